Source: an optimization exercise on an open RTL-to-GDS flow (aim: small area, a short achievable clock period and few clock cycles per item). Production flows keep margins and buffers that such runs may drop. RTL that was checked went through simulation tests only; none was proved equivalent to the original. Runs are listed by start time; runs that overlapped did not see each other's results, and the first one shown may already differ from the original design. Not every run is shown, and edits may drop behaviour that the tests do not exercise. Function not checked in runs 2 to 11, 19 to 21, 23 to 31, 36 to 45, 49, 50, 60 and 61: the RTL went through the layout flow alone.

### config.mk
export PLATFORM = sky130hd
export DESIGN_NAME = tx_zc_phase_gen
export DESIGN_NICKNAME = tx_zc_phase_gen
export VERILOG_FILES = /design/flow/design.v
export SDC_FILE = /design/flow/constraint.sdc
export NUM_CORES = 4
export LEC_CHECK = 0
export CAP_MARGIN = 20
export CORE_MARGIN = 2
export CORE_UTILIZATION = 40
export SLEW_MARGIN = 20
### constraint.sdc
create_clock -name core_clock -period 8.0 [get_ports {sys_clk}]
set_input_delay 1.6000 -clock core_clock [delete_from_list [all_inputs] [get_ports {sys_clk}]]
set_output_delay 1.6000 -clock core_clock [all_outputs]
set_load 0.01 [all_outputs]
### design.v
package tx_zc_pkg;
    localparam int ZC_NZC_W_DEF = 12;
    localparam int ZC_OUT_W_DEF = 12;
    localparam int ZC_INV_W_DEF = 18;
    localparam int ZC_T_MULT = 24;
    typedef enum logic [1:0] {
        ST_IDLE,
        ST_LATCH,
        ST_RUN,
        ST_DRAIN
    } zc_state_t;
endpackage
module tx_zc_mod_add #(
    parameter int PH_W = 17,
    parameter bit SUB  = 1'b0
) (
    input  logic [PH_W-1:0] i_a,
    input  logic [PH_W-1:0] i_b,
    input  logic [PH_W-1:0] i_t,
    output logic [PH_W-1:0] o_y
);
    logic [PH_W:0] w_sum;
    logic [PH_W:0] w_dif;
    always_comb begin
        w_sum = {1'b0, i_a} + {1'b0, i_b};
        w_dif = {1'b0, i_a} - {1'b0, i_b};
        if (SUB) begin
            o_y = w_dif[PH_W] ? PH_W'(w_dif + {1'b0, i_t}) : w_dif[PH_W-1:0];
        end else begin
            o_y = (w_sum >= {1'b0, i_t}) ? PH_W'(w_sum - {1'b0, i_t}) : w_sum[PH_W-1:0];
        end
    end
endmodule
module tx_zc_phase_gen #(
    parameter int NZC_W  = tx_zc_pkg::ZC_NZC_W_DEF,
    parameter int OUT_W  = tx_zc_pkg::ZC_OUT_W_DEF,
    parameter int INV_W  = tx_zc_pkg::ZC_INV_W_DEF,
    parameter int PH_W   = NZC_W + 5
) (
    input  logic             sys_clk,
    input  logic             rst,
    input  logic             start,
    input  logic             abort,
    input  logic [NZC_W-1:0] zc_N_zc,
    input  logic [NZC_W-1:0] zc_len,
    input  logic [NZC_W-1:0] zc_start_index,
    input  logic [PH_W-1:0]  zc_Q,
    input  logic [PH_W-1:0]  zc_P,
    input  logic [INV_W-1:0] zc_inv_T,
    input  logic             theta_ready,
    output logic             theta_valid,
    output logic [OUT_W-1:0] theta_data,
    output logic             theta_last,
    output logic             busy,
    output logic             cfg_err
);
    localparam int SH     = INV_W - OUT_W;
    localparam int PROD_W = PH_W + INV_W + 2;
    localparam logic signed [PROD_W-1:0] RND_HALF = PROD_W'(1 << (SH - 1));
    localparam logic signed [PROD_W-1:0] SAT_MAX  = PROD_W'((1 << (OUT_W - 1)) - 1);
    localparam logic signed [PROD_W-1:0] SAT_MIN  = PROD_W'(-(1 << (OUT_W - 1)));
    tx_zc_pkg::zc_state_t r_state;
    tx_zc_pkg::zc_state_t w_state_nxt;
    logic [NZC_W-1:0] r_nzc, r_len, r_sidx, r_n, r_m;
    logic [PH_W-1:0]  r_t, r_q, r_p, r_q2;
    logic [INV_W-1:0] r_inv_t;
    logic [PH_W-1:0]  r_beta, r_yita, r_d;
    logic                    r_s1_valid, r_s1_last;
    logic signed [PH_W:0]    r_s1_theta;
    logic                    r_out_valid, r_out_last, r_cfg_err;
    logic [OUT_W-1:0]        r_out_data;
    logic [PH_W-1:0]         w_t_in, w_half, w_q2, w_theta;
    logic [PH_W-1:0]         w_beta_nxt, w_yita_nxt, w_d_nxt;
    logic signed [PH_W:0]    w_theta_s;
    logic signed [PROD_W-1:0] w_prod, w_rnd, w_inv_s;
    logic [OUT_W-1:0]        w_sat;
    logic                    w_cfg_ok, w_adv, w_accept;
    assign w_t_in   = PH_W'(zc_N_zc) * PH_W'(tx_zc_pkg::ZC_T_MULT);
    assign w_cfg_ok = (zc_N_zc >= NZC_W'(3)) && (zc_len != '0) &&
                      (zc_start_index < zc_len) && (zc_Q < w_t_in) && (zc_P < w_t_in);
    assign w_accept = (r_state == tx_zc_pkg::ST_IDLE) && start && w_cfg_ok;
    assign w_adv    = !(r_out_valid && !theta_ready);
    assign w_half   = r_t >> 1;
    tx_zc_mod_add #(.PH_W(PH_W), .SUB(1'b0)) u_q2 (
        .i_a(r_q), .i_b(r_q), .i_t(r_t), .o_y(w_q2)
    );
    tx_zc_mod_add #(.PH_W(PH_W), .SUB(1'b0)) u_beta (
        .i_a(r_beta), .i_b(r_p), .i_t(r_t), .o_y(w_beta_nxt)
    );
    tx_zc_mod_add #(.PH_W(PH_W), .SUB(1'b0)) u_yita (
        .i_a(r_yita), .i_b(r_d), .i_t(r_t), .o_y(w_yita_nxt)
    );
    tx_zc_mod_add #(.PH_W(PH_W), .SUB(1'b0)) u_d (
        .i_a(r_d), .i_b(r_q2), .i_t(r_t), .o_y(w_d_nxt)
    );
    tx_zc_mod_add #(.PH_W(PH_W), .SUB(1'b1)) u_theta (
        .i_a(r_beta), .i_b(r_yita), .i_t(r_t), .o_y(w_theta)
    );
    always_ff @(posedge sys_clk) begin
        if (rst) begin
            r_state <= tx_zc_pkg::ST_IDLE;
        end else begin
            r_state <= w_state_nxt;
        end
    end
    always_comb begin
        w_state_nxt = r_state;
        case (r_state)
            tx_zc_pkg::ST_IDLE:  if (w_accept) w_state_nxt = tx_zc_pkg::ST_LATCH;
            tx_zc_pkg::ST_LATCH: w_state_nxt = tx_zc_pkg::ST_RUN;
            tx_zc_pkg::ST_RUN:   if (w_adv && (r_n == r_len - NZC_W'(1))) w_state_nxt = tx_zc_pkg::ST_DRAIN;
            tx_zc_pkg::ST_DRAIN: if (r_out_valid && r_out_last && theta_ready) w_state_nxt = tx_zc_pkg::ST_IDLE;
            default:  w_state_nxt = tx_zc_pkg::ST_IDLE;
        endcase
        if (abort) w_state_nxt = tx_zc_pkg::ST_IDLE;
    end
    always_comb begin
        w_theta_s = $signed({1'b0, w_theta});
        if (w_theta >= w_half) begin
            w_theta_s = $signed({1'b0, w_theta}) - $signed({1'b0, r_t});
        end
        w_inv_s = $signed(PROD_W'(r_inv_t));
        w_prod  = PROD_W'(r_s1_theta) * w_inv_s;
        w_rnd   = (w_prod + RND_HALF) >>> SH;
        if (w_rnd > SAT_MAX) begin
            w_sat = SAT_MAX[OUT_W-1:0];
        end else if (w_rnd < SAT_MIN) begin
            w_sat = SAT_MIN[OUT_W-1:0];
        end else begin
            w_sat = w_rnd[OUT_W-1:0];
        end
    end
    always_ff @(posedge sys_clk) begin
        if (rst) begin
            r_nzc <= '0; r_len <= '0; r_sidx <= '0; r_n <= '0; r_m <= '0;
            r_t <= '0; r_q <= '0; r_p <= '0; r_q2 <= '0; r_inv_t <= '0;
            r_beta <= '0; r_yita <= '0; r_d <= '0;
            r_s1_valid <= 1'b0; r_s1_last <= 1'b0; r_s1_theta <= '0;
            r_out_valid <= 1'b0; r_out_last <= 1'b0; r_out_data <= '0;
            r_cfg_err <= 1'b0;
        end else if (abort) begin
            r_s1_valid <= 1'b0; r_s1_last <= 1'b0;
            r_out_valid <= 1'b0; r_out_last <= 1'b0; r_out_data <= '0;
            r_cfg_err <= 1'b0;
        end else begin
            r_cfg_err <= (r_state == tx_zc_pkg::ST_IDLE) && start && !w_cfg_ok;
            if (w_accept) begin
                r_nzc   <= zc_N_zc;
                r_len   <= zc_len;
                r_sidx  <= zc_start_index;
                r_t     <= w_t_in;
                r_q     <= zc_Q;
                r_p     <= zc_P;
                r_inv_t <= zc_inv_T;
            end
            if (r_state == tx_zc_pkg::ST_LATCH) begin
                r_q2   <= w_q2;
                r_d    <= w_q2;
                r_beta <= '0;
                r_yita <= '0;
                r_n    <= '0;
                r_m    <= '0;
            end
            if (w_adv) begin
                r_out_valid <= r_s1_valid;
                r_out_last  <= r_s1_last;
                r_out_data  <= r_s1_valid ? w_sat : '0;
                if (r_state == tx_zc_pkg::ST_RUN) begin
                    r_s1_valid <= (r_n >= r_sidx);
                    r_s1_last  <= (r_n == r_len - NZC_W'(1));
                    r_s1_theta <= w_theta_s;
                    r_n        <= r_n + NZC_W'(1);
                    r_beta     <= w_beta_nxt;
                    if (r_m == r_nzc - NZC_W'(1)) begin
                        r_m    <= '0;
                        r_yita <= '0;
                        r_d    <= r_q2;
                    end else begin
                        r_m    <= r_m + NZC_W'(1);
                        r_yita <= w_yita_nxt;
                        r_d    <= w_d_nxt;
                    end
                end else begin
                    r_s1_valid <= 1'b0;
                    r_s1_last  <= 1'b0;
                end
            end
        end
    end
    assign theta_valid = r_out_valid;
    assign theta_data  = r_out_data;
    assign theta_last  = r_out_last;
    assign busy        = (r_state != tx_zc_pkg::ST_IDLE);
    assign cfg_err     = r_cfg_err;
endmodule
### run.sh
#!/bin/bash
# synth_recipe.tcl (not shown) runs the flow's synth.tcl, then flattens the netlist and writes it again
# the make line also repeats each setting of config.mk as NAME=value (left out here)
make -C /OpenROAD-flow-scripts/flow DESIGN_CONFIG=/design/flow/config.mk WORK_HOME=/design/flow/orfs CLKGATE_MAP_FILE= SYNTH_SCRIPT=/design/flow/synth_recipe.tcl finish
==> out/results.tsv, run 1 <==
stage	metric	value	unit
yosys	Mapped Nets	4439	
critical_path	crit path kind	register to register	
floorplan	Starting Density	40.24	%
clock_network	TritonCTS Sinks	229	
yosys	xor/xnor cell area share of the yosys netlist	5.171	%
sta	RSZ-0062 raised after global routing	false	
yosys	Primary FF master, synth	dfxtp_1	
critical_path	worst path cell trace	and2_1, fa_1, fa_1, ha_1, fa_1, inv_1, fa_1, fa_1, inv_1, ha_1, and3_1, a221o_1, a211o_1, a211o_1, and4_4, o32ai_1, xor2_1, or3b_2, nor4_2, buf_4, nor3b_1, a211oi_1	
yosys	Syn Inst Count	3708	
global_routing	initial antenna violation count	0	
yosys	multiplexer share of the synthesized area	2.363	%
sta	Fin. Hold Viols	0	
clock_network	# Post-CTS Setup Buffers	0	
sta	Final setup viols	0	
yosys	Synth async-reset ratio	0	%
drt	first-iteration detailed-routing DRC count	1783	
clock_network	CTS Buffer Depth	3	
critical_path	CP dominant cell by count	fa_1	
yosys	largest family of logic cells by synthesized area	adder cells	
critical_path	Worst setup EP type	register	
floorplan	die area	76720	sq um
critical_path	Critical Path Fanout Max	18	
finish	Area Growth Syn to Fin	10.64	%
yosys	Seq/Total Area, Yosys	15.38	%
clock_network	Reg clk slew, reported paths	60	ps
place	Placed Instances	4683	
yosys	compound-gate portion of the synthesized area	16.17	%
critical_path	CP delay by family, top	adder cells	
critical_path	Worst EP required	8500	ps
sta	Final Skew	45.38	ps
sta	crit path time final	7528	ps
critical_path	CP max stage delay	760	ps
yosys	simple-gate portion of the synthesized area	19.62	%
yosys	synth warn	3	
finish	diode count	0	
drt	ANT nets after route	0	
place	dpl hpwl	67.84	mm
drt	drc violations	0	
yosys	adder-cell share of the synthesized area	33.53	%
sta	Slew Limit Fails	0	
sta	worst setup margin	472.3	ps
critical_path	Startpoint Class	register	
finish	final net count	4477	
finish	commonest non-fill, non-tap cell in the layout	nand2_1	
finish	most frequent cells in the layout	nand2_1, inv_1, ha_1	
critical_path	Crit path buffers/inverters	3	
place	port buffer count	108	
drt	via count	25200	
sta	Final TNS setup	0	ps
clock_network	H-tree Lvls	1	
yosys	Synth Register Bits	229	
clock_network	CTS root buffer	clkbuf_16	
floorplan	Core Box Area	74070	sq um
global_routing	pin count of the biggest net entering global routing	82	
critical_path	Arr. time, crit path	8030	ps
drt	Detailed Route WL	84.53	mm
worst_hold_path	Hold Crit Class	register to register	
global_routing	All-Layer GR Usage	21.99	%
global_routing	first-pass GRT wire length	136.0	mm
place	Setup WS pre-CTS	311.3	ps
finish	Finished Layout Cells	4737	
floorplan	Top-Level Pins	109	
yosys	EDFF count, synth	0	
place	routability cong.	0.9023	
clock_network	CTS Buf Count	30	
global_routing	vias in the first global route	24750	
yosys	Synth cell types	80	
finish	fraction of layout cells with a size suffix above 1	4.406	%
finish	Final Util	44.53	%
clock_network	CTS tree	built	
clock_network	clk latency of the worst-skew pair	630	ps
floorplan	Die Width	277.0	um
floorplan	Site Rows	100	
critical_path	CP max-delay cell	dfxtp_1	
drt	number of vias per cell	5.320	
yosys	syn avg cell area	8.039	sq um
drt	Routed WL per cell	17.84	um
sta	Tcrit/Tclk final	94.10	%
sta	achievable frequency	132.8	MHz
outcome	status	complete, no violations	
drt	Pre-antenna DRT Iters	7	
global_routing	Congestion Overflow GR	0	
floorplan	Die Ht	277.0	um
job	Max-cap violations	0	
sta	worst slew pin tran	1139	ps
yosys	Netlist Area Pre-Place	29810	sq um
sta	slew margin rel.	24.09	%
-- worst min-delay path: stages (launching register included) --
cell and delay (ps):
dfxtp_1 310, nand2_1 50, a21oi_1 50
-- synth_stat cells, types with 12 or more instances --
master / instances / area, sq um
o31ai_1: 15 / 112.6
or3_1: 20 / 125.1
ha_1: 370 / 4629
xnor2_1: 115 / 1007
mux2i_1: 67 / 670.6
nor2b_1: 39 / 244.0
nand4_1: 27 / 168.9
dfxtp_1: 229 / 4584
nor2_1: 222 / 833.3
nor3_1: 61 / 305.3
and3_1: 34 / 212.7
nand2_1: 478 / 1794
a21oi_1: 270 / 1351
nor4_1: 19 / 118.9
o21a_1: 21 / 157.7
o21bai_1: 22 / 165.2
a21boi_0: 12 / 90.09
a211o_1: 14 / 122.6
inv_1: 455 / 1708
a211oi_1: 45 / 337.8
nand2b_1: 29 / 181.4
a31oi_1: 24 / 150.1
xor2_1: 61 / 534.3
nand3_1: 36 / 180.2
fa_1: 268 / 5365
o21ai_0: 162 / 810.8
clkbuf_1: 139 / 521.8
and2_1: 198 / 1239
a21o_1: 58 / 435.4
-- layer usage --
metal	track usage (%)	wire length (um)
met1	29.68	39360
met2	35.85	37530
met3	3.079	4341
met4	7.957	3302
met5	0	0
-- area by class of cell --
cell class / instances / area [sq um]
multi-input combinational: 2866 / 22950
sequential: 229 / 4606
clock buffer: 39 / 804.5
fill: 7464 / 41090
clock inverter: 15 / 172.7
inverter: 456 / 1712
tap: 969 / 1212
timing repair buffer: 163 / 1524
-- sequential cells by signal, summed over array words and instances (netlist names), 13 cells and up --
signal,cells
r_beta,17
r_yita,17
r_q,17
r_p,17
r_inv_t,18
r_q2,16
r_s1_theta,18
r_d,17
r_t,13
-- timing repair --
action,CTS,global route
gates resized for setup,0,17
setup endpoints to repair,0,11
hold buffers,0,0
endpoints found under the hold margin,0,0
-- kinds of logic (layout without fill, tap and decap cells) --
kind of cell / after synthesis / in the layout
buf+inv: 613 / 673
mux: 70 / 70
compound gates: 763 / 763
simple gates: 1219 / 1219
flops: 229 / 229
fa+ha+maj: 638 / 638
xor+xnor: 176 / 176
-- path summary, 6_finish.rpt --
| kind | cells past startpoint | slack, ps | start | end |
|---|---|---|---|---|
| min reg2reg | 2 | 450 | r_sidx[8] | r_sidx[8] |
| max reg2reg | 22 | 470 | r_s1_theta[0] | r_out_data[8] |
| min | 2 | 450 | r_sidx[8] | r_sidx[8] |
| max | 22 | 470 | r_s1_theta[0] | r_out_data[8] |
-- metrics by stage --
step,hold WS [ps],area (sq um)
after CTS,457.4,32960
after global routing,478.4,32980
after floorplan,429.1,29810
final,454.7,32980
after detailed placement,449.1,31980
after global placement,444.7,31970
Testbench counts, summed over its fixed seeds: cycles 46,932, items 46,621.
Power of run 1 is not shown: the default activity estimate is doubtful for this run.
## Run 2: large edit since run 1, in outline
design.v: 195 -> 943 lines; modules unchanged: 0
  tx_zc_mul: new, 729 lines, shown in part
  tx_zc_phase_gen: edited, 162 -> 208 lines, not shown
  removed: tx_zc_mod_add
  code outside the modules changed too, not shown
==> module tx_zc_mul as of run 2, first 103 of 729 lines <==
module tx_zc_mul (
    input  logic        clk,
    input  logic        i_en,
    input  logic        i_ld,
    input  logic [16:0] i_th,
    input  logic [17:0] i_inv,
    output logic [11:0] o_y,
    output logic [16:0] o_p
);
    logic [18:0] thx;
    logic [8:0]  w_neg, w_one, w_two;
    logic [8:0]  neg, one, two;
    logic        r_dsgn;
    logic [18:0] w_invm1;
    logic [18:0] pp0;
    logic [18:0] pp1;
    logic [18:0] pp2;
    logic [18:0] pp3;
    logic [18:0] pp4;
    logic [18:0] pp5;
    logic [18:0] pp6;
    logic [18:0] pp7;
    logic [18:0] pp8;
    logic [34:0] ra, rb;
    logic [34:0] r_a, r_b;
    logic        r_sgn;
    logic s1;
    logic c2;
    logic s3;
    logic c4;
    logic s5;
    logic c6;
    logic s7;
    logic c8;
    logic s9;
    logic c10;
    logic s11;
    logic c12;
    logic s13;
    logic c14;
    logic s15;
    logic c16;
    logic s17;
    logic c18;
    logic s19;
    logic c20;
    logic s21;
    logic c22;
    logic s23;
    logic c24;
    logic s25;
    logic c26;
    logic s27;
    logic c28;
    logic s29;
    logic c30;
    logic s31;
    logic c32;
    logic s33;
    logic c34;
    logic s35;
    logic c36;
    logic s37;
    logic c38;
    logic s39;
    logic c40;
    logic s41;
    logic c42;
    logic s43;
    logic c44;
    logic s45;
    logic c46;
    logic s47;
    logic c48;
    logic s49;
    logic c50;
    logic s51;
    logic c52;
    logic s53;
    logic c54;
    logic s55;
    logic c56;
    logic s57;
    logic c58;
    logic s59;
    logic c60;
    logic s61;
    logic c62;
    logic s63;
    logic c64;
    logic s65;
    logic c66;
    logic s67;
    logic c68;
    logic s69;
    logic c70;
    logic s71;
    logic c72;
    logic s73;
    logic c74;
    logic s75;
    logic c76;
    logic s77;
==> run 2 against run 1 <==
  * The layout now fails its checks (negative setup slack)
  * Synthesized area fell by 12%
  * Die area fell by 12%
  * Global-route usage fell by 0.58 points
  * Hold slack improved by 34 ps
  * Via count fell by 22%
  * Clock-buffer cell count rose by 2
  * Cell area fell by 10%
  * Non-clock buffer count fell by 13
  * Register-to-register slack got worse by 1100 ps
  * Worst setup slack got worse by 1100 ps
  * Wire length fell by 15%
  * Final cell count fell by 24%
  * Critical endpoint is now r_z[3]
  * Highest routed layer unchanged
==> out/results.tsv, run 2 <==
stage	metric	value	unit	change
outcome	status	failed layout checks		was complete, no violations
outcome	violated checks	negative setup slack		
critical_path	Arr. time, crit path	9050	ps	was 8030 ps
finish	Regs by FF count	u_mul.r_a x35, u_mul.r_b x34, r_inv x18		was r_inv_t x18, r_s1_theta x18
sta	Tcrit/Tclk final	108.0	%	was 94.10%
yosys	area leader, netlist	edfxtp_1		was fa_1
drt	DR WL met3	4.007	mm	was 4.341 mm
finish	Largest Register	u_mul.r_a		
yosys	Primary FF master, synth	edfxtp_1		was dfxtp_1
sta	worst setup margin	-637.1	ps	was 472.3 ps
yosys	Seq/Total Area, Yosys	30.30	%	was 15.38%
drt	Pre-antenna DRT Iters	7		unchanged
job	Max-cap violations	0		unchanged
yosys	Netlist Area Pre-Place	26100	sq um	was 29,810 sq um
floorplan	Die Width	259.4	um	was 277.0 um
drt	Detailed Route WL	71.89	mm	was 84.53 mm
drt	Routed WL per cell	20.05	um	was 17.84 um
yosys	Syn Inst Count	2629		was 3,708
sta	RSZ-0062 raised after global routing	true		was false
yosys	Mapped Nets	3157		was 4,439
sta	worst slew pin tran	1001	ps	was 1139 ps
sta	achievable frequency	115.8	MHz	was 132.8 MHz
drt	first-iteration detailed-routing DRC count	1302		was 1,783
finish	most frequent cells in the layout	inv_1, edfxtp_1, ha_1		was nand2_1, inv_1, ha_1
drt	routed wl met2	34.13	mm	was 37.53 mm
drt	top layer in use	met4		unchanged
clock_network	Post-CTS Hold Buffers	0		unchanged
critical_path	crit path kind	register to register		unchanged
critical_path	Worst EP required	8410	ps	was 8500 ps
global_routing	Congestion Overflow GR	0		unchanged
clock_network	TritonCTS Sinks	268		was 229
sta	Final setup viols	2		was 0
yosys	synth warn	2		was 3
drt	ANT nets after route	0		unchanged
worst_hold_path	Hold Crit Class	register to register		unchanged
critical_path	Startpoint Class	register		unchanged
finish	Area Growth Syn to Fin	13.57	%	was 10.64%
sta	slew margin rel.	33.25	%	was 24.09%
critical_path	CP max-delay cell	fa_2		was dfxtp_1
finish	FILL cells	6057		was 7,464
drt	number of vias per cell	5.487		was 5.320
critical_path	CP max stage delay	610	ps	was 760 ps
drt	DRT met1 WL	31.55	mm	was 39.36 mm
sta	Fin. Hold Viols	0		unchanged
yosys	synth top area cells	edfxtp_1, fa_1, ha_1		was fa_1, ha_1, dfxtp_1
floorplan	Top-Level Pins	109		unchanged
sta	Final Skew	22.18	ps	was 45.38 ps
clock_network	H-tree Lvls	2		was 1
yosys	most common cell in the netlist	inv_1		was nand2_1
clock_network	CTS tree	built		unchanged
place	Placed Instances	3510		was 4,683
finish	Finished Layout Cells	3585		was 4,737
global_routing	vias in the first global route	20420		was 24.75k
clock_network	clk latency of the worst-skew pair	570	ps	was 630 ps
critical_path	Critical Path Fanout Max	5		was 18
yosys	syn avg cell area	9.927	sq um	was 8.039 sq um
finish	commonest non-fill, non-tap cell in the layout	inv_1		was nand2_1
yosys	Synth top cells by count	inv_1, ha_1, edfxtp_1		was nand2_1, inv_1, ha_1
critical_path	CP dominant cell by count	ha_2		was fa_1
clock_network	Reg clk slew, reported paths	60	ps	about the same
place	routability cong.	0.8695		was 0.9023
finish	diode count	0		unchanged
place	dpl hpwl	55.26	mm	was 67.84 mm
global_routing	All-Layer GR Usage	21.41	%	was 21.99%
global_routing	initial antenna violation count	0		unchanged
clock_network	CTS Buf Count	37		was 30
floorplan	Die Ht	259.4	um	was 277.0 um
floorplan	Site Rows	93		was 100
yosys	Synth async-reset ratio	0	%	unchanged
clock_network	CTS root buffer	clkbuf_16		unchanged
sta	crit path time final	8637	ps	was 7528 ps
run 2: timing repair:
action / in CTS / in global routing
resized for setup: 22 / 22
setup endpoints to repair: 2 / 2
setup buffers: 3 / 3
pin swaps: 11 / 15
run 2: logic make-up after synthesis:
kind of cell | Yosys count | share of synthesized area (%)
mux | 64 | 2.637
flops | 268 | 30.30
xor+xnor | 307 | 10.33
compound gates | 552 | 14.01
fa+ha+maj | 435 | 25.95
simple gates | 525 | 9.866
buf+inv | 478 | 6.908
run 2: final cells by class:
type                       instances  area, sq um  area share [%]
clock buffer                      41        940.9           3.174
tap                              855         1070           3.609
inverter                         361         1356           4.576
clock inverter                    27        311.5           1.051
timing repair buffer             150         1424           4.804
multi-input combinational       1883        16630           56.10
sequential                       268         7909           26.68
run 2: worst paths after layout:
kind	startpoint	end	slack, ps	cells past startpoint
worst max-delay path	r_p[6]	r_z[3]	-640	39
worst max register to register	r_p[6]	r_z[3]	-640	39
worst min-delay path	r_s1_valid	r_out_valid	490	1
worst min register to register	r_s1_valid	r_out_valid	490	1
run 2: worst max-delay path: cells and delay by family (launching register included):
family,cells,cell delay [ps]
adders and majority gates,17,5320
buffers and inverters,2,260
DFF,1,440
muxes,1,190
AOI/OAI and AO/OA,9,1440
and+or+nand+nor,10,790
run 2: through the flow:
stage	instance area, sq um	setup slack [ps]	hold WS (ps)	utilization, %	setup TNS, ps
floorplan	26130	-121.0	424.4	-	-121.0
global placement	28120	-477.4	452.9	43.62	-855.5
detailed placement	28130	-691.6	482.4	43.63	-1261
CTS	29460	-491.1	490.1	45.70	-835.8
global route	29640	-916.7	531.0	45.98	-1665
finish	29640	-637.1	488.8	45.98	-1065
run 2: per-layer routing:
metal	track usage (%)	up-vias
li1	-	9263
met1	28.21	9718
met2	36.40	559
met3	3.183	130
met4	6.322	0
met5	0	-
Power of run 2 is not shown: the default activity estimate is doubtful for this run.
==> run 3, diff against run 2 <==
--- a/config.mk
+++ b/config.mk
@@ -10,2 +10,3 @@
 export CORE_UTILIZATION = 40
+export SETUP_SLACK_MARGIN = 4.6
 export SLEW_MARGIN = 20
==> run 3 against run 2 <==
  * Still fails the layout checks on negative setup slack
  * Cell area grew 17%
  * Non-clock buffer count grew 234
  * Worst setup slack gained 72 ps
  * Final cell count grew 6.8%
  * Clock-buffer cell count grew 5
  * Critical endpoint unchanged
==> out/results.tsv, run 3 <==
stage	metric	value	unit	change
outcome	status	failed layout checks		unchanged
outcome	violated checks	negative setup slack		unchanged
finish	final net count	3481		was 3,229
finish	diode count	0		unchanged
sta	Slew Limit Fails	0		unchanged
sta	Fin Hold WS	489.0	ps	was 488.8 ps
finish	Regs by FF count	u_mul.r_a x35, u_mul.r_b x34, r_inv x18		unchanged
global_routing	vias in the first global route	22030		was 20.42k
global_routing	Congestion Overflow GR	0		unchanged
yosys	Synth top cells by count	inv_1, ha_1, edfxtp_1		unchanged
floorplan	Starting Density	40.49	%	unchanged
sta	Final setup viols	2		unchanged
drt	first-iteration detailed-routing DRC count	1666		was 1,302
finish	most frequent cells in the layout	inv_1, edfxtp_1, ha_1		unchanged
critical_path	CP max stage delay	560	ps	was 610 ps
drt	Pre-antenna DRT Iters	5		was 7
critical_path	crit path kind	register to register		unchanged
yosys	Syn Inst Count	2629		unchanged
clock_network	TritonCTS Sinks	268		unchanged
sta	achievable frequency	116.8	MHz	was 115.8 MHz
clock_network	CTS tree	built		unchanged
floorplan	Die Ht	259.4	um	unchanged
global_routing	initial antenna violation count	2		was 0
global_routing	pin count of the biggest net entering global routing	91		was 79
sta	Tcrit/Tclk final	107.1	%	was 108.0%
sta	Final Skew	26.43	ps	was 22.18 ps
drt	drc violations	0		unchanged
clock_network	Post-CTS Hold Buffers	0		unchanged
finish	commonest non-fill, non-tap cell in the layout	inv_1		unchanged
critical_path	Worst EP required	8480	ps	was 8410 ps
critical_path	Worst setup EP type	register		unchanged
sta	RSZ-0062 raised after global routing	true		unchanged
sta	Fin. Hold Viols	0		unchanged
yosys	area leader, netlist	edfxtp_1		unchanged
critical_path	R2R cell count	41		was 39
place	Setup WS pre-CTS	-689.5	ps	was -691.6 ps
sta	worst setup margin	-565.1	ps	was -637.1 ps
clock_network	Reg clk slew, reported paths	60	ps	about the same
finish	Largest Register	u_mul.r_a		unchanged
floorplan	Top-Level Pins	109		unchanged
yosys	synth top area cells	edfxtp_1, fa_1, ha_1		unchanged
clock_network	H-tree Lvls	2		unchanged
critical_path	Startpoint Class	register		unchanged
finish	Area Growth Syn to Fin	33.34	%	was 13.57%
finish	fraction of layout cells with a size suffix above 1	29.75	%	was 7.363%
clock_network	clk latency of the worst-skew pair	560	ps	was 570 ps
sta	crit path time final	8565	ps	was 8637 ps
clock_network	CTS root buffer	clkbuf_16		unchanged
finish	post-layout instance area	34800	sq um	was 29,640 sq um
yosys	syn avg cell area	9.927	sq um	unchanged
clock_network	CTS Buffer Depth	3		unchanged
floorplan	Die Width	259.4	um	unchanged
global_routing	first-pass GRT wire length	125.9	mm	was 113.1 mm
yosys	synth warn	2		unchanged
finish	FILL cells	5465		was 6,057
yosys	Primary FF master, synth	edfxtp_1		unchanged
drt	via count	21480		was 19.67k
critical_path	CP max-delay cell	fa_2		unchanged
drt	number of vias per cell	5.608		was 5.487
critical_path	Arr. time, crit path	9050	ps	about the same
place	routability cong.	0.8930		was 0.8695
yosys	Synth async-reset ratio	0	%	unchanged
worst_hold_path	hold path depth	1		unchanged
job	Max-cap violations	0		unchanged
place	Placed Instances	3507		was 3,510
worst_hold_path	Hold Crit Class	register to register		unchanged
yosys	Netlist Area Pre-Place	26100	sq um	unchanged
yosys	EDFF count, synth	254		unchanged
yosys	Synth cell types	73		unchanged
place	dpl hpwl	55.24	mm	was 55.26 mm
global_routing	All-Layer GR Usage	24.06	%	was 21.41%
==> run 3: cell type report <==
type / instances / area [sq um] / share of cell area (%)
Tap cell: 855 / 1070 / 3.074
Inverter: 361 / 1390 / 3.995
Clock inverter: 15 / 98.84 / 0.2840
Sequential cell: 268 / 7920 / 22.76
Timing Repair Buffer: 384 / 3925 / 11.28
Clock buffer: 46 / 969.7 / 2.786
Multi-Input combinational cell: 1901 / 19430 / 55.82
==> run 3: worst paths after layout <==
path | from | endpoint | slack (ps)
setup / recovery | r_p[3] | r_z[3] | -570
hold / removal | r_s1_valid | r_out_valid | 490
setup reg to reg | r_p[3] | r_z[3] | -570
hold reg to reg | r_s1_valid | r_out_valid | 490
==> run 3: kinds of logic (layout without fill, tap and decap cells) <==
family          after synthesis  count (layout)  synth area share [%]
xor+xnor                    307             307                 10.33
buf+inv                     478             806                 6.908
simple gates                525             532                 9.866
flops                       268             268                 30.30
fa+ha+maj                   435             435                 25.95
compound gates              552             552                 14.01
mux                          64              75                 2.637
==> run 3: critical path, delay by kind of cell, from the launching register on <==
| kind | cells | cell delay [ps] |
|---|---|---|
| adders and majority gates | 19 | 5770 |
| AOI/OAI and AO/OA | 9 | 1330 |
| and+or+nand+nor | 11 | 800 |
| DFF | 1 | 380 |
| buffers and inverters | 1 | 130 |
| muxes | 1 | 80 |
==> run 3: metal layers <==
layer / GRT usage (%) / share of wire, % / vias to the layer above
li1: - / - / 9800
met1: 30.77 / 40 / 10590
met2: 40.73 / 48 / 875
met3: 4.755 / 7.6 / 214
met4: 7.918 / 4.0 / 2
met5: 0 / 0.018 / -
==> run 3: what timing repair did <==
action                                  4_1_cts  5_1_grt
pin swaps                                   237      197
setup buffers                               169       65
resized for setup                           380      252
endpoints found under the setup margin      225      181
gates cloned                                 22        6
Power of run 3 is not shown: the default activity estimate is doubtful for this run.
==> run 4, diff against run 3 <==
--- a/design.v
+++ b/design.v
@@ -758,10 +758,8 @@
 );
-    localparam logic [2:0] PH_Q2  = 3'd0,   
-                           PH_E0  = 3'd1,   
-                           PH_RUN = 3'd2,   
-                           PH_W1  = 3'd3,   
-                           PH_W2  = 3'd4,   
-                           PH_END = 3'd5;   
     logic        r_busy, r_cfg_err;
-    logic [2:0]  r_ph;
+    logic        r_ph_q2;    
+    logic        r_ph_e0;    
+    logic        r_ph_run;   
+    logic        r_ph_w1;    
+    logic        r_ph_w2;    
     logic        r_s1_valid, r_s1_last, r_out_valid, r_out_last;
@@ -781,3 +779,5 @@
     logic [13:0] w_3n_in;
-    logic        w_cfg_ok, w_accept, w_adv, w_step, w_done;
+    logic [14:0] w_qc_a, w_qc_b, w_qc_s, w_qc_c, w_qc_r;
+    logic [14:0] w_pc_a, w_pc_b, w_pc_s, w_pc_c, w_pc_r;
+    logic        w_cfg_ok, w_accept, w_adv, w_step, w_done, w_last_step;
     logic [16:0] w_t, w_half;
@@ -787,2 +787,3 @@
     logic [16:0] w_th_nxt;
+    logic        w_usep;
     logic [16:0] w_ea;
@@ -790,4 +791,2 @@
     logic [16:0] w_e_nxt;
-    logic        w_th_ld;
-    logic [16:0] w_th_d;
     logic [1:0]  w_p3;
@@ -796,3 +795,3 @@
     logic [4:0]  w_z_nxt;
-    logic signed [16:0] w_zth;
+    logic [16:0] w_zth;
     logic [17:0] w_mul_b;
@@ -800,9 +799,22 @@
     logic [16:0] w_prod;
+    logic        w_th_ld;
+    logic [16:0] w_th_d;
     assign w_3n_in  = 14'(zc_N_zc) + {1'b0, zc_N_zc, 1'b0};
-    assign w_cfg_ok = (zc_N_zc >= 12'd3) && (zc_len != '0) && (zc_start_index < zc_len) &&
-                      (zc_Q[16:3] < w_3n_in) && (zc_P[16:3] < w_3n_in);
+    assign w_qc_a   = {3'b000, zc_N_zc};
+    assign w_qc_b   = {2'b00, zc_N_zc, 1'b0};
+    assign w_qc_s   = w_qc_a ^ w_qc_b ^ ~{1'b0, zc_Q[16:3]};
+    assign w_qc_c   = {(w_qc_a[13:0] & w_qc_b[13:0]) | ((w_qc_a[13:0] | w_qc_b[13:0]) & ~zc_Q[16:3]), 1'b0};
+    assign w_qc_r   = w_qc_s + w_qc_c;
+    assign w_pc_a   = w_qc_a;
+    assign w_pc_b   = w_qc_b;
+    assign w_pc_s   = w_pc_a ^ w_pc_b ^ ~{1'b0, zc_P[16:3]};
+    assign w_pc_c   = {(w_pc_a[13:0] & w_pc_b[13:0]) | ((w_pc_a[13:0] | w_pc_b[13:0]) & ~zc_P[16:3]), 1'b0};
+    assign w_pc_r   = w_pc_s + w_pc_c;
+    assign w_cfg_ok = (zc_N_zc[11:2] != '0 || zc_N_zc[1:0] == 2'd3) && (zc_len != '0) &&
+                      (zc_start_index < zc_len) && !w_qc_r[14] && !w_pc_r[14];
     assign w_accept = !r_busy && start && w_cfg_ok;
-    assign w_adv    = !(r_out_valid && !theta_ready);
-    assign w_step   = w_adv && (r_ph == PH_RUN);
-    assign w_done   = r_out_valid && r_out_last && theta_ready;
+    assign w_adv       = !(r_out_valid && !theta_ready);
+    assign w_step      = w_adv && r_ph_run;
+    assign w_last_step = (r_rem == 12'd1);
+    assign w_done      = r_out_valid && r_out_last && theta_ready;
     assign w_t    = {r_t3, 3'b000};
@@ -823,3 +835,4 @@
     assign w_th_nxt = w_thc[18] ? w_ths[16:0] : w_ths_m[16:0];
-    assign w_ea   = (r_ph == PH_RUN && !r_wrap) ? r_e : r_p;
+    assign w_usep = r_ph_e0 || r_wrap;
+    assign w_ea   = w_usep ? r_p : r_e;
     assign w_eq   = ~{2'b00, r_q};
@@ -831,11 +844,18 @@
     assign w_e_nxt = w_ed[18] ? w_edt[16:0] : w_ed[16:0];
+    function automatic logic [1:0] add3(input logic [1:0] a, input logic [1:0] b);
+        logic [2:0] s;
+        s = {1'b0, a} + {1'b0, b};
+        if (s >= 3'd3) add3 = s[1:0] - 2'd3;
+        else           add3 = s[1:0];
+    endfunction
+    function automatic logic [1:0] red3(input logic [1:0] g);
+        if (g == 2'd3) red3 = 2'd0;
+        else           red3 = g;
+    endfunction
     always_comb begin
-        w_p3 = 2'd0;
-        for (int i = 3; i < 17; i += 2) begin
-            logic [2:0] s;
-            logic [1:0] g;
-            g = (i + 1 < 17) ? {r_p[i+1], r_p[i]} : {1'b0, r_p[i]};
-            s = 3'(w_p3) + 3'((g == 2'd3) ? 2'd0 : g);
-            w_p3 = (s >= 3'd3) ? 2'(s - 3'd3) : s[1:0];
-        end
+        logic [1:0] r0, r1, r2, r3, r4, r5, r6;
+        r0 = red3(r_p[4:3]);   r1 = red3(r_p[6:5]);   r2 = red3(r_p[8:7]);
+        r3 = red3(r_p[10:9]);  r4 = red3(r_p[12:11]); r5 = red3(r_p[14:13]);
+        r6 = red3(r_p[16:15]);
+        w_p3 = add3(add3(add3(r0, r1), add3(r2, r3)), add3(add3(r4, r5), r6));
     end
@@ -845,3 +865,2 @@
     assign w_zth   = (r_z >= 5'd12) ? 17'($signed({1'b0, r_z}) - 17'sd24) : 17'($signed({1'b0, r_z}));
-    assign w_mul_b = (r_ph == PH_W1) ? {r_nzc, 6'b000000} : r_inv;
     always_comb begin
@@ -849,8 +868,9 @@
         w_th_d  = w_th_nxt;
-        if (r_ph == PH_Q2)                 w_th_d = '0;
-        else if (w_step && r_wrap)         w_th_d = w_zth;
-        else if (w_step)                   w_th_d = w_th_nxt;
-        else if (w_adv && r_ph == PH_W2)   w_th_d = w_prod;
-        else                               w_th_ld = 1'b0;
+        if (r_ph_q2)                  w_th_d = '0;
+        else if (w_step && r_wrap)    w_th_d = w_zth;
+        else if (w_step)              w_th_d = w_th_nxt;
+        else if (w_adv && r_ph_w2)    w_th_d = w_prod;
+        else                          w_th_ld = 1'b0;
     end
+    assign w_mul_b = r_ph_w1 ? {r_nzc, 6'b000000} : r_inv;
     tx_zc_mul u_mul (.clk(sys_clk), .i_en(w_adv), .i_ld(w_th_ld), .i_th(w_th_d), .i_inv(w_mul_b),
@@ -860,2 +880,7 @@
             r_busy      <= 1'b0;
+            r_ph_q2     <= 1'b0;
+            r_ph_e0     <= 1'b0;
+            r_ph_run    <= 1'b0;
+            r_ph_w1     <= 1'b0;
+            r_ph_w2     <= 1'b0;
             r_s1_valid  <= 1'b0;
@@ -865,3 +890,2 @@
             r_cfg_err   <= 1'b0;
-            r_ph        <= PH_Q2;
         end else begin
@@ -869,17 +893,15 @@
             if (!r_busy) begin
-                r_busy <= w_accept;
-                r_ph   <= PH_Q2;
+                r_busy  <= w_accept;
+                r_ph_q2 <= w_accept;
             end else begin
                 if (w_done) r_busy <= 1'b0;
-                case (r_ph)
-                    PH_Q2:  r_ph <= PH_E0;
-                    PH_E0:  r_ph <= PH_RUN;
-                    PH_RUN: if (w_adv) begin
-                                if (r_rem == 12'd1) r_ph <= PH_END;
-                                else if (r_wrap)    r_ph <= PH_W1;
-                            end
-                    PH_W1:  if (w_adv) r_ph <= PH_W2;
-                    PH_W2:  if (w_adv) r_ph <= PH_RUN;
-                    default: ;
-                endcase
+                r_ph_q2 <= 1'b0;
+                r_ph_e0 <= r_ph_q2;
+                if (r_ph_e0) r_ph_run <= 1'b1;
+                if (w_adv) begin
+                    if (r_ph_run && (w_last_step || r_wrap)) r_ph_run <= 1'b0;
+                    r_ph_w1 <= r_ph_run && !w_last_step && r_wrap;
+                    r_ph_w2 <= r_ph_w1;
+                    if (r_ph_w2) r_ph_run <= 1'b1;
+                end
             end
@@ -887,3 +909,3 @@
                 r_s1_valid  <= w_step && (r_skip == '0);
-                r_s1_last   <= (r_rem == 12'd1);
+                r_s1_last   <= w_last_step;
                 r_out_valid <= r_s1_valid;
@@ -903,3 +925,3 @@
         end else begin
-            if (r_ph == PH_Q2) r_q <= w_q2;
+            if (r_ph_q2) r_q <= w_q2;
             if (w_step) begin
@@ -914,3 +936,3 @@
         end
-        if (r_ph == PH_Q2) begin
+        if (r_ph_q2) begin
             r_mc   <= r_nzc;
@@ -919,3 +941,3 @@
         end
-        if (r_ph == PH_E0) begin
+        if (r_ph_e0) begin
             r_e <= w_e_nxt;
--- a/config.mk
+++ b/config.mk
@@ -10,3 +10,2 @@
 export CORE_UTILIZATION = 40
-export SETUP_SLACK_MARGIN = 4.6
 export SLEW_MARGIN = 20
==> run 4 against run 3 <==
  * The run now finishes clean
  * Cell area decreased by 14%
  * Register-to-register slack improved by 2900 ps
  * Clock skew decreased by 5.1 ps
  * Critical endpoint unchanged
  * Highest routed layer unchanged
==> out/results.tsv, run 4 <==
stage	metric	value	unit	change
place	dpl hpwl	56.65	mm	was 55.24 mm
drt	first-iteration detailed-routing DRC count	1487		was 1,666
floorplan	die area	69010	sq um	was 67,310 sq um
drt	ANT nets after route	0		unchanged
clock_network	Post-CTS Hold Buffers	0		unchanged
critical_path	reg2reg start	r_p[3]		unchanged
yosys	synth warn	2		unchanged
yosys	Seq/Total Area, Yosys	29.69	%	was 30.30%
floorplan	Die Width	262.7	um	was 259.4 um
sta	Tcrit/Tclk final	71.39	%	was 107.1%
yosys	EDFF count, synth	254		unchanged
clock_network	TritonCTS Sinks	270		was 268
drt	Detailed Route WL	73.73	mm	was 83.25 mm
global_routing	met2 usage	35.56	%	was 40.73%
floorplan	Top-Level Pins	109		unchanged
worst_hold_path	Hold EP	r_out_last		was r_out_valid
global_routing	pin count of the biggest net entering global routing	86		was 91
drt	drc violations	0		unchanged
global_routing	met3 Resource Use GR	4.104	%	was 4.755%
worst_hold_path	Hold Crit Class	register to register		unchanged
global_routing	GRT Max-Usage Layer	met2		unchanged
global_routing	first-pass GRT wire length	115.4	mm	was 125.9 mm
global_routing	met1 GRT Util	27.91	%	was 30.77%
yosys	Mapped Nets	3208		was 3,157
finish	most frequent cells in the layout	inv_1, ha_1, edfxtp_1		was inv_1, edfxtp_1, ha_1
drt	Routed WL per cell	20.54	um	was 21.73 um
sta	Final TNS setup	0	ps	was -1077 ps
critical_path	crit path kind	register to register		unchanged
global_routing	Congestion Overflow GR	0		unchanged
yosys	Yosys top cell area share	28.49	%	was 29.22%
sta	Fin. Hold Viols	0		unchanged
place	port buffer count	108		unchanged
yosys	area leader, netlist	edfxtp_1		unchanged
finish	commonest non-fill, non-tap cell in the layout	inv_1		unchanged
critical_path	R2R setup slack	2290	ps	was -570 ps
clock_network	CTS tree	built		unchanged
place	routability cong.	0.8802		was 0.8930
finish	fraction of layout cells with a size suffix above 1	5.431	%	was 29.75%
critical_path	R2R cell count	24		was 41
yosys	Synth async-reset ratio	0	%	unchanged
worst_hold_path	hold path depth	2		was 1
yosys	synth top area cells	edfxtp_1, fa_1, ha_1		unchanged
critical_path	Worst setup EP type	register		unchanged
sta	worst slew pin tran	1084	ps	was 1092 ps
yosys	Synth top cells by count	inv_1, ha_1, edfxtp_1		unchanged
floorplan	Core Box Area	65980	sq um	was 64,460 sq um
drt	Pre-antenna DRT Iters	7		was 5
drt	number of vias per cell	5.555		was 5.608
sta	crit path time final	5711	ps	was 8565 ps
floorplan	Starting Density	40.57	%	was 40.49%
global_routing	All-Layer GR Usage	21.17	%	was 24.06%
sta	Slew Limit Fails	0		unchanged
critical_path	Startpoint Class	register		unchanged
yosys	Primary FF master, synth	edfxtp_1		unchanged
clock_network	CTS root buffer	clkbuf_16		unchanged
critical_path	Worst EP required	8470	ps	was 8480 ps
job	Max-cap violations	0		unchanged
clock_network	CTS Buffer Depth	3		unchanged
finish	FILL cells	6151		was 5,465
finish	Register Area	7949	sq um	was 7920 sq um
yosys	syn avg cell area	10.08	sq um	was 9.927 sq um
outcome	status	complete, no violations		was failed layout checks
yosys	Synth cell types	86		was 73
clock_network	CTS Buf Count	35		was 37
sta	RSZ-0062 raised after global routing	false		was true
sta	achievable frequency	175.1	MHz	was 116.8 MHz
clock_network	post-cts resize count	0		was 380
finish	max reg flops	35		unchanged
yosys	Netlist Area Pre-Place	26770	sq um	was 26,100 sq um
floorplan	Die Ht	262.7	um	was 259.4 um
critical_path	Critical Path Fanout Max	6		was 5
-- run 4: area by class of cell --
| type | instances | share of cell area (%) |
|---|---|---|
| timing repair buffer | 128 | 4.149 |
| clock inverter | 16 | 0.4708 |
| multi-input combinational | 1889 | 57.01 |
| inverter | 377 | 4.758 |
| clock buffer | 45 | 3.274 |
| tap | 864 | 3.632 |
| sequential | 270 | 26.70 |
-- run 4: worst max path at each step --
stage	cells after the start	from	end	slack, ps
3_3_place_gp	24	r_p[3]	r_z[3]	2460
4_1_cts	24	r_p[3]	r_z[3]	2240
6_report	24	r_p[3]	r_z[3]	2290
5_1_grt	25	r_p[7]	r_z[3]	1650
2_1_floorplan	7	theta_ready	r_th[0]	1210
3_5_place_dp	24	r_p[3]	r_z[3]	2280
-- run 4: kinds of logic after synthesis --
logic type / synth area share [%]
AO/OA/AOI/OAI: 13.54
AND/OR/NAND/NOR: 9.572
buffers and inverters: 6.983
adder cells (fa/ha/maj): 27.08
XOR/XNOR: 10.01
flip-flops: 29.69
multiplexers: 3.127
-- run 4: metal layers --
metal / wire length (um) / vias to the layer above
met3: 5487 / 109
li1: - / 9256
met1: 31740 / 9867
met2: 34830 / 704
met5: 13 / -
met4: 1658 / 2
-- run 4: metrics by stage --
step	util (%)	cells	setup WS (ps)	hold WS, ps	instance area, sq um
floorplan	-	2655	1214	424.4	26770
global placement	43.41	3528	2457	447.3	28650
detailed placement	43.41	3528	2281	456.6	28650
CTS	45.10	3589	2244	469.8	29760
global route	45.12	3589	1654	480.1	29770
finish	45.12	3589	2289	467.6	29770
-- run 4: worst max-delay path, cell delays in order, from the launching register on --
cell	delay [ps]
edfxtp_1	400
nor2b_1	150
ha_1	200
fa_1	530
ha_1	210
nor2_1	70
nand3b_1	70
o21ai_0	90
ha_1	220
fa_1	540
ha_1	220
nor2_1	70
o21ai_0	330
ha_1	230
fa_1	450
ha_1	230
nor2_1	120
nand3b_1	80
o21ai_0	130
ha_1	360
a21oi_1	220
xnor2_1	110
a2111oi_0	370
o21ai_0	150
o21ai_0	100
Power of run 4 is not shown: the default activity estimate is doubtful for this run.
==> run 5, diff against run 4 <==
--- a/config.mk
+++ b/config.mk
@@ -10,2 +10,3 @@
 export CORE_UTILIZATION = 40
+export SETUP_SLACK_MARGIN = 4.6
 export SLEW_MARGIN = 20
==> run 5 against run 4 <==
  * Die area unchanged
  * Global-route usage increased by 2.7 points
  * Worst setup slack improved by 480 ps
  * Utilization increased by 8.0 points
  * Sequential share of layout area decreased by 4.0 points
  * Critical endpoint unchanged
  * Synthesized area unchanged
  * Final cell count increased by 8.2%
  * Fmax increased by 9.3%
  * Synthesized cell count unchanged
  * Non-clock buffer count increased by 279
  * Still clean on timing, DRC and antenna
  * Via count increased by 9.9%
  * Highest routed layer unchanged
==> out/results.tsv, run 5 <==
stage	metric	value	unit	change
sta	Slew Limit Fails	0		unchanged
yosys	Syn Inst Count	2655		unchanged
drt	DR WL met3	7.511	mm	was 5.487 mm
global_routing	vias in the first global route	22440		was 20.62k
critical_path	Startpoint Class	register		unchanged
critical_path	Arr. time, crit path	5720	ps	was 6180 ps
sta	slew margin rel.	26.73	%	was 27.72%
place	dpl hpwl	58.01	mm	was 56.65 mm
critical_path	worst path cell trace	nor2b_4, ha_2, fa_1, buf_4, buf_4, nand3b_1, o21ai_1, ha_2, fa_2, ha_4, nor2_4, nand3b_1, o21ai_1, ha_2, fa_2, ha_4, nor3_2, o32a_1, ha_4, xnor2_2, a2111oi_2, o21ai_1, o21ai_1		was nor2b_1, ha_1, fa_1, ha_1, nor2_1, nand3b_1, o21ai_0, ha_1, fa_1, ha_1, nor2_1, o21ai_0, ha_1, fa_1, ha_1, nor2_1, nand3b_1, o21ai_0, ha_1, a21oi_1, xnor2_1, a2111oi_0, o21ai_0, o21ai_0
yosys	area leader, netlist	edfxtp_1		unchanged
outcome	status	complete, no violations		unchanged
drt	Routed WL per cell	22.07	um	was 20.54 um
global_routing	met1 GRT Util	30.34	%	was 27.91%
yosys	most common cell in the netlist	inv_1		unchanged
yosys	Mapped Nets	3208		unchanged
global_routing	GRT Max-Usage Layer	met2		unchanged
finish	post-layout instance area	35070	sq um	was 29,770 sq um
place	port buffer count	108		unchanged
global_routing	initial antenna violation count	5		was 2
floorplan	die area	69010	sq um	unchanged
clock_network	TritonCTS Sinks	270		unchanged
finish	fraction of layout cells with a size suffix above 1	28.99	%	was 5.431%
drt	DRT met1 WL	34.49	mm	was 31.74 mm
finish	final net count	3544		was 3,254
drt	Pre-antenna DRT Iters	7		unchanged
clock_network	CTS Buf Count	35		unchanged
critical_path	CP delay by family, top	adder cells		unchanged
critical_path	Critical Path Fanout Max	5		was 6
floorplan	Die Width	262.7	um	unchanged
sta	Fin Hold WS	466.6	ps	was 467.6 ps
yosys	Synth Register Bits	270		unchanged
global_routing	All-Layer GR Usage	23.87	%	was 21.17%
yosys	Synth async-reset ratio	0	%	unchanged
yosys	Synth top cells by count	inv_1, ha_1, edfxtp_1		unchanged
finish	Regs by FF count	u_mul.r_a x35, u_mul.r_b x34, r_inv x18		unchanged
yosys	EDFF count, synth	254		unchanged
drt	ANT nets after route	0		unchanged
global_routing	Congestion Overflow GR	0		unchanged
sta	Tcrit/Tclk final	65.33	%	was 71.39%
worst_hold_path	Hold Crit Class	register to register		unchanged
drt	drc violations	0		unchanged
critical_path	Setup crit start	r_p[12]		was r_p[3]
clock_network	CTS root buffer	clkbuf_16		unchanged
global_routing	pin count of the biggest net entering global routing	83		was 86
critical_path	Worst path depth	23		was 24
global_routing	met2 usage	39.82	%	was 35.56%
sta	worst slew pin tran	1099	ps	was 1084 ps
global_routing	first-pass GRT wire length	128.5	mm	was 115.4 mm
critical_path	CP dominant cell by count	o21ai_1		was ha_1
==> run 5: cell types whose count changed in the layout (fill, tap and decap cells not counted), sizes merged, moves of 2 or more <==
cell           delta
buf             +284
clkdlybuf4s15     +6
clkdlybuf4s50    -25
clkinv            +7
clkinvlp          +2
dlygate4sd2       +8
mux2              +9
nand2b            +2
==> run 5: through the flow <==
| stage | cells | utilization [%] | setup WS, ps |
|---|---|---|---|
| 2_1_floorplan | 2655 | - | 3076 |
| 3_3_place_gp | 3533 | 44.55 | 2697 |
| 3_5_place_dp | 3533 | 44.55 | 2665 |
| 4_1_cts | 3795 | 50.79 | 3013 |
| 5_1_grt | 3883 | 53.15 | 2670 |
| 6_report | 3883 | 53.15 | 2774 |
==> run 5: worst min path at each step <==
| stage | start | end | slack, ps | cells after the start |
|---|---|---|---|---|
| after CTS | r_s1_valid | r_s1_valid | 470 | 2 |
| after global routing | r_s1_last | r_out_last | 500 | 2 |
| after detailed placement | r_s1_valid | r_s1_valid | 460 | 2 |
| after floorplan | u_mul.neg[1] | u_mul.r_a[2] | 420 | 0 |
| final | r_s1_valid | r_s1_valid | 470 | 2 |
| after global placement | r_s1_valid | r_s1_valid | 450 | 2 |
==> run 5: timing repair <==
action,CTS,global route
hold buffers,0,0
setup buffers,182,79
resized for setup,377,200
pin swaps,163,170
endpoints found under the setup margin,206,199
cloned,16,7
==> run 5: logic make-up after synthesis <==
logic type / after synthesis / share of synthesized area, %
AO/OA/AOI/OAI: 534 / 13.54
AND/OR/NAND/NOR: 511 / 9.572
buffers and inverters: 496 / 6.983
adder cells (fa/ha/maj): 460 / 27.08
XOR/XNOR: 306 / 10.01
flip-flops: 270 / 29.69
multiplexers: 78 / 3.127
==> run 5: cell type report <==
type	count	area [sq um]
fill	5600	30910
multi-input combinational	1900	19390
sequential	270	7955
timing repair buffer	407	4064
inverter	377	1460
tap	864	1081
clock buffer	39	922.1
clock inverter	25	197.7
antenna	1	2.502
Power of run 5 is not shown: the default activity estimate is doubtful for this run.
--- run 6: outline of the changes from run 5 ---
design.v: 965 -> 992 lines; modules unchanged: 0
  tx_zc_mul: edited, 729 -> 751 lines, shown in part
  tx_zc_phase_gen: edited, 230 -> 235 lines, not shown
==> module tx_zc_mul, changes in run 6, first 47 of 758 lines <==
@@ -13,3 +13,2 @@
     logic        r_dsgn;
-    logic [18:0] w_invm1;
     logic [18:0] pp0;
@@ -320,2 +319,14 @@
     logic c294;
+    logic s295;
+    logic c296;
+    logic s297;
+    logic c298;
+    logic s299;
+    logic c300;
+    logic s301;
+    logic c302;
+    logic s303;
+    logic c304;
+    logic s305;
+    logic c306;
     assign thx = {i_th[16], i_th, 1'b0};
@@ -344,298 +355,309 @@
     assign pp7 = (({19{one[7]}} & {1'b0, i_inv}) | ({19{two[7]}} & {i_inv, 1'b0})) ^ {19{neg[7]}};
-    assign w_invm1 = {1'b0, i_inv} - 19'd1;
-    assign pp8 = neg[8] ? ~w_invm1 : ({19{one[8]}} & {1'b0, i_inv});
-    assign s1 = pp0[10] ^ pp1[8];
-    assign c2 = pp0[10] & pp1[8];
-    assign s3 = pp0[11] ^ pp1[9];
-    assign c4 = pp0[11] & pp1[9];
-    assign s5 = pp0[12] ^ pp1[10] ^ pp2[8];
-    assign c6 = (pp0[12] & pp1[10]) | (pp0[12] & pp2[8]) | (pp1[10] & pp2[8]);
-    assign s7 = pp3[6] ^ pp4[4];
-    assign c8 = pp3[6] & pp4[4];
-    assign s9 = pp0[13] ^ pp1[11] ^ pp2[9];
-    assign c10 = (pp0[13] & pp1[11]) | (pp0[13] & pp2[9]) | (pp1[11] & pp2[9]);
-    assign s11 = pp3[7] ^ pp4[5];
-    assign c12 = pp3[7] & pp4[5];
-    assign s13 = pp0[14] ^ pp1[12] ^ pp2[10];
-    assign c14 = (pp0[14] & pp1[12]) | (pp0[14] & pp2[10]) | (pp1[12] & pp2[10]);
-    assign s15 = pp3[8] ^ pp4[6] ^ pp5[4];
-    assign c16 = (pp3[8] & pp4[6]) | (pp3[8] & pp5[4]) | (pp4[6] & pp5[4]);
-    assign s17 = pp6[2] ^ pp7[0];
-    assign c18 = pp6[2] & pp7[0];
-    assign s19 = pp0[15] ^ pp1[13] ^ pp2[11];
-    assign c20 = (pp0[15] & pp1[13]) | (pp0[15] & pp2[11]) | (pp1[13] & pp2[11]);
-    assign s21 = pp3[9] ^ pp4[7] ^ pp5[5];
-    assign c22 = (pp3[9] & pp4[7]) | (pp3[9] & pp5[5]) | (pp4[7] & pp5[5]);
-    assign s23 = pp6[3] ^ pp7[1];
-    assign c24 = pp6[3] & pp7[1];
--- a/config.mk
+++ b/config.mk
@@ -10,3 +10,3 @@
 export CORE_UTILIZATION = 40
-export SETUP_SLACK_MARGIN = 4.6
+export SETUP_SLACK_MARGIN = 3.6
 export SLEW_MARGIN = 20
==> run 6 against run 5 <==
  * Sequential share of layout area rose by 4.4 points
  * Wire length fell by 14%
  * Hold slack improved by 1.1 ps
  * Critical path type is now primary input to register
  * Highest routed layer unchanged
==> out/results.tsv, run 6 <==
stage	metric	value	unit	change
place	routability cong.	0.8711		was 0.8888
drt	ANT nets after route	0		unchanged
floorplan	Die Width	262.2	um	was 262.7 um
floorplan	Core Box Area	65860	sq um	was 65,980 sq um
critical_path	Worst EP required	8280	ps	was 8490 ps
yosys	Netlist Area Pre-Place	26670	sq um	was 26,770 sq um
clock_network	Post-CTS Hold Buffers	0		unchanged
critical_path	Setup crit start	theta_ready		was r_p[12]
critical_path	Crit path buffers/inverters	3		was 2
worst_hold_path	Hold Crit Class	register to register		unchanged
sta	Fin. Hold Viols	0		unchanged
clock_network	CTS tree	built		unchanged
yosys	Synth Register Bits	275		was 270
critical_path	Worst setup EP type	register		unchanged
yosys	Synth top cells by count	inv_1, edfxtp_1, ha_1		was inv_1, ha_1, edfxtp_1
global_routing	Congestion Overflow GR	0		unchanged
drt	Routed WL per cell	20.48	um	was 22.07 um
floorplan	Starting Density	40.49	%	was 40.57%
global_routing	initial antenna violation count	1		was 5
sta	Final TNS setup	0	ps	unchanged
sta	Slew Limit Fails	0		unchanged
drt	first-iteration detailed-routing DRC count	1431		was 1,732
yosys	EDFF count, synth	259		was 254
critical_path	reg2reg start	r_wrap		was r_p[12]
critical_path	CP max stage delay	570	ps	was 470 ps
clock_network	Reg clk slew, reported paths	60	ps	about the same
sta	Tcrit/Tclk final	54.18	%	was 65.33%
place	Placed Instances	3518		was 3,533
place	dpl cell area	28550	sq um	was 29,390 sq um
global_routing	first-pass GRT wire length	115.6	mm	was 128.5 mm
place	dpl hpwl	56.92	mm	was 58.01 mm
place	port buffer count	108		unchanged
floorplan	die area	68750	sq um	was 69,010 sq um
global_routing	pin count of the biggest net entering global routing	50		was 83
sta	achievable frequency	230.7	MHz	was 191.3 MHz
finish	fraction of layout cells with a size suffix above 1	6.378	%	was 28.99%
critical_path	CP max-delay cell	nor2_1		was fa_2
job	Max-cap violations	0		unchanged
clock_network	H-tree Lvls	2		unchanged
finish	max reg flops	35		unchanged
critical_path	crit path kind	primary input to register		was register to register
clock_network	CTS Buffer Depth	3		unchanged
finish	diode count	0		was 1
global_routing	vias in the first global route	20450		was 22.44k
yosys	most common cell in the netlist	inv_1		unchanged
finish	Final Util	45.49	%	was 53.15%
drt	via count	19480		was 21.91k
critical_path	worst flop-to-flop path endpoint	r_e[16]		was r_z[3]
yosys	syn avg cell area	10.10	sq um	was 10.08 sq um
global_routing	All-Layer GR Usage	21.27	%	was 23.87%
yosys	Synth cell types	88		was 86
finish	Finished Layout Cells	3592		was 3,883
outcome	status	complete, no violations		unchanged
floorplan	Die Ht	262.2	um	was 262.7 um
critical_path	R2R cell count	16		was 23
floorplan	Site Rows	94		unchanged
yosys	area leader, netlist	edfxtp_1		unchanged
clock_network	CTS root buffer	clkbuf_16		unchanged
finish	Largest Register	u_mul.r_a		unchanged
critical_path	Critical Path Sink	u_mul.one[2]		was r_z[3]
critical_path	worst path cell trace	clkdlybuf4s50_1, nor2b_4, clkinv_4, and3_1, nor2_1, nand2_1, nand3_1, inv_1, ha_1		was nor2b_4, ha_2, fa_1, buf_4, buf_4, nand3b_1, o21ai_1, ha_2, fa_2, ha_4, nor2_4, nand3b_1, o21ai_1, ha_2, fa_2, ha_4, nor3_2, o32a_1, ha_4, xnor2_2, a2111oi_2, o21ai_1, o21ai_1
critical_path	R2R setup slack	3730	ps	was 2770 ps
yosys	Yosys top cell area share	29.16	%	was 28.49%
drt	number of vias per cell	5.423		was 5.643
yosys	synth warn	2		unchanged
yosys	Primary FF master, synth	edfxtp_1		unchanged
sta	crit path time final	4334	ps	was 5226 ps
yosys	Mapped Nets	3185		was 3,208
finish	Regs by FF count	u_mul.r_a x35, u_mul.r_b x34, r_inv x18		unchanged
drt	Pre-antenna DRT Iters	7		unchanged
finish	post-layout instance area	29960	sq um	was 35,070 sq um
## run 6: cell count changes after synthesis, moves of 15 or more
cell     delta
o21ai_0    -15
nor2b_1    -24
o21ai_1    +25
nand2_1    +44
a21oi_1    -16
nor3_1     -17
xor2_1     +23
## run 6: worst min-delay path, delay by kind of cell, from the launching register on
kind | cells | cell delay [ps]
DFF | 1 | 310
and+or+nand+nor | 1 | 50
AOI/OAI and AO/OA | 1 | 60
## run 6: cells by family after synthesis
kind of cell,synth area share [%]
AOI/OAI and AO/OA,13.13
muxes,3.476
xor gates and xnor gates,10.63
DFF,30.36
adders and majority gates,26.56
and+or+nand+nor,8.778
buffers and inverters,7.056
## run 6: cell type report
| type | count | area, sq um |
|---|---|---|
| multi-input cells | 1869 | 16820 |
| well taps | 864 | 1081 |
| clock buffers | 42 | 923.4 |
| clock inverters | 23 | 231.5 |
| repair buffers | 137 | 1359 |
| flip-flops and latches | 275 | 8103 |
| repair inverters | 1 | 5.005 |
| inverters | 381 | 1435 |
| fillers | 6190 | 35900 |
## run 6: metal layers
layer | global-route usage, % | vias up | share of wire (%)
met5 | 0 | - | 0.018
met4 | 5.851 | 2 | 2.6
met3 | 2.816 | 106 | 5.3
met2 | 35.95 | 577 | 48
met1 | 28.59 | 9598 | 44
li1 | - | 9196 | -
## run 6: repair_timing
item,4_1_cts,5_1_grt
hold endpoints to repair,0,0
endpoints found under the setup margin,147,38
resized for setup,12,23
pin swaps,1,2
gates cloned,1,0
setup buffers,7,0
## run 6: worst min-delay path by stage
stage	depth (start not counted)	start	to
3_3_place_gp	2	r_s1_last	r_out_last
4_1_cts	2	r_s1_last	r_out_last
3_5_place_dp	2	r_s1_last	r_out_last
2_1_floorplan	0	u_mul.neg[1]	u_mul.r_a[2]
5_1_grt	2	r_s1_last	r_out_last
6_report	2	r_s1_last	r_out_last
Power of run 6 is not shown: the default activity estimate is doubtful for this run.
==> run 7, diff against run 6 <==
--- a/config.mk
+++ b/config.mk
@@ -10,3 +10,2 @@
 export CORE_UTILIZATION = 40
-export SETUP_SLACK_MARGIN = 3.6
 export SLEW_MARGIN = 20
==> run 7 against run 6 <==
  * Non-clock buffer count decreased by 6
  * Highest routed layer unchanged
  * Clock skew increased by 4.7 ps
  * Wire length decreased by 0.95%
  * Hold slack got worse by 2.0 ps
  * Largest cell class unchanged
==> out/results.tsv, run 7 <==
stage	metric	value	unit	change
finish	Area Growth Syn to Fin	11.43	%	was 12.34%
critical_path	Worst EP required	8300	ps	was 8280 ps
finish	fraction of layout cells with a size suffix above 1	5.404	%	was 6.378%
outcome	status	complete, no violations		unchanged
critical_path	Arr. time, crit path	5210	ps	was 4620 ps
sta	Final TNS setup	0	ps	unchanged
place	routability cong.	0.8821		was 0.8711
critical_path	Startpoint Class	register		was primary input
finish	Regs by FF count	u_mul.r_a x35, u_mul.r_b x34, r_inv x18		unchanged
global_routing	Congestion Overflow GR	0		unchanged
yosys	Syn Inst Count	2641		unchanged
finish	diode count	0		unchanged
drt	number of vias per cell	5.459		was 5.423
clock_network	Post-CTS Hold Buffers	0		unchanged
finish	Largest Register	u_mul.r_a		unchanged
floorplan	Die Ht	262.2	um	unchanged
floorplan	Core Box Area	65860	sq um	unchanged
place	port buffer count	108		unchanged
drt	first-iteration detailed-routing DRC count	1631		was 1,431
global_routing	vias in the first global route	20410		was 20.45k
yosys	Synth top cells by count	inv_1, edfxtp_1, ha_1		unchanged
drt	via count	19570		was 19.48k
sta	RSZ-0062 raised after global routing	false		was true
clock_network	H-tree Lvls	2		unchanged
yosys	Primary FF master, synth	edfxtp_1		unchanged
yosys	Seq/Total Area, Yosys	30.36	%	unchanged
yosys	Mapped Nets	3185		unchanged
yosys	synth top area cells	edfxtp_1, fa_1, ha_1		unchanged
yosys	area leader, netlist	edfxtp_1		unchanged
clock_network	CTS Buf Count	35		was 36
floorplan	die area	68750	sq um	unchanged
yosys	Yosys top cell area share	29.16	%	unchanged
drt	drc violations	0		unchanged
sta	Tcrit/Tclk final	61.29	%	was 54.18%
critical_path	Worst setup EP type	register		unchanged
yosys	Netlist Area Pre-Place	26670	sq um	unchanged
floorplan	Die Width	262.2	um	unchanged
sta	Fin Hold WS	465.8	ps	was 467.8 ps
clock_network	CTS root buffer	clkbuf_16		unchanged
critical_path	crit path kind	register to register		was primary input to register
sta	Final Skew	43.25	ps	was 38.51 ps
drt	ANT nets after route	0		unchanged
yosys	Synth async-reset ratio	0	%	unchanged
critical_path	Setup crit start	r_wrap		was theta_ready
clock_network	Reg clk slew, reported paths	60	ps	about the same
clock_network	clk latency of the worst-skew pair	570	ps	about the same
place	dpl cell area	28540	sq um	was 28,550 sq um
global_routing	initial antenna violation count	2		was 1
job	Max-cap violations	0		unchanged
sta	worst setup margin	3097	ps	was 3666 ps
finish	FILL cells	6210		was 6,190
finish	final net count	3237		was 3,245
yosys	syn avg cell area	10.10	sq um	unchanged
floorplan	Starting Density	40.49	%	unchanged
finish	max reg flops	35		unchanged
critical_path	reg2reg start	r_wrap		unchanged
yosys	EDFF count, synth	259		unchanged
critical_path	worst flop-to-flop path endpoint	r_e[16]		unchanged
sta	achievable frequency	204.0	MHz	was 230.7 MHz
finish	commonest non-fill, non-tap cell in the layout	inv_1		unchanged
sta	Slew Limit Fails	0		unchanged
critical_path	R2R cell count	13		was 16
place	dpl hpwl	57.29	mm	was 56.92 mm
drt	Detailed Route WL	72.86	mm	was 73.56 mm
sta	worst slew pin tran	1031	ps	was 984.1 ps
floorplan	Top-Level Pins	109		unchanged
drt	Routed WL per cell	20.33	um	was 20.48 um
sta	Final setup viols	0		unchanged
sta	crit path time final	4903	ps	was 4334 ps
floorplan	Site Rows	94		unchanged
finish	post-layout instance area	29720	sq um	was 29,960 sq um
==> run 7: per-layer routing <==
metal	share of wire [%]	up-vias	GRT usage (%)	wire length, um
li1	-	9187	-	-
met1	43	9612	28.15	31320
met2	48	641	35.50	34730
met3	6.3	124	3.060	4614
met4	3.0	2	6.849	2186
met5	0.023	-	0	17
==> run 7: worst min-delay path by stage <==
stage / slack, ps / start / end / cells after the start
after floorplan: 420 / u_mul.neg[1] / u_mul.r_a[2] / 0
after global placement: 450 / r_s1_valid / r_s1_valid / 2
after detailed placement: 450 / r_s1_valid / r_s1_valid / 2
after CTS: 460 / r_s1_valid / r_s1_valid / 2
after global routing: 500 / r_s1_valid / r_s1_valid / 2
final: 470 / r_s1_valid / r_s1_valid / 2
==> run 7: stage by stage <==
step | std cells | utilization [%]
final | 3584 | 45.12
after global routing | 3584 | 45.12
after CTS | 3582 | 45.02
after detailed placement | 3518 | 43.34
after global placement | 3518 | 43.34
after floorplan | 2641 | -
==> run 7: final cells by class <==
cell class / instances / area [sq um] / share of cell area, %
Clock inverter: 20 / 163.9 / 0.5515
Tap cell: 864 / 1081 / 3.638
Clock buffer: 44 / 939.7 / 3.162
Multi-Input combinational cell: 1869 / 16710 / 56.23
Timing Repair Buffer: 131 / 1294 / 4.353
Inverter: 381 / 1431 / 4.816
Sequential cell: 275 / 8099 / 27.25
==> run 7: cells by family after synthesis <==
group	Yosys count	share of synthesized area [%]
mux	86	3.476
compound gates	525	13.13
flops	275	30.36
xor+xnor	322	10.63
buf+inv	497	7.056
fa+ha+maj	451	26.56
simple gates	485	8.778
==> run 7: critical path, cell delays in order (launching register included) <==
cell and delay [ps]:
edfxtp_1 470, nor2_1 700, mux2_2 450, ha_1 230, fa_1 390, a21oi_1 150, a21boi_1 100, o21ai_1 240
o221ai_1 240, a211oi_1 380, o31ai_1 190, a31o_2 460, o41a_1 500, xor2_1 150
Power of run 7 is not shown: the default activity estimate is doubtful for this run.
==> run 8, diff against run 7 <==
--- a/config.mk
+++ b/config.mk
@@ -10,2 +10,3 @@
 export CORE_UTILIZATION = 40
+export SETUP_SLACK_MARGIN = 4.0
 export SLEW_MARGIN = 20
==> run 8 against run 7 <==
  * Final cell count up 2.0%
  * Global-route usage up 0.33 points
  * Die area unchanged
  * Critical path depth up 2
  * Critical path type unchanged
==> out/results.tsv, run 8 <==
stage	metric	value	unit	change
drt	first-iteration detailed-routing DRC count	1561		was 1,631
finish	Area Growth Syn to Fin	16.16	%	was 11.43%
drt	drc violations	0		unchanged
floorplan	Die Width	262.2	um	unchanged
clock_network	Reg clk slew, reported paths	60	ps	about the same
floorplan	Top-Level Pins	109		unchanged
place	routability cong.	0.8925		was 0.8821
yosys	most common cell in the netlist	inv_1		unchanged
global_routing	Congestion Overflow GR	0		unchanged
critical_path	R2R setup slack	3980	ps	was 3100 ps
yosys	Synth top cells by count	inv_1, edfxtp_1, ha_1		unchanged
sta	RSZ-0062 raised after global routing	true		was false
yosys	adder-cell share of the synthesized area	26.56	%	unchanged
yosys	simple-gate portion of the synthesized area	8.778	%	unchanged
yosys	Synth async-reset ratio	0	%	unchanged
finish	most frequent cells in the layout	inv_1, edfxtp_1, ha_1		was inv_1, ha_1, edfxtp_1
drt	via count	20000		was 19.57k
critical_path	Startpoint Class	register		unchanged
clock_network	TritonCTS Sinks	275		unchanged
global_routing	initial antenna violation count	1		was 2
yosys	Seq/Total Area, Yosys	30.36	%	unchanged
finish	Largest Register	u_mul.r_a		unchanged
drt	Routed WL per cell	20.57	um	was 20.33 um
yosys	area leader, netlist	edfxtp_1		unchanged
sta	worst slew pin tran	1009	ps	was 1031 ps
worst_hold_path	Hold EP	r_out_last		was r_s1_valid
outcome	status	complete, no violations		unchanged
yosys	Netlist Area Pre-Place	26670	sq um	unchanged
yosys	EDFF count, synth	259		unchanged
critical_path	worst flop-to-flop path endpoint	r_e[16]		unchanged
finish	Regs by FF count	u_mul.r_a x35, u_mul.r_b x34, r_inv x18		unchanged
drt	number of vias per cell	5.469		was 5.459
place	Placed Instances	3517		was 3,518
sta	Final Skew	27.08	ps	was 43.25 ps
finish	Finished Layout Cells	3657		was 3,584
sta	Slew Limit Fails	0		unchanged
global_routing	vias in the first global route	20580		was 20.41k
sta	Fin. Hold Viols	0		unchanged
finish	Register Area	8103	sq um	was 8099 sq um
critical_path	R2R cell count	15		was 13
critical_path	Critical Path Fanout Max	7		was 31
sta	achievable frequency	248.9	MHz	was 204.0 MHz
yosys	Synth cell types	88		unchanged
global_routing	first-pass GRT wire length	116.9	mm	was 115.2 mm
yosys	multiplexer share of the synthesized area	3.476	%	unchanged
yosys	xor/xnor cell area share of the yosys netlist	10.63	%	unchanged
job	Max-cap violations	0		unchanged
floorplan	die area	68750	sq um	unchanged
clock_network	CTS tree	built		unchanged
yosys	Syn Inst Count	2641		unchanged
clock_network	H-tree Lvls	2		unchanged
critical_path	worst path cell trace	nor2_4, buf_12, mux2_4, fa_1, ha_4, o21ai_4, a21oi_2, o41a_1, nand4_1, a31oi_2, a21o_1, a21o_4, and4_1, o41a_1, xor2_1		was nor2_1, mux2_2, ha_1, fa_1, a21oi_1, a21boi_1, o21ai_1, o221ai_1, a211oi_1, o31ai_1, a31o_2, o41a_1, xor2_1
critical_path	Crit path buffers/inverters	1		was 0
critical_path	Worst EP required	8300	ps	about the same
place	port buffer count	108		unchanged
clock_network	CTS Buf Count	36		was 35
critical_path	crit path kind	register to register		unchanged
sta	slew margin rel.	32.64	%	was 30.98%
worst_hold_path	hold path start	r_s1_last		was r_s1_valid
yosys	Synth Register Bits	275		unchanged
finish	diode count	0		unchanged
yosys	largest family of logic cells by synthesized area	adder cells		unchanged
yosys	Primary FF master, synth	edfxtp_1		unchanged
finish	commonest non-fill, non-tap cell in the layout	inv_1		unchanged
yosys	compound-gate portion of the synthesized area	13.13	%	unchanged
clock_network	clk latency of the worst-skew pair	560	ps	was 570 ps
critical_path	CP max stage delay	530	ps	was 700 ps
floorplan	Starting Density	40.49	%	unchanged
yosys	synth warn	2		unchanged
global_routing	pin count of the biggest net entering global routing	87		was 83
global_routing	All-Layer GR Usage	21.52	%	was 21.18%
## run 8: cell counts after synthesis
No cell type changed its count.
## run 8: metal layers
metal | track usage [%] | up-vias | wire length, um
li1 | - | 9325 | -
met1 | 28.08 | 9814 | 31740
met2 | 35.89 | 722 | 35710
met5 | 0 | - | 19
met3 | 3.876 | 136 | 5348
met4 | 7.417 | 2 | 2409
## run 8: how the worst max path moves through the flow
stage / startpoint / end / slack (ps) / cells after the start
floorplan: r_ph_w1 / u_mul.r_a[17] / 4010 / 13
global placement: theta_ready / u_mul.one[8] / 2140 / 9
detailed placement: theta_ready / u_mul.one[1] / 2280 / 8
CTS: r_wrap / r_e[16] / 3970 / 15
global route: r_th[1] / u_mul.one[8] / 3910 / 17
finish: r_wrap / r_e[16] / 3980 / 15
## run 8: layout make-up
type	count	area share, %
inverters	381	4.657
clock inverters	22	0.5776
repair buffers	201	6.341
multi-input cells	1870	55.74
clock buffers	44	3.037
well taps	864	3.490
flip-flops and latches	275	26.16
## run 8: stage by stage
stage	setup WS, ps	util (%)	hold WS (ps)	instance area (sq um)
after detailed placement	2277	43.39	453.2	28570
after global routing	3912	47.03	487.5	30980
after floorplan	4012	-	424.4	26740
final	3982	47.03	464.0	30980
after CTS	3970	45.92	466.9	30240
after global placement	2140	43.34	446.0	28540
## run 8: kinds of logic (layout without fill, tap and decap cells)
| logic type | after synthesis | count (layout) |
|---|---|---|
| flops | 275 | 275 |
| xor+xnor | 322 | 322 |
| fa+ha+maj | 451 | 451 |
| compound gates | 525 | 526 |
| simple gates | 485 | 485 |
| buf+inv | 497 | 648 |
| mux | 86 | 86 |
## run 8: repair_timing
| item | in CTS | in global routing |
|---|---|---|
| gates resized for setup | 65 | 89 |
| pin swaps | 20 | 28 |
| cloned | 2 | 0 |
| endpoints found under the setup margin | 108 | 70 |
| setup buffers | 31 | 40 |
| endpoints found under the hold margin | 0 | 0 |
Power of run 8 is not shown: the default activity estimate is doubtful for this run.
==> run 9, diff against run 8 <==
--- a/config.mk
+++ b/config.mk
@@ -10,3 +10,3 @@
 export CORE_UTILIZATION = 40
-export SETUP_SLACK_MARGIN = 4.0
+export SETUP_SLACK_MARGIN = 4.4
 export SLEW_MARGIN = 20
==> run 9 against run 8 <==
  * Synthesized area unchanged
  * Via count increased by 5.5%
  * Cell area increased by 11%
  * First-iteration DRC count decreased by 9.7%
  * Sequential cell count stayed put
  * Die area is the same
  * Non-clock buffer count increased by 166
  * Clock skew increased by 19 ps
==> out/results.tsv, run 9 <==
stage	metric	value	unit	change
outcome	status	complete, no violations		unchanged
yosys	xor/xnor cell area share of the yosys netlist	10.63	%	unchanged
critical_path	worst flop-to-flop path endpoint	r_e[16]		unchanged
clock_network	TritonCTS Sinks	275		unchanged
finish	Largest Register	u_mul.r_a		unchanged
floorplan	Core Box Area	65860	sq um	unchanged
floorplan	Starting Density	40.49	%	unchanged
yosys	Seq/Total Area, Yosys	30.36	%	unchanged
sta	achievable frequency	242.5	MHz	was 248.9 MHz
finish	Register Area	8107	sq um	was 8103 sq um
sta	crit path time final	4123	ps	was 4018 ps
sta	slew margin rel.	22.02	%	was 32.64%
critical_path	Critical Path Fanout Max	4		was 7
drt	drc violations	0		unchanged
sta	Tcrit/Tclk final	51.54	%	was 50.22%
yosys	synth top area cells	edfxtp_1, fa_1, ha_1		unchanged
floorplan	Die Width	262.2	um	unchanged
critical_path	Startpoint Class	register		unchanged
floorplan	tap cells	864		unchanged
critical_path	CP max-delay cell	fa_1		unchanged
finish	Inverters excl. clock	381		unchanged
finish	comb_multi_in	1880		was 1,870
finish	fraction of layout cells with a size suffix above 1	25.25	%	was 10.85%
drt	ANT nets after route	0		unchanged
sta	Final Skew	46.53	ps	was 27.08 ps
global_routing	initial antenna violation count	0		was 1
critical_path	Critical Path Sink	r_e[16]		unchanged
sta	worst slew pin tran	1152	ps	was 1009 ps
global_routing	All-Layer GR Usage	22.83	%	was 21.52%
drt	first-iteration detailed-routing DRC count	1409		was 1,561
finish	multi-input combinational area share	54.77	%	was 55.74%
critical_path	crit path kind	register to register		unchanged
drt	Pre-antenna DRT Iters	5		unchanged
yosys	largest family of logic cells by synthesized area	adder cells		unchanged
critical_path	Worst EP required	8300	ps	about the same
drt	Routed WL per cell	21.12	um	was 20.57 um
global_routing	pin count of the biggest net entering global routing	64		was 87
critical_path	Arr. time, crit path	4420	ps	was 4320 ps
drt	number of vias per cell	5.511		was 5.469
critical_path	R2R setup slack	3880	ps	was 3980 ps
finish	Signal buffers	367		was 201
yosys	Syn Inst Count	2641		unchanged
clock_network	CTS Buf Count	35		was 36
finish	commonest non-fill, non-tap cell in the layout	inv_1		unchanged
yosys	Primary FF master, synth	edfxtp_1		unchanged
yosys	syn avg cell area	10.10	sq um	unchanged
yosys	Netlist Area Pre-Place	26670	sq um	unchanged
clock_network	CTS root buffer	clkbuf_16		unchanged
critical_path	CP delay by family, top	compound AO/OA/AOI/OAI gates		unchanged
floorplan	Site Rows	94		unchanged
floorplan	die area	68750	sq um	unchanged
finish	Seq/total area	23.58	%	was 26.16%
yosys	area leader, netlist	edfxtp_1		unchanged
yosys	compound-gate portion of the synthesized area	13.13	%	unchanged
place	port buffer count	108		unchanged
floorplan	Die Ht	262.2	um	unchanged
yosys	simple-gate portion of the synthesized area	8.778	%	unchanged
critical_path	reg2reg start	r_wrap		unchanged
sta	Final setup viols	0		unchanged
critical_path	R2R cell count	15		unchanged
critical_path	Worst setup EP type	register		unchanged
finish	fraction of area in clock buffers and inverters	3.290	%	was 3.615%
critical_path	Worst path depth	15		unchanged
yosys	Synth cell types	88		unchanged
clock_network	CTS Buffer Depth	3		unchanged
critical_path	Setup crit start	r_wrap		unchanged
sta	Slew Limit Fails	0		unchanged
sta	Fin. Hold Viols	0		unchanged
sta	RSZ-0062 raised after global routing	true		unchanged
critical_path	CP max stage delay	560	ps	was 530 ps
finish	CLK BUF	39		was 44
[run 9: cell types whose count changed in the layout (fill, tap and decap cells not counted), moves of 34 or more]
| cell | before | now |
|---|---|---|
| inv_1 | 373 | 335 |
| a22oi_2 | 4 | 74 |
| a22oi_1 | 134 | 64 |
| buf_6 | 3 | 47 |
| buf_4 | 77 | 168 |
| inv_2 | 5 | 39 |
[run 9: per-stage QoR]
step	setup slack (ps)	cells	hold slack [ps]	area, sq um	util (%)
after global placement	2753	3513	445.4	28780	43.70
final	3877	3830	484.5	34380	52.19
after floorplan	4059	2641	424.4	27090	-
after CTS	3859	3752	464.7	32820	49.83
after detailed placement	2627	3513	455.3	28780	43.70
after global routing	3760	3830	499.9	34380	52.19
[run 9: worst min-delay path by stage]
stage / startpoint / endpoint / slack, ps / cells past startpoint
2_1_floorplan: u_mul.neg[1] / u_mul.r_a[2] / 420 / 0
3_3_place_gp: r_s1_valid / r_s1_valid / 450 / 2
3_5_place_dp: r_s1_valid / r_s1_valid / 460 / 2
4_1_cts: r_s1_valid / r_s1_valid / 460 / 2
5_1_grt: r_s1_valid / r_s1_valid / 500 / 2
6_report: r_s1_valid / r_s1_valid / 480 / 2
[run 9: cell families after synthesis]
group / after synthesis
AOI/OAI and AO/OA: 525
DFF: 275
muxes: 86
buffers and inverters: 497
adders and majority gates: 451
and+or+nand+nor: 485
xor gates and xnor gates: 322
[run 9: routing by layer]
layer  routed length (um)  GRT usage (%)  vias to the layer above
met5                    0              0                        -
met4                 3259          8.922                        0
met3                 5492          3.858                      202
met2                38790          38.19                      802
met1                33360          29.44                    10400
li1                     -              -                     9699
[run 9: what timing repair did]
| action | 4_1_cts | 5_1_grt |
|---|---|---|
| resized for setup | 324 | 197 |
| hold buffers | 0 | 0 |
| gates cloned | 13 | 0 |
| setup buffers | 163 | 78 |
| setup endpoints to repair | 168 | 104 |
| pin swaps | 152 | 154 |
Power of run 9 is not shown: the default activity estimate is doubtful for this run.
==> run 10, diff against run 9 <==
--- a/design.v
+++ b/design.v
@@ -9,3 +9,2 @@
     input  logic        i_en,
-    input  logic        i_ld,
     input  logic [16:0] i_th,
@@ -346,3 +345,3 @@
     always_ff @(posedge clk) begin
-        if (i_ld) begin
+        if (i_en) begin
             neg    <= w_neg;
@@ -780,3 +779,3 @@
 );
-    logic        r_busy, r_cfg_err;
+    logic        r_busy, r_idle, r_cfg_err;
     logic        r_ph_q2;    
@@ -786,3 +785,4 @@
     logic        r_ph_w2;    
-    logic        r_s1_valid, r_s1_last, r_out_valid, r_out_last;
+    logic        r_ph_w3;    
+    logic        r_s1_valid, r_s1_last, r_s2_valid, r_s2_last, r_out_valid, r_out_last;
     logic [11:0] r_out_data;
@@ -797,2 +797,3 @@
     logic               r_wrap;  
+    logic               r_usep;  
     logic signed [16:0] r_th;    
@@ -810,3 +811,3 @@
     logic [16:0] w_th_nxt;
-    logic        w_usep;
+    logic        w_wrap_nxt, w_e0_nxt;
     logic [16:0] w_ea;
@@ -858,4 +859,3 @@
     assign w_th_nxt = w_thc[18] ? w_ths[16:0] : w_ths_m[16:0];
-    assign w_usep = r_ph_e0 || r_wrap;
-    assign w_ea   = w_usep ? r_p : r_e;
+    assign w_ea   = r_usep ? r_p : r_e;
     assign w_eq   = ~{2'b00, r_q};
@@ -897,8 +897,10 @@
         else if (w_step)              w_th_d = w_th_nxt;
-        else if (w_adv && r_ph_w2)    w_th_d = w_prod;
+        else if (w_adv && r_ph_w3)    w_th_d = w_prod;
         else                          w_th_ld = 1'b0;
     end
-    assign w_mul_b = r_ph_w1 ? {r_nzc, 6'b000000} : r_inv;
-    tx_zc_mul u_mul (.clk(sys_clk), .i_en(w_adv), .i_ld(w_th_ld), .i_th(w_th_d), .i_inv(w_mul_b),
+    assign w_mul_b = r_ph_w2 ? {r_nzc, 6'b000000} : r_inv;
+    tx_zc_mul u_mul (.clk(sys_clk), .i_en(w_adv), .i_th(r_th), .i_inv(w_mul_b),
                      .o_y(w_sat), .o_p(w_prod));
+    assign w_e0_nxt   = !rst && !abort && r_busy && r_ph_q2;
+    assign w_wrap_nxt = r_ph_q2 ? 1'b0 : (w_step ? (!r_wrap && r_mc == 12'd2) : r_wrap);
     always_ff @(posedge sys_clk) begin
@@ -906,2 +908,3 @@
             r_busy      <= 1'b0;
+            r_idle      <= 1'b1;
             r_ph_q2     <= 1'b0;
@@ -911,4 +914,7 @@
             r_ph_w2     <= 1'b0;
+            r_ph_w3     <= 1'b0;
             r_s1_valid  <= 1'b0;
             r_s1_last   <= 1'b0;
+            r_s2_valid  <= 1'b0;
+            r_s2_last   <= 1'b0;
             r_out_valid <= 1'b0;
@@ -920,5 +926,9 @@
                 r_busy  <= w_accept;
+                r_idle  <= !w_accept;
                 r_ph_q2 <= w_accept;
             end else begin
-                if (w_done) r_busy <= 1'b0;
+                if (w_done) begin
+                    r_busy <= 1'b0;
+                    r_idle <= 1'b1;
+                end
                 r_ph_q2 <= 1'b0;
@@ -930,3 +940,4 @@
                     r_ph_w2 <= r_ph_w1;
-                    if (r_ph_w2) r_ph_run <= 1'b1;
+                    r_ph_w3 <= r_ph_w2;
+                    if (r_ph_w3) r_ph_run <= 1'b1;
                 end
@@ -936,4 +947,6 @@
                 r_s1_last   <= w_last_step;
-                r_out_valid <= r_s1_valid;
-                r_out_last  <= r_s1_last;
+                r_s2_valid  <= r_s1_valid;
+                r_s2_last   <= r_s1_last;
+                r_out_valid <= r_s2_valid;
+                r_out_last  <= r_s2_last;
             end
@@ -942,3 +955,3 @@
     always_ff @(posedge sys_clk) begin
-        if (!r_busy) begin
+        if (r_idle) begin
             r_nzc  <= zc_N_zc;
@@ -962,5 +975,6 @@
         end
+        r_wrap <= w_wrap_nxt;
+        r_usep <= w_e0_nxt || w_wrap_nxt;
         if (r_ph_q2) begin
             r_mc   <= r_nzc;
-            r_wrap <= 1'b0;
             r_pm   <= w_pm;
@@ -976,6 +990,4 @@
                 r_mc   <= r_nzc;
-                r_wrap <= 1'b0;
             end else begin
                 r_mc   <= r_mc - 12'd1;
-                r_wrap <= (r_mc == 12'd2);
             end
--- a/config.mk
+++ b/config.mk
@@ -10,3 +10,3 @@
 export CORE_UTILIZATION = 40
-export SETUP_SLACK_MARGIN = 4.4
+export SETUP_SLACK_MARGIN = 4.0
 export SLEW_MARGIN = 20
==> run 10 against run 9 <==
  * Final cell count shrank 3.4%
  * Via count shrank 5.8%
  * Critical path type unchanged
  * Register-to-register slack gained 90 ps
  * Sequential cell count grew 8
  * Largest cell class unchanged
  * First-iteration DRC count grew 6.0%
  * Still clean on timing, DRC and antenna
  * Global-route usage shrank 2.2 points
==> out/results.tsv, run 10 <==
stage	metric	value	unit	change
outcome	status	complete, no violations		unchanged
yosys	syn avg cell area	9.960	sq um	was 10.10 sq um
place	routability cong.	0.8769		was 0.9146
yosys	synth top area cells	edfxtp_1, fa_1, ha_1		unchanged
drt	via count	19880		was 21.11k
yosys	Yosys top cell area share	29.18	%	was 29.16%
critical_path	CP max-delay cell	edfxtp_1		was fa_1
floorplan	Die Width	263.1	um	was 262.2 um
drt	Detailed Route WL	72.09	mm	was 80.89 mm
place	port buffer count	108		unchanged
drt	drc violations	0		unchanged
clock_network	CTS tree	built		unchanged
clock_network	Reg clk slew, reported paths	60	ps	about the same
finish	Regs by FF count	u_mul.r_a x35, u_mul.r_b x34, r_inv x18		unchanged
floorplan	Site Rows	95		was 94
sta	Final Skew	25.77	ps	was 46.53 ps
critical_path	R2R cell count	9		was 15
global_routing	All-Layer GR Usage	20.61	%	was 22.83%
yosys	Synth Register Bits	283		was 275
yosys	Synth top cells by count	inv_1, edfxtp_1, ha_1		unchanged
critical_path	reg2reg start	u_mul.two[0]		was r_wrap
sta	slew margin rel.	32.13	%	was 22.02%
yosys	Netlist Area Pre-Place	26860	sq um	was 26,670 sq um
yosys	Seq/Total Area, Yosys	30.82	%	was 30.36%
yosys	Synth async-reset ratio	0	%	unchanged
yosys	EDFF count, synth	261		was 259
clock_network	H-tree Lvls	2		unchanged
finish	diode count	0		unchanged
clock_network	CTS root buffer	clkbuf_16		unchanged
finish	final net count	3344		was 3,484
critical_path	worst flop-to-flop path endpoint	u_mul.r_a[17]		was r_e[16]
yosys	synth warn	2		unchanged
critical_path	Startpoint Class	register		unchanged
global_routing	initial antenna violation count	1		was 0
clock_network	CTS Buf Count	36		was 35
floorplan	Starting Density	40.21	%	was 40.49%
yosys	area leader, netlist	edfxtp_1		unchanged
sta	Tcrit/Tclk final	50.37	%	was 51.54%
drt	Pre-antenna DRT Iters	7		was 5
global_routing	first-pass GRT wire length	112.9	mm	was 123.9 mm
worst_hold_path	hold path depth	0		was 2
finish	Area Growth Syn to Fin	14.60	%	was 28.90%
finish	max reg flops	35		unchanged
worst_hold_path	Hold Crit Class	register to register		unchanged
sta	RSZ-0062 raised after global routing	true		unchanged
global_routing	vias in the first global route	21090		was 21.75k
sta	Final setup viols	0		unchanged
clock_network	TritonCTS Sinks	283		was 275
drt	number of vias per cell	5.372		was 5.511
finish	Largest Register	u_mul.r_a		unchanged
critical_path	Arr. time, crit path	4320	ps	was 4420 ps
finish	Finished Layout Cells	3701		was 3,830
clock_network	Post-CTS Hold Buffers	0		unchanged
finish	fraction of layout cells with a size suffix above 1	7.673	%	was 25.25%
global_routing	Congestion Overflow GR	0		unchanged
worst_hold_path	Hold EP	u_mul.r_sgn		was r_s1_valid
finish	Final Util	46.08	%	was 52.19%
sta	achievable frequency	248.2	MHz	was 242.5 MHz
floorplan	Top-Level Pins	109		unchanged
sta	Fin. Hold Viols	0		unchanged
critical_path	worst path cell trace	a22oi_1, xnor2_1, ha_1, inv_1, fa_1, fa_2, fa_1, inv_1, fa_1		was nor2_4, buf_6, mux2_4, fa_1, ha_4, o21ai_2, a21oi_2, o41a_1, nand4_1, a31oi_4, a21o_1, a21o_1, and4_1, o41a_1, xor2_1
worst_hold_path	hold path start	u_mul.r_dsgn		was r_s1_valid
job	Max-cap violations	0		unchanged
yosys	Mapped Nets	3241		was 3,185
critical_path	Worst EP required	8290	ps	was 8300 ps
sta	Final TNS setup	0	ps	unchanged
critical_path	Worst setup EP type	register		unchanged
floorplan	Die Ht	263.1	um	was 262.2 um
yosys	Syn Inst Count	2697		was 2,641
critical_path	Critical Path Fanout Max	18		was 4
clock_network	CTS Buffer Depth	3		unchanged
[run 10: kinds of logic after synthesis]
family,after synthesis,synth area share [%]
buf+inv,539,7.574
xor+xnor,328,10.76
mux,59,2.320
simple gates,502,8.789
fa+ha+maj,451,26.37
compound gates,535,13.36
flops,283,30.82
[run 10: final cells by class]
class / count / area [sq um]
fillers: 6227 / 36020
multi-input cells: 1877 / 16820
flip-flops and latches: 283 / 8285
repair buffers: 180 / 1754
inverters: 422 / 1587
well taps: 873 / 1092
clock buffers: 43 / 968.4
clock inverters: 23 / 279.0
[run 10: what timing repair did]
action,in CTS,in global routing
setup buffers,10,38
gates cloned,1,2
resized for setup,29,54
pin swaps,0,22
endpoints found under the setup margin,65,70
[run 10: worst reg2reg max path, stage by stage, from the launching register on]
cell,delay [ps]
edfxtp_1,910
a22oi_1,240
xnor2_1,180
ha_1,290
inv_1,50
fa_1,530
fa_2,480
fa_1,570
inv_1,60
fa_1,450
[run 10: how the worst max path moves through the flow]
stage | startpoint | to | cells past startpoint
2_1_floorplan | r_ph_w2 | u_mul.r_a[20] | 13
3_3_place_gp | zc_N_zc[10] | r_busy | 12
3_5_place_dp | theta_ready | r_th[16] | 6
4_1_cts | u_mul.one[2] | u_mul.r_a[20] | 9
5_1_grt | u_mul.two[0] | u_mul.r_a[17] | 9
6_report | u_mul.two[0] | u_mul.r_a[17] | 9
[run 10: layer usage]
layer | vias up | wire, um | GRT usage (%)
met5 | - | 0 | 0
met4 | 0 | 2235 | 7.660
met3 | 144 | 3961 | 3.143
met2 | 611 | 36230 | 36.97
met1 | 9760 | 29660 | 24.92
li1 | 9367 | - | -
[run 10: stage by stage]
| step | hold slack (ps) | setup WS, ps | area, sq um |
|---|---|---|---|
| global route | 437.2 | 3899 | 30780 |
| finish | 426.1 | 3970 | 30780 |
| floorplan | 400.3 | 3998 | 26910 |
| detailed placement | 410.4 | 3097 | 28800 |
| CTS | 427.6 | 3956 | 30230 |
| global placement | 404.3 | 3152 | 28790 |
Power of run 10 is not shown: the default activity estimate is doubtful for this run.
==> run 11, diff against run 10 <==
--- a/config.mk
+++ b/config.mk
@@ -10,3 +10,3 @@
 export CORE_UTILIZATION = 40
-export SETUP_SLACK_MARGIN = 4.0
+export SETUP_SLACK_MARGIN = 4.3
 export SLEW_MARGIN = 20
==> run 11 against run 10 <==
  * Still clean on timing, DRC and antenna
  * Final cell count up 3.0%
  * Via count up 4.5%
  * Synthesized cell count is the same
  * Global-route usage is 1.2 points higher
  * Sequential cell count did not move
  * Synthesized area did not move
  * Clock skew rose by 3.0 ps
  * Fmax rose by 3.9%
  * Clock-buffer cell count increased by 4
  * Hold slack worse by 8.7 ps
  * Register-to-register slack improved by 150 ps
  * Critical path depth up 3
  * Critical endpoint is now u_mul.r_a[13]
==> out/results.tsv, run 11 <==
stage	metric	value	unit	change
critical_path	Startpoint Class	register		unchanged
yosys	Synth top cells by count	inv_1, edfxtp_1, ha_1		unchanged
critical_path	Critical Path Fanout Max	5		was 18
critical_path	CP delay by family, top	adder cells		unchanged
global_routing	met1 GRT Util	26.54	%	was 24.92%
global_routing	vias in the first global route	21430		was 21.09k
sta	RSZ-0062 raised after global routing	true		unchanged
sta	slew margin rel.	32.07	%	was 32.13%
floorplan	die area	69240	sq um	unchanged
yosys	Synth Register Bits	283		unchanged
place	dpl hpwl	54.68	mm	was 54.90 mm
clock_network	clk latency of the worst-skew pair	580	ps	was 570 ps
global_routing	All-Layer GR Usage	21.85	%	was 20.61%
global_routing	GRT Max-Usage Layer	met2		unchanged
yosys	most common cell in the netlist	inv_1		unchanged
yosys	Netlist Area Pre-Place	26860	sq um	unchanged
global_routing	Congestion Overflow GR	0		unchanged
clock_network	CTS Buffer Depth	3		unchanged
drt	Detailed Route WL	77.50	mm	was 72.09 mm
yosys	Seq/Total Area, Yosys	30.82	%	unchanged
critical_path	Crit path buffers/inverters	5		was 2
critical_path	Arr. time, crit path	4180	ps	was 4320 ps
clock_network	TritonCTS Sinks	283		unchanged
floorplan	Top-Level Pins	109		unchanged
global_routing	initial antenna violation count	0		was 1
yosys	Primary FF master, synth	edfxtp_1		unchanged
global_routing	pin count of the biggest net entering global routing	89		was 78
floorplan	Starting Density	40.21	%	unchanged
yosys	Synth async-reset ratio	0	%	unchanged
yosys	Yosys top cell area share	29.18	%	unchanged
global_routing	met3 Resource Use GR	3.283	%	was 3.143%
finish	commonest non-fill, non-tap cell in the layout	inv_1		unchanged
sta	crit path time final	3877	ps	was 4030 ps
yosys	EDFF count, synth	261		unchanged
finish	most frequent cells in the layout	inv_1, edfxtp_1, ha_1		unchanged
finish	max reg flops	35		unchanged
yosys	Synth cell types	79		unchanged
finish	Area Growth Syn to Fin	21.40	%	was 14.60%
global_routing	first-pass GRT wire length	118.7	mm	was 112.9 mm
sta	Tcrit/Tclk final	48.47	%	was 50.37%
sta	Final TNS setup	0	ps	unchanged
finish	fraction of layout cells with a size suffix above 1	16.00	%	was 7.673%
drt	first-iteration detailed-routing DRC count	1729		was 1,494
sta	achievable frequency	257.9	MHz	was 248.2 MHz
sta	Slew Limit Fails	0		unchanged
yosys	area leader, netlist	edfxtp_1		unchanged
drt	via count	20790		was 19.88k
floorplan	Die Ht	263.1	um	unchanged
finish	Regs by FF count	u_mul.r_a x35, u_mul.r_b x34, r_inv x18		unchanged
floorplan	Site Rows	95		unchanged
job	Max-cap violations	0		unchanged
critical_path	Worst EP required	8300	ps	was 8290 ps
sta	Fin. Hold Viols	0		unchanged
clock_network	Reg clk slew, reported paths	60	ps	about the same
clock_network	CTS tree	built		unchanged
yosys	syn avg cell area	9.960	sq um	unchanged
drt	drc violations	0		unchanged
clock_network	CTS root buffer	clkbuf_16		unchanged
clock_network	Post-CTS Hold Buffers	0		unchanged
yosys	Mapped Nets	3241		unchanged
outcome	status	complete, no violations		unchanged
sta	Final setup viols	0		unchanged
critical_path	Worst setup EP type	register		unchanged
drt	ANT nets after route	0		unchanged
critical_path	worst path cell trace	buf_8, buf_4, mux2_4, a22oi_2, xor2_1, fa_1, inv_1, fa_1, inv_1, fa_1, inv_1, fa_2		was a22oi_1, xnor2_1, ha_1, inv_1, fa_1, fa_2, fa_1, inv_1, fa_1
finish	Largest Register	u_mul.r_a		unchanged
yosys	synth warn	2		unchanged
finish	area of the multi-input gates	17550	sq um	was 16,820 sq um
finish	FILL cells	6048		was 6,227
drt	number of vias per cell	5.453		was 5.372
critical_path	crit path kind	register to register		unchanged
## run 11: metal layers
layer  vias to the layer above  part of all wire, %
li1                       9607                    -
met1                     10250                   40
met2                       717                   49
met5                         -                    0
met3                       214                  5.7
met4                         0                  4.6
## run 11: logic make-up (layout without fill, tap and decap cells)
logic type / Yosys count / in the layout / synth area share (%)
mux: 59 / 62 / 2.320
flops: 283 / 283 / 30.82
simple gates: 502 / 502 / 8.789
compound gates: 535 / 537 / 13.36
xor+xnor: 328 / 328 / 10.76
buf+inv: 539 / 775 / 7.574
fa+ha+maj: 451 / 451 / 26.37
other cells: 0 / 1 / 0
## run 11: area by class of cell
cell class | count | share of cell area, %
sequential | 283 | 25.42
clock inverter | 20 | 0.7865
antenna | 1 | 0.007673
timing repair buffer | 286 | 8.652
tap | 873 | 3.349
clock buffer | 47 | 3.085
inverter | 422 | 4.876
multi-input combinational | 1880 | 53.83
## run 11: worst paths after layout
check                           depth (start not counted)          from            end
worst max-delay path                                   12       r_ph_w2  u_mul.r_a[13]
worst min-delay path                                    0  u_mul.r_dsgn    u_mul.r_sgn
worst max register to register                         12       r_ph_w2  u_mul.r_a[13]
worst min register to register                          0  u_mul.r_dsgn    u_mul.r_sgn
## run 11: what timing repair did
item / CTS / global route
gates resized for setup: 150 / 150
pin swaps: 69 / 88
endpoints found under the setup margin: 111 / 105
cloned: 6 / 6
setup buffers: 105 / 44
## run 11: metrics by stage
step                utilization, %  hold WS (ps)  instance area [sq um]  setup WS, ps  instances
global route                 48.81         419.4                  32610          4009       3811
finish                       48.82         417.4                  32610          4123       3812
global placement             43.16         403.4                  28830          3153       3583
detailed placement           43.16         408.4                  28830          3112       3583
floorplan                        -         400.3                  26990          4146       2697
CTS                          47.35         421.4                  31630          4124       3761
Power of run 11 is not shown: the default activity estimate is doubtful for this run.
==> run 12, diff against run 11 <==
--- a/design.v
+++ b/design.v
@@ -28,4 +28,5 @@
     logic [34:0] ra, rb;
-    logic [34:0] r_a, r_b;
-    logic        r_sgn;
+    logic [34:6] r_a, r_b;
+    logic        r_sgn, r_c6;
+    logic [6:0]  w_l6;
     logic s1;
@@ -737,11 +738,15 @@
     assign rb[34] = c304;
+    assign w_l6 = {1'b0, ra[5:0]} + {1'b0, rb[5:0]};
     always_ff @(posedge clk) begin
         if (i_en) begin
-            r_a   <= ra[34:0];
-            r_b   <= rb[34:0];
+            r_a   <= ra[34:6];
+            r_b   <= rb[34:6];
             r_sgn <= r_dsgn;
+            r_c6  <= w_l6[6];
         end
     end
-    logic [22:0] w_lo;
-    assign w_lo = r_a[22:0] + r_b[22:0];
+    logic [22:6] w_lo;
+    logic [17:0] w_sum;
+    assign w_sum = {r_a[22:6], r_c6} + {r_b[22:6], r_c6};
+    assign w_lo  = w_sum[17:1];
     assign o_p  = w_lo[22:6];
@@ -802,8 +807,8 @@
     logic [4:0]         r_pm;    
-    logic [13:0] w_3n_in;
+    logic [13:0] w_3n;
     logic [14:0] w_qc_a, w_qc_b, w_qc_s, w_qc_c, w_qc_r;
-    logic [14:0] w_pc_a, w_pc_b, w_pc_s, w_pc_c, w_pc_r;
+    logic [14:0] w_pc_s, w_pc_c, w_pc_r;
+    logic [15:0] w_q2_a, w_q2_b, w_q2_s, w_q2_c, w_q2x;
     logic        w_cfg_ok, w_accept, w_adv, w_step, w_done, w_last_step;
     logic [16:0] w_t, w_half;
-    logic [17:0] w_q2x;
     logic [16:0] w_q2;
@@ -825,15 +830,12 @@
     logic [16:0] w_th_d;
-    assign w_3n_in  = 14'(zc_N_zc) + {1'b0, zc_N_zc, 1'b0};
     assign w_qc_a   = {3'b000, zc_N_zc};
-    assign w_qc_b   = {2'b00, zc_N_zc, 1'b0};
-    assign w_qc_s   = w_qc_a ^ w_qc_b ^ ~{1'b0, zc_Q[16:3]};
-    assign w_qc_c   = {(w_qc_a[13:0] & w_qc_b[13:0]) | ((w_qc_a[13:0] | w_qc_b[13:0]) & ~zc_Q[16:3]), 1'b0};
+    assign w_qc_b   = ~{1'b0, zc_N_zc, 2'b00};
+    assign w_qc_s   = w_qc_a ^ w_qc_b ^ {1'b0, zc_Q[16:3]};
+    assign w_qc_c   = {(w_qc_a[13:0] & w_qc_b[13:0]) | ((w_qc_a[13:0] | w_qc_b[13:0]) & zc_Q[16:3]), 1'b1};
     assign w_qc_r   = w_qc_s + w_qc_c;
-    assign w_pc_a   = w_qc_a;
-    assign w_pc_b   = w_qc_b;
-    assign w_pc_s   = w_pc_a ^ w_pc_b ^ ~{1'b0, zc_P[16:3]};
-    assign w_pc_c   = {(w_pc_a[13:0] & w_pc_b[13:0]) | ((w_pc_a[13:0] | w_pc_b[13:0]) & ~zc_P[16:3]), 1'b0};
+    assign w_pc_s   = w_qc_a ^ w_qc_b ^ {1'b0, zc_P[16:3]};
+    assign w_pc_c   = {(w_qc_a[13:0] & w_qc_b[13:0]) | ((w_qc_a[13:0] | w_qc_b[13:0]) & zc_P[16:3]), 1'b1};
     assign w_pc_r   = w_pc_s + w_pc_c;
     assign w_cfg_ok = (zc_N_zc[11:2] != '0 || zc_N_zc[1:0] == 2'd3) && (zc_len != '0) &&
-                      (zc_start_index < zc_len) && !w_qc_r[14] && !w_pc_r[14];
+                      (zc_start_index < zc_len) && w_qc_r[14] && w_pc_r[14];
     assign w_accept = !r_busy && start && w_cfg_ok;
@@ -845,4 +847,9 @@
     assign w_half = {1'b0, r_t3, 2'b00};
-    assign w_q2x = {r_q, 1'b0} - {1'b0, w_t};
-    assign w_q2  = w_q2x[17] ? {r_q[15:0], 1'b0} : w_q2x[16:0];
+    assign w_3n    = 14'(r_nzc) + {1'b0, r_nzc, 1'b0};
+    assign w_q2_a  = {4'b0000, r_nzc};
+    assign w_q2_b  = ~{2'b00, r_nzc, 2'b00};
+    assign w_q2_s  = w_q2_a ^ w_q2_b ^ {1'b0, r_q[16:2]};
+    assign w_q2_c  = {(w_q2_a[14:0] & w_q2_b[14:0]) | ((w_q2_a[14:0] | w_q2_b[14:0]) & r_q[16:2]), 1'b1};
+    assign w_q2x   = w_q2_s + w_q2_c;
+    assign w_q2    = w_q2x[15] ? {r_q[15:0], 1'b0} : {w_q2x[13:0], r_q[1:0], 1'b0};
     assign w_tha  = {r_th[16], r_th[16], r_th};
@@ -892,10 +899,8 @@
     always_comb begin
-        w_th_ld = 1'b1;
-        w_th_d  = w_th_nxt;
-        if (r_ph_q2)                  w_th_d = '0;
-        else if (w_step && r_wrap)    w_th_d = w_zth;
-        else if (w_step)              w_th_d = w_th_nxt;
-        else if (w_adv && r_ph_w3)    w_th_d = w_prod;
-        else                          w_th_ld = 1'b0;
+        if (r_ph_q2)      w_th_d = '0;
+        else if (r_ph_w3) w_th_d = w_prod;
+        else if (r_wrap)  w_th_d = w_zth;
+        else              w_th_d = w_th_nxt;
     end
+    assign w_th_ld = r_ph_q2 || (w_adv && (r_ph_run || r_ph_w3));
     assign w_mul_b = r_ph_w2 ? {r_nzc, 6'b000000} : r_inv;
@@ -957,3 +962,2 @@
             r_nzc  <= zc_N_zc;
-            r_t3   <= w_3n_in;
             r_q    <= zc_Q;
@@ -964,3 +968,6 @@
         end else begin
-            if (r_ph_q2) r_q <= w_q2;
+            if (r_ph_q2) begin
+                r_q  <= w_q2;
+                r_t3 <= w_3n;
+            end
             if (w_step) begin
==> run 12 against run 11 <==
  * Wire length decreased by 3.2%
  * Critical endpoint is now u_mul.r_a[20]
  * Via count increased by 0.13%
  * First-iteration DRC count decreased by 10%
  * Global-route usage decreased by 0.61 points
  * Fmax decreased by 1.0%
  * Hold slack improved by 40 ps
  * Die area increased by 1.6%
  * Register-to-register slack got worse by 40 ps
==> out/results.tsv, run 12 <==
stage	metric	value	unit	change
clock_network	Reg clk slew, reported paths	60	ps	about the same
sta	crit path time final	3917	ps	was 3877 ps
global_routing	Congestion Overflow GR	0		unchanged
drt	first-iteration detailed-routing DRC count	1552		was 1,729
finish	FILL cells	6131		was 6,048
yosys	Syn Inst Count	2793		was 2,697
outcome	status	complete, no violations		unchanged
clock_network	Post-CTS Hold Buffers	0		unchanged
drt	drc violations	0		unchanged
critical_path	worst path cell trace	mux2_4, buf_4, a22oi_2, xnor2_1, ha_1, fa_1, inv_2, fa_2, fa_1, inv_1, fa_2		was buf_8, buf_4, mux2_4, a22oi_2, xor2_1, fa_1, inv_1, fa_1, inv_1, fa_1, inv_1, fa_2
finish	Area Growth Syn to Fin	18.35	%	was 21.40%
yosys	Netlist Area Pre-Place	27290	sq um	was 26,860 sq um
yosys	synth warn	2		unchanged
critical_path	CP max stage delay	530	ps	was 590 ps
global_routing	initial antenna violation count	0		unchanged
drt	Detailed Route WL	75.04	mm	was 77.50 mm
floorplan	Top-Level Pins	109		unchanged
sta	worst slew pin tran	918.7	ps	was 1019 ps
yosys	syn avg cell area	9.770	sq um	was 9.960 sq um
global_routing	pin count of the biggest net entering global routing	68		was 89
yosys	Yosys top cell area share	27.73	%	was 29.18%
drt	number of vias per cell	5.385		was 5.453
global_routing	vias in the first global route	21570		was 21.43k
yosys	Mapped Nets	3347		was 3,241
yosys	Synth Register Bits	274		was 283
place	routability cong.	0.9098		was 0.8701
sta	RSZ-0062 raised after global routing	true		unchanged
global_routing	All-Layer GR Usage	21.24	%	was 21.85%
sta	Slew Limit Fails	0		unchanged
critical_path	CP max-delay cell	fa_1		unchanged
place	dpl hpwl	55.00	mm	was 54.68 mm
floorplan	die area	70320	sq um	was 69,240 sq um
yosys	xor/xnor cell area share of the yosys netlist	10.27	%	was 10.76%
yosys	Synth cell types	80		was 79
critical_path	crit path kind	register to register		unchanged
finish	Regs by FF count	u_mul.r_a x29, u_mul.r_b x29, r_inv x18		was u_mul.r_a x35, u_mul.r_b x34, r_inv x18
critical_path	CP delay by family, top	adder cells		unchanged
finish	most frequent cells in the layout	inv_1, edfxtp_1, ha_1		unchanged
clock_network	CTS Buf Count	36		was 38
clock_network	clk latency of the worst-skew pair	570	ps	was 580 ps
yosys	Seq/Total Area, Yosys	29.35	%	was 30.82%
yosys	largest family of logic cells by synthesized area	adder cells		unchanged
critical_path	Worst EP required	8310	ps	was 8300 ps
clock_network	CTS root buffer	clkbuf_16		unchanged
clock_network	TritonCTS Sinks	274		was 283
sta	achievable frequency	255.3	MHz	was 257.9 MHz
sta	Final setup viols	0		unchanged
finish	commonest non-fill, non-tap cell in the layout	inv_1		unchanged
sta	Tcrit/Tclk final	48.96	%	was 48.47%
-- run 12: cell count changes after synthesis, sizes merged, moves of 9 or more --
cell	previous run	this run
inv	421	456
mux2i	36	57
nor2	119	132
clkbuf	74	84
nor2b	22	32
edfxtp	261	252
fa	192	201
-- run 12: worst min-delay path, cell delays in order (launching register included) --
cell	delay, ps
dfxtp_1	310
nand2_1	50
a21oi_1	50
-- run 12: what timing repair did --
item,in CTS,in global routing
gates resized for setup,134,128
pin swaps,78,78
setup buffers,67,45
setup endpoints to repair,113,115
gates cloned,6,2
-- run 12: logic make-up (layout without fill, tap and decap cells) --
group | after synthesis | in the layout
DFF | 274 | 274
adders and majority gates | 461 | 461
buffers and inverters | 576 | 769
other | 0 | 1
xor gates and xnor gates | 320 | 320
AOI/OAI and AO/OA | 539 | 539
and+or+nand+nor | 547 | 547
muxes | 76 | 81
-- run 12: routing by layer --
layer / wire length [um] / GRT usage (%)
met2: 36790 / 36.72
met1: 31540 / 26.72
met3: 3912 / 2.990
met5: 0 / 0
met4: 2797 / 8.627
-- run 12: stage by stage --
step           hold slack, ps  instances  setup WS, ps  instance area [sq um]
2_1_floorplan           400.3       2793          4148                  27430
3_3_place_gp            439.5       3678          3153                  29260
3_5_place_dp            450.2       3678          3127                  29260
4_1_cts                 459.2       3817          4131                  31490
5_1_grt                 479.9       3864          4026                  32290
6_report                457.6       3865          4083                  32290
-- run 12: worst paths after layout --
kind	startpoint	end	slack, ps	cells after the start
max reg2reg	r_nzc[10]	u_mul.r_a[20]	4080	11
min	r_s2_last	r_s2_last	460	2
max	r_nzc[10]	u_mul.r_a[20]	4080	11
min reg2reg	r_s2_last	r_s2_last	460	2
-- run 12: cell type report --
type	instances	share of cell area, %
Multi-Input combinational cell	1948	55.19
Antenna cell	1	0.007749
Tap cell	873	3.382
Timing Repair Buffer	247	7.505
Sequential cell	274	24.83
Clock inverter	25	0.8795
Inverter	456	5.354
Clock buffer	41	2.848
Testbench counts for the RTL of run 12, summed over its fixed seeds: cycles 47,060, items 46,621.
Power of run 12 is not shown: the default activity estimate is doubtful for this run.
==> run 13, diff against run 12 <==
--- a/config.mk
+++ b/config.mk
@@ -9,4 +9,4 @@
 export CORE_MARGIN = 2
-export CORE_UTILIZATION = 40
-export SETUP_SLACK_MARGIN = 4.3
+export CORE_UTILIZATION = 65
+export SETUP_SLACK_MARGIN = 4.0
 export SLEW_MARGIN = 20
==> run 13 against run 12 <==
  * Critical path depth increased by 3
  * Clock skew about the same
  * Global-route usage increased by 11 points
  * Hold slack got worse by 4.1 ps
  * Non-clock buffer count decreased by 75
  * Utilization increased by 25 points
  * Register-to-register slack got worse by 20 ps
  * Still clean
==> out/results.tsv, run 13 <==
stage	metric	value	unit	change
outcome	status	complete, no violations		unchanged
worst_hold_path	Hold Crit Class	register to register		unchanged
sta	Final setup viols	0		unchanged
sta	RSZ-0062 raised after global routing	true		unchanged
critical_path	R2R cell count	14		was 11
worst_hold_path	hold path start	r_s1_valid		was r_s2_last
yosys	adder-cell share of the synthesized area	26.67	%	unchanged
critical_path	Crit path buffers/inverters	2		was 3
sta	Final Skew	13.43	ps	was 13.50 ps
finish	post-layout instance area	30510	sq um	was 32,290 sq um
yosys	largest family of logic cells by synthesized area	adder cells		unchanged
yosys	Synth top cells by count	inv_1, ha_1, edfxtp_1		unchanged
clock_network	H-tree Lvls	2		unchanged
drt	Detailed Route WL	68.30	mm	was 75.04 mm
critical_path	crit path kind	register to register		unchanged
global_routing	initial antenna violation count	0		unchanged
yosys	synth top area cells	edfxtp_1, fa_1, ha_1		unchanged
clock_network	CTS Buf Count	35		was 36
yosys	Synth async-reset ratio	0	%	unchanged
global_routing	pin count of the biggest net entering global routing	74		was 68
yosys	simple-gate portion of the synthesized area	9.496	%	unchanged
drt	Routed WL per cell	19.81	um	was 19.42 um
sta	achievable frequency	253.9	MHz	was 255.3 MHz
sta	worst setup margin	4062	ps	was 4083 ps
critical_path	CP max stage delay	440	ps	was 530 ps
place	Placed Instances	3338		was 3,678
floorplan	Core Box Area	41670	sq um	was 67,400 sq um
yosys	Syn Inst Count	2793		unchanged
yosys	syn avg cell area	9.770	sq um	unchanged
yosys	Yosys top cell area share	27.73	%	unchanged
critical_path	worst path cell trace	buf_12, o21a_1, inv_1, ha_1, fa_1, nor2b_1, o31a_1, o41ai_4, o2111ai_2, a41o_1, a21oi_1, xnor2_1, mux2i_1, xor2_1		was mux2_4, buf_4, a22oi_2, xnor2_1, ha_1, fa_1, inv_2, fa_2, fa_1, inv_1, fa_2
finish	fraction of layout cells with a size suffix above 1	6.396	%	was 13.21%
sta	Fin. Hold Viols	0		unchanged
finish	diode count	0		was 1
worst_hold_path	Hold EP	r_s1_valid		was r_s2_last
worst_hold_path	hold path depth	2		unchanged
yosys	Primary FF master, synth	edfxtp_1		unchanged
finish	Regs by FF count	u_mul.r_a x29, u_mul.r_b x29, r_inv x18		unchanged
sta	worst slew pin tran	949.6	ps	was 918.7 ps
critical_path	Arr. time, crit path	4240	ps	was 4230 ps
drt	Pre-antenna DRT Iters	6		was 5
global_routing	vias in the first global route	21160		was 21.57k
global_routing	first-pass GRT wire length	109.6	mm	was 117.8 mm
yosys	synth warn	2		unchanged
place	routability cong.	0.9369		was 0.9098
clock_network	CTS tree	built		unchanged
sta	Slew Limit Fails	0		unchanged
drt	number of vias per cell	6.011		was 5.385
drt	via count	20720		was 20.81k
clock_network	Post-CTS Hold Buffers	0		unchanged
floorplan	Die Width	208.9	um	was 265.2 um
yosys	multiplexer share of the synthesized area	2.875	%	unchanged
finish	commonest non-fill, non-tap cell in the layout	inv_1		unchanged
critical_path	Worst setup EP type	register		unchanged
job	Max-cap violations	0		unchanged
place	dpl cell area	28780	sq um	was 29,260 sq um
critical_path	worst flop-to-flop path endpoint	r_e[16]		was u_mul.r_a[20]
critical_path	CP max-delay cell	o41ai_4		was fa_1
yosys	EDFF count, synth	252		unchanged
place	dpl hpwl	52.82	mm	was 55.00 mm
critical_path	Startpoint Class	register		unchanged
finish	Area Growth Syn to Fin	11.82	%	was 18.35%
clock_network	Reg clk slew, reported paths	60	ps	about the same
critical_path	CP delay by family, top	compound AO/OA/AOI/OAI gates		was adder cells
global_routing	All-Layer GR Usage	31.90	%	was 21.24%
sta	slew margin rel.	35.06	%	was 38.75%
critical_path	R2R setup slack	4060	ps	was 4080 ps
place	port buffer count	108		unchanged
sta	Fin Hold WS	453.4	ps	was 457.6 ps
floorplan	Die Ht	208.9	um	was 265.2 um
floorplan	Site Rows	75		was 95
-- run 13: cell types whose count changed in the layout (fill, tap and decap cells not counted), sizes merged, moves of 2 or more --
cell / previous run / this run
buf: 140 / 64
clkdlybuf4s15: 0 / 3
clkdlybuf4s50: 82 / 93
clkinv: 15 / 6
clkinvlp: 4 / 2
dlymetal6s2s: 5 / 1
mux2: 24 / 20
-- run 13: how the worst max path moves through the flow --
| stage | from | end | slack (ps) | cells after the start |
|---|---|---|---|---|
| floorplan | u_mul.neg[2] | u_mul.r_a[19] | 4010 | 10 |
| global placement | zc_N_zc[2] | r_idle | 3110 | 13 |
| detailed placement | zc_N_zc[2] | r_idle | 3100 | 13 |
| CTS | r_ph_w2 | u_mul.r_a[20] | 3990 | 10 |
| global route | r_usep | r_e[16] | 3850 | 14 |
| finish | r_usep | r_e[16] | 4060 | 14 |
-- run 13: logic make-up (layout without fill, tap and decap cells) --
kind of cell,count (synthesis),count (layout)
buf+inv,576,690
simple gates,547,547
compound gates,539,539
fa+ha+maj,461,461
xor+xnor,320,320
flops,274,274
mux,76,77
-- run 13: per-layer routing --
layer	track usage, %	vias to the layer above	routed length [um]
met2	56.45	769	34200
li1	-	9654	-
met3	3.802	209	4217
met5	0	-	0
met1	39.97	10090	26960
met4	12.68	0	2916
-- run 13: timing repair --
| item | in CTS | in global routing |
|---|---|---|
| pin swaps | 4 | 6 |
| endpoints found under the setup margin | 50 | 43 |
| gates cloned | 0 | 1 |
| gates resized for setup | 29 | 32 |
| setup buffers | 9 | 36 |
-- run 13: layout make-up --
| cell class | count | area, sq um |
|---|---|---|
| clock inverters | 14 | 210.2 |
| clock buffers | 48 | 977.2 |
| fillers | 3107 | 11150 |
| well taps | 539 | 674.4 |
| repair buffers | 172 | 1649 |
| flip-flops and latches | 274 | 8015 |
| inverters | 456 | 1714 |
| multi-input cells | 1944 | 17270 |
Power of run 13 is not shown: the default activity estimate is doubtful for this run.
==> run 14, diff against run 13 <==
--- a/config.mk
+++ b/config.mk
@@ -10,3 +10,4 @@
 export CORE_UTILIZATION = 65
-export SETUP_SLACK_MARGIN = 4.0
+export GPL_TIMING_DRIVEN = 1
+export SETUP_SLACK_MARGIN = 4.2
 export SLEW_MARGIN = 20
==> run 14 against run 13 <==
  * Sequential cell count is the same
  * Non-clock buffer count increased by 35
  * Via count increased by 1.1%
  * Hold slack improved by 12 ps
  * Clock-buffer cell count shrank 7
  * Register-to-register slack gained 80 ps
  * Utilization up 1.2 points
  * Global-route usage rose by 0.42 points
  * Final cell count grew 0.93%
  * Cell area rose by 1.7%
  * Critical path type unchanged
  * Critical path depth increased by 3
  * Worst setup slack better by 76 ps
==> out/results.tsv, run 14 <==
stage	metric	value	unit	change
outcome	status	complete, no violations		unchanged
floorplan	Die Ht	208.9	um	unchanged
sta	Fin Hold WS	465.5	ps	was 453.4 ps
yosys	Synth Register Bits	274		unchanged
sta	Fin. Hold Viols	0		unchanged
finish	post-layout instance area	31030	sq um	was 30,510 sq um
critical_path	crit path kind	register to register		unchanged
floorplan	Starting Density	65.49	%	unchanged
worst_hold_path	hold path start	r_s2_last		was r_s1_valid
critical_path	R2R setup slack	4140	ps	was 4060 ps
drt	first-iteration detailed-routing DRC count	1534		was 1,784
sta	Slew Limit Fails	0		unchanged
critical_path	Worst EP required	8310	ps	was 8300 ps
place	port buffer count	108		unchanged
yosys	Primary FF master, synth	edfxtp_1		unchanged
clock_network	clk latency of the worst-skew pair	590	ps	was 560 ps
yosys	Yosys top cell area share	27.73	%	unchanged
finish	commonest non-fill, non-tap cell in the layout	inv_1		unchanged
critical_path	Startpoint Class	register		unchanged
floorplan	die area	43640	sq um	unchanged
global_routing	All-Layer GR Usage	32.33	%	was 31.90%
sta	worst slew pin tran	959.4	ps	was 949.6 ps
critical_path	Worst setup EP type	register		unchanged
sta	RSZ-0062 raised after global routing	true		unchanged
yosys	syn avg cell area	9.770	sq um	unchanged
critical_path	reg2reg start	r_nzc[3]		was r_usep
global_routing	vias in the first global route	21620		was 21.16k
clock_network	Reg clk slew, reported paths	60	ps	about the same
drt	via count	20940		was 20.72k
global_routing	initial antenna violation count	0		unchanged
drt	Pre-antenna DRT Iters	6		unchanged
critical_path	Arr. time, crit path	4170	ps	was 4240 ps
worst_hold_path	hold path depth	2		unchanged
global_routing	Congestion Overflow GR	0		unchanged
sta	Tcrit/Tclk final	48.28	%	was 49.22%
finish	final net count	3470		was 3,437
global_routing	pin count of the biggest net entering global routing	68		was 74
yosys	synth warn	2		unchanged
clock_network	CTS tree	built		unchanged
drt	Routed WL per cell	20.63	um	was 19.81 um
clock_network	CTS Buf Count	31		was 35
place	Setup WS pre-CTS	3074	ps	was 3103 ps
place	dpl cell area	28800	sq um	was 28,780 sq um
yosys	most common cell in the netlist	inv_1		unchanged
critical_path	Crit path buffers/inverters	6		was 2
clock_network	H-tree Lvls	1		was 2
critical_path	Critical Path Fanout Max	8		was 34
job	Max-cap violations	0		unchanged
yosys	Synth cell types	80		unchanged
-- run 14: cell counts after synthesis --
No cell type changed its count.
-- run 14: worst max path at each step --
| stage | cells past startpoint | slack [ps] | from | to |
|---|---|---|---|---|
| 3_5_place_dp | 13 | 3070 | zc_N_zc[2] | r_idle |
| 3_3_place_gp | 13 | 3160 | zc_N_zc[2] | r_idle |
| 5_1_grt | 12 | 4050 | r_ph_w2 | u_mul.r_a[18] |
| 2_1_floorplan | 13 | 4150 | zc_N_zc[1] | r_idle |
| 6_report | 17 | 4140 | r_nzc[3] | r_q[4] |
| 4_1_cts | 14 | 4110 | zc_N_zc[1] | r_idle |
-- run 14: worst min-delay path, delay by kind of cell (launching register included) --
| kind | cells | cell delay [ps] |
|---|---|---|
| flops | 1 | 310 |
| simple gates | 1 | 50 |
| compound gates | 1 | 50 |
-- run 14: kinds of logic after synthesis --
family	synth area share [%]
buffers and inverters	7.974
and+or+nand+nor	9.496
adders and majority gates	26.67
AOI/OAI and AO/OA	13.37
xor gates and xnor gates	10.27
muxes	2.875
DFF	29.35
-- run 14: repair_timing --
action                     4_1_cts  5_1_grt
resized for setup               71      116
hold endpoints to repair         0        0
cloned                           2        4
setup endpoints to repair       53       77
setup buffers                   53       24
pin swaps                       35       60
-- run 14: per-layer routing --
| metal | share of wire, % | up-vias | GRT usage, % |
|---|---|---|---|
| met4 | 4.6 | 0 | 16.35 |
| met1 | 39 | 10200 | 39.20 |
| li1 | - | 9725 | - |
| met5 | 0 | - | 0 |
| met2 | 51 | 784 | 57.05 |
| met3 | 5.9 | 230 | 3.832 |
-- run 14: final cells by class --
cell class	instances	area [sq um]	share of cell area, %
flip-flops and latches	274	8019	25.84
repair buffers	207	1969	6.347
inverters	456	1717	5.532
clock inverters	16	192.7	0.6209
multi-input cells	1946	17630	56.80
clock buffers	41	833.3	2.685
well taps	539	674.4	2.173
Power of run 14 is not shown: the default activity estimate is doubtful for this run.
==> run 15, diff against run 14 <==
--- a/config.mk
+++ b/config.mk
@@ -9,5 +9,4 @@
 export CORE_MARGIN = 2
-export CORE_UTILIZATION = 65
-export GPL_TIMING_DRIVEN = 1
-export SETUP_SLACK_MARGIN = 4.2
+export CORE_UTILIZATION = 40
+export SETUP_SLACK_MARGIN = 4.0
 export SLEW_MARGIN = 20
==> run 15 against run 14 <==
  * First-iteration DRC count down 5.9%
  * Largest cell class unchanged
  * Register-to-register slack worse by 60 ps
  * Sequential cell count unchanged
  * Non-clock buffer count down 33
  * Final cell count up 8.8%
  * Via count down 4.2%
  * Die area up 61%
  * Worst setup slack worse by 55 ps
  * Sequential share of layout area up 0.089 points
  * Critical endpoint is now u_mul.r_a[20]
  * Fmax down 1.4%
  * Clock skew down 9.8 ps
  * Clock-buffer cell count down 1
==> out/results.tsv, run 15 <==
stage	metric	value	unit	change
floorplan	Die Width	265.2	um	was 208.9 um
yosys	Primary FF master, synth	edfxtp_1		unchanged
critical_path	worst path cell trace	mux2_4, a22oi_1, xnor2_1, ha_1, fa_1, inv_1, fa_1, fa_1, inv_1, fa_1		was buf_4, buf_6, inv_4, fa_1, inv_2, ha_4, o21a_1, o31a_1, o41ai_4, buf_4, o211ai_1, a41oi_2, nand3b_1, nand3_4, buf_12, mux2i_4, o21ai_1
finish	fraction of layout cells with a size suffix above 1	6.696	%	was 10.24%
finish	Regs by FF count	u_mul.r_a x29, u_mul.r_b x29, r_inv x18		unchanged
yosys	Synth cell types	80		unchanged
drt	Detailed Route WL	70.79	mm	was 71.76 mm
finish	Finished Layout Cells	3785		was 3,479
global_routing	Congestion Overflow GR	0		unchanged
finish	commonest non-fill, non-tap cell in the layout	inv_1		unchanged
critical_path	Critical Path Fanout Max	10		was 8
place	port buffer count	108		unchanged
place	dpl cell area	29180	sq um	was 28,800 sq um
sta	slew margin rel.	39.16	%	was 36.04%
finish	final net count	3441		was 3,470
drt	DRT met1 WL	30.68	mm	was 27.89 mm
drt	Routed WL per cell	18.70	um	was 20.63 um
yosys	area leader, netlist	edfxtp_1		unchanged
floorplan	Starting Density	40.49	%	was 65.49%
place	Placed Instances	3673		was 3,339
yosys	EDFF count, synth	252		unchanged
sta	Final TNS setup	0	ps	unchanged
place	routability cong.	0.9199		was 0.9594
critical_path	CP delay by family, top	adder cells		was compound AO/OA/AOI/OAI gates
yosys	Seq/Total Area, Yosys	29.35	%	unchanged
yosys	Netlist Area Pre-Place	27290	sq um	unchanged
drt	ANT nets after route	0		unchanged
yosys	simple-gate portion of the synthesized area	9.496	%	unchanged
sta	Tcrit/Tclk final	48.97	%	was 48.28%
outcome	status	complete, no violations		unchanged
finish	most frequent cells in the layout	inv_1, ha_1, edfxtp_1		unchanged
place	dpl hpwl	54.86	mm	was 53.29 mm
critical_path	Arr. time, crit path	4210	ps	was 4170 ps
critical_path	CP max-delay cell	fa_1		was edfxtp_1
drt	number of vias per cell	5.299		was 6.019
yosys	Synth top cells by count	inv_1, ha_1, edfxtp_1		unchanged
sta	worst setup margin	4082	ps	was 4138 ps
sta	Slew Limit Fails	0		unchanged
floorplan	die area	70320	sq um	was 43,640 sq um
critical_path	CP dominant cell by count	fa_1		was buf_4
global_routing	vias in the first global route	21080		was 21.62k
place	Setup WS pre-CTS	3087	ps	was 3074 ps
global_routing	initial antenna violation count	0		unchanged
drt	first-iteration detailed-routing DRC count	1444		was 1,534
yosys	Synth Register Bits	274		unchanged
clock_network	CTS root buffer	clkbuf_16		unchanged
sta	Final setup viols	0		unchanged
clock_network	H-tree Lvls	2		was 1
floorplan	Die Ht	265.2	um	was 208.9 um
==> run 15: changes by cell type in the layout (fill, tap and decap cells not counted), sizes merged <==
| cell | previous run | this run |
|---|---|---|
| buf | 99 | 66 |
| bufbuf | 1 | 0 |
| clkbuf | 53 | 43 |
| clkdlybuf4s15 | 1 | 2 |
| clkdlybuf4s50 | 83 | 93 |
| clkinv | 9 | 16 |
| dlygate4sd2 | 1 | 6 |
| dlymetal6s2s | 10 | 4 |
| mux2 | 22 | 21 |
==> run 15: final timing paths <==
check | startpoint | endpoint | depth (start not counted)
worst max-delay path | r_nzc[9] | u_mul.r_a[20] | 10
worst min-delay path | r_s1_valid | r_s1_valid | 2
worst max register to register | r_nzc[9] | u_mul.r_a[20] | 10
worst min register to register | r_s1_valid | r_s1_valid | 2
==> run 15: timing repair <==
action	in CTS	in global routing
gates cloned	0	3
hold endpoints to repair	0	0
gates resized for setup	27	35
setup endpoints to repair	49	45
pin swaps	4	13
hold buffers	0	0
setup buffers	12	34
==> run 15: cell families (layout without fill, tap and decap cells) <==
logic type / Yosys count / count (layout)
buf+inv: 576 / 693
simple gates: 547 / 547
compound gates: 539 / 539
fa+ha+maj: 461 / 461
xor+xnor: 320 / 320
flops: 274 / 274
mux: 76 / 78
==> run 15: final cells by class <==
class                      count  area, sq um
tap                          873         1092
multi-input combinational   1945        17300
inverter                     456         1714
fill                        6319        36480
timing repair buffer         174         1635
clock buffer                  40        937.1
sequential                   274         8016
clock inverter                23        217.7
==> run 15: worst register-to-register path, cell delays in order (launching register included) <==
cell and delay, ps:
edfxtp_1 520, mux2_4 390, a22oi_1 240, xnor2_1 150, ha_1 270, fa_1 540, inv_1 50, fa_1 460
fa_1 540, inv_1 50, fa_1 430
==> run 15: per-layer routing <==
metal  vias up  GRT usage [%]
met2       518          34.70
met3       142          2.898
li1       9658              -
met5         -              0
met4         0          7.528
met1      9738          25.58
Power of run 15 is not shown: the default activity estimate is doubtful for this run.
==> run 16, diff against run 15 <==
--- a/config.mk
+++ b/config.mk
@@ -10,2 +10,4 @@
 export CORE_UTILIZATION = 40
+export CTS_BUF_LIST = sky130_fd_sc_hd__clkbuf_8
+export CTS_CLUSTER_SIZE = 40
 export SETUP_SLACK_MARGIN = 4.0
==> run 16 against run 15 <==
  * Wire length increased by 2.0%
  * Clock skew increased by 36 ps
  * Clock-buffer cell count increased by 17
  * Synthesized area unchanged
  * Final cell count increased by 1.0%
  * First-iteration DRC count increased by 8.9%
  * Via count increased by 1.4%
  * Sequential share of layout area about the same
  * Critical path type unchanged
  * Largest cell class unchanged
==> out/results.tsv, run 16 <==
stage	metric	value	unit	change
clock_network	CTS root buffer	clkbuf_8		was clkbuf_16
floorplan	Starting Density	40.49	%	unchanged
clock_network	H-tree Lvls	2		unchanged
finish	FILL cells	6318		was 6,319
clock_network	post-cts resize count	14		was 27
place	dpl hpwl	54.86	mm	unchanged
yosys	Synth async-reset ratio	0	%	unchanged
clock_network	Post-CTS Hold Buffers	0		unchanged
critical_path	CP dominant cell by count	fa_1		unchanged
floorplan	Die Width	265.2	um	unchanged
yosys	Synth cell types	80		unchanged
sta	worst slew pin tran	895.8	ps	was 912.6 ps
yosys	syn avg cell area	9.770	sq um	unchanged
critical_path	Critical Path Sink	u_mul.r_a[14]		was u_mul.r_a[20]
sta	achievable frequency	252.1	MHz	was 255.3 MHz
critical_path	Critical Path Fanout Max	13		was 10
finish	final net count	3462		was 3,441
critical_path	reg2reg start	u_mul.neg[3]		was r_nzc[9]
drt	via count	20330		was 20.06k
drt	number of vias per cell	5.317		was 5.299
global_routing	Congestion Overflow GR	0		unchanged
yosys	Synth top cells by count	inv_1, ha_1, edfxtp_1		unchanged
drt	ANT nets after route	0		unchanged
sta	crit path time final	3966	ps	was 3918 ps
finish	Area Growth Syn to Fin	13.30	%	was 13.29%
yosys	Yosys top cell area share	27.73	%	unchanged
yosys	most common cell in the netlist	inv_1		unchanged
critical_path	Arr. time, crit path	4340	ps	was 4210 ps
critical_path	Worst EP required	8380	ps	was 8290 ps
finish	most frequent cells in the layout	inv_1, ha_1, edfxtp_1		unchanged
sta	Final TNS setup	0	ps	unchanged
critical_path	Setup crit start	u_mul.neg[3]		was r_nzc[9]
global_routing	initial antenna violation count	1		was 0
yosys	Syn Inst Count	2793		unchanged
yosys	Netlist Area Pre-Place	27290	sq um	unchanged
floorplan	Top-Level Pins	109		unchanged
global_routing	All-Layer GR Usage	20.20	%	was 20.12%
drt	Routed WL per cell	18.88	um	was 18.70 um
outcome	status	complete, no violations		unchanged
floorplan	die area	70320	sq um	unchanged
finish	diode count	0		unchanged
critical_path	crit path kind	register to register		unchanged
floorplan	Site Rows	95		unchanged
yosys	Mapped Nets	3347		unchanged
critical_path	CP max stage delay	920	ps	was 540 ps
finish	fraction of layout cells with a size suffix above 1	7.286	%	was 6.696%
sta	RSZ-0062 raised after global routing	true		unchanged
critical_path	worst path cell trace	inv_2, xnor2_1, fa_1, inv_1, fa_1, inv_1, fa_1, inv_1, fa_1		was mux2_4, a22oi_1, xnor2_1, ha_1, fa_1, inv_1, fa_1, fa_1, inv_1, fa_1
finish	commonest non-fill, non-tap cell in the layout	inv_1		unchanged
yosys	Synth Register Bits	274		unchanged
drt	Pre-antenna DRT Iters	5		was 6
critical_path	CP max-delay cell	edfxtp_1		was fa_1
worst_hold_path	Hold Crit Class	register to register		unchanged
yosys	Seq/Total Area, Yosys	29.35	%	unchanged
drt	Detailed Route WL	72.19	mm	was 70.79 mm
drt	first-iteration detailed-routing DRC count	1572		was 1,444
job	Max-cap violations	0		unchanged
clock_network	# Post-CTS Setup Buffers	10		was 12
clock_network	CTS Buffer Depth	3		unchanged
floorplan	Die Ht	265.2	um	unchanged
global_routing	pin count of the biggest net entering global routing	68		unchanged
drt	drc violations	0		unchanged
clock_network	CTS tree	built		unchanged
critical_path	R2R setup slack	4030	ps	was 4080 ps
critical_path	Startpoint Class	register		unchanged
sta	Tcrit/Tclk final	49.58	%	was 48.97%
critical_path	Worst setup EP type	register		unchanged
yosys	EDFF count, synth	252		unchanged
sta	Final setup viols	0		unchanged
sta	Slew Limit Fails	0		unchanged
sta	Final Skew	47.81	ps	was 11.82 ps
run 16: kinds of logic after synthesis:
family | Yosys count | share of synthesized area, %
adders and majority gates | 461 | 26.67
xor gates and xnor gates | 320 | 10.27
DFF | 274 | 29.35
AOI/OAI and AO/OA | 539 | 13.37
and+or+nand+nor | 547 | 9.496
muxes | 76 | 2.875
buffers and inverters | 576 | 7.974
run 16: worst min-delay path by stage:
| stage | start | end | slack [ps] | depth (start not counted) |
|---|---|---|---|---|
| floorplan | u_mul.r_dsgn | u_mul.r_sgn | 400 | 0 |
| global placement | r_s2_last | r_s2_last | 440 | 2 |
| detailed placement | r_s1_valid | r_s1_valid | 450 | 2 |
| CTS | r_s1_valid | r_s1_valid | 460 | 2 |
| global route | r_s1_valid | r_s1_valid | 480 | 2 |
| finish | r_s1_valid | r_s1_valid | 450 | 2 |
run 16: per-stage QoR:
stage	util [%]	cells	area [sq um]	worst slack, ps	hold slack (ps)
4_1_cts	45.05	3779	30360	3971	457.5
3_3_place_gp	43.30	3673	29180	3125	440.9
3_5_place_dp	43.30	3673	29180	3087	449.6
2_1_floorplan	-	2793	27360	4012	400.3
5_1_grt	45.87	3824	30920	3935	484.1
6_report	45.87	3824	30920	4034	453.1
run 16: worst max-delay path: cells and delay by family (launching register included):
kind                     cells  cell delay (ps)
flip-flops                   1              920
adder cells (fa/ha/maj)      4             2030
buffers and inverters        4              510
XOR/XNOR                     1              250
run 16: final cells by class:
| cell class | count | area (sq um) | area share (%) |
|---|---|---|---|
| Sequential cell | 274 | 8019 | 25.94 |
| Inverter | 456 | 1714 | 5.545 |
| Multi-Input combinational cell | 1948 | 17340 | 56.08 |
| Clock inverter | 39 | 257.7 | 0.8337 |
| Clock buffer | 57 | 784.5 | 2.538 |
| Tap cell | 873 | 1092 | 3.533 |
| Timing Repair Buffer | 177 | 1712 | 5.536 |
run 16: metal layers:
metal	track usage, %	share of wire, %
met5	0	0
met4	7.604	3.7
met3	2.851	5.0
met2	34.84	48
met1	25.70	43
Power of run 16 is not shown: the default activity estimate is doubtful for this run.
==> run 17, diff against run 16 <==
==> flow/run.sh (new file) <==
#!/bin/bash
# The standard layout, with the ports buffered by buf_2 cells instead of the
# default choice of buffer cell.
set -euo pipefail
export BUFFER_PORTS_ARGS="-buffer_cell sky130_fd_sc_hd__buf_2"
bash standard.sh > standard.log 2>&1
==> standard.sh (new file) <==
#!/bin/bash
# synth_recipe.tcl (not shown) runs the flow's synth.tcl, then flattens the netlist and writes it again
# the make line also repeats each setting of config.mk as NAME=value (left out here)
make -C /OpenROAD-flow-scripts/flow DESIGN_CONFIG=/design/flow/config.mk WORK_HOME=/design/flow/orfs CLKGATE_MAP_FILE= SYNTH_SCRIPT=/design/flow/synth_recipe.tcl "${@:-finish}"
--- a/config.mk
+++ b/config.mk
@@ -10,4 +10,2 @@
 export CORE_UTILIZATION = 40
-export CTS_BUF_LIST = sky130_fd_sc_hd__clkbuf_8
-export CTS_CLUSTER_SIZE = 40
 export SETUP_SLACK_MARGIN = 4.0
removed: run.sh
==> run 17 against run 16 <==
  * Register-to-register slack improved by 30 ps
  * Clock-buffer cell count shrank 7
  * Sequential cell count unchanged
  * Wire length is 1.7% lower
  * Die area unchanged
  * Synthesized cell count is the same
  * Synthesized area did not move
  * Clock skew fell by 14 ps
  * Fmax rose by 0.74%
  * Global-route usage fell by 0.052 points
  * Utilization fell by 0.91 points
  * Sequential share of layout area grew 0.51 points
  * Critical path type unchanged
  * Critical endpoint is now r_e[16]
  * Largest cell class unchanged
==> out/results.tsv, run 17 <==
stage	metric	value	unit	change
global_routing	pin count of the biggest net entering global routing	77		was 68
drt	Detailed Route WL	70.96	mm	was 72.19 mm
place	routability cong.	0.9154		was 0.9199
yosys	Yosys top cell area share	27.73	%	unchanged
clock_network	CTS Buffer Depth	3		unchanged
sta	RSZ-0062 raised after global routing	true		unchanged
floorplan	Site Rows	95		unchanged
yosys	xor/xnor cell area share of the yosys netlist	10.27	%	unchanged
floorplan	Top-Level Pins	109		unchanged
drt	number of vias per cell	5.315		was 5.317
yosys	Mapped Nets	3347		unchanged
yosys	synth warn	2		unchanged
finish	most frequent cells in the layout	inv_1, ha_1, edfxtp_1		unchanged
yosys	Syn Inst Count	2793		unchanged
clock_network	CTS tree	built		unchanged
clock_network	Reg clk slew, reported paths	60	ps	about the same
worst_hold_path	Hold Crit Class	register to register		unchanged
sta	achievable frequency	254.0	MHz	was 252.1 MHz
drt	Routed WL per cell	18.76	um	was 18.88 um
yosys	compound-gate portion of the synthesized area	13.37	%	unchanged
clock_network	CTS root buffer	clkbuf_16		was clkbuf_8
global_routing	All-Layer GR Usage	20.14	%	was 20.20%
finish	commonest non-fill, non-tap cell in the layout	inv_1		unchanged
sta	Final TNS setup	0	ps	unchanged
clock_network	TritonCTS Sinks	274		unchanged
global_routing	initial antenna violation count	1		unchanged
drt	drc violations	0		unchanged
yosys	area leader, netlist	edfxtp_1		unchanged
clock_network	Post-CTS Hold Buffers	0		unchanged
critical_path	Startpoint Class	register		unchanged
outcome	status	complete, no violations		unchanged
place	port buffer count	108		unchanged
floorplan	Starting Density	40.49	%	unchanged
sta	worst slew pin tran	1058	ps	was 895.8 ps
finish	Regs by FF count	u_mul.r_a x29, u_mul.r_b x29, r_inv x18		unchanged
yosys	Synth async-reset ratio	0	%	unchanged
drt	via count	20100		was 20.33k
place	dpl hpwl	55.53	mm	was 54.86 mm
drt	ANT nets after route	0		unchanged
yosys	largest family of logic cells by synthesized area	adder cells		unchanged
place	dpl cell area	28700	sq um	was 29,180 sq um
yosys	multiplexer share of the synthesized area	2.875	%	unchanged
clock_network	CTS Buf Count	37		was 51
floorplan	Core Box Area	67400	sq um	unchanged
sta	Final setup viols	0		unchanged
finish	final net count	3437		was 3,462
sta	slew margin rel.	29.50	%	was 40.28%
finish	fraction of layout cells with a size suffix above 1	9.732	%	was 7.286%
sta	Final Skew	33.46	ps	was 47.81 ps
yosys	Synth cell types	80		unchanged
critical_path	Arr. time, crit path	4230	ps	was 4340 ps
yosys	Seq/Total Area, Yosys	29.35	%	unchanged
finish	Area Growth Syn to Fin	11.06	%	was 13.30%
yosys	most common cell in the netlist	inv_1		unchanged
floorplan	Die Width	265.2	um	unchanged
sta	Fin. Hold Viols	0		unchanged
drt	first-iteration detailed-routing DRC count	1346		was 1,572
global_routing	vias in the first global route	20880		was 21.28k
clock_network	H-tree Lvls	2		unchanged
finish	post-layout instance area	30300	sq um	was 30,920 sq um
drt	Pre-antenna DRT Iters	5		unchanged
critical_path	crit path kind	register to register		unchanged
yosys	Primary FF master, synth	edfxtp_1		unchanged
yosys	EDFF count, synth	252		unchanged
yosys	Netlist Area Pre-Place	27290	sq um	unchanged
critical_path	Critical Path Fanout Max	34		was 13
sta	Tcrit/Tclk final	49.22	%	was 49.58%
yosys	simple-gate portion of the synthesized area	9.496	%	unchanged
sta	Fin Hold WS	434.3	ps	was 453.1 ps
yosys	Synth top cells by count	inv_1, ha_1, edfxtp_1		unchanged
critical_path	Worst setup EP type	register		unchanged
==> run 17: changes by cell type in the layout (fill, tap and decap cells not counted), sizes merged, moves of 3 or more <==
cell,delta
clkbuf,-8
dlymetal6s2s,-9
clkinv,-7
dlygate4sd2,-4
mux2,-5
inv,-21
clkinvlp,+3
buf,+102
clkdlybuf4s50,-94
==> run 17: per-stage QoR <==
step,utilization (%),instances,setup slack [ps]
after floorplan,-,2793,4012
after global placement,42.51,3676,3609
after detailed placement,42.58,3678,3497
after CTS,44.49,3752,4002
after global routing,44.96,3781,3888
final,44.96,3782,4063
==> run 17: final timing paths <==
check        startpoint    endpoint  slack (ps)  cells after the start
min reg2reg   r_s2_last  r_out_last         430                      2
max              r_usep     r_e[16]        4060                     14
max reg2reg      r_usep     r_e[16]        4060                     14
min           r_s2_last  r_out_last         430                      2
==> run 17: per-layer routing <==
layer / GRT usage, % / share of wire [%] / routed length [um]
met1: 25.98 / 44 / 31160
met2: 34.95 / 49 / 34690
met3: 2.333 / 4.0 / 2852
met4: 7.131 / 3.2 / 2246
met5: 0 / 0.018 / 13
==> run 17: repair_timing <==
item                       4_1_cts  5_1_grt
gates cloned                     0        0
resized for setup                9       16
setup endpoints to repair       43       40
setup buffers                   10       29
pin swaps                        0        5
==> run 17: layout make-up <==
class,instances,area (sq um),area share (%)
multi-input combinational,1943,17230,56.85
sequential,274,8015,26.45
inverter,456,1714,5.656
tap,873,1092,3.604
timing repair buffer,171,1082,3.571
clock buffer,50,1005,3.315
clock inverter,14,165.2,0.5450
antenna,1,2.502,0.008258
==> run 17: critical path: stages, from the launching register on <==
cell       delay, ps
dfxtp_1          320
buf_6            270
o21a_1           250
inv_1             60
ha_1             330
fa_1             460
nor2b_1          170
o31a_1           300
o41ai_4          320
o2111ai_1        290
a41o_1           300
a21oi_1          190
xnor2_1          130
mux2i_1           90
xor2_1           160
Power of run 17 is not shown: the default activity estimate is doubtful for this run.
==> run 18, diff against run 17 <==
--- a/config.mk
+++ b/config.mk
@@ -10,3 +10,3 @@
 export CORE_UTILIZATION = 40
-export SETUP_SLACK_MARGIN = 4.0
+export SETUP_SLACK_MARGIN = 4.2
 export SLEW_MARGIN = 20
==> run 18 against run 17 <==
  * Utilization rose by 1.6 points
  * Hold slack better by 23 ps
  * Sequential share of layout area decreased by 0.93 points
  * Worst setup slack improved by 57 ps
  * Clock-buffer cell count shrank 9
  * Die area stayed put
  * Critical path type unchanged
  * Register-to-register slack better by 60 ps
  * Still clean on timing, DRC and antenna
  * Critical path depth decreased by 5
  * Final cell count up 1.9%
  * Synthesized cell count stayed put
  * Synthesized area did not move
==> out/results.tsv, run 18 <==
stage	metric	value	unit	change
critical_path	Startpoint Class	register		unchanged
drt	first-iteration detailed-routing DRC count	1608		was 1,346
place	port buffer count	108		unchanged
outcome	status	complete, no violations		unchanged
yosys	syn avg cell area	9.770	sq um	unchanged
finish	Regs by FF count	u_mul.r_a x29, u_mul.r_b x29, r_inv x18		unchanged
sta	Final Skew	26.16	ps	was 33.46 ps
clock_network	CTS tree	built		unchanged
yosys	Netlist Area Pre-Place	27290	sq um	unchanged
finish	commonest non-fill, non-tap cell in the layout	inv_1		unchanged
yosys	Syn Inst Count	2793		unchanged
sta	achievable frequency	257.7	MHz	was 254.0 MHz
finish	FILL cells	6243		was 6,388
yosys	simple-gate portion of the synthesized area	9.496	%	unchanged
yosys	most common cell in the netlist	inv_1		unchanged
finish	Final Util	46.60	%	was 44.96%
finish	Register Area	8016	sq um	was 8015 sq um
clock_network	CTS Buffer Depth	3		unchanged
critical_path	Arr. time, crit path	4190	ps	was 4230 ps
yosys	Yosys top cell area share	27.73	%	unchanged
critical_path	R2R setup slack	4120	ps	was 4060 ps
worst_hold_path	hold path depth	2		unchanged
global_routing	All-Layer GR Usage	20.87	%	was 20.14%
floorplan	Starting Density	40.49	%	unchanged
sta	Slew Limit Fails	0		unchanged
global_routing	pin count of the biggest net entering global routing	74		was 77
global_routing	Congestion Overflow GR	0		unchanged
job	Max-cap violations	0		unchanged
sta	worst slew pin tran	1075	ps	was 1058 ps
yosys	adder-cell share of the synthesized area	26.67	%	unchanged
floorplan	die area	70320	sq um	unchanged
finish	area of the multi-input gates	17690	sq um	was 17,230 sq um
floorplan	Die Width	265.2	um	unchanged
yosys	Seq/Total Area, Yosys	29.35	%	unchanged
yosys	area leader, netlist	edfxtp_1		unchanged
critical_path	crit path kind	register to register		unchanged
finish	fraction of layout cells with a size suffix above 1	14.63	%	was 9.732%
drt	Pre-antenna DRT Iters	5		unchanged
yosys	Synth cell types	80		unchanged
clock_network	Post-CTS Hold Buffers	0		unchanged
yosys	Mapped Nets	3347		unchanged
clock_network	CTS root buffer	clkbuf_16		unchanged
drt	ANT nets after route	0		unchanged
floorplan	Site Rows	95		unchanged
global_routing	first-pass GRT wire length	116.1	mm	was 112.3 mm
drt	number of vias per cell	5.403		was 5.315
sta	Tcrit/Tclk final	48.50	%	was 49.22%
yosys	Synth Register Bits	274		unchanged
sta	Fin. Hold Viols	0		unchanged
critical_path	R2R cell count	9		was 14
yosys	synth top area cells	edfxtp_1, fa_1, ha_1		unchanged
worst_hold_path	Hold EP	r_s1_valid		was r_out_last
yosys	largest family of logic cells by synthesized area	adder cells		unchanged
drt	Routed WL per cell	19.58	um	was 18.76 um
critical_path	Worst EP required	8310	ps	was 8290 ps
place	dpl hpwl	55.41	mm	was 55.53 mm
sta	crit path time final	3880	ps	was 3937 ps
finish	final net count	3509		was 3,437
critical_path	Worst setup EP type	register		unchanged
sta	RSZ-0062 raised after global routing	true		unchanged
sta	Final TNS setup	0	ps	unchanged
clock_network	H-tree Lvls	2		unchanged
finish	Area Growth Syn to Fin	15.10	%	was 11.06%
sta	slew margin rel.	28.19	%	was 29.50%
floorplan	Die Ht	265.2	um	unchanged
global_routing	initial antenna violation count	2		was 1
floorplan	Top-Level Pins	109		unchanged
yosys	Primary FF master, synth	edfxtp_1		unchanged
yosys	Synth async-reset ratio	0	%	unchanged
critical_path	reg2reg start	u_mul.two[2]		was r_usep
critical_path	worst flop-to-flop path endpoint	u_mul.r_a[20]		was r_e[16]
run 18: cell counts after synthesis:
Identical to the previous run, type by type.
run 18: worst max path at each step:
stage / startpoint / endpoint / cells after the start
after floorplan: zc_N_zc[1] / r_idle / 13
after global placement: zc_N_zc[2] / r_idle / 13
after global routing: u_mul.two[2] / u_mul.r_a[20] / 9
after detailed placement: zc_N_zc[2] / r_idle / 13
after CTS: r_nzc[5] / u_mul.r_a[16] / 9
final: u_mul.two[2] / u_mul.r_a[20] / 9
run 18: logic make-up after synthesis:
kind of cell / Yosys count
simple gates: 547
buf+inv: 576
fa+ha+maj: 461
flops: 274
mux: 76
compound gates: 539
xor+xnor: 320
run 18: timing repair:
action                                  in CTS  in global routing
pin swaps                                   19                 53
cloned                                       3                  6
endpoints found under the setup margin      45                 60
endpoints found under the hold margin        0                  0
gates resized for setup                     21                112
setup buffers                               46                 58
run 18: critical path, cell delays in order (launching register included):
cell and delay (ps):
edfxtp_1 880, a22oi_2 180, xnor2_1 250, ha_1 300, fa_1 530, inv_1 60
fa_2 540, fa_1 400, inv_1 80, fa_1 400
run 18: layer usage:
| metal | vias up | part of all wire, % | global-route usage, % |
|---|---|---|---|
| met2 | 614 | 49 | 36.76 |
| met1 | 10210 | 42 | 26.72 |
| li1 | 9816 | - | - |
| met4 | 2 | 3.7 | 6.764 |
| met5 | - | 0.017 | 0 |
| met3 | 176 | 5.0 | 2.370 |
run 18: layout make-up:
class	count	share of cell area [%]
multi-input combinational	1949	56.31
sequential	274	25.52
timing repair buffer	239	5.681
inverter	456	5.489
tap	873	3.478
clock buffer	41	2.860
clock inverter	22	0.6613
run 18: through the flow:
step | std cells | setup slack (ps) | hold WS (ps)
final | 3854 | 4120 | 456.9
after floorplan | 2793 | 4148 | 400.3
after global placement | 3678 | 3653 | 444.2
after global routing | 3854 | 4010 | 486.1
after detailed placement | 3678 | 3616 | 449.5
after CTS | 3790 | 4164 | 457.3
Power of run 18 is not shown: the default activity estimate is doubtful for this run.
==> run 19, diff against run 18 <==
--- a/design.v
+++ b/design.v
@@ -786,2 +786,3 @@
     logic        r_ph_q2;    
+    logic        r_ph_q2b;   
     logic        r_ph_e0;    
@@ -794,3 +795,3 @@
     logic [11:0] r_nzc;          
-    logic [13:0] r_t3;           
+    logic [13:0] r_nt3;          
     logic [16:0] r_q;            
@@ -812,3 +813,3 @@
     logic        w_cfg_ok, w_accept, w_adv, w_step, w_done, w_last_step;
-    logic [16:0] w_t, w_half;
+    logic [16:0] w_t;
     logic [16:0] w_q2;
@@ -845,4 +846,3 @@
     assign w_done      = r_out_valid && r_out_last && theta_ready;
-    assign w_t    = {r_t3, 3'b000};
-    assign w_half = {1'b0, r_t3, 2'b00};
+    assign w_t    = ~{r_nt3, 3'b111};
     assign w_3n    = 14'(r_nzc) + {1'b0, r_nzc, 1'b0};
@@ -853,7 +853,7 @@
     assign w_q2x   = w_q2_s + w_q2_c;
-    assign w_q2    = w_q2x[15] ? {r_q[15:0], 1'b0} : {w_q2x[13:0], r_q[1:0], 1'b0};
+    assign w_q2    = r_e[15] ? {r_q[15:0], 1'b0} : {r_e[13:0], r_q[1:0], 1'b0};
     assign w_tha  = {r_th[16], r_th[16], r_th};
     assign w_thb  = {2'b00, r_e};
-    assign w_tnx  = ~{2'b00, w_t};
-    assign w_hnx  = ~{2'b00, w_half};
+    assign w_tnx  = {2'b11, r_nt3, 3'b111};
+    assign w_hnx  = {3'b111, r_nt3, 2'b11};
     assign w_ths  = w_tha + w_thb;
@@ -867,5 +867,5 @@
     assign w_ea   = r_usep ? r_p : r_e;
-    assign w_eq   = ~{2'b00, r_q};
+    assign w_eq   = {2'b11, r_q};
     assign w_tx   = {2'b00, w_t};
-    assign w_ed   = {2'b00, w_ea} - {2'b00, r_q};
+    assign w_ed   = {2'b00, w_ea} + w_eq + 19'd1;
     assign w_s3   = {2'b00, w_ea} ^ w_eq ^ w_tx;
@@ -908,3 +908,3 @@
                      .o_y(w_sat), .o_p(w_prod));
-    assign w_e0_nxt   = !rst && !abort && r_busy && r_ph_q2;
+    assign w_e0_nxt   = !rst && !abort && r_busy && r_ph_q2b;
     assign w_wrap_nxt = r_ph_q2 ? 1'b0 : (w_step ? (!r_wrap && r_mc == 12'd2) : r_wrap);
@@ -915,2 +915,3 @@
             r_ph_q2     <= 1'b0;
+            r_ph_q2b    <= 1'b0;
             r_ph_e0     <= 1'b0;
@@ -938,4 +939,5 @@
                 end
-                r_ph_q2 <= 1'b0;
-                r_ph_e0 <= r_ph_q2;
+                r_ph_q2  <= 1'b0;
+                r_ph_q2b <= r_ph_q2;
+                r_ph_e0  <= r_ph_q2b;
                 if (r_ph_e0) r_ph_run <= 1'b1;
@@ -968,6 +970,4 @@
         end else begin
-            if (r_ph_q2) begin
-                r_q  <= w_q2;
-                r_t3 <= w_3n;
-            end
+            if (r_ph_q2)  r_nt3 <= ~w_3n;
+            if (r_ph_q2b) r_q   <= ~w_q2;
             if (w_step) begin
@@ -989,2 +989,5 @@
         end
+        if (r_ph_q2) begin
+            r_e <= {1'b0, w_q2x};
+        end
         if (r_ph_e0) begin
--- a/config.mk
+++ b/config.mk
@@ -10,3 +10,3 @@
 export CORE_UTILIZATION = 40
-export SETUP_SLACK_MARGIN = 4.2
+export SETUP_SLACK_MARGIN = 4.0
 export SLEW_MARGIN = 20
==> run 19 against run 18 <==
  * Still clean
  * Sequential cell count up 1
  * Critical path depth up 3
  * Die area up 0.11%
  * Sequential share of layout area up 0.72 points
  * Fmax down 2.6%
  * Worst setup slack worse by 100 ps
  * Critical endpoint is now u_mul.r_a[25]
  * Highest routed layer is now met4
==> out/results.tsv, run 19 <==
stage	metric	value	unit	change
drt	Pre-antenna DRT Iters	7		was 5
critical_path	Worst setup EP type	register		unchanged
yosys	Primary FF master, synth	edfxtp_1		unchanged
sta	Tcrit/Tclk final	49.78	%	was 48.50%
critical_path	Worst EP required	8300	ps	was 8310 ps
drt	first-iteration detailed-routing DRC count	1656		was 1,608
global_routing	vias in the first global route	21770		was 21.58k
clock_network	H-tree Lvls	2		unchanged
floorplan	die area	70400	sq um	was 70,320 sq um
floorplan	Die Ht	265.3	um	was 265.2 um
place	port buffer count	108		unchanged
yosys	Synth async-reset ratio	0	%	unchanged
sta	Final setup viols	0		unchanged
sta	Final TNS setup	0	ps	unchanged
drt	Routed WL per cell	20.42	um	was 19.58 um
finish	commonest non-fill, non-tap cell in the layout	inv_1		unchanged
outcome	status	complete, no violations		unchanged
yosys	most common cell in the netlist	inv_1		unchanged
yosys	synth top area cells	edfxtp_1, fa_1, ha_1		unchanged
finish	Regs by FF count	u_mul.r_a x29, u_mul.r_b x29, r_inv x18		unchanged
sta	Fin. Hold Viols	0		unchanged
drt	ANT nets after route	0		unchanged
finish	fraction of layout cells with a size suffix above 1	11.15	%	was 14.63%
clock_network	Post-CTS Hold Buffers	0		unchanged
sta	achievable frequency	251.1	MHz	was 257.7 MHz
finish	Area Growth Syn to Fin	12.06	%	was 15.10%
clock_network	Reg clk slew, reported paths	60	ps	about the same
critical_path	Critical Path Fanout Max	8		was 18
place	routability cong.	0.9400		was 0.9012
sta	Final Skew	23.51	ps	was 26.16 ps
clock_network	CTS Buf Count	36		was 35
yosys	syn avg cell area	9.891	sq um	was 9.770 sq um
worst_hold_path	Hold Crit Class	register to register		unchanged
drt	via count	21020		was 20.82k
floorplan	Core Box Area	67400	sq um	unchanged
finish	Register Area	8035	sq um	was 8016 sq um
finish	multi-input combinational area share	57.23	%	was 56.31%
global_routing	first-pass GRT wire length	120.1	mm	was 116.1 mm
finish	final net count	3432		was 3,509
floorplan	Site Rows	95		unchanged
yosys	Netlist Area Pre-Place	27320	sq um	was 27,290 sq um
critical_path	crit path kind	register to register		unchanged
yosys	synth warn	2		unchanged
drt	drc violations	0		unchanged
global_routing	pin count of the biggest net entering global routing	72		was 74
sta	slew margin rel.	29.23	%	was 28.19%
job	Max-cap violations	0		unchanged
sta	RSZ-0062 raised after global routing	true		unchanged
finish	area of the multi-input gates	17520	sq um	was 17,690 sq um
clock_network	TritonCTS Sinks	275		was 274
sta	Slew Limit Fails	0		unchanged
yosys	Synth top cells by count	inv_1, ha_1, edfxtp_1		unchanged
floorplan	Top-Level Pins	109		unchanged
clock_network	CTS Buffer Depth	3		unchanged
drt	Detailed Route WL	77.20	mm	was 75.47 mm
finish	Area-dominant class	multi-input combinational cells		unchanged
sta	crit path time final	3982	ps	was 3880 ps
finish	comb_multi_in	1961		was 1,949
finish	Seq/total area	26.25	%	was 25.52%
finish	diode count	1		was 0
finish	CLK BUF	47		was 41
yosys	Seq/Total Area, Yosys	29.39	%	was 29.35%
yosys	area leader, netlist	edfxtp_1		unchanged
sta	worst slew pin tran	1061	ps	was 1075 ps
finish	fraction of area in clock buffers and inverters	3.854	%	was 3.521%
clock_network	CTS tree	built		unchanged
global_routing	initial antenna violation count	0		was 2
global_routing	All-Layer GR Usage	21.68	%	was 20.87%
finish	Inverters excl. clock	411		was 456
clock_network	clk latency of the worst-skew pair	570	ps	about the same
yosys	Synth cell types	83		was 80
-- run 19: cell families after synthesis --
logic type,after synthesis,share of synthesized area [%]
buffers and inverters,529,7.305
and+or+nand+nor,527,9.178
AOI/OAI and AO/OA,573,14.27
xor gates and xnor gates,316,10.13
DFF,275,29.39
adders and majority gates,460,26.59
muxes,82,3.142
-- run 19: path summary, 6_finish.rpt --
| check | start | end | slack [ps] | cells after the start |
|---|---|---|---|---|
| max | r_ph_w2 | u_mul.r_a[25] | 4020 | 12 |
| min | u_mul.r_dsgn | u_mul.r_sgn | 430 | 0 |
| max reg2reg | r_ph_w2 | u_mul.r_a[25] | 4020 | 12 |
| min reg2reg | u_mul.r_dsgn | u_mul.r_sgn | 430 | 0 |
-- run 19: per-layer routing --
| layer | track usage [%] | wire length [um] | vias to the layer above |
|---|---|---|---|
| li1 | - | - | 9785 |
| met1 | 27.95 | 33140 | 10370 |
| met2 | 37.61 | 37160 | 732 |
| met3 | 2.648 | 4371 | 135 |
| met4 | 7.360 | 2536 | 0 |
| met5 | 0 | 0 | - |
-- run 19: worst max-delay path, stage by stage (launching register included) --
cell and delay [ps]:
dfxtp_4 410, buf_8 150, mux2_4 370, buf_4 160, buf_4 130, a22oi_1 230, xnor2_1 180, fa_1 480
fa_1 550, inv_1 50, fa_1 490, inv_1 50, fa_1 440
-- run 19: metrics by stage --
stage                     worst slack [ps]  cells  util [%]  instance area [sq um]  hold slack [ps]
after CTS                             3989   3735     44.68                  30110            421.2
final                                 4018   3781     45.42                  30610            427.2
after floorplan                       3990   2762         -                  27360            400.3
after global routing                  3929   3780     45.42                  30610            427.6
after global placement                3247   3652     42.62                  28730            407.3
after detailed placement              3373   3653     42.64                  28740            408.0
-- run 19: what timing repair did --
item / 4_1_cts / 5_1_grt
gates resized for setup: 14 / 37
cloned: 0 / 3
pin swaps: 2 / 12
setup endpoints to repair: 54 / 45
setup buffers: 16 / 42
Power of run 19 is not shown: the default activity estimate is doubtful for this run.
==> run 20, diff against run 19 <==
--- a/design.v
+++ b/design.v
@@ -803,3 +803,2 @@
     logic               r_wrap;  
-    logic               r_usep;  
     logic signed [16:0] r_th;    
@@ -817,3 +816,3 @@
     logic [16:0] w_th_nxt;
-    logic        w_wrap_nxt, w_e0_nxt;
+    logic        w_wrap_nxt;
     logic [16:0] w_ea;
@@ -866,3 +865,3 @@
     assign w_th_nxt = w_thc[18] ? w_ths[16:0] : w_ths_m[16:0];
-    assign w_ea   = r_usep ? r_p : r_e;
+    assign w_ea   = r_e;
     assign w_eq   = {2'b11, r_q};
@@ -908,3 +907,2 @@
                      .o_y(w_sat), .o_p(w_prod));
-    assign w_e0_nxt   = !rst && !abort && r_busy && r_ph_q2b;
     assign w_wrap_nxt = r_ph_q2 ? 1'b0 : (w_step ? (!r_wrap && r_mc == 12'd2) : r_wrap);
@@ -972,2 +970,3 @@
             if (r_ph_q2b) r_q   <= ~w_q2;
+            if (r_ph_e0)  r_p   <= w_e_nxt;
             if (w_step) begin
@@ -983,3 +982,2 @@
         r_wrap <= w_wrap_nxt;
-        r_usep <= w_e0_nxt || w_wrap_nxt;
         if (r_ph_q2) begin
@@ -992,2 +990,5 @@
         end
+        if (r_ph_q2b) begin
+            r_e <= r_p;
+        end
         if (r_ph_e0) begin
@@ -996,3 +997,3 @@
         if (w_step) begin
-            r_e <= w_e_nxt;
+            r_e <= r_wrap ? r_p : w_e_nxt;
             if (r_wrap) begin
==> run 20 against run 19 <==
  * Hold slack got worse by 8.1 ps
  * Critical path depth fell by 1
  * Utilization increased by 0.34 points
  * Clock skew is 5.0 ps higher
  * Register-to-register slack improved by 30 ps
  * Fmax up 0.65%
  * First-iteration DRC count decreased by 11%
  * Clock-buffer cell count is the same
  * Critical endpoint is now u_mul.r_a[21]
  * Final cell count up 0.37%
  * Wire length increased by 4.0%
  * Worst setup slack better by 26 ps
  * Sequential share of layout area is 0.26 points lower
==> out/results.tsv, run 20 <==
stage	metric	value	unit	change
outcome	status	complete, no violations		unchanged
floorplan	Die Width	265.3	um	about the same
sta	Final Skew	28.52	ps	was 23.51 ps
sta	crit path time final	3957	ps	was 3982 ps
yosys	synth warn	2		unchanged
yosys	Synth async-reset ratio	0	%	unchanged
job	Max-cap violations	0		unchanged
drt	Routed WL per cell	21.15	um	was 20.42 um
global_routing	first-pass GRT wire length	122.8	mm	was 120.1 mm
clock_network	CTS root buffer	clkbuf_16		unchanged
finish	Regs by FF count	u_mul.r_a x29, u_mul.r_b x29, r_inv x18		unchanged
clock_network	CTS Buffer Depth	3		unchanged
clock_network	TritonCTS Sinks	274		was 275
place	port buffer count	108		unchanged
yosys	most common cell in the netlist	inv_1		unchanged
floorplan	Starting Density	40.52	%	was 40.53%
clock_network	CTS tree	built		unchanged
drt	ANT nets after route	0		unchanged
global_routing	All-Layer GR Usage	22.56	%	was 21.68%
critical_path	Worst EP required	8290	ps	was 8300 ps
place	routability cong.	0.9125		was 0.9400
yosys	Syn Inst Count	2759		was 2,762
sta	Final TNS setup	0	ps	unchanged
drt	via count	20950		was 21.02k
yosys	Synth cell types	91		was 83
critical_path	Arr. time, crit path	4240	ps	was 4290 ps
critical_path	crit path kind	register to register		unchanged
critical_path	Worst setup EP type	register		unchanged
yosys	Seq/Total Area, Yosys	29.32	%	was 29.39%
finish	diode count	0		was 1
finish	Finished Layout Cells	3795		was 3,781
worst_hold_path	Hold Crit Class	register to register		unchanged
sta	Final setup viols	0		unchanged
clock_network	Reg clk slew, reported paths	60	ps	about the same
global_routing	Congestion Overflow GR	0		unchanged
finish	fraction of layout cells with a size suffix above 1	13.18	%	was 11.15%
drt	first-iteration detailed-routing DRC count	1482		was 1,656
place	Placed Instances	3649		was 3,653
clock_network	clk latency of the worst-skew pair	570	ps	about the same
sta	worst slew pin tran	1022	ps	was 1061 ps
critical_path	Startpoint Class	register		unchanged
yosys	syn avg cell area	9.898	sq um	was 9.891 sq um
yosys	Mapped Nets	3312		was 3,315
drt	Pre-antenna DRT Iters	6		was 7
global_routing	vias in the first global route	21260		was 21.77k
floorplan	Site Rows	95		unchanged
place	dpl hpwl	61.21	mm	was 59.55 mm
sta	achievable frequency	252.7	MHz	was 251.1 MHz
yosys	Yosys top cell area share	27.71	%	was 27.70%
floorplan	Core Box Area	67400	sq um	unchanged
critical_path	reg2reg start	r_ph_w2		unchanged
yosys	Synth top cells by count	inv_1, ha_1, edfxtp_1		unchanged
global_routing	pin count of the biggest net entering global routing	77		was 72
sta	Tcrit/Tclk final	49.46	%	was 49.78%
drt	Detailed Route WL	80.27	mm	was 77.20 mm
finish	Area Growth Syn to Fin	12.93	%	was 12.06%
sta	Fin. Hold Viols	0		unchanged
finish	Final Util	45.76	%	was 45.42%
clock_network	CTS Buf Count	36		unchanged
finish	final net count	3447		was 3,432
yosys	synth top area cells	edfxtp_1, fa_1, ha_1		unchanged
yosys	Synth Register Bits	274		was 275
finish	most frequent cells in the layout	inv_1, ha_1, edfxtp_1		unchanged
finish	FILL cells	6297		was 6,274
yosys	Primary FF master, synth	edfxtp_1		unchanged
finish	commonest non-fill, non-tap cell in the layout	inv_1		unchanged
floorplan	Top-Level Pins	109		unchanged
worst_hold_path	hold path start	u_mul.r_dsgn		unchanged
drt	drc violations	0		unchanged
sta	Slew Limit Fails	0		unchanged
yosys	area leader, netlist	edfxtp_1		unchanged
## run 20: what timing repair did
item                       in CTS  in global routing
setup endpoints to repair     126                 65
resized for setup              15                 46
setup buffers                  11                 66
gates cloned                    1                  2
pin swaps                       0                 25
hold buffers                    0                  0
## run 20: worst paths after layout
path              endpoint  slack, ps  cells after the start
max reg2reg  u_mul.r_a[21]       4040                     11
min            u_mul.r_sgn        420                      0
min reg2reg    u_mul.r_sgn        420                      0
max          u_mul.r_a[21]       4040                     11
## run 20: cell families after synthesis
family	count (synthesis)	share of synthesized area [%]
xor+xnor	321	10.29
simple gates	519	9.003
buf+inv	518	7.225
mux	79	3.060
flops	274	29.32
compound gates	588	14.50
fa+ha+maj	460	26.60
## run 20: through the flow
stage	hold slack [ps]	area, sq um	setup slack [ps]
6_report	419.1	30840	4043
5_1_grt	437.7	30840	3787
4_1_cts	419.8	30060	4001
3_5_place_dp	417.6	28720	2484
3_3_place_gp	412.5	28720	2571
2_1_floorplan	400.3	27360	4004
## run 20: critical path, cell delays in order (launching register included)
cell,delay [ps]
dfxtp_4,420
buf_6,150
buf_4,140
mux2_4,390
a22oi_2,240
xnor2_1,130
fa_1,540
inv_1,60
fa_1,530
fa_1,560
inv_1,70
fa_1,460
## run 20: layout make-up
cell class	instances	area, sq um	share of cell area (%)
clock buffer	47	1026	3.327
clock inverter	19	168.9	0.5477
timing repair inverter	1	8.758	0.02840
multi-input combinational	1969	17590	57.04
sequential	274	8015	25.99
timing repair buffer	216	1440	4.670
inverter	396	1499	4.860
tap	873	1092	3.542
## run 20: metal layers
layer	GRT usage, %	routed length [um]	up-vias
met5	0	14	-
met2	36.54	36820	808
met3	3.647	5854	148
met4	7.604	2523	2
li1	-	-	9783
met1	30.72	35060	10210
Power of run 20 is not shown: the default activity estimate is doubtful for this run.
==> run 21, diff against run 20 <==
--- a/config.mk
+++ b/config.mk
@@ -10,2 +10,5 @@
 export CORE_UTILIZATION = 40
+export CTS_BUF_LIST = sky130_fd_sc_hd__clkbuf_8
+export CTS_CLUSTER_DIAMETER = 60
+export CTS_CLUSTER_SIZE = 20
 export SETUP_SLACK_MARGIN = 4.0
==> run 21 against run 20 <==
  * First-iteration DRC count shrank 1.6%
  * Synthesized area unchanged
  * Utilization is 1.1 points lower
  * Die area unchanged
  * Hold slack improved by 5.7 ps
  * Synthesized cell count is the same
  * Still clean
  * Wire length shrank 1.4%
  * Register-to-register slack barely moved
==> out/results.tsv, run 21 <==
stage	metric	value	unit	change
outcome	status	complete, no violations		unchanged
finish	final net count	3421		was 3,447
sta	Tcrit/Tclk final	49.59	%	was 49.46%
yosys	Syn Inst Count	2759		unchanged
yosys	Synth cell types	91		unchanged
floorplan	Die Ht	265.3	um	unchanged
place	routability cong.	0.9125		unchanged
place	dpl hpwl	61.21	mm	unchanged
sta	worst setup margin	4033	ps	was 4043 ps
yosys	Synth Register Bits	274		unchanged
clock_network	CTS Buffer Depth	3		unchanged
place	port buffer count	108		unchanged
finish	diode count	0		unchanged
sta	Final setup viols	0		unchanged
yosys	area leader, netlist	edfxtp_1		unchanged
yosys	synth warn	2		unchanged
yosys	Mapped Nets	3312		unchanged
floorplan	die area	70380	sq um	unchanged
floorplan	Die Width	265.3	um	unchanged
global_routing	pin count of the biggest net entering global routing	77		unchanged
floorplan	Top-Level Pins	109		unchanged
global_routing	vias in the first global route	21140		was 21.26k
yosys	syn avg cell area	9.898	sq um	unchanged
clock_network	CTS tree	built		unchanged
drt	via count	20910		was 20.95k
yosys	Primary FF master, synth	edfxtp_1		unchanged
critical_path	Crit path buffers/inverters	3		was 4
yosys	Synth async-reset ratio	0	%	unchanged
critical_path	R2R setup slack	4030	ps	was 4040 ps
finish	area of the multi-input gates	17490	sq um	was 17,590 sq um
critical_path	CP max-delay cell	fa_1		unchanged
clock_network	TritonCTS Sinks	274		unchanged
worst_hold_path	hold path depth	0		unchanged
job	Max-cap violations	0		unchanged
critical_path	Critical Path Fanout Max	9		was 7
critical_path	Startpoint Class	register		unchanged
yosys	Netlist Area Pre-Place	27310	sq um	unchanged
sta	Fin. Hold Viols	0		unchanged
critical_path	worst flop-to-flop path endpoint	u_mul.r_a[23]		was u_mul.r_a[21]
finish	fraction of layout cells with a size suffix above 1	12.06	%	was 13.18%
drt	number of vias per cell	5.552		was 5.521
critical_path	Arr. time, crit path	4350	ps	was 4240 ps
yosys	Synth top cells by count	inv_1, ha_1, edfxtp_1		unchanged
drt	first-iteration detailed-routing DRC count	1458		was 1,482
clock_network	H-tree Lvls	1		was 2
sta	Final Skew	50.49	ps	was 28.52 ps
yosys	synth top area cells	edfxtp_1, fa_1, ha_1		unchanged
worst_hold_path	Hold EP	u_mul.r_sgn		unchanged
sta	crit path time final	3967	ps	was 3957 ps
critical_path	Worst EP required	8380	ps	was 8290 ps
worst_hold_path	hold path start	u_mul.r_dsgn		unchanged
sta	Final TNS setup	0	ps	unchanged
finish	Regs by FF count	u_mul.r_a x29, u_mul.r_b x29, r_inv x18		unchanged
critical_path	CP delay by family, top	adder cells		unchanged
global_routing	first-pass GRT wire length	122.3	mm	was 122.8 mm
global_routing	Congestion Overflow GR	0		unchanged
sta	Slew Limit Fails	0		unchanged
global_routing	All-Layer GR Usage	22.30	%	was 22.56%
finish	Register Area	8015	sq um	unchanged
drt	drc violations	0		unchanged
clock_network	clk latency of the worst-skew pair	690	ps	was 570 ps
critical_path	R2R cell count	10		was 11
clock_network	Reg clk slew, reported paths	90	ps	was 60 ps
place	Setup WS pre-CTS	2484	ps	unchanged
drt	Routed WL per cell	21.01	um	was 21.15 um
critical_path	reg2reg start	r_nzc[8]		was r_ph_w2
yosys	most common cell in the netlist	inv_1		unchanged
sta	RSZ-0062 raised after global routing	true		unchanged
yosys	Seq/Total Area, Yosys	29.32	%	unchanged
drt	Pre-antenna DRT Iters	6		unchanged
place	dpl cell area	28720	sq um	unchanged
run 21: worst max-delay path by stage:
stage,endpoint,cells after the start,startpoint
3_3_place_gp,r_e[4],8,theta_ready
5_1_grt,r_th[15],14,r_th[11]
4_1_cts,u_mul.r_a[16],9,r_ph_w2
2_1_floorplan,u_mul.r_a[19],13,r_ph_w2
6_report,u_mul.r_a[23],10,r_nzc[8]
3_5_place_dp,r_e[8],8,theta_ready
run 21: kinds of logic after synthesis:
family / after synthesis / synth area share, %
AO/OA/AOI/OAI: 588 / 14.50
AND/OR/NAND/NOR: 519 / 9.003
buffers and inverters: 518 / 7.225
adder cells (fa/ha/maj): 460 / 26.60
XOR/XNOR: 321 / 10.29
flip-flops: 274 / 29.32
multiplexers: 79 / 3.060
run 21: layout make-up:
cell class,count,area share (%)
clock inverters,27,0.9303
repair buffers,197,4.381
multi-input cells,1967,58.04
well taps,873,3.626
clock buffers,31,1.416
inverters,396,4.975
repair inverters,1,0.02907
flip-flops and latches,274,26.60
run 21: per-layer routing:
metal | global-route usage (%) | vias to the layer above | wire length (um)
li1 | - | 9711 | -
met1 | 30.57 | 10230 | 34590
met2 | 36.60 | 841 | 36490
met3 | 3.277 | 123 | 5661
met4 | 6.535 | 0 | 2377
met5 | 0 | - | 0
run 21: stage by stage:
| stage | hold slack, ps | utilization, % | std cells |
|---|---|---|---|
| 2_1_floorplan | 400.3 | - | 2759 |
| 3_3_place_gp | 412.5 | 42.61 | 3649 |
| 3_5_place_dp | 417.6 | 42.61 | 3649 |
| 4_1_cts | 428.0 | 43.84 | 3716 |
| 5_1_grt | 447.5 | 44.70 | 3766 |
| 6_report | 424.8 | 44.70 | 3766 |
run 21: timing repair:
item	in CTS	in global routing
setup endpoints to repair	73	49
hold buffers	0	0
pin swaps	0	4
setup buffers	8	50
gates resized for setup	13	26
cloned	1	0
Power of run 21 is not shown: the default activity estimate is doubtful for this run.
==> run 22, diff against run 21 <==
==> design.v: back to that of run 12 <==
==> run 22 against run 21 <==
  * First-iteration DRC count shrank 16%
  * Clock skew down 27 ps
  * Critical path type unchanged
  * Non-clock buffer count is 21 lower
  * Clock-buffer cell count increased by 5
  * Still clean
  * Wire length fell by 9.9%
  * Sequential share of layout area is 0.14 points higher
==> out/results.tsv, run 22 <==
stage	metric	value	unit	change
sta	Fin Hold WS	449.8	ps	was 424.8 ps
finish	most frequent cells in the layout	inv_1, ha_1, edfxtp_1		unchanged
global_routing	initial antenna violation count	1		was 2
sta	Fin. Hold Viols	0		unchanged
clock_network	TritonCTS Sinks	274		unchanged
yosys	synth warn	2		unchanged
yosys	Synth Register Bits	274		unchanged
critical_path	Worst setup EP type	register		unchanged
floorplan	die area	70320	sq um	was 70,380 sq um
outcome	status	complete, no violations		unchanged
yosys	Primary FF master, synth	edfxtp_1		unchanged
drt	drc violations	0		unchanged
critical_path	R2R cell count	14		was 10
clock_network	CTS Buffer Depth	3		unchanged
clock_network	CTS Buf Count	35		was 31
drt	DR WL met3	3.174	mm	was 5.661 mm
global_routing	met3 Resource Use GR	2.407	%	was 3.277%
global_routing	All-Layer GR Usage	20.19	%	was 22.30%
yosys	EDFF count, synth	252		unchanged
global_routing	vias in the first global route	20850		was 21.14k
critical_path	Worst EP required	8380	ps	about the same
finish	final net count	3441		was 3,421
clock_network	H-tree Lvls	2		was 1
sta	worst slew pin tran	1055	ps	was 1020 ps
worst_hold_path	Hold EP	r_out_last		was u_mul.r_sgn
floorplan	Starting Density	40.49	%	was 40.52%
drt	routed wl met2	34.71	mm	was 36.49 mm
job	Max-cap violations	0		unchanged
drt	via count	20230		was 20.91k
yosys	syn avg cell area	9.770	sq um	was 9.898 sq um
yosys	Yosys top cell area share	27.73	%	was 27.71%
clock_network	CTS tree	built		unchanged
finish	Area Growth Syn to Fin	9.831	%	was 10.32%
critical_path	reg2reg start	r_usep		was r_nzc[8]
global_routing	pin count of the biggest net entering global routing	77		unchanged
yosys	Synth async-reset ratio	0	%	unchanged
drt	Detailed Route WL	71.29	mm	was 79.12 mm
yosys	largest family of logic cells by synthesized area	adder cells		unchanged
worst_hold_path	Hold Crit Class	register to register		unchanged
clock_network	clk latency of the worst-skew pair	630	ps	was 690 ps
drt	ANT nets after route	0		unchanged
yosys	area leader, netlist	edfxtp_1		unchanged
drt	DRT met1 WL	31.10	mm	was 34.59 mm
sta	Final setup viols	0		unchanged
critical_path	R2R setup slack	4070	ps	was 4030 ps
yosys	synth top area cells	edfxtp_1, fa_1, ha_1		unchanged
yosys	Synth cell types	80		was 91
global_routing	GRT Max-Usage Layer	met2		unchanged
yosys	Netlist Area Pre-Place	27290	sq um	was 27,310 sq um
yosys	most common cell in the netlist	inv_1		unchanged
clock_network	CTS root buffer	clkbuf_8		unchanged
sta	Final TNS setup	0	ps	unchanged
yosys	Synth top cells by count	inv_1, ha_1, edfxtp_1		unchanged
place	port buffer count	108		unchanged
worst_hold_path	hold path depth	2		was 0
finish	FILL cells	6409		was 6,392
floorplan	Die Ht	265.2	um	was 265.3 um
floorplan	Site Rows	95		unchanged
finish	Regs by FF count	u_mul.r_a x29, u_mul.r_b x29, r_inv x18		unchanged
yosys	Seq/Total Area, Yosys	29.35	%	was 29.32%
place	routability cong.	0.9154		was 0.9125
critical_path	Arr. time, crit path	4300	ps	was 4350 ps
worst_hold_path	hold path start	r_s2_last		was u_mul.r_dsgn
sta	RSZ-0062 raised after global routing	true		unchanged
sta	Slew Limit Fails	0		unchanged
drt	Routed WL per cell	18.83	um	was 21.01 um
sta	achievable frequency	254.7	MHz	was 252.1 MHz
critical_path	Critical Path Fanout Max	34		was 9
place	dpl hpwl	55.53	mm	was 61.21 mm
sta	slew margin rel.	29.68	%	was 32.03%
drt	first-iteration detailed-routing DRC count	1231		was 1,458
-- run 22: worst max path at each step --
stage                       from       endpoint  slack (ps)  cells past startpoint
detailed placement    zc_N_zc[2]         r_idle        3500                     13
finish                    r_usep        r_e[16]        4070                     14
CTS                    r_nzc[10]  u_mul.r_a[21]        4000                     10
global placement      zc_N_zc[2]         r_idle        3610                     13
floorplan           u_mul.neg[2]  u_mul.r_a[19]        4010                     10
global route              r_usep        r_e[16]        3880                     14
-- run 22: area by class of cell --
type,instances,area [sq um],share of cell area [%]
Tap cell,873,1092,3.645
Timing Repair Buffer,176,1130,3.770
Clock buffer,36,495.5,1.653
Inverter,456,1714,5.720
Multi-Input combinational cell,1944,17220,57.47
Clock inverter,28,300.3,1.002
Sequential cell,274,8015,26.74
-- run 22: cell families after synthesis --
group           count (synthesis)
mux                            76
fa+ha+maj                     461
simple gates                  547
compound gates                539
flops                         274
buf+inv                       576
xor+xnor                      320
-- run 22: per-stage QoR --
| stage | instance area (sq um) | setup WS, ps | utilization (%) | instances |
|---|---|---|---|---|
| after global routing | 29970 | 3884 | 44.47 | 3787 |
| after CTS | 29630 | 4002 | 43.97 | 3754 |
| after floorplan | 27360 | 4012 | - | 2793 |
| after detailed placement | 28700 | 3497 | 42.58 | 3678 |
| final | 29970 | 4074 | 44.47 | 3787 |
| after global placement | 28650 | 3609 | 42.51 | 3676 |
-- run 22: what timing repair did --
item	4_1_cts	5_1_grt
gates cloned	0	1
setup endpoints to repair	43	37
resized for setup	8	10
setup buffers	12	32
endpoints found under the hold margin	0	0
pin swaps	0	5
-- run 22: worst max-delay path: stages (launching register included) --
cell and delay, ps:
dfxtp_1 340, buf_6 270, o21a_1 250, inv_1 60
ha_1 330, fa_1 460, nor2b_1 170, o31a_1 300
o41ai_4 320, o2111ai_1 280, a41o_1 300, a21oi_1 190
xnor2_1 130, mux2i_1 90, xor2_1 150
Testbench counts for the RTL of run 22, summed over its fixed seeds: cycles 47,060, items 46,621.
Power of run 22 is not shown: the default activity estimate is doubtful for this run.
==> run 23, diff against run 22 <==
--- a/design.v
+++ b/design.v
@@ -16,3 +16,4 @@
     logic [8:0]  w_neg, w_one, w_two;
-    logic [8:0]  neg, one, two;
+    logic [8:0]  neg, one, two;         
+    logic [8:0]  negbn, onebn, twobn;   
     logic        r_dsgn;
@@ -350,2 +351,5 @@
             two    <= w_two;
+            negbn  <= ~w_neg;
+            onebn  <= ~w_one;
+            twobn  <= ~w_two;
             r_dsgn <= i_th[16];
@@ -353,11 +357,20 @@
     end
-    assign pp0 = (({19{one[0]}} & {1'b0, i_inv}) | ({19{two[0]}} & {i_inv, 1'b0})) ^ {19{neg[0]}};
-    assign pp1 = (({19{one[1]}} & {1'b0, i_inv}) | ({19{two[1]}} & {i_inv, 1'b0})) ^ {19{neg[1]}};
-    assign pp2 = (({19{one[2]}} & {1'b0, i_inv}) | ({19{two[2]}} & {i_inv, 1'b0})) ^ {19{neg[2]}};
-    assign pp3 = (({19{one[3]}} & {1'b0, i_inv}) | ({19{two[3]}} & {i_inv, 1'b0})) ^ {19{neg[3]}};
-    assign pp4 = (({19{one[4]}} & {1'b0, i_inv}) | ({19{two[4]}} & {i_inv, 1'b0})) ^ {19{neg[4]}};
-    assign pp5 = (({19{one[5]}} & {1'b0, i_inv}) | ({19{two[5]}} & {i_inv, 1'b0})) ^ {19{neg[5]}};
-    assign pp6 = (({19{one[6]}} & {1'b0, i_inv}) | ({19{two[6]}} & {i_inv, 1'b0})) ^ {19{neg[6]}};
-    assign pp7 = (({19{one[7]}} & {1'b0, i_inv}) | ({19{two[7]}} & {i_inv, 1'b0})) ^ {19{neg[7]}};
-    assign pp8 = (({19{one[8]}} & {1'b0, i_inv}) | ({19{two[8]}} & {i_inv, 1'b0})) ^ {19{neg[8]}};
+    assign pp0[9:0]  = (({10{one[0]}} & i_inv[9:0]) | ({10{two[0]}} & {i_inv[8:0], 1'b0})) ^ {10{neg[0]}};
+    assign pp0[18:10] = (({9{~onebn[0]}} & {1'b0, i_inv[17:10]}) | ({9{~twobn[0]}} & i_inv[17:9])) ^ {9{~negbn[0]}};
+    assign pp1[9:0]  = (({10{one[1]}} & i_inv[9:0]) | ({10{two[1]}} & {i_inv[8:0], 1'b0})) ^ {10{neg[1]}};
+    assign pp1[18:10] = (({9{~onebn[1]}} & {1'b0, i_inv[17:10]}) | ({9{~twobn[1]}} & i_inv[17:9])) ^ {9{~negbn[1]}};
+    assign pp2[9:0]  = (({10{one[2]}} & i_inv[9:0]) | ({10{two[2]}} & {i_inv[8:0], 1'b0})) ^ {10{neg[2]}};
+    assign pp2[18:10] = (({9{~onebn[2]}} & {1'b0, i_inv[17:10]}) | ({9{~twobn[2]}} & i_inv[17:9])) ^ {9{~negbn[2]}};
+    assign pp3[9:0]  = (({10{one[3]}} & i_inv[9:0]) | ({10{two[3]}} & {i_inv[8:0], 1'b0})) ^ {10{neg[3]}};
+    assign pp3[18:10] = (({9{~onebn[3]}} & {1'b0, i_inv[17:10]}) | ({9{~twobn[3]}} & i_inv[17:9])) ^ {9{~negbn[3]}};
+    assign pp4[9:0]  = (({10{one[4]}} & i_inv[9:0]) | ({10{two[4]}} & {i_inv[8:0], 1'b0})) ^ {10{neg[4]}};
+    assign pp4[18:10] = (({9{~onebn[4]}} & {1'b0, i_inv[17:10]}) | ({9{~twobn[4]}} & i_inv[17:9])) ^ {9{~negbn[4]}};
+    assign pp5[9:0]  = (({10{one[5]}} & i_inv[9:0]) | ({10{two[5]}} & {i_inv[8:0], 1'b0})) ^ {10{neg[5]}};
+    assign pp5[18:10] = (({9{~onebn[5]}} & {1'b0, i_inv[17:10]}) | ({9{~twobn[5]}} & i_inv[17:9])) ^ {9{~negbn[5]}};
+    assign pp6[9:0]  = (({10{one[6]}} & i_inv[9:0]) | ({10{two[6]}} & {i_inv[8:0], 1'b0})) ^ {10{neg[6]}};
+    assign pp6[18:10] = (({9{~onebn[6]}} & {1'b0, i_inv[17:10]}) | ({9{~twobn[6]}} & i_inv[17:9])) ^ {9{~negbn[6]}};
+    assign pp7[9:0]  = (({10{one[7]}} & i_inv[9:0]) | ({10{two[7]}} & {i_inv[8:0], 1'b0})) ^ {10{neg[7]}};
+    assign pp7[18:10] = (({9{~onebn[7]}} & {1'b0, i_inv[17:10]}) | ({9{~twobn[7]}} & i_inv[17:9])) ^ {9{~negbn[7]}};
+    assign pp8[9:0]  = (({10{one[8]}} & i_inv[9:0]) | ({10{two[8]}} & {i_inv[8:0], 1'b0})) ^ {10{neg[8]}};
+    assign pp8[18:10] = (({9{~onebn[8]}} & {1'b0, i_inv[17:10]}) | ({9{~twobn[8]}} & i_inv[17:9])) ^ {9{~negbn[8]}};
     assign s1 = pp0[16] ^ pp1[14];
@@ -372,4 +385,4 @@
     assign c10 = pp1[18] & pp2[16];
-    assign s11 = ~neg[1] ^ pp2[17];
-    assign c12 = ~neg[1] & pp2[17];
+    assign s11 = negbn[1] ^ pp2[17];
+    assign c12 = negbn[1] & pp2[17];
     assign s13 = pp0[10] ^ pp1[8];
@@ -420,4 +433,4 @@
     assign c58 = (pp6[7] & pp7[5]) | (pp6[7] & pp8[3]) | (pp7[5] & pp8[3]);
-    assign s59 = neg[0] ^ s7 ^ c6;
-    assign c60 = (neg[0] & s7) | (neg[0] & c6) | (s7 & c6);
+    assign s59 = ~negbn[0] ^ s7 ^ c6;
+    assign c60 = (~negbn[0] & s7) | (~negbn[0] & c6) | (s7 & c6);
     assign s61 = pp3[14] ^ pp4[12] ^ pp5[10];
@@ -426,4 +439,4 @@
     assign c64 = (pp6[8] & pp7[6]) | (pp6[8] & pp8[4]) | (pp7[6] & pp8[4]);
-    assign s65 = neg[0] ^ s9 ^ c8;
-    assign c66 = (neg[0] & s9) | (neg[0] & c8) | (s9 & c8);
+    assign s65 = ~negbn[0] ^ s9 ^ c8;
+    assign c66 = (~negbn[0] & s9) | (~negbn[0] & c8) | (s9 & c8);
     assign s67 = pp3[15] ^ pp4[13] ^ pp5[11];
@@ -432,4 +445,4 @@
     assign c70 = (pp6[9] & pp7[7]) | (pp6[9] & pp8[5]) | (pp7[7] & pp8[5]);
-    assign s71 = ~neg[0] ^ s11 ^ c10;
-    assign c72 = (~neg[0] & s11) | (~neg[0] & c10) | (s11 & c10);
+    assign s71 = negbn[0] ^ s11 ^ c10;
+    assign c72 = (negbn[0] & s11) | (negbn[0] & c10) | (s11 & c10);
     assign s73 = pp2[18] ^ pp3[16] ^ pp4[14];
@@ -440,4 +453,4 @@
     assign c78 = pp8[6] | c12;
-    assign s79 = ~neg[2] ^ pp3[17] ^ pp4[15];
-    assign c80 = (~neg[2] & pp3[17]) | (~neg[2] & pp4[15]) | (pp3[17] & pp4[15]);
+    assign s79 = negbn[2] ^ pp3[17] ^ pp4[15];
+    assign c80 = (negbn[2] & pp3[17]) | (negbn[2] & pp4[15]) | (pp3[17] & pp4[15]);
     assign s81 = pp5[13] ^ pp6[11] ^ pp7[9];
@@ -448,4 +461,4 @@
     assign c86 = pp6[12] & pp7[10];
-    assign s87 = ~neg[3] ^ pp4[17] ^ pp5[15];
-    assign c88 = (~neg[3] & pp4[17]) | (~neg[3] & pp5[15]) | (pp4[17] & pp5[15]);
+    assign s87 = negbn[3] ^ pp4[17] ^ pp5[15];
+    assign c88 = (negbn[3] & pp4[17]) | (negbn[3] & pp5[15]) | (pp4[17] & pp5[15]);
     assign s89 = pp4[18] ^ pp5[16];
@@ -532,4 +545,4 @@
     assign c170 = s89 | c88;
-    assign s171 = ~neg[4] ^ pp5[17] ^ pp6[15];
-    assign c172 = (~neg[4] & pp5[17]) | (~neg[4] & pp6[15]) | (pp5[17] & pp6[15]);
+    assign s171 = negbn[4] ^ pp5[17] ^ pp6[15];
+    assign c172 = (negbn[4] & pp5[17]) | (negbn[4] & pp6[15]) | (pp5[17] & pp6[15]);
     assign s173 = pp7[13] ^ pp8[11] ^ c90;
@@ -540,4 +553,4 @@
     assign c178 = pp8[12];
-    assign s179 = ~neg[5] ^ pp6[17] ^ pp7[15];
-    assign c180 = (~neg[5] & pp6[17]) | (~neg[5] & pp7[15]) | (pp6[17] & pp7[15]);
+    assign s179 = negbn[5] ^ pp6[17] ^ pp7[15];
+    assign c180 = (negbn[5] & pp6[17]) | (negbn[5] & pp7[15]) | (pp6[17] & pp7[15]);
     assign s181 = pp6[18] ^ pp7[16];
@@ -598,4 +611,4 @@
     assign c236 = pp8[14] | s181;
-    assign s237 = ~neg[6] ^ pp7[17] ^ pp8[15];
-    assign c238 = (~neg[6] & pp7[17]) | (~neg[6] & pp8[15]) | (pp7[17] & pp8[15]);
+    assign s237 = negbn[6] ^ pp7[17] ^ pp8[15];
+    assign c238 = (negbn[6] & pp7[17]) | (negbn[6] & pp8[15]) | (pp7[17] & pp8[15]);
     assign s239 = pp7[18] ^ pp8[16];
@@ -664,4 +677,4 @@
     assign c302 = s239 | c238;
-    assign s303 = ~neg[7] ^ pp8[17] ^ c240;
-    assign c304 = (~neg[7] & pp8[17]) | (~neg[7] & c240) | (pp8[17] & c240);
+    assign s303 = negbn[7] ^ pp8[17] ^ c240;
+    assign c304 = (negbn[7] & pp8[17]) | (negbn[7] & c240) | (pp8[17] & c240);
     assign s305 = ~pp8[18];
@@ -786,2 +799,3 @@
     logic        r_ph_q2;    
+    logic        r_ph_q2b;   
     logic        r_ph_e0;    
@@ -794,3 +808,3 @@
     logic [11:0] r_nzc;          
-    logic [13:0] r_t3;           
+    logic [13:0] r_nt3;          
     logic [16:0] r_q;            
@@ -802,3 +816,2 @@
     logic               r_wrap;  
-    logic               r_usep;  
     logic signed [16:0] r_th;    
@@ -812,3 +825,3 @@
     logic        w_cfg_ok, w_accept, w_adv, w_step, w_done, w_last_step;
-    logic [16:0] w_t, w_half;
+    logic [16:0] w_t;
     logic [16:0] w_q2;
@@ -816,3 +829,3 @@
     logic [16:0] w_th_nxt;
-    logic        w_wrap_nxt, w_e0_nxt;
+    logic        w_wrap_nxt;
     logic [16:0] w_ea;
@@ -845,4 +858,3 @@
     assign w_done      = r_out_valid && r_out_last && theta_ready;
-    assign w_t    = {r_t3, 3'b000};
-    assign w_half = {1'b0, r_t3, 2'b00};
+    assign w_t    = ~{r_nt3, 3'b111};
     assign w_3n    = 14'(r_nzc) + {1'b0, r_nzc, 1'b0};
@@ -853,7 +865,7 @@
     assign w_q2x   = w_q2_s + w_q2_c;
-    assign w_q2    = w_q2x[15] ? {r_q[15:0], 1'b0} : {w_q2x[13:0], r_q[1:0], 1'b0};
+    assign w_q2    = r_e[15] ? {r_q[15:0], 1'b0} : {r_e[13:0], r_q[1:0], 1'b0};
     assign w_tha  = {r_th[16], r_th[16], r_th};
     assign w_thb  = {2'b00, r_e};
-    assign w_tnx  = ~{2'b00, w_t};
-    assign w_hnx  = ~{2'b00, w_half};
+    assign w_tnx  = {2'b11, r_nt3, 3'b111};
+    assign w_hnx  = {3'b111, r_nt3, 2'b11};
     assign w_ths  = w_tha + w_thb;
@@ -866,6 +878,6 @@
     assign w_th_nxt = w_thc[18] ? w_ths[16:0] : w_ths_m[16:0];
-    assign w_ea   = r_usep ? r_p : r_e;
-    assign w_eq   = ~{2'b00, r_q};
+    assign w_ea   = r_e;
+    assign w_eq   = {2'b11, r_q};
     assign w_tx   = {2'b00, w_t};
-    assign w_ed   = {2'b00, w_ea} - {2'b00, r_q};
+    assign w_ed   = {2'b00, w_ea} + w_eq + 19'd1;
     assign w_s3   = {2'b00, w_ea} ^ w_eq ^ w_tx;
@@ -908,3 +920,2 @@
                      .o_y(w_sat), .o_p(w_prod));
-    assign w_e0_nxt   = !rst && !abort && r_busy && r_ph_q2;
     assign w_wrap_nxt = r_ph_q2 ? 1'b0 : (w_step ? (!r_wrap && r_mc == 12'd2) : r_wrap);
@@ -915,2 +926,3 @@
             r_ph_q2     <= 1'b0;
+            r_ph_q2b    <= 1'b0;
             r_ph_e0     <= 1'b0;
@@ -938,4 +950,5 @@
                 end
-                r_ph_q2 <= 1'b0;
-                r_ph_e0 <= r_ph_q2;
+                r_ph_q2  <= 1'b0;
+                r_ph_q2b <= r_ph_q2;
+                r_ph_e0  <= r_ph_q2b;
                 if (r_ph_e0) r_ph_run <= 1'b1;
@@ -968,6 +981,5 @@
         end else begin
-            if (r_ph_q2) begin
-                r_q  <= w_q2;
-                r_t3 <= w_3n;
-            end
+            if (r_ph_q2)  r_nt3 <= ~w_3n;
+            if (r_ph_q2b) r_q   <= ~w_q2;
+            if (r_ph_e0)  r_p   <= w_e_nxt;
             if (w_step) begin
@@ -983,3 +995,2 @@
         r_wrap <= w_wrap_nxt;
-        r_usep <= w_e0_nxt || w_wrap_nxt;
         if (r_ph_q2) begin
@@ -989,2 +1000,8 @@
         end
+        if (r_ph_q2) begin
+            r_e <= {1'b0, w_q2x};
+        end
+        if (r_ph_q2b) begin
+            r_e <= r_p;
+        end
         if (r_ph_e0) begin
@@ -993,3 +1010,3 @@
         if (w_step) begin
-            r_e <= w_e_nxt;
+            r_e <= r_wrap ? r_p : w_e_nxt;
             if (r_wrap) begin
==> run 23 against run 22 <==
  * Register-to-register slack got worse by 30 ps
  * Synthesized cell count rose by 0.75%
  * Clock skew increased by 26 ps
==> out/results.tsv, run 23 <==
stage	metric	value	unit	change
clock_network	CTS root buffer	clkbuf_8		unchanged
global_routing	initial antenna violation count	0		was 1
critical_path	Worst EP required	8360	ps	was 8380 ps
yosys	Netlist Area Pre-Place	28160	sq um	was 27,290 sq um
drt	drc violations	0		unchanged
critical_path	Worst setup EP type	register		unchanged
yosys	most common cell in the netlist	inv_1		unchanged
yosys	compound-gate portion of the synthesized area	14.33	%	was 13.37%
floorplan	Die Width	269.3	um	was 265.2 um
yosys	multiplexer share of the synthesized area	3.226	%	was 2.875%
critical_path	CP max-delay cell	fa_1		unchanged
floorplan	Die Ht	269.3	um	was 265.2 um
yosys	largest family of logic cells by synthesized area	adder cells		unchanged
drt	Routed WL per cell	19.41	um	was 18.83 um
clock_network	clk latency of the worst-skew pair	640	ps	was 630 ps
sta	worst slew pin tran	1117	ps	was 1055 ps
critical_path	CP delay by family, top	adder cells		was compound AO/OA/AOI/OAI gates
critical_path	CP dominant cell by count	fa_1		
yosys	Synth cell types	84		was 80
finish	Area Growth Syn to Fin	9.947	%	was 9.831%
place	port buffer count	108		unchanged
floorplan	Starting Density	40.28	%	was 40.49%
critical_path	R2R setup slack	4040	ps	was 4070 ps
global_routing	Congestion Overflow GR	0		unchanged
finish	commonest non-fill, non-tap cell in the layout	inv_1		unchanged
sta	Tcrit/Tclk final	49.48	%	was 49.08%
yosys	Mapped Nets	3367		was 3,347
global_routing	GRT Max-Usage Layer	met2		unchanged
global_routing	pin count of the biggest net entering global routing	77		unchanged
yosys	area leader, netlist	edfxtp_1		unchanged
clock_network	H-tree Lvls	2		unchanged
critical_path	Critical Path Fanout Max	10		was 34
drt	Pre-antenna DRT Iters	7		was 6
place	dpl hpwl	60.06	mm	was 55.53 mm
yosys	Synth async-reset ratio	0	%	unchanged
yosys	Yosys top cell area share	29.64	%	was 27.73%
global_routing	first-pass GRT wire length	117.4	mm	was 112.6 mm
global_routing	met3 Resource Use GR	2.057	%	was 2.407%
sta	Final setup viols	0		unchanged
clock_network	CTS Buf Count	35		unchanged
sta	Fin. Hold Viols	0		unchanged
worst_hold_path	Hold Crit Class	register to register		unchanged
job	Max-cap violations	0		unchanged
floorplan	Top-Level Pins	109		unchanged
clock_network	TritonCTS Sinks	300		was 274
drt	Detailed Route WL	75.03	mm	was 71.29 mm
yosys	Synth Register Bits	300		was 274
finish	final net count	3452		was 3,441
yosys	Syn Inst Count	2814		was 2,793
sta	Final Skew	49.72	ps	was 23.59 ps
critical_path	Crit path buffers/inverters	3		was 2
clock_network	Post-CTS Hold Buffers	0		unchanged
sta	Final TNS setup	0	ps	unchanged
yosys	Seq/Total Area, Yosys	31.21	%	was 29.35%
critical_path	R2R cell count	11		was 14
floorplan	Core Box Area	69910	sq um	was 67,400 sq um
sta	Slew Limit Fails	0		unchanged
critical_path	Startpoint Class	register		unchanged
drt	first-iteration detailed-routing DRC count	1528		was 1,231
worst_hold_path	hold path start	u_mul.r_dsgn		was r_s2_last
sta	slew margin rel.	24.88	%	was 29.68%
yosys	xor/xnor cell area share of the yosys netlist	10.01	%	was 10.27%
yosys	Synth top cells by count	inv_1, edfxtp_1, ha_1		was inv_1, ha_1, edfxtp_1
global_routing	met1 GRT Util	26.85	%	was 26.02%
outcome	status	complete, no violations		unchanged
yosys	adder-cell share of the synthesized area	25.80	%	was 26.67%
place	routability cong.	0.9102		was 0.9154
sta	achievable frequency	252.6	MHz	was 254.7 MHz
critical_path	CP max stage delay	540	ps	was 460 ps
global_routing	vias in the first global route	21240		was 20.85k
critical_path	worst flop-to-flop path endpoint	u_mul.r_a[21]		was r_e[16]
[run 23: final cells by class]
cell class                 count  area, sq um
fill                        6649        38940
multi-input combinational   1973        17510
sequential                   300         8796
inverter                     422         1592
tap                          940         1176
timing repair buffer         167         1060
clock buffer                  36        495.5
clock inverter                28        334.1
[run 23: metrics by stage]
step / hold WS [ps] / util [%] / worst slack, ps / area (sq um) / std cells
6_report: 425.5 / 44.29 / 4042 / 30960 / 3866
5_1_grt: 461.7 / 44.29 / 3916 / 30960 / 3866
4_1_cts: 427.7 / 43.93 / 3983 / 30710 / 3844
3_5_place_dp: 407.4 / 42.37 / 3343 / 29620 / 3760
3_3_place_gp: 404.5 / 42.33 / 3416 / 29590 / 3759
2_1_floorplan: 400.3 / - / 4009 / 28240 / 2814
[run 23: worst reg2reg max path, stage by stage (launching register included)]
cell     delay (ps)
dfxtp_4         390
buf_12          160
mux2i_4         420
o22ai_1         150
xnor2_1         160
ha_1            330
fa_1            540
inv_1            50
fa_1            460
fa_1            540
inv_1            50
fa_1            430
[run 23: per-layer routing]
| metal | wire length (um) | part of all wire (%) |
|---|---|---|
| met5 | 0 | 0 |
| met4 | 2274 | 3.0 |
| met3 | 3051 | 4.1 |
| met2 | 36340 | 48 |
| met1 | 33360 | 44 |
[run 23: worst max-delay path by stage]
stage                          endpoint     from  cells past startpoint
after floorplan           u_mul.r_a[19]  r_ph_w2                     13
after global placement    u_mul.r_a[21]  r_ph_w2                     11
after detailed placement  u_mul.r_a[20]  r_ph_w2                     11
after CTS                 u_mul.r_a[21]  r_ph_w2                     11
after global routing      u_mul.r_a[20]  r_ph_w2                     11
final                     u_mul.r_a[21]  r_ph_w2                     11
[run 23: repair_timing]
| item | 4_1_cts | 5_1_grt |
|---|---|---|
| gates cloned | 2 | 1 |
| gates resized for setup | 14 | 19 |
| setup buffers | 18 | 21 |
| setup endpoints to repair | 52 | 60 |
| pin swaps | 1 | 3 |
Power of run 23 is not shown: the default activity estimate is doubtful for this run.
==> run 24, diff against run 23 <==
--- a/config.mk
+++ b/config.mk
@@ -13,3 +13,3 @@
 export CTS_CLUSTER_SIZE = 20
-export SETUP_SLACK_MARGIN = 4.0
+export SETUP_SLACK_MARGIN = 4.3
 export SLEW_MARGIN = 20
==> run 24 against run 23 <==
  * Via count up 1.6%
  * Utilization up 1.2 points
  * Hold slack better by 6.9 ps
  * Final cell count up 1.8%
  * Sequential cell count unchanged
  * Clock skew about the same
  * Cell area up 2.7%
  * Worst setup slack better by 29 ps
  * Highest routed layer unchanged
==> out/results.tsv, run 24 <==
stage	metric	value	unit	change
clock_network	Reg clk slew, reported paths	110	ps	was 90 ps
critical_path	Arr. time, crit path	4360	ps	was 4320 ps
yosys	Primary FF master, synth	edfxtp_1		unchanged
finish	Area Growth Syn to Fin	12.96	%	was 9.947%
yosys	synth warn	2		unchanged
sta	Fin. Hold Viols	0		unchanged
job	Max-cap violations	0		unchanged
place	port buffer count	108		unchanged
yosys	largest family of logic cells by synthesized area	adder cells		unchanged
clock_network	CTS root buffer	clkbuf_8		unchanged
clock_network	clk latency of the worst-skew pair	700	ps	was 640 ps
sta	RSZ-0062 raised after global routing	true		unchanged
finish	Regs by FF count	u_mul.r_a x29, u_mul.r_b x29, r_inv x18		unchanged
yosys	Synth async-reset ratio	0	%	unchanged
yosys	Yosys top cell area share	29.64	%	unchanged
place	routability cong.	0.8893		was 0.9102
finish	post-layout instance area	31810	sq um	was 30,960 sq um
yosys	Synth top cells by count	inv_1, edfxtp_1, ha_1		unchanged
floorplan	Top-Level Pins	109		unchanged
critical_path	Startpoint Class	register		unchanged
sta	Final setup viols	0		unchanged
sta	worst slew pin tran	1042	ps	was 1117 ps
floorplan	Die Width	269.3	um	unchanged
floorplan	Core Box Area	69910	sq um	unchanged
sta	achievable frequency	254.5	MHz	was 252.6 MHz
place	dpl cell area	29660	sq um	was 29,620 sq um
yosys	xor/xnor cell area share of the yosys netlist	10.01	%	unchanged
yosys	synth top area cells	edfxtp_1, fa_1, ha_1		unchanged
place	Setup WS pre-CTS	3333	ps	was 3343 ps
worst_hold_path	Hold Crit Class	register to register		unchanged
critical_path	R2R cell count	12		was 11
sta	Slew Limit Fails	0		unchanged
yosys	area leader, netlist	edfxtp_1		unchanged
drt	via count	21160		was 20.82k
yosys	compound-gate portion of the synthesized area	14.33	%	unchanged
clock_network	CTS Buf Count	31		was 35
sta	slew margin rel.	30.12	%	was 24.88%
drt	Pre-antenna DRT Iters	6		was 7
global_routing	pin count of the biggest net entering global routing	135		was 77
global_routing	first-pass GRT wire length	121.3	mm	was 117.4 mm
sta	worst setup margin	4070	ps	was 4042 ps
clock_network	TritonCTS Sinks	300		unchanged
clock_network	H-tree Lvls	1		was 2
global_routing	vias in the first global route	21760		was 21.24k
finish	FILL cells	6679		was 6,649
clock_network	CTS Buffer Depth	3		unchanged
global_routing	initial antenna violation count	0		unchanged
floorplan	Die Ht	269.3	um	unchanged
sta	Tcrit/Tclk final	49.12	%	was 49.48%
drt	Detailed Route WL	77.46	mm	was 75.03 mm
critical_path	crit path kind	register to register		unchanged
yosys	multiplexer share of the synthesized area	3.226	%	unchanged
yosys	Seq/Total Area, Yosys	31.21	%	unchanged
worst_hold_path	hold path depth	0		unchanged
yosys	Synth cell types	84		unchanged
finish	fraction of layout cells with a size suffix above 1	13.89	%	was 10.15%
global_routing	Congestion Overflow GR	0		unchanged
finish	final net count	3523		was 3,452
floorplan	die area	72540	sq um	unchanged
yosys	adder-cell share of the synthesized area	25.80	%	unchanged
critical_path	Critical Path Fanout Max	5		was 10
global_routing	All-Layer GR Usage	21.03	%	was 20.35%
clock_network	Post-CTS Hold Buffers	0		unchanged
place	dpl hpwl	60.86	mm	was 60.06 mm
finish	Finished Layout Cells	3934		was 3,866
drt	Routed WL per cell	19.69	um	was 19.41 um
sta	crit path time final	3930	ps	was 3958 ps
yosys	Synth Register Bits	300		unchanged
clock_network	CTS tree	built		unchanged
yosys	Syn Inst Count	2814		unchanged
outcome	status	complete, no violations		unchanged
[run 24: cell counts after synthesis]
No cell type changed its count.
[run 24: metal layers]
layer / GRT usage, % / share of wire [%] / up-vias
li1: - / - / 9978
met1: 27.14 / 43 / 10460
met2: 37.22 / 49 / 591
met3: 2.431 / 5.1 / 137
met4: 5.702 / 3.2 / 0
met5: 0 / 0 / -
[run 24: worst max-delay path: stages (launching register included)]
cell and delay (ps):
edfxtp_1 610, mux2i_4 350, buf_4 170, buf_6 100
o22ai_1 80, xnor2_1 170, fa_1 540, inv_1 60
fa_1 520, inv_1 60, fa_1 510, inv_1 60
fa_1 440
[run 24: repair_timing]
item / 4_1_cts / 5_1_grt
setup endpoints to repair: 84 / 60
setup buffers: 72 / 46
endpoints found under the hold margin: 0 / 0
pin swaps: 8 / 40
gates resized for setup: 29 / 62
gates cloned: 1 / 0
[run 24: worst paths after layout]
path / startpoint / slack (ps) / end
max: r_nzc[10] / 4070 / u_mul.r_a[25]
min reg2reg: u_mul.r_dsgn / 430 / u_mul.r_sgn
min: u_mul.r_dsgn / 430 / u_mul.r_sgn
max reg2reg: r_nzc[10] / 4070 / u_mul.r_a[25]
[run 24: cells by family after synthesis]
kind of cell / count (synthesis)
AOI/OAI and AO/OA: 611
xor gates and xnor gates: 322
adders and majority gates: 460
buffers and inverters: 543
DFF: 300
muxes: 87
and+or+nand+nor: 491
[run 24: cell type report]
cell class                      instances  area, sq um  share of cell area [%]
Sequential cell                       300         8796                   27.65
Clock buffer                           31        426.7                   1.341
Inverter                              422         1600                   5.031
Timing Repair Buffer                  243         1714                   5.389
Clock inverter                         26        360.3                   1.133
Multi-Input combinational cell       1972        17740                   55.76
Tap cell                              940         1176                   3.697
[run 24: through the flow]
stage	util (%)	hold WS, ps
global route	45.50	440.7
floorplan	-	400.3
detailed placement	42.43	407.1
global placement	42.43	404.1
CTS	44.64	434.5
finish	45.50	432.3
Power of run 24 is not shown: the default activity estimate is doubtful for this run.
==> run 25, diff against run 24 <==
--- a/design.v
+++ b/design.v
@@ -797,4 +797,6 @@
 );
-    logic        r_busy, r_idle, r_cfg_err;
-    logic        r_ph_q2;    
+    logic        r_busy, r_pend;
+    logic        r_ck_n3, r_ck_lnz;             
+    logic [2:0]  r_ck_sl;                       
+    logic [2:0]  r_ck_q, r_ck_p;                
     logic        r_ph_q2b;   
@@ -821,4 +823,7 @@
     logic [13:0] w_3n;
-    logic [14:0] w_qc_a, w_qc_b, w_qc_s, w_qc_c, w_qc_r;
-    logic [14:0] w_pc_s, w_pc_c, w_pc_r;
+    logic [14:0] w_qc_a, w_qc_b, w_qc_s, w_qc_c;
+    logic [14:0] w_pc_s, w_pc_c;
+    logic [8:0]  w_qc_lo, w_pc_lo;
+    logic [6:0]  w_qc_h0, w_qc_h1, w_pc_h0, w_pc_h1;
+    logic        w_idle;
     logic [15:0] w_q2_a, w_q2_b, w_q2_s, w_q2_c, w_q2x;
@@ -838,3 +843,3 @@
     logic [16:0] w_zth;
-    logic [17:0] w_mul_b;
+    logic [17:0] r_mul_b;        
     logic [11:0] w_sat;
@@ -847,9 +852,16 @@
     assign w_qc_c   = {(w_qc_a[13:0] & w_qc_b[13:0]) | ((w_qc_a[13:0] | w_qc_b[13:0]) & zc_Q[16:3]), 1'b1};
-    assign w_qc_r   = w_qc_s + w_qc_c;
     assign w_pc_s   = w_qc_a ^ w_qc_b ^ {1'b0, zc_P[16:3]};
     assign w_pc_c   = {(w_qc_a[13:0] & w_qc_b[13:0]) | ((w_qc_a[13:0] | w_qc_b[13:0]) & zc_P[16:3]), 1'b1};
-    assign w_pc_r   = w_pc_s + w_pc_c;
-    assign w_cfg_ok = (zc_N_zc[11:2] != '0 || zc_N_zc[1:0] == 2'd3) && (zc_len != '0) &&
-                      (zc_start_index < zc_len) && w_qc_r[14] && w_pc_r[14];
-    assign w_accept = !r_busy && start && w_cfg_ok;
+    assign w_qc_lo  = {1'b0, w_qc_s[7:0]} + {1'b0, w_qc_c[7:0]};
+    assign w_qc_h0  = w_qc_s[14:8] + w_qc_c[14:8];
+    assign w_qc_h1  = w_qc_s[14:8] + w_qc_c[14:8] + 7'd1;
+    assign w_pc_lo  = {1'b0, w_pc_s[7:0]} + {1'b0, w_pc_c[7:0]};
+    assign w_pc_h0  = w_pc_s[14:8] + w_pc_c[14:8];
+    assign w_pc_h1  = w_pc_s[14:8] + w_pc_c[14:8] + 7'd1;
+    assign w_cfg_ok = r_ck_n3 && r_ck_lnz &&
+                      (r_ck_sl[2] || (r_ck_sl[1] && r_ck_sl[0])) &&
+                      (r_ck_q[2] ? r_ck_q[1] : r_ck_q[0]) &&
+                      (r_ck_p[2] ? r_ck_p[1] : r_ck_p[0]);
+    assign w_accept = r_pend && w_cfg_ok;
+    assign w_idle   = !r_busy && !w_accept;
     assign w_adv       = !(r_out_valid && !theta_ready);
@@ -911,3 +923,3 @@
     always_comb begin
-        if (r_ph_q2)      w_th_d = '0;
+        if (r_pend)       w_th_d = '0;
         else if (r_ph_w3) w_th_d = w_prod;
@@ -916,7 +928,9 @@
     end
-    assign w_th_ld = r_ph_q2 || (w_adv && (r_ph_run || r_ph_w3));
-    assign w_mul_b = r_ph_w2 ? {r_nzc, 6'b000000} : r_inv;
-    tx_zc_mul u_mul (.clk(sys_clk), .i_en(w_adv), .i_th(r_th), .i_inv(w_mul_b),
+    assign w_th_ld = r_pend || (w_adv && (r_ph_run || r_ph_w3));
+    always_ff @(posedge sys_clk) begin
+        r_mul_b <= ((r_ph_w1 && w_adv) || (r_ph_w2 && !w_adv)) ? {r_nzc, 6'b000000} : r_inv;
+    end
+    tx_zc_mul u_mul (.clk(sys_clk), .i_en(w_adv), .i_th(r_th), .i_inv(r_mul_b),
                      .o_y(w_sat), .o_p(w_prod));
-    assign w_wrap_nxt = r_ph_q2 ? 1'b0 : (w_step ? (!r_wrap && r_mc == 12'd2) : r_wrap);
+    assign w_wrap_nxt = r_pend ? 1'b0 : (w_step ? (!r_wrap && r_mc == 12'd2) : r_wrap);
     always_ff @(posedge sys_clk) begin
@@ -924,4 +938,3 @@
             r_busy      <= 1'b0;
-            r_idle      <= 1'b1;
-            r_ph_q2     <= 1'b0;
+            r_pend      <= 1'b0;
             r_ph_q2b    <= 1'b0;
@@ -938,16 +951,9 @@
             r_out_last  <= 1'b0;
-            r_cfg_err   <= 1'b0;
         end else begin
-            r_cfg_err <= !r_busy && start && !w_cfg_ok;
-            if (!r_busy) begin
-                r_busy  <= w_accept;
-                r_idle  <= !w_accept;
-                r_ph_q2 <= w_accept;
-            end else begin
-                if (w_done) begin
-                    r_busy <= 1'b0;
-                    r_idle <= 1'b1;
-                end
-                r_ph_q2  <= 1'b0;
-                r_ph_q2b <= r_ph_q2;
+            r_pend   <= w_idle && start;
+            r_ph_q2b <= w_accept;
+            if (w_accept) begin
+                r_busy <= 1'b1;
+            end else if (r_busy) begin
+                if (w_done) r_busy <= 1'b0;
                 r_ph_e0  <= r_ph_q2b;
@@ -973,3 +979,3 @@
     always_ff @(posedge sys_clk) begin
-        if (r_idle) begin
+        if (w_idle) begin
             r_nzc  <= zc_N_zc;
@@ -981,3 +987,2 @@
         end else begin
-            if (r_ph_q2)  r_nt3 <= ~w_3n;
             if (r_ph_q2b) r_q   <= ~w_q2;
@@ -995,3 +1000,10 @@
         r_wrap <= w_wrap_nxt;
-        if (r_ph_q2) begin
+        r_ck_n3  <= (zc_N_zc[11:2] != '0) || (zc_N_zc[1:0] == 2'd3);
+        r_ck_lnz <= (zc_len != '0);
+        r_ck_sl  <= {zc_start_index[11:6] < zc_len[11:6], zc_start_index[11:6] == zc_len[11:6],
+                     zc_start_index[5:0] < zc_len[5:0]};
+        r_ck_q   <= {w_qc_lo[8], w_qc_h1[6], w_qc_h0[6]};
+        r_ck_p   <= {w_pc_lo[8], w_pc_h1[6], w_pc_h0[6]};
+        if (r_pend) begin
+            r_nt3  <= ~w_3n;
             r_mc   <= r_nzc;
@@ -1000,3 +1012,3 @@
         end
-        if (r_ph_q2) begin
+        if (r_pend) begin
             r_e <= {1'b0, w_q2x};
@@ -1025,4 +1037,4 @@
     assign theta_last  = r_out_last;
-    assign busy        = r_busy;
-    assign cfg_err     = r_cfg_err;
+    assign busy        = r_busy || w_accept;
+    assign cfg_err     = r_pend && !w_cfg_ok;
 endmodule
--- a/config.mk
+++ b/config.mk
@@ -13,3 +13,3 @@
 export CTS_CLUSTER_SIZE = 20
-export SETUP_SLACK_MARGIN = 4.3
+export SETUP_SLACK_MARGIN = 4.0
 export SLEW_MARGIN = 20
==> run 25 against run 24 <==
  * Still clean
  * Sequential share of layout area is 2.1 points higher
  * Clock skew is 7.9 ps lower
  * Worst setup slack better by 56 ps
  * Critical endpoint is now busy
  * Largest cell class unchanged
==> out/results.tsv, run 25 <==
stage	metric	value	unit	change
floorplan	Core Box Area	71730	sq um	was 69,910 sq um
drt	Detailed Route WL	72.86	mm	was 77.46 mm
global_routing	vias in the first global route	20560		was 21.76k
yosys	synth warn	2		unchanged
critical_path	R2R setup slack	4180	ps	was 4070 ps
critical_path	Worst setup EP type	output port		was register
sta	Final Skew	41.31	ps	was 49.23 ps
finish	Regs by FF count	u_mul.r_a x29, u_mul.r_b x29		was u_mul.r_a x29, u_mul.r_b x29, r_inv x18
yosys	area leader, netlist	edfxtp_1		unchanged
sta	slew margin rel.	39.49	%	was 30.12%
clock_network	CTS Buf Count	31		unchanged
yosys	Synth top cells by count	inv_1, edfxtp_1, ha_1		unchanged
finish	most frequent cells in the layout	inv_1, edfxtp_1, ha_1		unchanged
yosys	Synth async-reset ratio	0	%	unchanged
clock_network	TritonCTS Sinks	327		was 300
clock_network	Reg clk slew, reported paths	110	ps	about the same
finish	post-layout instance area	31350	sq um	was 31,810 sq um
sta	Tcrit/Tclk final	48.42	%	was 49.12%
yosys	Syn Inst Count	2937		was 2,814
drt	ANT nets after route	0		unchanged
critical_path	CP delay by family, top	simple AND/OR/NAND/NOR gates		was adder cells
place	routability cong.	0.9443		was 0.8893
clock_network	CTS tree	built		unchanged
worst_hold_path	hold path start	r_inv[1]		was u_mul.r_dsgn
finish	Area Growth Syn to Fin	7.908	%	was 12.96%
critical_path	Critical Path Fanout Max	19		was 5
worst_hold_path	Hold EP	r_mul_b[1]		was u_mul.r_sgn
critical_path	Crit path buffers/inverters	3		was 5
sta	Final setup viols	0		unchanged
yosys	Yosys top cell area share	28.74	%	was 29.64%
yosys	most common cell in the netlist	inv_1		unchanged
finish	final net count	3537		was 3,523
place	dpl hpwl	58.44	mm	was 60.86 mm
yosys	largest family of logic cells by synthesized area	adder cells		unchanged
yosys	synth top area cells	edfxtp_1, fa_1, ha_1		unchanged
critical_path	R2R cell count	12		unchanged
sta	RSZ-0062 raised after global routing	true		unchanged
finish	diode count	0		unchanged
critical_path	CP max-delay cell	dfxtp_1		was edfxtp_1
floorplan	Die Ht	273.5	um	was 269.3 um
clock_network	CTS root buffer	clkbuf_8		unchanged
yosys	simple-gate portion of the synthesized area	8.825	%	was 8.113%
global_routing	All-Layer GR Usage	19.30	%	was 21.03%
critical_path	crit path kind	register to output port		was register to register
place	port buffer count	108		unchanged
drt	via count	20790		was 21.16k
clock_network	CTS Buffer Depth	3		unchanged
yosys	xor/xnor cell area share of the yosys netlist	9.708	%	was 10.01%
job	Max-cap violations	0		unchanged
yosys	multiplexer share of the synthesized area	2.356	%	was 3.226%
global_routing	first-pass GRT wire length	114.1	mm	was 121.3 mm
worst_hold_path	hold path depth	1		was 0
sta	Fin. Hold Viols	0		unchanged
critical_path	Arr. time, crit path	2270	ps	was 4360 ps
global_routing	pin count of the biggest net entering global routing	132		was 135
drt	first-iteration detailed-routing DRC count	1290		was 1,606
place	dpl cell area	30470	sq um	was 29,660 sq um
worst_hold_path	Hold Crit Class	register to register		unchanged
floorplan	Die Width	273.5	um	was 269.3 um
global_routing	initial antenna violation count	0		unchanged
outcome	status	complete, no violations		unchanged
clock_network	H-tree Lvls	1		unchanged
yosys	compound-gate portion of the synthesized area	14.10	%	was 14.33%
drt	drc violations	0		unchanged
drt	Routed WL per cell	18.41	um	was 19.69 um
yosys	Seq/Total Area, Yosys	32.11	%	was 31.21%
yosys	Synth Register Bits	327		was 300
finish	commonest non-fill, non-tap cell in the layout	inv_1		unchanged
critical_path	reg2reg start	r_e[6]		was r_nzc[10]
yosys	syn avg cell area	9.891	sq um	was 10.01 sq um
floorplan	Top-Level Pins	109		unchanged
==> run 25: area by class of cell <==
class | instances | area (sq um) | share of cell area (%)
clock buffers | 31 | 426.7 | 1.361
clock inverters | 27 | 329.1 | 1.050
inverters | 481 | 1828 | 5.831
multi-input cells | 2012 | 17510 | 55.84
flip-flops and latches | 327 | 9330 | 29.76
well taps | 950 | 1189 | 3.792
repair buffers | 129 | 739.5 | 2.359
==> run 25: per-layer routing <==
layer | share of wire, % | wire (um) | track usage, %
met5 | 0 | 0 | 0
met2 | 47 | 34350 | 32.42
met3 | 4.4 | 3241 | 2.070
met4 | 2.4 | 1730 | 4.472
met1 | 46 | 33540 | 26.75
==> run 25: worst max path at each step <==
stage / from / endpoint / cells past startpoint
final: r_ck_p[2] / busy / 7
after global routing: r_th[3] / r_th[14] / 12
after CTS: r_ck_p[2] / busy / 7
after detailed placement: theta_ready / r_e[13] / 10
after global placement: theta_ready / r_e[13] / 11
after floorplan: theta_ready / r_e[14] / 7
==> run 25: stage by stage <==
step / std cells / setup WS (ps) / utilization [%] / hold WS, ps
after CTS: 3952 / 4006 / 43.63 / 465.3
after floorplan: 2937 / 4017 / - / 400.3
after global routing: 3957 / 3977 / 43.70 / 481.1
final: 3957 / 4127 / 43.70 / 459.7
after detailed placement: 3892 / 3619 / 42.48 / 435.7
after global placement: 3892 / 3643 / 42.48 / 433.1
==> run 25: cell families (layout without fill, tap and decap cells) <==
family          count (synthesis)  in the layout
flops                         327            327
xor+xnor                      322            322
compound gates                626            626
fa+ha+maj                     462            462
buf+inv                       598            668
mux                            65             65
simple gates                  537            537
==> run 25: what timing repair did <==
| action | CTS | global route |
|---|---|---|
| gates cloned | 1 | 0 |
| gates resized for setup | 6 | 4 |
| hold endpoints to repair | 0 | 0 |
| setup endpoints to repair | 1 | 17 |
| setup buffers | 1 | 5 |
| pin swaps | 1 | 0 |
| hold buffers | 0 | 0 |
Power of run 25 is not shown: the default activity estimate is doubtful for this run.
==> run 26, diff against run 25 <==
--- a/config.mk
+++ b/config.mk
@@ -13,3 +13,3 @@
 export CTS_CLUSTER_SIZE = 20
-export SETUP_SLACK_MARGIN = 4.0
+export SETUP_SLACK_MARGIN = 4.3
 export SLEW_MARGIN = 20
==> run 26 against run 25 <==
  * Clock skew fell by 8.8 ps
  * Non-clock buffer count rose by 85
  * Synthesized area did not move
  * Clock-buffer cell count rose by 1
  * Critical path type unchanged
  * Largest cell class unchanged
==> out/results.tsv, run 26 <==
stage	metric	value	unit	change
sta	Tcrit/Tclk final	46.45	%	was 48.42%
global_routing	vias in the first global route	20800		was 20.56k
sta	Fin Hold WS	431.6	ps	was 459.7 ps
critical_path	reg2reg start	r_nt3[3]		was r_e[6]
drt	Routed WL per cell	18.38	um	was 18.41 um
drt	ANT nets after route	0		unchanged
yosys	Seq/Total Area, Yosys	32.11	%	unchanged
critical_path	Setup crit start	r_ck_p[2]		unchanged
floorplan	Starting Density	40.50	%	unchanged
clock_network	Reg clk slew, reported paths	110	ps	about the same
critical_path	CP max-delay cell	dfxtp_2		was dfxtp_1
clock_network	CTS Buffer Depth	3		unchanged
floorplan	Top-Level Pins	109		unchanged
place	routability cong.	0.9166		was 0.9443
clock_network	clk latency of the worst-skew pair	680	ps	was 700 ps
critical_path	Worst setup EP type	output port		unchanged
yosys	Synth cell types	80		unchanged
finish	Regs by FF count	u_mul.r_a x29, u_mul.r_b x29		unchanged
yosys	Primary FF master, synth	edfxtp_1		unchanged
clock_network	# Post-CTS Setup Buffers	7		was 1
finish	Area Growth Syn to Fin	11.06	%	was 7.908%
critical_path	Critical Path Fanout Max	6		was 19
yosys	Mapped Nets	3492		unchanged
yosys	Synth Register Bits	327		unchanged
critical_path	Startpoint Class	register		unchanged
floorplan	Site Rows	98		unchanged
yosys	synth top area cells	edfxtp_1, fa_1, ha_1		unchanged
place	dpl hpwl	58.60	mm	was 58.44 mm
sta	achievable frequency	269.1	MHz	was 258.2 MHz
global_routing	Congestion Overflow GR	0		unchanged
floorplan	die area	74800	sq um	unchanged
clock_network	H-tree Lvls	1		unchanged
yosys	EDFF count, synth	278		unchanged
finish	commonest non-fill, non-tap cell in the layout	inv_1		unchanged
finish	Finished Layout Cells	4043		was 3,957
place	Placed Instances	3891		was 3,892
global_routing	All-Layer GR Usage	19.47	%	was 19.30%
critical_path	CP max stage delay	350	ps	was 330 ps
sta	Final Skew	32.48	ps	was 41.31 ps
clock_network	TritonCTS Sinks	327		unchanged
drt	via count	21240		was 20.79k
clock_network	post-cts resize count	21		was 6
clock_network	CTS tree	built		unchanged
outcome	status	complete, no violations		unchanged
sta	Final setup viols	0		unchanged
finish	fraction of layout cells with a size suffix above 1	11.99	%	was 7.815%
yosys	Synth top cells by count	inv_1, edfxtp_1, ha_1		unchanged
drt	Pre-antenna DRT Iters	5		unchanged
drt	number of vias per cell	5.254		was 5.255
drt	drc violations	0		unchanged
floorplan	Core Box Area	71730	sq um	unchanged
yosys	most common cell in the netlist	inv_1		unchanged
clock_network	Post-CTS Hold Buffers	0		unchanged
clock_network	CTS Buf Count	30		was 31
sta	Fin. Hold Viols	0		unchanged
global_routing	initial antenna violation count	0		unchanged
yosys	synth warn	2		unchanged
critical_path	crit path kind	register to output port		unchanged
yosys	Yosys top cell area share	28.74	%	unchanged
yosys	area leader, netlist	edfxtp_1		unchanged
yosys	Netlist Area Pre-Place	29050	sq um	unchanged
global_routing	pin count of the biggest net entering global routing	68		was 132
finish	final net count	3624		was 3,537
clock_network	CTS root buffer	clkbuf_8		unchanged
sta	Slew Limit Fails	0		unchanged
worst_hold_path	hold path start	u_mul.r_dsgn		was r_inv[1]
place	port buffer count	108		unchanged
sta	worst slew pin tran	883.7	ps	was 888.7 ps
finish	diode count	0		unchanged
sta	slew margin rel.	39.83	%	was 39.49%
sta	crit path time final	3716	ps	was 3873 ps
==> run 26: layout make-up <==
class	instances	area, sq um	area share [%]
Clock buffer	32	440.4	1.365
Tap cell	950	1189	3.684
Clock inverter	24	296.5	0.9191
Multi-Input combinational cell	2012	17700	54.87
Timing Repair inverter	3	23.77	0.07368
Timing Repair Buffer	214	1410	4.370
Inverter	481	1851	5.735
Sequential cell	327	9351	28.98
==> run 26: kinds of logic (layout without fill, tap and decap cells) <==
kind of cell	Yosys count	count (layout)	share of synthesized area, %
muxes	65	65	2.356
AOI/OAI and AO/OA	626	626	14.10
adders and majority gates	462	462	25.14
DFF	327	327	32.11
xor gates and xnor gates	322	322	9.708
buffers and inverters	598	754	7.757
and+or+nand+nor	537	537	8.825
==> run 26: through the flow <==
step,setup WS [ps],utilization [%],area (sq um)
6_report,4284,44.98,32260
5_1_grt,4161,44.98,32260
4_1_cts,3960,43.69,31340
3_5_place_dp,3222,42.48,30470
3_3_place_gp,3224,42.48,30470
2_1_floorplan,4306,-,29080
==> run 26: metal layers <==
| layer | share of wire (%) | routed length (um) | vias to the layer above | global-route usage, % |
|---|---|---|---|---|
| met1 | 45 | 33500 | 10330 | 27.03 |
| met5 | 0 | 0 | - | 0 |
| li1 | - | - | 10290 | - |
| met2 | 47 | 35290 | 532 | 32.73 |
| met4 | 2.2 | 1653 | 0 | 3.897 |
| met3 | 5.2 | 3865 | 86 | 2.342 |
==> run 26: critical path, delay by kind of cell, from the launching register on <==
family / cells / cell delay [ps]
flip-flops: 1 / 350
AND/OR/NAND/NOR: 3 / 660
buffers and inverters: 2 / 210
multiplexers: 1 / 200
==> run 26: final timing paths <==
| kind | depth (start not counted) | endpoint | slack [ps] |
|---|---|---|---|
| min | 0 | u_mul.r_sgn | 430 |
| max reg2reg | 11 | r_th[13] | 4390 |
| min reg2reg | 0 | u_mul.r_sgn | 430 |
| max | 6 | busy | 4280 |
Power of run 26 is not shown: the default activity estimate is doubtful for this run.
==> run 27, diff against run 26 <==
--- a/config.mk
+++ b/config.mk
@@ -13,3 +13,3 @@
 export CTS_CLUSTER_SIZE = 20
-export SETUP_SLACK_MARGIN = 4.3
+export SETUP_SLACK_MARGIN = 4.6
 export SLEW_MARGIN = 20
==> run 27 against run 26 <==
  * Fmax is 4.3% higher
  * Register-to-register slack better by 50 ps
  * Clock-buffer cell count rose by 5
  * Largest cell class unchanged
  * Hold slack worse by 5.2 ps
  * Non-clock buffer count increased by 86
  * Global-route usage grew 0.87 points
  * First-iteration DRC count rose by 14%
  * Final cell count increased by 2.3%
  * Cell area up 5.4%
  * Still clean on timing, DRC and antenna
  * Worst setup slack gained 150 ps
  * Via count grew 3.0%
==> out/results.tsv, run 27 <==
stage	metric	value	unit	change
sta	crit path time final	3562	ps	was 3716 ps
sta	Slew Limit Fails	0		unchanged
yosys	Synth async-reset ratio	0	%	unchanged
job	Max-cap violations	0		unchanged
drt	Pre-antenna DRT Iters	6		was 5
yosys	area leader, netlist	edfxtp_1		unchanged
critical_path	CP delay by family, top	compound AO/OA/AOI/OAI gates		was simple AND/OR/NAND/NOR gates
sta	Final Skew	42.45	ps	was 32.48 ps
sta	achievable frequency	280.7	MHz	was 269.1 MHz
floorplan	Site Rows	98		unchanged
sta	worst slew pin tran	934.0	ps	was 883.7 ps
clock_network	Post-CTS Hold Buffers	0		unchanged
global_routing	first-pass GRT wire length	119.4	mm	was 114.9 mm
yosys	Synth Register Bits	327		unchanged
critical_path	CP dominant cell by count	or3b_4		
place	Placed Instances	3890		was 3,891
yosys	Yosys top cell area share	28.74	%	unchanged
critical_path	Worst setup EP type	register		was output port
finish	most frequent cells in the layout	inv_1, edfxtp_1, ha_1		unchanged
outcome	status	complete, no violations		unchanged
finish	FILL cells	6696		was 6,910
critical_path	worst path cell trace	inv_2, ha_4, fa_2, a211oi_2, o211ai_2, a2111o_1, or3b_4, a21oi_2, or3b_4, o21a_1, o311ai_2		was mux2i_4, nor4_4, nand2_2, nand2b_4, buf_12, buf_6
place	port buffer count	108		unchanged
critical_path	CP max stage delay	490	ps	was 350 ps
yosys	synth top area cells	edfxtp_1, fa_1, ha_1		unchanged
floorplan	Starting Density	40.50	%	unchanged
critical_path	Startpoint Class	register		unchanged
yosys	Seq/Total Area, Yosys	32.11	%	unchanged
sta	Final setup viols	0		unchanged
critical_path	Crit path buffers/inverters	1		was 2
global_routing	initial antenna violation count	0		unchanged
clock_network	clk latency of the worst-skew pair	630	ps	was 680 ps
yosys	most common cell in the netlist	inv_1		unchanged
finish	fraction of layout cells with a size suffix above 1	19.52	%	was 11.99%
critical_path	CP max-delay cell	edfxtp_1		was dfxtp_2
yosys	Syn Inst Count	2937		unchanged
yosys	EDFF count, synth	278		unchanged
global_routing	met3 Resource Use GR	2.316	%	was 2.342%
global_routing	Congestion Overflow GR	0		unchanged
critical_path	reg2reg start	r_e[0]		was r_nt3[3]
worst_hold_path	hold path start	u_mul.r_dsgn		unchanged
drt	DRT met1 WL	34.30	mm	was 33.50 mm
floorplan	Die Width	273.5	um	unchanged
drt	ANT nets after route	0		unchanged
yosys	synth warn	2		unchanged
drt	number of vias per cell	5.285		was 5.254
yosys	syn avg cell area	9.891	sq um	unchanged
global_routing	All-Layer GR Usage	20.34	%	was 19.47%
finish	Finished Layout Cells	4138		was 4,043
floorplan	Die Ht	273.5	um	unchanged
critical_path	Arr. time, crit path	3980	ps	was 2120 ps
yosys	Primary FF master, synth	edfxtp_1		unchanged
clock_network	TritonCTS Sinks	327		unchanged
finish	final net count	3714		was 3,624
sta	Fin. Hold Viols	0		unchanged
clock_network	H-tree Lvls	2		was 1
critical_path	R2R setup slack	4440	ps	was 4390 ps
drt	first-iteration detailed-routing DRC count	1512		was 1,330
clock_network	Reg clk slew, reported paths	100	ps	was 110 ps
drt	top layer in use	met4		unchanged
critical_path	R2R cell count	11		unchanged
floorplan	Core Box Area	71730	sq um	unchanged
global_routing	met1 GRT Util	27.87	%	was 27.03%
finish	Area Growth Syn to Fin	17.01	%	was 11.06%
drt	Routed WL per cell	18.71	um	was 18.38 um
finish	commonest non-fill, non-tap cell in the layout	inv_1		unchanged
drt	Detailed Route WL	77.44	mm	was 74.31 mm
sta	Final TNS setup	0	ps	unchanged
floorplan	die area	74800	sq um	unchanged
place	routability cong.	0.9130		was 0.9166
global_routing	vias in the first global route	21510		was 20.80k
[run 27: cell counts after synthesis]
No cell type changed its count.
[run 27: final cells by class]
type	count	area, sq um	area share, %
Sequential cell	327	9365	27.55
Timing Repair Buffer	300	2307	6.787
Tap cell	950	1189	3.497
Clock inverter	27	331.6	0.9754
Multi-Input combinational cell	2012	18360	54.01
Antenna cell	2	5.005	0.01472
Inverter	481	1902	5.595
Timing Repair inverter	2	23.77	0.06994
Clock buffer	37	509.2	1.498
[run 27: how the worst max path moves through the flow]
stage	from	to	slack, ps	cells past startpoint
after floorplan	zc_N_zc[8]	r_ck_q[1]	4440	13
after global placement	theta_ready	r_e[13]	3860	9
after detailed placement	theta_ready	r_e[13]	3760	9
after CTS	r_ck_p[2]	busy	4390	7
after global routing	r_ck_q[2]	busy	4340	7
final	r_e[0]	r_e[16]	4440	11
[run 27: cell families (layout without fill, tap and decap cells)]
kind of cell / after synthesis / count (layout) / synth area share (%)
adder cells (fa/ha/maj): 462 / 462 / 25.14
multiplexers: 65 / 65 / 2.356
other: 0 / 2 / 0
flip-flops: 327 / 327 / 32.11
AND/OR/NAND/NOR: 537 / 537 / 8.825
buffers and inverters: 598 / 847 / 7.757
XOR/XNOR: 322 / 322 / 9.708
AO/OA/AOI/OAI: 626 / 626 / 14.10
[run 27: repair_timing]
item	CTS	global route
endpoints found under the setup margin	135	90
gates cloned	3	0
pin swaps	55	101
setup buffers	96	83
resized for setup	109	165
[run 27: per-stage QoR]
stage	utilization, %	cell area, sq um	setup WS, ps
after floorplan	-	29210	4436
after global placement	42.62	30570	3863
after detailed placement	42.63	30580	3762
after CTS	45.66	32750	4390
after global routing	47.38	33990	4342
final	47.39	33990	4438
[run 27: worst reg2reg max path: stages (launching register included)]
cell and delay (ps):
edfxtp_1 490, inv_2 160, ha_4 240, fa_2 410, a211oi_2 290, o211ai_2 180, a2111o_1 460, or3b_4 280
a21oi_2 50, or3b_4 420, o21a_1 140, o311ai_2 260
Power of run 27 is not shown: the default activity estimate is doubtful for this run.
==> run 28, diff against run 27 <==
--- a/design.v
+++ b/design.v
@@ -16,4 +16,3 @@
     logic [8:0]  w_neg, w_one, w_two;
-    logic [8:0]  neg, one, two;         
-    logic [8:0]  negbn, onebn, twobn;   
+    logic [8:0]  neg, one, two;
     logic        r_dsgn;
@@ -351,5 +350,2 @@
             two    <= w_two;
-            negbn  <= ~w_neg;
-            onebn  <= ~w_one;
-            twobn  <= ~w_two;
             r_dsgn <= i_th[16];
@@ -357,20 +353,11 @@
     end
-    assign pp0[9:0]  = (({10{one[0]}} & i_inv[9:0]) | ({10{two[0]}} & {i_inv[8:0], 1'b0})) ^ {10{neg[0]}};
-    assign pp0[18:10] = (({9{~onebn[0]}} & {1'b0, i_inv[17:10]}) | ({9{~twobn[0]}} & i_inv[17:9])) ^ {9{~negbn[0]}};
-    assign pp1[9:0]  = (({10{one[1]}} & i_inv[9:0]) | ({10{two[1]}} & {i_inv[8:0], 1'b0})) ^ {10{neg[1]}};
-    assign pp1[18:10] = (({9{~onebn[1]}} & {1'b0, i_inv[17:10]}) | ({9{~twobn[1]}} & i_inv[17:9])) ^ {9{~negbn[1]}};
-    assign pp2[9:0]  = (({10{one[2]}} & i_inv[9:0]) | ({10{two[2]}} & {i_inv[8:0], 1'b0})) ^ {10{neg[2]}};
-    assign pp2[18:10] = (({9{~onebn[2]}} & {1'b0, i_inv[17:10]}) | ({9{~twobn[2]}} & i_inv[17:9])) ^ {9{~negbn[2]}};
-    assign pp3[9:0]  = (({10{one[3]}} & i_inv[9:0]) | ({10{two[3]}} & {i_inv[8:0], 1'b0})) ^ {10{neg[3]}};
-    assign pp3[18:10] = (({9{~onebn[3]}} & {1'b0, i_inv[17:10]}) | ({9{~twobn[3]}} & i_inv[17:9])) ^ {9{~negbn[3]}};
-    assign pp4[9:0]  = (({10{one[4]}} & i_inv[9:0]) | ({10{two[4]}} & {i_inv[8:0], 1'b0})) ^ {10{neg[4]}};
-    assign pp4[18:10] = (({9{~onebn[4]}} & {1'b0, i_inv[17:10]}) | ({9{~twobn[4]}} & i_inv[17:9])) ^ {9{~negbn[4]}};
-    assign pp5[9:0]  = (({10{one[5]}} & i_inv[9:0]) | ({10{two[5]}} & {i_inv[8:0], 1'b0})) ^ {10{neg[5]}};
-    assign pp5[18:10] = (({9{~onebn[5]}} & {1'b0, i_inv[17:10]}) | ({9{~twobn[5]}} & i_inv[17:9])) ^ {9{~negbn[5]}};
-    assign pp6[9:0]  = (({10{one[6]}} & i_inv[9:0]) | ({10{two[6]}} & {i_inv[8:0], 1'b0})) ^ {10{neg[6]}};
-    assign pp6[18:10] = (({9{~onebn[6]}} & {1'b0, i_inv[17:10]}) | ({9{~twobn[6]}} & i_inv[17:9])) ^ {9{~negbn[6]}};
-    assign pp7[9:0]  = (({10{one[7]}} & i_inv[9:0]) | ({10{two[7]}} & {i_inv[8:0], 1'b0})) ^ {10{neg[7]}};
-    assign pp7[18:10] = (({9{~onebn[7]}} & {1'b0, i_inv[17:10]}) | ({9{~twobn[7]}} & i_inv[17:9])) ^ {9{~negbn[7]}};
-    assign pp8[9:0]  = (({10{one[8]}} & i_inv[9:0]) | ({10{two[8]}} & {i_inv[8:0], 1'b0})) ^ {10{neg[8]}};
-    assign pp8[18:10] = (({9{~onebn[8]}} & {1'b0, i_inv[17:10]}) | ({9{~twobn[8]}} & i_inv[17:9])) ^ {9{~negbn[8]}};
+    assign pp0 = (({19{one[0]}} & {1'b0, i_inv}) | ({19{two[0]}} & {i_inv, 1'b0})) ^ {19{neg[0]}};
+    assign pp1 = (({19{one[1]}} & {1'b0, i_inv}) | ({19{two[1]}} & {i_inv, 1'b0})) ^ {19{neg[1]}};
+    assign pp2 = (({19{one[2]}} & {1'b0, i_inv}) | ({19{two[2]}} & {i_inv, 1'b0})) ^ {19{neg[2]}};
+    assign pp3 = (({19{one[3]}} & {1'b0, i_inv}) | ({19{two[3]}} & {i_inv, 1'b0})) ^ {19{neg[3]}};
+    assign pp4 = (({19{one[4]}} & {1'b0, i_inv}) | ({19{two[4]}} & {i_inv, 1'b0})) ^ {19{neg[4]}};
+    assign pp5 = (({19{one[5]}} & {1'b0, i_inv}) | ({19{two[5]}} & {i_inv, 1'b0})) ^ {19{neg[5]}};
+    assign pp6 = (({19{one[6]}} & {1'b0, i_inv}) | ({19{two[6]}} & {i_inv, 1'b0})) ^ {19{neg[6]}};
+    assign pp7 = (({19{one[7]}} & {1'b0, i_inv}) | ({19{two[7]}} & {i_inv, 1'b0})) ^ {19{neg[7]}};
+    assign pp8 = (({19{one[8]}} & {1'b0, i_inv}) | ({19{two[8]}} & {i_inv, 1'b0})) ^ {19{neg[8]}};
     assign s1 = pp0[16] ^ pp1[14];
@@ -385,4 +372,4 @@
     assign c10 = pp1[18] & pp2[16];
-    assign s11 = negbn[1] ^ pp2[17];
-    assign c12 = negbn[1] & pp2[17];
+    assign s11 = ~neg[1] ^ pp2[17];
+    assign c12 = ~neg[1] & pp2[17];
     assign s13 = pp0[10] ^ pp1[8];
@@ -433,4 +420,4 @@
     assign c58 = (pp6[7] & pp7[5]) | (pp6[7] & pp8[3]) | (pp7[5] & pp8[3]);
-    assign s59 = ~negbn[0] ^ s7 ^ c6;
-    assign c60 = (~negbn[0] & s7) | (~negbn[0] & c6) | (s7 & c6);
+    assign s59 = neg[0] ^ s7 ^ c6;
+    assign c60 = (neg[0] & s7) | (neg[0] & c6) | (s7 & c6);
     assign s61 = pp3[14] ^ pp4[12] ^ pp5[10];
@@ -439,4 +426,4 @@
     assign c64 = (pp6[8] & pp7[6]) | (pp6[8] & pp8[4]) | (pp7[6] & pp8[4]);
-    assign s65 = ~negbn[0] ^ s9 ^ c8;
-    assign c66 = (~negbn[0] & s9) | (~negbn[0] & c8) | (s9 & c8);
+    assign s65 = neg[0] ^ s9 ^ c8;
+    assign c66 = (neg[0] & s9) | (neg[0] & c8) | (s9 & c8);
     assign s67 = pp3[15] ^ pp4[13] ^ pp5[11];
@@ -445,4 +432,4 @@
     assign c70 = (pp6[9] & pp7[7]) | (pp6[9] & pp8[5]) | (pp7[7] & pp8[5]);
-    assign s71 = negbn[0] ^ s11 ^ c10;
-    assign c72 = (negbn[0] & s11) | (negbn[0] & c10) | (s11 & c10);
+    assign s71 = ~neg[0] ^ s11 ^ c10;
+    assign c72 = (~neg[0] & s11) | (~neg[0] & c10) | (s11 & c10);
     assign s73 = pp2[18] ^ pp3[16] ^ pp4[14];
@@ -453,4 +440,4 @@
     assign c78 = pp8[6] | c12;
-    assign s79 = negbn[2] ^ pp3[17] ^ pp4[15];
-    assign c80 = (negbn[2] & pp3[17]) | (negbn[2] & pp4[15]) | (pp3[17] & pp4[15]);
+    assign s79 = ~neg[2] ^ pp3[17] ^ pp4[15];
+    assign c80 = (~neg[2] & pp3[17]) | (~neg[2] & pp4[15]) | (pp3[17] & pp4[15]);
     assign s81 = pp5[13] ^ pp6[11] ^ pp7[9];
@@ -461,4 +448,4 @@
     assign c86 = pp6[12] & pp7[10];
-    assign s87 = negbn[3] ^ pp4[17] ^ pp5[15];
-    assign c88 = (negbn[3] & pp4[17]) | (negbn[3] & pp5[15]) | (pp4[17] & pp5[15]);
+    assign s87 = ~neg[3] ^ pp4[17] ^ pp5[15];
+    assign c88 = (~neg[3] & pp4[17]) | (~neg[3] & pp5[15]) | (pp4[17] & pp5[15]);
     assign s89 = pp4[18] ^ pp5[16];
@@ -545,4 +532,4 @@
     assign c170 = s89 | c88;
-    assign s171 = negbn[4] ^ pp5[17] ^ pp6[15];
-    assign c172 = (negbn[4] & pp5[17]) | (negbn[4] & pp6[15]) | (pp5[17] & pp6[15]);
+    assign s171 = ~neg[4] ^ pp5[17] ^ pp6[15];
+    assign c172 = (~neg[4] & pp5[17]) | (~neg[4] & pp6[15]) | (pp5[17] & pp6[15]);
     assign s173 = pp7[13] ^ pp8[11] ^ c90;
@@ -553,4 +540,4 @@
     assign c178 = pp8[12];
-    assign s179 = negbn[5] ^ pp6[17] ^ pp7[15];
-    assign c180 = (negbn[5] & pp6[17]) | (negbn[5] & pp7[15]) | (pp6[17] & pp7[15]);
+    assign s179 = ~neg[5] ^ pp6[17] ^ pp7[15];
+    assign c180 = (~neg[5] & pp6[17]) | (~neg[5] & pp7[15]) | (pp6[17] & pp7[15]);
     assign s181 = pp6[18] ^ pp7[16];
@@ -611,4 +598,4 @@
     assign c236 = pp8[14] | s181;
-    assign s237 = negbn[6] ^ pp7[17] ^ pp8[15];
-    assign c238 = (negbn[6] & pp7[17]) | (negbn[6] & pp8[15]) | (pp7[17] & pp8[15]);
+    assign s237 = ~neg[6] ^ pp7[17] ^ pp8[15];
+    assign c238 = (~neg[6] & pp7[17]) | (~neg[6] & pp8[15]) | (pp7[17] & pp8[15]);
     assign s239 = pp7[18] ^ pp8[16];
@@ -677,4 +664,4 @@
     assign c302 = s239 | c238;
-    assign s303 = negbn[7] ^ pp8[17] ^ c240;
-    assign c304 = (negbn[7] & pp8[17]) | (negbn[7] & c240) | (pp8[17] & c240);
+    assign s303 = ~neg[7] ^ pp8[17] ^ c240;
+    assign c304 = (~neg[7] & pp8[17]) | (~neg[7] & c240) | (pp8[17] & c240);
     assign s305 = ~pp8[18];
--- a/config.mk
+++ b/config.mk
@@ -13,3 +13,3 @@
 export CTS_CLUSTER_SIZE = 20
-export SETUP_SLACK_MARGIN = 4.6
+export SETUP_SLACK_MARGIN = 4.0
 export SLEW_MARGIN = 20
==> run 28 against run 27 <==
  * Via count is 4.0% lower
  * Critical path depth fell by 2
  * Die area fell by 3.1%
  * Fmax decreased by 8.8%
  * Clock-buffer cell count grew 1
  * Register-to-register slack worse by 340 ps
  * Sequential cell count fell by 26
  * Synthesized cell count fell by 1.6%
  * Sequential share of layout area is 0.50 points higher
  * First-iteration DRC count down 7.8%
  * Critical endpoint is now u_mul.r_a[14]
  * Highest routed layer unchanged
==> out/results.tsv, run 28 <==
stage	metric	value	unit	change
outcome	status	complete, no violations		unchanged
critical_path	crit path kind	register to register		unchanged
floorplan	Site Rows	97		was 98
floorplan	Top-Level Pins	109		unchanged
finish	Final Util	43.70	%	was 47.39%
drt	ANT nets after route	0		unchanged
yosys	synth warn	2		unchanged
drt	number of vias per cell	5.367		was 5.285
yosys	Netlist Area Pre-Place	28130	sq um	was 29,050 sq um
sta	Slew Limit Fails	0		unchanged
yosys	Synth Register Bits	301		was 327
sta	crit path time final	3906	ps	was 3562 ps
finish	Area Growth Syn to Fin	8.402	%	was 17.01%
critical_path	R2R cell count	9		was 11
clock_network	CTS tree	built		unchanged
place	Placed Instances	3822		was 3,890
clock_network	Reg clk slew, reported paths	90	ps	was 100 ps
place	dpl hpwl	59.13	mm	was 58.60 mm
sta	worst slew pin tran	1003	ps	was 934.0 ps
clock_network	H-tree Lvls	2		unchanged
critical_path	Worst path depth	9		was 11
floorplan	Starting Density	40.31	%	was 40.50%
yosys	EDFF count, synth	252		was 278
drt	Pre-antenna DRT Iters	8		was 6
critical_path	Crit path buffers/inverters	3		was 1
critical_path	CP max-delay cell	dfxtp_1		was edfxtp_1
critical_path	Critical Path Fanout Max	17		was 5
place	routability cong.	0.9042		was 0.9130
critical_path	R2R setup slack	4090	ps	was 4440 ps
drt	DR WL met3	4.517	mm	was 4.138 mm
yosys	Synth top cells by count	inv_1, ha_1, edfxtp_1		was inv_1, edfxtp_1, ha_1
yosys	Primary FF master, synth	edfxtp_1		unchanged
finish	Finished Layout Cells	3912		was 4,138
yosys	adder-cell share of the synthesized area	25.97	%	was 25.14%
finish	fraction of layout cells with a size suffix above 1	8.987	%	was 19.52%
sta	slew margin rel.	33.03	%	was 36.40%
global_routing	All-Layer GR Usage	20.88	%	was 20.34%
critical_path	Critical Path Sink	u_mul.r_a[14]		was r_e[16]
drt	first-iteration detailed-routing DRC count	1394		was 1,512
global_routing	first-pass GRT wire length	120.3	mm	was 119.4 mm
finish	final net count	3498		was 3,714
drt	top layer in use	met4		unchanged
clock_network	CTS root buffer	clkbuf_8		unchanged
place	dpl cell area	29470	sq um	was 30,580 sq um
sta	RSZ-0062 raised after global routing	true		unchanged
finish	most frequent cells in the layout	inv_1, ha_1, edfxtp_1		was inv_1, edfxtp_1, ha_1
finish	Regs by FF count	u_mul.r_a x29, u_mul.r_b x29		unchanged
clock_network	clk latency of the worst-skew pair	630	ps	about the same
critical_path	Worst setup EP type	register		unchanged
yosys	simple-gate portion of the synthesized area	8.900	%	was 8.825%
critical_path	Startpoint Class	register		unchanged
yosys	Yosys top cell area share	26.90	%	was 28.74%
yosys	area leader, netlist	edfxtp_1		unchanged
place	Setup WS pre-CTS	3075	ps	was 3762 ps
global_routing	Congestion Overflow GR	0		unchanged
critical_path	Arr. time, crit path	4260	ps	was 3980 ps
place	port buffer count	108		unchanged
clock_network	CTS Buffer Depth	3		unchanged
critical_path	worst path cell trace	a22oi_1, xor2_1, fa_1, inv_1, fa_1, inv_1, fa_1, inv_1, fa_1		was inv_2, ha_4, fa_2, a211oi_2, o211ai_2, a2111o_1, or3b_4, a21oi_2, or3b_4, o21a_1, o311ai_2
drt	via count	21000		was 21.87k
sta	Final TNS setup	0	ps	unchanged
sta	Final Skew	43.62	ps	was 42.45 ps
finish	FILL cells	6675		was 6,696
sta	worst setup margin	4094	ps	was 4438 ps
yosys	compound-gate portion of the synthesized area	14.51	%	was 14.10%
critical_path	CP dominant cell by count	fa_1		was or3b_4
sta	Fin Hold WS	423.5	ps	was 426.4 ps
yosys	largest family of logic cells by synthesized area	adder cells		unchanged
sta	Fin. Hold Viols	0		unchanged
yosys	Synth async-reset ratio	0	%	unchanged
clock_network	CTS Buf Count	37		was 35
## run 28: cell types whose count changed after synthesis, sizes merged, moves of 11 or more
cell    previous run  this run
xnor2            193       232
o22ai             67         8
nor2             118       129
o21a              40        27
xor2             129        97
a22oi             81       149
inv              476       450
edfxtp           278       252
o21ai            138       150
nand2b            40        23
o21bai             4        16
## run 28: logic make-up (layout without fill, tap and decap cells)
logic type      count (synthesis)  after routing
mux                            56             56
fa+ha+maj                     462            462
other cells                     0              1
simple gates                  534            535
flops                         301            301
xor+xnor                      329            329
compound gates                621            622
buf+inv                       588            666
## run 28: area by class of cell
type                       instances  area, sq um  area share, %
multi-input combinational       2004        17430          57.17
sequential                       301         8554          28.05
inverter                         452         1712          5.613
tap                              940         1176          3.857
timing repair buffer             147        845.8          2.774
clock buffer                      38        523.0          1.715
clock inverter                    29        246.5         0.8083
antenna                            1        2.502       0.008206
## run 28: per-layer routing
metal / up-vias / track usage, %
li1: 9916 / -
met1: 10280 / 26.52
met2: 649 / 35.65
met3: 156 / 3.046
met4: 0 / 8.439
met5: - / 0
## run 28: timing repair
action,CTS,global route
setup endpoints to repair,37,23
gates resized for setup,9,10
endpoints found under the hold margin,0,0
setup buffers,2,18
gates cloned,1,1
pin swaps,2,1
## run 28: how the worst min path moves through the flow
stage | from | to | slack (ps) | depth (start not counted)
final | u_mul.r_dsgn | u_mul.r_sgn | 420 | 0
after global routing | u_mul.r_dsgn | u_mul.r_sgn | 430 | 0
after CTS | u_mul.r_dsgn | u_mul.r_sgn | 430 | 0
after detailed placement | u_mul.r_dsgn | u_mul.r_sgn | 410 | 0
after global placement | u_mul.r_dsgn | u_mul.r_sgn | 410 | 0
after floorplan | u_mul.r_dsgn | u_mul.r_sgn | 400 | 0
Power of run 28 is not shown: the default activity estimate is doubtful for this run.
==> run 29, diff against run 28 <==
--- a/config.mk
+++ b/config.mk
@@ -13,3 +13,3 @@
 export CTS_CLUSTER_SIZE = 20
-export SETUP_SLACK_MARGIN = 4.0
+export SETUP_SLACK_MARGIN = 4.3
 export SLEW_MARGIN = 20
==> run 29 against run 28 <==
  * Global-route usage up 1.3 points
  * Worst setup slack better by 180 ps
  * Sequential share of layout area decreased by 1.1 points
  * Utilization up 1.9 points
  * Fmax rose by 4.9%
  * Synthesized area unchanged
  * Hold slack better by 9.6 ps
  * Die area did not move
  * First-iteration DRC count increased by 12%
  * Clock skew grew 17 ps
  * Critical path depth grew 4
==> out/results.tsv, run 29 <==
stage	metric	value	unit	change
clock_network	H-tree Lvls	2		unchanged
floorplan	die area	72460	sq um	unchanged
sta	Slew Limit Fails	0		unchanged
sta	RSZ-0062 raised after global routing	true		unchanged
yosys	Syn Inst Count	2891		unchanged
critical_path	Startpoint Class	register		unchanged
finish	fraction of layout cells with a size suffix above 1	13.77	%	was 8.987%
worst_hold_path	Hold Crit Class	register to register		unchanged
finish	final net count	3605		was 3,498
sta	Final setup viols	0		unchanged
outcome	status	complete, no violations		unchanged
critical_path	R2R cell count	13		was 9
yosys	Seq/Total Area, Yosys	30.39	%	unchanged
yosys	Netlist Area Pre-Place	28130	sq um	unchanged
finish	most frequent cells in the layout	inv_1, edfxtp_1, ha_1		was inv_1, ha_1, edfxtp_1
critical_path	Worst EP required	8360	ps	was 8350 ps
critical_path	worst flop-to-flop path endpoint	r_e[3]		was u_mul.r_a[14]
sta	Tcrit/Tclk final	46.55	%	was 48.82%
clock_network	CTS tree	built		unchanged
yosys	syn avg cell area	9.730	sq um	unchanged
floorplan	Starting Density	40.31	%	unchanged
clock_network	Post-CTS Hold Buffers	0		unchanged
critical_path	Worst setup EP type	register		unchanged
floorplan	Die Width	269.2	um	unchanged
place	dpl hpwl	60.72	mm	was 59.13 mm
yosys	most common cell in the netlist	inv_1		unchanged
critical_path	crit path kind	register to register		unchanged
drt	Routed WL per cell	20.17	um	was 19.57 um
finish	Regs by FF count	u_mul.r_a x29, u_mul.r_b x29		unchanged
critical_path	Arr. time, crit path	4090	ps	was 4260 ps
drt	Pre-antenna DRT Iters	6		was 8
clock_network	Reg clk slew, reported paths	90	ps	about the same
sta	achievable frequency	268.6	MHz	was 256.0 MHz
global_routing	Congestion Overflow GR	0		unchanged
global_routing	vias in the first global route	22360		was 21.89k
drt	first-iteration detailed-routing DRC count	1561		was 1,394
sta	worst slew pin tran	945.8	ps	was 1003 ps
yosys	Yosys top cell area share	26.90	%	unchanged
yosys	Primary FF master, synth	edfxtp_1		unchanged
floorplan	Die Ht	269.2	um	unchanged
drt	drc violations	0		unchanged
drt	ANT nets after route	0		unchanged
clock_network	clk latency of the worst-skew pair	650	ps	was 630 ps
yosys	EDFF count, synth	252		unchanged
critical_path	R2R setup slack	4280	ps	was 4090 ps
sta	Final Skew	60.62	ps	was 43.62 ps
floorplan	Site Rows	97		unchanged
yosys	synth warn	2		unchanged
yosys	Mapped Nets	3446		unchanged
finish	commonest non-fill, non-tap cell in the layout	inv_1		unchanged
yosys	Synth cell types	80		unchanged
finish	Final Util	45.56	%	was 43.70%
yosys	area leader, netlist	edfxtp_1		unchanged
place	routability cong.	0.9189		was 0.9042
clock_network	CTS Buf Count	38		was 37
finish	Area Growth Syn to Fin	13.02	%	was 8.402%
yosys	Synth async-reset ratio	0	%	unchanged
yosys	Synth Register Bits	301		unchanged
clock_network	CTS root buffer	clkbuf_8		unchanged
critical_path	Critical Path Fanout Max	12		was 17
sta	crit path time final	3724	ps	was 3906 ps
sta	Final TNS setup	0	ps	unchanged
worst_hold_path	hold path start	u_mul.r_dsgn		unchanged
global_routing	first-pass GRT wire length	126.1	mm	was 120.3 mm
worst_hold_path	Hold EP	u_mul.r_sgn		unchanged
global_routing	initial antenna violation count	1		unchanged
yosys	Synth top cells by count	inv_1, ha_1, edfxtp_1		unchanged
sta	Fin. Hold Viols	0		unchanged
place	port buffer count	108		unchanged
yosys	synth top area cells	edfxtp_1, fa_1, ha_1		unchanged
floorplan	Top-Level Pins	109		unchanged
run 29: worst max-delay path: stages, from the launching register on:
cell	delay (ps)
edfxtp_1	480
buf_4	220
ha_1	430
nand3_1	200
nor4_4	360
nor3_4	110
a211oi_2	300
o32ai_2	160
o21ba_4	220
buf_4	140
buf_12	120
buf_16	150
a21oi_1	390
o21ai_0	160
run 29: worst max-delay path by stage:
stage	startpoint	to	cells after the start
finish	r_e[7]	r_e[3]	13
global route	r_e[0]	r_e[14]	14
CTS	theta_ready	r_e[14]	8
detailed placement	theta_ready	r_e[14]	8
global placement	theta_ready	r_e[14]	8
floorplan	u_mul.two[2]	u_mul.r_a[20]	11
run 29: cells by family after synthesis:
family	after synthesis	synth area share (%)
AO/OA/AOI/OAI	621	14.51
XOR/XNOR	329	10.24
adder cells (fa/ha/maj)	462	25.97
buffers and inverters	588	7.940
flip-flops	301	30.39
multiplexers	56	2.046
AND/OR/NAND/NOR	534	8.900
run 29: metrics by stage:
step                instances  worst slack, ps  hold slack (ps)  cell area, sq um
CTS                      3981             4262            434.3             31240
floorplan                2891             4304            400.3             28160
detailed placement       3826             3258            412.5             29510
global placement         3826             3305            407.7             29510
global route             4022             4259            436.0             31790
finish                   4023             4276            433.1             31790
run 29: cell type report:
type	count	area [sq um]
well taps	940	1176
fillers	6615	37990
flip-flops and latches	301	8581
repair inverters	1	8.758
clock buffers	38	523.0
clock inverters	32	325.3
diodes	3	7.507
repair buffers	254	1851
inverters	452	1718
multi-input cells	2002	17600
run 29: timing repair:
action                                  in CTS  in global routing
endpoints found under the setup margin      84                 70
gates resized for setup                     32                 67
setup buffers                               83                 39
pin swaps                                    8                 18
gates cloned                                 2                  0
run 29: layer usage:
metal,vias to the layer above,GRT usage [%],part of all wire [%]
met4,0,9.174,3.9
met2,777,37.42,48
met1,10740,28.86,42
met3,176,2.779,6.1
li1,10140,-,-
met5,-,0,0
Power of run 29 is not shown: the default activity estimate is doubtful for this run.
==> run 30, diff against run 29 <==
--- a/design.v
+++ b/design.v
@@ -28,3 +28,5 @@
     logic [34:0] ra, rb;
-    logic [34:6] r_a, r_b;
+    logic [22:6] r_a, r_b;
+    logic [34:23] w_hp, w_ho, w_hg;
+    logic        r_p23, r_z0h, r_z1h;
     logic        r_sgn, r_c6;
@@ -739,6 +741,12 @@
     assign w_l6 = {1'b0, ra[5:0]} + {1'b0, rb[5:0]};
+    assign w_hp = ra[34:23] ^ rb[34:23];
+    assign w_ho = ra[34:23] | rb[34:23];
+    assign w_hg = ra[34:23] & rb[34:23];
     always_ff @(posedge clk) begin
         if (i_en) begin
-            r_a   <= ra[34:6];
-            r_b   <= rb[34:6];
+            r_a   <= ra[22:6];
+            r_b   <= rb[22:6];
+            r_p23 <= w_hp[23];
+            r_z0h <= (w_ho[33:23] == w_hp[34:24]);
+            r_z1h <= (w_hg[33:23] == ~w_hp[34:24]);
             r_sgn <= r_dsgn;
@@ -752,9 +760,10 @@
     assign o_p  = w_lo[22:6];
-    logic [34:17] w_p, w_o, w_g;
+    logic [23:17] w_p;
+    logic [22:17] w_o, w_g;
     logic         w_z0, w_z1;
-    assign w_p   = r_a[34:17] ^ r_b[34:17];
-    assign w_o   = r_a[34:17] | r_b[34:17];
-    assign w_g   = r_a[34:17] & r_b[34:17];
-    assign w_z0  = !w_lo[17] && (w_o[33:17] == w_p[34:18]);
-    assign w_z1  = w_lo[17] && (w_g[33:17] == ~w_p[34:18]);
+    assign w_p   = {r_p23, r_a[22:17] ^ r_b[22:17]};
+    assign w_o   = r_a[22:17] | r_b[22:17];
+    assign w_g   = r_a[22:17] & r_b[22:17];
+    assign w_z0  = !w_lo[17] && (w_o == w_p[23:18]) && r_z0h;
+    assign w_z1  = w_lo[17] && (w_g == ~w_p[23:18]) && r_z1h;
     assign o_y   = (w_z0 || w_z1) ? w_lo[17:6] : (r_sgn ? 12'h800 : 12'h7ff);
@@ -784,7 +793,4 @@
 );
-    logic        r_busy, r_pend;
-    logic        r_ck_n3, r_ck_lnz;             
-    logic [2:0]  r_ck_sl;                       
-    logic [2:0]  r_ck_q, r_ck_p;                
-    logic        r_ph_q2b;   
+    logic        r_busy, r_idle, r_cfg_err;
+    logic        r_ph_q2;    
     logic        r_ph_e0;    
@@ -797,3 +803,3 @@
     logic [11:0] r_nzc;          
-    logic [13:0] r_nt3;          
+    logic [13:0] r_t3;           
     logic [16:0] r_q;            
@@ -805,2 +811,3 @@
     logic               r_wrap;  
+    logic               r_usep;  
     logic signed [16:0] r_th;    
@@ -810,10 +817,7 @@
     logic [13:0] w_3n;
-    logic [14:0] w_qc_a, w_qc_b, w_qc_s, w_qc_c;
-    logic [14:0] w_pc_s, w_pc_c;
-    logic [8:0]  w_qc_lo, w_pc_lo;
-    logic [6:0]  w_qc_h0, w_qc_h1, w_pc_h0, w_pc_h1;
-    logic        w_idle;
+    logic [14:0] w_qc_a, w_qc_b, w_qc_s, w_qc_c, w_qc_r;
+    logic [14:0] w_pc_s, w_pc_c, w_pc_r;
     logic [15:0] w_q2_a, w_q2_b, w_q2_s, w_q2_c, w_q2x;
     logic        w_cfg_ok, w_accept, w_adv, w_step, w_done, w_last_step;
-    logic [16:0] w_t;
+    logic [16:0] w_t, w_half;
     logic [16:0] w_q2;
@@ -821,3 +825,3 @@
     logic [16:0] w_th_nxt;
-    logic        w_wrap_nxt;
+    logic        w_wrap_nxt, w_e0_nxt;
     logic [16:0] w_ea;
@@ -830,3 +834,3 @@
     logic [16:0] w_zth;
-    logic [17:0] r_mul_b;        
+    logic [17:0] w_mul_b;
     logic [11:0] w_sat;
@@ -839,16 +843,9 @@
     assign w_qc_c   = {(w_qc_a[13:0] & w_qc_b[13:0]) | ((w_qc_a[13:0] | w_qc_b[13:0]) & zc_Q[16:3]), 1'b1};
+    assign w_qc_r   = w_qc_s + w_qc_c;
     assign w_pc_s   = w_qc_a ^ w_qc_b ^ {1'b0, zc_P[16:3]};
     assign w_pc_c   = {(w_qc_a[13:0] & w_qc_b[13:0]) | ((w_qc_a[13:0] | w_qc_b[13:0]) & zc_P[16:3]), 1'b1};
-    assign w_qc_lo  = {1'b0, w_qc_s[7:0]} + {1'b0, w_qc_c[7:0]};
-    assign w_qc_h0  = w_qc_s[14:8] + w_qc_c[14:8];
-    assign w_qc_h1  = w_qc_s[14:8] + w_qc_c[14:8] + 7'd1;
-    assign w_pc_lo  = {1'b0, w_pc_s[7:0]} + {1'b0, w_pc_c[7:0]};
-    assign w_pc_h0  = w_pc_s[14:8] + w_pc_c[14:8];
-    assign w_pc_h1  = w_pc_s[14:8] + w_pc_c[14:8] + 7'd1;
-    assign w_cfg_ok = r_ck_n3 && r_ck_lnz &&
-                      (r_ck_sl[2] || (r_ck_sl[1] && r_ck_sl[0])) &&
-                      (r_ck_q[2] ? r_ck_q[1] : r_ck_q[0]) &&
-                      (r_ck_p[2] ? r_ck_p[1] : r_ck_p[0]);
-    assign w_accept = r_pend && w_cfg_ok;
-    assign w_idle   = !r_busy && !w_accept;
+    assign w_pc_r   = w_pc_s + w_pc_c;
+    assign w_cfg_ok = (zc_N_zc[11:2] != '0 || zc_N_zc[1:0] == 2'd3) && (zc_len != '0) &&
+                      (zc_start_index < zc_len) && w_qc_r[14] && w_pc_r[14];
+    assign w_accept = !r_busy && start && w_cfg_ok;
     assign w_adv       = !(r_out_valid && !theta_ready);
@@ -857,3 +854,4 @@
     assign w_done      = r_out_valid && r_out_last && theta_ready;
-    assign w_t    = ~{r_nt3, 3'b111};
+    assign w_t    = {r_t3, 3'b000};
+    assign w_half = {1'b0, r_t3, 2'b00};
     assign w_3n    = 14'(r_nzc) + {1'b0, r_nzc, 1'b0};
@@ -864,7 +862,7 @@
     assign w_q2x   = w_q2_s + w_q2_c;
-    assign w_q2    = r_e[15] ? {r_q[15:0], 1'b0} : {r_e[13:0], r_q[1:0], 1'b0};
+    assign w_q2    = w_q2x[15] ? {r_q[15:0], 1'b0} : {w_q2x[13:0], r_q[1:0], 1'b0};
     assign w_tha  = {r_th[16], r_th[16], r_th};
     assign w_thb  = {2'b00, r_e};
-    assign w_tnx  = {2'b11, r_nt3, 3'b111};
-    assign w_hnx  = {3'b111, r_nt3, 2'b11};
+    assign w_tnx  = ~{2'b00, w_t};
+    assign w_hnx  = ~{2'b00, w_half};
     assign w_ths  = w_tha + w_thb;
@@ -877,6 +875,6 @@
     assign w_th_nxt = w_thc[18] ? w_ths[16:0] : w_ths_m[16:0];
-    assign w_ea   = r_e;
-    assign w_eq   = {2'b11, r_q};
+    assign w_ea   = r_usep ? r_p : r_e;
+    assign w_eq   = ~{2'b00, r_q};
     assign w_tx   = {2'b00, w_t};
-    assign w_ed   = {2'b00, w_ea} + w_eq + 19'd1;
+    assign w_ed   = {2'b00, w_ea} - {2'b00, r_q};
     assign w_s3   = {2'b00, w_ea} ^ w_eq ^ w_tx;
@@ -910,3 +908,3 @@
     always_comb begin
-        if (r_pend)       w_th_d = '0;
+        if (r_ph_q2)      w_th_d = '0;
         else if (r_ph_w3) w_th_d = w_prod;
@@ -915,9 +913,8 @@
     end
-    assign w_th_ld = r_pend || (w_adv && (r_ph_run || r_ph_w3));
-    always_ff @(posedge sys_clk) begin
-        r_mul_b <= ((r_ph_w1 && w_adv) || (r_ph_w2 && !w_adv)) ? {r_nzc, 6'b000000} : r_inv;
-    end
-    tx_zc_mul u_mul (.clk(sys_clk), .i_en(w_adv), .i_th(r_th), .i_inv(r_mul_b),
+    assign w_th_ld = r_ph_q2 || (w_adv && (r_ph_run || r_ph_w3));
+    assign w_mul_b = r_ph_w2 ? {r_nzc, 6'b000000} : r_inv;
+    tx_zc_mul u_mul (.clk(sys_clk), .i_en(w_adv), .i_th(r_th), .i_inv(w_mul_b),
                      .o_y(w_sat), .o_p(w_prod));
-    assign w_wrap_nxt = r_pend ? 1'b0 : (w_step ? (!r_wrap && r_mc == 12'd2) : r_wrap);
+    assign w_e0_nxt   = !rst && !abort && r_busy && r_ph_q2;
+    assign w_wrap_nxt = r_ph_q2 ? 1'b0 : (w_step ? (!r_wrap && r_mc == 12'd2) : r_wrap);
     always_ff @(posedge sys_clk) begin
@@ -925,4 +922,4 @@
             r_busy      <= 1'b0;
-            r_pend      <= 1'b0;
-            r_ph_q2b    <= 1'b0;
+            r_idle      <= 1'b1;
+            r_ph_q2     <= 1'b0;
             r_ph_e0     <= 1'b0;
@@ -938,10 +935,16 @@
             r_out_last  <= 1'b0;
+            r_cfg_err   <= 1'b0;
         end else begin
-            r_pend   <= w_idle && start;
-            r_ph_q2b <= w_accept;
-            if (w_accept) begin
-                r_busy <= 1'b1;
-            end else if (r_busy) begin
-                if (w_done) r_busy <= 1'b0;
-                r_ph_e0  <= r_ph_q2b;
+            r_cfg_err <= !r_busy && start && !w_cfg_ok;
+            if (!r_busy) begin
+                r_busy  <= w_accept;
+                r_idle  <= !w_accept;
+                r_ph_q2 <= w_accept;
+            end else begin
+                if (w_done) begin
+                    r_busy <= 1'b0;
+                    r_idle <= 1'b1;
+                end
+                r_ph_q2 <= 1'b0;
+                r_ph_e0 <= r_ph_q2;
                 if (r_ph_e0) r_ph_run <= 1'b1;
@@ -966,3 +969,3 @@
     always_ff @(posedge sys_clk) begin
-        if (w_idle) begin
+        if (r_idle) begin
             r_nzc  <= zc_N_zc;
@@ -974,4 +977,6 @@
         end else begin
-            if (r_ph_q2b) r_q   <= ~w_q2;
-            if (r_ph_e0)  r_p   <= w_e_nxt;
+            if (r_ph_q2) begin
+                r_q  <= w_q2;
+                r_t3 <= w_3n;
+            end
             if (w_step) begin
@@ -987,10 +992,4 @@
         r_wrap <= w_wrap_nxt;
-        r_ck_n3  <= (zc_N_zc[11:2] != '0) || (zc_N_zc[1:0] == 2'd3);
-        r_ck_lnz <= (zc_len != '0);
-        r_ck_sl  <= {zc_start_index[11:6] < zc_len[11:6], zc_start_index[11:6] == zc_len[11:6],
-                     zc_start_index[5:0] < zc_len[5:0]};
-        r_ck_q   <= {w_qc_lo[8], w_qc_h1[6], w_qc_h0[6]};
-        r_ck_p   <= {w_pc_lo[8], w_pc_h1[6], w_pc_h0[6]};
-        if (r_pend) begin
-            r_nt3  <= ~w_3n;
+        r_usep <= w_e0_nxt || w_wrap_nxt;
+        if (r_ph_q2) begin
             r_mc   <= r_nzc;
@@ -999,8 +998,2 @@
         end
-        if (r_pend) begin
-            r_e <= {1'b0, w_q2x};
-        end
-        if (r_ph_q2b) begin
-            r_e <= r_p;
-        end
         if (r_ph_e0) begin
@@ -1009,3 +1002,3 @@
         if (w_step) begin
-            r_e <= r_wrap ? r_p : w_e_nxt;
+            r_e <= w_e_nxt;
             if (r_wrap) begin
@@ -1024,4 +1017,4 @@
     assign theta_last  = r_out_last;
-    assign busy        = r_busy || w_accept;
-    assign cfg_err     = r_pend && !w_cfg_ok;
+    assign busy        = r_busy;
+    assign cfg_err     = r_cfg_err;
 endmodule
--- a/config.mk
+++ b/config.mk
@@ -13,3 +13,3 @@
 export CTS_CLUSTER_SIZE = 20
-export SETUP_SLACK_MARGIN = 4.3
+export SETUP_SLACK_MARGIN = 4.0
 export SLEW_MARGIN = 20
==> run 30 against run 29 <==
  * Register-to-register slack worse by 560 ps
  * Sequential cell count down 48
  * Cell area down 4.1%
  * Clock skew down 27 ps
  * Die area down 4.6%
  * Utilization up 0.55 points
  * Clock-buffer cell count down 7
  * Global-route usage down 1.1 points
  * Hold slack worse by 1.3 ps
  * Worst setup slack worse by 560 ps
  * Via count down 6.6%
  * Final cell count down 4.7%
==> out/results.tsv, run 30 <==
stage	metric	value	unit	change
outcome	status	complete, no violations		unchanged
floorplan	Die Ht	263.0	um	was 269.2 um
sta	slew margin rel.	39.01	%	was 36.95%
floorplan	Site Rows	94		was 97
finish	commonest non-fill, non-tap cell in the layout	inv_1		unchanged
critical_path	crit path kind	register to register		unchanged
drt	ANT nets after route	0		unchanged
critical_path	CP max stage delay	520	ps	was 480 ps
place	dpl hpwl	58.11	mm	was 60.72 mm
clock_network	Post-CTS Hold Buffers	0		unchanged
clock_network	clk latency of the worst-skew pair	690	ps	was 650 ps
finish	max reg flops	18		
sta	crit path time final	4280	ps	was 3724 ps
yosys	Seq/Total Area, Yosys	27.50	%	was 30.39%
drt	Pre-antenna DRT Iters	6		unchanged
critical_path	Worst setup EP type	register		unchanged
yosys	synth top area cells	edfxtp_1, fa_1, ha_1		unchanged
finish	post-layout instance area	30470	sq um	was 31,790 sq um
yosys	Primary FF master, synth	edfxtp_1		unchanged
global_routing	Congestion Overflow GR	0		unchanged
yosys	Yosys top cell area share	25.86	%	was 26.90%
worst_hold_path	Hold Crit Class	register to register		unchanged
yosys	Mapped Nets	3342		was 3,446
sta	Fin Hold WS	431.8	ps	was 433.1 ps
critical_path	Arr. time, crit path	4800	ps	was 4090 ps
finish	Area Growth Syn to Fin	13.61	%	was 13.02%
global_routing	initial antenna violation count	0		was 1
sta	Slew Limit Fails	0		unchanged
clock_network	CTS tree	built		unchanged
yosys	Synth top cells by count	inv_1, ha_1, edfxtp_1		unchanged
clock_network	H-tree Lvls	1		was 2
sta	Final TNS setup	0	ps	unchanged
yosys	Synth Register Bits	253		was 301
finish	Finished Layout Cells	3834		was 4,023
sta	worst setup margin	3720	ps	was 4276 ps
place	port buffer count	108		unchanged
floorplan	Top-Level Pins	109		unchanged
finish	fraction of layout cells with a size suffix above 1	15.62	%	was 13.77%
place	dpl cell area	28410	sq um	was 29,510 sq um
finish	Largest Register	r_inv		
global_routing	pin count of the biggest net entering global routing	63		was 80
yosys	Netlist Area Pre-Place	26820	sq um	was 28,130 sq um
yosys	Syn Inst Count	2788		was 2,891
floorplan	die area	69150	sq um	was 72,460 sq um
floorplan	Starting Density	40.58	%	was 40.31%
sta	Final setup viols	0		unchanged
yosys	Synth cell types	87		was 80
yosys	synth warn	2		unchanged
sta	Fin. Hold Viols	0		unchanged
critical_path	Worst EP required	8520	ps	was 8360 ps
drt	via count	20390		was 21.84k
sta	achievable frequency	233.7	MHz	was 268.6 MHz
clock_network	Reg clk slew, reported paths	100	ps	was 90 ps
drt	Detailed Route WL	74.29	mm	was 81.14 mm
finish	most frequent cells in the layout	inv_1, ha_1, edfxtp_1		was inv_1, edfxtp_1, ha_1
yosys	Synth async-reset ratio	0	%	unchanged
yosys	most common cell in the netlist	inv_1		unchanged
finish	Final Util	46.10	%	was 45.56%
global_routing	vias in the first global route	21000		was 22.36k
yosys	syn avg cell area	9.621	sq um	was 9.730 sq um
drt	Routed WL per cell	19.38	um	was 20.17 um
global_routing	All-Layer GR Usage	21.09	%	was 22.21%
global_routing	first-pass GRT wire length	115.5	mm	was 126.1 mm
yosys	area leader, netlist	edfxtp_1		unchanged
drt	number of vias per cell	5.318		was 5.428
finish	diode count	0		was 3
clock_network	TritonCTS Sinks	253		was 301
critical_path	Critical Path Fanout Max	5		was 12
place	Placed Instances	3680		was 3,826
yosys	EDFF count, synth	231		was 252
sta	worst slew pin tran	914.9	ps	was 945.8 ps
[run 30: path summary, 6_finish.rpt]
kind                start     endpoint  slack (ps)  depth (start not counted)
max               r_ph_w2  u_mul.r_z0h        3720                         14
min          u_mul.r_dsgn  u_mul.r_sgn         430                          0
max reg2reg       r_ph_w2  u_mul.r_z0h        3720                         14
min reg2reg  u_mul.r_dsgn  u_mul.r_sgn         430                          0
[run 30: kinds of logic after synthesis]
kind of cell / Yosys count / share of synthesized area [%]
XOR/XNOR: 323 / 10.57
flip-flops: 253 / 27.50
buffers and inverters: 609 / 8.615
multiplexers: 85 / 3.312
adder cells (fa/ha/maj): 461 / 27.13
AO/OA/AOI/OAI: 569 / 14.28
AND/OR/NAND/NOR: 488 / 8.592
[run 30: worst max-delay path: cells and delay by family (launching register included)]
kind / cells / cell delay [ps]
AOI/OAI and AO/OA: 1 / 220
xor gates and xnor gates: 2 / 280
adders and majority gates: 5 / 2310
buffers and inverters: 3 / 300
DFF: 1 / 400
muxes: 1 / 350
and+or+nand+nor: 2 / 280
[run 30: layout make-up]
| cell class | instances | area [sq um] |
|---|---|---|
| clock buffer | 31 | 426.7 |
| clock inverter | 25 | 316.6 |
| fill | 6294 | 35620 |
| inverter | 496 | 1863 |
| multi-input combinational | 1926 | 17660 |
| sequential | 253 | 7388 |
| tap | 864 | 1081 |
| timing repair buffer | 239 | 1740 |
[run 30: metal layers]
| layer | vias to the layer above | GRT usage [%] | routed length (um) |
|---|---|---|---|
| met2 | 494 | 37.37 | 36530 |
| met3 | 120 | 1.677 | 2849 |
| met4 | 0 | 6.425 | 2474 |
| met1 | 10050 | 27.37 | 32430 |
| met5 | - | 0 | 0 |
| li1 | 9722 | - | - |
[run 30: what timing repair did]
item	CTS	global route
setup buffers	63	34
resized for setup	30	71
cloned	0	1
pin swaps	41	64
setup endpoints to repair	20	34
Power of run 30 is not shown: the default activity estimate is doubtful for this run.
==> run 31, diff against run 30 <==
--- a/design.v
+++ b/design.v
@@ -28,5 +28,3 @@
     logic [34:0] ra, rb;
-    logic [22:6] r_a, r_b;
-    logic [34:23] w_hp, w_ho, w_hg;
-    logic        r_p23, r_z0h, r_z1h;
+    logic [34:6] r_a, r_b;
     logic        r_sgn, r_c6;
@@ -741,12 +739,6 @@
     assign w_l6 = {1'b0, ra[5:0]} + {1'b0, rb[5:0]};
-    assign w_hp = ra[34:23] ^ rb[34:23];
-    assign w_ho = ra[34:23] | rb[34:23];
-    assign w_hg = ra[34:23] & rb[34:23];
     always_ff @(posedge clk) begin
         if (i_en) begin
-            r_a   <= ra[22:6];
-            r_b   <= rb[22:6];
-            r_p23 <= w_hp[23];
-            r_z0h <= (w_ho[33:23] == w_hp[34:24]);
-            r_z1h <= (w_hg[33:23] == ~w_hp[34:24]);
+            r_a   <= ra[34:6];
+            r_b   <= rb[34:6];
             r_sgn <= r_dsgn;
@@ -760,10 +752,9 @@
     assign o_p  = w_lo[22:6];
-    logic [23:17] w_p;
-    logic [22:17] w_o, w_g;
+    logic [34:17] w_p, w_o, w_g;
     logic         w_z0, w_z1;
-    assign w_p   = {r_p23, r_a[22:17] ^ r_b[22:17]};
-    assign w_o   = r_a[22:17] | r_b[22:17];
-    assign w_g   = r_a[22:17] & r_b[22:17];
-    assign w_z0  = !w_lo[17] && (w_o == w_p[23:18]) && r_z0h;
-    assign w_z1  = w_lo[17] && (w_g == ~w_p[23:18]) && r_z1h;
+    assign w_p   = r_a[34:17] ^ r_b[34:17];
+    assign w_o   = r_a[34:17] | r_b[34:17];
+    assign w_g   = r_a[34:17] & r_b[34:17];
+    assign w_z0  = !w_lo[17] && (w_o[33:17] == w_p[34:18]);
+    assign w_z1  = w_lo[17] && (w_g[33:17] == ~w_p[34:18]);
     assign o_y   = (w_z0 || w_z1) ? w_lo[17:6] : (r_sgn ? 12'h800 : 12'h7ff);
@@ -815,3 +806,2 @@
     logic [4:0]         r_z;     
-    logic [4:0]         r_pm;    
     logic [13:0] w_3n;
@@ -902,4 +892,4 @@
     assign w_pm = {w_p3, r_p[2:0]};
-    assign w_zl_s  = {1'b0, r_z[2:0]} + {1'b0, r_pm[2:0]};
-    assign w_z_nxt = {add3(add3(r_z[4:3], r_pm[4:3]), {1'b0, w_zl_s[3]}), w_zl_s[2:0]};
+    assign w_zl_s  = {1'b0, r_z[2:0]} + {1'b0, w_pm[2:0]};
+    assign w_z_nxt = {add3(add3(r_z[4:3], w_pm[4:3]), {1'b0, w_zl_s[3]}), w_zl_s[2:0]};
     assign w_zth5  = (r_z[4:3] == 2'd2) ? {2'b11, r_z[2:0]} :
@@ -995,3 +985,2 @@
             r_mc   <= r_nzc;
-            r_pm   <= w_pm;
             r_z    <= w_pm;
==> run 31 against run 30 <==
  * Via count is 0.91% higher
  * Die area is 1.6% higher
  * Largest cell class unchanged
  * First-iteration DRC count is 1.2% lower
  * Critical endpoint is now u_mul.r_a[12]
  * Sequential share of layout area is 1.7 points higher
==> out/results.tsv, run 31 <==
stage	metric	value	unit	change
sta	crit path time final	3947	ps	was 4280 ps
global_routing	initial antenna violation count	1		was 0
sta	Final TNS setup	0	ps	unchanged
critical_path	Setup crit start	r_ph_w2		unchanged
clock_network	CTS root buffer	clkbuf_8		unchanged
floorplan	Die Ht	265.1	um	was 263.0 um
clock_network	H-tree Lvls	2		was 1
drt	drc violations	0		unchanged
sta	RSZ-0062 raised after global routing	true		unchanged
yosys	Yosys top cell area share	27.21	%	was 25.86%
finish	multi-input combinational area share	57.24	%	was 57.94%
place	dpl cell area	28670	sq um	was 28,410 sq um
finish	fraction of cell area in non-clock buffers	4.444	%	was 5.711%
clock_network	clk latency of the worst-skew pair	690	ps	about the same
floorplan	Top-Level Pins	109		unchanged
finish	Register Area	7865	sq um	was 7388 sq um
drt	ANT nets after route	0		unchanged
floorplan	tap cells	873		was 864
finish	Area-dominant class	multi-input combinational cells		unchanged
finish	comb_multi_in	1922		was 1,926
drt	Detailed Route WL	74.75	mm	was 74.29 mm
clock_network	CTS tree	built		unchanged
finish	commonest non-fill, non-tap cell in the layout	inv_1		unchanged
place	Setup WS pre-CTS	3343	ps	was 3281 ps
finish	Seq/total area	25.96	%	was 24.24%
critical_path	R2R setup slack	4050	ps	was 3720 ps
yosys	Synth async-reset ratio	0	%	unchanged
sta	Slew Limit Fails	0		unchanged
critical_path	Arr. time, crit path	4360	ps	was 4800 ps
critical_path	worst flop-to-flop path endpoint	u_mul.r_a[12]		was u_mul.r_z0h
outcome	status	complete, no violations		unchanged
yosys	Syn Inst Count	2789		was 2,788
drt	Pre-antenna DRT Iters	6		unchanged
yosys	most common cell in the netlist	inv_1		unchanged
critical_path	Critical Path Fanout Max	6		was 5
critical_path	CP max-delay cell	fa_1		was fa_2
finish	most frequent cells in the layout	inv_1, ha_1, edfxtp_1		unchanged
drt	first-iteration detailed-routing DRC count	1449		was 1,467
finish	FF+latch count	269		was 253
sta	Fin. Hold Viols	0		unchanged
global_routing	Congestion Overflow GR	0		unchanged
yosys	Synth cell types	85		was 87
place	dpl hpwl	57.81	mm	was 58.11 mm
yosys	Mapped Nets	3343		was 3,342
yosys	synth warn	2		unchanged
global_routing	vias in the first global route	21130		was 21.00k
sta	achievable frequency	253.4	MHz	was 233.7 MHz
yosys	synth top area cells	edfxtp_1, fa_1, ha_1		unchanged
clock_network	Reg clk slew, reported paths	120	ps	was 100 ps
floorplan	Starting Density	40.52	%	was 40.58%
sta	slew margin rel.	38.10	%	was 39.01%
finish	Area Growth Syn to Fin	11.13	%	was 13.61%
worst_hold_path	Hold Crit Class	register to register		unchanged
critical_path	Critical Path Sink	u_mul.r_a[12]		was u_mul.r_z0h
finish	post-layout instance area	30290	sq um	was 30,470 sq um
finish	CLK BUF	34		was 31
critical_path	CP max stage delay	530	ps	was 520 ps
finish	FILL cells	6412		was 6,294
yosys	Synth Register Bits	269		was 253
place	routability cong.	0.9031		was 0.8917
place	port buffer count	108		unchanged
critical_path	R2R cell count	13		was 14
sta	worst setup margin	4053	ps	was 3720 ps
job	Max-cap violations	0		unchanged
yosys	syn avg cell area	9.774	sq um	was 9.621 sq um
critical_path	Worst EP required	8410	ps	was 8520 ps
finish	area of the multi-input gates	17340	sq um	was 17,660 sq um
yosys	Synth top cells by count	inv_1, ha_1, edfxtp_1		unchanged
critical_path	Worst setup EP type	register		unchanged
sta	Final Skew	80.63	ps	was 33.33 ps
drt	number of vias per cell	5.390		was 5.318
[run 31: worst min path at each step]
stage / from / to / slack [ps] / depth (start not counted)
after floorplan: u_mul.r_dsgn / u_mul.r_sgn / 400 / 0
after global placement: r_s2_last / r_s2_last / 440 / 2
after detailed placement: r_s1_valid / r_s1_valid / 450 / 2
after CTS: r_s1_last / r_s2_last / 450 / 2
after global routing: r_s1_last / r_s2_last / 470 / 2
final: r_s1_last / r_s2_last / 450 / 2
[run 31: worst max-delay path, delay by kind of cell, from the launching register on]
kind | cells | cell delay, ps
buffers and inverters | 6 | 640
flip-flops | 1 | 410
XOR/XNOR | 1 | 100
multiplexers | 1 | 390
adder cells (fa/ha/maj) | 4 | 1980
AO/OA/AOI/OAI | 1 | 130
[run 31: routing by layer]
| metal | wire length, um | share of wire (%) | track usage, % | vias up |
|---|---|---|---|---|
| met5 | 0 | 0 | 0 | - |
| met4 | 2448 | 3.3 | 7.253 | 0 |
| met3 | 3666 | 4.9 | 2.870 | 127 |
| met2 | 36200 | 48 | 36.65 | 579 |
| met1 | 32440 | 43 | 26.96 | 10130 |
| li1 | - | - | - | 9735 |
[run 31: cell families after synthesis]
kind of cell	share of synthesized area [%]
buffers and inverters	8.473
muxes	3.355
DFF	28.83
adders and majority gates	26.70
and+or+nand+nor	8.648
xor gates and xnor gates	9.928
AOI/OAI and AO/OA	14.07
[run 31: stage by stage]
stage | hold WS, ps | std cells
floorplan | 400.3 | 2789
global placement | 441.1 | 3684
detailed placement | 448.2 | 3685
CTS | 454.3 | 3761
global route | 471.8 | 3817
finish | 446.5 | 3817
[run 31: repair_timing]
| action | 4_1_cts | 5_1_grt |
|---|---|---|
| hold endpoints to repair | 0 | 0 |
| pin swaps | 1 | 47 |
| setup buffers | 14 | 52 |
| cloned | 0 | 4 |
| gates resized for setup | 16 | 43 |
| setup endpoints to repair | 57 | 34 |
| hold buffers | 0 | 0 |
Power of run 31 is not shown: the default activity estimate is doubtful for this run.
==> run 32, diff against run 31 <==
--- a/design.v
+++ b/design.v
@@ -806,2 +806,3 @@
     logic [4:0]         r_z;     
+    logic [4:0]         r_pm;    
     logic [13:0] w_3n;
@@ -892,4 +893,4 @@
     assign w_pm = {w_p3, r_p[2:0]};
-    assign w_zl_s  = {1'b0, r_z[2:0]} + {1'b0, w_pm[2:0]};
-    assign w_z_nxt = {add3(add3(r_z[4:3], w_pm[4:3]), {1'b0, w_zl_s[3]}), w_zl_s[2:0]};
+    assign w_zl_s  = {1'b0, r_z[2:0]} + {1'b0, r_pm[2:0]};
+    assign w_z_nxt = {add3(add3(r_z[4:3], r_pm[4:3]), {1'b0, w_zl_s[3]}), w_zl_s[2:0]};
     assign w_zth5  = (r_z[4:3] == 2'd2) ? {2'b11, r_z[2:0]} :
@@ -985,2 +986,3 @@
             r_mc   <= r_nzc;
+            r_pm   <= w_pm;
             r_z    <= w_pm;
--- a/config.mk
+++ b/config.mk
@@ -13,2 +13,3 @@
 export CTS_CLUSTER_SIZE = 20
+export GPL_TIMING_DRIVEN = 1
 export SETUP_SLACK_MARGIN = 4.0
==> run 32 against run 31 <==
  * Critical path depth grew 1
  * Wire length shrank 4.6%
  * Fmax grew 0.52%
  * Cell area shrank 1.1%
  * Largest cell class unchanged
==> out/results.tsv, run 32 <==
stage	metric	value	unit	change
outcome	status	complete, no violations		unchanged
yosys	compound-gate portion of the synthesized area	13.37	%	was 14.07%
yosys	Mapped Nets	3347		was 3,343
critical_path	Worst EP required	8380	ps	was 8410 ps
yosys	xor/xnor cell area share of the yosys netlist	10.27	%	was 9.928%
place	dpl cell area	28700	sq um	was 28,670 sq um
critical_path	CP delay by family, top	compound AO/OA/AOI/OAI gates		was adder cells
critical_path	Setup crit start	r_usep		was r_ph_w2
finish	Finished Layout Cells	3787		was 3,817
critical_path	CP max-delay cell	fa_1		unchanged
critical_path	reg2reg start	r_usep		was r_ph_w2
worst_hold_path	Hold Crit Class	register to register		unchanged
floorplan	Die Width	265.2	um	was 265.1 um
worst_hold_path	Hold EP	r_out_last		was r_s2_last
sta	Final Skew	23.59	ps	was 80.63 ps
clock_network	Reg clk slew, reported paths	90	ps	was 120 ps
finish	commonest non-fill, non-tap cell in the layout	inv_1		unchanged
global_routing	initial antenna violation count	1		unchanged
drt	top layer in use	met5		was met4
critical_path	CP max stage delay	460	ps	was 530 ps
finish	final net count	3441		was 3,472
floorplan	Top-Level Pins	109		unchanged
drt	Detailed Route WL	71.29	mm	was 74.75 mm
sta	worst slew pin tran	1055	ps	was 905.2 ps
drt	DR WL met3	3.174	mm	was 3.666 mm
floorplan	Die Ht	265.2	um	was 265.1 um
yosys	Synth top cells by count	inv_1, ha_1, edfxtp_1		unchanged
yosys	EDFF count, synth	252		was 247
finish	Area Growth Syn to Fin	9.831	%	was 11.13%
yosys	synth top area cells	edfxtp_1, fa_1, ha_1		unchanged
sta	Final setup viols	0		unchanged
critical_path	Critical Path Fanout Max	34		was 6
global_routing	met3 Resource Use GR	2.407	%	was 2.870%
global_routing	met1 GRT Util	26.02	%	was 26.96%
finish	fraction of layout cells with a size suffix above 1	10.09	%	was 11.96%
drt	first-iteration detailed-routing DRC count	1231		was 1,449
floorplan	die area	70320	sq um	was 70,250 sq um
global_routing	vias in the first global route	20850		was 21.13k
yosys	Yosys top cell area share	27.73	%	was 27.21%
yosys	most common cell in the netlist	inv_1		unchanged
critical_path	worst flop-to-flop path endpoint	r_e[16]		was u_mul.r_a[12]
yosys	Syn Inst Count	2793		was 2,789
critical_path	Crit path buffers/inverters	2		was 6
global_routing	met2 usage	35.09	%	was 36.65%
finish	most frequent cells in the layout	inv_1, ha_1, edfxtp_1		unchanged
floorplan	Site Rows	95		unchanged
finish	diode count	0		unchanged
yosys	largest family of logic cells by synthesized area	adder cells		unchanged
clock_network	H-tree Lvls	2		unchanged
global_routing	pin count of the biggest net entering global routing	77		was 70
place	Placed Instances	3678		was 3,685
drt	Pre-antenna DRT Iters	6		unchanged
global_routing	first-pass GRT wire length	112.6	mm	was 116.0 mm
critical_path	worst path cell trace	buf_6, o21a_1, inv_1, ha_1, fa_1, nor2b_1, o31a_1, o41ai_4, o2111ai_1, a41o_1, a21oi_1, xnor2_1, mux2i_1, xor2_1		was buf_8, buf_4, mux2_4, buf_4, a22oi_2, xnor2_1, fa_1, inv_1, fa_1, inv_1, fa_1, inv_1, fa_1
worst_hold_path	hold path start	r_s2_last		was r_s1_last
finish	Regs by FF count	u_mul.r_a x29, u_mul.r_b x29, r_inv x18		unchanged
drt	via count	20230		was 20.57k
worst_hold_path	hold path depth	2		unchanged
yosys	Seq/Total Area, Yosys	29.35	%	was 28.83%
drt	drc violations	0		unchanged
critical_path	Startpoint Class	register		unchanged
critical_path	Worst path depth	14		was 13
finish	post-layout instance area	29970	sq um	was 30,290 sq um
sta	RSZ-0062 raised after global routing	true		unchanged
drt	Routed WL per cell	18.83	um	was 19.58 um
sta	Final TNS setup	0	ps	unchanged
yosys	Synth cell types	80		was 85
global_routing	All-Layer GR Usage	20.19	%	was 21.09%
yosys	area leader, netlist	edfxtp_1		unchanged
yosys	syn avg cell area	9.770	sq um	was 9.774 sq um
clock_network	clk latency of the worst-skew pair	630	ps	was 690 ps
==> run 32: cell count changes after synthesis, sizes merged, moves of 7 or more <==
cell     before  now
clkbuf       71   84
nand3        31   40
xnor2       200  225
buf          43   36
a211oi       22   14
inv         486  456
o21ai       108  117
nor2        108  132
mux2i        64   57
xor2        109   95
a2111oi      11    2
a21oi       101   92
==> run 32: layout make-up <==
| cell class | count | area, sq um |
|---|---|---|
| Clock inverter | 28 | 300.3 |
| Fill cell | 6409 | 37430 |
| Timing Repair Buffer | 176 | 1130 |
| Tap cell | 873 | 1092 |
| Sequential cell | 274 | 8015 |
| Inverter | 456 | 1714 |
| Clock buffer | 36 | 495.5 |
| Multi-Input combinational cell | 1944 | 17220 |
==> run 32: timing repair <==
action | CTS | global route
setup buffers | 12 | 32
pin swaps | 0 | 5
resized for setup | 8 | 10
cloned | 0 | 1
hold buffers | 0 | 0
endpoints found under the setup margin | 43 | 37
==> run 32: worst reg2reg max path, stage by stage, from the launching register on <==
cell and delay, ps:
dfxtp_1 340, buf_6 270, o21a_1 290, inv_1 60, ha_1 330, fa_1 460, nor2b_1 170, o31a_1 300
o41ai_4 320, o2111ai_1 280, a41o_1 300, a21oi_1 190, xnor2_1 130, mux2i_1 90, xor2_1 150
==> run 32: cell families (layout without fill, tap and decap cells) <==
| logic type | Yosys count | in the layout |
|---|---|---|
| adders and majority gates | 461 | 461 |
| muxes | 76 | 77 |
| xor gates and xnor gates | 320 | 320 |
| AOI/OAI and AO/OA | 539 | 539 |
| DFF | 274 | 274 |
| and+or+nand+nor | 547 | 547 |
| buffers and inverters | 576 | 696 |
==> run 32: through the flow <==
step / setup slack (ps) / util (%)
after floorplan: 4012 / -
after global placement: 3609 / 42.51
after detailed placement: 3497 / 42.58
after CTS: 4002 / 43.97
after global routing: 3884 / 44.47
final: 4074 / 44.47
Testbench counts for the RTL of run 32, summed over its fixed seeds: cycles 47,060, items 46,621.
Power of run 32 is not shown: the default activity estimate is doubtful for this run.
==> run 33, diff against run 32 <==
--- a/config.mk
+++ b/config.mk
@@ -9,3 +9,3 @@
 export CORE_MARGIN = 2
-export CORE_UTILIZATION = 40
+export CORE_UTILIZATION = 60
 export CTS_BUF_LIST = sky130_fd_sc_hd__clkbuf_8
@@ -13,3 +13,3 @@
 export CTS_CLUSTER_SIZE = 20
-export GPL_TIMING_DRIVEN = 1
+export PLACE_DENSITY = 0.75
 export SETUP_SLACK_MARGIN = 4.0
==> run 33 against run 32 <==
  * Final cell count shrank 7.6%
  * Die area shrank 33%
  * Sequential cell count is the same
  * Register-to-register slack lost 50 ps
  * Non-clock buffer count shrank 2
  * Fmax shrank 1.2%
  * Synthesized area is the same
  * Clock skew grew 21 ps
  * Global-route usage grew 8.9 points
  * Utilization grew 21 points
==> out/results.tsv, run 33 <==
stage	metric	value	unit	change
outcome	status	complete, no violations		unchanged
yosys	compound-gate portion of the synthesized area	13.37	%	unchanged
finish	Regs by FF count	u_mul.r_a x29, u_mul.r_b x29, r_inv x18		unchanged
yosys	EDFF count, synth	252		unchanged
global_routing	Congestion Overflow GR	0		unchanged
finish	Final Util	65.52	%	was 44.47%
yosys	most common cell in the netlist	inv_1		unchanged
sta	Final setup viols	0		unchanged
floorplan	Core Box Area	45090	sq um	was 67,400 sq um
floorplan	Starting Density	60.52	%	was 40.49%
yosys	Synth async-reset ratio	0	%	unchanged
floorplan	Top-Level Pins	109		unchanged
floorplan	Site Rows	78		was 95
clock_network	H-tree Lvls	1		was 2
yosys	Seq/Total Area, Yosys	29.35	%	unchanged
critical_path	CP max-delay cell	fa_1		unchanged
drt	Pre-antenna DRT Iters	6		unchanged
critical_path	CP max stage delay	410	ps	was 460 ps
clock_network	CTS Buf Count	28		was 35
critical_path	Critical Path Fanout Max	34		unchanged
floorplan	Die Ht	217.3	um	was 265.2 um
finish	final net count	3434		was 3,441
clock_network	TritonCTS Sinks	274		unchanged
yosys	area leader, netlist	edfxtp_1		unchanged
yosys	Yosys top cell area share	27.73	%	unchanged
clock_network	CTS Buffer Depth	3		unchanged
yosys	Netlist Area Pre-Place	27290	sq um	unchanged
sta	achievable frequency	251.7	MHz	was 254.7 MHz
place	routability cong.	0.9262		was 0.9154
drt	ANT nets after route	0		unchanged
yosys	adder-cell share of the synthesized area	26.67	%	unchanged
clock_network	Reg clk slew, reported paths	100	ps	was 90 ps
sta	Final TNS setup	0	ps	unchanged
yosys	xor/xnor cell area share of the yosys netlist	10.27	%	unchanged
finish	most frequent cells in the layout	inv_1, ha_1, edfxtp_1		unchanged
critical_path	Arr. time, crit path	4390	ps	was 4300 ps
yosys	synth top area cells	edfxtp_1, fa_1, ha_1		unchanged
yosys	Synth Register Bits	274		unchanged
yosys	multiplexer share of the synthesized area	2.875	%	unchanged
yosys	Syn Inst Count	2793		unchanged
yosys	syn avg cell area	9.770	sq um	unchanged
global_routing	All-Layer GR Usage	29.06	%	was 20.19%
place	dpl cell area	28300	sq um	was 28,700 sq um
critical_path	Worst EP required	8420	ps	was 8380 ps
place	port buffer count	108		unchanged
drt	Detailed Route WL	68.43	mm	was 71.29 mm
sta	Fin. Hold Viols	0		unchanged
clock_network	CTS tree	built		unchanged
sta	slew margin rel.	34.48	%	was 29.68%
[run 33: worst max-delay path: cells and delay by family (launching register included)]
kind            cells  cell delay [ps]
simple gates        1              170
mux                 1              120
buf+inv             2              360
compound gates      6             1630
fa+ha+maj           2              750
xor+xnor            2              320
flops               1              340
[run 33: final cells by class]
type | instances | area, sq um | area share, %
Clock buffer | 28 | 385.4 | 1.305
Clock inverter | 23 | 264.0 | 0.8937
Inverter | 456 | 1714 | 5.803
Timing Repair Buffer | 174 | 1115 | 3.774
Multi-Input combinational cell | 1946 | 17300 | 58.55
Sequential cell | 274 | 8015 | 27.13
Tap cell | 600 | 750.7 | 2.541
[run 33: cells by family after synthesis]
| family | count (synthesis) |
|---|---|
| AOI/OAI and AO/OA | 539 |
| xor gates and xnor gates | 320 |
| adders and majority gates | 461 |
| buffers and inverters | 576 |
| DFF | 274 |
| muxes | 76 |
| and+or+nand+nor | 547 |
[run 33: routing by layer]
metal	GRT usage (%)	share of wire (%)
met5	0	0
met4	12.12	4.8
met3	2.823	5.4
met2	51.43	49
met1	36.42	41
[run 33: metrics by stage]
| stage | hold slack [ps] | cells | setup slack (ps) |
|---|---|---|---|
| 5_1_grt | 483.2 | 3501 | 3821 |
| 6_report | 459.7 | 3501 | 4027 |
| 2_1_floorplan | 400.3 | 2793 | 4012 |
| 3_5_place_dp | 449.0 | 3400 | 3438 |
| 3_3_place_gp | 442.1 | 3398 | 3510 |
| 4_1_cts | 461.3 | 3465 | 3959 |
[run 33: worst paths after layout]
kind                                 start         end  slack (ps)  cells past startpoint
worst max register to register      r_usep     r_e[16]        4030                     14
worst min-delay path            r_s1_valid  r_s1_valid         460                      2
worst min register to register  r_s1_valid  r_s1_valid         460                      2
worst max-delay path                r_usep     r_e[16]        4030                     14
[run 33: what timing repair did]
item / 4_1_cts / 5_1_grt
setup buffers: 14 / 32
resized for setup: 11 / 22
cloned: 0 / 3
pin swaps: 0 / 11
endpoints found under the setup margin: 46 / 42
hold endpoints to repair: 0 / 0
Power of run 33 is not shown: the default activity estimate is doubtful for this run.
==> run 34, diff against run 33 <==
==> flow/run.sh (replaced) <==
#!/bin/bash
# The standard layout, with the ports buffered by buf_1 cells instead of the
# default choice of buffer cell.
set -euo pipefail
export BUFFER_PORTS_ARGS="-buffer_cell sky130_fd_sc_hd__buf_1"
bash standard.sh > standard.log 2>&1
--- a/config.mk
+++ b/config.mk
@@ -9,3 +9,3 @@
 export CORE_MARGIN = 2
-export CORE_UTILIZATION = 60
+export CORE_UTILIZATION = 40
 export CTS_BUF_LIST = sky130_fd_sc_hd__clkbuf_8
@@ -13,3 +13,2 @@
 export CTS_CLUSTER_SIZE = 20
-export PLACE_DENSITY = 0.75
 export SETUP_SLACK_MARGIN = 4.0
==> run 34 against run 33 <==
  * Still clean on timing, DRC and antenna
  * Critical path depth down 4
  * Wire length up 2.7%
  * Final cell count up 8.0%
  * Sequential share of layout area down 0.26 points
==> out/results.tsv, run 34 <==
stage	metric	value	unit	change
outcome	status	complete, no violations		unchanged
finish	Area Growth Syn to Fin	9.308	%	was 8.258%
global_routing	Congestion Overflow GR	0		unchanged
yosys	EDFF count, synth	252		unchanged
job	Max-cap violations	0		unchanged
critical_path	Critical Path Fanout Max	5		was 34
critical_path	R2R setup slack	4100	ps	was 4030 ps
yosys	Seq/Total Area, Yosys	29.35	%	unchanged
global_routing	pin count of the biggest net entering global routing	73		was 77
place	Setup WS pre-CTS	3441	ps	was 3438 ps
worst_hold_path	hold path depth	2		unchanged
sta	Fin. Hold Viols	0		unchanged
drt	via count	20170		was 20.59k
critical_path	Worst setup EP type	register		unchanged
worst_hold_path	Hold Crit Class	register to register		unchanged
drt	Routed WL per cell	18.59	um	was 19.54 um
drt	routed wl met2	34.18	mm	was 33.66 mm
sta	crit path time final	3903	ps	was 3973 ps
clock_network	CTS Buf Count	34		was 28
yosys	Mapped Nets	3347		unchanged
clock_network	Reg clk slew, reported paths	100	ps	about the same
yosys	area leader, netlist	edfxtp_1		unchanged
clock_network	Post-CTS Hold Buffers	0		unchanged
critical_path	Worst path depth	10		was 14
sta	worst setup margin	4097	ps	was 4027 ps
place	Placed Instances	3678		was 3,400
critical_path	Startpoint Class	register		unchanged
finish	post-layout instance area	29830	sq um	was 29,540 sq um
worst_hold_path	hold path start	r_s2_last		was r_s1_valid
yosys	Primary FF master, synth	edfxtp_1		unchanged
finish	diode count	0		unchanged
critical_path	CP dominant cell by count	fa_1		
global_routing	first-pass GRT wire length	112.1	mm	was 108.7 mm
floorplan	Site Rows	95		was 78
critical_path	Arr. time, crit path	4270	ps	was 4390 ps
floorplan	Core Box Area	67400	sq um	was 45,090 sq um
critical_path	Setup crit start	r_nzc[10]		was r_usep
global_routing	vias in the first global route	21110		was 21.17k
clock_network	CTS tree	built		unchanged
finish	commonest non-fill, non-tap cell in the layout	inv_1		unchanged
finish	final net count	3435		was 3,434
finish	Register Area	8015	sq um	unchanged
global_routing	initial antenna violation count	3		was 0
floorplan	Die Ht	265.2	um	was 217.3 um
place	port buffer count	108		unchanged
critical_path	worst path cell trace	mux2_4, a22oi_1, xnor2_1, ha_1, inv_1, fa_1, fa_1, fa_1, inv_1, fa_1		was clkbuf_8, o21a_1, inv_1, ha_1, fa_1, nor2b_1, o31a_1, o41ai_4, o2111ai_2, a41o_1, a21oi_1, xnor2_1, mux2i_1, xor2_1
yosys	Synth cell types	80		unchanged
yosys	Netlist Area Pre-Place	27290	sq um	unchanged
critical_path	Crit path buffers/inverters	2		unchanged
clock_network	clk latency of the worst-skew pair	660	ps	was 680 ps
yosys	Synth async-reset ratio	0	%	unchanged
drt	top layer in use	met5		was met4
place	routability cong.	0.9040		was 0.9262
drt	DRT met1 WL	30.09	mm	was 27.77 mm
yosys	synth warn	2		unchanged
sta	Final Skew	55.22	ps	was 45.05 ps
finish	fraction of layout cells with a size suffix above 1	6.398	%	was 9.928%
clock_network	CTS root buffer	clkbuf_8		unchanged
floorplan	Die Width	265.2	um	was 217.3 um
drt	Detailed Route WL	70.28	mm	was 68.43 mm
critical_path	reg2reg start	r_nzc[10]		was r_usep
floorplan	Top-Level Pins	109		unchanged
floorplan	die area	70320	sq um	was 47,200 sq um
drt	drc violations	0		unchanged
critical_path	CP delay by family, top	adder cells		was compound AO/OA/AOI/OAI gates
place	dpl hpwl	55.01	mm	was 53.04 mm
floorplan	Starting Density	40.49	%	was 60.52%
sta	Final TNS setup	0	ps	unchanged
drt	ANT nets after route	0		unchanged
critical_path	CP max stage delay	550	ps	was 410 ps
finish	FILL cells	6440		was 3,623
[run 34: logic make-up after synthesis]
logic type / share of synthesized area (%)
mux: 2.875
flops: 29.35
fa+ha+maj: 26.67
compound gates: 13.37
buf+inv: 7.974
xor+xnor: 10.27
simple gates: 9.496
[run 34: routing by layer]
metal / GRT usage (%) / up-vias
li1: - / 9639
met1: 25.13 / 9842
met2: 34.94 / 557
met4: 7.910 / 2
met5: 0 / -
met3: 2.620 / 133
[run 34: timing repair]
| action | CTS | global route |
|---|---|---|
| setup buffers | 14 | 25 |
| gates resized for setup | 6 | 27 |
| endpoints found under the setup margin | 43 | 41 |
| pin swaps | 0 | 26 |
| gates cloned | 0 | 1 |
[run 34: worst paths after layout]
check | end
worst max-delay path | u_mul.r_a[21]
worst min-delay path | r_s2_last
worst max register to register | u_mul.r_a[21]
worst min register to register | r_s2_last
[run 34: tightest hold or removal path, delay by kind of cell, from the launching register on]
kind / cells / cell delay [ps]
flops: 1 / 330
simple gates: 1 / 50
compound gates: 1 / 50
[run 34: cell type report]
| cell class | instances | area share (%) |
|---|---|---|
| multi-input combinational | 1944 | 57.83 |
| sequential | 274 | 26.87 |
| inverter | 456 | 5.747 |
| tap | 873 | 3.662 |
| timing repair buffer | 171 | 3.184 |
| clock buffer | 34 | 1.569 |
| clock inverter | 28 | 1.133 |
[run 34: per-stage QoR]
stage          hold slack [ps]  utilization (%)
2_1_floorplan            400.3                -
3_3_place_gp             441.4            42.32
3_5_place_dp             447.0            42.35
4_1_cts                  466.9            43.76
5_1_grt                  496.9            44.26
6_report                 465.5            44.26
Power of run 34 is not shown: the default activity estimate is doubtful for this run.
==> run 35, diff against run 34 <==
==> flow/run.sh (replaced) <==
#!/bin/bash
# The standard layout, with the ports buffered by buf_2 cells instead of the
# default choice of buffer cell.
set -euo pipefail
export BUFFER_PORTS_ARGS="-buffer_cell sky130_fd_sc_hd__buf_2"
bash standard.sh > standard.log 2>&1
--- a/config.mk
+++ b/config.mk
@@ -13,3 +13,3 @@
 export CTS_CLUSTER_SIZE = 20
-export SETUP_SLACK_MARGIN = 4.0
+export SETUP_SLACK_MARGIN = 3.9
 export SLEW_MARGIN = 20
==> run 35 against run 34 <==
  * Clock skew shrank 32 ps
  * Final cell count shrank 0.26%
  * Critical path depth is the same
  * Fmax shrank 2.6%
  * Hold slack lost 6.5 ps
  * Utilization shrank 0.12 points
  * Wire length grew 0.39%
  * Die area is the same
  * Non-clock buffer count grew 1
  * Via count shrank 0.73%
  * Worst setup slack lost 110 ps
  * First-iteration DRC count shrank 0.57%
  * Critical path type unchanged
==> out/results.tsv, run 35 <==
stage	metric	value	unit	change
outcome	status	complete, no violations		unchanged
yosys	Syn Inst Count	2793		unchanged
clock_network	clk latency of the worst-skew pair	660	ps	about the same
global_routing	initial antenna violation count	1		was 3
critical_path	Startpoint Class	register		unchanged
drt	via count	20030		was 20.17k
critical_path	crit path kind	register to register		unchanged
place	dpl hpwl	55.29	mm	was 55.01 mm
critical_path	CP dominant cell by count	fa_1		unchanged
floorplan	Top-Level Pins	109		unchanged
clock_network	CTS tree	built		unchanged
floorplan	Starting Density	40.49	%	unchanged
critical_path	Critical Path Fanout Max	8		was 5
yosys	Yosys top cell area share	27.73	%	unchanged
critical_path	Arr. time, crit path	4400	ps	was 4270 ps
critical_path	worst flop-to-flop path endpoint	u_mul.r_a[20]		was u_mul.r_a[21]
worst_hold_path	hold path depth	2		unchanged
critical_path	CP delay by family, top	adder cells		unchanged
clock_network	Reg clk slew, reported paths	100	ps	about the same
yosys	Mapped Nets	3347		unchanged
drt	number of vias per cell	5.312		was 5.337
clock_network	TritonCTS Sinks	274		unchanged
finish	final net count	3430		was 3,435
sta	Final Skew	22.75	ps	was 55.22 ps
sta	worst slew pin tran	1091	ps	was 934.2 ps
sta	Slew Limit Fails	0		unchanged
critical_path	Worst setup EP type	register		unchanged
yosys	synth warn	2		unchanged
floorplan	Site Rows	95		unchanged
sta	Tcrit/Tclk final	50.12	%	was 48.79%
sta	Final setup viols	0		unchanged
critical_path	Worst EP required	8390	ps	was 8370 ps
drt	Detailed Route WL	70.56	mm	was 70.28 mm
floorplan	Core Box Area	67400	sq um	unchanged
place	routability cong.	0.9296		was 0.9040
yosys	Synth async-reset ratio	0	%	unchanged
yosys	syn avg cell area	9.770	sq um	unchanged
sta	Final TNS setup	0	ps	unchanged
finish	fraction of layout cells with a size suffix above 1	9.424	%	was 6.398%
floorplan	die area	70320	sq um	unchanged
global_routing	Congestion Overflow GR	0		unchanged
finish	most frequent cells in the layout	inv_1, ha_1, edfxtp_1		unchanged
global_routing	vias in the first global route	21150		was 21.11k
critical_path	reg2reg start	r_nzc[9]		was r_nzc[10]
yosys	area leader, netlist	edfxtp_1		unchanged
drt	drc violations	0		unchanged
yosys	most common cell in the netlist	inv_1		unchanged
clock_network	post-cts resize count	5		was 6
sta	Fin. Hold Viols	0		unchanged
floorplan	Die Ht	265.2	um	unchanged
sta	crit path time final	4009	ps	was 3903 ps
worst_hold_path	Hold EP	r_s1_valid		was r_s2_last
worst_hold_path	hold path start	r_s1_valid		was r_s2_last
yosys	Netlist Area Pre-Place	27290	sq um	unchanged
worst_hold_path	Hold Crit Class	register to register		unchanged
drt	ANT nets after route	0		unchanged
critical_path	CP max-delay cell	edfxtp_1		unchanged
drt	Routed WL per cell	18.72	um	was 18.59 um
yosys	Seq/Total Area, Yosys	29.35	%	unchanged
floorplan	Die Width	265.2	um	unchanged
drt	Pre-antenna DRT Iters	6		was 5
yosys	Synth Register Bits	274		unchanged
finish	Area Growth Syn to Fin	9.015	%	was 9.308%
critical_path	R2R setup slack	3990	ps	was 4100 ps
critical_path	CP max stage delay	560	ps	was 550 ps
sta	slew margin rel.	27.28	%	was 37.72%
yosys	Synth top cells by count	inv_1, ha_1, edfxtp_1		unchanged
finish	Regs by FF count	u_mul.r_a x29, u_mul.r_b x29, r_inv x18		unchanged
clock_network	CTS Buf Count	28		was 34
place	port buffer count	108		unchanged
finish	diode count	0		unchanged
==> run 35: cell counts after synthesis <==
No cell type changed its count.
==> run 35: layer usage <==
layer  GRT usage, %  vias to the layer above  wire, um
li1               -                     9621         -
met2          34.81                      567     34280
met5              0                        -        13
met3          2.148                      133      3360
met1          26.15                     9703     30490
met4          6.642                        2      2419
==> run 35: final cells by class <==
type / count / area (sq um)
clock buffers: 29 / 399.1
flip-flops and latches: 274 / 8015
repair buffers: 172 / 1131
multi-input cells: 1944 / 17180
inverters: 456 / 1714
clock inverters: 22 / 212.7
well taps: 873 / 1092
fillers: 6407 / 37650
==> run 35: through the flow <==
| stage | instance area (sq um) | hold slack [ps] | utilization [%] | setup WS, ps | cells |
|---|---|---|---|---|---|
| finish | 29750 | 458.9 | 44.14 | 3991 | 3770 |
| floorplan | 27320 | 400.3 | - | 3909 | 2793 |
| global route | 29750 | 488.6 | 44.14 | 3897 | 3770 |
| global placement | 28650 | 444.2 | 42.52 | 3630 | 3678 |
| CTS | 29390 | 461.4 | 43.60 | 3885 | 3736 |
| detailed placement | 28710 | 447.0 | 42.60 | 3520 | 3680 |
==> run 35: cell families after synthesis <==
kind of cell / Yosys count / share of synthesized area [%]
flops: 274 / 29.35
xor+xnor: 320 / 10.27
compound gates: 539 / 13.37
fa+ha+maj: 461 / 26.67
buf+inv: 576 / 7.974
simple gates: 547 / 9.496
mux: 76 / 2.875
==> run 35: worst min-delay path, delay by kind of cell, from the launching register on <==
kind             cells  cell delay (ps)
AO/OA/AOI/OAI        1               50
flip-flops           1              320
AND/OR/NAND/NOR      1               50
==> run 35: how the worst max path moves through the flow <==
| stage | cells after the start | slack, ps | end |
|---|---|---|---|
| CTS | 10 | 3880 | u_mul.r_a[20] |
| global placement | 13 | 3630 | r_idle |
| detailed placement | 13 | 3520 | r_idle |
| global route | 10 | 3900 | u_mul.r_a[19] |
| finish | 10 | 3990 | u_mul.r_a[20] |
| floorplan | 13 | 3910 | u_mul.r_a[19] |
Power of run 35 is not shown: the default activity estimate is doubtful for this run.
==> run 36, diff against run 35 <==
--- a/design.v
+++ b/design.v
@@ -968,6 +968,3 @@
         end else begin
-            if (r_ph_q2) begin
-                r_q  <= w_q2;
-                r_t3 <= w_3n;
-            end
+            if (r_ph_q2) r_q <= w_q2;
             if (w_step) begin
@@ -982,2 +979,4 @@
         end
+        r_t3   <= w_3n;
+        r_pm   <= w_pm;
         r_wrap <= w_wrap_nxt;
@@ -986,3 +985,2 @@
             r_mc   <= r_nzc;
-            r_pm   <= w_pm;
             r_z    <= w_pm;
==> flow/run.sh (replaced) <==
#!/bin/bash
# The standard layout, with the ports buffered by buf_1 cells instead of the
# default choice of buffer cell.
set -euo pipefail
export BUFFER_PORTS_ARGS="-buffer_cell sky130_fd_sc_hd__buf_1"
bash standard.sh > standard.log 2>&1
--- a/config.mk
+++ b/config.mk
@@ -13,3 +13,3 @@
 export CTS_CLUSTER_SIZE = 20
-export SETUP_SLACK_MARGIN = 3.9
+export SETUP_SLACK_MARGIN = 4.0
 export SLEW_MARGIN = 20
==> run 36 against run 35 <==
  * Still clean on timing, DRC and antenna
  * First-iteration DRC count increased by 27%
  * Critical path type unchanged
  * Synthesized cell count decreased by 1.3%
  * Die area decreased by 1.2%
  * Worst setup slack improved by 77 ps
  * Hold slack got worse by 11 ps
  * Register-to-register slack improved by 80 ps
  * Critical endpoint is now u_mul.r_a[16]
  * Fmax increased by 2.0%
  * Wire length about the same
==> out/results.tsv, run 36 <==
stage	metric	value	unit	change
critical_path	R2R cell count	11		was 10
clock_network	CTS tree	built		unchanged
floorplan	Die Width	263.6	um	was 265.2 um
critical_path	CP dominant cell by count	fa_1		unchanged
critical_path	crit path kind	register to register		unchanged
yosys	Synth async-reset ratio	0	%	unchanged
critical_path	CP max stage delay	600	ps	was 560 ps
finish	post-layout instance area	29730	sq um	was 29,750 sq um
place	Setup WS pre-CTS	3312	ps	was 3520 ps
critical_path	Worst EP required	8420	ps	was 8390 ps
clock_network	CTS root buffer	clkbuf_8		unchanged
sta	Final TNS setup	0	ps	unchanged
floorplan	Site Rows	95		unchanged
outcome	status	complete, no violations		unchanged
finish	final net count	3428		was 3,430
floorplan	Die Ht	263.6	um	was 265.2 um
drt	Routed WL per cell	18.71	um	was 18.72 um
place	dpl cell area	28160	sq um	was 28,710 sq um
worst_hold_path	hold path start	r_p[2]		was r_s1_valid
drt	ANT nets after route	0		unchanged
place	port buffer count	108		unchanged
finish	most frequent cells in the layout	inv_1, ha_1, edfxtp_1		unchanged
critical_path	Arr. time, crit path	4350	ps	was 4400 ps
clock_network	clk latency of the worst-skew pair	710	ps	was 660 ps
finish	area of the multi-input gates	17110	sq um	was 17,180 sq um
sta	achievable frequency	254.3	MHz	was 249.4 MHz
global_routing	first-pass GRT wire length	111.8	mm	was 112.6 mm
yosys	Synth Register Bits	274		unchanged
clock_network	TritonCTS Sinks	274		unchanged
critical_path	CP max-delay cell	fa_1		was edfxtp_1
sta	Slew Limit Fails	0		unchanged
finish	Regs by FF count	u_mul.r_a x29, u_mul.r_b x29, r_inv x18		unchanged
drt	first-iteration detailed-routing DRC count	1767		was 1,387
finish	commonest non-fill, non-tap cell in the layout	inv_1		unchanged
yosys	Seq/Total Area, Yosys	29.00	%	was 29.35%
sta	worst setup margin	4068	ps	was 3991 ps
clock_network	Reg clk slew, reported paths	100	ps	about the same
critical_path	worst path cell trace	buf_12, clkbuf_16, mux2_4, a22oi_1, xnor2_1, fa_1, inv_1, fa_1, fa_1, inv_1, fa_1		was mux2_4, a22oi_1, xnor2_1, ha_1, fa_1, inv_1, fa_1, fa_1, inv_1, fa_1
critical_path	Setup crit start	r_ph_w2		was r_nzc[9]
worst_hold_path	Hold Crit Class	register to register		unchanged
global_routing	Congestion Overflow GR	0		unchanged
clock_network	CTS Buf Count	31		was 28
yosys	Mapped Nets	3310		was 3,347
sta	crit path time final	3932	ps	was 4009 ps
worst_hold_path	hold path depth	0		was 2
place	Placed Instances	3644		was 3,680
yosys	Primary FF master, synth	edfxtp_1		unchanged
global_routing	All-Layer GR Usage	20.05	%	was 20.06%
drt	Pre-antenna DRT Iters	6		unchanged
sta	Tcrit/Tclk final	49.15	%	was 50.12%
yosys	synth warn	2		unchanged
yosys	most common cell in the netlist	inv_1		unchanged
sta	worst slew pin tran	903.5	ps	was 1091 ps
yosys	Synth cell types	91		was 80
finish	FILL cells	6429		was 6,407
yosys	Netlist Area Pre-Place	26950	sq um	was 27,290 sq um
critical_path	Crit path buffers/inverters	4		was 2
critical_path	Critical Path Fanout Max	17		was 8
critical_path	reg2reg start	r_ph_w2		was r_nzc[9]
drt	Detailed Route WL	70.60	mm	was 70.56 mm
finish	fraction of layout cells with a size suffix above 1	8.382	%	was 9.424%
yosys	area leader, netlist	edfxtp_1		unchanged
sta	Final setup viols	0		unchanged
floorplan	Top-Level Pins	109		unchanged
yosys	Syn Inst Count	2756		was 2,793
place	dpl hpwl	54.89	mm	was 55.29 mm
finish	Finished Layout Cells	3773		was 3,770
clock_network	CTS Buffer Depth	3		unchanged
global_routing	vias in the first global route	20860		was 21.15k
yosys	Synth top cells by count	inv_1, ha_1, edfxtp_1		unchanged
floorplan	Core Box Area	66920	sq um	was 67,400 sq um
==> run 36: changes by cell type in the layout (fill, tap and decap cells not counted), sizes merged, moves of 19 or more <==
cell    change
a21oi      +46
mux2i      -28
buf        +23
nor2       -21
dfxtp      +19
edfxtp     -19
==> run 36: layout make-up <==
class,count,share of cell area [%]
diodes,1,0.008418
flip-flops and latches,274,26.33
repair buffers,198,4.196
well taps,873,3.674
multi-input cells,1912,57.57
clock buffers,31,1.435
inverters,457,5.779
clock inverters,27,1.006
==> run 36: cells by family after synthesis <==
family | after synthesis | share of synthesized area, %
AOI/OAI and AO/OA | 587 | 14.63
buffers and inverters | 572 | 8.124
and+or+nand+nor | 495 | 8.839
adders and majority gates | 461 | 27.00
xor gates and xnor gates | 319 | 10.46
DFF | 274 | 29.00
muxes | 48 | 1.945
==> run 36: repair_timing <==
action	4_1_cts	5_1_grt
pin swaps	1	25
cloned	1	4
hold endpoints to repair	0	0
endpoints found under the setup margin	50	53
setup buffers	13	52
hold buffers	0	0
gates resized for setup	16	28
==> run 36: worst reg2reg max path: stages, from the launching register on <==
cell	delay, ps
dfxtp_4	380
buf_12	130
clkbuf_16	170
mux2_4	430
a22oi_1	230
xnor2_1	120
fa_1	600
inv_1	80
fa_1	500
fa_1	540
inv_1	50
fa_1	430
==> run 36: layer usage <==
metal	global-route usage, %	up-vias	share of wire [%]
met3	2.713	118	5.3
met2	34.79	553	49
met1	26.01	9758	43
li1	-	9555	-
met4	5.853	0	2.3
met5	0	-	0
==> run 36: final timing paths <==
check                        to  slack, ps
setup / recovery  u_mul.r_a[16]       4070
hold / removal          r_pm[2]        450
setup reg to reg  u_mul.r_a[16]       4070
hold reg to reg         r_pm[2]        450
Power of run 36 is not shown: the default activity estimate is doubtful for this run.
==> run 37, diff against run 36 <==
--- a/design.v
+++ b/design.v
@@ -803,3 +803,3 @@
     logic               r_usep;  
-    logic signed [16:0] r_th;    
+    logic [16:0]        r_th;    
     logic [16:0]        r_e;     
@@ -812,5 +812,5 @@
     logic        w_cfg_ok, w_accept, w_adv, w_step, w_done, w_last_step;
-    logic [16:0] w_t, w_half;
+    logic [16:0] w_t, w_half, w_hm, w_x;
     logic [16:0] w_q2;
-    logic [18:0] w_tha, w_thb, w_tnx, w_hnx, w_ths, w_s1, w_c1, w_ths_m, w_s2, w_c2, w_thc;
+    logic [18:0] w_tha, w_thb, w_tnx, w_ths, w_s1, w_c1, w_ths_m;
     logic [16:0] w_th_nxt;
@@ -823,4 +823,5 @@
     logic [3:0]  w_zl_s;
-    logic [4:0]  w_z_nxt, w_zth5;
-    logic [16:0] w_zth;
+    logic [4:0]  w_z_nxt;
+    logic [3:0]  w_pl12;
+    logic [4:0]  w_pm12;
     logic [17:0] w_mul_b;
@@ -854,6 +855,5 @@
     assign w_q2    = w_q2x[15] ? {r_q[15:0], 1'b0} : {w_q2x[13:0], r_q[1:0], 1'b0};
-    assign w_tha  = {r_th[16], r_th[16], r_th};
+    assign w_tha  = {2'b00, r_th};
     assign w_thb  = {2'b00, r_e};
     assign w_tnx  = ~{2'b00, w_t};
-    assign w_hnx  = ~{2'b00, w_half};
     assign w_ths  = w_tha + w_thb;
@@ -862,6 +862,5 @@
     assign w_ths_m = w_s1 + w_c1;
-    assign w_s2   = w_tha ^ w_thb ^ w_hnx;
-    assign w_c2   = {(w_tha[17:0] & w_thb[17:0]) | (w_tha[17:0] & w_hnx[17:0]) | (w_thb[17:0] & w_hnx[17:0]), 1'b1};
-    assign w_thc  = w_s2 + w_c2;
-    assign w_th_nxt = w_thc[18] ? w_ths[16:0] : w_ths_m[16:0];
+    assign w_th_nxt = w_ths_m[18] ? w_ths[16:0] : w_ths_m[16:0];
+    assign w_hm = r_ph_w1 ? 17'd0 : w_half;
+    assign w_x  = r_th - w_hm;
     assign w_ea   = r_usep ? r_p : r_e;
@@ -895,14 +894,13 @@
     assign w_z_nxt = {add3(add3(r_z[4:3], r_pm[4:3]), {1'b0, w_zl_s[3]}), w_zl_s[2:0]};
-    assign w_zth5  = (r_z[4:3] == 2'd2) ? {2'b11, r_z[2:0]} :
-                     (r_z[4:3] == 2'd1 && r_z[2]) ? {2'b10, r_z[2:0]} : {1'b0, r_z[3], r_z[2:0]};
-    assign w_zth   = {{12{w_zth5[4]}}, w_zth5};
+    assign w_pl12  = {1'b0, w_pm[2:0]} + 4'd4;
+    assign w_pm12  = {add3(add3(w_pm[4:3], 2'd1), {1'b0, w_pl12[3]}), w_pl12[2:0]};
     always_comb begin
-        if (r_ph_q2)      w_th_d = '0;
+        if (r_ph_e0)      w_th_d = w_half;
         else if (r_ph_w3) w_th_d = w_prod;
-        else if (r_wrap)  w_th_d = w_zth;
+        else if (r_wrap)  w_th_d = {12'd0, r_z};
         else              w_th_d = w_th_nxt;
     end
-    assign w_th_ld = r_ph_q2 || (w_adv && (r_ph_run || r_ph_w3));
+    assign w_th_ld = r_ph_e0 || (w_adv && (r_ph_run || r_ph_w3));
     assign w_mul_b = r_ph_w2 ? {r_nzc, 6'b000000} : r_inv;
-    tx_zc_mul u_mul (.clk(sys_clk), .i_en(w_adv), .i_th(r_th), .i_inv(w_mul_b),
+    tx_zc_mul u_mul (.clk(sys_clk), .i_en(w_adv), .i_th(w_x), .i_inv(w_mul_b),
                      .o_y(w_sat), .o_p(w_prod));
@@ -985,3 +983,3 @@
             r_mc   <= r_nzc;
-            r_z    <= w_pm;
+            r_z    <= w_pm12;
         end
==> run 37 against run 36 <==
  * Fmax is 1.7% lower
  * Via count increased by 5.3%
  * Still clean on timing, DRC and antenna
  * Critical endpoint is now r_e[16]
  * Cell area grew 3.9%
  * First-iteration DRC count decreased by 11%
  * Worst setup slack lost 67 ps
  * Die area increased by 1.0%
  * Non-clock buffer count rose by 36
  * Highest routed layer is now met5
  * Synthesized cell count up 3.0%
  * Wire length is 11% higher
==> out/results.tsv, run 37 <==
stage	metric	value	unit	change
worst_hold_path	Hold Crit Class	register to register		unchanged
drt	Routed WL per cell	20.02	um	was 18.71 um
floorplan	Die Ht	264.9	um	was 263.6 um
place	dpl hpwl	59.49	mm	was 54.89 mm
yosys	Syn Inst Count	2838		was 2,756
finish	Area Growth Syn to Fin	13.39	%	was 10.30%
floorplan	Core Box Area	67280	sq um	was 66,920 sq um
worst_hold_path	Hold EP	u_mul.r_sgn		was r_pm[2]
clock_network	TritonCTS Sinks	274		unchanged
sta	slew margin rel.	35.93	%	was 39.77%
critical_path	worst path cell trace	buf_12, nand2_1, o21a_1, inv_1, ha_4, inv_2, fa_2, or2_4, a21oi_4, nor4_4, buf_4, o31ai_4, o41ai_4, o2111ai_2, a21oi_2, xnor2_2, mux2_4, a31o_4		was buf_12, clkbuf_16, mux2_4, a22oi_1, xnor2_1, fa_1, inv_1, fa_1, fa_1, inv_1, fa_1
worst_hold_path	hold path start	u_mul.r_dsgn		was r_p[2]
yosys	Synth cell types	80		was 91
worst_hold_path	hold path depth	0		unchanged
sta	RSZ-0062 raised after global routing	true		unchanged
critical_path	Startpoint Class	register		unchanged
global_routing	initial antenna violation count	1		unchanged
clock_network	clk latency of the worst-skew pair	650	ps	was 710 ps
place	port buffer count	108		unchanged
drt	number of vias per cell	5.402		was 5.297
global_routing	Congestion Overflow GR	0		unchanged
clock_network	Post-CTS Hold Buffers	0		unchanged
drt	drc violations	0		unchanged
clock_network	CTS Buf Count	36		was 31
critical_path	Critical Path Sink	r_e[16]		was u_mul.r_a[16]
outcome	status	complete, no violations		unchanged
critical_path	reg2reg start	r_usep		was r_ph_w2
finish	area of the multi-input gates	17630	sq um	was 17,110 sq um
floorplan	Top-Level Pins	109		unchanged
finish	FILL cells	6338		was 6,429
clock_network	H-tree Lvls	2		was 1
critical_path	R2R cell count	18		was 11
global_routing	vias in the first global route	21490		was 20.86k
floorplan	Site Rows	95		unchanged
finish	final net count	3539		was 3,428
global_routing	pin count of the biggest net entering global routing	68		was 73
finish	fraction of layout cells with a size suffix above 1	10.62	%	was 8.382%
floorplan	Die Width	264.9	um	was 263.6 um
drt	Detailed Route WL	78.04	mm	was 70.60 mm
yosys	area leader, netlist	edfxtp_1		unchanged
yosys	Mapped Nets	3380		was 3,310
critical_path	Critical Path Fanout Max	16		was 17
sta	Final setup viols	0		unchanged
yosys	synth warn	2		unchanged
yosys	synth top area cells	edfxtp_1, fa_1, ha_1		unchanged
yosys	EDFF count, synth	233		unchanged
critical_path	worst flop-to-flop path endpoint	r_e[16]		was u_mul.r_a[16]
critical_path	CP max-delay cell	dfxtp_4		was fa_1
sta	worst slew pin tran	961.0	ps	was 903.5 ps
run 37: changes by cell type in the layout (fill, tap and decap cells not counted), moves of 12 or more:
cell,change
nand2_1,-12
nor3_1,+15
fa_1,-21
a22oi_2,+13
buf_4,+33
a22oi_1,-14
mux2i_1,+37
nor2_1,+16
a21oi_1,-39
inv_1,+38
run 37: layout make-up:
class | count | area share, %
Multi-Input combinational cell | 1949 | 57.11
Sequential cell | 274 | 25.36
Inverter | 502 | 6.119
Timing Repair Buffer | 234 | 5.101
Tap cell | 873 | 3.537
Clock buffer | 36 | 1.605
Clock inverter | 29 | 1.175
run 37: per-stage QoR:
step	hold WS (ps)	cells	area (sq um)	setup slack (ps)	utilization, %
6_report	439.6	3897	30880	4001	45.90
5_1_grt	442.9	3897	30880	3876	45.90
4_1_cts	442.8	3823	29840	3981	44.35
3_5_place_dp	407.2	3729	28520	3205	42.39
3_3_place_gp	403.2	3729	28520	3255	42.39
2_1_floorplan	346.2	2838	27290	3981	-
run 37: routing by layer:
metal | wire length, um | share of wire [%] | global-route usage [%] | vias to the layer above
met2 | 37560 | 48 | 36.96 | 659
li1 | - | - | - | 9904
met5 | 15 | 0.019 | 0 | -
met1 | 34110 | 44 | 29.13 | 10390
met3 | 4662 | 6.0 | 2.796 | 97
met4 | 1692 | 2.2 | 5.879 | 2
run 37: logic make-up after synthesis:
group | after synthesis | synth area share [%]
adder cells (fa/ha/maj) | 449 | 25.81
XOR/XNOR | 331 | 10.65
AO/OA/AOI/OAI | 531 | 13.23
flip-flops | 274 | 28.71
AND/OR/NAND/NOR | 545 | 9.575
multiplexers | 89 | 3.450
buffers and inverters | 619 | 8.578
run 37: timing repair:
action                                  in CTS  in global routing
endpoints found under the setup margin      97                 90
gates cloned                                 1                  6
resized for setup                           41                 83
pin swaps                                    8                 44
setup buffers                               28                 68
Power of run 37 is not shown: the default activity estimate is doubtful for this run.
==> run 38, diff against run 37 <==
--- a/design.v
+++ b/design.v
@@ -803,3 +803,3 @@
     logic               r_usep;  
-    logic [16:0]        r_th;    
+    logic signed [16:0] r_th;    
     logic [16:0]        r_e;     
@@ -812,5 +812,5 @@
     logic        w_cfg_ok, w_accept, w_adv, w_step, w_done, w_last_step;
-    logic [16:0] w_t, w_half, w_hm, w_x;
+    logic [16:0] w_t, w_half;
     logic [16:0] w_q2;
-    logic [18:0] w_tha, w_thb, w_tnx, w_ths, w_s1, w_c1, w_ths_m;
+    logic [18:0] w_tha, w_thb, w_tnx, w_hnx, w_ths, w_s1, w_c1, w_ths_m, w_s2, w_c2, w_thc;
     logic [16:0] w_th_nxt;
@@ -823,5 +823,4 @@
     logic [3:0]  w_zl_s;
-    logic [4:0]  w_z_nxt;
-    logic [3:0]  w_pl12;
-    logic [4:0]  w_pm12;
+    logic [4:0]  w_z_nxt, w_zth5;
+    logic [16:0] w_zth;
     logic [17:0] w_mul_b;
@@ -855,5 +854,6 @@
     assign w_q2    = w_q2x[15] ? {r_q[15:0], 1'b0} : {w_q2x[13:0], r_q[1:0], 1'b0};
-    assign w_tha  = {2'b00, r_th};
+    assign w_tha  = {r_th[16], r_th[16], r_th};
     assign w_thb  = {2'b00, r_e};
     assign w_tnx  = ~{2'b00, w_t};
+    assign w_hnx  = ~{2'b00, w_half};
     assign w_ths  = w_tha + w_thb;
@@ -862,5 +862,6 @@
     assign w_ths_m = w_s1 + w_c1;
-    assign w_th_nxt = w_ths_m[18] ? w_ths[16:0] : w_ths_m[16:0];
-    assign w_hm = r_ph_w1 ? 17'd0 : w_half;
-    assign w_x  = r_th - w_hm;
+    assign w_s2   = w_tha ^ w_thb ^ w_hnx;
+    assign w_c2   = {(w_tha[17:0] & w_thb[17:0]) | (w_tha[17:0] & w_hnx[17:0]) | (w_thb[17:0] & w_hnx[17:0]), 1'b1};
+    assign w_thc  = w_s2 + w_c2;
+    assign w_th_nxt = w_thc[18] ? w_ths[16:0] : w_ths_m[16:0];
     assign w_ea   = r_usep ? r_p : r_e;
@@ -894,13 +895,14 @@
     assign w_z_nxt = {add3(add3(r_z[4:3], r_pm[4:3]), {1'b0, w_zl_s[3]}), w_zl_s[2:0]};
-    assign w_pl12  = {1'b0, w_pm[2:0]} + 4'd4;
-    assign w_pm12  = {add3(add3(w_pm[4:3], 2'd1), {1'b0, w_pl12[3]}), w_pl12[2:0]};
+    assign w_zth5  = (r_z[4:3] == 2'd2) ? {2'b11, r_z[2:0]} :
+                     (r_z[4:3] == 2'd1 && r_z[2]) ? {2'b10, r_z[2:0]} : {1'b0, r_z[3], r_z[2:0]};
+    assign w_zth   = {{12{w_zth5[4]}}, w_zth5};
     always_comb begin
-        if (r_ph_e0)      w_th_d = w_half;
+        if (r_ph_q2)      w_th_d = '0;
         else if (r_ph_w3) w_th_d = w_prod;
-        else if (r_wrap)  w_th_d = {12'd0, r_z};
+        else if (r_wrap)  w_th_d = w_zth;
         else              w_th_d = w_th_nxt;
     end
-    assign w_th_ld = r_ph_e0 || (w_adv && (r_ph_run || r_ph_w3));
+    assign w_th_ld = r_ph_q2 || (w_adv && (r_ph_run || r_ph_w3));
     assign w_mul_b = r_ph_w2 ? {r_nzc, 6'b000000} : r_inv;
-    tx_zc_mul u_mul (.clk(sys_clk), .i_en(w_adv), .i_th(w_x), .i_inv(w_mul_b),
+    tx_zc_mul u_mul (.clk(sys_clk), .i_en(w_adv), .i_th(r_th), .i_inv(w_mul_b),
                      .o_y(w_sat), .o_p(w_prod));
@@ -978,3 +980,2 @@
         r_t3   <= w_3n;
-        r_pm   <= w_pm;
         r_wrap <= w_wrap_nxt;
@@ -983,3 +984,4 @@
             r_mc   <= r_nzc;
-            r_z    <= w_pm12;
+            r_pm   <= w_pm;
+            r_z    <= w_pm;
         end
==> run 38 against run 37 <==
  * Fmax is 1.6% higher
  * Critical path type unchanged
  * Critical path depth down 4
  * Die area down 0.71%
  * Non-clock buffer count decreased by 61
==> out/results.tsv, run 38 <==
stage	metric	value	unit	change
finish	fraction of layout cells with a size suffix above 1	6.357	%	was 10.62%
sta	RSZ-0062 raised after global routing	true		unchanged
drt	Routed WL per cell	18.30	um	was 20.02 um
floorplan	Core Box Area	67040	sq um	was 67,280 sq um
place	Placed Instances	3636		was 3,729
worst_hold_path	hold path depth	0		unchanged
place	port buffer count	108		unchanged
clock_network	CTS tree	built		unchanged
critical_path	worst path cell trace	inv_1, o21a_1, inv_1, ha_1, fa_1, nor2b_1, o31a_1, o41ai_2, o2111ai_1, a41o_1, a21oi_1, xnor2_1, mux2i_1, xor2_1		was buf_12, nand2_1, o21a_1, inv_1, ha_4, inv_2, fa_2, or2_4, a21oi_4, nor4_4, buf_4, o31ai_4, o41ai_4, o2111ai_2, a21oi_2, xnor2_2, mux2_4, a31o_4
sta	crit path time final	3936	ps	was 3999 ps
sta	achievable frequency	254.1	MHz	was 250.0 MHz
sta	worst slew pin tran	1070	ps	was 961.0 ps
yosys	Primary FF master, synth	edfxtp_1		unchanged
sta	Final Skew	44.01	ps	was 68.66 ps
finish	Finished Layout Cells	3736		was 3,897
critical_path	Crit path buffers/inverters	2		was 4
floorplan	Top-Level Pins	109		unchanged
critical_path	CP max stage delay	430	ps	was 380 ps
sta	slew margin rel.	28.70	%	was 35.93%
global_routing	initial antenna violation count	0		was 1
drt	Detailed Route WL	68.36	mm	was 78.04 mm
yosys	Netlist Area Pre-Place	27040	sq um	was 27,230 sq um
finish	diode count	0		unchanged
finish	most frequent cells in the layout	inv_1, ha_1, edfxtp_1		unchanged
clock_network	clk latency of the worst-skew pair	690	ps	was 650 ps
critical_path	Arr. time, crit path	4390	ps	was 4350 ps
critical_path	CP dominant cell by count	inv_1		
floorplan	die area	69690	sq um	was 70,190 sq um
critical_path	worst flop-to-flop path endpoint	r_e[16]		unchanged
finish	final net count	3393		was 3,539
yosys	Synth async-reset ratio	0	%	unchanged
yosys	synth top area cells	edfxtp_1, fa_1, ha_1		unchanged
critical_path	CP max-delay cell	edfxtp_1		was dfxtp_4
clock_network	Reg clk slew, reported paths	110	ps	was 120 ps
floorplan	Starting Density	40.33	%	was 40.48%
drt	Pre-antenna DRT Iters	5		unchanged
critical_path	CP delay by family, top	compound AO/OA/AOI/OAI gates		unchanged
yosys	Synth top cells by count	inv_1, ha_1, edfxtp_1		unchanged
critical_path	R2R cell count	14		was 18
worst_hold_path	Hold Crit Class	register to register		unchanged
global_routing	first-pass GRT wire length	109.5	mm	was 119.8 mm
drt	via count	19690		was 21.05k
drt	first-iteration detailed-routing DRC count	1209		was 1,570
clock_network	TritonCTS Sinks	274		unchanged
yosys	area leader, netlist	edfxtp_1		unchanged
floorplan	Die Ht	264.0	um	was 264.9 um
critical_path	Worst EP required	8450	ps	was 8350 ps
outcome	status	complete, no violations		unchanged
yosys	Syn Inst Count	2750		was 2,838
finish	commonest non-fill, non-tap cell in the layout	inv_1		unchanged
job	Max-cap violations	0		unchanged
critical_path	reg2reg start	r_e[1]		was r_usep
critical_path	Critical Path Fanout Max	3		was 16
yosys	most common cell in the netlist	inv_1		unchanged
yosys	Mapped Nets	3304		was 3,380
drt	number of vias per cell	5.271		was 5.402
place	dpl hpwl	53.74	mm	was 59.49 mm
yosys	Synth Register Bits	274		unchanged
sta	Final setup viols	0		unchanged
finish	Area Growth Syn to Fin	9.242	%	was 13.39%
worst_hold_path	Hold EP	u_mul.r_sgn		unchanged
drt	ANT nets after route	0		unchanged
sta	Tcrit/Tclk final	49.20	%	was 49.99%
place	routability cong.	0.9154		was 0.8945
global_routing	Congestion Overflow GR	0		unchanged
sta	Slew Limit Fails	0		unchanged
yosys	Synth cell types	87		was 80
clock_network	CTS Buffer Depth	3		unchanged
global_routing	vias in the first global route	20750		was 21.49k
clock_network	CTS root buffer	clkbuf_8		unchanged
global_routing	pin count of the biggest net entering global routing	68		unchanged
[run 38: layer usage]
metal | track usage [%] | wire length, um | vias up
met5 | 0 | 0 | -
met4 | 5.329 | 1613 | 0
met3 | 1.836 | 2758 | 121
met2 | 34.96 | 33830 | 495
met1 | 25.12 | 30150 | 9605
li1 | - | - | 9472
[run 38: cells by family after synthesis]
family                     synth area share, %
adders and majority gates                26.92
xor gates and xnor gates                 10.59
AOI/OAI and AO/OA                        13.61
buffers and inverters                    7.951
DFF                                      29.10
and+or+nand+nor                          9.085
muxes                                    2.754
[run 38: what timing repair did]
action | in CTS | in global routing
pin swaps | 0 | 17
cloned | 0 | 1
setup buffers | 17 | 25
endpoints found under the setup margin | 48 | 45
resized for setup | 10 | 16
[run 38: how the worst max path moves through the flow]
| stage | start | to | depth (start not counted) |
|---|---|---|---|
| after floorplan | r_ph_w2 | u_mul.r_a[19] | 13 |
| after global placement | zc_N_zc[2] | r_idle | 13 |
| after detailed placement | zc_N_zc[2] | r_idle | 13 |
| after CTS | r_nzc[5] | u_mul.r_a[16] | 9 |
| after global routing | zc_N_zc[2] | r_idle | 13 |
| final | r_e[1] | r_e[16] | 14 |
[run 38: layout make-up]
cell class,instances,area (sq um)
multi-input combinational,1910,17140
inverter,450,1692
sequential,274,7876
timing repair buffer,173,1007
clock buffer,30,412.9
tap,873,1092
fill,6518,37500
clock inverter,26,312.8
[run 38: per-stage QoR]
step	utilization, %	hold slack, ps	setup slack, ps	instance area [sq um]
floorplan	-	400.3	4002	27080
global placement	42.12	404.5	3214	28240
detailed placement	42.23	420.1	3153	28310
CTS	43.58	463.1	4007	29220
global route	44.06	483.2	3916	29530
finish	44.06	455.6	4064	29530
Power of run 38 is not shown: the default activity estimate is doubtful for this run.
==> run 39, diff against run 38 <==
--- a/config.mk
+++ b/config.mk
@@ -7,3 +7,3 @@
 export LEC_CHECK = 0
-export CAP_MARGIN = 20
+export CAP_MARGIN = 5
 export CORE_MARGIN = 2
@@ -14,2 +14,2 @@
 export SETUP_SLACK_MARGIN = 4.0
-export SLEW_MARGIN = 20
+export SLEW_MARGIN = 5
==> run 39 against run 38 <==
  * Die area is the same
  * Synthesized cell count is the same
  * Sequential share of layout area hardly changed
  * Non-clock buffer count grew 3
  * Worst setup slack got worse by 31 ps
  * Largest cell class unchanged
  * Fmax decreased by 0.79%
  * Hold slack worse by 18 ps
  * Still clean on timing, DRC and antenna
  * Utilization about the same
==> out/results.tsv, run 39 <==
stage	metric	value	unit	change
yosys	simple-gate portion of the synthesized area	9.085	%	unchanged
yosys	most common cell in the netlist	inv_1		unchanged
drt	Pre-antenna DRT Iters	5		unchanged
drt	number of vias per cell	5.293		was 5.271
yosys	xor/xnor cell area share of the yosys netlist	10.59	%	unchanged
sta	Tcrit/Tclk final	49.59	%	was 49.20%
yosys	Seq/Total Area, Yosys	29.10	%	unchanged
yosys	syn avg cell area	9.831	sq um	unchanged
place	routability cong.	0.9154		unchanged
clock_network	TritonCTS Sinks	274		unchanged
sta	RSZ-0062 raised after global routing	true		unchanged
global_routing	pin count of the biggest net entering global routing	68		unchanged
yosys	largest family of logic cells by synthesized area	adder cells		unchanged
floorplan	Die Ht	264.0	um	unchanged
global_routing	initial antenna violation count	0		unchanged
outcome	status	complete, no violations		unchanged
sta	achievable frequency	252.1	MHz	was 254.1 MHz
floorplan	Starting Density	40.33	%	unchanged
yosys	Synth Register Bits	274		unchanged
sta	Final Skew	51.51	ps	was 44.01 ps
yosys	synth warn	2		unchanged
yosys	Mapped Nets	3304		unchanged
clock_network	CTS tree	built		unchanged
floorplan	Site Rows	95		unchanged
sta	crit path time final	3967	ps	was 3936 ps
floorplan	die area	69690	sq um	unchanged
yosys	Netlist Area Pre-Place	27040	sq um	unchanged
clock_network	CTS Buffer Depth	3		unchanged
sta	slew margin rel.	15.28	%	was 28.70%
finish	fraction of layout cells with a size suffix above 1	6.667	%	was 6.357%
critical_path	Startpoint Class	register		unchanged
sta	Fin. Hold Viols	0		unchanged
yosys	EDFF count, synth	238		unchanged
floorplan	Core Box Area	67040	sq um	unchanged
critical_path	crit path kind	register to register		unchanged
clock_network	Post-CTS Hold Buffers	0		unchanged
global_routing	All-Layer GR Usage	19.49	%	was 19.53%
yosys	adder-cell share of the synthesized area	26.92	%	unchanged
worst_hold_path	Hold Crit Class	register to register		unchanged
critical_path	CP delay by family, top	adder cells		was compound AO/OA/AOI/OAI gates
drt	first-iteration detailed-routing DRC count	1284		was 1,209
floorplan	Die Width	264.0	um	unchanged
critical_path	Worst EP required	8390	ps	was 8450 ps
sta	worst slew pin tran	1271	ps	was 1070 ps
sta	Final setup viols	0		unchanged
sta	Slew Limit Fails	0		unchanged
critical_path	Worst setup EP type	register		unchanged
yosys	area leader, netlist	edfxtp_1		unchanged
critical_path	CP dominant cell by count	fa_1		was inv_1
yosys	Syn Inst Count	2750		unchanged
yosys	synth top area cells	edfxtp_1, fa_1, ha_1		unchanged
drt	via count	19790		was 19.69k
finish	Area Growth Syn to Fin	9.228	%	was 9.242%
yosys	Primary FF master, synth	edfxtp_1		unchanged
floorplan	Top-Level Pins	109		unchanged
yosys	Synth top cells by count	inv_1, ha_1, edfxtp_1		unchanged
critical_path	CP max stage delay	550	ps	was 430 ps
drt	ANT nets after route	0		unchanged
critical_path	Arr. time, crit path	4360	ps	was 4390 ps
clock_network	Reg clk slew, reported paths	110	ps	about the same
critical_path	reg2reg start	r_nzc[10]		was r_e[1]
yosys	Synth cell types	87		unchanged
clock_network	clk latency of the worst-skew pair	700	ps	was 690 ps
finish	Regs by FF count	u_mul.r_a x29, u_mul.r_b x29, r_inv x18		unchanged
critical_path	Crit path buffers/inverters	3		was 2
sta	Final TNS setup	0	ps	unchanged
yosys	multiplexer share of the synthesized area	2.754	%	unchanged
finish	commonest non-fill, non-tap cell in the layout	inv_1		unchanged
critical_path	worst path cell trace	buf_4, mux2_2, a22oi_2, xnor2_1, fa_1, fa_1, inv_1, fa_1, inv_1, fa_1		was inv_1, o21a_1, inv_1, ha_1, fa_1, nor2b_1, o31a_1, o41ai_2, o2111ai_1, a41o_1, a21oi_1, xnor2_1, mux2i_1, xor2_1
drt	drc violations	0		unchanged
global_routing	Congestion Overflow GR	0		unchanged
run 39: what timing repair did:
action,CTS,global route
pin swaps,0,29
endpoints found under the setup margin,48,46
gates cloned,0,3
resized for setup,9,30
setup buffers,14,35
run 39: through the flow:
step	cells	instance area (sq um)	util (%)	hold slack, ps	setup WS (ps)
finish	3739	29530	44.05	437.5	4033
global route	3738	29530	44.05	447.3	3939
CTS	3700	29080	43.37	440.2	3984
detailed placement	3633	28240	42.12	420.1	3145
global placement	3633	28240	42.12	404.5	3214
floorplan	2750	27080	-	400.3	4002
run 39: cells by family (layout without fill, tap and decap cells):
family | Yosys count | after routing
flops | 274 | 274
buf+inv | 567 | 679
fa+ha+maj | 461 | 461
other cells | 0 | 1
xor+xnor | 326 | 326
simple gates | 519 | 519
compound gates | 531 | 531
mux | 72 | 75
run 39: worst paths after layout:
path / end / cells past startpoint
worst max register to register: u_mul.r_a[25] / 10
worst min register to register: u_mul.r_sgn / 0
worst max-delay path: u_mul.r_a[25] / 10
worst min-delay path: u_mul.r_sgn / 0
run 39: final cells by class:
class / count / area [sq um]
fill: 6447 / 37510
multi-input combinational: 1912 / 17210
sequential: 274 / 7876
inverter: 450 / 1692
tap: 873 / 1092
timing repair buffer: 176 / 973.4
clock buffer: 30 / 412.9
clock inverter: 23 / 267.8
antenna: 1 / 2.502
run 39: per-layer routing:
metal,wire (um),share of wire (%),global-route usage (%),vias to the layer above
li1,-,-,-,9494
met1,30100,44,25.07,9615
met2,33920,49,34.60,561
met3,3191,4.6,2.163,119
met4,1757,2.5,5.421,0
met5,0,0,0,-
run 39: worst reg2reg max path: stages, from the launching register on:
cell      delay [ps]
edfxtp_1         550
buf_4            220
mux2_2           360
a22oi_2          240
xnor2_1          180
fa_1             480
fa_1             540
inv_1             50
fa_1             490
inv_1             50
fa_1             490
Power of run 39 is not shown: the default activity estimate is doubtful for this run.
==> run 40, diff against run 39 <==
--- a/config.mk
+++ b/config.mk
@@ -15 +15,2 @@
 export SLEW_MARGIN = 5
+export TNS_END_PERCENT = 10
==> run 40 against run 39 <==
  * Still clean
  * Utilization shrank 0.47 points
  * Clock skew shrank 24 ps
  * First-iteration DRC count shrank 6.6%
  * Fmax shrank 1.9%
  * Cell area shrank 1.1%
  * Register-to-register slack lost 80 ps
  * Critical endpoint is now u_mul.r_a[14]
==> out/results.tsv, run 40 <==
stage	metric	value	unit	change
clock_network	CTS root buffer	clkbuf_8		unchanged
critical_path	CP max stage delay	1040	ps	was 550 ps
sta	crit path time final	4045	ps	was 3967 ps
clock_network	clk latency of the worst-skew pair	670	ps	was 700 ps
outcome	status	complete, no violations		unchanged
yosys	synth top area cells	edfxtp_1, fa_1, ha_1		unchanged
yosys	Mapped Nets	3304		unchanged
critical_path	Setup crit start	u_mul.neg[4]		was r_nzc[10]
yosys	Syn Inst Count	2750		unchanged
yosys	Primary FF master, synth	edfxtp_1		unchanged
yosys	synth warn	2		unchanged
critical_path	CP max-delay cell	edfxtp_1		unchanged
critical_path	worst path cell trace	inv_2, xnor2_1, fa_1, inv_1, fa_1, inv_1, fa_1, inv_1, fa_1		was buf_4, mux2_2, a22oi_2, xnor2_1, fa_1, fa_1, inv_1, fa_1, inv_1, fa_1
worst_hold_path	hold path start	u_mul.r_dsgn		unchanged
clock_network	Reg clk slew, reported paths	100	ps	was 110 ps
finish	Regs by FF count	u_mul.r_a x29, u_mul.r_b x29, r_inv x18		unchanged
yosys	Synth top cells by count	inv_1, ha_1, edfxtp_1		unchanged
floorplan	Starting Density	40.33	%	unchanged
finish	diode count	0		was 1
sta	Tcrit/Tclk final	50.56	%	was 49.59%
drt	via count	19660		was 19.79k
yosys	area leader, netlist	edfxtp_1		unchanged
sta	RSZ-0062 raised after global routing	true		unchanged
critical_path	R2R setup slack	3950	ps	was 4030 ps
yosys	Yosys top cell area share	26.43	%	unchanged
finish	Area Growth Syn to Fin	8.053	%	was 9.228%
global_routing	Congestion Overflow GR	0		unchanged
clock_network	H-tree Lvls	1		unchanged
sta	worst slew pin tran	1297	ps	was 1271 ps
drt	first-iteration detailed-routing DRC count	1199		was 1,284
yosys	syn avg cell area	9.831	sq um	unchanged
sta	Final setup viols	0		unchanged
floorplan	die area	69690	sq um	unchanged
drt	number of vias per cell	5.292		was 5.293
critical_path	crit path kind	register to register		unchanged
yosys	Synth cell types	87		unchanged
worst_hold_path	Hold Crit Class	register to register		unchanged
floorplan	Top-Level Pins	109		unchanged
place	port buffer count	108		unchanged
critical_path	Startpoint Class	register		unchanged
yosys	most common cell in the netlist	inv_1		unchanged
drt	Pre-antenna DRT Iters	6		was 5
sta	Slew Limit Fails	0		unchanged
global_routing	vias in the first global route	20420		was 20.66k
place	dpl hpwl	53.69	mm	was 53.49 mm
drt	drc violations	0		unchanged
critical_path	reg2reg start	u_mul.neg[4]		was r_nzc[10]
finish	fraction of layout cells with a size suffix above 1	5.209	%	was 6.667%
sta	Final Skew	27.03	ps	was 51.51 ps
==> run 40: kinds of logic after synthesis <==
| family | Yosys count | share of synthesized area, % |
|---|---|---|
| XOR/XNOR | 326 | 10.59 |
| AND/OR/NAND/NOR | 519 | 9.085 |
| buffers and inverters | 567 | 7.951 |
| flip-flops | 274 | 29.10 |
| AO/OA/AOI/OAI | 531 | 13.61 |
| multiplexers | 72 | 2.754 |
| adder cells (fa/ha/maj) | 461 | 26.92 |
==> run 40: layout make-up <==
cell class                 instances  area (sq um)
fill                            6513         37830
multi-input combinational       1909         17080
sequential                       274          7876
inverter                         450          1692
tap                              873          1092
timing repair buffer             150         733.2
clock buffer                      31         426.7
clock inverter                    27         312.8
==> run 40: per-layer routing <==
| metal | GRT usage, % | share of wire, % | up-vias |
|---|---|---|---|
| li1 | - | - | 9419 |
| met2 | 33.77 | 49 | 475 |
| met1 | 25.19 | 44 | 9647 |
| met4 | 5.513 | 3.0 | 0 |
| met5 | 0 | 0 | - |
| met3 | 2.088 | 4.3 | 115 |
==> run 40: stage by stage <==
stage | worst slack (ps) | area (sq um) | std cells | util (%)
global placement | 3231 | 28220 | 3632 | 42.09
floorplan | 3730 | 27040 | 2750 | -
CTS | 3880 | 29030 | 3697 | 43.31
finish | 3955 | 29210 | 3714 | 43.58
detailed placement | 3212 | 28220 | 3632 | 42.09
global route | 3912 | 29210 | 3714 | 43.58
==> run 40: critical path: cells and delay by family, from the launching register on <==
family	cells	cell delay (ps)
xor gates and xnor gates	1	260
buffers and inverters	4	540
adders and majority gates	4	1970
DFF	1	1040
==> run 40: worst min path at each step <==
stage                             end  cells after the start  slack [ps]
after floorplan           u_mul.r_sgn                      0         400
after global placement    u_mul.r_sgn                      0         410
after detailed placement  u_mul.r_sgn                      0         410
after CTS                 u_mul.r_sgn                      0         440
after global routing      u_mul.r_sgn                      0         460
final                     u_mul.r_sgn                      0         430
==> run 40: repair_timing <==
action                     CTS  global route
setup buffers                7            17
setup endpoints to repair   46            45
gates resized for setup      8            10
pin swaps                    0             1
hold buffers                 0             0
Power of run 40 is not shown: the default activity estimate is doubtful for this run.
==> run 41, diff against run 40 <==
--- a/config.mk
+++ b/config.mk
@@ -13,3 +13,3 @@
 export CTS_CLUSTER_SIZE = 20
-export SETUP_SLACK_MARGIN = 4.0
+export SETUP_SLACK_MARGIN = 4.3
 export SLEW_MARGIN = 5
==> run 41 against run 40 <==
  * Utilization increased by 0.96 points
  * Die area unchanged
  * Clock skew decreased by 0.75 ps
  * Cell area increased by 2.2%
  * First-iteration DRC count increased by 16%
  * Synthesized cell count unchanged
  * Still clean on timing, DRC and antenna
  * Fmax increased by 3.7%
  * Sequential share of layout area decreased by 0.57 points
==> out/results.tsv, run 41 <==
stage	metric	value	unit	change
outcome	status	complete, no violations		unchanged
finish	area of the multi-input gates	17280	sq um	was 17,080 sq um
sta	Slew Limit Fails	0		unchanged
critical_path	Startpoint Class	register		unchanged
sta	Final TNS setup	0	ps	unchanged
yosys	most common cell in the netlist	inv_1		unchanged
yosys	Synth Register Bits	274		unchanged
yosys	Synth async-reset ratio	0	%	unchanged
critical_path	CP max-delay cell	fa_1		was edfxtp_1
critical_path	CP dominant cell by count	fa_1		unchanged
finish	most frequent cells in the layout	inv_1, ha_1, edfxtp_1		unchanged
critical_path	Worst setup EP type	register		unchanged
clock_network	TritonCTS Sinks	274		unchanged
drt	Detailed Route WL	69.71	mm	was 67.84 mm
clock_network	H-tree Lvls	2		was 1
drt	first-iteration detailed-routing DRC count	1386		was 1,199
sta	Final Skew	26.27	ps	was 27.03 ps
drt	number of vias per cell	5.249		was 5.292
finish	Area Growth Syn to Fin	10.42	%	was 8.053%
sta	achievable frequency	256.3	MHz	was 247.2 MHz
sta	worst slew pin tran	1295	ps	was 1297 ps
floorplan	die area	69690	sq um	unchanged
place	Placed Instances	3631		was 3,632
global_routing	met2 usage	34.10	%	was 33.77%
yosys	Synth top cells by count	inv_1, ha_1, edfxtp_1		unchanged
place	Setup WS pre-CTS	3280	ps	was 3212 ps
clock_network	clk latency of the worst-skew pair	630	ps	was 670 ps
global_routing	met3 Resource Use GR	2.265	%	was 2.088%
critical_path	CP max stage delay	550	ps	was 1040 ps
drt	via count	19690		was 19.66k
drt	drc violations	0		unchanged
place	dpl hpwl	52.98	mm	was 53.69 mm
global_routing	GRT Max-Usage Layer	met2		unchanged
sta	worst setup margin	4098	ps	was 3955 ps
finish	FILL cells	6485		was 6,513
yosys	EDFF count, synth	238		unchanged
sta	slew margin rel.	13.65	%	was 13.55%
yosys	Yosys top cell area share	26.43	%	unchanged
global_routing	Congestion Overflow GR	0		unchanged
finish	diode count	0		unchanged
critical_path	Critical Path Fanout Max	17		was 15
finish	Finished Layout Cells	3752		was 3,714
sta	RSZ-0062 raised after global routing	true		unchanged
global_routing	All-Layer GR Usage	19.79	%	was 19.30%
yosys	Seq/Total Area, Yosys	29.10	%	unchanged
floorplan	Die Ht	264.0	um	unchanged
yosys	Synth cell types	87		unchanged
critical_path	Arr. time, crit path	4280	ps	was 4460 ps
floorplan	Core Box Area	67040	sq um	unchanged
critical_path	crit path kind	register to register		unchanged
critical_path	worst path cell trace	mux2_2, a22oi_1, xnor2_1, fa_1, fa_1, inv_1, fa_1, inv_1, fa_1		was inv_2, xnor2_1, fa_1, inv_1, fa_1, inv_1, fa_1, inv_1, fa_1
sta	Final setup viols	0		unchanged
finish	final net count	3405		was 3,370
finish	Register Area	7879	sq um	was 7876 sq um
sta	crit path time final	3902	ps	was 4045 ps
floorplan	Starting Density	40.33	%	unchanged
drt	Routed WL per cell	18.58	um	was 18.27 um
global_routing	vias in the first global route	20390		was 20.42k
drt	ANT nets after route	0		unchanged
floorplan	Top-Level Pins	109		unchanged
clock_network	Reg clk slew, reported paths	90	ps	was 100 ps
yosys	Mapped Nets	3304		unchanged
worst_hold_path	Hold Crit Class	register to register		unchanged
global_routing	first-pass GRT wire length	110.1	mm	was 108.3 mm
global_routing	met1 GRT Util	25.73	%	was 25.19%
finish	Final Util	44.53	%	was 43.58%
yosys	synth top area cells	edfxtp_1, fa_1, ha_1		unchanged
sta	Tcrit/Tclk final	48.78	%	was 50.56%
yosys	synth warn	2		unchanged
yosys	Syn Inst Count	2750		unchanged
drt	Pre-antenna DRT Iters	8		was 6
run 41: cell counts after synthesis:
No cell type changed its count.
run 41: metal layers:
| layer | wire [um] | vias to the layer above | part of all wire (%) |
|---|---|---|---|
| met1 | 30770 | 9569 | 44 |
| met5 | 0 | - | 0 |
| li1 | - | 9497 | - |
| met2 | 33740 | 505 | 48 |
| met4 | 2348 | 0 | 3.4 |
| met3 | 2852 | 122 | 4.1 |
run 41: path summary, 6_finish.rpt:
check	from	endpoint	slack [ps]	cells past startpoint
max reg2reg	r_nzc[3]	u_mul.r_a[14]	4100	9
max	r_nzc[3]	u_mul.r_a[14]	4100	9
min	u_mul.r_dsgn	u_mul.r_sgn	440	0
min reg2reg	u_mul.r_dsgn	u_mul.r_sgn	440	0
run 41: final cells by class:
type | instances | area share (%)
multi-input cells | 1909 | 57.88
clock buffers | 37 | 1.706
well taps | 873 | 3.659
repair buffers | 180 | 3.663
clock inverters | 29 | 1.023
flip-flops and latches | 274 | 26.39
inverters | 450 | 5.675
run 41: kinds of logic (layout without fill, tap and decap cells):
group                      count (synthesis)  in the layout  share of synthesized area [%]
muxes                                     72             72                          2.754
DFF                                      274            274                          29.10
and+or+nand+nor                          519            519                          9.085
xor gates and xnor gates                 326            326                          10.59
adders and majority gates                461            461                          26.92
buffers and inverters                    567            696                          7.951
AOI/OAI and AO/OA                        531            531                          13.61
run 41: worst max-delay path, delay by kind of cell, from the launching register on:
family / cells / cell delay, ps
buffers and inverters: 2 / 110
XOR/XNOR: 1 / 170
AO/OA/AOI/OAI: 1 / 290
adder cells (fa/ha/maj): 4 / 2000
multiplexers: 1 / 520
flip-flops: 1 / 540
run 41: what timing repair did:
action                                  4_1_cts  5_1_grt
gates resized for setup                      25       41
hold endpoints to repair                      0        0
endpoints found under the setup margin       62       79
setup buffers                                33       19
gates cloned                                  0        3
pin swaps                                     9       17
run 41: stage by stage:
stage	area (sq um)	hold slack, ps
floorplan	27130	400.3
global placement	28250	408.6
detailed placement	28250	416.5
CTS	29460	437.0
global route	29850	447.5
finish	29850	435.3
Power of run 41 is not shown: the default activity estimate is doubtful for this run.
==> run 42, diff against run 41 <==
--- a/config.mk
+++ b/config.mk
@@ -13,3 +13,3 @@
 export CTS_CLUSTER_SIZE = 20
-export SETUP_SLACK_MARGIN = 4.3
+export SETUP_SLACK_MARGIN = 4.5
 export SLEW_MARGIN = 5
==> run 42 against run 41 <==
  * Utilization is 0.35 points higher
  * Die area stayed put
  * Final cell count is 0.13% higher
  * Clock-buffer cell count stayed put
  * Fmax is 0.40% higher
  * Via count is 0.36% higher
  * Sequential share of layout area is 0.21 points lower
  * Critical path type unchanged
  * Critical path depth is 1 higher
==> out/results.tsv, run 42 <==
stage	metric	value	unit	change
yosys	synth warn	2		unchanged
critical_path	Critical Path Fanout Max	7		was 17
sta	Slew Limit Fails	0		unchanged
clock_network	CTS Buffer Depth	3		unchanged
drt	Detailed Route WL	69.99	mm	was 69.71 mm
critical_path	CP max stage delay	550	ps	about the same
critical_path	R2R cell count	10		was 9
clock_network	CTS root buffer	clkbuf_8		unchanged
worst_hold_path	hold path start	u_mul.r_dsgn		unchanged
clock_network	clk latency of the worst-skew pair	630	ps	about the same
yosys	Synth async-reset ratio	0	%	unchanged
sta	Fin. Hold Viols	0		unchanged
critical_path	CP delay by family, top	adder cells		unchanged
place	dpl hpwl	52.98	mm	unchanged
floorplan	Starting Density	40.33	%	unchanged
yosys	area leader, netlist	edfxtp_1		unchanged
floorplan	Die Width	264.0	um	unchanged
yosys	Synth cell types	87		unchanged
yosys	Syn Inst Count	2750		unchanged
clock_network	CTS Buf Count	36		unchanged
yosys	Mapped Nets	3304		unchanged
worst_hold_path	Hold EP	u_mul.r_sgn		unchanged
sta	Final TNS setup	0	ps	unchanged
clock_network	Post-CTS Hold Buffers	0		unchanged
critical_path	Arr. time, crit path	4250	ps	was 4280 ps
critical_path	CP dominant cell by count	fa_1		unchanged
drt	Routed WL per cell	18.63	um	was 18.58 um
sta	Final Skew	26.35	ps	was 26.27 ps
finish	most frequent cells in the layout	inv_1, ha_1, edfxtp_1		unchanged
yosys	Synth Register Bits	274		unchanged
yosys	Primary FF master, synth	edfxtp_1		unchanged
finish	commonest non-fill, non-tap cell in the layout	inv_1		unchanged
yosys	Synth top cells by count	inv_1, ha_1, edfxtp_1		unchanged
critical_path	R2R setup slack	4110	ps	was 4100 ps
global_routing	vias in the first global route	20470		was 20.39k
sta	slew margin rel.	14.43	%	was 13.65%
critical_path	CP max-delay cell	fa_1		unchanged
worst_hold_path	Hold Crit Class	register to register		unchanged
yosys	Seq/Total Area, Yosys	29.10	%	unchanged
drt	number of vias per cell	5.260		was 5.249
clock_network	TritonCTS Sinks	274		unchanged
yosys	Netlist Area Pre-Place	27040	sq um	unchanged
global_routing	first-pass GRT wire length	110.3	mm	was 110.1 mm
critical_path	crit path kind	register to register		unchanged
floorplan	Site Rows	95		unchanged
floorplan	die area	69690	sq um	unchanged
critical_path	Worst EP required	8370	ps	was 8380 ps
floorplan	Die Ht	264.0	um	unchanged
critical_path	Worst setup EP type	register		unchanged
place	port buffer count	108		unchanged
yosys	syn avg cell area	9.831	sq um	unchanged
sta	achievable frequency	257.3	MHz	was 256.3 MHz
sta	worst slew pin tran	1283	ps	was 1295 ps
finish	fraction of layout cells with a size suffix above 1	8.946	%	was 8.024%
yosys	synth top area cells	edfxtp_1, fa_1, ha_1		unchanged
critical_path	worst flop-to-flop path endpoint	u_mul.r_a[21]		was u_mul.r_a[14]
global_routing	Congestion Overflow GR	0		unchanged
critical_path	Startpoint Class	register		unchanged
global_routing	initial antenna violation count	0		unchanged
drt	ANT nets after route	0		unchanged
critical_path	Crit path buffers/inverters	2		unchanged
worst_hold_path	hold path depth	0		unchanged
yosys	most common cell in the netlist	inv_1		unchanged
critical_path	worst path cell trace	mux2_4, a22oi_2, xnor2_1, ha_1, inv_1, fa_1, fa_1, fa_1, inv_1, fa_1		was mux2_2, a22oi_1, xnor2_1, fa_1, fa_1, inv_1, fa_1, inv_1, fa_1
job	Max-cap violations	0		unchanged
finish	Area Growth Syn to Fin	11.29	%	was 10.42%
drt	via count	19760		was 19.69k
sta	crit path time final	3887	ps	was 3902 ps
clock_network	CTS tree	built		unchanged
drt	Pre-antenna DRT Iters	6		was 8
outcome	status	complete, no violations		unchanged
-- run 42: cell counts after synthesis --
No cell type changed its count.
-- run 42: final cells by class --
class / instances / area [sq um]
fill: 6452 / 36950
multi-input combinational: 1910 / 17380
sequential: 274 / 7879
inverter: 450 / 1707
timing repair buffer: 184 / 1220
tap: 873 / 1092
clock buffer: 37 / 509.2
clock inverter: 29 / 305.3
-- run 42: layer usage --
metal  track usage, %  part of all wire (%)  vias to the layer above
met4            7.248                   3.4                        0
met2            34.08                    48                      503
li1                 -                     -                     9524
met5                0                     0                        -
met1            25.75                    44                     9614
met3            2.312                   4.3                      122
-- run 42: how the worst max path moves through the flow --
stage,from,end,slack [ps],cells after the start
2_1_floorplan,zc_N_zc[2],r_idle,4170,12
3_3_place_gp,zc_N_zc[2],r_idle,3320,13
3_5_place_dp,zc_N_zc[2],r_idle,3280,13
4_1_cts,r_nzc[9],u_mul.r_a[25],4120,10
5_1_grt,r_nzc[9],u_mul.r_a[20],4000,10
6_report,r_nzc[10],u_mul.r_a[21],4110,10
-- run 42: through the flow --
step	hold WS, ps	worst slack (ps)	instances	cell area [sq um]	utilization (%)
floorplan	400.3	4172	2750	27130	-
global placement	408.6	3320	3631	28250	42.14
global route	447.5	3998	3757	30090	44.88
detailed placement	416.5	3280	3631	28250	42.14
CTS	437.0	4121	3735	29520	44.04
finish	434.1	4113	3757	30090	44.88
-- run 42: logic make-up after synthesis --
| family | count (synthesis) | synth area share (%) |
|---|---|---|
| compound gates | 531 | 13.61 |
| xor+xnor | 326 | 10.59 |
| fa+ha+maj | 461 | 26.92 |
| buf+inv | 567 | 7.951 |
| flops | 274 | 29.10 |
| mux | 72 | 2.754 |
| simple gates | 519 | 9.085 |
-- run 42: timing repair --
action | in CTS | in global routing
pin swaps | 9 | 31
gates resized for setup | 30 | 98
setup buffers | 38 | 19
endpoints found under the setup margin | 85 | 92
gates cloned | 0 | 3
endpoints found under the hold margin | 0 | 0
Power of run 42 is not shown: the default activity estimate is doubtful for this run.
==> run 43, diff against run 42 <==
--- a/config.mk
+++ b/config.mk
@@ -13,3 +13,3 @@
 export CTS_CLUSTER_SIZE = 20
-export SETUP_SLACK_MARGIN = 4.5
+export SETUP_SLACK_MARGIN = 4.7
 export SLEW_MARGIN = 5
==> run 43 against run 42 <==
  * Critical endpoint is now u_mul.r_a[19]
  * Register-to-register slack barely moved
  * First-iteration DRC count is 11% higher
  * Utilization up 0.34 points
  * Critical path depth unchanged
  * Still clean
==> out/results.tsv, run 43 <==
stage	metric	value	unit	change
yosys	Synth async-reset ratio	0	%	unchanged
place	routability cong.	0.8901		was 0.8902
clock_network	CTS Buffer Depth	3		unchanged
global_routing	All-Layer GR Usage	20.12	%	was 19.85%
yosys	most common cell in the netlist	inv_1		unchanged
sta	Slew Limit Fails	0		unchanged
drt	Routed WL per cell	18.80	um	was 18.63 um
global_routing	Congestion Overflow GR	0		unchanged
yosys	Synth top cells by count	inv_1, ha_1, edfxtp_1		unchanged
sta	Final TNS setup	0	ps	unchanged
drt	Detailed Route WL	70.99	mm	was 69.99 mm
finish	Regs by FF count	u_mul.r_a x29, u_mul.r_b x29, r_inv x18		unchanged
floorplan	Die Width	264.0	um	unchanged
finish	area of the multi-input gates	17520	sq um	was 17,380 sq um
sta	worst slew pin tran	1111	ps	was 1283 ps
floorplan	Die Ht	264.0	um	unchanged
sta	Tcrit/Tclk final	48.62	%	was 48.58%
global_routing	vias in the first global route	20910		was 20.47k
sta	RSZ-0062 raised after global routing	true		unchanged
floorplan	Top-Level Pins	109		unchanged
clock_network	CTS Buf Count	34		was 36
yosys	Mapped Nets	3304		unchanged
critical_path	worst path cell trace	mux2_4, a22oi_2, xnor2_1, ha_1, fa_1, inv_2, fa_2, fa_1, inv_1, fa_1		was mux2_4, a22oi_2, xnor2_1, ha_1, inv_1, fa_1, fa_1, fa_1, inv_1, fa_1
worst_hold_path	hold path start	u_mul.r_dsgn		unchanged
clock_network	H-tree Lvls	2		unchanged
yosys	Netlist Area Pre-Place	27040	sq um	unchanged
yosys	Primary FF master, synth	edfxtp_1		unchanged
yosys	area leader, netlist	edfxtp_1		unchanged
critical_path	reg2reg start	r_nzc[11]		was r_nzc[10]
clock_network	CTS tree	built		unchanged
critical_path	Worst setup EP type	register		unchanged
drt	drc violations	0		unchanged
clock_network	Reg clk slew, reported paths	100	ps	was 80 ps
floorplan	Core Box Area	67040	sq um	unchanged
sta	achievable frequency	257.1	MHz	was 257.3 MHz
global_routing	initial antenna violation count	1		was 0
clock_network	TritonCTS Sinks	274		unchanged
critical_path	CP dominant cell by count	fa_1		unchanged
outcome	status	complete, no violations		unchanged
floorplan	Site Rows	95		unchanged
finish	final net count	3433		was 3,410
sta	Final Skew	44.14	ps	was 26.35 ps
yosys	Seq/Total Area, Yosys	29.10	%	unchanged
job	Max-cap violations	0		unchanged
finish	diode count	0		unchanged
floorplan	die area	69690	sq um	unchanged
finish	Register Area	7879	sq um	unchanged
yosys	Synth cell types	87		unchanged
yosys	Yosys top cell area share	26.43	%	unchanged
global_routing	first-pass GRT wire length	111.7	mm	was 110.3 mm
sta	Final setup viols	0		unchanged
floorplan	Starting Density	40.33	%	unchanged
global_routing	pin count of the biggest net entering global routing	82		was 75
clock_network	CTS root buffer	clkbuf_8		unchanged
place	dpl hpwl	53.34	mm	was 52.98 mm
critical_path	CP max stage delay	550	ps	about the same
place	port buffer count	108		unchanged
yosys	Synth Register Bits	274		unchanged
yosys	synth top area cells	edfxtp_1, fa_1, ha_1		unchanged
critical_path	CP max-delay cell	fa_1		unchanged
finish	commonest non-fill, non-tap cell in the layout	inv_1		unchanged
clock_network	clk latency of the worst-skew pair	640	ps	was 630 ps
yosys	syn avg cell area	9.831	sq um	unchanged
drt	ANT nets after route	0		unchanged
critical_path	Setup crit start	r_nzc[11]		was r_nzc[10]
drt	via count	20040		was 19.76k
critical_path	crit path kind	register to register		unchanged
critical_path	Critical Path Fanout Max	17		was 7
clock_network	Post-CTS Hold Buffers	0		unchanged
finish	FILL cells	6367		was 6,452
finish	Area Growth Syn to Fin	12.14	%	was 11.29%
run 43: cell counts after synthesis:
No cell type changed its count.
run 43: per-stage QoR:
step                      cell area, sq um  setup WS [ps]  util [%]  instances
final                                30320           4111     45.22       3776
after global routing                 30320           4006     45.22       3776
after CTS                            29760           4133     44.40       3757
after detailed placement             28250           3308     42.14       3631
after global placement               28250           3300     42.14       3631
after floorplan                      27140           4172         -       2750
run 43: final timing paths:
kind	end	slack [ps]	cells past startpoint
min reg2reg	u_mul.r_sgn	440	0
max reg2reg	u_mul.r_a[19]	4110	10
max	u_mul.r_a[19]	4110	10
min	u_mul.r_sgn	440	0
run 43: layout make-up:
class                      instances  area share [%]
sequential                       274           25.99
inverter                         450           5.646
tap                              873           3.603
clock buffer                      34           1.543
clock inverter                    26          0.7511
timing repair buffer             208           4.672
multi-input combinational       1911           57.80
run 43: critical path, delay by kind of cell (launching register included):
family / cells / cell delay (ps)
AO/OA/AOI/OAI: 1 / 170
XOR/XNOR: 1 / 110
adder cells (fa/ha/maj): 5 / 2240
buffers and inverters: 2 / 130
flip-flops: 1 / 530
multiplexers: 1 / 430
run 43: timing repair:
item / in CTS / in global routing
setup endpoints to repair: 101 / 152
resized for setup: 56 / 105
setup buffers: 64 / 16
pin swaps: 37 / 40
gates cloned: 2 / 3
run 43: layer usage:
| layer | up-vias | track usage (%) | share of wire (%) |
|---|---|---|---|
| li1 | 9563 | - | - |
| met1 | 9714 | 25.83 | 43 |
| met2 | 606 | 34.77 | 48 |
| met3 | 151 | 2.479 | 4.9 |
| met4 | 2 | 7.340 | 4.0 |
| met5 | - | 0 | 0.017 |
run 43: cells by family after synthesis:
logic type	count (synthesis)	share of synthesized area, %
xor gates and xnor gates	326	10.59
and+or+nand+nor	519	9.085
muxes	72	2.754
AOI/OAI and AO/OA	531	13.61
buffers and inverters	567	7.951
adders and majority gates	461	26.92
DFF	274	29.10
Power of run 43 is not shown: the default activity estimate is doubtful for this run.
==> run 44, diff against run 43 <==
==> design.v: back to that of run 28 <==
--- a/config.mk
+++ b/config.mk
@@ -13,3 +13,3 @@
 export CTS_CLUSTER_SIZE = 20
-export SETUP_SLACK_MARGIN = 4.7
+export SETUP_SLACK_MARGIN = 4.3
 export SLEW_MARGIN = 5
==> run 44 against run 43 <==
  * Cell area grew 2.7%
  * Final cell count grew 4.9%
  * Register-to-register slack gained 190 ps
  * Fmax grew 5.2%
  * Die area grew 4.0%
  * Sequential share of layout area grew 1.5 points
  * Wire length grew 4.1%
  * Non-clock buffer count shrank 11
  * Synthesized cell count grew 5.1%
  * Clock-buffer cell count grew 4
==> out/results.tsv, run 44 <==
stage	metric	value	unit	change
critical_path	CP max-delay cell	edfxtp_1		was fa_1
clock_network	CTS root buffer	clkbuf_8		unchanged
clock_network	TritonCTS Sinks	301		was 274
drt	Detailed Route WL	73.94	mm	was 70.99 mm
sta	crit path time final	3697	ps	was 3889 ps
critical_path	R2R setup slack	4300	ps	was 4110 ps
clock_network	clk latency of the worst-skew pair	650	ps	was 640 ps
sta	Final TNS setup	0	ps	unchanged
yosys	EDFF count, synth	252		was 238
drt	number of vias per cell	5.240		was 5.306
critical_path	CP delay by family, top	adder cells		unchanged
worst_hold_path	Hold EP	r_mul_b[17]		was u_mul.r_sgn
floorplan	Core Box Area	69790	sq um	was 67,040 sq um
critical_path	CP dominant cell by count	fa_1		unchanged
finish	final net count	3548		was 3,433
critical_path	Worst EP required	8350	ps	was 8340 ps
yosys	most common cell in the netlist	inv_1		unchanged
floorplan	Starting Density	40.31	%	was 40.33%
critical_path	worst flop-to-flop path endpoint	u_mul.r_a[14]		was u_mul.r_a[19]
yosys	Syn Inst Count	2891		was 2,750
critical_path	reg2reg start	u_mul.one[4]		was r_nzc[11]
floorplan	Die Ht	269.2	um	was 264.0 um
sta	achievable frequency	270.5	MHz	was 257.1 MHz
sta	RSZ-0062 raised after global routing	true		unchanged
global_routing	initial antenna violation count	1		unchanged
worst_hold_path	hold path depth	2		was 0
clock_network	CTS Buf Count	36		was 34
critical_path	Worst setup EP type	register		unchanged
critical_path	Startpoint Class	register		unchanged
critical_path	Crit path buffers/inverters	3		was 2
yosys	syn avg cell area	9.730	sq um	was 9.831 sq um
global_routing	pin count of the biggest net entering global routing	64		was 82
yosys	Seq/Total Area, Yosys	30.39	%	was 29.10%
drt	Pre-antenna DRT Iters	6		unchanged
floorplan	Die Width	269.2	um	was 264.0 um
outcome	status	complete, no violations		unchanged
job	Max-cap violations	0		unchanged
sta	Fin. Hold Viols	0		unchanged
finish	Area Growth Syn to Fin	10.74	%	was 12.14%
critical_path	CP max stage delay	850	ps	was 550 ps
floorplan	Site Rows	97		was 95
sta	slew margin rel.	29.63	%	was 25.77%
sta	Slew Limit Fails	0		unchanged
critical_path	Critical Path Sink	u_mul.r_a[14]		was u_mul.r_a[19]
place	port buffer count	108		unchanged
place	routability cong.	0.8849		was 0.8901
yosys	Yosys top cell area share	26.90	%	was 26.43%
drt	via count	20760		was 20.04k
worst_hold_path	Hold Crit Class	register to register		unchanged
floorplan	die area	72460	sq um	was 69,690 sq um
yosys	Synth top cells by count	inv_1, ha_1, edfxtp_1		unchanged
sta	Final setup viols	0		unchanged
global_routing	vias in the first global route	20670		was 20.91k
yosys	Primary FF master, synth	edfxtp_1		unchanged
drt	Routed WL per cell	18.66	um	was 18.80 um
critical_path	worst path cell trace	a22oi_1, xor2_1, fa_1, inv_1, fa_1, inv_1, fa_1, inv_1, fa_1		was mux2_4, a22oi_2, xnor2_1, ha_1, fa_1, inv_2, fa_2, fa_1, inv_1, fa_1
global_routing	first-pass GRT wire length	116.0	mm	was 111.7 mm
global_routing	Congestion Overflow GR	0		unchanged
clock_network	Post-CTS Hold Buffers	0		unchanged
yosys	Mapped Nets	3446		was 3,304
clock_network	CTS tree	built		unchanged
sta	Tcrit/Tclk final	46.22	%	was 48.62%
clock_network	Reg clk slew, reported paths	90	ps	was 100 ps
place	dpl hpwl	56.59	mm	was 53.34 mm
yosys	Synth cell types	80		was 87
sta	Final Skew	62.94	ps	was 44.14 ps
yosys	Synth Register Bits	301		was 274
floorplan	Top-Level Pins	109		unchanged
critical_path	Setup crit start	u_mul.one[4]		was r_nzc[11]
yosys	synth top area cells	edfxtp_1, fa_1, ha_1		unchanged
finish	most frequent cells in the layout	inv_1, edfxtp_1, ha_1		was inv_1, ha_1, edfxtp_1
run 44: changes by cell type in the layout (fill, tap and decap cells not counted), moves of 13 or more:
cell	previous run	this run
buf_6	14	1
edfxtp_1	238	252
a21oi_1	86	120
o21ai_1	24	7
a22oi_2	19	0
inv_1	428	442
nand2_1	172	194
a22oi_1	116	149
dfxtp_2	0	16
o21ai_0	76	139
o21a_1	40	27
run 44: routing by layer:
metal  share of wire [%]  GRT usage [%]
met1                  44          27.59
met2                  48          33.77
met3                 5.5          2.298
met4                 2.7          6.175
met5                   0              0
run 44: final cells by class:
| class | instances | area [sq um] | share of cell area [%] |
|---|---|---|---|
| diodes | 1 | 2.502 | 0.008033 |
| clock buffers | 38 | 523.0 | 1.679 |
| clock inverters | 28 | 324.1 | 1.040 |
| inverters | 452 | 1715 | 5.507 |
| multi-input cells | 2004 | 17600 | 56.51 |
| flip-flops and latches | 301 | 8568 | 27.51 |
| well taps | 940 | 1176 | 3.776 |
| repair buffers | 197 | 1229 | 3.944 |
| repair inverters | 1 | 8.758 | 0.02812 |
run 44: stage by stage:
step	instances	util, %	worst slack (ps)	instance area (sq um)	hold WS [ps]
4_1_cts	3905	43.54	4181	30380	452.3
5_1_grt	3962	44.64	4242	31150	462.9
6_report	3962	44.64	4303	31150	451.5
3_3_place_gp	3823	42.06	3220	29350	426.5
2_1_floorplan	2891	-	4222	28150	400.3
3_5_place_dp	3823	42.06	3135	29350	430.4
run 44: cells by family (layout without fill, tap and decap cells):
family,after synthesis,in the layout,synth area share [%]
AOI/OAI and AO/OA,621,623,14.51
xor gates and xnor gates,329,329,10.24
adders and majority gates,462,462,25.97
buffers and inverters,588,716,7.940
DFF,301,301,30.39
muxes,56,56,2.046
other,0,1,0
and+or+nand+nor,534,534,8.900
run 44: what timing repair did:
action                                  CTS  global route
resized for setup                        12            56
pin swaps                                 2            14
endpoints found under the setup margin   89            73
setup buffers                            14            55
gates cloned                              2             1
Power of run 44 is not shown: the default activity estimate is doubtful for this run.
==> run 45, diff against run 44 <==
--- a/config.mk
+++ b/config.mk
@@ -13,3 +13,3 @@
 export CTS_CLUSTER_SIZE = 20
-export SETUP_SLACK_MARGIN = 4.3
+export SETUP_SLACK_MARGIN = 4.5
 export SLEW_MARGIN = 5
==> run 45 against run 44 <==
  * Still clean on timing, DRC and antenna
  * Synthesized area unchanged
  * Global-route usage increased by 0.97 points
  * Synthesized cell count unchanged
  * Sequential cell count unchanged
  * Die area unchanged
  * Clock skew decreased by 6.6 ps
  * Via count increased by 3.3%
  * Non-clock buffer count increased by 70
==> out/results.tsv, run 45 <==
stage	metric	value	unit	change
outcome	status	complete, no violations		unchanged
yosys	synth top area cells	edfxtp_1, fa_1, ha_1		unchanged
critical_path	worst flop-to-flop path endpoint	r_e[14]		was u_mul.r_a[14]
yosys	largest family of logic cells by synthesized area	adder cells		unchanged
drt	via count	21440		was 20.76k
yosys	syn avg cell area	9.730	sq um	unchanged
floorplan	Starting Density	40.31	%	unchanged
job	Max-cap violations	0		unchanged
sta	slew margin rel.	25.07	%	was 29.63%
drt	ANT nets after route	0		unchanged
place	dpl hpwl	57.26	mm	was 56.59 mm
sta	Final Skew	56.34	ps	was 62.94 ps
yosys	Mapped Nets	3446		unchanged
clock_network	# Post-CTS Setup Buffers	88		was 14
finish	commonest non-fill, non-tap cell in the layout	inv_1		unchanged
drt	DR WL met3	4.923	mm	was 4.100 mm
critical_path	crit path kind	register to register		unchanged
global_routing	met1 GRT Util	27.75	%	was 27.59%
global_routing	initial antenna violation count	2		was 1
finish	Area Growth Syn to Fin	13.79	%	was 10.74%
worst_hold_path	hold path depth	1		was 2
yosys	simple-gate portion of the synthesized area	8.900	%	unchanged
clock_network	H-tree Lvls	2		unchanged
worst_hold_path	Hold EP	r_mul_b[5]		was r_mul_b[17]
critical_path	Worst EP required	8480	ps	was 8350 ps
yosys	synth warn	2		unchanged
global_routing	met3 Resource Use GR	3.063	%	was 2.298%
yosys	area leader, netlist	edfxtp_1		unchanged
sta	crit path time final	3585	ps	was 3697 ps
yosys	Synth Register Bits	301		unchanged
place	dpl cell area	29370	sq um	was 29,350 sq um
floorplan	Site Rows	97		unchanged
sta	Final TNS setup	0	ps	unchanged
finish	fraction of layout cells with a size suffix above 1	11.92	%	was 8.242%
drt	top layer in use	met4		unchanged
yosys	Yosys top cell area share	26.90	%	unchanged
floorplan	Die Width	269.2	um	unchanged
clock_network	CTS Buffer Depth	3		unchanged
yosys	EDFF count, synth	252		unchanged
floorplan	die area	72460	sq um	unchanged
floorplan	Top-Level Pins	109		unchanged
critical_path	reg2reg start	r_nzc[0]		was u_mul.one[4]
sta	worst setup margin	4415	ps	was 4303 ps
clock_network	TritonCTS Sinks	301		unchanged
critical_path	Crit path buffers/inverters	2		was 3
sta	Slew Limit Fails	0		unchanged
global_routing	vias in the first global route	21550		was 20.67k
clock_network	clk latency of the worst-skew pair	650	ps	about the same
drt	drc violations	0		unchanged
clock_network	Post-CTS Hold Buffers	0		unchanged
global_routing	GRT Max-Usage Layer	met2		unchanged
yosys	Netlist Area Pre-Place	28130	sq um	unchanged
critical_path	CP dominant cell by count	nor2b_1		was fa_1
critical_path	Worst setup EP type	register		unchanged
yosys	Seq/Total Area, Yosys	30.39	%	unchanged
critical_path	CP max stage delay	550	ps	was 850 ps
clock_network	post-cts resize count	63		was 12
sta	Final setup viols	0		unchanged
critical_path	Startpoint Class	register		unchanged
global_routing	first-pass GRT wire length	120.9	mm	was 116.0 mm
yosys	multiplexer share of the synthesized area	2.046	%	unchanged
global_routing	met2 usage	35.76	%	was 33.77%
global_routing	pin count of the biggest net entering global routing	66		was 64
place	Setup WS pre-CTS	3278	ps	was 3135 ps
drt	routed wl met2	36.40	mm	was 35.13 mm
floorplan	Die Ht	269.2	um	unchanged
yosys	most common cell in the netlist	inv_1		unchanged
place	routability cong.	0.9009		was 0.8849
drt	Pre-antenna DRT Iters	6		unchanged
worst_hold_path	Hold Crit Class	register to register		unchanged
floorplan	Core Box Area	69790	sq um	unchanged
[run 45: changes by cell type in the layout (fill, tap and decap cells not counted), moves of 7 or more]
cell | previous run | this run
buf_4 | 76 | 143
ha_1 | 251 | 242
inv_1 | 442 | 435
inv_2 | 7 | 16
o21ai_0 | 139 | 132
[run 45: how the worst max path moves through the flow]
| stage | slack, ps | end | from | depth (start not counted) |
|---|---|---|---|---|
| finish | 4420 | r_e[14] | r_nzc[0] | 13 |
| floorplan | 4430 | r_ck_p[1] | zc_N_zc[8] | 13 |
| global placement | 3320 | r_e[14] | theta_ready | 8 |
| CTS | 4430 | busy | r_ck_p[2] | 6 |
| detailed placement | 3280 | r_e[14] | theta_ready | 8 |
| global route | 4320 | r_e[14] | r_nzc[0] | 13 |
[run 45: worst reg2reg max path: cells and delay by family (launching register included)]
family	cells	cell delay, ps
flip-flops	1	530
AND/OR/NAND/NOR	4	730
adder cells (fa/ha/maj)	2	780
buffers and inverters	2	270
AO/OA/AOI/OAI	5	1090
[run 45: area by class of cell]
cell class | instances | area (sq um)
clock buffers | 37 | 509.2
flip-flops and latches | 301 | 8582
well taps | 940 | 1176
repair buffers | 267 | 1799
multi-input cells | 2006 | 17890
repair inverters | 1 | 8.758
diodes | 1 | 2.502
clock inverters | 31 | 322.8
inverters | 452 | 1719
fillers | 6643 | 37780
[run 45: cells by family after synthesis]
kind of cell / count (synthesis)
AO/OA/AOI/OAI: 621
adder cells (fa/ha/maj): 462
AND/OR/NAND/NOR: 534
XOR/XNOR: 329
flip-flops: 301
multiplexers: 56
buffers and inverters: 588
[run 45: metrics by stage]
| stage | std cells | hold WS [ps] | util, % |
|---|---|---|---|
| 2_1_floorplan | 2891 | 400.3 | - |
| 3_3_place_gp | 3823 | 425.8 | 42.09 |
| 3_5_place_dp | 3823 | 429.0 | 42.09 |
| 4_1_cts | 3983 | 450.5 | 44.81 |
| 5_1_grt | 4036 | 482.4 | 45.87 |
| 6_report | 4036 | 449.5 | 45.87 |
Power of run 45 is not shown: the default activity estimate is doubtful for this run.
==> run 46, diff against run 45 <==
--- a/design.v
+++ b/design.v
@@ -784,7 +784,4 @@
 );
-    logic        r_busy, r_pend;
-    logic        r_ck_n3, r_ck_lnz;             
-    logic [2:0]  r_ck_sl;                       
-    logic [2:0]  r_ck_q, r_ck_p;                
-    logic        r_ph_q2b;   
+    logic        r_busy, r_idle, r_cfg_err;
+    logic        r_ph_q2;    
     logic        r_ph_e0;    
@@ -797,3 +794,3 @@
     logic [11:0] r_nzc;          
-    logic [13:0] r_nt3;          
+    logic [13:0] r_t3;           
     logic [16:0] r_q;            
@@ -805,2 +802,3 @@
     logic               r_wrap;  
+    logic               r_usep;  
     logic signed [16:0] r_th;    
@@ -810,10 +808,7 @@
     logic [13:0] w_3n;
-    logic [14:0] w_qc_a, w_qc_b, w_qc_s, w_qc_c;
-    logic [14:0] w_pc_s, w_pc_c;
-    logic [8:0]  w_qc_lo, w_pc_lo;
-    logic [6:0]  w_qc_h0, w_qc_h1, w_pc_h0, w_pc_h1;
-    logic        w_idle;
+    logic [14:0] w_qc_a, w_qc_b, w_qc_s, w_qc_c, w_qc_r;
+    logic [14:0] w_pc_s, w_pc_c, w_pc_r;
     logic [15:0] w_q2_a, w_q2_b, w_q2_s, w_q2_c, w_q2x;
     logic        w_cfg_ok, w_accept, w_adv, w_step, w_done, w_last_step;
-    logic [16:0] w_t;
+    logic [16:0] w_t, w_half;
     logic [16:0] w_q2;
@@ -821,3 +816,3 @@
     logic [16:0] w_th_nxt;
-    logic        w_wrap_nxt;
+    logic        w_wrap_nxt, w_e0_nxt;
     logic [16:0] w_ea;
@@ -839,16 +834,9 @@
     assign w_qc_c   = {(w_qc_a[13:0] & w_qc_b[13:0]) | ((w_qc_a[13:0] | w_qc_b[13:0]) & zc_Q[16:3]), 1'b1};
+    assign w_qc_r   = w_qc_s + w_qc_c;
     assign w_pc_s   = w_qc_a ^ w_qc_b ^ {1'b0, zc_P[16:3]};
     assign w_pc_c   = {(w_qc_a[13:0] & w_qc_b[13:0]) | ((w_qc_a[13:0] | w_qc_b[13:0]) & zc_P[16:3]), 1'b1};
-    assign w_qc_lo  = {1'b0, w_qc_s[7:0]} + {1'b0, w_qc_c[7:0]};
-    assign w_qc_h0  = w_qc_s[14:8] + w_qc_c[14:8];
-    assign w_qc_h1  = w_qc_s[14:8] + w_qc_c[14:8] + 7'd1;
-    assign w_pc_lo  = {1'b0, w_pc_s[7:0]} + {1'b0, w_pc_c[7:0]};
-    assign w_pc_h0  = w_pc_s[14:8] + w_pc_c[14:8];
-    assign w_pc_h1  = w_pc_s[14:8] + w_pc_c[14:8] + 7'd1;
-    assign w_cfg_ok = r_ck_n3 && r_ck_lnz &&
-                      (r_ck_sl[2] || (r_ck_sl[1] && r_ck_sl[0])) &&
-                      (r_ck_q[2] ? r_ck_q[1] : r_ck_q[0]) &&
-                      (r_ck_p[2] ? r_ck_p[1] : r_ck_p[0]);
-    assign w_accept = r_pend && w_cfg_ok;
-    assign w_idle   = !r_busy && !w_accept;
+    assign w_pc_r   = w_pc_s + w_pc_c;
+    assign w_cfg_ok = (zc_N_zc[11:2] != '0 || zc_N_zc[1:0] == 2'd3) && (zc_len != '0) &&
+                      (zc_start_index < zc_len) && w_qc_r[14] && w_pc_r[14];
+    assign w_accept = !r_busy && start && w_cfg_ok;
     assign w_adv       = !(r_out_valid && !theta_ready);
@@ -857,3 +845,4 @@
     assign w_done      = r_out_valid && r_out_last && theta_ready;
-    assign w_t    = ~{r_nt3, 3'b111};
+    assign w_t    = {r_t3, 3'b000};
+    assign w_half = {1'b0, r_t3, 2'b00};
     assign w_3n    = 14'(r_nzc) + {1'b0, r_nzc, 1'b0};
@@ -864,7 +853,7 @@
     assign w_q2x   = w_q2_s + w_q2_c;
-    assign w_q2    = r_e[15] ? {r_q[15:0], 1'b0} : {r_e[13:0], r_q[1:0], 1'b0};
+    assign w_q2    = w_q2x[15] ? {r_q[15:0], 1'b0} : {w_q2x[13:0], r_q[1:0], 1'b0};
     assign w_tha  = {r_th[16], r_th[16], r_th};
     assign w_thb  = {2'b00, r_e};
-    assign w_tnx  = {2'b11, r_nt3, 3'b111};
-    assign w_hnx  = {3'b111, r_nt3, 2'b11};
+    assign w_tnx  = ~{2'b00, w_t};
+    assign w_hnx  = ~{2'b00, w_half};
     assign w_ths  = w_tha + w_thb;
@@ -877,6 +866,6 @@
     assign w_th_nxt = w_thc[18] ? w_ths[16:0] : w_ths_m[16:0];
-    assign w_ea   = r_e;
-    assign w_eq   = {2'b11, r_q};
+    assign w_ea   = r_usep ? r_p : r_e;
+    assign w_eq   = ~{2'b00, r_q};
     assign w_tx   = {2'b00, w_t};
-    assign w_ed   = {2'b00, w_ea} + w_eq + 19'd1;
+    assign w_ed   = {2'b00, w_ea} - {2'b00, r_q};
     assign w_s3   = {2'b00, w_ea} ^ w_eq ^ w_tx;
@@ -910,3 +899,3 @@
     always_comb begin
-        if (r_pend)       w_th_d = '0;
+        if (r_ph_q2)      w_th_d = '0;
         else if (r_ph_w3) w_th_d = w_prod;
@@ -915,3 +904,3 @@
     end
-    assign w_th_ld = r_pend || (w_adv && (r_ph_run || r_ph_w3));
+    assign w_th_ld = r_ph_q2 || (w_adv && (r_ph_run || r_ph_w3));
     always_ff @(posedge sys_clk) begin
@@ -921,3 +910,4 @@
                      .o_y(w_sat), .o_p(w_prod));
-    assign w_wrap_nxt = r_pend ? 1'b0 : (w_step ? (!r_wrap && r_mc == 12'd2) : r_wrap);
+    assign w_e0_nxt   = !rst && !abort && r_busy && r_ph_q2;
+    assign w_wrap_nxt = r_ph_q2 ? 1'b0 : (w_step ? (!r_wrap && r_mc == 12'd2) : r_wrap);
     always_ff @(posedge sys_clk) begin
@@ -925,4 +915,4 @@
             r_busy      <= 1'b0;
-            r_pend      <= 1'b0;
-            r_ph_q2b    <= 1'b0;
+            r_idle      <= 1'b1;
+            r_ph_q2     <= 1'b0;
             r_ph_e0     <= 1'b0;
@@ -938,10 +928,16 @@
             r_out_last  <= 1'b0;
+            r_cfg_err   <= 1'b0;
         end else begin
-            r_pend   <= w_idle && start;
-            r_ph_q2b <= w_accept;
-            if (w_accept) begin
-                r_busy <= 1'b1;
-            end else if (r_busy) begin
-                if (w_done) r_busy <= 1'b0;
-                r_ph_e0  <= r_ph_q2b;
+            r_cfg_err <= !r_busy && start && !w_cfg_ok;
+            if (!r_busy) begin
+                r_busy  <= w_accept;
+                r_idle  <= !w_accept;
+                r_ph_q2 <= w_accept;
+            end else begin
+                if (w_done) begin
+                    r_busy <= 1'b0;
+                    r_idle <= 1'b1;
+                end
+                r_ph_q2 <= 1'b0;
+                r_ph_e0 <= r_ph_q2;
                 if (r_ph_e0) r_ph_run <= 1'b1;
@@ -966,3 +962,3 @@
     always_ff @(posedge sys_clk) begin
-        if (w_idle) begin
+        if (r_idle) begin
             r_nzc  <= zc_N_zc;
@@ -974,4 +970,3 @@
         end else begin
-            if (r_ph_q2b) r_q   <= ~w_q2;
-            if (r_ph_e0)  r_p   <= w_e_nxt;
+            if (r_ph_q2) r_q <= w_q2;
             if (w_step) begin
@@ -986,11 +981,6 @@
         end
+        r_t3   <= w_3n;
         r_wrap <= w_wrap_nxt;
-        r_ck_n3  <= (zc_N_zc[11:2] != '0) || (zc_N_zc[1:0] == 2'd3);
-        r_ck_lnz <= (zc_len != '0);
-        r_ck_sl  <= {zc_start_index[11:6] < zc_len[11:6], zc_start_index[11:6] == zc_len[11:6],
-                     zc_start_index[5:0] < zc_len[5:0]};
-        r_ck_q   <= {w_qc_lo[8], w_qc_h1[6], w_qc_h0[6]};
-        r_ck_p   <= {w_pc_lo[8], w_pc_h1[6], w_pc_h0[6]};
-        if (r_pend) begin
-            r_nt3  <= ~w_3n;
+        r_usep <= w_e0_nxt || w_wrap_nxt;
+        if (r_ph_q2) begin
             r_mc   <= r_nzc;
@@ -999,8 +989,2 @@
         end
-        if (r_pend) begin
-            r_e <= {1'b0, w_q2x};
-        end
-        if (r_ph_q2b) begin
-            r_e <= r_p;
-        end
         if (r_ph_e0) begin
@@ -1009,3 +993,3 @@
         if (w_step) begin
-            r_e <= r_wrap ? r_p : w_e_nxt;
+            r_e <= w_e_nxt;
             if (r_wrap) begin
@@ -1024,4 +1008,4 @@
     assign theta_last  = r_out_last;
-    assign busy        = r_busy || w_accept;
-    assign cfg_err     = r_pend && !w_cfg_ok;
+    assign busy        = r_busy;
+    assign cfg_err     = r_cfg_err;
 endmodule
--- a/config.mk
+++ b/config.mk
@@ -13,3 +13,3 @@
 export CTS_CLUSTER_SIZE = 20
-export SETUP_SLACK_MARGIN = 4.5
+export SETUP_SLACK_MARGIN = 4.9
 export SLEW_MARGIN = 5
==> run 46 against run 45 <==
  * Still clean on timing, DRC and antenna
  * Non-clock buffer count increased by 28
  * Synthesized area decreased by 2.0%
  * Hold slack got worse by 0.95 ps
  * Critical path type is now primary input to register
==> out/results.tsv, run 46 <==
stage	metric	value	unit	change
sta	Final TNS setup	0	ps	unchanged
drt	Routed WL per cell	19.01	um	was 19.27 um
yosys	Primary FF master, synth	edfxtp_1		unchanged
clock_network	CTS Buffer Depth	3		unchanged
yosys	syn avg cell area	9.709	sq um	was 9.730 sq um
yosys	synth warn	2		unchanged
drt	via count	20960		was 21.44k
yosys	EDFF count, synth	238		was 252
finish	commonest non-fill, non-tap cell in the layout	inv_1		unchanged
critical_path	R2R cell count	14		was 13
yosys	adder-cell share of the synthesized area	26.39	%	was 25.97%
place	dpl hpwl	56.09	mm	was 57.26 mm
floorplan	Site Rows	96		was 97
worst_hold_path	Hold Crit Class	register to register		unchanged
finish	most frequent cells in the layout	inv_1, ha_1, edfxtp_1		was inv_1, edfxtp_1, ha_1
finish	FILL cells	6359		was 6,643
global_routing	All-Layer GR Usage	21.09	%	was 21.22%
critical_path	Worst setup EP type	register		unchanged
sta	Final Skew	36.30	ps	was 56.34 ps
global_routing	first-pass GRT wire length	117.5	mm	was 120.9 mm
critical_path	Setup crit start	zc_P[5]		was r_nzc[0]
place	Placed Instances	3723		was 3,823
critical_path	Startpoint Class	primary input		was register
global_routing	initial antenna violation count	1		was 2
global_routing	vias in the first global route	21720		was 21.55k
critical_path	Worst EP required	8560	ps	was 8480 ps
worst_hold_path	hold path depth	2		was 1
drt	ANT nets after route	0		unchanged
critical_path	reg2reg start	r_usep		was r_nzc[0]
critical_path	CP max-delay cell	fa_1		unchanged
clock_network	TritonCTS Sinks	292		was 301
floorplan	Core Box Area	68470	sq um	was 69,790 sq um
yosys	Netlist Area Pre-Place	27570	sq um	was 28,130 sq um
yosys	compound-gate portion of the synthesized area	13.90	%	was 14.51%
finish	Regs by FF count	u_mul.r_a x29, u_mul.r_b x29		unchanged
outcome	status	complete, no violations		unchanged
finish	final net count	3600		was 3,621
drt	number of vias per cell	5.295		was 5.312
floorplan	die area	71050	sq um	was 72,460 sq um
clock_network	CTS root buffer	clkbuf_8		unchanged
global_routing	pin count of the biggest net entering global routing	93		was 66
drt	Pre-antenna DRT Iters	5		was 6
critical_path	Critical Path Fanout Max	3		was 4
yosys	Seq/Total Area, Yosys	29.84	%	was 30.39%
finish	Finished Layout Cells	3959		was 4,036
sta	slew margin rel.	34.30	%	was 25.07%
yosys	simple-gate portion of the synthesized area	9.330	%	was 8.900%
yosys	multiplexer share of the synthesized area	1.956	%	was 2.046%
finish	Register Area	8295	sq um	was 8582 sq um
yosys	Synth top cells by count	inv_1, ha_1, edfxtp_1		unchanged
clock_network	clk latency of the worst-skew pair	650	ps	about the same
finish	area of the multi-input gates	17780	sq um	was 17,890 sq um
critical_path	crit path kind	primary input to register		was register to register
drt	first-iteration detailed-routing DRC count	1393		was 1,501
sta	Slew Limit Fails	0		unchanged
clock_network	H-tree Lvls	2		unchanged
critical_path	CP dominant cell by count	o21a_1		was nor2b_1
yosys	area leader, netlist	edfxtp_1		unchanged
clock_network	CTS Buf Count	38		was 37
yosys	synth top area cells	edfxtp_1, fa_1, ha_1		unchanged
floorplan	Starting Density	40.27	%	was 40.31%
critical_path	Arr. time, crit path	4130	ps	was 4060 ps
global_routing	Congestion Overflow GR	0		unchanged
critical_path	R2R setup slack	4510	ps	was 4420 ps
sta	Tcrit/Tclk final	44.69	%	was 44.81%
sta	Fin Hold WS	448.5	ps	was 449.5 ps
job	Max-cap violations	0		unchanged
clock_network	Reg clk slew, reported paths	100	ps	was 110 ps
clock_network	Post-CTS Hold Buffers	0		unchanged
critical_path	worst path cell trace	buf_8, inv_4, fa_1, inv_1, ha_1, o21a_1, o21a_1, o21a_1, o31a_1, o211ai_1, nand4_1, mux2_4, o21a_1		was buf_4, fa_1, inv_1, ha_4, a21oi_1, nor2b_1, o31a_1, o41ai_4, o21ai_2, o22ai_2, nor2b_1, or4_1, nand3_1
yosys	Syn Inst Count	2840		was 2,891
-- run 46: cell types whose count changed in the layout (fill, tap and decap cells not counted), moves of 12 or more --
cell,delta
inv_2,+18
a22oi_1,-26
o21ai_0,-43
a211oi_1,-14
dfxtp_2,-12
dfxtp_4,+13
a22oi_2,+13
xnor2_1,-15
buf_6,+14
buf_1,-12
o21ai_1,+18
a21oi_1,-34
edfxtp_1,-14
-- run 46: worst paths after layout --
kind	endpoint
max	r_idle
max reg2reg	r_e[14]
min	r_mul_b[13]
min reg2reg	r_mul_b[13]
-- run 46: through the flow --
| stage | area, sq um | utilization [%] | setup slack [ps] |
|---|---|---|---|
| detailed placement | 28740 | 41.98 | 3455 |
| CTS | 31150 | 45.50 | 4397 |
| global route | 32160 | 46.98 | 4370 |
| finish | 32170 | 46.98 | 4425 |
| floorplan | 27590 | - | 4148 |
| global placement | 28740 | 41.98 | 3505 |
-- run 46: area by class of cell --
type,instances,share of cell area [%]
antenna,1,0.007779
clock buffer,39,1.669
clock inverter,31,1.007
inverter,473,5.621
multi-input combinational,1946,55.28
sequential,292,25.79
tap,882,3.431
timing repair buffer,295,7.196
-- run 46: worst max-delay path, delay by kind of cell --
family | cells | cell delay, ps
AOI/OAI and AO/OA | 6 | 1160
muxes | 1 | 290
adders and majority gates | 2 | 790
buffers and inverters | 3 | 160
and+or+nand+nor | 1 | 140
-- run 46: layer usage --
| metal | up-vias | routed length [um] | track usage (%) |
|---|---|---|---|
| met5 | - | 0 | 0 |
| met2 | 538 | 37430 | 37.32 |
| met1 | 10260 | 31760 | 26.27 |
| met3 | 164 | 3024 | 2.205 |
| li1 | 9999 | - | - |
| met4 | 0 | 3044 | 8.457 |
-- run 46: repair_timing --
action                                  in CTS  in global routing
hold endpoints to repair                     0                  0
setup buffers                              103                 56
resized for setup                          138                148
pin swaps                                   70                 51
endpoints found under the setup margin     150                197
gates cloned                                 4                  2
Testbench counts for the RTL of run 46, summed over its fixed seeds: cycles 47,060, items 46,621.
Power of run 46 is not shown: the default activity estimate is doubtful for this run.
==> run 47, diff against run 46 <==
--- a/config.mk
+++ b/config.mk
@@ -13,3 +13,3 @@
 export CTS_CLUSTER_SIZE = 20
-export SETUP_SLACK_MARGIN = 4.9
+export SETUP_SLACK_MARGIN = 4.7
 export SLEW_MARGIN = 5
==> run 47 against run 46 <==
  * First-iteration DRC count is 4.7% lower
  * Utilization is 0.72 points lower
  * Non-clock buffer count is 19 lower
  * Synthesized area stayed put
  * Wire length is 1.2% lower
  * Sequential share of layout area is 0.37 points higher
  * Final cell count is 0.56% lower
==> out/results.tsv, run 47 <==
stage	metric	value	unit	change
outcome	status	complete, no violations		unchanged
yosys	most common cell in the netlist	inv_1		unchanged
yosys	Seq/Total Area, Yosys	29.84	%	unchanged
critical_path	CP max-delay cell	fa_1		unchanged
critical_path	crit path kind	primary input to register		unchanged
yosys	EDFF count, synth	238		unchanged
clock_network	TritonCTS Sinks	292		unchanged
global_routing	pin count of the biggest net entering global routing	75		was 93
critical_path	Arr. time, crit path	4120	ps	was 4130 ps
finish	most frequent cells in the layout	inv_1, ha_1, edfxtp_1		unchanged
finish	FILL cells	6391		was 6,359
clock_network	CTS root buffer	clkbuf_8		unchanged
global_routing	first-pass GRT wire length	117.6	mm	was 117.5 mm
sta	worst slew pin tran	1155	ps	was 985.6 ps
finish	fraction of layout cells with a size suffix above 1	13.22	%	was 15.34%
finish	Regs by FF count	u_mul.r_a x29, u_mul.r_b x29		unchanged
drt	Routed WL per cell	18.89	um	was 19.01 um
sta	Final TNS setup	0	ps	unchanged
floorplan	Starting Density	40.27	%	unchanged
floorplan	Core Box Area	68470	sq um	unchanged
yosys	Mapped Nets	3394		unchanged
critical_path	Critical Path Fanout Max	5		was 3
critical_path	Worst setup EP type	register		unchanged
finish	final net count	3580		was 3,600
critical_path	Worst EP required	8550	ps	was 8560 ps
finish	Finished Layout Cells	3937		was 3,959
clock_network	CTS Buffer Depth	3		unchanged
finish	diode count	0		was 1
sta	RSZ-0062 raised after global routing	true		unchanged
drt	via count	20850		was 20.96k
sta	Tcrit/Tclk final	44.74	%	was 44.69%
place	routability cong.	0.8893		was 0.8972
floorplan	die area	71050	sq um	unchanged
place	port buffer count	108		unchanged
floorplan	Site Rows	96		unchanged
clock_network	clk latency of the worst-skew pair	640	ps	was 650 ps
place	dpl hpwl	55.87	mm	was 56.09 mm
global_routing	All-Layer GR Usage	21.10	%	was 21.09%
yosys	Primary FF master, synth	edfxtp_1		unchanged
clock_network	CTS Buf Count	37		was 38
critical_path	Startpoint Class	primary input		unchanged
clock_network	H-tree Lvls	2		unchanged
yosys	syn avg cell area	9.709	sq um	unchanged
drt	drc violations	0		unchanged
drt	number of vias per cell	5.295		about the same
global_routing	initial antenna violation count	1		unchanged
floorplan	Top-Level Pins	109		unchanged
yosys	Netlist Area Pre-Place	27570	sq um	unchanged
sta	Final setup viols	0		unchanged
critical_path	CP max stage delay	530	ps	about the same
critical_path	Crit path buffers/inverters	2		was 3
yosys	synth warn	2		unchanged
floorplan	Die Ht	266.6	um	unchanged
sta	Slew Limit Fails	0		unchanged
yosys	Yosys top cell area share	25.92	%	unchanged
sta	crit path time final	3579	ps	was 3575 ps
yosys	Synth async-reset ratio	0	%	unchanged
floorplan	Die Width	266.6	um	unchanged
critical_path	worst path cell trace	buf_12, fa_1, inv_1, ha_1, o21a_1, o21a_1, o21a_2, o31a_1, o211ai_1, nand4_1, mux2_4, o21a_1		was buf_8, inv_4, fa_1, inv_1, ha_1, o21a_1, o21a_1, o21a_1, o31a_1, o211ai_1, nand4_1, mux2_4, o21a_1
drt	Pre-antenna DRT Iters	5		unchanged
yosys	area leader, netlist	edfxtp_1		unchanged
drt	Detailed Route WL	74.38	mm	was 75.26 mm
yosys	Synth Register Bits	292		unchanged
finish	Area Growth Syn to Fin	14.87	%	was 16.66%
job	Max-cap violations	0		unchanged
clock_network	Post-CTS Hold Buffers	0		unchanged
yosys	Synth cell types	86		unchanged
finish	commonest non-fill, non-tap cell in the layout	inv_1		unchanged
yosys	synth top area cells	edfxtp_1, fa_1, ha_1		unchanged
drt	first-iteration detailed-routing DRC count	1327		was 1,393
global_routing	Congestion Overflow GR	0		unchanged
[run 47: cell count changes in the layout (fill, tap and decap cells not counted), sizes merged]
cell / delta
diode: -1
clkinv: -1
inv: -3
buf: -23
bufbuf: +3
clkbuf: +2
bufinv: +1
[run 47: worst paths after layout]
path	start	slack, ps	cells past startpoint	to
worst min-delay path	r_inv[13]	450	2	r_mul_b[13]
worst min register to register	r_inv[13]	450	2	r_mul_b[13]
worst max register to register	r_usep	4430	15	r_e[14]
worst max-delay path	zc_N_zc[0]	4420	12	r_idle
[run 47: metrics by stage]
step / hold slack [ps] / worst slack [ps] / util, %
after detailed placement: 430.6 / 3487 / 41.98
after floorplan: 400.3 / 4148 / -
final: 445.5 / 4421 / 46.26
after global routing: 483.5 / 4348 / 46.26
after global placement: 434.9 / 3511 / 41.98
after CTS: 453.0 / 4388 / 45.31
[run 47: per-layer routing]
| metal | vias to the layer above | share of wire, % | global-route usage [%] |
|---|---|---|---|
| met5 | - | 0 | 0 |
| met4 | 0 | 3.8 | 8.579 |
| met3 | 154 | 4.5 | 2.454 |
| met2 | 558 | 49 | 37.08 |
| met1 | 10190 | 42 | 26.29 |
| li1 | 9946 | - | - |
[run 47: repair_timing]
item | 4_1_cts | 5_1_grt
setup buffers | 101 | 38
pin swaps | 53 | 40
cloned | 6 | 1
hold endpoints to repair | 0 | 0
setup endpoints to repair | 102 | 108
resized for setup | 105 | 104
[run 47: cell type report]
| class | instances | area (sq um) | area share [%] |
|---|---|---|---|
| clock buffer | 40 | 550.5 | 1.738 |
| clock inverter | 28 | 280.3 | 0.8849 |
| inverter | 473 | 1795 | 5.669 |
| multi-input combinational | 1946 | 17530 | 55.34 |
| sequential | 292 | 8284 | 26.16 |
| tap | 882 | 1104 | 3.484 |
| timing repair buffer | 276 | 2131 | 6.728 |
[run 47: logic make-up after synthesis]
family          synth area share [%]
compound gates                 13.90
fa+ha+maj                      26.39
simple gates                   9.330
mux                            1.956
buf+inv                        8.327
xor+xnor                       10.26
flops                          29.84
Power of run 47 is not shown: the default activity estimate is doubtful for this run.
==> run 48, diff against run 47 <==
--- a/config.mk
+++ b/config.mk
@@ -13,3 +13,3 @@
 export CTS_CLUSTER_SIZE = 20
-export SETUP_SLACK_MARGIN = 4.7
+export SETUP_SLACK_MARGIN = 4.5
 export SLEW_MARGIN = 5
==> run 48 against run 47 <==
  * Final cell count is 0.81% lower
  * Worst setup slack better by 8.5 ps
  * Sequential cell count stayed put
  * Critical path type unchanged
  * Non-clock buffer count is 32 lower
  * Still clean
  * Wire length is 1.9% lower
==> out/results.tsv, run 48 <==
stage	metric	value	unit	change
drt	first-iteration detailed-routing DRC count	1317		was 1,327
clock_network	CTS root buffer	clkbuf_8		unchanged
critical_path	Startpoint Class	primary input		unchanged
finish	fraction of layout cells with a size suffix above 1	11.05	%	was 13.22%
yosys	Yosys top cell area share	25.92	%	unchanged
yosys	synth top area cells	edfxtp_1, fa_1, ha_1		unchanged
yosys	syn avg cell area	9.709	sq um	unchanged
place	routability cong.	0.8893		unchanged
yosys	synth warn	2		unchanged
worst_hold_path	hold path start	r_inv[13]		unchanged
sta	Fin. Hold Viols	0		unchanged
sta	RSZ-0062 raised after global routing	true		unchanged
place	Placed Instances	3723		unchanged
clock_network	clk latency of the worst-skew pair	640	ps	about the same
critical_path	R2R cell count	10		was 15
drt	ANT nets after route	0		unchanged
worst_hold_path	hold path depth	2		unchanged
place	Setup WS pre-CTS	3487	ps	unchanged
place	dpl hpwl	55.87	mm	unchanged
yosys	Synth top cells by count	inv_1, ha_1, edfxtp_1		unchanged
critical_path	Arr. time, crit path	4120	ps	about the same
drt	drc violations	0		unchanged
finish	area of the multi-input gates	17350	sq um	was 17,530 sq um
clock_network	Reg clk slew, reported paths	100	ps	about the same
finish	final net count	3548		was 3,580
job	Max-cap violations	0		unchanged
yosys	Syn Inst Count	2840		unchanged
drt	number of vias per cell	5.297		was 5.295
critical_path	Worst setup EP type	register		unchanged
critical_path	crit path kind	primary input to register		unchanged
sta	worst slew pin tran	1157	ps	was 1155 ps
outcome	status	complete, no violations		unchanged
drt	Pre-antenna DRT Iters	8		was 5
yosys	Synth Register Bits	292		unchanged
finish	commonest non-fill, non-tap cell in the layout	inv_1		unchanged
sta	achievable frequency	280.0	MHz	was 279.4 MHz
finish	Register Area	8267	sq um	was 8284 sq um
critical_path	R2R setup slack	4460	ps	was 4430 ps
critical_path	reg2reg start	u_mul.one[1]		was r_usep
yosys	most common cell in the netlist	inv_1		unchanged
floorplan	Top-Level Pins	109		unchanged
floorplan	Die Ht	266.6	um	unchanged
critical_path	CP dominant cell by count	o21a_1		unchanged
sta	slew margin rel.	22.68	%	was 22.87%
sta	Final setup viols	0		unchanged
clock_network	CTS tree	built		unchanged
floorplan	die area	71050	sq um	unchanged
sta	crit path time final	3571	ps	was 3579 ps
global_routing	first-pass GRT wire length	116.0	mm	was 117.6 mm
critical_path	Critical Path Fanout Max	5		unchanged
clock_network	CTS Buf Count	37		unchanged
global_routing	initial antenna violation count	1		unchanged
global_routing	Congestion Overflow GR	0		unchanged
place	port buffer count	108		unchanged
critical_path	worst path cell trace	buf_12, fa_1, inv_1, ha_1, o21a_1, o21a_1, o21a_1, o31a_1, o211ai_1, nand4_1, mux2_4, o21a_1		was buf_12, fa_1, inv_1, ha_1, o21a_1, o21a_1, o21a_2, o31a_1, o211ai_1, nand4_1, mux2_4, o21a_1
floorplan	Starting Density	40.27	%	unchanged
yosys	Synth cell types	86		unchanged
yosys	Synth async-reset ratio	0	%	unchanged
sta	Tcrit/Tclk final	44.64	%	was 44.74%
sta	Slew Limit Fails	0		unchanged
sta	Final Skew	23.66	ps	was 23.74 ps
finish	most frequent cells in the layout	inv_1, ha_1, edfxtp_1		unchanged
clock_network	TritonCTS Sinks	292		unchanged
yosys	Seq/Total Area, Yosys	29.84	%	unchanged
clock_network	H-tree Lvls	2		unchanged
finish	FILL cells	6442		was 6,391
yosys	Primary FF master, synth	edfxtp_1		unchanged
finish	Finished Layout Cells	3905		was 3,937
critical_path	Crit path buffers/inverters	2		unchanged
floorplan	Core Box Area	68470	sq um	unchanged
floorplan	Die Width	266.6	um	unchanged
[run 48: cell families (layout without fill, tap and decap cells)]
logic type | after synthesis | in the layout | synth area share (%)
xor gates and xnor gates | 322 | 322 | 10.26
and+or+nand+nor | 547 | 547 | 9.330
muxes | 52 | 52 | 1.956
adders and majority gates | 461 | 461 | 26.39
buffers and inverters | 602 | 785 | 8.327
DFF | 292 | 292 | 29.84
AOI/OAI and AO/OA | 564 | 564 | 13.90
[run 48: final cells by class]
type | count | area share [%]
well taps | 882 | 3.553
clock inverters | 28 | 0.9025
flip-flops and latches | 292 | 26.62
repair buffers | 244 | 5.532
inverters | 473 | 5.765
multi-input cells | 1946 | 55.86
clock buffers | 40 | 1.773
[run 48: through the flow]
step / area, sq um / utilization, %
global placement: 28740 / 41.98
floorplan: 27580 / -
detailed placement: 28740 / 41.98
global route: 31060 / 45.36
finish: 31060 / 45.36
CTS: 30620 / 44.72
[run 48: worst max-delay path by stage]
stage / endpoint / slack [ps] / cells after the start
finish: r_idle / 4430 / 12
CTS: r_idle / 4330 / 14
floorplan: r_idle / 4150 / 13
global placement: r_idle / 3510 / 13
detailed placement: r_idle / 3490 / 13
global route: u_mul.r_a[19] / 4320 / 10
[run 48: timing repair]
action,4_1_cts,5_1_grt
pin swaps,24,29
setup buffers,79,33
endpoints found under the setup margin,71,87
gates cloned,2,0
resized for setup,60,67
[run 48: routing by layer]
metal / global-route usage, % / up-vias / part of all wire [%]
met1: 26.04 / 10100 / 42
met4: 8.002 / 0 / 3.6
met3: 2.556 / 141 / 5.0
met5: 0 / - / 0
met2: 36.40 / 569 / 49
li1: - / 9873 / -
[run 48: worst reg2reg max path, stage by stage (launching register included)]
cell and delay [ps]:
edfxtp_1 360, buf_4 210, a22oi_2 200, xnor2_1 100, ha_1 340, fa_1 550
inv_1 60, fa_1 460, fa_1 550, inv_1 50, fa_1 430
Power of run 48 is not shown: the default activity estimate is doubtful for this run.
==> run 49, diff against run 48 <==
--- a/design.v
+++ b/design.v
@@ -784,4 +784,6 @@
 );
-    logic        r_busy, r_idle, r_cfg_err;
-    logic        r_ph_q2;    
+    logic        r_busy, r_pend;
+    logic        r_ck_n3, r_ck_lnz;             
+    logic [2:0]  r_ck_sl;                       
+    logic [2:0]  r_ck_q, r_ck_p;                
     logic        r_ph_e0;    
@@ -808,4 +810,7 @@
     logic [13:0] w_3n;
-    logic [14:0] w_qc_a, w_qc_b, w_qc_s, w_qc_c, w_qc_r;
-    logic [14:0] w_pc_s, w_pc_c, w_pc_r;
+    logic [14:0] w_qc_a, w_qc_b, w_qc_s, w_qc_c;
+    logic [14:0] w_pc_s, w_pc_c;
+    logic [8:0]  w_qc_lo, w_pc_lo;
+    logic [6:0]  w_qc_h0, w_qc_h1, w_pc_h0, w_pc_h1;
+    logic        w_idle;
     logic [15:0] w_q2_a, w_q2_b, w_q2_s, w_q2_c, w_q2x;
@@ -834,9 +839,16 @@
     assign w_qc_c   = {(w_qc_a[13:0] & w_qc_b[13:0]) | ((w_qc_a[13:0] | w_qc_b[13:0]) & zc_Q[16:3]), 1'b1};
-    assign w_qc_r   = w_qc_s + w_qc_c;
     assign w_pc_s   = w_qc_a ^ w_qc_b ^ {1'b0, zc_P[16:3]};
     assign w_pc_c   = {(w_qc_a[13:0] & w_qc_b[13:0]) | ((w_qc_a[13:0] | w_qc_b[13:0]) & zc_P[16:3]), 1'b1};
-    assign w_pc_r   = w_pc_s + w_pc_c;
-    assign w_cfg_ok = (zc_N_zc[11:2] != '0 || zc_N_zc[1:0] == 2'd3) && (zc_len != '0) &&
-                      (zc_start_index < zc_len) && w_qc_r[14] && w_pc_r[14];
-    assign w_accept = !r_busy && start && w_cfg_ok;
+    assign w_qc_lo  = {1'b0, w_qc_s[7:0]} + {1'b0, w_qc_c[7:0]};
+    assign w_qc_h0  = w_qc_s[14:8] + w_qc_c[14:8];
+    assign w_qc_h1  = w_qc_s[14:8] + w_qc_c[14:8] + 7'd1;
+    assign w_pc_lo  = {1'b0, w_pc_s[7:0]} + {1'b0, w_pc_c[7:0]};
+    assign w_pc_h0  = w_pc_s[14:8] + w_pc_c[14:8];
+    assign w_pc_h1  = w_pc_s[14:8] + w_pc_c[14:8] + 7'd1;
+    assign w_cfg_ok = r_ck_n3 && r_ck_lnz &&
+                      (r_ck_sl[2] || (r_ck_sl[1] && r_ck_sl[0])) &&
+                      (r_ck_q[2] ? r_ck_q[1] : r_ck_q[0]) &&
+                      (r_ck_p[2] ? r_ck_p[1] : r_ck_p[0]);
+    assign w_accept = r_pend && w_cfg_ok;
+    assign w_idle   = !r_busy && !w_accept;
     assign w_adv       = !(r_out_valid && !theta_ready);
@@ -899,3 +911,3 @@
     always_comb begin
-        if (r_ph_q2)      w_th_d = '0;
+        if (r_pend)       w_th_d = '0;
         else if (r_ph_w3) w_th_d = w_prod;
@@ -904,3 +916,3 @@
     end
-    assign w_th_ld = r_ph_q2 || (w_adv && (r_ph_run || r_ph_w3));
+    assign w_th_ld = r_pend || (w_adv && (r_ph_run || r_ph_w3));
     always_ff @(posedge sys_clk) begin
@@ -910,4 +922,4 @@
                      .o_y(w_sat), .o_p(w_prod));
-    assign w_e0_nxt   = !rst && !abort && r_busy && r_ph_q2;
-    assign w_wrap_nxt = r_ph_q2 ? 1'b0 : (w_step ? (!r_wrap && r_mc == 12'd2) : r_wrap);
+    assign w_e0_nxt   = !rst && !abort && w_accept;
+    assign w_wrap_nxt = r_pend ? 1'b0 : (w_step ? (!r_wrap && r_mc == 12'd2) : r_wrap);
     always_ff @(posedge sys_clk) begin
@@ -915,4 +927,3 @@
             r_busy      <= 1'b0;
-            r_idle      <= 1'b1;
-            r_ph_q2     <= 1'b0;
+            r_pend      <= 1'b0;
             r_ph_e0     <= 1'b0;
@@ -928,16 +939,9 @@
             r_out_last  <= 1'b0;
-            r_cfg_err   <= 1'b0;
         end else begin
-            r_cfg_err <= !r_busy && start && !w_cfg_ok;
-            if (!r_busy) begin
-                r_busy  <= w_accept;
-                r_idle  <= !w_accept;
-                r_ph_q2 <= w_accept;
-            end else begin
-                if (w_done) begin
-                    r_busy <= 1'b0;
-                    r_idle <= 1'b1;
-                end
-                r_ph_q2 <= 1'b0;
-                r_ph_e0 <= r_ph_q2;
+            r_pend  <= w_idle && start;
+            r_ph_e0 <= w_accept;
+            if (w_accept) begin
+                r_busy <= 1'b1;
+            end else if (r_busy) begin
+                if (w_done) r_busy <= 1'b0;
                 if (r_ph_e0) r_ph_run <= 1'b1;
@@ -962,3 +966,3 @@
     always_ff @(posedge sys_clk) begin
-        if (r_idle) begin
+        if (w_idle) begin
             r_nzc  <= zc_N_zc;
@@ -970,3 +974,3 @@
         end else begin
-            if (r_ph_q2) r_q <= w_q2;
+            if (r_pend) r_q <= w_q2;
             if (w_step) begin
@@ -982,5 +986,11 @@
         r_t3   <= w_3n;
+        r_ck_n3  <= (zc_N_zc[11:2] != '0) || (zc_N_zc[1:0] == 2'd3);
+        r_ck_lnz <= (zc_len != '0);
+        r_ck_sl  <= {zc_start_index[11:6] < zc_len[11:6], zc_start_index[11:6] == zc_len[11:6],
+                     zc_start_index[5:0] < zc_len[5:0]};
+        r_ck_q   <= {w_qc_lo[8], w_qc_h1[6], w_qc_h0[6]};
+        r_ck_p   <= {w_pc_lo[8], w_pc_h1[6], w_pc_h0[6]};
         r_wrap <= w_wrap_nxt;
         r_usep <= w_e0_nxt || w_wrap_nxt;
-        if (r_ph_q2) begin
+        if (r_pend) begin
             r_mc   <= r_nzc;
@@ -1008,4 +1018,4 @@
     assign theta_last  = r_out_last;
-    assign busy        = r_busy;
-    assign cfg_err     = r_cfg_err;
+    assign busy        = r_busy || w_accept;
+    assign cfg_err     = r_pend && !w_cfg_ok;
 endmodule
==> run 49 against run 48 <==
  * Synthesized cell count increased by 3.1%
  * Register-to-register slack about the same
  * Via count increased by 1.8%
  * Fmax increased by 0.78%
  * Final cell count increased by 3.5%
  * Non-clock buffer count decreased by 9
  * Sequential share of layout area decreased by 0.13 points
  * Wire length about the same
  * First-iteration DRC count increased by 17%
  * Critical path depth decreased by 1
  * Clock-buffer cell count decreased by 2
  * Hold slack improved by 6.3 ps
==> out/results.tsv, run 49 <==
stage	metric	value	unit	change
clock_network	post-cts resize count	73		was 60
critical_path	Worst EP required	8370	ps	was 8540 ps
critical_path	Setup crit start	u_mul.two[1]		was zc_N_zc[0]
sta	Final setup viols	0		unchanged
clock_network	Post-CTS Hold Buffers	0		unchanged
drt	ANT nets after route	0		unchanged
yosys	area leader, netlist	edfxtp_1		unchanged
critical_path	Worst setup EP type	register		unchanged
worst_hold_path	Hold Crit Class	register to register		unchanged
place	routability cong.	0.8641		was 0.8893
critical_path	worst flop-to-flop path endpoint	u_mul.r_a[17]		was u_mul.r_a[19]
clock_network	CTS root buffer	clkbuf_8		unchanged
sta	RSZ-0062 raised after global routing	true		unchanged
global_routing	Congestion Overflow GR	0		unchanged
critical_path	R2R setup slack	4460	ps	about the same
global_routing	first-pass GRT wire length	115.4	mm	was 116.0 mm
yosys	Synth top cells by count	inv_1, ha_1, edfxtp_1		unchanged
clock_network	TritonCTS Sinks	301		was 292
floorplan	Top-Level Pins	109		unchanged
critical_path	R2R cell count	11		was 10
yosys	syn avg cell area	9.644	sq um	was 9.709 sq um
clock_network	H-tree Lvls	2		unchanged
critical_path	crit path kind	register to register		was primary input to register
drt	DR WL met3	3.129	mm	was 3.642 mm
yosys	synth top area cells	edfxtp_1, fa_1, ha_1		unchanged
sta	Tcrit/Tclk final	44.29	%	was 44.64%
drt	Pre-antenna DRT Iters	6		was 8
outcome	status	complete, no violations		unchanged
floorplan	Starting Density	40.34	%	was 40.27%
finish	fraction of layout cells with a size suffix above 1	10.58	%	was 11.05%
yosys	Syn Inst Count	2929		was 2,840
drt	drc violations	0		unchanged
finish	Area Growth Syn to Fin	13.08	%	was 12.63%
clock_network	CTS Buffer Depth	3		unchanged
sta	crit path time final	3543	ps	was 3571 ps
drt	DRT met1 WL	32.19	mm	was 30.89 mm
drt	Detailed Route WL	72.98	mm	was 72.94 mm
place	dpl cell area	29480	sq um	was 28,740 sq um
finish	final net count	3630		was 3,548
yosys	EDFF count, synth	238		unchanged
yosys	Seq/Total Area, Yosys	29.77	%	was 29.84%
sta	worst slew pin tran	1283	ps	was 1157 ps
global_routing	vias in the first global route	21120		was 21.69k
floorplan	die area	72760	sq um	was 71,050 sq um
yosys	most common cell in the netlist	inv_1		unchanged
drt	routed wl met2	35.43	mm	was 35.80 mm
critical_path	Critical Path Fanout Max	4		was 5
worst_hold_path	hold path start	r_inv[5]		was r_inv[13]
global_routing	pin count of the biggest net entering global routing	62		was 75
finish	commonest non-fill, non-tap cell in the layout	inv_1		unchanged
clock_network	# Post-CTS Setup Buffers	47		was 79
yosys	synth warn	2		unchanged
sta	slew margin rel.	14.16	%	was 22.68%
place	Setup WS pre-CTS	3205	ps	was 3487 ps
yosys	largest family of logic cells by synthesized area	adder cells		unchanged
sta	worst setup margin	4457	ps	was 4429 ps
yosys	compound-gate portion of the synthesized area	13.79	%	was 13.90%
floorplan	Core Box Area	70030	sq um	was 68,470 sq um
sta	Slew Limit Fails	0		unchanged
floorplan	Site Rows	97		was 96
clock_network	CTS tree	built		unchanged
critical_path	Startpoint Class	register		was primary input
yosys	xor/xnor cell area share of the yosys netlist	9.825	%	was 10.26%
clock_network	clk latency of the worst-skew pair	640	ps	about the same
floorplan	Die Width	269.7	um	was 266.6 um
finish	post-layout instance area	31940	sq um	was 31,060 sq um
clock_network	CTS Buf Count	36		was 37
finish	most frequent cells in the layout	inv_1, ha_1, edfxtp_1		unchanged
yosys	Synth Register Bits	301		was 292
critical_path	reg2reg start	u_mul.two[1]		was u_mul.one[1]
place	port buffer count	108		unchanged
[run 49: cell count changes in the layout (fill, tap and decap cells not counted), sizes merged, moves of 11 or more]
cell	previous run	this run
a211oi	15	29
inv	487	523
mux2i	43	57
nand3	31	46
nor2	135	112
nor3	34	45
o21ai	126	112
or3	7	24
xnor2	217	195
xor2	105	121
[run 49: worst min-delay path by stage]
| stage | end | slack (ps) | cells past startpoint |
|---|---|---|---|
| after detailed placement | r_mul_b[5] | 430 | 1 |
| after global placement | r_mul_b[5] | 430 | 1 |
| after global routing | r_mul_b[5] | 470 | 1 |
| final | r_mul_b[5] | 450 | 1 |
| after CTS | r_mul_b[5] | 450 | 1 |
| after floorplan | u_mul.r_sgn | 400 | 0 |
[run 49: layer usage]
layer  vias up  GRT usage [%]
li1      10210              -
met1     10200          26.07
met2       521          34.29
met5         -              0
met3       121          2.485
met4         0          6.170
[run 49: cell families (layout without fill, tap and decap cells)]
family | Yosys count | count (layout)
buf+inv | 639 | 810
mux | 72 | 72
simple gates | 561 | 562
xor+xnor | 316 | 316
compound gates | 577 | 577
flops | 301 | 301
other cells | 0 | 1
fa+ha+maj | 463 | 463
[run 49: layout make-up]
cell class / instances / area (sq um)
flip-flops and latches: 301 / 8459
multi-input cells: 1990 / 17850
clock inverters: 27 / 320.3
repair buffers: 235 / 1663
clock buffers: 38 / 523.0
inverters: 509 / 1936
repair inverters: 1 / 8.758
well taps: 940 / 1176
diodes: 1 / 2.502
fillers: 6809 / 38090
[run 49: stage by stage]
stage	std cells	util, %	hold slack, ps
6_report	4042	45.61	446.9
5_1_grt	4042	45.61	473.1
4_1_cts	3980	44.37	450.5
3_5_place_dp	3864	42.09	425.2
3_3_place_gp	3864	42.09	427.4
2_1_floorplan	2929	-	400.3
[run 49: worst max-delay path: stages (launching register included)]
cell      delay [ps]
edfxtp_1         420
buf_12           160
buf_12           120
a22oi_2          150
xnor2_1          160
ha_1             270
inv_2             60
fa_1             430
fa_2             600
fa_1             410
inv_1             80
fa_2             430
Power of run 49 is not shown: the default activity estimate is doubtful for this run.
==> run 50, diff against run 49 <==
--- a/config.mk
+++ b/config.mk
@@ -13,3 +13,3 @@
 export CTS_CLUSTER_SIZE = 20
-export SETUP_SLACK_MARGIN = 4.5
+export SETUP_SLACK_MARGIN = 4.7
 export SLEW_MARGIN = 5
==> run 50 against run 49 <==
  * Still clean on timing, DRC and antenna
  * Non-clock buffer count up 29
  * Critical path depth down 1
  * Utilization up 0.72 points
  * Register-to-register slack worse by 20 ps
  * Cell area up 1.6%
  * Via count up 0.56%
  * Clock-buffer cell count up 3
  * Hold slack better by 0.94 ps
  * Final cell count up 0.77%
  * Die area unchanged
  * Clock skew down 29 ps
  * Critical path type unchanged
==> out/results.tsv, run 50 <==
stage	metric	value	unit	change
global_routing	All-Layer GR Usage	20.24	%	was 19.91%
global_routing	vias in the first global route	21270		was 21.12k
critical_path	R2R cell count	10		was 11
finish	Final Util	46.33	%	was 45.61%
worst_hold_path	Hold Crit Class	register to register		unchanged
critical_path	Critical Path Fanout Max	4		unchanged
floorplan	Die Ht	269.7	um	unchanged
sta	Fin Hold WS	447.8	ps	was 446.9 ps
yosys	synth warn	2		unchanged
floorplan	Top-Level Pins	109		unchanged
place	routability cong.	0.8727		was 0.8641
drt	via count	21170		was 21.05k
clock_network	CTS tree	built		unchanged
sta	RSZ-0062 raised after global routing	true		unchanged
yosys	area leader, netlist	edfxtp_1		unchanged
critical_path	Worst EP required	8360	ps	was 8370 ps
floorplan	Core Box Area	70030	sq um	unchanged
floorplan	Starting Density	40.34	%	unchanged
finish	most frequent cells in the layout	inv_1, ha_1, edfxtp_1		unchanged
place	dpl hpwl	55.44	mm	was 55.11 mm
floorplan	die area	72760	sq um	unchanged
floorplan	Site Rows	97		unchanged
clock_network	clk latency of the worst-skew pair	630	ps	was 640 ps
clock_network	Reg clk slew, reported paths	80	ps	was 100 ps
yosys	Synth Register Bits	301		unchanged
clock_network	CTS Buf Count	38		was 36
drt	routed wl met2	35.67	mm	was 35.43 mm
sta	worst setup margin	4442	ps	was 4457 ps
sta	Final setup viols	0		unchanged
worst_hold_path	hold path depth	1		unchanged
critical_path	R2R setup slack	4440	ps	was 4460 ps
sta	crit path time final	3558	ps	was 3543 ps
global_routing	met2 usage	34.77	%	was 34.29%
place	port buffer count	108		unchanged
global_routing	pin count of the biggest net entering global routing	108		was 62
sta	Final TNS setup	0	ps	unchanged
finish	Area Growth Syn to Fin	14.87	%	was 13.08%
yosys	Mapped Nets	3485		unchanged
finish	final net count	3659		was 3,630
global_routing	GRT Max-Usage Layer	met2		unchanged
drt	Pre-antenna DRT Iters	8		was 6
place	Setup WS pre-CTS	3355	ps	was 3205 ps
outcome	status	complete, no violations		unchanged
yosys	Seq/Total Area, Yosys	29.77	%	unchanged
sta	achievable frequency	281.0	MHz	was 282.2 MHz
global_routing	met1 GRT Util	26.19	%	was 26.07%
yosys	most common cell in the netlist	inv_1		unchanged
critical_path	Crit path buffers/inverters	3		was 4
critical_path	worst flop-to-flop path endpoint	u_mul.r_a[17]		unchanged
global_routing	met3 Resource Use GR	2.832	%	was 2.485%
clock_network	H-tree Lvls	2		unchanged
yosys	Synth async-reset ratio	0	%	unchanged
worst_hold_path	hold path start	r_inv[1]		was r_inv[5]
floorplan	Die Width	269.7	um	unchanged
critical_path	crit path kind	register to register		unchanged
sta	Final Skew	29.50	ps	was 58.70 ps
drt	ANT nets after route	0		unchanged
drt	Routed WL per cell	18.25	um	was 18.06 um
global_routing	first-pass GRT wire length	117.0	mm	was 115.4 mm
global_routing	initial antenna violation count	1		unchanged
drt	number of vias per cell	5.197		was 5.208
clock_network	CTS Buffer Depth	3		unchanged
critical_path	CP dominant cell by count	fa_1		
finish	fraction of layout cells with a size suffix above 1	12.48	%	was 10.58%
drt	DR WL met3	3.375	mm	was 3.129 mm
finish	commonest non-fill, non-tap cell in the layout	inv_1		unchanged
yosys	EDFF count, synth	238		unchanged
sta	worst slew pin tran	1012	ps	was 1283 ps
job	Max-cap violations	0		unchanged
yosys	Synth top cells by count	inv_1, ha_1, edfxtp_1		unchanged
critical_path	reg2reg start	u_mul.one[0]		was u_mul.two[1]
## run 50: changes by cell type in the layout (fill, tap and decap cells not counted), moves of 6 or more
cell,before,now
a21oi_1,95,88
buf_4,93,117
dfxtp_2,8,15
inv_1,489,483
a21oi_2,2,9
## run 50: cells by family (layout without fill, tap and decap cells)
kind of cell               count (synthesis)  in the layout  synth area share, %
muxes                                     72             72                2.689
other                                      0              1                    0
buffers and inverters                    639            842                8.531
DFF                                      301            301                29.77
adders and majority gates                463            463                25.90
AOI/OAI and AO/OA                        577            577                13.79
and+or+nand+nor                          561            561                9.497
xor gates and xnor gates                 316            316                9.825
## run 50: repair_timing
action	in CTS	in global routing
gates resized for setup	126	71
setup endpoints to repair	189	185
setup buffers	98	33
cloned	5	3
pin swaps	31	41
## run 50: worst max-delay path by stage
| stage | slack (ps) | to | startpoint | depth (start not counted) |
|---|---|---|---|---|
| detailed placement | 3350 | r_z[4] | theta_ready | 7 |
| floorplan | 4430 | r_ck_q[1] | zc_N_zc[8] | 13 |
| global placement | 3430 | r_e[0] | theta_ready | 5 |
| finish | 4440 | u_mul.r_a[17] | u_mul.one[0] | 10 |
| global route | 4370 | u_mul.r_a[21] | u_mul.two[2] | 10 |
| CTS | 4460 | busy | r_ck_q[2] | 7 |
## run 50: stage by stage
| stage | cells | area, sq um |
|---|---|---|
| after global placement | 3864 | 29500 |
| after detailed placement | 3864 | 29500 |
| final | 4073 | 32450 |
| after CTS | 4036 | 31820 |
| after global routing | 4073 | 32450 |
| after floorplan | 2929 | 28320 |
## run 50: area by class of cell
| class | count | area, sq um | area share (%) |
|---|---|---|---|
| timing repair buffer | 264 | 1968 | 6.066 |
| inverter | 509 | 1962 | 6.046 |
| antenna | 1 | 2.502 | 0.007712 |
| sequential | 301 | 8449 | 26.04 |
| clock inverter | 28 | 279.0 | 0.8599 |
| multi-input combinational | 1989 | 18050 | 55.62 |
| tap | 940 | 1176 | 3.625 |
| clock buffer | 41 | 564.3 | 1.739 |
Power of run 50 is not shown: the default activity estimate is doubtful for this run.
==> run 51, diff against run 50 <==
==> design.v: back to that of run 46 <==
--- a/config.mk
+++ b/config.mk
@@ -13,3 +13,3 @@
 export CTS_CLUSTER_SIZE = 20
-export SETUP_SLACK_MARGIN = 4.7
+export SETUP_SLACK_MARGIN = 4.4
 export SLEW_MARGIN = 5
==> run 51 against run 50 <==
  * Largest cell class unchanged
  * Global-route usage is 0.42 points higher
  * Critical endpoint is now r_idle
  * Clock skew is 4.2 ps lower
  * Via count is 2.8% lower
  * Die area is 2.4% lower
  * Sequential share of layout area is 0.80 points higher
  * Non-clock buffer count is 37 lower
  * Worst setup slack worse by 55 ps
==> out/results.tsv, run 51 <==
stage	metric	value	unit	change
outcome	status	complete, no violations		unchanged
floorplan	tap cells	882		was 940
critical_path	reg2reg start	r_nzc[2]		was u_mul.one[0]
drt	drc violations	0		unchanged
critical_path	CP delay by family, top	compound AO/OA/AOI/OAI gates		was adder cells
sta	Slew Limit Fails	0		unchanged
worst_hold_path	hold path start	r_inv[13]		was r_inv[1]
clock_network	Post-CTS Hold Buffers	0		unchanged
sta	Fin. Hold Viols	0		unchanged
finish	final net count	3531		was 3,659
critical_path	Critical Path Fanout Max	5		was 4
job	Max-cap violations	0		unchanged
finish	fraction of area in clock buffers and inverters	2.698	%	was 2.599%
finish	Seq/total area	26.84	%	was 26.04%
finish	fraction of cell area in non-clock buffers	5.026	%	was 6.066%
finish	fraction of layout cells with a size suffix above 1	9.814	%	was 12.48%
sta	Final setup viols	0		unchanged
finish	FILL cells	6455		was 6,673
critical_path	crit path kind	primary input to register		was register to register
place	Placed Instances	3723		was 3,864
finish	CLK BUF	40		was 41
yosys	Yosys top cell area share	25.92	%	was 25.30%
clock_network	clk latency of the worst-skew pair	640	ps	was 630 ps
drt	via count	20580		was 21.17k
floorplan	Die Ht	266.6	um	was 269.7 um
finish	area of the multi-input gates	17260	sq um	was 18,050 sq um
drt	top layer in use	met4		unchanged
finish	Finished Layout Cells	3888		was 4,073
floorplan	Top-Level Pins	109		unchanged
worst_hold_path	Hold EP	r_mul_b[13]		was r_mul_b[1]
sta	Final TNS setup	0	ps	unchanged
finish	Signal buffers	227		was 264
global_routing	pin count of the biggest net entering global routing	75		was 108
floorplan	Die Width	266.6	um	was 269.7 um
sta	Final Skew	25.29	ps	was 29.50 ps
global_routing	met1 GRT Util	25.96	%	was 26.19%
critical_path	CP max-delay cell	fa_1		unchanged
critical_path	CP dominant cell by count	o21a_1		was fa_1
critical_path	worst path cell trace	buf_4, fa_1, inv_1, ha_1, o21a_1, o21a_1, o21a_1, o31a_1, o211ai_1, nand4_1, mux2_4, o21a_1		was buf_4, a22oi_1, xnor2_1, ha_1, inv_1, fa_1, fa_1, fa_1, inv_1, fa_1
clock_network	CTS Buffer Depth	3		unchanged
finish	multi-input combinational area share	56.06	%	was 55.62%
global_routing	first-pass GRT wire length	115.4	mm	was 117.0 mm
finish	most frequent cells in the layout	inv_1, ha_1, edfxtp_1		unchanged
critical_path	worst flop-to-flop path endpoint	r_q[3]		was u_mul.r_a[17]
finish	Register Area	8267	sq um	was 8449 sq um
sta	Tcrit/Tclk final	45.17	%	was 44.48%
sta	slew margin rel.	21.69	%	was 32.51%
critical_path	Worst setup EP type	register		unchanged
floorplan	Core Box Area	68470	sq um	was 70,030 sq um
yosys	Synth top cells by count	inv_1, ha_1, edfxtp_1		unchanged
critical_path	R2R setup slack	4400	ps	was 4440 ps
finish	Inverters excl. clock	473		was 509
clock_network	Reg clk slew, reported paths	100	ps	was 80 ps
yosys	synth top area cells	edfxtp_1, fa_1, ha_1		unchanged
finish	comb_multi_in	1946		was 1,989
drt	Routed WL per cell	18.64	um	was 18.25 um
worst_hold_path	Hold Crit Class	register to register		unchanged
yosys	Syn Inst Count	2840		was 2,929
floorplan	die area	71050	sq um	was 72,760 sq um
clock_network	CTS root buffer	clkbuf_8		unchanged
yosys	Netlist Area Pre-Place	27570	sq um	was 28,250 sq um
critical_path	Worst EP required	8550	ps	was 8360 ps
critical_path	R2R cell count	14		was 10
sta	worst slew pin tran	1172	ps	was 1012 ps
clock_network	CTS Buf Count	37		was 38
drt	routed wl met2	35.71	mm	was 35.67 mm
sta	RSZ-0062 raised after global routing	true		unchanged
yosys	Synth Register Bits	292		was 301
drt	Detailed Route WL	72.49	mm	was 74.33 mm
finish	commonest non-fill, non-tap cell in the layout	inv_1		unchanged
finish	Area-dominant class	multi-input combinational cells		unchanged
## run 51: cell types whose count changed after synthesis, moves of 22 or more
cell / previous run / this run
o21ai_1: 2 / 24
inv_1: 506 / 471
xnor2_1: 195 / 217
nor2_1: 112 / 135
## run 51: per-stage QoR
step                      setup slack, ps  cell area (sq um)  utilization [%]  hold slack (ps)
after global placement               3511              28740            41.98            434.9
final                                4386              30790            44.98            445.4
after detailed placement             3487              28740            41.98            430.6
after CTS                            4329              30410            44.42            453.1
after floorplan                      4148              27580                -            400.3
after global routing                 4298              30790            44.98            483.5
## run 51: how the worst max path moves through the flow
stage	cells after the start	to	slack (ps)	start
after CTS	14	r_idle	4330	zc_N_zc[0]
final	12	r_idle	4390	zc_N_zc[0]
after floorplan	13	r_idle	4150	zc_N_zc[1]
after detailed placement	13	r_idle	3490	zc_N_zc[2]
after global placement	13	r_idle	3510	zc_N_zc[2]
after global routing	15	r_e[14]	4300	r_usep
## run 51: worst register-to-register path: stages (launching register included)
cell	delay, ps
edfxtp_1	490
buf_6	180
fa_1	540
inv_1	70
ha_4	290
nor3_1	50
nor2_1	200
o41ai_4	130
o211ai_1	300
a41oi_2	190
nand3b_1	240
nand3_4	150
buf_12	150
mux2i_2	240
o21ai_0	100
## run 51: logic make-up (layout without fill, tap and decap cells)
| group | count (synthesis) | after routing | share of synthesized area (%) |
|---|---|---|---|
| compound gates | 564 | 564 | 13.90 |
| xor+xnor | 322 | 322 | 10.26 |
| fa+ha+maj | 461 | 461 | 26.39 |
| buf+inv | 602 | 768 | 8.327 |
| flops | 292 | 292 | 29.84 |
| mux | 52 | 52 | 1.956 |
| simple gates | 547 | 547 | 9.330 |
## run 51: timing repair
action                                 4_1_cts  5_1_grt
setup buffers                               69       26
pin swaps                                   13       19
endpoints found under the hold margin        0        0
setup endpoints to repair                   64       47
gates cloned                                 1        1
gates resized for setup                     41       47
Testbench counts for the RTL of run 51, summed over its fixed seeds: cycles 47,060, items 46,621.
Power of run 51 is not shown: the default activity estimate is doubtful for this run.
==> run 52, diff against run 51 <==
--- a/config.mk
+++ b/config.mk
@@ -13,4 +13,4 @@
 export CTS_CLUSTER_SIZE = 20
-export SETUP_SLACK_MARGIN = 4.4
+export SETUP_SLACK_MARGIN = 4.5
 export SLEW_MARGIN = 5
-export TNS_END_PERCENT = 10
+export TNS_END_PERCENT = 5
==> run 52 against run 51 <==
  * Still clean
  * Sequential share of layout area decreased by 0.091 points
  * Via count about the same
  * Non-clock buffer count increased by 6
  * Utilization increased by 0.15 points
  * Highest routed layer unchanged
==> out/results.tsv, run 52 <==
stage	metric	value	unit	change
drt	DRT met1 WL	30.97	mm	was 30.91 mm
drt	DR WL met3	3.334	mm	was 3.384 mm
sta	achievable frequency	276.4	MHz	was 276.7 MHz
sta	Final TNS setup	0	ps	unchanged
floorplan	Die Width	266.6	um	unchanged
floorplan	die area	71050	sq um	unchanged
finish	Area Growth Syn to Fin	12.07	%	was 11.68%
clock_network	CTS Buf Count	37		unchanged
finish	FILL cells	6447		was 6,455
critical_path	Arr. time, crit path	4170	ps	was 4160 ps
clock_network	CTS tree	built		unchanged
finish	Finished Layout Cells	3894		was 3,888
global_routing	pin count of the biggest net entering global routing	75		unchanged
critical_path	CP max stage delay	530	ps	was 540 ps
critical_path	CP max-delay cell	fa_1		unchanged
critical_path	Worst EP required	8550	ps	about the same
yosys	EDFF count, synth	238		unchanged
global_routing	vias in the first global route	21600		unchanged
place	Placed Instances	3723		unchanged
global_routing	initial antenna violation count	1		unchanged
yosys	Synth Register Bits	292		unchanged
floorplan	Core Box Area	68470	sq um	unchanged
sta	RSZ-0062 raised after global routing	true		unchanged
sta	Final Skew	28.58	ps	was 25.29 ps
yosys	area leader, netlist	edfxtp_1		unchanged
finish	most frequent cells in the layout	inv_1, ha_1, edfxtp_1		unchanged
global_routing	Congestion Overflow GR	0		unchanged
floorplan	Starting Density	40.27	%	unchanged
yosys	synth top area cells	edfxtp_1, fa_1, ha_1		unchanged
critical_path	crit path kind	primary input to register		unchanged
yosys	Netlist Area Pre-Place	27570	sq um	unchanged
drt	number of vias per cell	5.280		was 5.293
clock_network	CTS root buffer	clkbuf_8		unchanged
clock_network	TritonCTS Sinks	292		unchanged
yosys	most common cell in the netlist	inv_1		unchanged
drt	first-iteration detailed-routing DRC count	1357		was 1,336
clock_network	CTS Buffer Depth	3		unchanged
worst_hold_path	Hold Crit Class	register to register		unchanged
finish	final net count	3537		was 3,531
finish	Final Util	45.13	%	was 44.98%
yosys	Syn Inst Count	2840		unchanged
finish	diode count	0		unchanged
finish	commonest non-fill, non-tap cell in the layout	inv_1		unchanged
drt	Routed WL per cell	18.64	um	about the same
sta	worst slew pin tran	1155	ps	was 1172 ps
outcome	status	complete, no violations		unchanged
global_routing	first-pass GRT wire length	115.4	mm	about the same
sta	crit path time final	3618	ps	was 3614 ps
critical_path	Crit path buffers/inverters	2		unchanged
drt	drc violations	0		unchanged
yosys	Synth top cells by count	inv_1, ha_1, edfxtp_1		unchanged
yosys	Yosys top cell area share	25.92	%	unchanged
critical_path	Critical Path Fanout Max	5		unchanged
place	routability cong.	0.8893		unchanged
yosys	Synth async-reset ratio	0	%	unchanged
yosys	Mapped Nets	3394		unchanged
drt	ANT nets after route	0		unchanged
yosys	Synth cell types	86		unchanged
global_routing	All-Layer GR Usage	20.66	%	unchanged
critical_path	Startpoint Class	primary input		unchanged
critical_path	worst path cell trace	buf_4, fa_1, inv_1, ha_1, o21a_1, o21a_1, o21a_1, o31a_1, o211ai_1, nand4_1, mux2_4, o21a_1		unchanged
drt	top layer in use	met4		unchanged
yosys	syn avg cell area	9.709	sq um	unchanged
yosys	synth warn	2		unchanged
sta	Slew Limit Fails	0		unchanged
clock_network	Reg clk slew, reported paths	110	ps	was 100 ps
floorplan	Site Rows	96		unchanged
critical_path	CP delay by family, top	compound AO/OA/AOI/OAI gates		unchanged
job	Max-cap violations	0		unchanged
drt	routed wl met2	35.68	mm	was 35.71 mm
clock_network	H-tree Lvls	2		unchanged
## run 52: layer usage
metal  up-vias  track usage (%)
li1       9851                -
met1     10030            25.96
met2       542            36.14
met3       138            2.556
met4         0            7.956
met5         -                0
## run 52: what timing repair did
item                       4_1_cts  5_1_grt
pin swaps                       11       21
cloned                           1        1
setup buffers                   66       35
hold endpoints to repair         0        0
setup endpoints to repair       71       89
gates resized for setup         39       67
hold buffers                     0        0
## run 52: per-stage QoR
| step | instance area, sq um | hold WS [ps] | setup slack [ps] |
|---|---|---|---|
| 6_report | 30900 | 443.8 | 4382 |
| 5_1_grt | 30900 | 483.5 | 4315 |
| 4_1_cts | 30380 | 453.1 | 4329 |
| 3_5_place_dp | 28740 | 430.6 | 3487 |
| 3_3_place_gp | 28740 | 434.9 | 3511 |
| 2_1_floorplan | 27580 | 400.3 | 4148 |
## run 52: tightest hold or removal path, cell delays in order, from the launching register on
cell      delay [ps]
edfxtp_1         330
nand2_1           50
o21ai_0           60
## run 52: worst paths after layout
path | start | end | slack (ps) | cells past startpoint
max | zc_N_zc[0] | r_idle | 4380 | 12
min | r_inv[13] | r_mul_b[13] | 440 | 2
max reg2reg | u_mul.one[1] | u_mul.r_a[19] | 4460 | 10
min reg2reg | r_inv[13] | r_mul_b[13] | 440 | 2
## run 52: area by class of cell
cell class / count / area, sq um / share of cell area, %
clock buffer: 40 / 550.5 / 1.782
clock inverter: 28 / 280.3 / 0.9070
sequential: 292 / 8267 / 26.75
inverter: 473 / 1790 / 5.794
multi-input combinational: 1946 / 17320 / 56.05
tap: 882 / 1104 / 3.571
timing repair buffer: 233 / 1588 / 5.138
## run 52: cell families (layout without fill, tap and decap cells)
family	count (synthesis)	count (layout)	synth area share, %
buf+inv	602	774	8.327
flops	292	292	29.84
compound gates	564	564	13.90
xor+xnor	322	322	10.26
simple gates	547	547	9.330
fa+ha+maj	461	461	26.39
mux	52	52	1.956
Power of run 52 is not shown: the default activity estimate is doubtful for this run.
==> run 53, diff against run 52 <==
--- a/config.mk
+++ b/config.mk
@@ -13,4 +13,5 @@
 export CTS_CLUSTER_SIZE = 20
+export GPL_ROUTABILITY_DRIVEN = 0
 export SETUP_SLACK_MARGIN = 4.5
 export SLEW_MARGIN = 5
-export TNS_END_PERCENT = 5
+export TNS_END_PERCENT = 10
==> run 53 against run 52 <==
  * Critical path depth up 1
  * Still clean
  * Synthesized area unchanged
  * Die area unchanged
==> out/results.tsv, run 53 <==
stage	metric	value	unit	change
sta	RSZ-0062 raised after global routing	true		unchanged
yosys	Synth top cells by count	inv_1, ha_1, edfxtp_1		unchanged
finish	commonest non-fill, non-tap cell in the layout	inv_1		unchanged
yosys	Netlist Area Pre-Place	27570	sq um	unchanged
clock_network	clk latency of the worst-skew pair	650	ps	was 640 ps
clock_network	CTS Buffer Depth	3		unchanged
sta	slew margin rel.	19.53	%	was 22.82%
floorplan	Core Box Area	68470	sq um	unchanged
floorplan	die area	71050	sq um	unchanged
critical_path	Worst setup EP type	register		unchanged
outcome	status	complete, no violations		unchanged
yosys	area leader, netlist	edfxtp_1		unchanged
place	dpl hpwl	55.34	mm	was 55.87 mm
sta	Final Skew	43.56	ps	was 28.58 ps
sta	crit path time final	3621	ps	was 3618 ps
clock_network	Post-CTS Hold Buffers	0		unchanged
clock_network	CTS tree	built		unchanged
critical_path	Startpoint Class	primary input		unchanged
finish	post-layout instance area	31220	sq um	was 30,900 sq um
floorplan	Die Ht	266.6	um	unchanged
critical_path	CP max-delay cell	fa_1		unchanged
critical_path	Worst EP required	8540	ps	was 8550 ps
yosys	synth top area cells	edfxtp_1, fa_1, ha_1		unchanged
finish	Area Growth Syn to Fin	13.23	%	was 12.07%
global_routing	pin count of the biggest net entering global routing	73		was 75
drt	Detailed Route WL	72.84	mm	was 72.60 mm
sta	worst slew pin tran	1205	ps	was 1155 ps
finish	most frequent cells in the layout	inv_1, ha_1, edfxtp_1		unchanged
critical_path	Crit path buffers/inverters	3		was 2
drt	number of vias per cell	5.356		was 5.280
sta	Final TNS setup	0	ps	unchanged
global_routing	All-Layer GR Usage	20.55	%	was 20.66%
drt	DR WL met3	3.489	mm	was 3.334 mm
sta	achievable frequency	276.1	MHz	was 276.4 MHz
clock_network	TritonCTS Sinks	292		unchanged
sta	Tcrit/Tclk final	45.27	%	was 45.22%
finish	Final Util	45.60	%	was 45.13%
critical_path	CP max stage delay	520	ps	was 530 ps
drt	via count	20870		was 20.56k
yosys	Seq/Total Area, Yosys	29.84	%	unchanged
yosys	Mapped Nets	3394		unchanged
critical_path	Critical Path Fanout Max	4		was 5
yosys	Syn Inst Count	2840		unchanged
floorplan	Top-Level Pins	109		unchanged
finish	final net count	3540		was 3,537
global_routing	initial antenna violation count	0		was 1
yosys	synth warn	2		unchanged
finish	fraction of layout cells with a size suffix above 1	11.38	%	was 10.39%
yosys	EDFF count, synth	238		unchanged
critical_path	CP dominant cell by count	a21o_1		was o21a_1
sta	Final setup viols	0		unchanged
floorplan	Site Rows	96		unchanged
drt	DRT met1 WL	30.72	mm	was 30.97 mm
yosys	Primary FF master, synth	edfxtp_1		unchanged
sta	Fin. Hold Viols	0		unchanged
yosys	Synth Register Bits	292		unchanged
job	Max-cap violations	0		unchanged
yosys	Synth async-reset ratio	0	%	unchanged
yosys	Synth cell types	86		unchanged
yosys	Yosys top cell area share	25.92	%	unchanged
finish	Regs by FF count	u_mul.r_a x29, u_mul.r_b x29		unchanged
finish	diode count	0		unchanged
critical_path	crit path kind	primary input to register		unchanged
place	port buffer count	108		unchanged
global_routing	Congestion Overflow GR	0		unchanged
drt	drc violations	0		unchanged
critical_path	CP delay by family, top	compound AO/OA/AOI/OAI gates		unchanged
floorplan	Starting Density	40.27	%	unchanged
critical_path	Arr. time, crit path	4160	ps	was 4170 ps
drt	routed wl met2	35.87	mm	was 35.68 mm
worst_hold_path	Hold Crit Class	register to register		unchanged
run 53: cell counts after synthesis:
Identical to the previous run, type by type.
run 53: kinds of logic after synthesis:
group                    Yosys count  share of synthesized area, %
buffers and inverters            602                         8.327
AND/OR/NAND/NOR                  547                         9.330
multiplexers                      52                         1.956
AO/OA/AOI/OAI                    564                         13.90
adder cells (fa/ha/maj)          461                         26.39
flip-flops                       292                         29.84
XOR/XNOR                         322                         10.26
run 53: stage by stage:
step | instances | hold WS [ps] | setup slack [ps]
after floorplan | 2840 | 400.3 | 4148
after global placement | 3722 | 434.5 | 3536
after detailed placement | 3722 | 438.8 | 3465
after CTS | 3863 | 458.7 | 4280
after global routing | 3897 | 490.4 | 4267
final | 3897 | 454.1 | 4379
run 53: worst paths after layout:
check,from,endpoint,slack (ps),cells after the start
worst max-delay path,zc_N_zc[10],r_idle,4380,13
worst min register to register,r_inv[6],r_mul_b[6],450,2
worst min-delay path,r_inv[6],r_mul_b[6],450,2
worst max register to register,r_nzc[4],r_q[11],4400,16
run 53: repair_timing:
action,CTS,global route
setup buffers,71,33
gates cloned,2,1
pin swaps,22,52
setup endpoints to repair,70,103
resized for setup,52,103
run 53: worst register-to-register path: cells and delay by family, from the launching register on:
family / cells / cell delay, ps
simple gates: 4 / 380
buf+inv: 5 / 780
fa+ha+maj: 2 / 830
compound gates: 5 / 810
flops: 1 / 520
run 53: per-layer routing:
layer	vias to the layer above	track usage, %
li1	9873	-
met1	10220	25.43
met2	610	36.37
met3	168	2.611
met4	0	7.971
met5	-	0
run 53: layout make-up:
cell class	count	area, sq um
fill	6438	37240
multi-input combinational	1946	17430
sequential	292	8273
inverter	473	1793
timing repair buffer	236	1725
tap	882	1104
clock buffer	37	509.2
clock inverter	31	390.4
Power of run 53 is not shown: the default activity estimate is doubtful for this run.
==> run 54, diff against run 53 <==
--- a/config.mk
+++ b/config.mk
@@ -11,5 +11,4 @@
 export CTS_BUF_LIST = sky130_fd_sc_hd__clkbuf_8
-export CTS_CLUSTER_DIAMETER = 60
-export CTS_CLUSTER_SIZE = 20
-export GPL_ROUTABILITY_DRIVEN = 0
+export CTS_CLUSTER_DIAMETER = 70
+export CTS_CLUSTER_SIZE = 24
 export SETUP_SLACK_MARGIN = 4.5
==> run 54 against run 53 <==
  * Utilization decreased by 0.68 points
  * Critical path type unchanged
  * Cell area decreased by 1.5%
  * Still clean on timing, DRC and antenna
  * Sequential cell count unchanged
  * Critical path depth decreased by 1
==> out/results.tsv, run 54 <==
stage	metric	value	unit	change
outcome	status	complete, no violations		unchanged
drt	Pre-antenna DRT Iters	6		was 7
critical_path	crit path kind	primary input to register		unchanged
sta	Tcrit/Tclk final	44.33	%	was 45.27%
critical_path	reg2reg start	r_usep		was r_nzc[4]
critical_path	R2R cell count	15		was 16
place	dpl hpwl	55.87	mm	was 55.34 mm
sta	Fin. Hold Viols	0		unchanged
drt	first-iteration detailed-routing DRC count	1329		was 1,405
worst_hold_path	hold path depth	2		unchanged
sta	slew margin rel.	20.12	%	was 19.53%
place	Placed Instances	3723		was 3,722
finish	area of the multi-input gates	17310	sq um	was 17,430 sq um
global_routing	Congestion Overflow GR	0		unchanged
drt	drc violations	0		unchanged
finish	fraction of layout cells with a size suffix above 1	9.863	%	was 11.38%
finish	most frequent cells in the layout	inv_1, ha_1, edfxtp_1		unchanged
critical_path	Startpoint Class	primary input		unchanged
yosys	Yosys top cell area share	25.92	%	unchanged
drt	ANT nets after route	0		unchanged
worst_hold_path	hold path start	r_inv[17]		was r_inv[6]
floorplan	Starting Density	40.27	%	unchanged
job	Max-cap violations	0		unchanged
yosys	Syn Inst Count	2840		unchanged
drt	Detailed Route WL	72.53	mm	was 72.84 mm
critical_path	Critical Path Fanout Max	5		was 4
floorplan	Die Ht	266.6	um	unchanged
critical_path	Worst EP required	8610	ps	was 8540 ps
floorplan	Core Box Area	68470	sq um	unchanged
critical_path	R2R setup slack	4470	ps	was 4400 ps
sta	crit path time final	3546	ps	was 3621 ps
critical_path	Worst setup EP type	register		unchanged
yosys	synth warn	2		unchanged
drt	number of vias per cell	5.301		was 5.356
global_routing	All-Layer GR Usage	20.54	%	was 20.55%
finish	Regs by FF count	u_mul.r_a x29, u_mul.r_b x29		unchanged
clock_network	CTS tree	built		unchanged
critical_path	Arr. time, crit path	4160	ps	about the same
clock_network	TritonCTS Sinks	292		unchanged
finish	Area Growth Syn to Fin	11.55	%	was 13.23%
clock_network	CTS root buffer	clkbuf_8		unchanged
critical_path	Crit path buffers/inverters	2		was 3
yosys	area leader, netlist	edfxtp_1		unchanged
yosys	Primary FF master, synth	edfxtp_1		unchanged
floorplan	die area	71050	sq um	unchanged
yosys	Synth cell types	86		unchanged
sta	achievable frequency	282.0	MHz	was 276.1 MHz
yosys	Seq/Total Area, Yosys	29.84	%	unchanged
floorplan	Site Rows	96		unchanged
yosys	Synth async-reset ratio	0	%	unchanged
clock_network	clk latency of the worst-skew pair	700	ps	was 650 ps
critical_path	CP max-delay cell	fa_1		unchanged
yosys	synth top area cells	edfxtp_1, fa_1, ha_1		unchanged
critical_path	CP dominant cell by count	o21a_1		was a21o_1
global_routing	pin count of the biggest net entering global routing	75		was 73
sta	worst setup margin	4454	ps	was 4379 ps
place	Setup WS pre-CTS	3487	ps	was 3465 ps
floorplan	Die Width	266.6	um	unchanged
clock_network	Reg clk slew, reported paths	110	ps	was 90 ps
sta	RSZ-0062 raised after global routing	true		unchanged
global_routing	vias in the first global route	21600		was 21.71k
sta	Final Skew	64.96	ps	was 43.56 ps
finish	Finished Layout Cells	3884		was 3,897
finish	final net count	3531		was 3,540
yosys	syn avg cell area	9.709	sq um	unchanged
clock_network	CTS Buf Count	30		was 37
yosys	EDFF count, synth	238		unchanged
finish	commonest non-fill, non-tap cell in the layout	inv_1		unchanged
drt	via count	20590		was 20.87k
critical_path	worst flop-to-flop path endpoint	r_e[14]		was r_q[11]
yosys	Netlist Area Pre-Place	27570	sq um	unchanged
## run 54: cell type report
cell class	instances	share of cell area, %
Multi-Input combinational cell	1946	56.27
Sequential cell	292	26.89
Inverter	473	5.821
Timing Repair Buffer	234	5.240
Tap cell	882	3.588
Clock buffer	32	1.432
Clock inverter	24	0.7444
Antenna cell	1	0.008136
## run 54: how the worst max path moves through the flow
| stage | from | endpoint | slack (ps) | depth (start not counted) |
|---|---|---|---|---|
| final | zc_N_zc[0] | r_idle | 4450 | 12 |
| after global routing | r_usep | r_e[14] | 4310 | 15 |
| after CTS | r_th[1] | r_th[4] | 4370 | 13 |
| after detailed placement | zc_N_zc[2] | r_idle | 3490 | 13 |
| after global placement | zc_N_zc[2] | r_idle | 3510 | 13 |
| after floorplan | zc_N_zc[1] | r_idle | 4150 | 13 |
## run 54: metal layers
layer	up-vias	routed length (um)	global-route usage, %
li1	9838	-	-
met1	10090	31180	26.09
met2	538	35640	36.39
met3	129	3253	2.057
met4	0	2458	7.015
met5	-	0	0
## run 54: kinds of logic (layout without fill, tap and decap cells)
kind of cell	count (synthesis)	after routing	share of synthesized area, %
adders and majority gates	461	461	26.39
DFF	292	292	29.84
xor gates and xnor gates	322	322	10.26
buffers and inverters	602	763	8.327
other	0	1	0
muxes	52	52	1.956
and+or+nand+nor	547	547	9.330
AOI/OAI and AO/OA	564	564	13.90
## run 54: repair_timing
action / 4_1_cts / 5_1_grt
hold buffers: 0 / 0
hold endpoints to repair: 0 / 0
gates cloned: 2 / 0
gates resized for setup: 68 / 48
setup endpoints to repair: 69 / 81
pin swaps: 20 / 31
setup buffers: 79 / 23
## run 54: per-stage QoR
stage / area, sq um / hold WS, ps
2_1_floorplan: 27580 / 400.3
3_3_place_gp: 28740 / 434.9
3_5_place_dp: 28740 / 430.6
4_1_cts: 30460 / 460.9
5_1_grt: 30760 / 474.6
6_report: 30760 / 455.2
Power of run 54 is not shown: the default activity estimate is doubtful for this run.
==> run 55, diff against run 54 <==
--- a/config.mk
+++ b/config.mk
@@ -12,3 +12,3 @@
 export CTS_CLUSTER_DIAMETER = 70
-export CTS_CLUSTER_SIZE = 24
+export CTS_CLUSTER_SIZE = 28
 export SETUP_SLACK_MARGIN = 4.5
==> run 55 against run 54 <==
  * Clock skew unchanged
  * Hold slack unchanged
  * Wire length unchanged
  * Clock-buffer cell count unchanged
  * Synthesized cell count unchanged
  * Highest routed layer unchanged
==> out/results.tsv, run 55 <==
stage	metric	value	unit	change
critical_path	CP max stage delay	540	ps	about the same
sta	Final setup viols	0		unchanged
yosys	Syn Inst Count	2840		unchanged
yosys	EDFF count, synth	238		unchanged
drt	DRT met1 WL	31.18	mm	unchanged
floorplan	Site Rows	96		unchanged
place	Setup WS pre-CTS	3487	ps	unchanged
yosys	synth warn	2		unchanged
floorplan	Die Ht	266.6	um	unchanged
global_routing	Congestion Overflow GR	0		unchanged
global_routing	vias in the first global route	21600		unchanged
floorplan	Die Width	266.6	um	unchanged
yosys	Seq/Total Area, Yosys	29.84	%	unchanged
yosys	most common cell in the netlist	inv_1		unchanged
critical_path	Worst setup EP type	register		unchanged
floorplan	Starting Density	40.27	%	unchanged
finish	Regs by FF count	u_mul.r_a x29, u_mul.r_b x29		unchanged
sta	Final Skew	64.96	ps	unchanged
finish	Area Growth Syn to Fin	11.55	%	unchanged
clock_network	clk latency of the worst-skew pair	700	ps	about the same
drt	Detailed Route WL	72.53	mm	unchanged
floorplan	Core Box Area	68470	sq um	unchanged
clock_network	Reg clk slew, reported paths	110	ps	about the same
drt	first-iteration detailed-routing DRC count	1329		unchanged
drt	top layer in use	met4		unchanged
global_routing	initial antenna violation count	2		unchanged
global_routing	pin count of the biggest net entering global routing	75		unchanged
outcome	status	complete, no violations		unchanged
sta	Slew Limit Fails	0		unchanged
yosys	Synth top cells by count	inv_1, ha_1, edfxtp_1		unchanged
drt	drc violations	0		unchanged
finish	fraction of layout cells with a size suffix above 1	9.863	%	unchanged
sta	worst setup margin	4454	ps	unchanged
critical_path	Worst EP required	8610	ps	about the same
yosys	synth top area cells	edfxtp_1, fa_1, ha_1		unchanged
worst_hold_path	hold path start	r_inv[17]		unchanged
yosys	syn avg cell area	9.709	sq um	unchanged
critical_path	CP max-delay cell	fa_1		unchanged
sta	Final TNS setup	0	ps	unchanged
sta	crit path time final	3546	ps	unchanged
yosys	Yosys top cell area share	25.92	%	unchanged
critical_path	Arr. time, crit path	4160	ps	about the same
critical_path	Critical Path Fanout Max	5		unchanged
clock_network	CTS Buf Count	30		unchanged
sta	Fin. Hold Viols	0		unchanged
floorplan	Top-Level Pins	109		unchanged
finish	final net count	3531		unchanged
floorplan	die area	71050	sq um	unchanged
clock_network	CTS tree	built		unchanged
drt	via count	20590		unchanged
sta	achievable frequency	282.0	MHz	unchanged
job	Max-cap violations	0		unchanged
yosys	area leader, netlist	edfxtp_1		unchanged
yosys	Synth Register Bits	292		unchanged
critical_path	R2R setup slack	4470	ps	about the same
sta	Tcrit/Tclk final	44.33	%	unchanged
place	port buffer count	108		unchanged
yosys	Mapped Nets	3394		unchanged
yosys	Synth cell types	86		unchanged
critical_path	Setup crit start	zc_N_zc[0]		unchanged
finish	most frequent cells in the layout	inv_1, ha_1, edfxtp_1		unchanged
critical_path	CP dominant cell by count	o21a_1		unchanged
critical_path	reg2reg start	r_usep		unchanged
clock_network	Post-CTS Hold Buffers	0		unchanged
critical_path	worst path cell trace	buf_4, fa_1, inv_1, ha_1, o21a_1, o21a_1, o21a_1, o31a_1, o211ai_1, nand4_1, mux2_4, o21a_1		unchanged
drt	number of vias per cell	5.301		unchanged
clock_network	H-tree Lvls	1		unchanged
clock_network	CTS root buffer	clkbuf_8		unchanged
sta	RSZ-0062 raised after global routing	true		unchanged
sta	slew margin rel.	20.12	%	unchanged
drt	DR WL met3	3.253	mm	unchanged
## run 55: cell counts in the layout (fill, tap and decap cells not counted)
Identical to the previous run, type by type.
## run 55: worst reg2reg max path, stage by stage (launching register included)
cell	delay (ps)
dfxtp_4	360
buf_12	140
o21a_1	220
inv_2	80
ha_4	130
inv_1	50
fa_2	560
nor2b_4	50
o31a_1	250
o41a_1	400
a211oi_2	330
nor2_1	110
a21o_1	210
a21oi_2	150
xor2_1	160
mux2i_1	90
## run 55: cell families after synthesis
group	Yosys count	synth area share, %
adder cells (fa/ha/maj)	461	26.39
flip-flops	292	29.84
XOR/XNOR	322	10.26
AO/OA/AOI/OAI	564	13.90
multiplexers	52	1.956
buffers and inverters	602	8.327
AND/OR/NAND/NOR	547	9.330
## run 55: what timing repair did
action,CTS,global route
setup buffers,79,23
setup endpoints to repair,69,81
pin swaps,20,31
resized for setup,68,48
cloned,2,0
## run 55: metrics by stage
step | hold WS, ps | utilization (%) | instance area, sq um | instances
final | 455.2 | 44.92 | 30760 | 3884
after detailed placement | 430.6 | 41.98 | 28740 | 3723
after global routing | 474.6 | 44.92 | 30760 | 3884
after CTS | 460.9 | 44.49 | 30460 | 3860
after floorplan | 400.3 | - | 27580 | 2840
after global placement | 434.9 | 41.98 | 28740 | 3723
## run 55: layout make-up
class / count / area, sq um
sequential: 292 / 8272
fill: 6488 / 37710
timing repair buffer: 234 / 1612
multi-input combinational: 1946 / 17310
tap: 882 / 1104
clock buffer: 32 / 440.4
inverter: 473 / 1790
antenna: 1 / 2.502
clock inverter: 24 / 229.0
## run 55: layer usage
layer  vias up  global-route usage, %
met5         -                      0
met4         0                  7.015
met2       538                  36.39
met1     10090                  26.09
met3       129                  2.057
li1       9838                      -
## run 55: final timing paths
check,end,depth (start not counted)
worst max-delay path,r_idle,12
worst min-delay path,r_mul_b[17],2
worst max register to register,r_e[14],15
worst min register to register,r_mul_b[17],2
Power of run 55 is not shown: the default activity estimate is doubtful for this run.
==> run 56, diff against run 55 <==
--- a/config.mk
+++ b/config.mk
@@ -12,4 +12,4 @@
 export CTS_CLUSTER_DIAMETER = 70
-export CTS_CLUSTER_SIZE = 28
-export SETUP_SLACK_MARGIN = 4.5
+export CTS_CLUSTER_SIZE = 24
+export SETUP_SLACK_MARGIN = 4.6
 export SLEW_MARGIN = 5
==> run 56 against run 55 <==
  * Still clean on timing, DRC and antenna
  * Final cell count increased by 0.77%
  * Sequential share of layout area fell by 0.28 points
  * Via count rose by 0.38%
  * Clock skew rose by 3.6 ps
  * Hold slack gained 0.53 ps
  * Non-clock buffer count up 30
  * Largest cell class unchanged
==> out/results.tsv, run 56 <==
stage	metric	value	unit	change
sta	Final TNS setup	0	ps	unchanged
critical_path	CP max stage delay	540	ps	about the same
sta	slew margin rel.	21.79	%	was 20.12%
drt	ANT nets after route	0		unchanged
global_routing	GRT Max-Usage Layer	met2		unchanged
worst_hold_path	hold path start	r_inv[17]		unchanged
clock_network	TritonCTS Sinks	292		unchanged
drt	Detailed Route WL	73.03	mm	was 72.53 mm
global_routing	Congestion Overflow GR	0		unchanged
clock_network	CTS Buf Count	30		unchanged
yosys	Synth Register Bits	292		unchanged
yosys	Syn Inst Count	2840		unchanged
critical_path	Startpoint Class	primary input		unchanged
critical_path	crit path kind	primary input to register		unchanged
clock_network	CTS tree	built		unchanged
job	Max-cap violations	0		unchanged
yosys	area leader, netlist	edfxtp_1		unchanged
clock_network	clk latency of the worst-skew pair	710	ps	was 700 ps
global_routing	met1 GRT Util	26.03	%	was 26.09%
worst_hold_path	Hold EP	r_mul_b[17]		unchanged
yosys	synth warn	2		unchanged
critical_path	Worst setup EP type	register		unchanged
sta	achievable frequency	282.0	MHz	about the same
finish	FILL cells	6469		was 6,488
clock_network	H-tree Lvls	1		unchanged
floorplan	Die Width	266.6	um	unchanged
finish	final net count	3561		was 3,531
sta	RSZ-0062 raised after global routing	true		unchanged
global_routing	initial antenna violation count	2		unchanged
yosys	Yosys top cell area share	25.92	%	unchanged
yosys	synth top area cells	edfxtp_1, fa_1, ha_1		unchanged
yosys	syn avg cell area	9.709	sq um	unchanged
critical_path	CP dominant cell by count	o21a_1		unchanged
floorplan	Top-Level Pins	109		unchanged
finish	Regs by FF count	u_mul.r_a x29, u_mul.r_b x29		unchanged
worst_hold_path	hold path depth	2		unchanged
yosys	most common cell in the netlist	inv_1		unchanged
floorplan	die area	71050	sq um	unchanged
yosys	Seq/Total Area, Yosys	29.84	%	unchanged
clock_network	Reg clk slew, reported paths	110	ps	about the same
global_routing	met3 Resource Use GR	2.251	%	was 2.057%
drt	first-iteration detailed-routing DRC count	1408		was 1,329
critical_path	Crit path buffers/inverters	2		unchanged
sta	Slew Limit Fails	0		unchanged
yosys	Mapped Nets	3394		unchanged
global_routing	met2 usage	36.47	%	was 36.39%
critical_path	Critical Path Sink	r_idle		unchanged
drt	Pre-antenna DRT Iters	5		was 6
global_routing	pin count of the biggest net entering global routing	75		unchanged
floorplan	Core Box Area	68470	sq um	unchanged
yosys	Synth cell types	86		unchanged
outcome	status	complete, no violations		unchanged
critical_path	CP delay by family, top	compound AO/OA/AOI/OAI gates		unchanged
global_routing	vias in the first global route	21620		was 21.60k
worst_hold_path	Hold Crit Class	register to register		unchanged
sta	worst slew pin tran	1171	ps	was 1196 ps
critical_path	worst path cell trace	buf_4, fa_1, inv_1, ha_1, o21a_1, o21a_1, o21a_1, o31a_1, o211ai_1, nand4_1, mux2_4, o21a_1		unchanged
floorplan	Starting Density	40.27	%	unchanged
place	routability cong.	0.8893		unchanged
yosys	Synth top cells by count	inv_1, ha_1, edfxtp_1		unchanged
finish	fraction of layout cells with a size suffix above 1	11.22	%	was 9.863%
critical_path	Worst EP required	8610	ps	about the same
critical_path	Worst path depth	12		unchanged
sta	Final Skew	68.61	ps	was 64.96 ps
drt	number of vias per cell	5.281		was 5.301
yosys	Netlist Area Pre-Place	27570	sq um	unchanged
clock_network	CTS Buffer Depth	3		unchanged
drt	Routed WL per cell	18.66	um	was 18.67 um
critical_path	R2R cell count	15		unchanged
global_routing	first-pass GRT wire length	116.0	mm	was 115.5 mm
critical_path	R2R setup slack	4450	ps	was 4470 ps
[run 56: cell counts after synthesis]
Identical to the previous run, type by type.
[run 56: cell type report]
| class | instances | area [sq um] | share of cell area, % |
|---|---|---|---|
| multi-input cells | 1946 | 17380 | 55.97 |
| flip-flops and latches | 292 | 8267 | 26.61 |
| repair buffers | 264 | 1844 | 5.938 |
| inverters | 473 | 1790 | 5.764 |
| well taps | 882 | 1104 | 3.553 |
| clock buffers | 32 | 440.4 | 1.418 |
| clock inverters | 24 | 229.0 | 0.7372 |
| diodes | 1 | 2.502 | 0.008056 |
[run 56: cell families (layout without fill, tap and decap cells)]
| logic type | after synthesis | in the layout | synth area share (%) |
|---|---|---|---|
| buffers and inverters | 602 | 793 | 8.327 |
| AO/OA/AOI/OAI | 564 | 564 | 13.90 |
| AND/OR/NAND/NOR | 547 | 547 | 9.330 |
| adder cells (fa/ha/maj) | 461 | 461 | 26.39 |
| XOR/XNOR | 322 | 322 | 10.26 |
| flip-flops | 292 | 292 | 29.84 |
| multiplexers | 52 | 52 | 1.956 |
| other | 0 | 1 | 0 |
[run 56: layer usage]
| layer | vias to the layer above | wire length, um |
|---|---|---|
| li1 | 9899 | - |
| met3 | 131 | 3388 |
| met2 | 520 | 35850 |
| met1 | 10120 | 31020 |
| met5 | - | 0 |
| met4 | 0 | 2769 |
[run 56: what timing repair did]
action / CTS / global route
setup buffers: 84 / 48
gates cloned: 2 / 0
pin swaps: 21 / 33
endpoints found under the setup margin: 78 / 99
gates resized for setup: 66 / 69
[run 56: metrics by stage]
step	setup slack, ps	std cells	hold WS [ps]	util (%)	area [sq um]
final	4454	3914	455.8	45.37	31060
after floorplan	4148	2840	400.3	-	27580
after global placement	3511	3723	434.9	41.98	28740
after global routing	4318	3914	474.6	45.37	31060
after CTS	4388	3865	460.9	44.53	30490
after detailed placement	3487	3723	430.6	41.98	28740
Power of run 56 is not shown: the default activity estimate is doubtful for this run.
==> run 57, diff against run 56 <==
--- a/config.mk
+++ b/config.mk
@@ -13,3 +13,3 @@
 export CTS_CLUSTER_SIZE = 24
-export SETUP_SLACK_MARGIN = 4.6
+export SETUP_SLACK_MARGIN = 4.4
 export SLEW_MARGIN = 5
==> run 57 against run 56 <==
  * Sequential share of layout area grew 0.36 points
  * Utilization is 0.60 points lower
  * Critical endpoint unchanged
  * Via count decreased by 0.48%
  * Highest routed layer unchanged
  * Register-to-register slack hardly changed
  * Wire length decreased by 1.2%
  * Worst setup slack got worse by 30 ps
  * Global-route usage decreased by 0.19 points
  * Clock skew decreased by 3.2 ps
  * Still clean on timing, DRC and antenna
  * Hold slack better by 0.52 ps
  * Clock-buffer cell count unchanged
  * Cell area shrank 1.3%
  * Non-clock buffer count down 31
==> out/results.tsv, run 57 <==
stage	metric	value	unit	change
drt	number of vias per cell	5.297		was 5.281
yosys	multiplexer share of the synthesized area	1.956	%	unchanged
drt	drc violations	0		unchanged
finish	Area Growth Syn to Fin	11.16	%	was 12.65%
drt	via count	20570		was 20.67k
worst_hold_path	Hold Crit Class	register to register		unchanged
sta	slew margin rel.	21.45	%	was 21.79%
clock_network	clk latency of the worst-skew pair	700	ps	was 710 ps
yosys	synth top area cells	edfxtp_1, fa_1, ha_1		unchanged
finish	Regs by FF count	u_mul.r_a x29, u_mul.r_b x29		unchanged
critical_path	CP max-delay cell	fa_1		unchanged
sta	RSZ-0062 raised after global routing	true		unchanged
floorplan	Starting Density	40.27	%	unchanged
critical_path	crit path kind	primary input to register		unchanged
drt	first-iteration detailed-routing DRC count	1286		was 1,408
floorplan	Top-Level Pins	109		unchanged
floorplan	Die Width	266.6	um	unchanged
sta	Fin Hold WS	456.3	ps	was 455.8 ps
clock_network	CTS Buffer Depth	3		unchanged
yosys	syn avg cell area	9.709	sq um	unchanged
critical_path	Worst setup EP type	register		unchanged
finish	FILL cells	6489		was 6,469
yosys	compound-gate portion of the synthesized area	13.90	%	unchanged
critical_path	Arr. time, crit path	4180	ps	was 4160 ps
drt	Detailed Route WL	72.18	mm	was 73.03 mm
yosys	Seq/Total Area, Yosys	29.84	%	unchanged
yosys	synth warn	2		unchanged
sta	Slew Limit Fails	0		unchanged
outcome	status	complete, no violations		unchanged
critical_path	Startpoint Class	primary input		unchanged
global_routing	vias in the first global route	21460		was 21.62k
finish	Register Area	8267	sq um	unchanged
yosys	Primary FF master, synth	edfxtp_1		unchanged
clock_network	H-tree Lvls	1		unchanged
clock_network	CTS root buffer	clkbuf_8		unchanged
sta	achievable frequency	279.6	MHz	was 282.0 MHz
yosys	adder-cell share of the synthesized area	26.39	%	unchanged
floorplan	die area	71050	sq um	unchanged
global_routing	first-pass GRT wire length	115.0	mm	was 116.0 mm
clock_network	CTS Buf Count	30		unchanged
yosys	largest family of logic cells by synthesized area	adder cells		unchanged
yosys	most common cell in the netlist	inv_1		unchanged
finish	area of the multi-input gates	17240	sq um	was 17,380 sq um
finish	fraction of layout cells with a size suffix above 1	9.467	%	was 11.22%
drt	Pre-antenna DRT Iters	5		unchanged
worst_hold_path	hold path depth	2		unchanged
yosys	EDFF count, synth	238		unchanged
yosys	area leader, netlist	edfxtp_1		unchanged
critical_path	CP dominant cell by count	o21a_1		unchanged
critical_path	Worst EP required	8610	ps	about the same
yosys	Synth cell types	86		unchanged
floorplan	Die Ht	266.6	um	unchanged
sta	Final Skew	65.40	ps	was 68.61 ps
sta	Final TNS setup	0	ps	unchanged
global_routing	initial antenna violation count	2		unchanged
sta	worst setup margin	4424	ps	was 4454 ps
yosys	Syn Inst Count	2840		unchanged
place	routability cong.	0.8893		unchanged
finish	Final Util	44.77	%	was 45.37%
yosys	Netlist Area Pre-Place	27570	sq um	unchanged
yosys	Mapped Nets	3394		unchanged
yosys	xor/xnor cell area share of the yosys netlist	10.26	%	unchanged
floorplan	Core Box Area	68470	sq um	unchanged
yosys	Synth top cells by count	inv_1, ha_1, edfxtp_1		unchanged
drt	Routed WL per cell	18.59	um	was 18.66 um
sta	worst slew pin tran	1176	ps	was 1171 ps
global_routing	All-Layer GR Usage	20.45	%	was 20.64%
sta	Fin. Hold Viols	0		unchanged
finish	most frequent cells in the layout	inv_1, ha_1, edfxtp_1		unchanged
job	Max-cap violations	0		unchanged
drt	ANT nets after route	0		unchanged
run 57: cell types whose count changed in the layout (fill, tap and decap cells not counted), moves of 3 or more:
cell,delta
o21ai_1,-4
a21oi_2,-4
buf_4,-31
inv_2,-4
inv_1,+5
buf_1,+3
a21oi_1,+4
o21ai_0,+5
run 57: cell type report:
cell class              instances  area share (%)
flip-flops and latches        292           26.97
multi-input cells            1946           56.26
repair buffers                233           5.136
inverters                     473           5.838
clock inverters                24          0.7471
diodes                          1        0.008165
well taps                     882           3.601
clock buffers                  32           1.437
run 57: final timing paths:
check	to	slack [ps]	from
min reg2reg	r_mul_b[17]	460	r_inv[17]
max	r_idle	4420	zc_N_zc[2]
max reg2reg	r_q[11]	4440	r_nzc[1]
min	r_mul_b[17]	460	r_inv[17]
run 57: cells by family after synthesis:
kind of cell / Yosys count
multiplexers: 52
XOR/XNOR: 322
adder cells (fa/ha/maj): 461
buffers and inverters: 602
AO/OA/AOI/OAI: 564
flip-flops: 292
AND/OR/NAND/NOR: 547
run 57: stage by stage:
step | cell area (sq um) | instances
2_1_floorplan | 27580 | 2840
3_3_place_gp | 28740 | 3723
3_5_place_dp | 28740 | 3723
4_1_cts | 30230 | 3848
5_1_grt | 30650 | 3883
6_report | 30650 | 3883
run 57: critical path, delay by kind of cell:
kind	cells	cell delay, ps
AOI/OAI and AO/OA	6	1130
adders and majority gates	2	760
buffers and inverters	3	260
muxes	1	290
and+or+nand+nor	1	130
run 57: routing by layer:
layer	vias to the layer above	GRT usage, %	wire length (um)
met5	-	0	0
met4	0	7.015	2487
met3	126	2.177	3379
met2	563	36.09	35450
met1	10050	25.98	30860
li1	9834	-	-
run 57: timing repair:
item                       in CTS  in global routing
gates resized for setup        45                 46
cloned                          1                  0
pin swaps                      17                 21
setup buffers                  68                 34
hold buffers                    0                  0
setup endpoints to repair      61                 55
Power of run 57 is not shown: the default activity estimate is doubtful for this run.
==> run 58, diff against run 57 <==
--- a/config.mk
+++ b/config.mk
@@ -13,4 +13,4 @@
 export CTS_CLUSTER_SIZE = 24
-export SETUP_SLACK_MARGIN = 4.4
+export SETUP_SLACK_MARGIN = 4.5
 export SLEW_MARGIN = 5
-export TNS_END_PERCENT = 10
+export TNS_END_PERCENT = 20
==> run 58 against run 57 <==
  * Worst setup slack better by 18 ps
  * Via count grew 0.24%
  * Hold slack got worse by 0.73 ps
  * Final cell count grew 0.26%
  * Clock-buffer cell count is the same
  * Non-clock buffer count is 10 higher
  * First-iteration DRC count rose by 9.0%
  * Synthesized cell count did not move
  * Clock skew is 3.4 ps higher
  * Sequential cell count unchanged
  * Sequential share of layout area decreased by 0.18 points
  * Critical path depth is 1 lower
  * Critical endpoint unchanged
  * Highest routed layer unchanged
==> out/results.tsv, run 58 <==
stage	metric	value	unit	change
outcome	status	complete, no violations		unchanged
clock_network	H-tree Lvls	1		unchanged
yosys	most common cell in the netlist	inv_1		unchanged
sta	Final setup viols	0		unchanged
yosys	compound-gate portion of the synthesized area	13.90	%	unchanged
place	dpl cell area	28740	sq um	unchanged
place	port buffer count	108		unchanged
critical_path	Critical Path Fanout Max	5		unchanged
yosys	adder-cell share of the synthesized area	26.39	%	unchanged
drt	via count	20620		was 20.57k
yosys	Synth cell types	86		unchanged
finish	fraction of layout cells with a size suffix above 1	10.56	%	was 9.467%
worst_hold_path	Hold Crit Class	register to register		unchanged
drt	first-iteration detailed-routing DRC count	1402		was 1,286
yosys	Synth top cells by count	inv_1, ha_1, edfxtp_1		unchanged
critical_path	crit path kind	primary input to register		unchanged
drt	Routed WL per cell	18.63	um	was 18.59 um
yosys	synth warn	2		unchanged
clock_network	CTS Buffer Depth	3		unchanged
floorplan	Starting Density	40.27	%	unchanged
global_routing	Congestion Overflow GR	0		unchanged
yosys	Synth async-reset ratio	0	%	unchanged
global_routing	vias in the first global route	21600		was 21.46k
global_routing	GRT Max-Usage Layer	met2		unchanged
sta	slew margin rel.	20.12	%	was 21.45%
critical_path	Startpoint Class	primary input		unchanged
floorplan	Core Box Area	68470	sq um	unchanged
finish	Area Growth Syn to Fin	11.98	%	was 11.16%
floorplan	Top-Level Pins	109		unchanged
yosys	Primary FF master, synth	edfxtp_1		unchanged
drt	Detailed Route WL	72.51	mm	was 72.18 mm
sta	Fin. Hold Viols	0		unchanged
yosys	multiplexer share of the synthesized area	1.956	%	unchanged
job	Max-cap violations	0		unchanged
sta	worst setup margin	4442	ps	was 4424 ps
yosys	area leader, netlist	edfxtp_1		unchanged
sta	Final Skew	68.79	ps	was 65.40 ps
drt	number of vias per cell	5.296		was 5.297
floorplan	Die Ht	266.6	um	unchanged
yosys	EDFF count, synth	238		unchanged
clock_network	Reg clk slew, reported paths	110	ps	about the same
yosys	Syn Inst Count	2840		unchanged
drt	ANT nets after route	0		unchanged
clock_network	TritonCTS Sinks	292		unchanged
clock_network	CTS root buffer	clkbuf_8		unchanged
sta	crit path time final	3558	ps	was 3576 ps
global_routing	All-Layer GR Usage	20.54	%	was 20.45%
yosys	synth top area cells	edfxtp_1, fa_1, ha_1		unchanged
finish	commonest non-fill, non-tap cell in the layout	inv_1		unchanged
place	dpl hpwl	55.87	mm	unchanged
global_routing	first-pass GRT wire length	115.5	mm	was 115.0 mm
yosys	xor/xnor cell area share of the yosys netlist	10.26	%	unchanged
sta	RSZ-0062 raised after global routing	true		unchanged
sta	Fin Hold WS	455.6	ps	was 456.3 ps
finish	post-layout instance area	30880	sq um	was 30,650 sq um
global_routing	initial antenna violation count	2		unchanged
yosys	simple-gate portion of the synthesized area	9.330	%	unchanged
critical_path	Worst EP required	8610	ps	about the same
drt	Pre-antenna DRT Iters	5		unchanged
sta	achievable frequency	281.1	MHz	was 279.6 MHz
critical_path	Arr. time, crit path	4160	ps	was 4180 ps
floorplan	Site Rows	96		unchanged
yosys	Netlist Area Pre-Place	27570	sq um	unchanged
yosys	Mapped Nets	3394		unchanged
place	Setup WS pre-CTS	3487	ps	unchanged
global_routing	pin count of the biggest net entering global routing	75		unchanged
global_routing	met3 Resource Use GR	2.048	%	was 2.177%
yosys	Synth Register Bits	292		unchanged
yosys	Seq/Total Area, Yosys	29.84	%	unchanged
global_routing	met1 GRT Util	26.10	%	was 25.98%
critical_path	Worst setup EP type	register		unchanged
[run 58: cell counts after synthesis]
Identical to the previous run, type by type.
[run 58: final timing paths]
kind              startpoint          end  slack (ps)  cells after the start
setup reg to reg      r_usep      r_e[14]        4470                     15
setup / recovery  zc_N_zc[0]       r_idle        4440                     12
hold reg to reg    r_inv[17]  r_mul_b[17]         460                      2
hold / removal     r_inv[17]  r_mul_b[17]         460                      2
[run 58: per-stage QoR]
stage                     instances  util [%]
final                          3893     45.10
after global routing           3893     45.10
after CTS                      3860     44.50
after detailed placement       3723     41.98
after global placement         3723     41.98
after floorplan                2840         -
[run 58: what timing repair did]
action,in CTS,in global routing
pin swaps,21,34
gates resized for setup,69,64
hold endpoints to repair,0,0
setup endpoints to repair,69,81
hold buffers,0,0
cloned,2,0
setup buffers,79,32
[run 58: logic make-up (layout without fill, tap and decap cells)]
| logic type | Yosys count | after routing |
|---|---|---|
| muxes | 52 | 52 |
| adders and majority gates | 461 | 461 |
| DFF | 292 | 292 |
| AOI/OAI and AO/OA | 564 | 564 |
| xor gates and xnor gates | 322 | 322 |
| buffers and inverters | 602 | 772 |
| and+or+nand+nor | 547 | 547 |
| other | 0 | 1 |
[run 58: metal layers]
layer  share of wire, %  vias to the layer above  routed length, um
met1                 43                    10060              31140
met4                3.7                        0               2659
li1                   -                     9852                  -
met3                4.4                      156               3205
met2                 49                      550              35500
met5                  0                        -                  0
[run 58: final cells by class]
class | instances | area (sq um)
Antenna cell | 1 | 2.502
Multi-Input combinational cell | 1946 | 17350
Tap cell | 882 | 1104
Clock buffer | 32 | 440.4
Sequential cell | 292 | 8272
Clock inverter | 24 | 229.0
Timing Repair Buffer | 243 | 1693
Inverter | 473 | 1790
Fill cell | 6490 | 37590
[run 58: worst max-delay path, stage by stage]
cell and delay, ps:
buf_4 140, fa_1 540, inv_1 40, ha_1 260, o21a_1 100, o21a_1 160, o21a_1 230, o31a_1 250
o211ai_1 310, nand4_1 140, mux2_4 290, o21a_1 100
Power of run 58 is not shown: the default activity estimate is doubtful for this run.
==> run 59, diff against run 58 <==
--- a/config.mk
+++ b/config.mk
@@ -15,2 +15,2 @@
 export SLEW_MARGIN = 5
-export TNS_END_PERCENT = 20
+export TNS_END_PERCENT = 5
==> run 59 against run 58 <==
  * Cell area shrank 0.42%
  * Still clean
  * Largest cell class unchanged
  * Sequential cell count is the same
  * Sequential share of layout area grew 0.11 points
  * Utilization shrank 0.19 points
  * Via count shrank 0.44%
  * First-iteration DRC count shrank 5.4%
  * Global-route usage shrank 0.10 points
  * Die area is the same
==> out/results.tsv, run 59 <==
stage	metric	value	unit	change
outcome	status	complete, no violations		unchanged
place	port buffer count	108		unchanged
drt	first-iteration detailed-routing DRC count	1326		was 1,402
floorplan	Top-Level Pins	109		unchanged
yosys	Yosys top cell area share	25.92	%	unchanged
drt	top layer in use	met4		unchanged
yosys	synth warn	2		unchanged
critical_path	crit path kind	primary input to register		unchanged
floorplan	Starting Density	40.27	%	unchanged
global_routing	first-pass GRT wire length	115.0	mm	was 115.5 mm
yosys	area leader, netlist	edfxtp_1		unchanged
job	Max-cap violations	0		unchanged
drt	DRT met1 WL	30.96	mm	was 31.14 mm
clock_network	clk latency of the worst-skew pair	710	ps	about the same
yosys	Synth top cells by count	inv_1, ha_1, edfxtp_1		unchanged
yosys	synth top area cells	edfxtp_1, fa_1, ha_1		unchanged
yosys	Netlist Area Pre-Place	27570	sq um	unchanged
sta	crit path time final	3554	ps	was 3558 ps
critical_path	CP max-delay cell	fa_1		unchanged
floorplan	Die Width	266.6	um	unchanged
drt	number of vias per cell	5.283		was 5.296
finish	Area Growth Syn to Fin	11.51	%	was 11.98%
critical_path	CP max stage delay	500	ps	was 540 ps
critical_path	Startpoint Class	primary input		unchanged
critical_path	Worst setup EP type	register		unchanged
floorplan	Die Ht	266.6	um	unchanged
floorplan	Site Rows	96		unchanged
yosys	Seq/Total Area, Yosys	29.84	%	unchanged
sta	Fin. Hold Viols	0		unchanged
sta	Final Skew	76.51	ps	was 68.79 ps
finish	fraction of layout cells with a size suffix above 1	9.724	%	was 10.56%
finish	final net count	3533		was 3,540
yosys	Synth cell types	86		unchanged
clock_network	CTS Buf Count	30		unchanged
sta	RSZ-0062 raised after global routing	true		unchanged
critical_path	Worst EP required	8610	ps	about the same
sta	slew margin rel.	20.00	%	was 20.12%
critical_path	CP dominant cell by count	o21a_1		unchanged
clock_network	TritonCTS Sinks	292		unchanged
critical_path	Critical Path Fanout Max	5		unchanged
yosys	EDFF count, synth	238		unchanged
sta	Final setup viols	0		unchanged
finish	commonest non-fill, non-tap cell in the layout	inv_1		unchanged
finish	area of the multi-input gates	17300	sq um	was 17,350 sq um
drt	DR WL met3	3.319	mm	was 3.205 mm
place	dpl hpwl	55.87	mm	unchanged
yosys	Synth async-reset ratio	0	%	unchanged
sta	Final TNS setup	0	ps	unchanged
global_routing	initial antenna violation count	2		unchanged
drt	Detailed Route WL	72.29	mm	was 72.51 mm
yosys	syn avg cell area	9.709	sq um	unchanged
sta	achievable frequency	281.4	MHz	was 281.1 MHz
yosys	Synth Register Bits	292		unchanged
finish	Regs by FF count	u_mul.r_a x29, u_mul.r_b x29		unchanged
global_routing	All-Layer GR Usage	20.44	%	was 20.54%
critical_path	R2R setup slack	4480	ps	was 4470 ps
clock_network	Reg clk slew, reported paths	110	ps	about the same
clock_network	H-tree Lvls	1		unchanged
global_routing	pin count of the biggest net entering global routing	75		unchanged
drt	routed wl met2	35.40	mm	was 35.50 mm
sta	Tcrit/Tclk final	44.43	%	was 44.47%
clock_network	CTS Buffer Depth	3		unchanged
sta	Slew Limit Fails	0		unchanged
drt	Routed WL per cell	18.60	um	was 18.63 um
yosys	Primary FF master, synth	edfxtp_1		unchanged
floorplan	Core Box Area	68470	sq um	unchanged
global_routing	Congestion Overflow GR	0		unchanged
sta	worst slew pin tran	1197	ps	was 1196 ps
clock_network	CTS tree	built		unchanged
critical_path	worst path cell trace	buf_4, inv_2, fa_1, inv_1, ha_1, o21a_1, o21a_1, o21a_1, o31a_1, o211ai_1, nand4_1, mux2_4, o21a_1		was buf_4, fa_1, inv_1, ha_1, o21a_1, o21a_1, o21a_1, o31a_1, o211ai_1, nand4_1, mux2_4, o21a_1
drt	via count	20530		was 20.62k
==> run 59: cell counts after synthesis <==
Identical to the previous run, type by type.
==> run 59: layer usage <==
metal / global-route usage, % / vias to the layer above
met4: 7.167 / 0
met2: 35.98 / 536
li1: - / 9841
met3: 2.279 / 136
met1: 25.92 / 10020
met5: 0 / -
==> run 59: worst paths after layout <==
check                   start            end  cells after the start
setup / recovery   zc_N_zc[2]         r_idle                     13
setup reg to reg  r_mul_b[12]  u_mul.r_a[17]                      8
hold / removal       r_inv[0]     r_mul_b[0]                      1
hold reg to reg      r_inv[0]     r_mul_b[0]                      1
==> run 59: logic make-up after synthesis <==
kind of cell / after synthesis / share of synthesized area, %
compound gates: 564 / 13.90
xor+xnor: 322 / 10.26
buf+inv: 602 / 8.327
flops: 292 / 29.84
mux: 52 / 1.956
fa+ha+maj: 461 / 26.39
simple gates: 547 / 9.330
==> run 59: repair_timing <==
item	4_1_cts	5_1_grt
setup endpoints to repair	69	80
cloned	1	1
setup buffers	66	38
resized for setup	42	55
pin swaps	12	19
==> run 59: layout make-up <==
class	count	area share, %
Antenna cell	1	0.008139
Timing Repair Buffer	236	5.233
Multi-Input combinational cell	1946	56.27
Clock buffer	32	1.432
Inverter	473	5.815
Tap cell	882	3.589
Sequential cell	292	26.90
Clock inverter	24	0.7447
==> run 59: critical path, delay by kind of cell <==
family | cells | cell delay (ps)
AOI/OAI and AO/OA | 6 | 1140
adders and majority gates | 2 | 760
muxes | 1 | 290
and+or+nand+nor | 1 | 140
buffers and inverters | 3 | 230
==> run 59: stage by stage <==
step           utilization [%]  hold WS [ps]  instance area (sq um)  setup slack, ps  std cells
2_1_floorplan                -         400.3                  27580             4148       2840
6_report                 44.91         457.8                  30750             4446       3886
4_1_cts                  44.12         461.1                  30210             4358       3846
5_1_grt                  44.91         474.6                  30750             4336       3886
3_3_place_gp             41.98         434.9                  28740             3511       3723
3_5_place_dp             41.98         430.6                  28740             3487       3723
Power of run 59 is not shown: the default activity estimate is doubtful for this run.
==> run 60: too many edits to list; what changed since run 59 <==
design.v: 1011 -> 1034 lines; modules unchanged: 0
  tx_zc_mul: edited, 755 -> 768 lines, shown in part
  tx_zc_phase_gen: edited, 250 -> 260 lines, not shown
==> module tx_zc_mul, changes in run 60, first 27 of 112 lines <==
@@ -10,3 +10,4 @@
     logic [8:0]  w_neg, w_one, w_two;
-    logic [8:0]  neg, one, two;
+    logic [8:0]  neg, one, two;         
+    logic [8:0]  negbn, onebn, twobn;   
     logic        r_dsgn;
@@ -344,2 +345,5 @@
             two    <= w_two;
+            negbn  <= ~w_neg;
+            onebn  <= ~w_one;
+            twobn  <= ~w_two;
             r_dsgn <= i_th[16];
@@ -347,11 +351,20 @@
     end
-    assign pp0 = (({19{one[0]}} & {1'b0, i_inv}) | ({19{two[0]}} & {i_inv, 1'b0})) ^ {19{neg[0]}};
-    assign pp1 = (({19{one[1]}} & {1'b0, i_inv}) | ({19{two[1]}} & {i_inv, 1'b0})) ^ {19{neg[1]}};
-    assign pp2 = (({19{one[2]}} & {1'b0, i_inv}) | ({19{two[2]}} & {i_inv, 1'b0})) ^ {19{neg[2]}};
-    assign pp3 = (({19{one[3]}} & {1'b0, i_inv}) | ({19{two[3]}} & {i_inv, 1'b0})) ^ {19{neg[3]}};
-    assign pp4 = (({19{one[4]}} & {1'b0, i_inv}) | ({19{two[4]}} & {i_inv, 1'b0})) ^ {19{neg[4]}};
-    assign pp5 = (({19{one[5]}} & {1'b0, i_inv}) | ({19{two[5]}} & {i_inv, 1'b0})) ^ {19{neg[5]}};
-    assign pp6 = (({19{one[6]}} & {1'b0, i_inv}) | ({19{two[6]}} & {i_inv, 1'b0})) ^ {19{neg[6]}};
-    assign pp7 = (({19{one[7]}} & {1'b0, i_inv}) | ({19{two[7]}} & {i_inv, 1'b0})) ^ {19{neg[7]}};
-    assign pp8 = (({19{one[8]}} & {1'b0, i_inv}) | ({19{two[8]}} & {i_inv, 1'b0})) ^ {19{neg[8]}};
+    assign pp0[9:0]  = (({10{one[0]}} & i_inv[9:0]) | ({10{two[0]}} & {i_inv[8:0], 1'b0})) ^ {10{neg[0]}};
+    assign pp0[18:10] = (({9{~onebn[0]}} & {1'b0, i_inv[17:10]}) | ({9{~twobn[0]}} & i_inv[17:9])) ^ {9{~negbn[0]}};
+    assign pp1[9:0]  = (({10{one[1]}} & i_inv[9:0]) | ({10{two[1]}} & {i_inv[8:0], 1'b0})) ^ {10{neg[1]}};
+    assign pp1[18:10] = (({9{~onebn[1]}} & {1'b0, i_inv[17:10]}) | ({9{~twobn[1]}} & i_inv[17:9])) ^ {9{~negbn[1]}};
--- a/config.mk
+++ b/config.mk
@@ -11,6 +11,6 @@
 export CTS_BUF_LIST = sky130_fd_sc_hd__clkbuf_8
-export CTS_CLUSTER_DIAMETER = 70
-export CTS_CLUSTER_SIZE = 24
-export SETUP_SLACK_MARGIN = 4.5
+export CTS_CLUSTER_DIAMETER = 60
+export CTS_CLUSTER_SIZE = 20
+export SETUP_SLACK_MARGIN = 4.8
 export SLEW_MARGIN = 5
-export TNS_END_PERCENT = 5
+export TNS_END_PERCENT = 10
==> run 60 against run 59 <==
  * Still clean on timing, DRC and antenna
  * First-iteration DRC count rose by 0.83%
  * Cell area up 8.0%
  * Sequential share of layout area grew 0.85 points
  * Fmax fell by 0.26%
  * Final cell count rose by 5.8%
  * Register-to-register slack lost 30 ps
  * Critical path type is now register to output port
==> out/results.tsv, run 60 <==
stage	metric	value	unit	change
floorplan	Site Rows	98		was 96
sta	slew margin rel.	22.58	%	was 20.00%
yosys	synth top area cells	edfxtp_1, fa_1, ha_1		unchanged
yosys	Synth Register Bits	327		was 292
clock_network	TritonCTS Sinks	327		was 292
finish	Register Area	9219	sq um	was 8272 sq um
finish	fraction of layout cells with a size suffix above 1	13.00	%	was 9.724%
critical_path	Worst setup EP type	output port		was register
place	port buffer count	108		unchanged
clock_network	CTS Buf Count	37		was 30
sta	crit path time final	3563	ps	was 3554 ps
clock_network	CTS Buffer Depth	3		unchanged
floorplan	Die Width	272.7	um	was 266.6 um
critical_path	CP max stage delay	350	ps	was 500 ps
floorplan	Starting Density	40.39	%	was 40.27%
global_routing	All-Layer GR Usage	19.24	%	was 20.44%
finish	Area Growth Syn to Fin	15.03	%	was 11.51%
floorplan	Top-Level Pins	109		unchanged
finish	Regs by FF count	u_mul.r_a x29, u_mul.r_b x29		unchanged
finish	final net count	3688		was 3,533
sta	Tcrit/Tclk final	44.54	%	was 44.43%
yosys	Yosys top cell area share	27.46	%	was 25.92%
finish	area of the multi-input gates	18020	sq um	was 17,300 sq um
global_routing	first-pass GRT wire length	113.0	mm	was 115.0 mm
sta	worst slew pin tran	1151	ps	was 1197 ps
sta	Final TNS setup	0	ps	unchanged
place	routability cong.	0.8951		was 0.8893
yosys	Seq/Total Area, Yosys	31.83	%	was 29.84%
yosys	Primary FF master, synth	edfxtp_1		unchanged
yosys	Syn Inst Count	2967		was 2,840
yosys	Synth cell types	83		was 86
floorplan	Die Ht	272.7	um	was 266.6 um
drt	Detailed Route WL	72.58	mm	was 72.29 mm
place	dpl hpwl	54.77	mm	was 55.87 mm
finish	commonest non-fill, non-tap cell in the layout	inv_1		unchanged
sta	Final Skew	24.97	ps	was 76.51 ps
critical_path	CP delay by family, top	simple AND/OR/NAND/NOR gates		was compound AO/OA/AOI/OAI gates
yosys	Mapped Nets	3523		was 3,394
critical_path	Crit path buffers/inverters	2		was 3
clock_network	Post-CTS Hold Buffers	0		unchanged
drt	first-iteration detailed-routing DRC count	1337		was 1,326
yosys	Netlist Area Pre-Place	28870	sq um	was 27,570 sq um
finish	FILL cells	6692		was 6,482
yosys	synth warn	2		unchanged
drt	number of vias per cell	5.148		was 5.283
yosys	EDFF count, synth	264		was 238
critical_path	Startpoint Class	register		was primary input
critical_path	worst path cell trace	mux2i_4, nor4_4, nand2_2, nand2b_4, buf_12, buf_6		was buf_4, inv_2, fa_1, inv_1, ha_1, o21a_1, o21a_1, o21a_1, o31a_1, o211ai_1, nand4_1, mux2_4, o21a_1
global_routing	vias in the first global route	20810		was 21.47k
yosys	area leader, netlist	edfxtp_1		unchanged
drt	drc violations	0		unchanged
floorplan	Core Box Area	71490	sq um	was 68,470 sq um
global_routing	pin count of the biggest net entering global routing	92		was 75
critical_path	Critical Path Fanout Max	2		was 5
yosys	Synth async-reset ratio	0	%	unchanged
worst_hold_path	Hold Crit Class	register to register		unchanged
sta	Slew Limit Fails	0		unchanged
critical_path	CP max-delay cell	dfxtp_2		was fa_1
critical_path	crit path kind	register to output port		was primary input to register
clock_network	H-tree Lvls	2		was 1
outcome	status	complete, no violations		unchanged
sta	Final setup viols	0		unchanged
yosys	Synth top cells by count	inv_1, edfxtp_1, ha_1		was inv_1, ha_1, edfxtp_1
drt	ANT nets after route	0		unchanged
drt	Pre-antenna DRT Iters	5		unchanged
sta	achievable frequency	280.6	MHz	was 281.4 MHz
sta	RSZ-0062 raised after global routing	true		unchanged
job	Max-cap violations	0		unchanged
critical_path	Arr. time, crit path	1960	ps	was 4170 ps
drt	via count	21170		was 20.53k
clock_network	CTS tree	built		unchanged
run 60: cell count changes in the layout (fill, tap and decap cells not counted), sizes merged, moves of 21 or more:
cell / change
a22oi: -58
o22ai: +55
inv: +50
a21oi: +49
edfxtp: +26
nand2: -21
run 60: final timing paths:
path / slack, ps / to / depth (start not counted) / startpoint
worst max-delay path: 4440 / busy / 6 / r_ck_q[2]
worst min-delay path: 440 / u_mul.r_sgn / 0 / u_mul.r_dsgn
worst max register to register: 4450 / u_mul.r_a[20] / 9 / u_mul.onebn[2]
worst min register to register: 440 / u_mul.r_sgn / 0 / u_mul.r_dsgn
run 60: cell families after synthesis:
group | synth area share, %
adders and majority gates | 25.34
buffers and inverters | 8.581
xor gates and xnor gates | 9.733
AOI/OAI and AO/OA | 13.45
DFF | 31.83
and+or+nand+nor | 9.183
muxes | 1.885
run 60: metal layers:
metal	GRT usage, %	share of wire, %	wire length (um)
met3	2.399	4.0	2935
met5	0	0	0
met2	32.41	48	34580
met1	25.92	45	32970
met4	5.596	2.9	2092
run 60: stage by stage:
stage	util (%)	hold WS, ps	setup WS [ps]	cell area, sq um	std cells
floorplan	-	400.3	4426	28930	2967
global placement	42.14	410.6	3677	30130	3913
detailed placement	42.14	410.1	3651	30130	3913
CTS	45.46	439.2	4397	32500	4070
global route	46.46	462.9	4319	33210	4111
finish	46.46	441.6	4437	33210	4112
run 60: cell type report:
class / count / area share (%)
multi-input combinational: 1985 / 54.26
timing repair buffer: 247 / 5.399
sequential: 327 / 27.76
clock buffer: 37 / 1.533
tap: 950 / 3.579
clock inverter: 31 / 1.251
timing repair inverter: 1 / 0.02260
inverter: 533 / 6.186
antenna: 1 / 0.007535
run 60: repair_timing:
item,in CTS,in global routing
setup buffers,83,38
endpoints found under the setup margin,166,105
pin swaps,46,52
gates cloned,6,2
gates resized for setup,134,119
Power of run 60 is not shown: the default activity estimate is doubtful for this run.
==> run 61, diff against run 60 <==
--- a/config.mk
+++ b/config.mk
@@ -13,3 +13,3 @@
 export CTS_CLUSTER_SIZE = 20
-export SETUP_SLACK_MARGIN = 4.8
+export SETUP_SLACK_MARGIN = 4.6
 export SLEW_MARGIN = 5
==> run 61 against run 60 <==
  * Still clean on timing, DRC and antenna
  * Final cell count decreased by 0.22%
  * Utilization fell by 0.62 points
  * Cell area fell by 1.3%
  * Clock skew is 2.4 ps higher
  * Non-clock buffer count decreased by 8
  * Die area did not move
  * Wire length fell by 2.2%
  * First-iteration DRC count is 11% higher
  * Global-route usage fell by 0.18 points
  * Register-to-register slack hardly changed
  * Critical path type unchanged
==> out/results.tsv, run 61 <==
stage	metric	value	unit	change
place	Placed Instances	3914		was 3,913
finish	post-layout instance area	32770	sq um	was 33,210 sq um
floorplan	Die Width	272.7	um	unchanged
critical_path	Worst EP required	6400	ps	about the same
global_routing	Congestion Overflow GR	0		unchanged
drt	first-iteration detailed-routing DRC count	1485		was 1,337
critical_path	Arr. time, crit path	1980	ps	was 1960 ps
yosys	synth warn	2		unchanged
critical_path	worst path cell trace	mux2i_4, nor4_4, nand2_2, nand2b_4, buf_12, buf_2		was mux2i_4, nor4_4, nand2_2, nand2b_4, buf_12, buf_6
critical_path	CP max stage delay	360	ps	was 350 ps
sta	Final TNS setup	0	ps	unchanged
drt	Detailed Route WL	70.96	mm	was 72.58 mm
yosys	EDFF count, synth	264		unchanged
floorplan	Die Ht	272.7	um	unchanged
finish	Finished Layout Cells	4103		was 4,112
floorplan	Top-Level Pins	109		unchanged
floorplan	Core Box Area	71490	sq um	unchanged
job	Max-cap violations	0		unchanged
finish	diode count	0		was 1
critical_path	R2R cell count	10		was 9
finish	fraction of layout cells with a size suffix above 1	11.42	%	was 13.00%
sta	RSZ-0062 raised after global routing	true		unchanged
clock_network	TritonCTS Sinks	327		unchanged
drt	drc violations	0		unchanged
sta	Final Skew	27.40	ps	was 24.97 ps
sta	worst setup margin	4424	ps	was 4437 ps
global_routing	All-Layer GR Usage	19.06	%	was 19.24%
floorplan	Starting Density	40.39	%	unchanged
global_routing	pin count of the biggest net entering global routing	73		was 92
sta	Fin Hold WS	433.0	ps	was 441.6 ps
yosys	Synth async-reset ratio	0	%	unchanged
floorplan	die area	74340	sq um	unchanged
drt	ANT nets after route	0		unchanged
finish	final net count	3680		was 3,688
clock_network	Reg clk slew, reported paths	110	ps	was 100 ps
clock_network	CTS tree	built		unchanged
yosys	synth top area cells	edfxtp_1, fa_1, ha_1		unchanged
clock_network	clk latency of the worst-skew pair	650	ps	about the same
place	Setup WS pre-CTS	3755	ps	was 3651 ps
yosys	Mapped Nets	3523		unchanged
critical_path	Critical Path Fanout Max	3		was 2
clock_network	Post-CTS Hold Buffers	0		unchanged
clock_network	H-tree Lvls	2		unchanged
floorplan	Site Rows	98		unchanged
sta	crit path time final	3576	ps	was 3563 ps
sta	slew margin rel.	26.71	%	was 22.58%
global_routing	vias in the first global route	20690		was 20.81k
place	dpl hpwl	54.55	mm	was 54.77 mm
outcome	status	complete, no violations		unchanged
yosys	Netlist Area Pre-Place	28870	sq um	unchanged
critical_path	Startpoint Class	register		unchanged
place	port buffer count	108		unchanged
yosys	Yosys top cell area share	27.46	%	unchanged
yosys	Synth top cells by count	inv_1, edfxtp_1, ha_1		unchanged
drt	via count	20780		was 21.17k
sta	Final setup viols	0		unchanged
sta	Slew Limit Fails	0		unchanged
finish	Final Util	45.84	%	was 46.46%
clock_network	CTS Buf Count	37		unchanged
sta	achievable frequency	279.7	MHz	was 280.6 MHz
finish	commonest non-fill, non-tap cell in the layout	inv_1		unchanged
drt	Pre-antenna DRT Iters	5		unchanged
critical_path	CP max-delay cell	dfxtp_2		unchanged
critical_path	worst flop-to-flop path endpoint	u_mul.r_a[22]		was u_mul.r_a[20]
yosys	Syn Inst Count	2967		unchanged
global_routing	initial antenna violation count	2		was 0
finish	Area Growth Syn to Fin	13.51	%	was 15.03%
critical_path	R2R setup slack	4450	ps	about the same
critical_path	Worst setup EP type	output port		unchanged
place	routability cong.	0.9066		was 0.8951
drt	number of vias per cell	5.064		was 5.148
==> run 61: area by class of cell <==
cell class,count,area (sq um)
Clock buffer,39,536.8
Clock inverter,29,365.4
Fill cell,6773,38710
Inverter,533,2053
Multi-Input combinational cell,1985,17810
Sequential cell,327,9220
Tap cell,950,1189
Timing Repair Buffer,239,1594
Timing Repair inverter,1,7.507
==> run 61: per-layer routing <==
layer | wire length [um] | GRT usage [%]
met5 | 0 | 0
met4 | 1601 | 5.017
met3 | 2616 | 2.153
met2 | 33870 | 32.13
met1 | 32870 | 26.00
==> run 61: logic make-up (layout without fill, tap and decap cells) <==
kind of cell	count (synthesis)	in the layout	synth area share, %
buffers and inverters	655	841	8.581
adder cells (fa/ha/maj)	463	463	25.34
AO/OA/AOI/OAI	599	599	13.45
multiplexers	51	51	1.885
XOR/XNOR	320	320	9.733
AND/OR/NAND/NOR	552	552	9.183
flip-flops	327	327	31.83
==> run 61: timing repair <==
| action | in CTS | in global routing |
|---|---|---|
| endpoints found under the setup margin | 148 | 145 |
| pin swaps | 41 | 24 |
| setup buffers | 90 | 25 |
| gates cloned | 4 | 2 |
| gates resized for setup | 110 | 49 |
==> run 61: worst min path at each step <==
stage | start | to | depth (start not counted)
2_1_floorplan | u_mul.r_dsgn | u_mul.r_sgn | 0
3_3_place_gp | u_mul.r_dsgn | u_mul.r_sgn | 0
6_report | u_mul.r_dsgn | u_mul.r_sgn | 0
5_1_grt | u_mul.r_dsgn | u_mul.r_sgn | 0
4_1_cts | u_mul.r_dsgn | u_mul.r_sgn | 0
3_5_place_dp | u_mul.r_dsgn | u_mul.r_sgn | 0
Power of run 61 is not shown: the default activity estimate is doubtful for this run.

==> afterwards: timing with drivers on the ports <==
Ports are ideal in the flow. The routed layouts listed here were re-timed in OpenROAD.
Step 1: set_driving_cell puts a clkbuf_16 on sys_clk and a buf_2 on each other input, an assumption about the parent block.
Step 2 adds t to the input delays and takes it off the output delays; t is the mean of the earliest and latest rising clock arrival at the registers after step 1. Input paths then give back, and output paths get back, about the clock's delay inside the block.
Slacks: ideal ports / drivers / drivers and shift; pairs: ideal ports / drivers.
run	shift t [ns]	setup WS [ns]	hold WS [ns]
run 1	0.669	0.472 / 0.472 / 0.391	0.455 / 0.455 / 0.455
run 2	0.623	-0.637 / -0.637 / -0.637	0.489 / 0.489 / 0.489
run 3	0.610	-0.565 / -0.565 / -0.565	0.489 / 0.489 / 0.489
run 4	0.611	2.289 / 2.289 / 2.289	0.468 / 0.468 / 0.468
run 5	0.619	2.774 / 2.774 / 2.774	0.467 / 0.467 / 0.467
run 6	0.611	3.666 / 3.708 / 3.097	0.468 / 0.468 / 0.468
run 7	0.603	3.097 / 3.097 / 2.718	0.466 / 0.466 / 0.466
run 8	0.610	3.982 / 3.982 / 3.480	0.464 / 0.464 / 0.464
run 9	0.617	3.877 / 3.877 / 3.691	0.484 / 0.484 / 0.484
run 10	0.617	3.970 / 3.970 / 3.481	0.426 / 0.426 / 0.426
run 11	0.627	4.123 / 4.123 / 3.823	0.417 / 0.417 / 0.417
run 12	0.627	4.083 / 4.083 / 3.742	0.458 / 0.458 / 0.458
run 13	0.616	4.062 / 4.062 / 3.583	0.453 / 0.453 / 0.453
run 14	0.639	4.138 / 4.138 / 3.690	0.466 / 0.466 / 0.466
run 15	0.604	4.082 / 4.082 / 3.561	0.457 / 0.457 / 0.457
run 16	0.699	4.034 / 4.034 / 3.488	0.453 / 0.453 / 0.453
run 17	0.603	4.063 / 4.063 / 3.579	0.434 / 0.434 / 0.434
run 18	0.619	4.120 / 4.120 / 3.659	0.457 / 0.457 / 0.457
run 19	0.620	4.018 / 4.018 / 3.608	0.427 / 0.427 / 0.427
run 20	0.620	4.043 / 4.043 / 3.575	0.419 / 0.419 / 0.419
run 21	0.722	4.033 / 4.033 / 3.590	0.425 / 0.425 / 0.425
run 22	0.671	4.074 / 4.074 / 3.489	0.450 / 0.450 / 0.450
run 23	0.675	4.042 / 4.042 / 3.697	0.425 / 0.425 / 0.425
run 24	0.742	4.070 / 4.070 / 3.831	0.432 / 0.432 / 0.432
run 25	0.736	4.127 / 4.067 / 3.688	0.460 / 0.460 / 0.460
run 26	0.719	4.284 / 4.228 / 3.965	0.432 / 0.432 / 0.432
run 27	0.673	4.438 / 4.382 / 4.035	0.426 / 0.426 / 0.426
run 28	0.668	4.094 / 4.094 / 3.649	0.424 / 0.424 / 0.424
run 29	0.680	4.276 / 4.276 / 3.906	0.433 / 0.433 / 0.433
run 30	0.724	3.720 / 3.720 / 3.577	0.432 / 0.432 / 0.432
run 31	0.705	4.053 / 4.053 / 3.593	0.446 / 0.446 / 0.446
run 32	0.671	4.074 / 4.074 / 3.489	0.450 / 0.450 / 0.450
run 33	0.712	4.027 / 4.027 / 3.630	0.460 / 0.460 / 0.460
run 34	0.684	4.097 / 4.097 / 3.584	0.465 / 0.465 / 0.465
run 35	0.701	3.991 / 3.991 / 3.569	0.459 / 0.459 / 0.459
run 36	0.740	4.068 / 4.068 / 3.482	0.448 / 0.448 / 0.448
run 37	0.672	4.001 / 4.001 / 3.489	0.440 / 0.440 / 0.440
run 38	0.726	4.064 / 4.064 / 3.380	0.456 / 0.456 / 0.456
run 39	0.732	4.033 / 4.033 / 3.516	0.438 / 0.438 / 0.438
run 40	0.714	3.955 / 3.955 / 3.473	0.431 / 0.431 / 0.431
run 41	0.674	4.098 / 4.098 / 3.822	0.435 / 0.435 / 0.435
run 42	0.674	4.113 / 4.113 / 3.902	0.434 / 0.434 / 0.434
run 43	0.670	4.111 / 4.111 / 3.883	0.442 / 0.442 / 0.442
run 44	0.670	4.303 / 4.303 / 3.789	0.452 / 0.452 / 0.452
run 45	0.673	4.415 / 4.415 / 3.878	0.449 / 0.449 / 0.449
run 46	0.689	4.425 / 4.428 / 3.739	0.449 / 0.449 / 0.449
run 47	0.681	4.421 / 4.419 / 3.737	0.445 / 0.445 / 0.445
run 48	0.683	4.429 / 4.435 / 3.751	0.441 / 0.441 / 0.441
run 49	0.671	4.457 / 4.457 / 3.944	0.447 / 0.447 / 0.447
run 50	0.670	4.442 / 4.442 / 3.915	0.448 / 0.448 / 0.448
run 51	0.685	4.386 / 4.400 / 3.735	0.445 / 0.445 / 0.445
run 52	0.682	4.382 / 4.416 / 3.734	0.444 / 0.444 / 0.444
run 53	0.685	4.379 / 4.400 / 3.717	0.454 / 0.454 / 0.454
run 54	0.734	4.454 / 4.466 / 3.760	0.455 / 0.455 / 0.455
run 55	0.734	4.454 / 4.466 / 3.760	0.455 / 0.455 / 0.455
run 56	0.733	4.454 / 4.455 / 3.759	0.456 / 0.456 / 0.456
run 57	0.734	4.424 / 4.439 / 3.724	0.456 / 0.456 / 0.456
run 58	0.732	4.442 / 4.467 / 3.749	0.456 / 0.456 / 0.456
run 59	0.730	4.446 / 4.475 / 3.745	0.458 / 0.458 / 0.458
run 60	0.700	4.437 / 4.379 / 3.969	0.442 / 0.442 / 0.442
run 61	0.694	4.424 / 4.367 / 3.881	0.433 / 0.433 / 0.433
The setup slack of run 59, which loses most, moves by +0.029 ns with the drivers and by -0.701 ns with both steps.
